Context: an optimization exercise on an open-source flow, tuned for small area, a short achievable clock period and few clock cycles per item. The choices shown serve that exercise and are no tape-out recipe. At most, simulation tests tie the RTL to the original design; equivalence was not proved. Runs are listed by start time; runs that overlapped did not see each other's results, and the first one shown may already differ from the original design. The series may have gaps, and a smaller design here may also do less where the tests do not look. The RTL of runs 2 to 4 was laid out without a check of its function.

[design/flow/run.sh]
#!/bin/bash
# synth_recipe.tcl (not shown) runs the flow's synth.tcl, then flattens the netlist and writes it again
# the make line also repeats each setting of config.mk as NAME=value (left out here)
make -C /OpenROAD-flow-scripts/flow DESIGN_CONFIG=/design/flow/config.mk WORK_HOME=/design/flow/orfs CLKGATE_MAP_FILE= SYNTH_SCRIPT=/design/flow/synth_recipe.tcl finish
[design/flow/config.mk]
export PLATFORM = sky130hd
export DESIGN_NAME = fullcon_seq_mac
export DESIGN_NICKNAME = fullcon_seq_mac
export VERILOG_FILES = /design/flow/design.v
export SDC_FILE = /design/flow/constraint.sdc
export NUM_CORES = 4
export LEC_CHECK = 0
export CAP_MARGIN = 20
export CORE_MARGIN = 2
export CORE_UTILIZATION = 40
export SLEW_MARGIN = 20
[design/flow/constraint.sdc]
create_clock -name core_clock -period 12.0 [get_ports {clk}]
set_input_delay 2.4000 -clock core_clock [delete_from_list [all_inputs] [get_ports {clk}]]
set_output_delay 2.4000 -clock core_clock [all_outputs]
set_load 0.01 [all_outputs]
[design/flow/design.v]
module fullcon_seq_mac #(
   parameter int DEPTH_IN     = 12,
   parameter int N_OUT        = 4,
   parameter int LANES        = 4,
   parameter int WIDTH_DATA   = 16,
   parameter int WIDTH_KERNEL = 8,
   parameter int RELU_EN      = 0
) (
   input  logic                                   clk,
   input  logic                                   rst,
   input  logic                                   in_valid,
   output logic                                   in_ready,
   input  logic [WIDTH_DATA*DEPTH_IN-1:0]         data_in,
   input  logic [WIDTH_KERNEL*DEPTH_IN*N_OUT-1:0] kernel_in,
   input  logic [(WIDTH_DATA+WIDTH_KERNEL+$clog2(DEPTH_IN)+1)*N_OUT-1:0] bias_in,
   output logic                                   out_valid,
   input  logic                                   out_ready,
   output logic [WIDTH_DATA+WIDTH_KERNEL+$clog2(DEPTH_IN):0] data_o,
   output logic [((N_OUT > 1) ? $clog2(N_OUT) : 1)-1:0] out_idx,
   output logic                                   out_last
);
   localparam int WIDTH_ACC   = WIDTH_DATA + WIDTH_KERNEL + $clog2(DEPTH_IN) + 1;
   localparam int WIDTH_PROD  = WIDTH_DATA + WIDTH_KERNEL;
   localparam int WIDTH_IDX   = (N_OUT > 1) ? $clog2(N_OUT) : 1;
   localparam int CHUNKS      = DEPTH_IN / LANES;
   localparam int WIDTH_CHUNK = (CHUNKS > 1) ? $clog2(CHUNKS) : 1;
   localparam int WIDTH_ELEM  = (DEPTH_IN > 1) ? $clog2(DEPTH_IN) : 1;
   localparam int WIDTH_KIDX  = (DEPTH_IN*N_OUT > 1) ? $clog2(DEPTH_IN*N_OUT) : 1;
   typedef enum logic [1:0] {ST_IDLE, ST_MAC, ST_OUT} state_t;
   state_t                                 state_q, state_d;
   logic [WIDTH_DATA*DEPTH_IN-1:0]         data_q, data_d;
   logic [WIDTH_KERNEL*DEPTH_IN*N_OUT-1:0] kernel_q, kernel_d;
   logic [WIDTH_ACC*N_OUT-1:0]             bias_q, bias_d;
   logic signed [WIDTH_ACC-1:0]            acc_q, acc_d;
   logic [WIDTH_CHUNK-1:0]                 chunk_q, chunk_d;
   logic [WIDTH_IDX-1:0]                   n_q, n_d;
   logic [DEPTH_IN-1:0][WIDTH_DATA-1:0]         data_v;
   logic [N_OUT*DEPTH_IN-1:0][WIDTH_KERNEL-1:0] kern_v;
   logic [N_OUT-1:0][WIDTH_ACC-1:0]             bias_v;
   logic signed [WIDTH_ACC-1:0]            mac_sum;
   logic signed [WIDTH_PROD-1:0]           prod;
   logic [WIDTH_ELEM-1:0]                  elem;
   logic [WIDTH_KIDX-1:0]                  kidx;
   assign data_v = data_q;
   assign kern_v = kernel_q;
   assign bias_v = bias_q;
   always_comb begin
      mac_sum = acc_q;
      prod    = '0;
      elem    = '0;
      kidx    = '0;
      for (int l = 0; l < LANES; l++) begin
         elem    = WIDTH_ELEM'(chunk_q) * WIDTH_ELEM'(LANES) + WIDTH_ELEM'(l);
         kidx    = WIDTH_KIDX'(n_q) * WIDTH_KIDX'(DEPTH_IN) + WIDTH_KIDX'(elem);
         prod    = $signed(data_v[elem]) * $signed(kern_v[kidx]);
         mac_sum = mac_sum + {{(WIDTH_ACC-WIDTH_PROD){prod[WIDTH_PROD-1]}}, prod};
      end
   end
   always_comb begin
      state_d  = state_q;
      data_d   = data_q;
      kernel_d = kernel_q;
      bias_d   = bias_q;
      acc_d    = acc_q;
      chunk_d  = chunk_q;
      n_d      = n_q;
      case (state_q)
         ST_IDLE: begin
            if (in_valid) begin
               data_d   = data_in;
               kernel_d = kernel_in;
               bias_d   = bias_in;
               acc_d    = bias_in[WIDTH_ACC-1:0];
               chunk_d  = '0;
               n_d      = '0;
               state_d  = ST_MAC;
            end
         end
         ST_MAC: begin
            acc_d = mac_sum;
            if (chunk_q == WIDTH_CHUNK'(CHUNKS - 1)) begin
               chunk_d = '0;
               state_d = ST_OUT;
            end else begin
               chunk_d = chunk_q + WIDTH_CHUNK'(1);
            end
         end
         ST_OUT: begin
            if (out_ready) begin
               if (n_q == WIDTH_IDX'(N_OUT - 1)) begin
                  state_d = ST_IDLE;
               end else begin
                  n_d     = n_q + WIDTH_IDX'(1);
                  acc_d   = bias_v[n_d];
                  state_d = ST_MAC;
               end
            end
         end
         default: state_d = ST_IDLE;
      endcase
   end
   always_ff @(posedge clk) begin
      if (rst) begin
         state_q <= ST_IDLE;
         acc_q   <= '0;
         chunk_q <= '0;
         n_q     <= '0;
      end else begin
         state_q <= state_d;
         acc_q   <= acc_d;
         chunk_q <= chunk_d;
         n_q     <= n_d;
      end
   end
   always_ff @(posedge clk) begin
      data_q   <= data_d;
      kernel_q <= kernel_d;
      bias_q   <= bias_d;
   end
   assign in_ready  = (state_q == ST_IDLE);
   assign out_valid = (state_q == ST_OUT);
   assign data_o    = ((RELU_EN != 0) && acc_q[WIDTH_ACC-1]) ? '0 : acc_q;
   assign out_idx   = n_q;
   assign out_last  = (state_q == ST_OUT) && (n_q == WIDTH_IDX'(N_OUT - 1));
endmodule
==> results of run 1 <==
==> what timing repair did <==
item	4_1_cts	5_1_grt
hold buffers	0	0
setup endpoints to repair	0	1
setup buffers	0	0
gates resized for setup	0	2
==> critical path, delay by kind of cell, from the launching register on <==
| kind | cells | cell delay, ns |
|---|---|---|
| buf+inv | 8 | 0.63 |
| flops | 1 | 0.33 |
| mux | 1 | 0.33 |
| fa+ha+maj | 11 | 5.13 |
| simple gates | 2 | 0.34 |
| xor+xnor | 3 | 0.72 |
| compound gates | 19 | 3.69 |
==> flip-flops by register name, indices dropped and copies added (netlist names) <==
register,cells
data_q,192
chunk_q,2
kernel_q,384
bias_q,116
acc_q,29
state_q,2
n_q,2
==> final cells by class <==
cell class                 instances  share of cell area (%)
multi-input combinational       2345                   39.76
sequential                       727                   35.26
timing repair buffer             823                   13.30
inverter                         659                   4.059
clock buffer                      99                   3.472
tap                             1612                   3.310
clock inverter                    52                  0.7905
antenna                           12                 0.04928
==> per-stage QoR <==
| stage | cell area (um^2) | setup WS (ns) |
|---|---|---|
| final | 60940 | 0.6294 |
| after global routing | 60920 | 0.001388 |
| after CTS | 60880 | 0.5367 |
| after detailed placement | 58280 | 0.5735 |
| after global placement | 58280 | 0.7257 |
| after floorplan | 48440 | 0.1041 |
==> cells in the final DEF (no fill, tap or decap), drive strengths merged, types with 21 or more instances in the layout <==
master,count
a211oi,22
a21o,31
a21oi,191
a31oi,31
and2,22
buf,94
clkbuf,99
clkdlybuf4s50,729
clkinv,39
dfxtp,35
edfxtp,692
fa,497
ha,216
inv,664
mux2i,74
mux4,125
nand2,155
nand2b,76
nand3,21
nor2,486
nor2b,24
o21ai,43
or2,52
xnor2,92
xor2,33
==> worst paths after layout <==
kind | slack (ns) | depth (start not counted) | to | start
worst max-delay path | 0.63 | 44 | acc_q[28] | n_q[0]
worst min-delay path | 0.49 | 2 | acc_q[23] | acc_q[23]
worst max register to register | 0.63 | 44 | acc_q[28] | n_q[0]
worst min register to register | 0.49 | 2 | acc_q[23] | acc_q[23]
==> logic make-up after synthesis <==
family,count (synthesis),synth area share [%]
AOI/OAI and AO/OA,418,5.570
xor gates and xnor gates,127,2.384
adders and majority gates,713,26.12
buffers and inverters,784,6.125
DFF,727,44.35
muxes,200,7.365
and+or+nand+nor,887,8.083
==> per-layer routing <==
metal / vias up / global-route usage, % / routed length [um]
met5: - / 0 / 70
met4: 10 / 5.322 / 3021
met3: 153 / 5.150 / 8604
met2: 880 / 40.34 / 72310
met1: 15960 / 28.76 / 57850
li1: 14510 / - / -
==> impl_metrics.py, run 1 <==
metrics = {
    "run_status": {
        "status": "complete, no violations",
    },
    "global_routing": {
        "track_usage_pct": 22.96,
        "grt_max_degree": 160,
        "first_global_vias": 33640,
        "grt-ovfl-total": 0,
        "grt_pass1_wl_mm": 212.3,
        "antenna_found_initial": 14,
    },
    "layout": {
        "finalNetCount": 6046,
        "final_core_util_pct": 50.79,
        "area_growth_syn_to_layout_pct": 25.82,
        "final_cells": 6329,
        "seqCellArea_um2": 21490,
        "multiInputGateArea_um2": 24230,
        "fillerInstances": 10470,
        "layout-drive-gt1-share_pct": 9.522,
    },
    "sta": {
        "hold_viol": 0,
        "min_period_over_period_pct": 94.75,
        "worst_slew_pin_slew_ns": 1.068,
        "setup_violations": 0,
        "grt_setup_unrepaired": "no",
        "skew_ns": 0.04682,
        "fmax_mhz": 87.95,
        "hold-worst-slack_ns": 0.4935,
        "relSlewSlack_pct": 28.78,
        "setup_tns_ns": 0,
        "slew_violations": 0,
        "min_period_ns": 11.37,
    },
    "synth": {
        "synth-edff-count": 692,
        "ys_ff_latch": 727,
        "syn_inst": 3856,
        "synth_top_area_cell": "edfxtp_1",
        "syn_area_per_cell_um2": 12.56,
        "synth.most_common_cell": "edfxtp_1",
        "synthArstFlopShare_pct": 0,
        "synthFlopType": "edfxtp_1",
        "synth_cell_type_count": 79,
        "ys_seq_area_share_pct": 44.35,
        "synth_common_cells": "edfxtp_1, inv_1, fa_1, nor2_1, ha_1",
        "synth_top_area_share_pct": 42.90,
        "synth_nets": 5265,
        "synth.area.top_cells": "edfxtp_1, fa_1, mux4_2",
        "netlist_area_um2": 48430,
        "ys.warnings.count": 1,
    },
    "floorplan": {
        "rows": 127,
        "die_area_um2": 123900,
        "die_h_um": 352.0,
        "boundaryPins": 730,
        "die_w_um": 352.0,
        "fp.coreArea_um2": 120000,
        "start_util_pct": 40.37,
    },
    "place": {
        "io_buffer_count": 729,
        "hpwl_mm": 115.1,
        "dp_cells": 6166,
        "gp_congestion": 0.9073,
    },
    "cts": {
        "clockBufferDepth": 3,
        "cts_buffers": 81,
        "cts_tree": "built",
        "clk_latency_ns": 0.70,
        "clk_pin_slew_ns": 0.06,
        "clock-root-buffer": "clkbuf_16",
        "clock_sinks": 727,
        "htreeDepth": 3,
    },
    "drt": {
        "drt-wirelength-per-cell_um": 22.41,
        "drc": 0,
        "vias": 31510,
        "drtAntennaViolNets": 0,
        "wl_mm": 141.9,
        "avgViaCountPerCell": 4.979,
        "firstDrtPassIters": 7,
        "drt_iter0_drc": 2202,
    },
    "critical_path": {
        "path_class": "reg -> reg",
        "crit_slowest_cell": "fa_4",
        "worst-path-max-fanout": 24,
        "cp-end-kind": "flop",
        "cp.arrival_ns": 11.94,
        "max_stage_delay_ns": 0.93,
        "worstPathRequired_ns": 12.57,
        "crit_path_start_kind": "flop",
    },
    "worst_hold_path": {
        "hold_class": "reg -> reg",
    },
    "flow_run": {
        "maxCapViolCount": 0,
    },
}
Testbench counts, summed over its fixed seeds: cycles 6,528, items 1,536.
Power of run 1 is not shown: default switching activity piles up to over one toggle a cycle in this logic, so the estimate is an artifact.
==> run 2: too many edits to list; what changed since run 1 <==
design/flow/design.v: 125 -> 5489 lines; modules unchanged: 0
  fullcon_seq_mac: edited, 125 -> 5489 lines, shown in part
==> module fullcon_seq_mac as of run 2, first 41 of 5489 lines <==
module fullcon_seq_mac #(
   parameter int DEPTH_IN     = 12,
   parameter int N_OUT        = 4,
   parameter int LANES        = 12,
   parameter int WIDTH_DATA   = 16,
   parameter int WIDTH_KERNEL = 8,
   parameter int RELU_EN      = 0
) (
   input  logic                                   clk,
   input  logic                                   rst,
   input  logic                                   in_valid,
   output logic                                   in_ready,
   input  logic [WIDTH_DATA*DEPTH_IN-1:0]         data_in,
   input  logic [WIDTH_KERNEL*DEPTH_IN*N_OUT-1:0] kernel_in,
   input  logic [(WIDTH_DATA+WIDTH_KERNEL+$clog2(DEPTH_IN)+1)*N_OUT-1:0] bias_in,
   output logic                                   out_valid,
   input  logic                                   out_ready,
   output logic [WIDTH_DATA+WIDTH_KERNEL+$clog2(DEPTH_IN):0] data_o,
   output logic [((N_OUT > 1) ? $clog2(N_OUT) : 1)-1:0] out_idx,
   output logic                                   out_last
);
   localparam int WA = 29;    
   localparam int S  = 1;     
   localparam int QD = 3;     
   logic [11:0][15:0]      data_q;
   logic [3:0][11:0][7:0]  kern_q;      
   logic [3:0][WA-1:0]     bias_q;      
   logic                   vld_q;       
   logic [1:0]             n_q;         
   logic [S:0]             pv_q;        
   logic [QD-1:0][WA-1:0]  q_q;         
   logic [$clog2(QD+1)-1:0] qc_q;       
   logic                   ov_q;        
   logic [1:0]             oi_q;        
   logic issue, accept, last_n, pop, push;
   logic [$clog2(QD+2)-1:0] inflight;
   always_comb begin
      inflight = $bits(inflight)'(qc_q);
      for (int s = 1; s <= S; s++) inflight = inflight + $bits(inflight)'(pv_q[s]);
   end
   assign last_n   = (n_q == 2'd3);
==> run 2 against run 1 <==
Net effect: first-iteration DRC count grew to 4.0 times the previous value; non-clock buffer count grew 3; final cell count grew 85%; critical endpoint is now cs1_q[52]; largest cell class unchanged; highest routed layer unchanged.
==> impl_metrics.py, run 2 <==
metrics = {
    "drt": {
        "drt-wirelength-per-cell_um": 27.28,
        "avgViaCountPerCell": 5.746,
        "vias": 67210,
        "drtAntennaViolNets": 0,
        "wl_mm": 319.1,
        "firstDrtPassIters": 8,
        "drc": 0,
        "drt_iter0_drc": 8789,
    },
    "layout": {
        "final_cell_mix": "nand2_1, fa_1, edfxtp_1",
        "largest-register": "kern_q",
        "layout_commonest_cell": "nand2_1",
        "area_growth_syn_to_layout_pct": 13.95,
        "layout-drive-gt1-share_pct": 3.626,
        "finalNetCount": 10520,
        "fillerInstances": 19170,
        "reg_top3": "kern_q: 384 flops, data_q: 192 flops, bias_q: 116 flops",
        "largest_register_ffs": 384,
    },
    "global_routing": {
        "grt_pass1_wl_mm": 452.0,
        "first_global_vias": 62170,
        "grt-ovfl-total": 0,
        "antenna_found_initial": 25,
        "grt_max_degree": 161,
        "track_usage_pct": 30.66,
    },
    "synth": {
        "synth.area.top_cells": "edfxtp_1, fa_1, nand2_1",
        "synthArstFlopShare_pct": 0,
        "synth-edff-count": 779,
        "syn_area_per_cell_um2": 8.844,
        "synth_cell_type_count": 75,
        "ys.warnings.count": 2,
        "ys_ff_latch": 893,
        "syn_inst": 8991,
        "synth_top_area_cell": "edfxtp_1",
        "netlist_area_um2": 79520,
        "synth.most_common_cell": "nand2_1",
        "synth_nets": 10560,
        "ys_seq_area_share_pct": 32.29,
        "synth_common_cells": "nand2_1, fa_1, edfxtp_1, inv_1, clkbuf_1",
        "synthFlopType": "edfxtp_1",
        "synth_top_area_share_pct": 29.42,
    },
    "critical_path": {
        "cp-end-kind": "flop",
        "crit_path_start_kind": "flop",
        "worstPathRequired_ns": 12.63,
        "worst-path-max-fanout": 22,
        "path_class": "reg -> reg",
        "cp.arrival_ns": 7.24,
    },
    "place": {
        "gp_congestion": 1.020,
        "io_buffer_count": 729,
        "hpwl_mm": 250.1,
    },
    "sta": {
        "grt_setup_unrepaired": "no",
        "min_period_ns": 6.603,
        "skew_ns": 0.05849,
        "fmax_mhz": 151.4,
        "setup_tns_ns": 0,
        "hold_viol": 0,
        "relSlewSlack_pct": 20.46,
        "setup_violations": 0,
        "min_period_over_period_pct": 55.03,
        "worst_slew_pin_slew_ns": 1.189,
        "slew_violations": 0,
    },
    "floorplan": {
        "die_h_um": 449.9,
        "die_w_um": 449.9,
        "fp.coreArea_um2": 197400,
        "start_util_pct": 40.28,
        "rows": 163,
        "die_area_um2": 202400,
        "boundaryPins": 730,
    },
    "cts": {
        "clk_latency_ns": 0.80,
        "clk_pin_slew_ns": 0.06,
        "clock-root-buffer": "clkbuf_16",
        "cts_buffers": 104,
        "cts_tree": "built",
        "cts_hold_buf": 0,
        "post_cts_buffers": 0,
        "clock_sinks": 893,
        "clockBufferDepth": 3,
        "htreeDepth": 3,
        "cts_resized": 0,
    },
    "flow_run": {
        "maxCapViolCount": 0,
    },
    "run_status": {
        "status": "complete, no violations",
    },
    "worst_hold_path": {
        "hold_class": "reg -> reg",
    },
}
## run 2: cell types whose count changed after synthesis, moves of 153 or more
| cell | before | now |
|---|---|---|
| nand2_1 | 155 | 1834 |
| clkbuf_1 | 82 | 720 |
| o21ai_0 | 30 | 483 |
| a21oi_1 | 185 | 637 |
| o22ai_1 | 1 | 370 |
| a22oi_1 | 16 | 340 |
| fa_1 | 497 | 808 |
| maj3_1 | 0 | 195 |
| ha_1 | 216 | 63 |
## run 2: per-stage QoR
step | std cells | cell area, um^2 | util, % | hold slack, ns | setup slack, ns
floorplan | 8991 | 79520 | - | 0.3233 | 1.100
global placement | 11480 | 87000 | 44.07 | 0.3303 | 5.499
detailed placement | 11480 | 87020 | 44.08 | 0.3269 | 5.470
CTS | 11680 | 90440 | 45.81 | 0.3413 | 5.392
global route | 11690 | 90600 | 45.89 | 0.3494 | 5.039
finish | 11700 | 90610 | 45.90 | 0.3426 | 5.397
## run 2: routing by layer
layer	routed length [um]	share of wire [%]	GRT usage, %
met1	135100	42	42.76
met2	142900	45	47.06
met3	27500	8.6	6.145
met4	13580	4.3	11.40
met5	75	0.024	0
## run 2: final cells by class
type | instances | area [um^2] | area share [%]
multi-input cells | 6393 | 47270 | 52.17
flip-flops and latches | 893 | 25670 | 28.34
repair buffers | 826 | 8130 | 8.973
well taps | 2640 | 3303 | 3.646
inverters | 738 | 2778 | 3.066
clock buffers | 130 | 2760 | 3.046
clock inverters | 66 | 659.4 | 0.7277
diodes | 12 | 30.03 | 0.03314
## run 2: worst paths after layout
kind | slack [ns] | from | depth (start not counted) | end
setup / recovery | 5.40 | kern_q[30] | 14 | cs1_q[52]
setup reg to reg | 5.40 | kern_q[30] | 14 | cs1_q[52]
hold reg to reg | 0.34 | bias_q[25] | 0 | cs1_q[100]
hold / removal | 0.34 | bias_q[25] | 0 | cs1_q[100]
## run 2: cell families (layout without fill, tap and decap cells)
kind of cell	Yosys count	after routing	synth area share [%]
xor+xnor	155	155	1.717
buf+inv	1705	1760	8.330
simple gates	2725	2725	13.88
compound gates	2309	2309	18.21
mux	138	138	1.781
fa+ha+maj	1066	1066	23.79
other cells	0	12	0
flops	893	893	32.29
## run 2: worst max-delay path, stage by stage (launching register included)
cell      delay (ns)
edfxtp_1        0.88
inv_1           0.48
nor2_1          0.89
a22oi_1         0.14
o221ai_1        0.40
fa_1            0.50
inv_1           0.09
fa_1            0.44
inv_1           0.10
fa_1            0.44
fa_1            0.50
fa_1            0.58
inv_1           0.07
fa_1            0.52
fa_1            0.42
Power of run 2 is left out for the same reason.
==> inputs of run 3 (changes only) <==
--- a/design/flow/design.v
+++ b/design/flow/design.v
@@ -33,29 +33,40 @@
    logic                   ov_q;        
    logic [1:0]             oi_q;        
    logic issue, accept, last_n, pop, push;
-   logic [$clog2(QD+2)-1:0] inflight;
-   always_comb begin
-      inflight = $bits(inflight)'(qc_q);
-      for (int s = 1; s <= S; s++) inflight = inflight + $bits(inflight)'(pv_q[s]);
-   end
+   logic issue_q, in_ready_q;           
+   logic [$clog2(QD+1)-1:0] occ_q;      
+   logic vld_nx, room_nopop, room_pop, room_d, last_nx;
    assign last_n   = (n_q == 2'd3);
-   assign issue    = vld_q && (inflight < $bits(inflight)'(QD));
-   assign in_ready = !vld_q || (last_n && issue);
+   assign issue    = issue_q;
+   assign in_ready = in_ready_q;
    assign accept   = in_valid && in_ready;
    assign pop      = ov_q && out_ready;
    assign pv_q[0]  = issue;
    assign push     = pv_q[S];
+   assign vld_nx     = vld_q && !(issue && last_n);              
+   assign last_nx    = ((n_q + 2'(issue)) == 2'd3);
+   assign room_nopop = (32'(occ_q) + 32'(issue)) < QD;
+   assign room_pop   = (32'(occ_q) + 32'(issue)) <= QD;
+   assign room_d     = pop ? room_pop : room_nopop;
    always_ff @(posedge clk) begin
       if (rst) begin
-         vld_q <= 1'b0;
-         n_q   <= 2'd0;
+         vld_q      <= 1'b0;
+         n_q        <= 2'd0;
+         issue_q    <= 1'b0;
+         in_ready_q <= 1'b1;
+         occ_q      <= '0;
       end else begin
+         occ_q <= occ_q + $bits(occ_q)'(issue) - $bits(occ_q)'(pop);
          if (accept) begin
-            vld_q <= 1'b1;
-            n_q   <= 2'd0;
-         end else if (issue) begin
-            if (last_n) vld_q <= 1'b0;
-            n_q <= n_q + 2'd1;
+            vld_q      <= 1'b1;
+            n_q        <= 2'd0;
+            issue_q    <= room_d;
+            in_ready_q <= 1'b0;
+         end else begin
+            vld_q      <= vld_nx;
+            n_q        <= n_q + 2'(issue);
+            issue_q    <= vld_nx && room_d;
+            in_ready_q <= !vld_nx || (last_nx && room_d);
          end
       end
    end
@@ -91,7 +102,7 @@
       end
    end
    assign bias0 = bias_q[0];
-   logic [107:0] cs1_q;
+   logic [154:0] cs1_q;
    logic [WA-1:0] row_a, row_b, result;
    logic p1;
    logic p2;
@@ -5147,318 +5158,365 @@
    assign c2423 = (c2103 & c2105) | (c2103 & c2277) | (c2105 & c2277);
    assign s2424 = c2279 ^ c2281 ^ c2283;
    assign c2425 = (c2279 & c2281) | (c2279 & c2283) | (c2281 & c2283);
-   assign s2426 = s1850 ^ s1852 ^ s2106;
-   assign c2427 = (s1850 & s1852) | (s1850 & s2106) | (s1852 & s2106);
-   assign s2428 = c2109 ^ s2288 ^ s2290;
-   assign c2429 = (c2109 & s2288) | (c2109 & s2290) | (s2288 & s2290);
-   assign s2430 = s2292 ^ c2285;
-   assign c2431 = s2292 & c2285;
-   assign s2432 = s2294 ^ s2296 ^ s2298;
-   assign c2433 = (s2294 & s2296) | (s2294 & s2298) | (s2296 & s2298);
-   assign s2434 = c2289 ^ c2291 ^ c2293;
-   assign c2435 = (c2289 & c2291) | (c2289 & c2293) | (c2291 & c2293);
-   assign s2436 = s2300 ^ s2302 ^ s2304;
-   assign c2437 = (s2300 & s2302) | (s2300 & s2304) | (s2302 & s2304);
-   assign s2438 = c2295 ^ c2297 ^ c2299;
-   assign c2439 = (c2295 & c2297) | (c2295 & c2299) | (c2297 & c2299);
-   assign s2440 = s2306 ^ s2308 ^ s2310;
-   assign c2441 = (s2306 & s2308) | (s2306 & s2310) | (s2308 & s2310);
-   assign s2442 = c2301 ^ c2303 ^ c2305;
-   assign c2443 = (c2301 & c2303) | (c2301 & c2305) | (c2303 & c2305);
-   assign s2444 = s2312 ^ s2314 ^ s2316;
-   assign c2445 = (s2312 & s2314) | (s2312 & s2316) | (s2314 & s2316);
-   assign s2446 = c2307 ^ c2309 ^ c2311;
-   assign c2447 = (c2307 & c2309) | (c2307 & c2311) | (c2309 & c2311);
-   assign s2448 = s2318 ^ s2320 ^ s2322;
-   assign c2449 = (s2318 & s2320) | (s2318 & s2322) | (s2320 & s2322);
-   assign s2450 = c2313 ^ c2315 ^ c2317;
-   assign c2451 = (c2313 & c2315) | (c2313 & c2317) | (c2315 & c2317);
-   assign s2452 = s2324 ^ s2326 ^ s2328;
-   assign c2453 = (s2324 & s2326) | (s2324 & s2328) | (s2326 & s2328);
-   assign s2454 = c2319 ^ c2321 ^ c2323;
-   assign c2455 = (c2319 & c2321) | (c2319 & c2323) | (c2321 & c2323);
-   assign s2456 = s2330 ^ s2332 ^ s2334;
-   assign c2457 = (s2330 & s2332) | (s2330 & s2334) | (s2332 & s2334);
-   assign s2458 = c2325 ^ c2327 ^ c2329;
-   assign c2459 = (c2325 & c2327) | (c2325 & c2329) | (c2327 & c2329);
-   assign s2460 = s2336 ^ s2338 ^ s2340;
-   assign c2461 = (s2336 & s2338) | (s2336 & s2340) | (s2338 & s2340);
-   assign s2462 = c2331 ^ c2333 ^ c2335;
-   assign c2463 = (c2331 & c2333) | (c2331 & c2335) | (c2333 & c2335);
-   assign s2464 = s2342 ^ s2344 ^ s2346;
-   assign c2465 = (s2342 & s2344) | (s2342 & s2346) | (s2344 & s2346);
-   assign s2466 = c2337 ^ c2339 ^ c2341;
-   assign c2467 = (c2337 & c2339) | (c2337 & c2341) | (c2339 & c2341);
-   assign s2468 = s2348 ^ s2350 ^ s2352;
-   assign c2469 = (s2348 & s2350) | (s2348 & s2352) | (s2350 & s2352);
-   assign s2470 = c2343 ^ c2345 ^ c2347;
-   assign c2471 = (c2343 & c2345) | (c2343 & c2347) | (c2345 & c2347);
-   assign s2472 = s2354 ^ s2356 ^ s2358;
-   assign c2473 = (s2354 & s2356) | (s2354 & s2358) | (s2356 & s2358);
-   assign s2474 = c2349 ^ c2351 ^ c2353;
-   assign c2475 = (c2349 & c2351) | (c2349 & c2353) | (c2351 & c2353);
-   assign s2476 = s2360 ^ s2362 ^ s2364;
-   assign c2477 = (s2360 & s2362) | (s2360 & s2364) | (s2362 & s2364);
-   assign s2478 = c2355 ^ c2357 ^ c2359;
-   assign c2479 = (c2355 & c2357) | (c2355 & c2359) | (c2357 & c2359);
-   assign s2480 = s2366 ^ s2368 ^ s2370;
-   assign c2481 = (s2366 & s2368) | (s2366 & s2370) | (s2368 & s2370);
-   assign s2482 = c2361 ^ c2363 ^ c2365;
-   assign c2483 = (c2361 & c2363) | (c2361 & c2365) | (c2363 & c2365);
-   assign s2484 = s2372 ^ s2374 ^ s2376;
-   assign c2485 = (s2372 & s2374) | (s2372 & s2376) | (s2374 & s2376);
-   assign s2486 = c2367 ^ c2369 ^ c2371;
-   assign c2487 = (c2367 & c2369) | (c2367 & c2371) | (c2369 & c2371);
-   assign s2488 = s2378 ^ s2380 ^ s2382;
-   assign c2489 = (s2378 & s2380) | (s2378 & s2382) | (s2380 & s2382);
-   assign s2490 = c2373 ^ c2375 ^ c2377;
-   assign c2491 = (c2373 & c2375) | (c2373 & c2377) | (c2375 & c2377);
-   assign s2492 = s2384 ^ s2386 ^ s2388;
-   assign c2493 = (s2384 & s2386) | (s2384 & s2388) | (s2386 & s2388);
-   assign s2494 = c2379 ^ c2381 ^ c2383;
-   assign c2495 = (c2379 & c2381) | (c2379 & c2383) | (c2381 & c2383);
-   assign s2496 = s2390 ^ s2392 ^ s2394;
-   assign c2497 = (s2390 & s2392) | (s2390 & s2394) | (s2392 & s2394);
-   assign s2498 = c2385 ^ c2387 ^ c2389;
-   assign c2499 = (c2385 & c2387) | (c2385 & c2389) | (c2387 & c2389);
-   assign s2500 = s2396 ^ s2398 ^ s2400;
-   assign c2501 = (s2396 & s2398) | (s2396 & s2400) | (s2398 & s2400);
-   assign s2502 = c2391 ^ c2393 ^ c2395;
-   assign c2503 = (c2391 & c2393) | (c2391 & c2395) | (c2393 & c2395);
-   assign s2504 = s2402 ^ s2404 ^ s2406;
-   assign c2505 = (s2402 & s2404) | (s2402 & s2406) | (s2404 & s2406);
-   assign s2506 = c2397 ^ c2399 ^ c2401;
-   assign c2507 = (c2397 & c2399) | (c2397 & c2401) | (c2399 & c2401);
-   assign s2508 = s2408 ^ s2410 ^ s2412;
-   assign c2509 = (s2408 & s2410) | (s2408 & s2412) | (s2410 & s2412);
-   assign s2510 = c2403 ^ c2405 ^ c2407;
-   assign c2511 = (c2403 & c2405) | (c2403 & c2407) | (c2405 & c2407);
-   assign s2512 = s2414 ^ s2416 ^ s2418;
-   assign c2513 = (s2414 & s2416) | (s2414 & s2418) | (s2416 & s2418);
-   assign s2514 = c2409 ^ c2411 ^ c2413;
-   assign c2515 = (c2409 & c2411) | (c2409 & c2413) | (c2411 & c2413);
-   assign s2516 = s2420 ^ s2422 ^ s2424;
-   assign c2517 = (s2420 & s2422) | (s2420 & s2424) | (s2422 & s2424);
-   assign s2518 = c2415 ^ c2417 ^ c2419;
-   assign c2519 = (c2415 & c2417) | (c2415 & c2419) | (c2417 & c2419);
-   assign s2520 = p889 ^ c2421 ^ c2423;
-   assign c2521 = (p889 & c2421) | (p889 & c2423) | (c2421 & c2423);
-   assign s2522 = cs1_q[0] ^ cs1_q[1];
-   assign c2523 = cs1_q[0] & cs1_q[1];
-   assign s2524 = cs1_q[4] ^ cs1_q[5] ^ cs1_q[6];
-   assign c2525 = (cs1_q[4] & cs1_q[5]) | (cs1_q[4] & cs1_q[6]) | (cs1_q[5] & cs1_q[6]);
-   assign s2526 = cs1_q[8] ^ cs1_q[9] ^ cs1_q[10];
-   assign c2527 = (cs1_q[8] & cs1_q[9]) | (cs1_q[8] & cs1_q[10]) | (cs1_q[9] & cs1_q[10]);
-   assign s2528 = cs1_q[12] ^ cs1_q[13] ^ cs1_q[14];
-   assign c2529 = (cs1_q[12] & cs1_q[13]) | (cs1_q[12] & cs1_q[14]) | (cs1_q[13] & cs1_q[14]);
-   assign s2530 = cs1_q[16] ^ cs1_q[17] ^ cs1_q[18];
-   assign c2531 = (cs1_q[16] & cs1_q[17]) | (cs1_q[16] & cs1_q[18]) | (cs1_q[17] & cs1_q[18]);
-   assign s2532 = cs1_q[20] ^ cs1_q[21] ^ cs1_q[22];
-   assign c2533 = (cs1_q[20] & cs1_q[21]) | (cs1_q[20] & cs1_q[22]) | (cs1_q[21] & cs1_q[22]);
-   assign s2534 = cs1_q[24] ^ cs1_q[25] ^ cs1_q[26];
-   assign c2535 = (cs1_q[24] & cs1_q[25]) | (cs1_q[24] & cs1_q[26]) | (cs1_q[25] & cs1_q[26]);
-   assign s2536 = cs1_q[28] ^ cs1_q[29] ^ cs1_q[30];
-   assign c2537 = (cs1_q[28] & cs1_q[29]) | (cs1_q[28] & cs1_q[30]) | (cs1_q[29] & cs1_q[30]);
-   assign s2538 = cs1_q[32] ^ cs1_q[33] ^ cs1_q[34];
-   assign c2539 = (cs1_q[32] & cs1_q[33]) | (cs1_q[32] & cs1_q[34]) | (cs1_q[33] & cs1_q[34]);
-   assign s2540 = cs1_q[36] ^ cs1_q[37] ^ cs1_q[38];
-   assign c2541 = (cs1_q[36] & cs1_q[37]) | (cs1_q[36] & cs1_q[38]) | (cs1_q[37] & cs1_q[38]);
-   assign s2542 = cs1_q[40] ^ cs1_q[41] ^ cs1_q[42];
-   assign c2543 = (cs1_q[40] & cs1_q[41]) | (cs1_q[40] & cs1_q[42]) | (cs1_q[41] & cs1_q[42]);
-   assign s2544 = cs1_q[44] ^ cs1_q[45] ^ cs1_q[46];
-   assign c2545 = (cs1_q[44] & cs1_q[45]) | (cs1_q[44] & cs1_q[46]) | (cs1_q[45] & cs1_q[46]);
-   assign s2546 = cs1_q[48] ^ cs1_q[49] ^ cs1_q[50];
-   assign c2547 = (cs1_q[48] & cs1_q[49]) | (cs1_q[48] & cs1_q[50]) | (cs1_q[49] & cs1_q[50]);
-   assign s2548 = cs1_q[52] ^ cs1_q[53] ^ cs1_q[54];
-   assign c2549 = (cs1_q[52] & cs1_q[53]) | (cs1_q[52] & cs1_q[54]) | (cs1_q[53] & cs1_q[54]);
-   assign s2550 = cs1_q[56] ^ cs1_q[57] ^ cs1_q[58];
-   assign c2551 = (cs1_q[56] & cs1_q[57]) | (cs1_q[56] & cs1_q[58]) | (cs1_q[57] & cs1_q[58]);
-   assign s2552 = cs1_q[60] ^ cs1_q[61] ^ cs1_q[62];
-   assign c2553 = (cs1_q[60] & cs1_q[61]) | (cs1_q[60] & cs1_q[62]) | (cs1_q[61] & cs1_q[62]);
-   assign s2554 = cs1_q[64] ^ cs1_q[65] ^ cs1_q[66];
-   assign c2555 = (cs1_q[64] & cs1_q[65]) | (cs1_q[64] & cs1_q[66]) | (cs1_q[65] & cs1_q[66]);
-   assign s2556 = cs1_q[68] ^ cs1_q[69] ^ cs1_q[70];
-   assign c2557 = (cs1_q[68] & cs1_q[69]) | (cs1_q[68] & cs1_q[70]) | (cs1_q[69] & cs1_q[70]);
-   assign s2558 = cs1_q[72] ^ cs1_q[73] ^ cs1_q[74];
-   assign c2559 = (cs1_q[72] & cs1_q[73]) | (cs1_q[72] & cs1_q[74]) | (cs1_q[73] & cs1_q[74]);
-   assign s2560 = cs1_q[76] ^ cs1_q[77] ^ cs1_q[78];
-   assign c2561 = (cs1_q[76] & cs1_q[77]) | (cs1_q[76] & cs1_q[78]) | (cs1_q[77] & cs1_q[78]);
-   assign s2562 = cs1_q[80] ^ cs1_q[81] ^ cs1_q[82];
-   assign c2563 = (cs1_q[80] & cs1_q[81]) | (cs1_q[80] & cs1_q[82]) | (cs1_q[81] & cs1_q[82]);
-   assign s2564 = cs1_q[84] ^ cs1_q[85] ^ cs1_q[86];
-   assign c2565 = (cs1_q[84] & cs1_q[85]) | (cs1_q[84] & cs1_q[86]) | (cs1_q[85] & cs1_q[86]);
-   assign s2566 = cs1_q[88] ^ cs1_q[89] ^ cs1_q[90];
-   assign c2567 = (cs1_q[88] & cs1_q[89]) | (cs1_q[88] & cs1_q[90]) | (cs1_q[89] & cs1_q[90]);
-   assign s2568 = cs1_q[92] ^ cs1_q[93] ^ cs1_q[94];
-   assign c2569 = (cs1_q[92] & cs1_q[93]) | (cs1_q[92] & cs1_q[94]) | (cs1_q[93] & cs1_q[94]);
-   assign s2570 = cs1_q[96] ^ cs1_q[97] ^ cs1_q[98];
-   assign c2571 = (cs1_q[96] & cs1_q[97]) | (cs1_q[96] & cs1_q[98]) | (cs1_q[97] & cs1_q[98]);
-   assign s2572 = cs1_q[2] ^ cs1_q[3];
-   assign c2573 = cs1_q[2] & cs1_q[3];
-   assign s2574 = cs1_q[7] ^ s2524 ^ c2523;
-   assign c2575 = (cs1_q[7] & s2524) | (cs1_q[7] & c2523) | (s2524 & c2523);
-   assign s2576 = cs1_q[11] ^ s2526 ^ c2525;
-   assign c2577 = (cs1_q[11] & s2526) | (cs1_q[11] & c2525) | (s2526 & c2525);
-   assign s2578 = cs1_q[15] ^ s2528 ^ c2527;
-   assign c2579 = (cs1_q[15] & s2528) | (cs1_q[15] & c2527) | (s2528 & c2527);
-   assign s2580 = cs1_q[19] ^ s2530 ^ c2529;
-   assign c2581 = (cs1_q[19] & s2530) | (cs1_q[19] & c2529) | (s2530 & c2529);
-   assign s2582 = cs1_q[23] ^ s2532 ^ c2531;
-   assign c2583 = (cs1_q[23] & s2532) | (cs1_q[23] & c2531) | (s2532 & c2531);
-   assign s2584 = cs1_q[27] ^ s2534 ^ c2533;
-   assign c2585 = (cs1_q[27] & s2534) | (cs1_q[27] & c2533) | (s2534 & c2533);
-   assign s2586 = cs1_q[31] ^ s2536 ^ c2535;
-   assign c2587 = (cs1_q[31] & s2536) | (cs1_q[31] & c2535) | (s2536 & c2535);
-   assign s2588 = cs1_q[35] ^ s2538 ^ c2537;
-   assign c2589 = (cs1_q[35] & s2538) | (cs1_q[35] & c2537) | (s2538 & c2537);
-   assign s2590 = cs1_q[39] ^ s2540 ^ c2539;
-   assign c2591 = (cs1_q[39] & s2540) | (cs1_q[39] & c2539) | (s2540 & c2539);
-   assign s2592 = cs1_q[43] ^ s2542 ^ c2541;
-   assign c2593 = (cs1_q[43] & s2542) | (cs1_q[43] & c2541) | (s2542 & c2541);
-   assign s2594 = cs1_q[47] ^ s2544 ^ c2543;
-   assign c2595 = (cs1_q[47] & s2544) | (cs1_q[47] & c2543) | (s2544 & c2543);
-   assign s2596 = cs1_q[51] ^ s2546 ^ c2545;
-   assign c2597 = (cs1_q[51] & s2546) | (cs1_q[51] & c2545) | (s2546 & c2545);
-   assign s2598 = cs1_q[55] ^ s2548 ^ c2547;
-   assign c2599 = (cs1_q[55] & s2548) | (cs1_q[55] & c2547) | (s2548 & c2547);
-   assign s2600 = cs1_q[59] ^ s2550 ^ c2549;
-   assign c2601 = (cs1_q[59] & s2550) | (cs1_q[59] & c2549) | (s2550 & c2549);
-   assign s2602 = cs1_q[63] ^ s2552 ^ c2551;
-   assign c2603 = (cs1_q[63] & s2552) | (cs1_q[63] & c2551) | (s2552 & c2551);
-   assign s2604 = cs1_q[67] ^ s2554 ^ c2553;
-   assign c2605 = (cs1_q[67] & s2554) | (cs1_q[67] & c2553) | (s2554 & c2553);
-   assign s2606 = cs1_q[71] ^ s2556 ^ c2555;
-   assign c2607 = (cs1_q[71] & s2556) | (cs1_q[71] & c2555) | (s2556 & c2555);
-   assign s2608 = cs1_q[75] ^ s2558 ^ c2557;
-   assign c2609 = (cs1_q[75] & s2558) | (cs1_q[75] & c2557) | (s2558 & c2557);
-   assign s2610 = cs1_q[79] ^ s2560 ^ c2559;
-   assign c2611 = (cs1_q[79] & s2560) | (cs1_q[79] & c2559) | (s2560 & c2559);
-   assign s2612 = cs1_q[83] ^ s2562 ^ c2561;
-   assign c2613 = (cs1_q[83] & s2562) | (cs1_q[83] & c2561) | (s2562 & c2561);
-   assign s2614 = cs1_q[87] ^ s2564 ^ c2563;
-   assign c2615 = (cs1_q[87] & s2564) | (cs1_q[87] & c2563) | (s2564 & c2563);
-   assign s2616 = cs1_q[91] ^ s2566 ^ c2565;
-   assign c2617 = (cs1_q[91] & s2566) | (cs1_q[91] & c2565) | (s2566 & c2565);
-   assign s2618 = cs1_q[95] ^ s2568 ^ c2567;
-   assign c2619 = (cs1_q[95] & s2568) | (cs1_q[95] & c2567) | (s2568 & c2567);
-   assign s2620 = cs1_q[99] ^ s2570 ^ c2569;
-   assign c2621 = (cs1_q[99] & s2570) | (cs1_q[99] & c2569) | (s2570 & c2569);
-   assign s2622 = cs1_q[100] ^ cs1_q[101] ^ c2571;
-   assign c2623 = (cs1_q[100] & cs1_q[101]) | (cs1_q[100] & c2571) | (cs1_q[101] & c2571);
-   assign s2624 = cs1_q[102] ^ 1'b1;
-   assign c2625 = cs1_q[102] & 1'b1;
-   assign s2626 = cs1_q[104] ^ 1'b1;
-   assign c2627 = cs1_q[104] & 1'b1;
-   assign s2628 = cs1_q[106] ^ 1'b1;
-   assign c2629 = cs1_q[106] & 1'b1;
+   assign s2426 = cs1_q[0] ^ cs1_q[1] ^ cs1_q[2];
+   assign c2427 = (cs1_q[0] & cs1_q[1]) | (cs1_q[0] & cs1_q[2]) | (cs1_q[1] & cs1_q[2]);
+   assign s2428 = cs1_q[6] ^ cs1_q[7] ^ cs1_q[8];
+   assign c2429 = (cs1_q[6] & cs1_q[7]) | (cs1_q[6] & cs1_q[8]) | (cs1_q[7] & cs1_q[8]);
+   assign s2430 = cs1_q[9] ^ cs1_q[10];
+   assign c2431 = cs1_q[9] & cs1_q[10];
+   assign s2432 = cs1_q[12] ^ cs1_q[13] ^ cs1_q[14];
+   assign c2433 = (cs1_q[12] & cs1_q[13]) | (cs1_q[12] & cs1_q[14]) | (cs1_q[13] & cs1_q[14]);
+   assign s2434 = cs1_q[15] ^ cs1_q[16] ^ cs1_q[17];
+   assign c2435 = (cs1_q[15] & cs1_q[16]) | (cs1_q[15] & cs1_q[17]) | (cs1_q[16] & cs1_q[17]);
+   assign s2436 = cs1_q[18] ^ cs1_q[19] ^ cs1_q[20];
+   assign c2437 = (cs1_q[18] & cs1_q[19]) | (cs1_q[18] & cs1_q[20]) | (cs1_q[19] & cs1_q[20]);
+   assign s2438 = cs1_q[21] ^ cs1_q[22] ^ cs1_q[23];
+   assign c2439 = (cs1_q[21] & cs1_q[22]) | (cs1_q[21] & cs1_q[23]) | (cs1_q[22] & cs1_q[23]);
+   assign s2440 = cs1_q[24] ^ cs1_q[25] ^ cs1_q[26];
+   assign c2441 = (cs1_q[24] & cs1_q[25]) | (cs1_q[24] & cs1_q[26]) | (cs1_q[25] & cs1_q[26]);
+   assign s2442 = cs1_q[27] ^ cs1_q[28] ^ cs1_q[29];
+   assign c2443 = (cs1_q[27] & cs1_q[28]) | (cs1_q[27] & cs1_q[29]) | (cs1_q[28] & cs1_q[29]);
+   assign s2444 = cs1_q[30] ^ cs1_q[31] ^ cs1_q[32];
+   assign c2445 = (cs1_q[30] & cs1_q[31]) | (cs1_q[30] & cs1_q[32]) | (cs1_q[31] & cs1_q[32]);
+   assign s2446 = cs1_q[33] ^ cs1_q[34] ^ cs1_q[35];
+   assign c2447 = (cs1_q[33] & cs1_q[34]) | (cs1_q[33] & cs1_q[35]) | (cs1_q[34] & cs1_q[35]);
+   assign s2448 = cs1_q[36] ^ cs1_q[37] ^ cs1_q[38];
+   assign c2449 = (cs1_q[36] & cs1_q[37]) | (cs1_q[36] & cs1_q[38]) | (cs1_q[37] & cs1_q[38]);
+   assign s2450 = cs1_q[39] ^ cs1_q[40] ^ cs1_q[41];
+   assign c2451 = (cs1_q[39] & cs1_q[40]) | (cs1_q[39] & cs1_q[41]) | (cs1_q[40] & cs1_q[41]);
+   assign s2452 = cs1_q[42] ^ cs1_q[43] ^ cs1_q[44];
+   assign c2453 = (cs1_q[42] & cs1_q[43]) | (cs1_q[42] & cs1_q[44]) | (cs1_q[43] & cs1_q[44]);
+   assign s2454 = cs1_q[45] ^ cs1_q[46] ^ cs1_q[47];
+   assign c2455 = (cs1_q[45] & cs1_q[46]) | (cs1_q[45] & cs1_q[47]) | (cs1_q[46] & cs1_q[47]);
+   assign s2456 = cs1_q[48] ^ cs1_q[49] ^ cs1_q[50];
+   assign c2457 = (cs1_q[48] & cs1_q[49]) | (cs1_q[48] & cs1_q[50]) | (cs1_q[49] & cs1_q[50]);
+   assign s2458 = cs1_q[51] ^ cs1_q[52] ^ cs1_q[53];
+   assign c2459 = (cs1_q[51] & cs1_q[52]) | (cs1_q[51] & cs1_q[53]) | (cs1_q[52] & cs1_q[53]);
+   assign s2460 = cs1_q[54] ^ cs1_q[55] ^ cs1_q[56];
+   assign c2461 = (cs1_q[54] & cs1_q[55]) | (cs1_q[54] & cs1_q[56]) | (cs1_q[55] & cs1_q[56]);
+   assign s2462 = cs1_q[57] ^ cs1_q[58] ^ cs1_q[59];
+   assign c2463 = (cs1_q[57] & cs1_q[58]) | (cs1_q[57] & cs1_q[59]) | (cs1_q[58] & cs1_q[59]);
+   assign s2464 = cs1_q[60] ^ cs1_q[61] ^ cs1_q[62];
+   assign c2465 = (cs1_q[60] & cs1_q[61]) | (cs1_q[60] & cs1_q[62]) | (cs1_q[61] & cs1_q[62]);
+   assign s2466 = cs1_q[63] ^ cs1_q[64] ^ cs1_q[65];
+   assign c2467 = (cs1_q[63] & cs1_q[64]) | (cs1_q[63] & cs1_q[65]) | (cs1_q[64] & cs1_q[65]);
+   assign s2468 = cs1_q[66] ^ cs1_q[67] ^ cs1_q[68];
+   assign c2469 = (cs1_q[66] & cs1_q[67]) | (cs1_q[66] & cs1_q[68]) | (cs1_q[67] & cs1_q[68]);
+   assign s2470 = cs1_q[69] ^ cs1_q[70] ^ cs1_q[71];
+   assign c2471 = (cs1_q[69] & cs1_q[70]) | (cs1_q[69] & cs1_q[71]) | (cs1_q[70] & cs1_q[71]);
+   assign s2472 = cs1_q[72] ^ cs1_q[73] ^ cs1_q[74];
+   assign c2473 = (cs1_q[72] & cs1_q[73]) | (cs1_q[72] & cs1_q[74]) | (cs1_q[73] & cs1_q[74]);
+   assign s2474 = cs1_q[75] ^ cs1_q[76] ^ cs1_q[77];
+   assign c2475 = (cs1_q[75] & cs1_q[76]) | (cs1_q[75] & cs1_q[77]) | (cs1_q[76] & cs1_q[77]);
+   assign s2476 = cs1_q[78] ^ cs1_q[79] ^ cs1_q[80];
+   assign c2477 = (cs1_q[78] & cs1_q[79]) | (cs1_q[78] & cs1_q[80]) | (cs1_q[79] & cs1_q[80]);
+   assign s2478 = cs1_q[81] ^ cs1_q[82] ^ cs1_q[83];
+   assign c2479 = (cs1_q[81] & cs1_q[82]) | (cs1_q[81] & cs1_q[83]) | (cs1_q[82] & cs1_q[83]);
+   assign s2480 = cs1_q[84] ^ cs1_q[85] ^ cs1_q[86];
+   assign c2481 = (cs1_q[84] & cs1_q[85]) | (cs1_q[84] & cs1_q[86]) | (cs1_q[85] & cs1_q[86]);
+   assign s2482 = cs1_q[87] ^ cs1_q[88] ^ cs1_q[89];
+   assign c2483 = (cs1_q[87] & cs1_q[88]) | (cs1_q[87] & cs1_q[89]) | (cs1_q[88] & cs1_q[89]);
+   assign s2484 = cs1_q[90] ^ cs1_q[91] ^ cs1_q[92];
+   assign c2485 = (cs1_q[90] & cs1_q[91]) | (cs1_q[90] & cs1_q[92]) | (cs1_q[91] & cs1_q[92]);
+   assign s2486 = cs1_q[93] ^ cs1_q[94] ^ cs1_q[95];
+   assign c2487 = (cs1_q[93] & cs1_q[94]) | (cs1_q[93] & cs1_q[95]) | (cs1_q[94] & cs1_q[95]);
+   assign s2488 = cs1_q[96] ^ cs1_q[97] ^ cs1_q[98];
+   assign c2489 = (cs1_q[96] & cs1_q[97]) | (cs1_q[96] & cs1_q[98]) | (cs1_q[97] & cs1_q[98]);
+   assign s2490 = cs1_q[99] ^ cs1_q[100] ^ cs1_q[101];
+   assign c2491 = (cs1_q[99] & cs1_q[100]) | (cs1_q[99] & cs1_q[101]) | (cs1_q[100] & cs1_q[101]);
+   assign s2492 = cs1_q[102] ^ cs1_q[103] ^ cs1_q[104];
+   assign c2493 = (cs1_q[102] & cs1_q[103]) | (cs1_q[102] & cs1_q[104]) | (cs1_q[103] & cs1_q[104]);
+   assign s2494 = cs1_q[105] ^ cs1_q[106] ^ cs1_q[107];
+   assign c2495 = (cs1_q[105] & cs1_q[106]) | (cs1_q[105] & cs1_q[107]) | (cs1_q[106] & cs1_q[107]);
+   assign s2496 = cs1_q[108] ^ cs1_q[109] ^ cs1_q[110];
+   assign c2497 = (cs1_q[108] & cs1_q[109]) | (cs1_q[108] & cs1_q[110]) | (cs1_q[109] & cs1_q[110]);
+   assign s2498 = cs1_q[111] ^ cs1_q[112] ^ cs1_q[113];
+   assign c2499 = (cs1_q[111] & cs1_q[112]) | (cs1_q[111] & cs1_q[113]) | (cs1_q[112] & cs1_q[113]);
+   assign s2500 = cs1_q[114] ^ cs1_q[115] ^ cs1_q[116];
+   assign c2501 = (cs1_q[114] & cs1_q[115]) | (cs1_q[114] & cs1_q[116]) | (cs1_q[115] & cs1_q[116]);
+   assign s2502 = cs1_q[117] ^ cs1_q[118] ^ cs1_q[119];
+   assign c2503 = (cs1_q[117] & cs1_q[118]) | (cs1_q[117] & cs1_q[119]) | (cs1_q[118] & cs1_q[119]);
+   assign s2504 = cs1_q[120] ^ cs1_q[121] ^ cs1_q[122];
+   assign c2505 = (cs1_q[120] & cs1_q[121]) | (cs1_q[120] & cs1_q[122]) | (cs1_q[121] & cs1_q[122]);
+   assign s2506 = cs1_q[123] ^ cs1_q[124] ^ cs1_q[125];
+   assign c2507 = (cs1_q[123] & cs1_q[124]) | (cs1_q[123] & cs1_q[125]) | (cs1_q[124] & cs1_q[125]);
+   assign s2508 = cs1_q[126] ^ cs1_q[127] ^ cs1_q[128];
+   assign c2509 = (cs1_q[126] & cs1_q[127]) | (cs1_q[126] & cs1_q[128]) | (cs1_q[127] & cs1_q[128]);
+   assign s2510 = cs1_q[129] ^ cs1_q[130] ^ cs1_q[131];
+   assign c2511 = (cs1_q[129] & cs1_q[130]) | (cs1_q[129] & cs1_q[131]) | (cs1_q[130] & cs1_q[131]);
+   assign s2512 = cs1_q[132] ^ cs1_q[133] ^ cs1_q[134];
+   assign c2513 = (cs1_q[132] & cs1_q[133]) | (cs1_q[132] & cs1_q[134]) | (cs1_q[133] & cs1_q[134]);
+   assign s2514 = cs1_q[135] ^ cs1_q[136] ^ cs1_q[137];
+   assign c2515 = (cs1_q[135] & cs1_q[136]) | (cs1_q[135] & cs1_q[137]) | (cs1_q[136] & cs1_q[137]);
+   assign s2516 = cs1_q[138] ^ cs1_q[139] ^ cs1_q[140];
+   assign c2517 = (cs1_q[138] & cs1_q[139]) | (cs1_q[138] & cs1_q[140]) | (cs1_q[139] & cs1_q[140]);
+   assign s2518 = cs1_q[141] ^ cs1_q[142] ^ cs1_q[143];
+   assign c2519 = (cs1_q[141] & cs1_q[142]) | (cs1_q[141] & cs1_q[143]) | (cs1_q[142] & cs1_q[143]);
+   assign s2520 = cs1_q[144] ^ cs1_q[145] ^ cs1_q[146];
+   assign c2521 = (cs1_q[144] & cs1_q[145]) | (cs1_q[144] & cs1_q[146]) | (cs1_q[145] & cs1_q[146]);
+   assign s2522 = cs1_q[3] ^ cs1_q[4];
+   assign c2523 = cs1_q[3] & cs1_q[4];
+   assign s2524 = cs1_q[11] ^ s2428 ^ s2430;
+   assign c2525 = (cs1_q[11] & s2428) | (cs1_q[11] & s2430) | (s2428 & s2430);
+   assign s2526 = s2432 ^ s2434 ^ c2429;
+   assign c2527 = (s2432 & s2434) | (s2432 & c2429) | (s2434 & c2429);
+   assign s2528 = s2436 ^ s2438 ^ c2433;
+   assign c2529 = (s2436 & s2438) | (s2436 & c2433) | (s2438 & c2433);
+   assign s2530 = s2440 ^ s2442 ^ c2437;
+   assign c2531 = (s2440 & s2442) | (s2440 & c2437) | (s2442 & c2437);
+   assign s2532 = s2444 ^ s2446 ^ c2441;
+   assign c2533 = (s2444 & s2446) | (s2444 & c2441) | (s2446 & c2441);
+   assign s2534 = s2448 ^ s2450 ^ c2445;
+   assign c2535 = (s2448 & s2450) | (s2448 & c2445) | (s2450 & c2445);
+   assign s2536 = s2452 ^ s2454 ^ c2449;
+   assign c2537 = (s2452 & s2454) | (s2452 & c2449) | (s2454 & c2449);
+   assign s2538 = s2456 ^ s2458 ^ c2453;
+   assign c2539 = (s2456 & s2458) | (s2456 & c2453) | (s2458 & c2453);
+   assign s2540 = s2460 ^ s2462 ^ c2457;
+   assign c2541 = (s2460 & s2462) | (s2460 & c2457) | (s2462 & c2457);
+   assign s2542 = s2464 ^ s2466 ^ c2461;
+   assign c2543 = (s2464 & s2466) | (s2464 & c2461) | (s2466 & c2461);
+   assign s2544 = s2468 ^ s2470 ^ c2465;
+   assign c2545 = (s2468 & s2470) | (s2468 & c2465) | (s2470 & c2465);
+   assign s2546 = s2472 ^ s2474 ^ c2469;
+   assign c2547 = (s2472 & s2474) | (s2472 & c2469) | (s2474 & c2469);
+   assign s2548 = s2476 ^ s2478 ^ c2473;
+   assign c2549 = (s2476 & s2478) | (s2476 & c2473) | (s2478 & c2473);
+   assign s2550 = s2480 ^ s2482 ^ c2477;
+   assign c2551 = (s2480 & s2482) | (s2480 & c2477) | (s2482 & c2477);
+   assign s2552 = s2484 ^ s2486 ^ c2481;
+   assign c2553 = (s2484 & s2486) | (s2484 & c2481) | (s2486 & c2481);
+   assign s2554 = s2488 ^ s2490 ^ c2485;
+   assign c2555 = (s2488 & s2490) | (s2488 & c2485) | (s2490 & c2485);
+   assign s2556 = s2492 ^ s2494 ^ c2489;
+   assign c2557 = (s2492 & s2494) | (s2492 & c2489) | (s2494 & c2489);
+   assign s2558 = s2496 ^ s2498 ^ c2493;
+   assign c2559 = (s2496 & s2498) | (s2496 & c2493) | (s2498 & c2493);
+   assign s2560 = s2500 ^ s2502 ^ c2497;
+   assign c2561 = (s2500 & s2502) | (s2500 & c2497) | (s2502 & c2497);
+   assign s2562 = s2504 ^ s2506 ^ c2501;
+   assign c2563 = (s2504 & s2506) | (s2504 & c2501) | (s2506 & c2501);
+   assign s2564 = s2508 ^ s2510 ^ c2505;
+   assign c2565 = (s2508 & s2510) | (s2508 & c2505) | (s2510 & c2505);
+   assign s2566 = s2512 ^ s2514 ^ c2509;
+   assign c2567 = (s2512 & s2514) | (s2512 & c2509) | (s2514 & c2509);
+   assign s2568 = s2516 ^ s2518 ^ c2513;
+   assign c2569 = (s2516 & s2518) | (s2516 & c2513) | (s2518 & c2513);
+   assign s2570 = cs1_q[147] ^ s2520 ^ c2517;
+   assign c2571 = (cs1_q[147] & s2520) | (cs1_q[147] & c2517) | (s2520 & c2517);
+   assign s2572 = cs1_q[5] ^ s2426;
+   assign c2573 = cs1_q[5] & s2426;
+   assign s2574 = c2427 ^ s2524 ^ c2523;
+   assign c2575 = (c2427 & s2524) | (c2427 & c2523) | (s2524 & c2523);
+   assign s2576 = c2431 ^ s2526 ^ c2525;
+   assign c2577 = (c2431 & s2526) | (c2431 & c2525) | (s2526 & c2525);
+   assign s2578 = c2435 ^ s2528 ^ c2527;
+   assign c2579 = (c2435 & s2528) | (c2435 & c2527) | (s2528 & c2527);
+   assign s2580 = c2439 ^ s2530 ^ c2529;
+   assign c2581 = (c2439 & s2530) | (c2439 & c2529) | (s2530 & c2529);
+   assign s2582 = c2443 ^ s2532 ^ c2531;
+   assign c2583 = (c2443 & s2532) | (c2443 & c2531) | (s2532 & c2531);
+   assign s2584 = c2447 ^ s2534 ^ c2533;
+   assign c2585 = (c2447 & s2534) | (c2447 & c2533) | (s2534 & c2533);
+   assign s2586 = c2451 ^ s2536 ^ c2535;
+   assign c2587 = (c2451 & s2536) | (c2451 & c2535) | (s2536 & c2535);
+   assign s2588 = c2455 ^ s2538 ^ c2537;
+   assign c2589 = (c2455 & s2538) | (c2455 & c2537) | (s2538 & c2537);
+   assign s2590 = c2459 ^ s2540 ^ c2539;
+   assign c2591 = (c2459 & s2540) | (c2459 & c2539) | (s2540 & c2539);
+   assign s2592 = c2463 ^ s2542 ^ c2541;
+   assign c2593 = (c2463 & s2542) | (c2463 & c2541) | (s2542 & c2541);
+   assign s2594 = c2467 ^ s2544 ^ c2543;
+   assign c2595 = (c2467 & s2544) | (c2467 & c2543) | (s2544 & c2543);
+   assign s2596 = c2471 ^ s2546 ^ c2545;
+   assign c2597 = (c2471 & s2546) | (c2471 & c2545) | (s2546 & c2545);
+   assign s2598 = c2475 ^ s2548 ^ c2547;
+   assign c2599 = (c2475 & s2548) | (c2475 & c2547) | (s2548 & c2547);
+   assign s2600 = c2479 ^ s2550 ^ c2549;
+   assign c2601 = (c2479 & s2550) | (c2479 & c2549) | (s2550 & c2549);
+   assign s2602 = c2483 ^ s2552 ^ c2551;
+   assign c2603 = (c2483 & s2552) | (c2483 & c2551) | (s2552 & c2551);
+   assign s2604 = c2487 ^ s2554 ^ c2553;
+   assign c2605 = (c2487 & s2554) | (c2487 & c2553) | (s2554 & c2553);
+   assign s2606 = c2491 ^ s2556 ^ c2555;
+   assign c2607 = (c2491 & s2556) | (c2491 & c2555) | (s2556 & c2555);
+   assign s2608 = c2495 ^ s2558 ^ c2557;
+   assign c2609 = (c2495 & s2558) | (c2495 & c2557) | (s2558 & c2557);
+   assign s2610 = c2499 ^ s2560 ^ c2559;
+   assign c2611 = (c2499 & s2560) | (c2499 & c2559) | (s2560 & c2559);
+   assign s2612 = c2503 ^ s2562 ^ c2561;
+   assign c2613 = (c2503 & s2562) | (c2503 & c2561) | (s2562 & c2561);
+   assign s2614 = c2507 ^ s2564 ^ c2563;
+   assign c2615 = (c2507 & s2564) | (c2507 & c2563) | (s2564 & c2563);
+   assign s2616 = c2511 ^ s2566 ^ c2565;
+   assign c2617 = (c2511 & s2566) | (c2511 & c2565) | (s2566 & c2565);
+   assign s2618 = c2515 ^ s2568 ^ c2567;
+   assign c2619 = (c2515 & s2568) | (c2515 & c2567) | (s2568 & c2567);
+   assign s2620 = c2519 ^ s2570 ^ c2569;
+   assign c2621 = (c2519 & s2570) | (c2519 & c2569) | (s2570 & c2569);
+   assign s2622 = cs1_q[148] ^ c2521 ^ c2571;
+   assign c2623 = (cs1_q[148] & c2521) | (cs1_q[148] & c2571) | (c2521 & c2571);
+   assign s2624 = cs1_q[149] ^ 1'b1;
+   assign c2625 = cs1_q[149] & 1'b1;
+   assign s2626 = cs1_q[151] ^ 1'b1;
+   assign c2627 = cs1_q[151] & 1'b1;
+   assign s2628 = cs1_q[153] ^ 1'b1;
+   assign c2629 = cs1_q[153] & 1'b1;
    assign row_a = {s2628, s2626, s2624, s2622, s2620, s2618, s2616, s2614, s2612, s2610, s2608, s2606, s2604, s2602, s2600, s2598, s2596, s2594, s2592, s2590, s2588, s2586, s2584, s2582, s2580, s2578, s2576, s2574, s2522};
    assign row_b = {c2627, c2625, c2623, c2621, c2619, c2617, c2615, c2613, c2611, c2609, c2607, c2605, c2603, c2601, c2599, c2597, c2595, c2593, c2591, c2589, c2587, c2585, c2583, c2581, c2579, c2577, c2575, c2573, s2572};
    always_ff @(posedge clk) begin
-      cs1_q[0] <= s2108;
-      cs1_q[1] <= s2284;
-      cs1_q[2] <= s2286;
-      cs1_q[3] <= s2426;
-      cs1_q[4] <= c2287;
-      cs1_q[5] <= s2428;
-      cs1_q[6] <= s2430;
-      cs1_q[7] <= c2427;
-      cs1_q[8] <= s2432;
-      cs1_q[9] <= s2434;
-      cs1_q[10] <= c2429;
-      cs1_q[11] <= c2431;
-      cs1_q[12] <= s2436;
-      cs1_q[13] <= s2438;
-      cs1_q[14] <= c2433;
-      cs1_q[15] <= c2435;
-      cs1_q[16] <= s2440;
-      cs1_q[17] <= s2442;
-      cs1_q[18] <= c2437;
-      cs1_q[19] <= c2439;
-      cs1_q[20] <= s2444;
-      cs1_q[21] <= s2446;
-      cs1_q[22] <= c2441;
-      cs1_q[23] <= c2443;
-      cs1_q[24] <= s2448;
-      cs1_q[25] <= s2450;
-      cs1_q[26] <= c2445;
-      cs1_q[27] <= c2447;
-      cs1_q[28] <= s2452;
-      cs1_q[29] <= s2454;
-      cs1_q[30] <= c2449;
-      cs1_q[31] <= c2451;
-      cs1_q[32] <= s2456;
-      cs1_q[33] <= s2458;
-      cs1_q[34] <= c2453;
-      cs1_q[35] <= c2455;
-      cs1_q[36] <= s2460;
-      cs1_q[37] <= s2462;
-      cs1_q[38] <= c2457;
-      cs1_q[39] <= c2459;
-      cs1_q[40] <= s2464;
-      cs1_q[41] <= s2466;
-      cs1_q[42] <= c2461;
-      cs1_q[43] <= c2463;
-      cs1_q[44] <= s2468;
-      cs1_q[45] <= s2470;
-      cs1_q[46] <= c2465;
-      cs1_q[47] <= c2467;
-      cs1_q[48] <= s2472;
-      cs1_q[49] <= s2474;
-      cs1_q[50] <= c2469;
-      cs1_q[51] <= c2471;
-      cs1_q[52] <= s2476;
-      cs1_q[53] <= s2478;
-      cs1_q[54] <= c2473;
-      cs1_q[55] <= c2475;
-      cs1_q[56] <= s2480;
-      cs1_q[57] <= s2482;
-      cs1_q[58] <= c2477;
-      cs1_q[59] <= c2479;
-      cs1_q[60] <= s2484;
-      cs1_q[61] <= s2486;
-      cs1_q[62] <= c2481;
-      cs1_q[63] <= c2483;
-      cs1_q[64] <= s2488;
-      cs1_q[65] <= s2490;
-      cs1_q[66] <= c2485;
-      cs1_q[67] <= c2487;
-      cs1_q[68] <= s2492;
-      cs1_q[69] <= s2494;
-      cs1_q[70] <= c2489;
-      cs1_q[71] <= c2491;
-      cs1_q[72] <= s2496;
-      cs1_q[73] <= s2498;
-      cs1_q[74] <= c2493;
-      cs1_q[75] <= c2495;
-      cs1_q[76] <= s2500;
-      cs1_q[77] <= s2502;
-      cs1_q[78] <= c2497;
-      cs1_q[79] <= c2499;
-      cs1_q[80] <= s2504;
-      cs1_q[81] <= s2506;
-      cs1_q[82] <= c2501;
-      cs1_q[83] <= c2503;
-      cs1_q[84] <= s2508;
-      cs1_q[85] <= s2510;
-      cs1_q[86] <= c2505;
-      cs1_q[87] <= c2507;
-      cs1_q[88] <= s2512;
-      cs1_q[89] <= s2514;
-      cs1_q[90] <= c2509;
-      cs1_q[91] <= c2511;
-      cs1_q[92] <= s2516;
-      cs1_q[93] <= s2518;
-      cs1_q[94] <= c2513;
-      cs1_q[95] <= c2515;
-      cs1_q[96] <= c2425;
-      cs1_q[97] <= s2520;
-      cs1_q[98] <= c2517;
-      cs1_q[99] <= c2519;
-      cs1_q[100] <= p890;
-      cs1_q[101] <= c2521;
-      cs1_q[102] <= p891;
-      cs1_q[104] <= p892;
-      cs1_q[106] <= p893;
+      cs1_q[0] <= s1850;
+      cs1_q[1] <= s1852;
+      cs1_q[2] <= s2106;
+      cs1_q[3] <= s2108;
+      cs1_q[4] <= s2284;
+      cs1_q[5] <= s2286;
+      cs1_q[6] <= c2109;
+      cs1_q[7] <= s2288;
+      cs1_q[8] <= s2290;
+      cs1_q[9] <= s2292;
+      cs1_q[10] <= c2285;
+      cs1_q[11] <= c2287;
+      cs1_q[12] <= s2294;
+      cs1_q[13] <= s2296;
+      cs1_q[14] <= s2298;
+      cs1_q[15] <= c2289;
+      cs1_q[16] <= c2291;
+      cs1_q[17] <= c2293;
+      cs1_q[18] <= s2300;
+      cs1_q[19] <= s2302;
+      cs1_q[20] <= s2304;
+      cs1_q[21] <= c2295;
+      cs1_q[22] <= c2297;
+      cs1_q[23] <= c2299;
+      cs1_q[24] <= s2306;
+      cs1_q[25] <= s2308;
+      cs1_q[26] <= s2310;
+      cs1_q[27] <= c2301;
+      cs1_q[28] <= c2303;
+      cs1_q[29] <= c2305;
+      cs1_q[30] <= s2312;
+      cs1_q[31] <= s2314;
+      cs1_q[32] <= s2316;
+      cs1_q[33] <= c2307;
+      cs1_q[34] <= c2309;
+      cs1_q[35] <= c2311;
+      cs1_q[36] <= s2318;
+      cs1_q[37] <= s2320;
+      cs1_q[38] <= s2322;
+      cs1_q[39] <= c2313;
+      cs1_q[40] <= c2315;
+      cs1_q[41] <= c2317;
+      cs1_q[42] <= s2324;
+      cs1_q[43] <= s2326;
+      cs1_q[44] <= s2328;
+      cs1_q[45] <= c2319;
+      cs1_q[46] <= c2321;
+      cs1_q[47] <= c2323;
+      cs1_q[48] <= s2330;
+      cs1_q[49] <= s2332;
+      cs1_q[50] <= s2334;
+      cs1_q[51] <= c2325;
+      cs1_q[52] <= c2327;
+      cs1_q[53] <= c2329;
+      cs1_q[54] <= s2336;
+      cs1_q[55] <= s2338;
+      cs1_q[56] <= s2340;
+      cs1_q[57] <= c2331;
+      cs1_q[58] <= c2333;
+      cs1_q[59] <= c2335;
+      cs1_q[60] <= s2342;
+      cs1_q[61] <= s2344;
+      cs1_q[62] <= s2346;
+      cs1_q[63] <= c2337;
+      cs1_q[64] <= c2339;
+      cs1_q[65] <= c2341;
+      cs1_q[66] <= s2348;
+      cs1_q[67] <= s2350;
+      cs1_q[68] <= s2352;
+      cs1_q[69] <= c2343;
+      cs1_q[70] <= c2345;
+      cs1_q[71] <= c2347;
+      cs1_q[72] <= s2354;
+      cs1_q[73] <= s2356;
+      cs1_q[74] <= s2358;
+      cs1_q[75] <= c2349;
+      cs1_q[76] <= c2351;
+      cs1_q[77] <= c2353;
+      cs1_q[78] <= s2360;
+      cs1_q[79] <= s2362;
+      cs1_q[80] <= s2364;
+      cs1_q[81] <= c2355;
+      cs1_q[82] <= c2357;
+      cs1_q[83] <= c2359;
+      cs1_q[84] <= s2366;
+      cs1_q[85] <= s2368;
+      cs1_q[86] <= s2370;
+      cs1_q[87] <= c2361;
+      cs1_q[88] <= c2363;
+      cs1_q[89] <= c2365;
+      cs1_q[90] <= s2372;
+      cs1_q[91] <= s2374;
+      cs1_q[92] <= s2376;
+      cs1_q[93] <= c2367;
+      cs1_q[94] <= c2369;
+      cs1_q[95] <= c2371;
+      cs1_q[96] <= s2378;
+      cs1_q[97] <= s2380;
+      cs1_q[98] <= s2382;
+      cs1_q[99] <= c2373;
+      cs1_q[100] <= c2375;
+      cs1_q[101] <= c2377;
+      cs1_q[102] <= s2384;
+      cs1_q[103] <= s2386;
+      cs1_q[104] <= s2388;
+      cs1_q[105] <= c2379;
+      cs1_q[106] <= c2381;
+      cs1_q[107] <= c2383;
+      cs1_q[108] <= s2390;
+      cs1_q[109] <= s2392;
+      cs1_q[110] <= s2394;
+      cs1_q[111] <= c2385;
+      cs1_q[112] <= c2387;
+      cs1_q[113] <= c2389;
+      cs1_q[114] <= s2396;
+      cs1_q[115] <= s2398;
+      cs1_q[116] <= s2400;
+      cs1_q[117] <= c2391;
+      cs1_q[118] <= c2393;
+      cs1_q[119] <= c2395;
+      cs1_q[120] <= s2402;
+      cs1_q[121] <= s2404;
+      cs1_q[122] <= s2406;
+      cs1_q[123] <= c2397;
+      cs1_q[124] <= c2399;
+      cs1_q[125] <= c2401;
+      cs1_q[126] <= s2408;
+      cs1_q[127] <= s2410;
+      cs1_q[128] <= s2412;
+      cs1_q[129] <= c2403;
+      cs1_q[130] <= c2405;
+      cs1_q[131] <= c2407;
+      cs1_q[132] <= s2414;
+      cs1_q[133] <= s2416;
+      cs1_q[134] <= s2418;
+      cs1_q[135] <= c2409;
+      cs1_q[136] <= c2411;
+      cs1_q[137] <= c2413;
+      cs1_q[138] <= s2420;
+      cs1_q[139] <= s2422;
+      cs1_q[140] <= s2424;
+      cs1_q[141] <= c2415;
+      cs1_q[142] <= c2417;
+      cs1_q[143] <= c2419;
+      cs1_q[144] <= p889;
+      cs1_q[145] <= c2421;
+      cs1_q[146] <= c2423;
+      cs1_q[147] <= c2425;
+      cs1_q[148] <= p890;
+      cs1_q[149] <= p891;
+      cs1_q[151] <= p892;
+      cs1_q[153] <= p893;
    end
    assign result = row_a + row_b;
    always_ff @(posedge clk) begin
@@ -5467,8 +5525,12 @@
    end
    always_ff @(posedge clk) begin
       for (int e = 0; e < QD; e++) begin
-         if (push && (32'(qc_q) - 32'(pop) == e)) q_q[e] <= result;
-         else if (pop && e < QD - 1) q_q[e] <= q_q[e+1];
+         if (pop) begin
+            if (e == QD - 1 || (push && qc_q == $bits(qc_q)'(e + 1))) q_q[e] <= result;
+            else q_q[e] <= q_q[(e == QD - 1) ? e : e + 1];
+         end else if (push && qc_q == $bits(qc_q)'(e)) begin
+            q_q[e] <= result;
+         end
       end
    end
    always_ff @(posedge clk) begin
@@ -5478,7 +5540,7 @@
          oi_q <= 2'd0;
       end else begin
          qc_q <= qc_q + $bits(qc_q)'(push) - $bits(qc_q)'(pop);
-         ov_q <= (qc_q + $bits(qc_q)'(push) - $bits(qc_q)'(pop)) != '0;
+         ov_q <= (qc_q != '0 && !(qc_q == $bits(qc_q)'(1) && pop)) || push;
          if (pop) oi_q <= oi_q + 2'd1;
       end
    end
==> run 3 against run 2 <==
Net effect: core utilization fell by 0.075 points; setup slack improved by 0.12 ns; largest cell class unchanged; critical endpoint is now cs1_q[42]; critical path type unchanged; area after synthesis rose by 3.3%; sequential cell count rose by 51; maximum frequency rose by 1.9%; hold slack got worse by 0.00088 ns; final cell count fell by 2.2%; wire length rose by 0.95%; critical path depth fell by 1.
==> impl_metrics.py, run 3 <==
metrics = {
    "sta": {
        "setup_tns_ns": 0,
        "fmax_mhz": 154.3,
        "min_period_over_period_pct": 54.01,
        "worst_slew_pin_slew_ns": 1.203,
        "grt_setup_unrepaired": "no",
        "min_period_ns": 6.481,
        "hold_viol": 0,
        "skew_ns": 0.06265,
        "relSlewSlack_pct": 19.82,
        "setup_violations": 0,
        "setup_ws_ns": 5.519,
        "slew_violations": 0,
    },
    "synth": {
        "synth_nets": 10190,
        "ys_seq_area_share_pct": 31.78,
        "synth_comb_area_leader": "adder cells",
        "synth_top_area_cell": "edfxtp_1",
        "synth_cell_type_count": 67,
        "ys.warnings.count": 1,
        "synth.area.mux_share_pct": 5.987,
        "ys_ff_latch": 944,
        "syn_area_per_cell_um2": 9.526,
        "synth_xor_area_share_pct": 2.270,
        "synth.area.top_cells": "edfxtp_1, fa_1, dfxtp_1",
        "synth-edff-count": 721,
        "synthArstFlopShare_pct": 0,
        "synth_simple_gate_area_share_pct": 9.427,
        "syn_inst": 8626,
        "synth.most_common_cell": "nand2_1",
        "netlist_area_um2": 82170,
        "synth_top_area_share_pct": 26.35,
        "synth_common_cells": "nand2_1, inv_1, fa_1, clkbuf_1, edfxtp_1",
        "synthFlopType": "edfxtp_1",
        "synth-compound-area-share_pct": 18.32,
        "synthAdderAreaFrac_pct": 24.08,
    },
    "layout": {
        "reg_top3": "kern_q: 384 flops, data_q: 192 flops, cs1_q: 149 flops",
        "layout-drive-gt1-share_pct": 7.782,
        "area_growth_syn_to_layout_pct": 13.97,
        "final_cells": 11440,
        "final_cell_mix": "nand2_1, inv_1, fa_1",
        "largest-register": "kern_q",
        "largest_register_ffs": 384,
        "fillerInstances": 19350,
        "layout_commonest_cell": "nand2_1",
        "finalNetCount": 10220,
    },
    "drt": {
        "drt_iter0_drc": 8272,
        "drt-wirelength-per-cell_um": 28.15,
        "drtAntennaViolNets": 0,
        "avgViaCountPerCell": 5.846,
        "wl_mm": 322.1,
        "drc": 0,
        "firstDrtPassIters": 9,
        "vias": 66900,
    },
    "critical_path": {
        "reg2reg_slack_ns": 5.52,
        "crit_path_start_kind": "flop",
        "r2r-end": "cs1_q[42]",
        "r2r_cells": 13,
        "rr_startpoint": "kern_q[42]",
        "cp.arrival_ns": 7.16,
        "worstPathRequired_ns": 12.68,
        "path_class": "reg -> reg",
        "cp-end-kind": "flop",
        "max_stage_delay_ns": 1.08,
        "crit_slowest_cell": "edfxtp_1",
        "worst-path-max-fanout": 30,
        "cp_common_cell": "fa_1",
        "path_cells": "inv_1 > nor2_1 > a21oi_1 > o22ai_1 > a21oi_1 > fa_1 > fa_1 > inv_1 > fa_1 > fa_1 > fa_1 > inv_1 > fa_1",
    },
    "worst_hold_path": {
        "hold_class": "reg -> reg",
        "hold_end": "cs1_q[148]",
        "holdPathStages": 0,
        "hp-start": "bias_q[25]",
    },
    "floorplan": {
        "die_area_um2": 209100,
        "boundaryPins": 730,
        "rows": 166,
        "start_util_pct": 40.20,
        "fp.coreArea_um2": 204400,
        "die_h_um": 457.2,
        "die_w_um": 457.2,
    },
    "cts": {
        "cts_hold_buf": 0,
        "clock-root-buffer": "clkbuf_16",
        "cts_buffers": 110,
        "clk_pin_slew_ns": 0.07,
        "clock_sinks": 944,
        "clockBufferDepth": 3,
        "post_cts_buffers": 0,
        "cts_resized": 0,
        "htreeDepth": 3,
        "cts_tree": "built",
        "clk_latency_ns": 0.82,
    },
    "global_routing": {
        "antenna_found_initial": 14,
        "grt_pass1_wl_mm": 455.9,
        "track_usage_pct": 30.12,
        "grt-ovfl-total": 0,
        "first_global_vias": 62560,
        "grt_max_degree": 181,
    },
    "place": {
        "dp_cells": 11230,
        "preCtsSetupSlack_ns": 5.721,
        "gp_congestion": 1.034,
        "io_buffer_count": 729,
        "hpwl_mm": 252.9,
    },
    "run_status": {
        "status": "complete, no violations",
    },
    "flow_run": {
        "maxCapViolCount": 0,
    },
}
[run 3: cell type report]
cell class,count,area [um^2],area share [%]
Antenna cell,4,10.01,0.01069
Multi-Input combinational cell,5933,49390,52.74
Sequential cell,944,26120,27.89
Clock inverter,68,580.6,0.6199
Timing Repair Buffer,833,8155,8.708
Inverter,832,3123,3.335
Tap cell,2688,3363,3.591
Clock buffer,141,2910,3.108
[run 3: logic make-up (layout without fill, tap and decap cells)]
group	after synthesis	after routing
flip-flops	944	944
other	0	4
AO/OA/AOI/OAI	2377	2377
AND/OR/NAND/NOR	1747	1747
buffers and inverters	1749	1874
multiplexers	443	443
XOR/XNOR	213	213
adder cells (fa/ha/maj)	1153	1153
[run 3: how the worst max path moves through the flow]
stage               start   endpoint  slack [ns]  depth (start not counted)
2_1_floorplan  in_ready_q  bias_q[0]        1.79                          4
3_3_place_gp   kern_q[42]  cs1_q[42]        5.71                         13
3_5_place_dp   kern_q[42]  cs1_q[42]        5.72                         13
4_1_cts        kern_q[42]  cs1_q[42]        5.67                         13
5_1_grt        kern_q[42]  cs1_q[48]        5.35                         13
6_report       kern_q[42]  cs1_q[42]        5.52                         13
[run 3: worst max-delay path, delay by kind of cell (launching register included)]
kind,cells,cell delay (ns)
fa+ha+maj,6,3.15
flops,1,1.08
simple gates,1,0.98
buf+inv,3,0.70
compound gates,3,0.42
[run 3: stage by stage]
| step | instance area [um^2] | util [%] | hold WS [ns] |
|---|---|---|---|
| after floorplan | 82170 | - | 0.3233 |
| after global placement | 90120 | 44.09 | 0.3326 |
| after detailed placement | 90120 | 44.09 | 0.3304 |
| after CTS | 93610 | 45.80 | 0.3438 |
| after global routing | 93640 | 45.82 | 0.3534 |
| final | 93650 | 45.82 | 0.3417 |
[run 3: metal layers]
metal | vias up | share of wire (%) | GRT usage (%)
li1 | 30160 | - | -
met4 | 14 | 4.7 | 11.85
met3 | 450 | 9.1 | 7.063
met5 | - | 0.031 | 0
met1 | 33200 | 42 | 41.26
met2 | 3075 | 45 | 46.01
Power of run 3 is left out for the same reason.
==> inputs of run 4 (changes only) <==
--- a/design/flow/config.mk
+++ b/design/flow/config.mk
@@ -5,7 +5,7 @@
 export SDC_FILE = /design/flow/constraint.sdc
 export NUM_CORES = 4
 export LEC_CHECK = 0
-export CAP_MARGIN = 20
+export CAP_MARGIN = 40
 export CORE_MARGIN = 2
 export CORE_UTILIZATION = 40
-export SLEW_MARGIN = 20
+export SLEW_MARGIN = 65
==> run 4 against run 3 <==
Net effect: largest cell class unchanged; design area rose by 4.4%; core utilization rose by 2.0 points; synthesized cell count did not move; via count rose by 2.3%; non-clock buffer count rose by 361; first-iteration DRC count rose by 4.0%; final cell count rose by 3.1%; maximum frequency rose by 19%; clock-buffer cell count fell by 1; sequential cell count did not move; setup slack improved by 1.1 ns.
==> impl_metrics.py, run 4 <==
metrics = {
    "synth": {
        "synth_xor_area_share_pct": 2.270,
        "syn_inst": 8626,
        "ys_ff_latch": 944,
        "synth-compound-area-share_pct": 18.32,
        "netlist_area_um2": 82170,
        "synth.area.mux_share_pct": 5.987,
        "synth_common_cells": "nand2_1, inv_1, fa_1, clkbuf_1, edfxtp_1",
        "synth.area.top_cells": "edfxtp_1, fa_1, dfxtp_1",
        "ys.warnings.count": 1,
        "synthAdderAreaFrac_pct": 24.08,
        "ys_seq_area_share_pct": 31.78,
        "synthFlopType": "edfxtp_1",
        "synth_simple_gate_area_share_pct": 9.427,
        "synth_top_area_cell": "edfxtp_1",
        "synth_nets": 10190,
        "synth_top_area_share_pct": 26.35,
        "syn_area_per_cell_um2": 9.526,
        "synth.most_common_cell": "nand2_1",
        "synth_cell_type_count": 67,
        "synth-edff-count": 721,
        "synth_comb_area_leader": "adder cells",
        "synthArstFlopShare_pct": 0,
    },
    "sta": {
        "setup_tns_ns": 0,
        "setup_violations": 0,
        "min_period_ns": 5.431,
        "setup_ws_ns": 6.569,
        "relSlewSlack_pct": 58.35,
        "worst_slew_pin_slew_ns": 0.6240,
        "skew_ns": 0.05700,
        "fmax_mhz": 184.1,
        "min_period_over_period_pct": 45.25,
        "grt_setup_unrepaired": "no",
        "hold_viol": 0,
        "slew_violations": 0,
    },
    "drt": {
        "avgViaCountPerCell": 5.801,
        "firstDrtPassIters": 6,
        "drt-wirelength-per-cell_um": 27.50,
        "drt_iter0_drc": 8604,
        "wl_mm": 324.5,
        "drtAntennaViolNets": 0,
        "vias": 68460,
        "drc": 0,
    },
    "global_routing": {
        "grt_pass1_wl_mm": 462.4,
        "antenna_found_initial": 15,
        "grt_max_degree": 86,
        "track_usage_pct": 30.33,
        "grt-ovfl-total": 0,
        "first_global_vias": 64530,
    },
    "critical_path": {
        "cp.arrival_ns": 6.12,
        "worstPathRequired_ns": 12.69,
        "path_class": "reg -> reg",
        "worst-path-max-fanout": 12,
        "cp-end-kind": "flop",
        "crit_path_start_kind": "flop",
    },
    "place": {
        "io_buffer_count": 729,
        "preCtsSetupSlack_ns": 6.635,
        "hpwl_mm": 262.6,
        "gp_congestion": 1.034,
        "dp_cells": 11580,
    },
    "floorplan": {
        "die_w_um": 457.2,
        "boundaryPins": 730,
        "rows": 166,
        "fp.coreArea_um2": 204400,
        "die_h_um": 457.2,
        "die_area_um2": 209100,
        "start_util_pct": 40.20,
    },
    "cts": {
        "clock-root-buffer": "clkbuf_16",
        "clockBufferDepth": 3,
        "cts_tree": "built",
        "cts_resized": 0,
        "cts_hold_buf": 0,
        "clk_latency_ns": 0.82,
        "post_cts_buffers": 0,
        "clock_sinks": 944,
        "cts_buffers": 110,
        "htreeDepth": 3,
        "clk_pin_slew_ns": 0.07,
    },
    "layout": {
        "reg_top3": "kern_q: 384 flops, data_q: 192 flops, cs1_q: 149 flops",
        "layout-drive-gt1-share_pct": 13.00,
        "largest_register_ffs": 384,
        "finalNetCount": 10580,
        "final_cell_mix": "nand2_1, inv_1, fa_1",
        "largest-register": "kern_q",
        "layout_commonest_cell": "nand2_1",
        "area_growth_syn_to_layout_pct": 18.99,
        "final_cells": 11800,
    },
    "run_status": {
        "status": "complete, no violations",
    },
    "flow_run": {
        "maxCapViolCount": 0,
    },
    "worst_hold_path": {
        "hold_class": "reg -> reg",
    },
}
## run 4: changes by cell type in the layout (fill, tap and decap cells not counted), sizes merged
cell           before  now
clkinv             57   52
inv               834  830
diode               4    6
clkdlybuf4s18       0    2
dlymetal6s2s        0    2
clkbuf            141  159
buf               104  442
bufinv              4    9
## run 4: through the flow
| step | hold slack [ns] | cell area (um^2) | utilization [%] |
|---|---|---|---|
| 5_1_grt | 0.3474 | 97760 | 47.84 |
| 6_report | 0.3394 | 97770 | 47.84 |
| 3_3_place_gp | 0.3326 | 90120 | 44.09 |
| 4_1_cts | 0.3419 | 97390 | 47.65 |
| 3_5_place_dp | 0.3288 | 93780 | 45.89 |
| 2_1_floorplan | 0.3233 | 82170 | - |
## run 4: critical path, stage by stage (launching register included)
cell and delay, ns:
edfxtp_1 0.56, buf_4 0.24, buf_4 0.16, inv_1 0.29, nor2_2 0.18, a22oi_1 0.19, o221ai_1 0.25, fa_1 0.59
inv_1 0.05, fa_1 0.55, inv_1 0.13, fa_1 0.59, fa_1 0.47, fa_1 0.56, inv_1 0.05, fa_1 0.43
## run 4: final timing paths
| path | from | to | slack [ns] | depth (start not counted) |
|---|---|---|---|---|
| max | kern_q[46] | cs1_q[48] | 6.57 | 15 |
| min | bias_q[26] | c2625 | 0.34 | 0 |
| max reg2reg | kern_q[46] | cs1_q[48] | 6.57 | 15 |
| min reg2reg | bias_q[26] | c2625 | 0.34 | 0 |
## run 4: area by class of cell
| type | count | area (um^2) |
|---|---|---|
| diodes | 6 | 15.01 |
| clock buffers | 140 | 2927 |
| clock inverters | 64 | 689.4 |
| fillers | 19070 | 106600 |
| inverters | 832 | 3128 |
| multi-input cells | 5933 | 50040 |
| flip-flops and latches | 944 | 26120 |
| well taps | 2688 | 3363 |
| repair buffers | 1194 | 11490 |
## run 4: layer usage
| layer | GRT usage, % | routed length (um) | up-vias |
|---|---|---|---|
| met3 | 5.698 | 28120 | 429 |
| met2 | 46.71 | 145200 | 3186 |
| li1 | - | - | 30870 |
| met5 | 0 | 94 | - |
| met4 | 11.83 | 14570 | 14 |
| met1 | 42.17 | 136500 | 33960 |
## run 4: kinds of logic after synthesis
family,Yosys count
compound gates,2377
xor+xnor,213
flops,944
simple gates,1747
fa+ha+maj,1153
buf+inv,1749
mux,443
Power of run 4 is left out for the same reason.
==> inputs of run 5 (changes only) <==
--- a/design/flow/design.v
+++ b/design/flow/design.v
@@ -22,6 +22,7 @@
    localparam int WA = 29;    
    localparam int S  = 1;     
    localparam int QD = 3;     
+   localparam int WC = $clog2(QD + 1);    
    logic [11:0][15:0]      data_q;
    logic [3:0][11:0][7:0]  kern_q;      
    logic [3:0][WA-1:0]     bias_q;      
@@ -29,12 +30,12 @@
    logic [1:0]             n_q;         
    logic [S:0]             pv_q;        
    logic [QD-1:0][WA-1:0]  q_q;         
-   logic [$clog2(QD+1)-1:0] qc_q;       
+   logic [WC-1:0] qc_q;       
    logic                   ov_q;        
    logic [1:0]             oi_q;        
    logic issue, accept, last_n, pop, push;
    logic issue_q, in_ready_q;           
-   logic [$clog2(QD+1)-1:0] occ_q;      
+   logic [WC-1:0] occ_q;      
    logic vld_nx, room_nopop, room_pop, room_d, last_nx;
    assign last_n   = (n_q == 2'd3);
    assign issue    = issue_q;
@@ -56,7 +57,7 @@
          in_ready_q <= 1'b1;
          occ_q      <= '0;
       end else begin
-         occ_q <= occ_q + $bits(occ_q)'(issue) - $bits(occ_q)'(pop);
+         occ_q <= occ_q + WC'(issue) - WC'(pop);
          if (accept) begin
             vld_q      <= 1'b1;
             n_q        <= 2'd0;
@@ -5526,9 +5527,9 @@
    always_ff @(posedge clk) begin
       for (int e = 0; e < QD; e++) begin
          if (pop) begin
-            if (e == QD - 1 || (push && qc_q == $bits(qc_q)'(e + 1))) q_q[e] <= result;
+            if (e == QD - 1 || (push && qc_q == WC'(e + 1))) q_q[e] <= result;
             else q_q[e] <= q_q[(e == QD - 1) ? e : e + 1];
-         end else if (push && qc_q == $bits(qc_q)'(e)) begin
+         end else if (push && qc_q == WC'(e)) begin
             q_q[e] <= result;
          end
       end
@@ -5539,8 +5540,8 @@
          ov_q <= 1'b0;
          oi_q <= 2'd0;
       end else begin
-         qc_q <= qc_q + $bits(qc_q)'(push) - $bits(qc_q)'(pop);
-         ov_q <= (qc_q != '0 && !(qc_q == $bits(qc_q)'(1) && pop)) || push;
+         qc_q <= qc_q + WC'(push) - WC'(pop);
+         ov_q <= (qc_q != '0 && !(qc_q == WC'(1) && pop)) || push;
          if (pop) oi_q <= oi_q + 2'd1;
       end
    end
==> design/flow/flow/run.sh (new file) <==
#!/bin/bash
set -euo pipefail
export BUFFER_PORTS_ARGS="-buffer_cell sky130_fd_sc_hd__buf_1"
bash standard.sh finish > standard.log 2>&1
==> design/flow/standard.sh (new file) <==
#!/bin/bash
# synth_recipe.tcl (not shown) runs the flow's synth.tcl, then flattens the netlist and writes it again
# the make line also repeats each setting of config.mk as NAME=value (left out here)
make -C /OpenROAD-flow-scripts/flow DESIGN_CONFIG=/design/flow/config.mk WORK_HOME=/design/flow/orfs CLKGATE_MAP_FILE= SYNTH_SCRIPT=/design/flow/synth_recipe.tcl "${@:-finish}"
removed: design/flow/run.sh
==> run 5 against run 4 <==
Net effect: critical endpoint is now cs1_q[96]; hold slack improved by 0.0049 ns; non-clock buffer count is 20 lower; clock skew fell by 0.00094 ns; design area decreased by 3.7%; critical path depth is 1 lower; area after synthesis rose by 1.1%; via count rose by 0.96%; global-route usage is 1.1 points lower; largest cell class unchanged; sequential cell count unchanged; core utilization decreased by 2.3 points.
==> impl_metrics.py, run 5 <==
metrics = {
    "cts": {
        "clock-root-buffer": "clkbuf_16",
        "htreeDepth": 3,
        "cts_tree": "built",
        "cts_hold_buf": 0,
        "post_cts_buffers": 0,
        "clockBufferDepth": 3,
        "clk_pin_slew_ns": 0.08,
        "clock_sinks": 944,
        "cts_buffers": 109,
        "clk_latency_ns": 0.82,
        "cts_resized": 0,
    },
    "global_routing": {
        "track_usage_pct": 29.21,
        "first_global_vias": 64740,
        "grt_pass1_wl_mm": 450.5,
        "antenna_found_initial": 27,
        "grt_max_degree": 90,
        "grt-ovfl-total": 0,
    },
    "sta": {
        "setup_tns_ns": 0,
        "fmax_mhz": 184.9,
        "hold_viol": 0,
        "grt_setup_unrepaired": "no",
        "min_period_ns": 5.409,
        "min_period_over_period_pct": 45.07,
        "relSlewSlack_pct": 60.54,
        "worst_slew_pin_slew_ns": 0.5918,
        "slew_violations": 0,
        "setup_violations": 0,
        "skew_ns": 0.05607,
    },
    "floorplan": {
        "rows": 167,
        "die_area_um2": 211300,
        "die_h_um": 459.6,
        "boundaryPins": 730,
        "start_util_pct": 40.19,
        "fp.coreArea_um2": 206700,
        "die_w_um": 459.6,
    },
    "drt": {
        "wl_met3_mm": 29.15,
        "drt-wirelength-per-cell_um": 26.58,
        "wl_mm": 316.2,
        "wl_met2_mm": 139.8,
        "avgViaCountPerCell": 5.809,
        "drt_iter0_drc": 8667,
        "drtAntennaViolNets": 0,
        "routed.top_layer": "met5",
        "drc": 0,
        "vias": 69110,
        "firstDrtPassIters": 6,
        "drt-met1-wl_mm": 132.6,
    },
    "critical_path": {
        "cp.arrival_ns": 6.11,
        "worstPathRequired_ns": 12.70,
        "cp-end-kind": "flop",
        "worst-path-max-fanout": 17,
        "path_class": "reg -> reg",
        "crit_path_start_kind": "flop",
    },
    "flow_run": {
        "maxCapViolCount": 0,
    },
    "synth": {
        "syn_inst": 8729,
        "synth_cell_type_count": 64,
        "synth_common_cells": "nand2_1, inv_1, fa_1, clkbuf_1, edfxtp_1",
        "synth.most_common_cell": "nand2_1",
        "synthArstFlopShare_pct": 0,
        "synth-edff-count": 721,
        "synth_top_area_cell": "edfxtp_1",
        "synthFlopType": "edfxtp_1",
        "netlist_area_um2": 83040,
        "ys.warnings.count": 1,
        "synth.area.top_cells": "edfxtp_1, fa_1, dfxtp_1",
        "ys_ff_latch": 944,
        "syn_area_per_cell_um2": 9.514,
        "ys_seq_area_share_pct": 31.45,
        "synth_nets": 10300,
        "synth_top_area_share_pct": 26.07,
    },
    "place": {
        "gp_congestion": 1.067,
        "io_buffer_count": 729,
        "hpwl_mm": 253.7,
    },
    "layout": {
        "layout-drive-gt1-share_pct": 12.92,
        "finalNetCount": 10660,
        "final_cell_mix": "nand2_1, inv_1, fa_1",
        "layout_commonest_cell": "nand2_1",
        "largest-register": "kern_q",
        "area_growth_syn_to_layout_pct": 13.40,
        "reg_top3": "kern_q: 384 flops, data_q: 192 flops, cs1_q: 149 flops",
        "largest_register_ffs": 384,
    },
    "run_status": {
        "status": "complete, no violations",
    },
    "worst_hold_path": {
        "hold_class": "reg -> reg",
    },
}
-- run 5: changes by cell type after synthesis, moves of 14 or more --
| cell | delta |
|---|---|
| a211oi_1 | +31 |
| a21oi_1 | -20 |
| a22oi_1 | -32 |
| maj3_1 | +38 |
| mux2i_1 | +17 |
| nand2_1 | +65 |
| nor2_1 | -24 |
| nor2b_1 | +34 |
| o21ai_0 | -47 |
| o22ai_1 | -18 |
| o311a_1 | +28 |
| xor2_1 | -14 |
-- run 5: logic make-up after synthesis --
logic type               count (synthesis)  synth area share (%)
XOR/XNOR                               202                 2.130
AND/OR/NAND/NOR                       1817                 9.692
adder cells (fa/ha/maj)               1191                 24.29
AO/OA/AOI/OAI                         2351                 18.18
flip-flops                             944                 31.45
buffers and inverters                 1761                 8.094
multiplexers                           463                 6.170
-- run 5: final timing paths --
path / from / end / slack, ns / cells after the start
worst max-delay path: kern_q[30] / cs1_q[96] / 6.59 / 14
worst min-delay path: bias_q[26] / c2625 / 0.34 / 0
worst max register to register: kern_q[30] / cs1_q[96] / 6.59 / 14
worst min register to register: bias_q[26] / c2625 / 0.34 / 0
-- run 5: final cells by class --
type | count | area [um^2]
multi-input cells | 6024 | 50990
repair buffers | 1174 | 6744
inverters | 839 | 3156
diodes | 7 | 17.52
fillers | 19570 | 112500
clock buffers | 137 | 2959
flip-flops and latches | 944 | 26120
well taps | 2704 | 3383
clock inverters | 69 | 809.5
-- run 5: per-stage QoR --
| step | cell area, um^2 | hold WS (ns) | std cells | setup WS [ns] | utilization [%] |
|---|---|---|---|---|---|
| final | 94180 | 0.3442 | 11900 | 6.591 | 45.57 |
| after global routing | 94160 | 0.3514 | 11890 | 6.379 | 45.57 |
| after CTS | 93570 | 0.3485 | 11850 | 6.571 | 45.28 |
| after detailed placement | 89800 | 0.3304 | 11650 | 6.571 | 43.45 |
| after global placement | 86440 | 0.3320 | 11350 | 6.159 | 41.83 |
| after floorplan | 83050 | 0.3233 | 8729 | 1.790 | - |
-- run 5: metal layers --
metal / GRT usage, % / up-vias
met5: 0 / -
met4: 11.46 / 24
li1: - / 31200
met1: 40.34 / 34290
met3: 6.597 / 475
met2: 44.39 / 3125
-- run 5: worst max-delay path: stages, from the launching register on --
cell	delay, ns
edfxtp_1	0.49
buf_4	0.23
buf_4	0.17
clkinv_1	0.40
a22oi_1	0.34
o221ai_1	0.30
fa_1	0.57
inv_1	0.11
fa_1	0.55
inv_1	0.06
fa_1	0.49
fa_1	0.52
fa_1	0.55
inv_1	0.07
fa_1	0.44
Testbench counts for the RTL of run 5, summed over its fixed seeds: cycles 1,560, items 1,536.
Power of run 5 is left out for the same reason.
==> inputs of run 6 (changes only) <==
--- a/design/flow/design.v
+++ b/design/flow/design.v
@@ -20,8 +20,8 @@
    output logic                                   out_last
 );
    localparam int WA = 29;    
-   localparam int S  = 1;     
-   localparam int QD = 3;     
+   localparam int S  = 2;     
+   localparam int QD = 4;     
    localparam int WC = $clog2(QD + 1);    
    logic [11:0][15:0]      data_q;
    logic [3:0][11:0][7:0]  kern_q;      
@@ -103,7 +103,8 @@
       end
    end
    assign bias0 = bias_q[0];
-   logic [154:0] cs1_q;
+   logic [311:0] cs1_q;
+   logic [83:0] cs2_q;
    logic [WA-1:0] row_a, row_b, result;
    logic p1;
    logic p2;
@@ -4839,426 +4840,426 @@
    assign c2103 = (p881 & p882) | (p881 & p883) | (p882 & p883);
    assign s2104 = p884 ^ p885 ^ p886;
    assign c2105 = (p884 & p885) | (p884 & p886) | (p885 & p886);
-   assign s2106 = p19 ^ p20 ^ p21;
-   assign c2107 = (p19 & p20) | (p19 & p21) | (p20 & p21);
-   assign s2108 = p22 ^ p23 ^ p24;
-   assign c2109 = (p22 & p23) | (p22 & p24) | (p23 & p24);
-   assign s2110 = p35 ^ p36 ^ p37;
-   assign c2111 = (p35 & p36) | (p35 & p37) | (p36 & p37);
-   assign s2112 = p38 ^ c1511 ^ c1513;
-   assign c2113 = (p38 & c1511) | (p38 & c1513) | (c1511 & c1513);
-   assign s2114 = c1515 ^ s1854 ^ s1856;
-   assign c2115 = (c1515 & s1854) | (c1515 & s1856) | (s1854 & s1856);
-   assign s2116 = s1516 ^ s1518 ^ s1520;
-   assign c2117 = (s1516 & s1518) | (s1516 & s1520) | (s1518 & s1520);
-   assign s2118 = s1522 ^ s1524 ^ s1860;
-   assign c2119 = (s1522 & s1524) | (s1522 & s1860) | (s1524 & s1860);
-   assign s2120 = s1862 ^ s1864 ^ s1866;
-   assign c2121 = (s1862 & s1864) | (s1862 & s1866) | (s1864 & s1866);
-   assign s2122 = s1868 ^ c1855;
-   assign c2123 = s1868 & c1855;
-   assign s2124 = c1523 ^ c1525 ^ s1870;
-   assign c2125 = (c1523 & c1525) | (c1523 & s1870) | (c1525 & s1870);
-   assign s2126 = s1872 ^ s1874 ^ s1876;
-   assign c2127 = (s1872 & s1874) | (s1872 & s1876) | (s1874 & s1876);
-   assign s2128 = s1878 ^ s1880 ^ c1861;
-   assign c2129 = (s1878 & s1880) | (s1878 & c1861) | (s1880 & c1861);
-   assign s2130 = c1863 ^ c1865 ^ c1867;
-   assign c2131 = (c1863 & c1865) | (c1863 & c1867) | (c1865 & c1867);
-   assign s2132 = c1539 ^ s1882 ^ s1884;
-   assign c2133 = (c1539 & s1882) | (c1539 & s1884) | (s1882 & s1884);
-   assign s2134 = s1886 ^ s1888 ^ s1890;
-   assign c2135 = (s1886 & s1888) | (s1886 & s1890) | (s1888 & s1890);
-   assign s2136 = s1892 ^ c1871 ^ c1873;
-   assign c2137 = (s1892 & c1871) | (s1892 & c1873) | (c1871 & c1873);
-   assign s2138 = c1875 ^ c1877 ^ c1879;
-   assign c2139 = (c1875 & c1877) | (c1875 & c1879) | (c1877 & c1879);
-   assign s2140 = c1555 ^ s1894 ^ s1896;
-   assign c2141 = (c1555 & s1894) | (c1555 & s1896) | (s1894 & s1896);
-   assign s2142 = s1898 ^ s1900 ^ s1902;
-   assign c2143 = (s1898 & s1900) | (s1898 & s1902) | (s1900 & s1902);
-   assign s2144 = s1904 ^ c1883 ^ c1885;
-   assign c2145 = (s1904 & c1883) | (s1904 & c1885) | (c1883 & c1885);
-   assign s2146 = c1887 ^ c1889 ^ c1891;
-   assign c2147 = (c1887 & c1889) | (c1887 & c1891) | (c1889 & c1891);
-   assign s2148 = c1573 ^ s1906 ^ s1908;
-   assign c2149 = (c1573 & s1906) | (c1573 & s1908) | (s1906 & s1908);
-   assign s2150 = s1910 ^ s1912 ^ s1914;
-   assign c2151 = (s1910 & s1912) | (s1910 & s1914) | (s1912 & s1914);
-   assign s2152 = s1916 ^ c1895 ^ c1897;
-   assign c2153 = (s1916 & c1895) | (s1916 & c1897) | (c1895 & c1897);
-   assign s2154 = c1899 ^ c1901 ^ c1903;
-   assign c2155 = (c1899 & c1901) | (c1899 & c1903) | (c1901 & c1903);
-   assign s2156 = c1591 ^ s1918 ^ s1920;
-   assign c2157 = (c1591 & s1918) | (c1591 & s1920) | (s1918 & s1920);
-   assign s2158 = s1922 ^ s1924 ^ s1926;
-   assign c2159 = (s1922 & s1924) | (s1922 & s1926) | (s1924 & s1926);
-   assign s2160 = s1928 ^ c1907 ^ c1909;
-   assign c2161 = (s1928 & c1907) | (s1928 & c1909) | (c1907 & c1909);
-   assign s2162 = c1911 ^ c1913 ^ c1915;
-   assign c2163 = (c1911 & c1913) | (c1911 & c1915) | (c1913 & c1915);
-   assign s2164 = c1609 ^ s1930 ^ s1932;
-   assign c2165 = (c1609 & s1930) | (c1609 & s1932) | (s1930 & s1932);
-   assign s2166 = s1934 ^ s1936 ^ s1938;
-   assign c2167 = (s1934 & s1936) | (s1934 & s1938) | (s1936 & s1938);
-   assign s2168 = s1940 ^ c1919 ^ c1921;
-   assign c2169 = (s1940 & c1919) | (s1940 & c1921) | (c1919 & c1921);
-   assign s2170 = c1923 ^ c1925 ^ c1927;
-   assign c2171 = (c1923 & c1925) | (c1923 & c1927) | (c1925 & c1927);
-   assign s2172 = c1627 ^ s1942 ^ s1944;
-   assign c2173 = (c1627 & s1942) | (c1627 & s1944) | (s1942 & s1944);
-   assign s2174 = s1946 ^ s1948 ^ s1950;
-   assign c2175 = (s1946 & s1948) | (s1946 & s1950) | (s1948 & s1950);
-   assign s2176 = s1952 ^ c1931 ^ c1933;
-   assign c2177 = (s1952 & c1931) | (s1952 & c1933) | (c1931 & c1933);
-   assign s2178 = c1935 ^ c1937 ^ c1939;
-   assign c2179 = (c1935 & c1937) | (c1935 & c1939) | (c1937 & c1939);
-   assign s2180 = c1645 ^ s1954 ^ s1956;
-   assign c2181 = (c1645 & s1954) | (c1645 & s1956) | (s1954 & s1956);
-   assign s2182 = s1958 ^ s1960 ^ s1962;
-   assign c2183 = (s1958 & s1960) | (s1958 & s1962) | (s1960 & s1962);
-   assign s2184 = s1964 ^ c1943 ^ c1945;
-   assign c2185 = (s1964 & c1943) | (s1964 & c1945) | (c1943 & c1945);
-   assign s2186 = c1947 ^ c1949 ^ c1951;
-   assign c2187 = (c1947 & c1949) | (c1947 & c1951) | (c1949 & c1951);
-   assign s2188 = c1663 ^ s1966 ^ s1968;
-   assign c2189 = (c1663 & s1966) | (c1663 & s1968) | (s1966 & s1968);
-   assign s2190 = s1970 ^ s1972 ^ s1974;
-   assign c2191 = (s1970 & s1972) | (s1970 & s1974) | (s1972 & s1974);
-   assign s2192 = s1976 ^ c1955 ^ c1957;
-   assign c2193 = (s1976 & c1955) | (s1976 & c1957) | (c1955 & c1957);
-   assign s2194 = c1959 ^ c1961 ^ c1963;
-   assign c2195 = (c1959 & c1961) | (c1959 & c1963) | (c1961 & c1963);
-   assign s2196 = c1681 ^ s1978 ^ s1980;
-   assign c2197 = (c1681 & s1978) | (c1681 & s1980) | (s1978 & s1980);
-   assign s2198 = s1982 ^ s1984 ^ s1986;
-   assign c2199 = (s1982 & s1984) | (s1982 & s1986) | (s1984 & s1986);
-   assign s2200 = s1988 ^ c1967 ^ c1969;
-   assign c2201 = (s1988 & c1967) | (s1988 & c1969) | (c1967 & c1969);
-   assign s2202 = c1971 ^ c1973 ^ c1975;
-   assign c2203 = (c1971 & c1973) | (c1971 & c1975) | (c1973 & c1975);
-   assign s2204 = c1699 ^ s1990 ^ s1992;
-   assign c2205 = (c1699 & s1990) | (c1699 & s1992) | (s1990 & s1992);
-   assign s2206 = s1994 ^ s1996 ^ s1998;
-   assign c2207 = (s1994 & s1996) | (s1994 & s1998) | (s1996 & s1998);
-   assign s2208 = s2000 ^ c1979 ^ c1981;
-   assign c2209 = (s2000 & c1979) | (s2000 & c1981) | (c1979 & c1981);
-   assign s2210 = c1983 ^ c1985 ^ c1987;
-   assign c2211 = (c1983 & c1985) | (c1983 & c1987) | (c1985 & c1987);
-   assign s2212 = c1717 ^ s2002 ^ s2004;
-   assign c2213 = (c1717 & s2002) | (c1717 & s2004) | (s2002 & s2004);
-   assign s2214 = s2006 ^ s2008 ^ s2010;
-   assign c2215 = (s2006 & s2008) | (s2006 & s2010) | (s2008 & s2010);
-   assign s2216 = s2012 ^ c1991 ^ c1993;
-   assign c2217 = (s2012 & c1991) | (s2012 & c1993) | (c1991 & c1993);
-   assign s2218 = c1995 ^ c1997 ^ c1999;
-   assign c2219 = (c1995 & c1997) | (c1995 & c1999) | (c1997 & c1999);
-   assign s2220 = c1735 ^ s2014 ^ s2016;
-   assign c2221 = (c1735 & s2014) | (c1735 & s2016) | (s2014 & s2016);
-   assign s2222 = s2018 ^ s2020 ^ s2022;
-   assign c2223 = (s2018 & s2020) | (s2018 & s2022) | (s2020 & s2022);
-   assign s2224 = s2024 ^ c2003 ^ c2005;
-   assign c2225 = (s2024 & c2003) | (s2024 & c2005) | (c2003 & c2005);
-   assign s2226 = c2007 ^ c2009 ^ c2011;
-   assign c2227 = (c2007 & c2009) | (c2007 & c2011) | (c2009 & c2011);
-   assign s2228 = c1753 ^ s2026 ^ s2028;
-   assign c2229 = (c1753 & s2026) | (c1753 & s2028) | (s2026 & s2028);
-   assign s2230 = s2030 ^ s2032 ^ s2034;
-   assign c2231 = (s2030 & s2032) | (s2030 & s2034) | (s2032 & s2034);
-   assign s2232 = s2036 ^ c2015 ^ c2017;
-   assign c2233 = (s2036 & c2015) | (s2036 & c2017) | (c2015 & c2017);
-   assign s2234 = c2019 ^ c2021 ^ c2023;
-   assign c2235 = (c2019 & c2021) | (c2019 & c2023) | (c2021 & c2023);
-   assign s2236 = c1771 ^ s2038 ^ s2040;
-   assign c2237 = (c1771 & s2038) | (c1771 & s2040) | (s2038 & s2040);
-   assign s2238 = s2042 ^ s2044 ^ s2046;
-   assign c2239 = (s2042 & s2044) | (s2042 & s2046) | (s2044 & s2046);
-   assign s2240 = s2048 ^ c2027 ^ c2029;
-   assign c2241 = (s2048 & c2027) | (s2048 & c2029) | (c2027 & c2029);
-   assign s2242 = c2031 ^ c2033 ^ c2035;
-   assign c2243 = (c2031 & c2033) | (c2031 & c2035) | (c2033 & c2035);
-   assign s2244 = c1789 ^ s2050 ^ s2052;
-   assign c2245 = (c1789 & s2050) | (c1789 & s2052) | (s2050 & s2052);
-   assign s2246 = s2054 ^ s2056 ^ s2058;
-   assign c2247 = (s2054 & s2056) | (s2054 & s2058) | (s2056 & s2058);
-   assign s2248 = s2060 ^ c2039 ^ c2041;
-   assign c2249 = (s2060 & c2039) | (s2060 & c2041) | (c2039 & c2041);
-   assign s2250 = c2043 ^ c2045 ^ c2047;
-   assign c2251 = (c2043 & c2045) | (c2043 & c2047) | (c2045 & c2047);
-   assign s2252 = c1807 ^ s2062 ^ s2064;
-   assign c2253 = (c1807 & s2062) | (c1807 & s2064) | (s2062 & s2064);
-   assign s2254 = s2066 ^ s2068 ^ s2070;
-   assign c2255 = (s2066 & s2068) | (s2066 & s2070) | (s2068 & s2070);
-   assign s2256 = s2072 ^ c2051 ^ c2053;
-   assign c2257 = (s2072 & c2051) | (s2072 & c2053) | (c2051 & c2053);
-   assign s2258 = c2055 ^ c2057 ^ c2059;
-   assign c2259 = (c2055 & c2057) | (c2055 & c2059) | (c2057 & c2059);
-   assign s2260 = c1825 ^ s2074 ^ s2076;
-   assign c2261 = (c1825 & s2074) | (c1825 & s2076) | (s2074 & s2076);
-   assign s2262 = s2078 ^ s2080 ^ s2082;
-   assign c2263 = (s2078 & s2080) | (s2078 & s2082) | (s2080 & s2082);
-   assign s2264 = s2084 ^ c2063 ^ c2065;
-   assign c2265 = (s2084 & c2063) | (s2084 & c2065) | (c2063 & c2065);
-   assign s2266 = c2067 ^ c2069 ^ c2071;
-   assign c2267 = (c2067 & c2069) | (c2067 & c2071) | (c2069 & c2071);
-   assign s2268 = c1843 ^ s2086 ^ s2088;
-   assign c2269 = (c1843 & s2086) | (c1843 & s2088) | (s2086 & s2088);
-   assign s2270 = s2090 ^ s2092 ^ s2094;
-   assign c2271 = (s2090 & s2092) | (s2090 & s2094) | (s2092 & s2094);
-   assign s2272 = s2096 ^ c2075 ^ c2077;
-   assign c2273 = (s2096 & c2075) | (s2096 & c2077) | (c2075 & c2077);
-   assign s2274 = c2079 ^ c2081 ^ c2083;
-   assign c2275 = (c2079 & c2081) | (c2079 & c2083) | (c2081 & c2083);
-   assign s2276 = p887 ^ c1845 ^ c1847;
-   assign c2277 = (p887 & c1845) | (p887 & c1847) | (c1845 & c1847);
-   assign s2278 = s2098 ^ s2100 ^ s2102;
-   assign c2279 = (s2098 & s2100) | (s2098 & s2102) | (s2100 & s2102);
-   assign s2280 = s2104 ^ c2087 ^ c2089;
-   assign c2281 = (s2104 & c2087) | (s2104 & c2089) | (c2087 & c2089);
-   assign s2282 = c2091 ^ c2093 ^ c2095;
-   assign c2283 = (c2091 & c2093) | (c2091 & c2095) | (c2093 & c2095);
-   assign s2284 = p25 ^ s1510 ^ s1512;
-   assign c2285 = (p25 & s1510) | (p25 & s1512) | (s1510 & s1512);
-   assign s2286 = s1514 ^ s1848;
-   assign c2287 = s1514 & s1848;
-   assign s2288 = s1858 ^ c1849 ^ c1851;
-   assign c2289 = (s1858 & c1849) | (s1858 & c1851) | (c1849 & c1851);
-   assign s2290 = c1853 ^ s2110 ^ s2112;
-   assign c2291 = (c1853 & s2110) | (c1853 & s2112) | (s2110 & s2112);
+   assign s2106 = cs1_q[0] ^ cs1_q[1] ^ cs1_q[2];
+   assign c2107 = (cs1_q[0] & cs1_q[1]) | (cs1_q[0] & cs1_q[2]) | (cs1_q[1] & cs1_q[2]);
+   assign s2108 = cs1_q[3] ^ cs1_q[4] ^ cs1_q[5];
+   assign c2109 = (cs1_q[3] & cs1_q[4]) | (cs1_q[3] & cs1_q[5]) | (cs1_q[4] & cs1_q[5]);
+   assign s2110 = cs1_q[13] ^ cs1_q[14] ^ cs1_q[15];
+   assign c2111 = (cs1_q[13] & cs1_q[14]) | (cs1_q[13] & cs1_q[15]) | (cs1_q[14] & cs1_q[15]);
+   assign s2112 = cs1_q[16] ^ cs1_q[17] ^ cs1_q[18];
+   assign c2113 = (cs1_q[16] & cs1_q[17]) | (cs1_q[16] & cs1_q[18]) | (cs1_q[17] & cs1_q[18]);
+   assign s2114 = cs1_q[19] ^ cs1_q[20] ^ cs1_q[21];
+   assign c2115 = (cs1_q[19] & cs1_q[20]) | (cs1_q[19] & cs1_q[21]) | (cs1_q[20] & cs1_q[21]);
+   assign s2116 = cs1_q[26] ^ cs1_q[27] ^ cs1_q[28];
+   assign c2117 = (cs1_q[26] & cs1_q[27]) | (cs1_q[26] & cs1_q[28]) | (cs1_q[27] & cs1_q[28]);
+   assign s2118 = cs1_q[29] ^ cs1_q[30] ^ cs1_q[31];
+   assign c2119 = (cs1_q[29] & cs1_q[30]) | (cs1_q[29] & cs1_q[31]) | (cs1_q[30] & cs1_q[31]);
+   assign s2120 = cs1_q[32] ^ cs1_q[33] ^ cs1_q[34];
+   assign c2121 = (cs1_q[32] & cs1_q[33]) | (cs1_q[32] & cs1_q[34]) | (cs1_q[33] & cs1_q[34]);
+   assign s2122 = cs1_q[35] ^ cs1_q[36];
+   assign c2123 = cs1_q[35] & cs1_q[36];
+   assign s2124 = cs1_q[39] ^ cs1_q[40] ^ cs1_q[41];
+   assign c2125 = (cs1_q[39] & cs1_q[40]) | (cs1_q[39] & cs1_q[41]) | (cs1_q[40] & cs1_q[41]);
+   assign s2126 = cs1_q[42] ^ cs1_q[43] ^ cs1_q[44];
+   assign c2127 = (cs1_q[42] & cs1_q[43]) | (cs1_q[42] & cs1_q[44]) | (cs1_q[43] & cs1_q[44]);
+   assign s2128 = cs1_q[45] ^ cs1_q[46] ^ cs1_q[47];
+   assign c2129 = (cs1_q[45] & cs1_q[46]) | (cs1_q[45] & cs1_q[47]) | (cs1_q[46] & cs1_q[47]);
+   assign s2130 = cs1_q[48] ^ cs1_q[49] ^ cs1_q[50];
+   assign c2131 = (cs1_q[48] & cs1_q[49]) | (cs1_q[48] & cs1_q[50]) | (cs1_q[49] & cs1_q[50]);
+   assign s2132 = cs1_q[52] ^ cs1_q[53] ^ cs1_q[54];
+   assign c2133 = (cs1_q[52] & cs1_q[53]) | (cs1_q[52] & cs1_q[54]) | (cs1_q[53] & cs1_q[54]);
+   assign s2134 = cs1_q[55] ^ cs1_q[56] ^ cs1_q[57];
+   assign c2135 = (cs1_q[55] & cs1_q[56]) | (cs1_q[55] & cs1_q[57]) | (cs1_q[56] & cs1_q[57]);
+   assign s2136 = cs1_q[58] ^ cs1_q[59] ^ cs1_q[60];
+   assign c2137 = (cs1_q[58] & cs1_q[59]) | (cs1_q[58] & cs1_q[60]) | (cs1_q[59] & cs1_q[60]);
+   assign s2138 = cs1_q[61] ^ cs1_q[62] ^ cs1_q[63];
+   assign c2139 = (cs1_q[61] & cs1_q[62]) | (cs1_q[61] & cs1_q[63]) | (cs1_q[62] & cs1_q[63]);
+   assign s2140 = cs1_q[65] ^ cs1_q[66] ^ cs1_q[67];
+   assign c2141 = (cs1_q[65] & cs1_q[66]) | (cs1_q[65] & cs1_q[67]) | (cs1_q[66] & cs1_q[67]);
+   assign s2142 = cs1_q[68] ^ cs1_q[69] ^ cs1_q[70];
+   assign c2143 = (cs1_q[68] & cs1_q[69]) | (cs1_q[68] & cs1_q[70]) | (cs1_q[69] & cs1_q[70]);
+   assign s2144 = cs1_q[71] ^ cs1_q[72] ^ cs1_q[73];
+   assign c2145 = (cs1_q[71] & cs1_q[72]) | (cs1_q[71] & cs1_q[73]) | (cs1_q[72] & cs1_q[73]);
+   assign s2146 = cs1_q[74] ^ cs1_q[75] ^ cs1_q[76];
+   assign c2147 = (cs1_q[74] & cs1_q[75]) | (cs1_q[74] & cs1_q[76]) | (cs1_q[75] & cs1_q[76]);
+   assign s2148 = cs1_q[78] ^ cs1_q[79] ^ cs1_q[80];
+   assign c2149 = (cs1_q[78] & cs1_q[79]) | (cs1_q[78] & cs1_q[80]) | (cs1_q[79] & cs1_q[80]);
+   assign s2150 = cs1_q[81] ^ cs1_q[82] ^ cs1_q[83];
+   assign c2151 = (cs1_q[81] & cs1_q[82]) | (cs1_q[81] & cs1_q[83]) | (cs1_q[82] & cs1_q[83]);
+   assign s2152 = cs1_q[84] ^ cs1_q[85] ^ cs1_q[86];
+   assign c2153 = (cs1_q[84] & cs1_q[85]) | (cs1_q[84] & cs1_q[86]) | (cs1_q[85] & cs1_q[86]);
+   assign s2154 = cs1_q[87] ^ cs1_q[88] ^ cs1_q[89];
+   assign c2155 = (cs1_q[87] & cs1_q[88]) | (cs1_q[87] & cs1_q[89]) | (cs1_q[88] & cs1_q[89]);
+   assign s2156 = cs1_q[91] ^ cs1_q[92] ^ cs1_q[93];
+   assign c2157 = (cs1_q[91] & cs1_q[92]) | (cs1_q[91] & cs1_q[93]) | (cs1_q[92] & cs1_q[93]);
+   assign s2158 = cs1_q[94] ^ cs1_q[95] ^ cs1_q[96];
+   assign c2159 = (cs1_q[94] & cs1_q[95]) | (cs1_q[94] & cs1_q[96]) | (cs1_q[95] & cs1_q[96]);
+   assign s2160 = cs1_q[97] ^ cs1_q[98] ^ cs1_q[99];
+   assign c2161 = (cs1_q[97] & cs1_q[98]) | (cs1_q[97] & cs1_q[99]) | (cs1_q[98] & cs1_q[99]);
+   assign s2162 = cs1_q[100] ^ cs1_q[101] ^ cs1_q[102];
+   assign c2163 = (cs1_q[100] & cs1_q[101]) | (cs1_q[100] & cs1_q[102]) | (cs1_q[101] & cs1_q[102]);
+   assign s2164 = cs1_q[104] ^ cs1_q[105] ^ cs1_q[106];
+   assign c2165 = (cs1_q[104] & cs1_q[105]) | (cs1_q[104] & cs1_q[106]) | (cs1_q[105] & cs1_q[106]);
+   assign s2166 = cs1_q[107] ^ cs1_q[108] ^ cs1_q[109];
+   assign c2167 = (cs1_q[107] & cs1_q[108]) | (cs1_q[107] & cs1_q[109]) | (cs1_q[108] & cs1_q[109]);
+   assign s2168 = cs1_q[110] ^ cs1_q[111] ^ cs1_q[112];
+   assign c2169 = (cs1_q[110] & cs1_q[111]) | (cs1_q[110] & cs1_q[112]) | (cs1_q[111] & cs1_q[112]);
+   assign s2170 = cs1_q[113] ^ cs1_q[114] ^ cs1_q[115];
+   assign c2171 = (cs1_q[113] & cs1_q[114]) | (cs1_q[113] & cs1_q[115]) | (cs1_q[114] & cs1_q[115]);
+   assign s2172 = cs1_q[117] ^ cs1_q[118] ^ cs1_q[119];
+   assign c2173 = (cs1_q[117] & cs1_q[118]) | (cs1_q[117] & cs1_q[119]) | (cs1_q[118] & cs1_q[119]);
+   assign s2174 = cs1_q[120] ^ cs1_q[121] ^ cs1_q[122];
+   assign c2175 = (cs1_q[120] & cs1_q[121]) | (cs1_q[120] & cs1_q[122]) | (cs1_q[121] & cs1_q[122]);
+   assign s2176 = cs1_q[123] ^ cs1_q[124] ^ cs1_q[125];
+   assign c2177 = (cs1_q[123] & cs1_q[124]) | (cs1_q[123] & cs1_q[125]) | (cs1_q[124] & cs1_q[125]);
+   assign s2178 = cs1_q[126] ^ cs1_q[127] ^ cs1_q[128];
+   assign c2179 = (cs1_q[126] & cs1_q[127]) | (cs1_q[126] & cs1_q[128]) | (cs1_q[127] & cs1_q[128]);
+   assign s2180 = cs1_q[130] ^ cs1_q[131] ^ cs1_q[132];
+   assign c2181 = (cs1_q[130] & cs1_q[131]) | (cs1_q[130] & cs1_q[132]) | (cs1_q[131] & cs1_q[132]);
+   assign s2182 = cs1_q[133] ^ cs1_q[134] ^ cs1_q[135];
+   assign c2183 = (cs1_q[133] & cs1_q[134]) | (cs1_q[133] & cs1_q[135]) | (cs1_q[134] & cs1_q[135]);
+   assign s2184 = cs1_q[136] ^ cs1_q[137] ^ cs1_q[138];
+   assign c2185 = (cs1_q[136] & cs1_q[137]) | (cs1_q[136] & cs1_q[138]) | (cs1_q[137] & cs1_q[138]);
+   assign s2186 = cs1_q[139] ^ cs1_q[140] ^ cs1_q[141];
+   assign c2187 = (cs1_q[139] & cs1_q[140]) | (cs1_q[139] & cs1_q[141]) | (cs1_q[140] & cs1_q[141]);
+   assign s2188 = cs1_q[143] ^ cs1_q[144] ^ cs1_q[145];
+   assign c2189 = (cs1_q[143] & cs1_q[144]) | (cs1_q[143] & cs1_q[145]) | (cs1_q[144] & cs1_q[145]);
+   assign s2190 = cs1_q[146] ^ cs1_q[147] ^ cs1_q[148];
+   assign c2191 = (cs1_q[146] & cs1_q[147]) | (cs1_q[146] & cs1_q[148]) | (cs1_q[147] & cs1_q[148]);
+   assign s2192 = cs1_q[149] ^ cs1_q[150] ^ cs1_q[151];
+   assign c2193 = (cs1_q[149] & cs1_q[150]) | (cs1_q[149] & cs1_q[151]) | (cs1_q[150] & cs1_q[151]);
+   assign s2194 = cs1_q[152] ^ cs1_q[153] ^ cs1_q[154];
+   assign c2195 = (cs1_q[152] & cs1_q[153]) | (cs1_q[152] & cs1_q[154]) | (cs1_q[153] & cs1_q[154]);
+   assign s2196 = cs1_q[156] ^ cs1_q[157] ^ cs1_q[158];
+   assign c2197 = (cs1_q[156] & cs1_q[157]) | (cs1_q[156] & cs1_q[158]) | (cs1_q[157] & cs1_q[158]);
+   assign s2198 = cs1_q[159] ^ cs1_q[160] ^ cs1_q[161];
+   assign c2199 = (cs1_q[159] & cs1_q[160]) | (cs1_q[159] & cs1_q[161]) | (cs1_q[160] & cs1_q[161]);
+   assign s2200 = cs1_q[162] ^ cs1_q[163] ^ cs1_q[164];
+   assign c2201 = (cs1_q[162] & cs1_q[163]) | (cs1_q[162] & cs1_q[164]) | (cs1_q[163] & cs1_q[164]);
+   assign s2202 = cs1_q[165] ^ cs1_q[166] ^ cs1_q[167];
+   assign c2203 = (cs1_q[165] & cs1_q[166]) | (cs1_q[165] & cs1_q[167]) | (cs1_q[166] & cs1_q[167]);
+   assign s2204 = cs1_q[169] ^ cs1_q[170] ^ cs1_q[171];
+   assign c2205 = (cs1_q[169] & cs1_q[170]) | (cs1_q[169] & cs1_q[171]) | (cs1_q[170] & cs1_q[171]);
+   assign s2206 = cs1_q[172] ^ cs1_q[173] ^ cs1_q[174];
+   assign c2207 = (cs1_q[172] & cs1_q[173]) | (cs1_q[172] & cs1_q[174]) | (cs1_q[173] & cs1_q[174]);
+   assign s2208 = cs1_q[175] ^ cs1_q[176] ^ cs1_q[177];
+   assign c2209 = (cs1_q[175] & cs1_q[176]) | (cs1_q[175] & cs1_q[177]) | (cs1_q[176] & cs1_q[177]);
+   assign s2210 = cs1_q[178] ^ cs1_q[179] ^ cs1_q[180];
+   assign c2211 = (cs1_q[178] & cs1_q[179]) | (cs1_q[178] & cs1_q[180]) | (cs1_q[179] & cs1_q[180]);
+   assign s2212 = cs1_q[182] ^ cs1_q[183] ^ cs1_q[184];
+   assign c2213 = (cs1_q[182] & cs1_q[183]) | (cs1_q[182] & cs1_q[184]) | (cs1_q[183] & cs1_q[184]);
+   assign s2214 = cs1_q[185] ^ cs1_q[186] ^ cs1_q[187];
+   assign c2215 = (cs1_q[185] & cs1_q[186]) | (cs1_q[185] & cs1_q[187]) | (cs1_q[186] & cs1_q[187]);
+   assign s2216 = cs1_q[188] ^ cs1_q[189] ^ cs1_q[190];
+   assign c2217 = (cs1_q[188] & cs1_q[189]) | (cs1_q[188] & cs1_q[190]) | (cs1_q[189] & cs1_q[190]);
+   assign s2218 = cs1_q[191] ^ cs1_q[192] ^ cs1_q[193];
+   assign c2219 = (cs1_q[191] & cs1_q[192]) | (cs1_q[191] & cs1_q[193]) | (cs1_q[192] & cs1_q[193]);
+   assign s2220 = cs1_q[195] ^ cs1_q[196] ^ cs1_q[197];
+   assign c2221 = (cs1_q[195] & cs1_q[196]) | (cs1_q[195] & cs1_q[197]) | (cs1_q[196] & cs1_q[197]);
+   assign s2222 = cs1_q[198] ^ cs1_q[199] ^ cs1_q[200];
+   assign c2223 = (cs1_q[198] & cs1_q[199]) | (cs1_q[198] & cs1_q[200]) | (cs1_q[199] & cs1_q[200]);
+   assign s2224 = cs1_q[201] ^ cs1_q[202] ^ cs1_q[203];
+   assign c2225 = (cs1_q[201] & cs1_q[202]) | (cs1_q[201] & cs1_q[203]) | (cs1_q[202] & cs1_q[203]);
+   assign s2226 = cs1_q[204] ^ cs1_q[205] ^ cs1_q[206];
+   assign c2227 = (cs1_q[204] & cs1_q[205]) | (cs1_q[204] & cs1_q[206]) | (cs1_q[205] & cs1_q[206]);
+   assign s2228 = cs1_q[208] ^ cs1_q[209] ^ cs1_q[210];
+   assign c2229 = (cs1_q[208] & cs1_q[209]) | (cs1_q[208] & cs1_q[210]) | (cs1_q[209] & cs1_q[210]);
+   assign s2230 = cs1_q[211] ^ cs1_q[212] ^ cs1_q[213];
+   assign c2231 = (cs1_q[211] & cs1_q[212]) | (cs1_q[211] & cs1_q[213]) | (cs1_q[212] & cs1_q[213]);
+   assign s2232 = cs1_q[214] ^ cs1_q[215] ^ cs1_q[216];
+   assign c2233 = (cs1_q[214] & cs1_q[215]) | (cs1_q[214] & cs1_q[216]) | (cs1_q[215] & cs1_q[216]);
+   assign s2234 = cs1_q[217] ^ cs1_q[218] ^ cs1_q[219];
+   assign c2235 = (cs1_q[217] & cs1_q[218]) | (cs1_q[217] & cs1_q[219]) | (cs1_q[218] & cs1_q[219]);
+   assign s2236 = cs1_q[221] ^ cs1_q[222] ^ cs1_q[223];
+   assign c2237 = (cs1_q[221] & cs1_q[222]) | (cs1_q[221] & cs1_q[223]) | (cs1_q[222] & cs1_q[223]);
+   assign s2238 = cs1_q[224] ^ cs1_q[225] ^ cs1_q[226];
+   assign c2239 = (cs1_q[224] & cs1_q[225]) | (cs1_q[224] & cs1_q[226]) | (cs1_q[225] & cs1_q[226]);
+   assign s2240 = cs1_q[227] ^ cs1_q[228] ^ cs1_q[229];
+   assign c2241 = (cs1_q[227] & cs1_q[228]) | (cs1_q[227] & cs1_q[229]) | (cs1_q[228] & cs1_q[229]);
+   assign s2242 = cs1_q[230] ^ cs1_q[231] ^ cs1_q[232];
+   assign c2243 = (cs1_q[230] & cs1_q[231]) | (cs1_q[230] & cs1_q[232]) | (cs1_q[231] & cs1_q[232]);
+   assign s2244 = cs1_q[234] ^ cs1_q[235] ^ cs1_q[236];
+   assign c2245 = (cs1_q[234] & cs1_q[235]) | (cs1_q[234] & cs1_q[236]) | (cs1_q[235] & cs1_q[236]);
+   assign s2246 = cs1_q[237] ^ cs1_q[238] ^ cs1_q[239];
+   assign c2247 = (cs1_q[237] & cs1_q[238]) | (cs1_q[237] & cs1_q[239]) | (cs1_q[238] & cs1_q[239]);
+   assign s2248 = cs1_q[240] ^ cs1_q[241] ^ cs1_q[242];
+   assign c2249 = (cs1_q[240] & cs1_q[241]) | (cs1_q[240] & cs1_q[242]) | (cs1_q[241] & cs1_q[242]);
+   assign s2250 = cs1_q[243] ^ cs1_q[244] ^ cs1_q[245];
+   assign c2251 = (cs1_q[243] & cs1_q[244]) | (cs1_q[243] & cs1_q[245]) | (cs1_q[244] & cs1_q[245]);
+   assign s2252 = cs1_q[247] ^ cs1_q[248] ^ cs1_q[249];
+   assign c2253 = (cs1_q[247] & cs1_q[248]) | (cs1_q[247] & cs1_q[249]) | (cs1_q[248] & cs1_q[249]);
+   assign s2254 = cs1_q[250] ^ cs1_q[251] ^ cs1_q[252];
+   assign c2255 = (cs1_q[250] & cs1_q[251]) | (cs1_q[250] & cs1_q[252]) | (cs1_q[251] & cs1_q[252]);
+   assign s2256 = cs1_q[253] ^ cs1_q[254] ^ cs1_q[255];
+   assign c2257 = (cs1_q[253] & cs1_q[254]) | (cs1_q[253] & cs1_q[255]) | (cs1_q[254] & cs1_q[255]);
+   assign s2258 = cs1_q[256] ^ cs1_q[257] ^ cs1_q[258];
+   assign c2259 = (cs1_q[256] & cs1_q[257]) | (cs1_q[256] & cs1_q[258]) | (cs1_q[257] & cs1_q[258]);
+   assign s2260 = cs1_q[260] ^ cs1_q[261] ^ cs1_q[262];
+   assign c2261 = (cs1_q[260] & cs1_q[261]) | (cs1_q[260] & cs1_q[262]) | (cs1_q[261] & cs1_q[262]);
+   assign s2262 = cs1_q[263] ^ cs1_q[264] ^ cs1_q[265];
+   assign c2263 = (cs1_q[263] & cs1_q[264]) | (cs1_q[263] & cs1_q[265]) | (cs1_q[264] & cs1_q[265]);
+   assign s2264 = cs1_q[266] ^ cs1_q[267] ^ cs1_q[268];
+   assign c2265 = (cs1_q[266] & cs1_q[267]) | (cs1_q[266] & cs1_q[268]) | (cs1_q[267] & cs1_q[268]);
+   assign s2266 = cs1_q[269] ^ cs1_q[270] ^ cs1_q[271];
+   assign c2267 = (cs1_q[269] & cs1_q[270]) | (cs1_q[269] & cs1_q[271]) | (cs1_q[270] & cs1_q[271]);
+   assign s2268 = cs1_q[273] ^ cs1_q[274] ^ cs1_q[275];
+   assign c2269 = (cs1_q[273] & cs1_q[274]) | (cs1_q[273] & cs1_q[275]) | (cs1_q[274] & cs1_q[275]);
+   assign s2270 = cs1_q[276] ^ cs1_q[277] ^ cs1_q[278];
+   assign c2271 = (cs1_q[276] & cs1_q[277]) | (cs1_q[276] & cs1_q[278]) | (cs1_q[277] & cs1_q[278]);
+   assign s2272 = cs1_q[279] ^ cs1_q[280] ^ cs1_q[281];
+   assign c2273 = (cs1_q[279] & cs1_q[280]) | (cs1_q[279] & cs1_q[281]) | (cs1_q[280] & cs1_q[281]);
+   assign s2274 = cs1_q[282] ^ cs1_q[283] ^ cs1_q[284];
+   assign c2275 = (cs1_q[282] & cs1_q[283]) | (cs1_q[282] & cs1_q[284]) | (cs1_q[283] & cs1_q[284]);
+   assign s2276 = cs1_q[286] ^ cs1_q[287] ^ cs1_q[288];
+   assign c2277 = (cs1_q[286] & cs1_q[287]) | (cs1_q[286] & cs1_q[288]) | (cs1_q[287] & cs1_q[288]);
+   assign s2278 = cs1_q[289] ^ cs1_q[290] ^ cs1_q[291];
+   assign c2279 = (cs1_q[289] & cs1_q[290]) | (cs1_q[289] & cs1_q[291]) | (cs1_q[290] & cs1_q[291]);
+   assign s2280 = cs1_q[292] ^ cs1_q[293] ^ cs1_q[294];
+   assign c2281 = (cs1_q[292] & cs1_q[293]) | (cs1_q[292] & cs1_q[294]) | (cs1_q[293] & cs1_q[294]);
+   assign s2282 = cs1_q[295] ^ cs1_q[296] ^ cs1_q[297];
+   assign c2283 = (cs1_q[295] & cs1_q[296]) | (cs1_q[295] & cs1_q[297]) | (cs1_q[296] & cs1_q[297]);
+   assign s2284 = cs1_q[6] ^ cs1_q[7] ^ cs1_q[8];
+   assign c2285 = (cs1_q[6] & cs1_q[7]) | (cs1_q[6] & cs1_q[8]) | (cs1_q[7] & cs1_q[8]);
+   assign s2286 = cs1_q[9] ^ cs1_q[10];
+   assign c2287 = cs1_q[9] & cs1_q[10];
+   assign s2288 = cs1_q[22] ^ cs1_q[23] ^ cs1_q[24];
+   assign c2289 = (cs1_q[22] & cs1_q[23]) | (cs1_q[22] & cs1_q[24]) | (cs1_q[23] & cs1_q[24]);
+   assign s2290 = cs1_q[25] ^ s2110 ^ s2112;
+   assign c2291 = (cs1_q[25] & s2110) | (cs1_q[25] & s2112) | (s2110 & s2112);
    assign s2292 = s2114 ^ c2107;
    assign c2293 = s2114 & c2107;
-   assign s2294 = c1857 ^ c1859 ^ s2116;
-   assign c2295 = (c1857 & c1859) | (c1857 & s2116) | (c1859 & s2116);
+   assign s2294 = cs1_q[37] ^ cs1_q[38] ^ s2116;
+   assign c2295 = (cs1_q[37] & cs1_q[38]) | (cs1_q[37] & s2116) | (cs1_q[38] & s2116);
    assign s2296 = s2118 ^ s2120 ^ s2122;
    assign c2297 = (s2118 & s2120) | (s2118 & s2122) | (s2120 & s2122);
    assign s2298 = c2111 ^ c2113 ^ c2115;
    assign c2299 = (c2111 & c2113) | (c2111 & c2115) | (c2113 & c2115);
-   assign s2300 = c1869 ^ s2124 ^ s2126;
-   assign c2301 = (c1869 & s2124) | (c1869 & s2126) | (s2124 & s2126);
+   assign s2300 = cs1_q[51] ^ s2124 ^ s2126;
+   assign c2301 = (cs1_q[51] & s2124) | (cs1_q[51] & s2126) | (s2124 & s2126);
    assign s2302 = s2128 ^ s2130 ^ c2117;
    assign c2303 = (s2128 & s2130) | (s2128 & c2117) | (s2130 & c2117);
    assign s2304 = c2119 ^ c2121 ^ c2123;
    assign c2305 = (c2119 & c2121) | (c2119 & c2123) | (c2121 & c2123);
-   assign s2306 = c1881 ^ s2132 ^ s2134;
-   assign c2307 = (c1881 & s2132) | (c1881 & s2134) | (s2132 & s2134);
+   assign s2306 = cs1_q[64] ^ s2132 ^ s2134;
+   assign c2307 = (cs1_q[64] & s2132) | (cs1_q[64] & s2134) | (s2132 & s2134);
    assign s2308 = s2136 ^ s2138 ^ c2125;
    assign c2309 = (s2136 & s2138) | (s2136 & c2125) | (s2138 & c2125);
    assign s2310 = c2127 ^ c2129 ^ c2131;
    assign c2311 = (c2127 & c2129) | (c2127 & c2131) | (c2129 & c2131);
-   assign s2312 = c1893 ^ s2140 ^ s2142;
-   assign c2313 = (c1893 & s2140) | (c1893 & s2142) | (s2140 & s2142);
+   assign s2312 = cs1_q[77] ^ s2140 ^ s2142;
+   assign c2313 = (cs1_q[77] & s2140) | (cs1_q[77] & s2142) | (s2140 & s2142);
    assign s2314 = s2144 ^ s2146 ^ c2133;
    assign c2315 = (s2144 & s2146) | (s2144 & c2133) | (s2146 & c2133);
    assign s2316 = c2135 ^ c2137 ^ c2139;
    assign c2317 = (c2135 & c2137) | (c2135 & c2139) | (c2137 & c2139);
-   assign s2318 = c1905 ^ s2148 ^ s2150;
-   assign c2319 = (c1905 & s2148) | (c1905 & s2150) | (s2148 & s2150);
+   assign s2318 = cs1_q[90] ^ s2148 ^ s2150;
+   assign c2319 = (cs1_q[90] & s2148) | (cs1_q[90] & s2150) | (s2148 & s2150);
    assign s2320 = s2152 ^ s2154 ^ c2141;
    assign c2321 = (s2152 & s2154) | (s2152 & c2141) | (s2154 & c2141);
    assign s2322 = c2143 ^ c2145 ^ c2147;
    assign c2323 = (c2143 & c2145) | (c2143 & c2147) | (c2145 & c2147);
-   assign s2324 = c1917 ^ s2156 ^ s2158;
-   assign c2325 = (c1917 & s2156) | (c1917 & s2158) | (s2156 & s2158);
+   assign s2324 = cs1_q[103] ^ s2156 ^ s2158;
+   assign c2325 = (cs1_q[103] & s2156) | (cs1_q[103] & s2158) | (s2156 & s2158);
    assign s2326 = s2160 ^ s2162 ^ c2149;
    assign c2327 = (s2160 & s2162) | (s2160 & c2149) | (s2162 & c2149);
    assign s2328 = c2151 ^ c2153 ^ c2155;
    assign c2329 = (c2151 & c2153) | (c2151 & c2155) | (c2153 & c2155);
-   assign s2330 = c1929 ^ s2164 ^ s2166;
-   assign c2331 = (c1929 & s2164) | (c1929 & s2166) | (s2164 & s2166);
+   assign s2330 = cs1_q[116] ^ s2164 ^ s2166;
+   assign c2331 = (cs1_q[116] & s2164) | (cs1_q[116] & s2166) | (s2164 & s2166);
    assign s2332 = s2168 ^ s2170 ^ c2157;
    assign c2333 = (s2168 & s2170) | (s2168 & c2157) | (s2170 & c2157);
    assign s2334 = c2159 ^ c2161 ^ c2163;
    assign c2335 = (c2159 & c2161) | (c2159 & c2163) | (c2161 & c2163);
-   assign s2336 = c1941 ^ s2172 ^ s2174;
-   assign c2337 = (c1941 & s2172) | (c1941 & s2174) | (s2172 & s2174);
+   assign s2336 = cs1_q[129] ^ s2172 ^ s2174;
+   assign c2337 = (cs1_q[129] & s2172) | (cs1_q[129] & s2174) | (s2172 & s2174);
    assign s2338 = s2176 ^ s2178 ^ c2165;
    assign c2339 = (s2176 & s2178) | (s2176 & c2165) | (s2178 & c2165);
    assign s2340 = c2167 ^ c2169 ^ c2171;
    assign c2341 = (c2167 & c2169) | (c2167 & c2171) | (c2169 & c2171);
-   assign s2342 = c1953 ^ s2180 ^ s2182;
-   assign c2343 = (c1953 & s2180) | (c1953 & s2182) | (s2180 & s2182);
+   assign s2342 = cs1_q[142] ^ s2180 ^ s2182;
+   assign c2343 = (cs1_q[142] & s2180) | (cs1_q[142] & s2182) | (s2180 & s2182);
    assign s2344 = s2184 ^ s2186 ^ c2173;
    assign c2345 = (s2184 & s2186) | (s2184 & c2173) | (s2186 & c2173);
    assign s2346 = c2175 ^ c2177 ^ c2179;
    assign c2347 = (c2175 & c2177) | (c2175 & c2179) | (c2177 & c2179);
-   assign s2348 = c1965 ^ s2188 ^ s2190;
-   assign c2349 = (c1965 & s2188) | (c1965 & s2190) | (s2188 & s2190);
+   assign s2348 = cs1_q[155] ^ s2188 ^ s2190;
+   assign c2349 = (cs1_q[155] & s2188) | (cs1_q[155] & s2190) | (s2188 & s2190);
    assign s2350 = s2192 ^ s2194 ^ c2181;
    assign c2351 = (s2192 & s2194) | (s2192 & c2181) | (s2194 & c2181);
    assign s2352 = c2183 ^ c2185 ^ c2187;
    assign c2353 = (c2183 & c2185) | (c2183 & c2187) | (c2185 & c2187);
-   assign s2354 = c1977 ^ s2196 ^ s2198;
-   assign c2355 = (c1977 & s2196) | (c1977 & s2198) | (s2196 & s2198);
+   assign s2354 = cs1_q[168] ^ s2196 ^ s2198;
+   assign c2355 = (cs1_q[168] & s2196) | (cs1_q[168] & s2198) | (s2196 & s2198);
    assign s2356 = s2200 ^ s2202 ^ c2189;
    assign c2357 = (s2200 & s2202) | (s2200 & c2189) | (s2202 & c2189);
    assign s2358 = c2191 ^ c2193 ^ c2195;
    assign c2359 = (c2191 & c2193) | (c2191 & c2195) | (c2193 & c2195);
-   assign s2360 = c1989 ^ s2204 ^ s2206;
-   assign c2361 = (c1989 & s2204) | (c1989 & s2206) | (s2204 & s2206);
+   assign s2360 = cs1_q[181] ^ s2204 ^ s2206;
+   assign c2361 = (cs1_q[181] & s2204) | (cs1_q[181] & s2206) | (s2204 & s2206);
    assign s2362 = s2208 ^ s2210 ^ c2197;
    assign c2363 = (s2208 & s2210) | (s2208 & c2197) | (s2210 & c2197);
    assign s2364 = c2199 ^ c2201 ^ c2203;
    assign c2365 = (c2199 & c2201) | (c2199 & c2203) | (c2201 & c2203);
-   assign s2366 = c2001 ^ s2212 ^ s2214;
-   assign c2367 = (c2001 & s2212) | (c2001 & s2214) | (s2212 & s2214);
+   assign s2366 = cs1_q[194] ^ s2212 ^ s2214;
+   assign c2367 = (cs1_q[194] & s2212) | (cs1_q[194] & s2214) | (s2212 & s2214);
    assign s2368 = s2216 ^ s2218 ^ c2205;
    assign c2369 = (s2216 & s2218) | (s2216 & c2205) | (s2218 & c2205);
    assign s2370 = c2207 ^ c2209 ^ c2211;
    assign c2371 = (c2207 & c2209) | (c2207 & c2211) | (c2209 & c2211);
-   assign s2372 = c2013 ^ s2220 ^ s2222;
-   assign c2373 = (c2013 & s2220) | (c2013 & s2222) | (s2220 & s2222);
+   assign s2372 = cs1_q[207] ^ s2220 ^ s2222;
+   assign c2373 = (cs1_q[207] & s2220) | (cs1_q[207] & s2222) | (s2220 & s2222);
    assign s2374 = s2224 ^ s2226 ^ c2213;
    assign c2375 = (s2224 & s2226) | (s2224 & c2213) | (s2226 & c2213);
    assign s2376 = c2215 ^ c2217 ^ c2219;
    assign c2377 = (c2215 & c2217) | (c2215 & c2219) | (c2217 & c2219);
-   assign s2378 = c2025 ^ s2228 ^ s2230;
-   assign c2379 = (c2025 & s2228) | (c2025 & s2230) | (s2228 & s2230);
+   assign s2378 = cs1_q[220] ^ s2228 ^ s2230;
+   assign c2379 = (cs1_q[220] & s2228) | (cs1_q[220] & s2230) | (s2228 & s2230);
    assign s2380 = s2232 ^ s2234 ^ c2221;
    assign c2381 = (s2232 & s2234) | (s2232 & c2221) | (s2234 & c2221);
    assign s2382 = c2223 ^ c2225 ^ c2227;
    assign c2383 = (c2223 & c2225) | (c2223 & c2227) | (c2225 & c2227);
-   assign s2384 = c2037 ^ s2236 ^ s2238;
-   assign c2385 = (c2037 & s2236) | (c2037 & s2238) | (s2236 & s2238);
+   assign s2384 = cs1_q[233] ^ s2236 ^ s2238;
+   assign c2385 = (cs1_q[233] & s2236) | (cs1_q[233] & s2238) | (s2236 & s2238);
    assign s2386 = s2240 ^ s2242 ^ c2229;
    assign c2387 = (s2240 & s2242) | (s2240 & c2229) | (s2242 & c2229);
    assign s2388 = c2231 ^ c2233 ^ c2235;
    assign c2389 = (c2231 & c2233) | (c2231 & c2235) | (c2233 & c2235);
-   assign s2390 = c2049 ^ s2244 ^ s2246;
-   assign c2391 = (c2049 & s2244) | (c2049 & s2246) | (s2244 & s2246);
+   assign s2390 = cs1_q[246] ^ s2244 ^ s2246;
+   assign c2391 = (cs1_q[246] & s2244) | (cs1_q[246] & s2246) | (s2244 & s2246);
    assign s2392 = s2248 ^ s2250 ^ c2237;
    assign c2393 = (s2248 & s2250) | (s2248 & c2237) | (s2250 & c2237);
    assign s2394 = c2239 ^ c2241 ^ c2243;
    assign c2395 = (c2239 & c2241) | (c2239 & c2243) | (c2241 & c2243);
-   assign s2396 = c2061 ^ s2252 ^ s2254;
-   assign c2397 = (c2061 & s2252) | (c2061 & s2254) | (s2252 & s2254);
+   assign s2396 = cs1_q[259] ^ s2252 ^ s2254;
+   assign c2397 = (cs1_q[259] & s2252) | (cs1_q[259] & s2254) | (s2252 & s2254);
    assign s2398 = s2256 ^ s2258 ^ c2245;
    assign c2399 = (s2256 & s2258) | (s2256 & c2245) | (s2258 & c2245);
    assign s2400 = c2247 ^ c2249 ^ c2251;
    assign c2401 = (c2247 & c2249) | (c2247 & c2251) | (c2249 & c2251);
-   assign s2402 = c2073 ^ s2260 ^ s2262;
-   assign c2403 = (c2073 & s2260) | (c2073 & s2262) | (s2260 & s2262);
+   assign s2402 = cs1_q[272] ^ s2260 ^ s2262;
+   assign c2403 = (cs1_q[272] & s2260) | (cs1_q[272] & s2262) | (s2260 & s2262);
    assign s2404 = s2264 ^ s2266 ^ c2253;
    assign c2405 = (s2264 & s2266) | (s2264 & c2253) | (s2266 & c2253);
    assign s2406 = c2255 ^ c2257 ^ c2259;
    assign c2407 = (c2255 & c2257) | (c2255 & c2259) | (c2257 & c2259);
-   assign s2408 = c2085 ^ s2268 ^ s2270;
-   assign c2409 = (c2085 & s2268) | (c2085 & s2270) | (s2268 & s2270);
+   assign s2408 = cs1_q[285] ^ s2268 ^ s2270;
+   assign c2409 = (cs1_q[285] & s2268) | (cs1_q[285] & s2270) | (s2268 & s2270);
    assign s2410 = s2272 ^ s2274 ^ c2261;
    assign c2411 = (s2272 & s2274) | (s2272 & c2261) | (s2274 & c2261);
    assign s2412 = c2263 ^ c2265 ^ c2267;
    assign c2413 = (c2263 & c2265) | (c2263 & c2267) | (c2265 & c2267);
-   assign s2414 = c2097 ^ s2276 ^ s2278;
-   assign c2415 = (c2097 & s2276) | (c2097 & s2278) | (s2276 & s2278);
+   assign s2414 = cs1_q[298] ^ s2276 ^ s2278;
+   assign c2415 = (cs1_q[298] & s2276) | (cs1_q[298] & s2278) | (s2276 & s2278);
    assign s2416 = s2280 ^ s2282 ^ c2269;
    assign c2417 = (s2280 & s2282) | (s2280 & c2269) | (s2282 & c2269);
    assign s2418 = c2271 ^ c2273 ^ c2275;
    assign c2419 = (c2271 & c2273) | (c2271 & c2275) | (c2273 & c2275);
-   assign s2420 = p888 ^ c2099 ^ c2101;
-   assign c2421 = (p888 & c2099) | (p888 & c2101) | (c2099 & c2101);
-   assign s2422 = c2103 ^ c2105 ^ c2277;
-   assign c2423 = (c2103 & c2105) | (c2103 & c2277) | (c2105 & c2277);
+   assign s2420 = cs1_q[299] ^ cs1_q[300] ^ cs1_q[301];
+   assign c2421 = (cs1_q[299] & cs1_q[300]) | (cs1_q[299] & cs1_q[301]) | (cs1_q[300] & cs1_q[301]);
+   assign s2422 = cs1_q[302] ^ cs1_q[303] ^ c2277;
+   assign c2423 = (cs1_q[302] & cs1_q[303]) | (cs1_q[302] & c2277) | (cs1_q[303] & c2277);
    assign s2424 = c2279 ^ c2281 ^ c2283;
    assign c2425 = (c2279 & c2281) | (c2279 & c2283) | (c2281 & c2283);
-   assign s2426 = cs1_q[0] ^ cs1_q[1] ^ cs1_q[2];
-   assign c2427 = (cs1_q[0] & cs1_q[1]) | (cs1_q[0] & cs1_q[2]) | (cs1_q[1] & cs1_q[2]);
-   assign s2428 = cs1_q[6] ^ cs1_q[7] ^ cs1_q[8];
-   assign c2429 = (cs1_q[6] & cs1_q[7]) | (cs1_q[6] & cs1_q[8]) | (cs1_q[7] & cs1_q[8]);
-   assign s2430 = cs1_q[9] ^ cs1_q[10];
-   assign c2431 = cs1_q[9] & cs1_q[10];
-   assign s2432 = cs1_q[12] ^ cs1_q[13] ^ cs1_q[14];
-   assign c2433 = (cs1_q[12] & cs1_q[13]) | (cs1_q[12] & cs1_q[14]) | (cs1_q[13] & cs1_q[14]);
-   assign s2434 = cs1_q[15] ^ cs1_q[16] ^ cs1_q[17];
-   assign c2435 = (cs1_q[15] & cs1_q[16]) | (cs1_q[15] & cs1_q[17]) | (cs1_q[16] & cs1_q[17]);
-   assign s2436 = cs1_q[18] ^ cs1_q[19] ^ cs1_q[20];
-   assign c2437 = (cs1_q[18] & cs1_q[19]) | (cs1_q[18] & cs1_q[20]) | (cs1_q[19] & cs1_q[20]);
-   assign s2438 = cs1_q[21] ^ cs1_q[22] ^ cs1_q[23];
-   assign c2439 = (cs1_q[21] & cs1_q[22]) | (cs1_q[21] & cs1_q[23]) | (cs1_q[22] & cs1_q[23]);
-   assign s2440 = cs1_q[24] ^ cs1_q[25] ^ cs1_q[26];
-   assign c2441 = (cs1_q[24] & cs1_q[25]) | (cs1_q[24] & cs1_q[26]) | (cs1_q[25] & cs1_q[26]);
-   assign s2442 = cs1_q[27] ^ cs1_q[28] ^ cs1_q[29];
-   assign c2443 = (cs1_q[27] & cs1_q[28]) | (cs1_q[27] & cs1_q[29]) | (cs1_q[28] & cs1_q[29]);
-   assign s2444 = cs1_q[30] ^ cs1_q[31] ^ cs1_q[32];
-   assign c2445 = (cs1_q[30] & cs1_q[31]) | (cs1_q[30] & cs1_q[32]) | (cs1_q[31] & cs1_q[32]);
-   assign s2446 = cs1_q[33] ^ cs1_q[34] ^ cs1_q[35];
-   assign c2447 = (cs1_q[33] & cs1_q[34]) | (cs1_q[33] & cs1_q[35]) | (cs1_q[34] & cs1_q[35]);
-   assign s2448 = cs1_q[36] ^ cs1_q[37] ^ cs1_q[38];
-   assign c2449 = (cs1_q[36] & cs1_q[37]) | (cs1_q[36] & cs1_q[38]) | (cs1_q[37] & cs1_q[38]);
-   assign s2450 = cs1_q[39] ^ cs1_q[40] ^ cs1_q[41];
-   assign c2451 = (cs1_q[39] & cs1_q[40]) | (cs1_q[39] & cs1_q[41]) | (cs1_q[40] & cs1_q[41]);
-   assign s2452 = cs1_q[42] ^ cs1_q[43] ^ cs1_q[44];
-   assign c2453 = (cs1_q[42] & cs1_q[43]) | (cs1_q[42] & cs1_q[44]) | (cs1_q[43] & cs1_q[44]);
-   assign s2454 = cs1_q[45] ^ cs1_q[46] ^ cs1_q[47];
-   assign c2455 = (cs1_q[45] & cs1_q[46]) | (cs1_q[45] & cs1_q[47]) | (cs1_q[46] & cs1_q[47]);
-   assign s2456 = cs1_q[48] ^ cs1_q[49] ^ cs1_q[50];
-   assign c2457 = (cs1_q[48] & cs1_q[49]) | (cs1_q[48] & cs1_q[50]) | (cs1_q[49] & cs1_q[50]);
-   assign s2458 = cs1_q[51] ^ cs1_q[52] ^ cs1_q[53];
-   assign c2459 = (cs1_q[51] & cs1_q[52]) | (cs1_q[51] & cs1_q[53]) | (cs1_q[52] & cs1_q[53]);
-   assign s2460 = cs1_q[54] ^ cs1_q[55] ^ cs1_q[56];
-   assign c2461 = (cs1_q[54] & cs1_q[55]) | (cs1_q[54] & cs1_q[56]) | (cs1_q[55] & cs1_q[56]);
-   assign s2462 = cs1_q[57] ^ cs1_q[58] ^ cs1_q[59];
-   assign c2463 = (cs1_q[57] & cs1_q[58]) | (cs1_q[57] & cs1_q[59]) | (cs1_q[58] & cs1_q[59]);
-   assign s2464 = cs1_q[60] ^ cs1_q[61] ^ cs1_q[62];
-   assign c2465 = (cs1_q[60] & cs1_q[61]) | (cs1_q[60] & cs1_q[62]) | (cs1_q[61] & cs1_q[62]);
-   assign s2466 = cs1_q[63] ^ cs1_q[64] ^ cs1_q[65];
-   assign c2467 = (cs1_q[63] & cs1_q[64]) | (cs1_q[63] & cs1_q[65]) | (cs1_q[64] & cs1_q[65]);
-   assign s2468 = cs1_q[66] ^ cs1_q[67] ^ cs1_q[68];
-   assign c2469 = (cs1_q[66] & cs1_q[67]) | (cs1_q[66] & cs1_q[68]) | (cs1_q[67] & cs1_q[68]);
-   assign s2470 = cs1_q[69] ^ cs1_q[70] ^ cs1_q[71];
-   assign c2471 = (cs1_q[69] & cs1_q[70]) | (cs1_q[69] & cs1_q[71]) | (cs1_q[70] & cs1_q[71]);
-   assign s2472 = cs1_q[72] ^ cs1_q[73] ^ cs1_q[74];
-   assign c2473 = (cs1_q[72] & cs1_q[73]) | (cs1_q[72] & cs1_q[74]) | (cs1_q[73] & cs1_q[74]);
-   assign s2474 = cs1_q[75] ^ cs1_q[76] ^ cs1_q[77];
-   assign c2475 = (cs1_q[75] & cs1_q[76]) | (cs1_q[75] & cs1_q[77]) | (cs1_q[76] & cs1_q[77]);
-   assign s2476 = cs1_q[78] ^ cs1_q[79] ^ cs1_q[80];
-   assign c2477 = (cs1_q[78] & cs1_q[79]) | (cs1_q[78] & cs1_q[80]) | (cs1_q[79] & cs1_q[80]);
-   assign s2478 = cs1_q[81] ^ cs1_q[82] ^ cs1_q[83];
-   assign c2479 = (cs1_q[81] & cs1_q[82]) | (cs1_q[81] & cs1_q[83]) | (cs1_q[82] & cs1_q[83]);
-   assign s2480 = cs1_q[84] ^ cs1_q[85] ^ cs1_q[86];
-   assign c2481 = (cs1_q[84] & cs1_q[85]) | (cs1_q[84] & cs1_q[86]) | (cs1_q[85] & cs1_q[86]);
-   assign s2482 = cs1_q[87] ^ cs1_q[88] ^ cs1_q[89];
-   assign c2483 = (cs1_q[87] & cs1_q[88]) | (cs1_q[87] & cs1_q[89]) | (cs1_q[88] & cs1_q[89]);
-   assign s2484 = cs1_q[90] ^ cs1_q[91] ^ cs1_q[92];
-   assign c2485 = (cs1_q[90] & cs1_q[91]) | (cs1_q[90] & cs1_q[92]) | (cs1_q[91] & cs1_q[92]);
-   assign s2486 = cs1_q[93] ^ cs1_q[94] ^ cs1_q[95];
-   assign c2487 = (cs1_q[93] & cs1_q[94]) | (cs1_q[93] & cs1_q[95]) | (cs1_q[94] & cs1_q[95]);
-   assign s2488 = cs1_q[96] ^ cs1_q[97] ^ cs1_q[98];
-   assign c2489 = (cs1_q[96] & cs1_q[97]) | (cs1_q[96] & cs1_q[98]) | (cs1_q[97] & cs1_q[98]);
-   assign s2490 = cs1_q[99] ^ cs1_q[100] ^ cs1_q[101];
-   assign c2491 = (cs1_q[99] & cs1_q[100]) | (cs1_q[99] & cs1_q[101]) | (cs1_q[100] & cs1_q[101]);
-   assign s2492 = cs1_q[102] ^ cs1_q[103] ^ cs1_q[104];
-   assign c2493 = (cs1_q[102] & cs1_q[103]) | (cs1_q[102] & cs1_q[104]) | (cs1_q[103] & cs1_q[104]);
-   assign s2494 = cs1_q[105] ^ cs1_q[106] ^ cs1_q[107];
-   assign c2495 = (cs1_q[105] & cs1_q[106]) | (cs1_q[105] & cs1_q[107]) | (cs1_q[106] & cs1_q[107]);
-   assign s2496 = cs1_q[108] ^ cs1_q[109] ^ cs1_q[110];
-   assign c2497 = (cs1_q[108] & cs1_q[109]) | (cs1_q[108] & cs1_q[110]) | (cs1_q[109] & cs1_q[110]);
-   assign s2498 = cs1_q[111] ^ cs1_q[112] ^ cs1_q[113];
-   assign c2499 = (cs1_q[111] & cs1_q[112]) | (cs1_q[111] & cs1_q[113]) | (cs1_q[112] & cs1_q[113]);
-   assign s2500 = cs1_q[114] ^ cs1_q[115] ^ cs1_q[116];
-   assign c2501 = (cs1_q[114] & cs1_q[115]) | (cs1_q[114] & cs1_q[116]) | (cs1_q[115] & cs1_q[116]);
-   assign s2502 = cs1_q[117] ^ cs1_q[118] ^ cs1_q[119];
-   assign c2503 = (cs1_q[117] & cs1_q[118]) | (cs1_q[117] & cs1_q[119]) | (cs1_q[118] & cs1_q[119]);
-   assign s2504 = cs1_q[120] ^ cs1_q[121] ^ cs1_q[122];
-   assign c2505 = (cs1_q[120] & cs1_q[121]) | (cs1_q[120] & cs1_q[122]) | (cs1_q[121] & cs1_q[122]);
-   assign s2506 = cs1_q[123] ^ cs1_q[124] ^ cs1_q[125];
-   assign c2507 = (cs1_q[123] & cs1_q[124]) | (cs1_q[123] & cs1_q[125]) | (cs1_q[124] & cs1_q[125]);
-   assign s2508 = cs1_q[126] ^ cs1_q[127] ^ cs1_q[128];
-   assign c2509 = (cs1_q[126] & cs1_q[127]) | (cs1_q[126] & cs1_q[128]) | (cs1_q[127] & cs1_q[128]);
-   assign s2510 = cs1_q[129] ^ cs1_q[130] ^ cs1_q[131];
-   assign c2511 = (cs1_q[129] & cs1_q[130]) | (cs1_q[129] & cs1_q[131]) | (cs1_q[130] & cs1_q[131]);
-   assign s2512 = cs1_q[132] ^ cs1_q[133] ^ cs1_q[134];
-   assign c2513 = (cs1_q[132] & cs1_q[133]) | (cs1_q[132] & cs1_q[134]) | (cs1_q[133] & cs1_q[134]);
-   assign s2514 = cs1_q[135] ^ cs1_q[136] ^ cs1_q[137];
-   assign c2515 = (cs1_q[135] & cs1_q[136]) | (cs1_q[135] & cs1_q[137]) | (cs1_q[136] & cs1_q[137]);
-   assign s2516 = cs1_q[138] ^ cs1_q[139] ^ cs1_q[140];
-   assign c2517 = (cs1_q[138] & cs1_q[139]) | (cs1_q[138] & cs1_q[140]) | (cs1_q[139] & cs1_q[140]);
-   assign s2518 = cs1_q[141] ^ cs1_q[142] ^ cs1_q[143];
-   assign c2519 = (cs1_q[141] & cs1_q[142]) | (cs1_q[141] & cs1_q[143]) | (cs1_q[142] & cs1_q[143]);
-   assign s2520 = cs1_q[144] ^ cs1_q[145] ^ cs1_q[146];
-   assign c2521 = (cs1_q[144] & cs1_q[145]) | (cs1_q[144] & cs1_q[146]) | (cs1_q[145] & cs1_q[146]);
-   assign s2522 = cs1_q[3] ^ cs1_q[4];
-   assign c2523 = cs1_q[3] & cs1_q[4];
-   assign s2524 = cs1_q[11] ^ s2428 ^ s2430;
-   assign c2525 = (cs1_q[11] & s2428) | (cs1_q[11] & s2430) | (s2428 & s2430);
+   assign s2426 = cs1_q[11] ^ cs1_q[12] ^ s2106;
+   assign c2427 = (cs1_q[11] & cs1_q[12]) | (cs1_q[11] & s2106) | (cs1_q[12] & s2106);
+   assign s2428 = c2109 ^ s2288 ^ s2290;
+   assign c2429 = (c2109 & s2288) | (c2109 & s2290) | (s2288 & s2290);
+   assign s2430 = s2292 ^ c2285;
+   assign c2431 = s2292 & c2285;
+   assign s2432 = s2294 ^ s2296 ^ s2298;
+   assign c2433 = (s2294 & s2296) | (s2294 & s2298) | (s2296 & s2298);
+   assign s2434 = c2289 ^ c2291 ^ c2293;
+   assign c2435 = (c2289 & c2291) | (c2289 & c2293) | (c2291 & c2293);
+   assign s2436 = s2300 ^ s2302 ^ s2304;
+   assign c2437 = (s2300 & s2302) | (s2300 & s2304) | (s2302 & s2304);
+   assign s2438 = c2295 ^ c2297 ^ c2299;
+   assign c2439 = (c2295 & c2297) | (c2295 & c2299) | (c2297 & c2299);
+   assign s2440 = s2306 ^ s2308 ^ s2310;
+   assign c2441 = (s2306 & s2308) | (s2306 & s2310) | (s2308 & s2310);
+   assign s2442 = c2301 ^ c2303 ^ c2305;
+   assign c2443 = (c2301 & c2303) | (c2301 & c2305) | (c2303 & c2305);
+   assign s2444 = s2312 ^ s2314 ^ s2316;
+   assign c2445 = (s2312 & s2314) | (s2312 & s2316) | (s2314 & s2316);
+   assign s2446 = c2307 ^ c2309 ^ c2311;
+   assign c2447 = (c2307 & c2309) | (c2307 & c2311) | (c2309 & c2311);
+   assign s2448 = s2318 ^ s2320 ^ s2322;
+   assign c2449 = (s2318 & s2320) | (s2318 & s2322) | (s2320 & s2322);
+   assign s2450 = c2313 ^ c2315 ^ c2317;
+   assign c2451 = (c2313 & c2315) | (c2313 & c2317) | (c2315 & c2317);
+   assign s2452 = s2324 ^ s2326 ^ s2328;
+   assign c2453 = (s2324 & s2326) | (s2324 & s2328) | (s2326 & s2328);
+   assign s2454 = c2319 ^ c2321 ^ c2323;
+   assign c2455 = (c2319 & c2321) | (c2319 & c2323) | (c2321 & c2323);
+   assign s2456 = s2330 ^ s2332 ^ s2334;
+   assign c2457 = (s2330 & s2332) | (s2330 & s2334) | (s2332 & s2334);
+   assign s2458 = c2325 ^ c2327 ^ c2329;
+   assign c2459 = (c2325 & c2327) | (c2325 & c2329) | (c2327 & c2329);
+   assign s2460 = s2336 ^ s2338 ^ s2340;
+   assign c2461 = (s2336 & s2338) | (s2336 & s2340) | (s2338 & s2340);
+   assign s2462 = c2331 ^ c2333 ^ c2335;
+   assign c2463 = (c2331 & c2333) | (c2331 & c2335) | (c2333 & c2335);
+   assign s2464 = s2342 ^ s2344 ^ s2346;
+   assign c2465 = (s2342 & s2344) | (s2342 & s2346) | (s2344 & s2346);
+   assign s2466 = c2337 ^ c2339 ^ c2341;
+   assign c2467 = (c2337 & c2339) | (c2337 & c2341) | (c2339 & c2341);
+   assign s2468 = s2348 ^ s2350 ^ s2352;
+   assign c2469 = (s2348 & s2350) | (s2348 & s2352) | (s2350 & s2352);
+   assign s2470 = c2343 ^ c2345 ^ c2347;
+   assign c2471 = (c2343 & c2345) | (c2343 & c2347) | (c2345 & c2347);
+   assign s2472 = s2354 ^ s2356 ^ s2358;
+   assign c2473 = (s2354 & s2356) | (s2354 & s2358) | (s2356 & s2358);
+   assign s2474 = c2349 ^ c2351 ^ c2353;
+   assign c2475 = (c2349 & c2351) | (c2349 & c2353) | (c2351 & c2353);
+   assign s2476 = s2360 ^ s2362 ^ s2364;
+   assign c2477 = (s2360 & s2362) | (s2360 & s2364) | (s2362 & s2364);
+   assign s2478 = c2355 ^ c2357 ^ c2359;
+   assign c2479 = (c2355 & c2357) | (c2355 & c2359) | (c2357 & c2359);
+   assign s2480 = s2366 ^ s2368 ^ s2370;
+   assign c2481 = (s2366 & s2368) | (s2366 & s2370) | (s2368 & s2370);
+   assign s2482 = c2361 ^ c2363 ^ c2365;
+   assign c2483 = (c2361 & c2363) | (c2361 & c2365) | (c2363 & c2365);
+   assign s2484 = s2372 ^ s2374 ^ s2376;
+   assign c2485 = (s2372 & s2374) | (s2372 & s2376) | (s2374 & s2376);
+   assign s2486 = c2367 ^ c2369 ^ c2371;
+   assign c2487 = (c2367 & c2369) | (c2367 & c2371) | (c2369 & c2371);
+   assign s2488 = s2378 ^ s2380 ^ s2382;
+   assign c2489 = (s2378 & s2380) | (s2378 & s2382) | (s2380 & s2382);
+   assign s2490 = c2373 ^ c2375 ^ c2377;
+   assign c2491 = (c2373 & c2375) | (c2373 & c2377) | (c2375 & c2377);
+   assign s2492 = s2384 ^ s2386 ^ s2388;
+   assign c2493 = (s2384 & s2386) | (s2384 & s2388) | (s2386 & s2388);
+   assign s2494 = c2379 ^ c2381 ^ c2383;
+   assign c2495 = (c2379 & c2381) | (c2379 & c2383) | (c2381 & c2383);
+   assign s2496 = s2390 ^ s2392 ^ s2394;
+   assign c2497 = (s2390 & s2392) | (s2390 & s2394) | (s2392 & s2394);
+   assign s2498 = c2385 ^ c2387 ^ c2389;
+   assign c2499 = (c2385 & c2387) | (c2385 & c2389) | (c2387 & c2389);
+   assign s2500 = s2396 ^ s2398 ^ s2400;
+   assign c2501 = (s2396 & s2398) | (s2396 & s2400) | (s2398 & s2400);
+   assign s2502 = c2391 ^ c2393 ^ c2395;
+   assign c2503 = (c2391 & c2393) | (c2391 & c2395) | (c2393 & c2395);
+   assign s2504 = s2402 ^ s2404 ^ s2406;
+   assign c2505 = (s2402 & s2404) | (s2402 & s2406) | (s2404 & s2406);
+   assign s2506 = c2397 ^ c2399 ^ c2401;
+   assign c2507 = (c2397 & c2399) | (c2397 & c2401) | (c2399 & c2401);
+   assign s2508 = s2408 ^ s2410 ^ s2412;
+   assign c2509 = (s2408 & s2410) | (s2408 & s2412) | (s2410 & s2412);
+   assign s2510 = c2403 ^ c2405 ^ c2407;
+   assign c2511 = (c2403 & c2405) | (c2403 & c2407) | (c2405 & c2407);
+   assign s2512 = s2414 ^ s2416 ^ s2418;
+   assign c2513 = (s2414 & s2416) | (s2414 & s2418) | (s2416 & s2418);
+   assign s2514 = c2409 ^ c2411 ^ c2413;
+   assign c2515 = (c2409 & c2411) | (c2409 & c2413) | (c2411 & c2413);
+   assign s2516 = s2420 ^ s2422 ^ s2424;
+   assign c2517 = (s2420 & s2422) | (s2420 & s2424) | (s2422 & s2424);
+   assign s2518 = c2415 ^ c2417 ^ c2419;
+   assign c2519 = (c2415 & c2417) | (c2415 & c2419) | (c2417 & c2419);
+   assign s2520 = cs1_q[304] ^ c2421 ^ c2423;
+   assign c2521 = (cs1_q[304] & c2421) | (cs1_q[304] & c2423) | (c2421 & c2423);
+   assign s2522 = s2108 ^ s2284;
+   assign c2523 = s2108 & s2284;
+   assign s2524 = c2287 ^ s2428 ^ s2430;
+   assign c2525 = (c2287 & s2428) | (c2287 & s2430) | (s2428 & s2430);
    assign s2526 = s2432 ^ s2434 ^ c2429;
    assign c2527 = (s2432 & s2434) | (s2432 & c2429) | (s2434 & c2429);
    assign s2528 = s2436 ^ s2438 ^ c2433;
@@ -5303,221 +5304,461 @@
    assign c2567 = (s2512 & s2514) | (s2512 & c2509) | (s2514 & c2509);
    assign s2568 = s2516 ^ s2518 ^ c2513;
    assign c2569 = (s2516 & s2518) | (s2516 & c2513) | (s2518 & c2513);
-   assign s2570 = cs1_q[147] ^ s2520 ^ c2517;
-   assign c2571 = (cs1_q[147] & s2520) | (cs1_q[147] & c2517) | (s2520 & c2517);
-   assign s2572 = cs1_q[5] ^ s2426;
-   assign c2573 = cs1_q[5] & s2426;
-   assign s2574 = c2427 ^ s2524 ^ c2523;
-   assign c2575 = (c2427 & s2524) | (c2427 & c2523) | (s2524 & c2523);
-   assign s2576 = c2431 ^ s2526 ^ c2525;
-   assign c2577 = (c2431 & s2526) | (c2431 & c2525) | (s2526 & c2525);
-   assign s2578 = c2435 ^ s2528 ^ c2527;
-   assign c2579 = (c2435 & s2528) | (c2435 & c2527) | (s2528 & c2527);
-   assign s2580 = c2439 ^ s2530 ^ c2529;
-   assign c2581 = (c2439 & s2530) | (c2439 & c2529) | (s2530 & c2529);
-   assign s2582 = c2443 ^ s2532 ^ c2531;
-   assign c2583 = (c2443 & s2532) | (c2443 & c2531) | (s2532 & c2531);
-   assign s2584 = c2447 ^ s2534 ^ c2533;
-   assign c2585 = (c2447 & s2534) | (c2447 & c2533) | (s2534 & c2533);
-   assign s2586 = c2451 ^ s2536 ^ c2535;
-   assign c2587 = (c2451 & s2536) | (c2451 & c2535) | (s2536 & c2535);
-   assign s2588 = c2455 ^ s2538 ^ c2537;
-   assign c2589 = (c2455 & s2538) | (c2455 & c2537) | (s2538 & c2537);
-   assign s2590 = c2459 ^ s2540 ^ c2539;
-   assign c2591 = (c2459 & s2540) | (c2459 & c2539) | (s2540 & c2539);
-   assign s2592 = c2463 ^ s2542 ^ c2541;
-   assign c2593 = (c2463 & s2542) | (c2463 & c2541) | (s2542 & c2541);
-   assign s2594 = c2467 ^ s2544 ^ c2543;
-   assign c2595 = (c2467 & s2544) | (c2467 & c2543) | (s2544 & c2543);
-   assign s2596 = c2471 ^ s2546 ^ c2545;
-   assign c2597 = (c2471 & s2546) | (c2471 & c2545) | (s2546 & c2545);
-   assign s2598 = c2475 ^ s2548 ^ c2547;
-   assign c2599 = (c2475 & s2548) | (c2475 & c2547) | (s2548 & c2547);
-   assign s2600 = c2479 ^ s2550 ^ c2549;
-   assign c2601 = (c2479 & s2550) | (c2479 & c2549) | (s2550 & c2549);
-   assign s2602 = c2483 ^ s2552 ^ c2551;
-   assign c2603 = (c2483 & s2552) | (c2483 & c2551) | (s2552 & c2551);
-   assign s2604 = c2487 ^ s2554 ^ c2553;
-   assign c2605 = (c2487 & s2554) | (c2487 & c2553) | (s2554 & c2553);
-   assign s2606 = c2491 ^ s2556 ^ c2555;
-   assign c2607 = (c2491 & s2556) | (c2491 & c2555) | (s2556 & c2555);
-   assign s2608 = c2495 ^ s2558 ^ c2557;
-   assign c2609 = (c2495 & s2558) | (c2495 & c2557) | (s2558 & c2557);
-   assign s2610 = c2499 ^ s2560 ^ c2559;
-   assign c2611 = (c2499 & s2560) | (c2499 & c2559) | (s2560 & c2559);
-   assign s2612 = c2503 ^ s2562 ^ c2561;
-   assign c2613 = (c2503 & s2562) | (c2503 & c2561) | (s2562 & c2561);
-   assign s2614 = c2507 ^ s2564 ^ c2563;
-   assign c2615 = (c2507 & s2564) | (c2507 & c2563) | (s2564 & c2563);
-   assign s2616 = c2511 ^ s2566 ^ c2565;
-   assign c2617 = (c2511 & s2566) | (c2511 & c2565) | (s2566 & c2565);
-   assign s2618 = c2515 ^ s2568 ^ c2567;
-   assign c2619 = (c2515 & s2568) | (c2515 & c2567) | (s2568 & c2567);
-   assign s2620 = c2519 ^ s2570 ^ c2569;
-   assign c2621 = (c2519 & s2570) | (c2519 & c2569) | (s2570 & c2569);
-   assign s2622 = cs1_q[148] ^ c2521 ^ c2571;
-   assign c2623 = (cs1_q[148] & c2521) | (cs1_q[148] & c2571) | (c2521 & c2571);
-   assign s2624 = cs1_q[149] ^ 1'b1;
-   assign c2625 = cs1_q[149] & 1'b1;
-   assign s2626 = cs1_q[151] ^ 1'b1;
-   assign c2627 = cs1_q[151] & 1'b1;
-   assign s2628 = cs1_q[153] ^ 1'b1;
-   assign c2629 = cs1_q[153] & 1'b1;
-   assign row_a = {s2628, s2626, s2624, s2622, s2620, s2618, s2616, s2614, s2612, s2610, s2608, s2606, s2604, s2602, s2600, s2598, s2596, s2594, s2592, s2590, s2588, s2586, s2584, s2582, s2580, s2578, s2576, s2574, s2522};
+   assign s2570 = c2425 ^ s2520 ^ c2517;
+   assign c2571 = (c2425 & s2520) | (c2425 & c2517) | (s2520 & c2517);
+   assign s2572 = cs2_q[0] ^ cs2_q[1];
+   assign c2573 = cs2_q[0] & cs2_q[1];
+   assign s2574 = cs2_q[3] ^ cs2_q[4] ^ cs2_q[5];
+   assign c2575 = (cs2_q[3] & cs2_q[4]) | (cs2_q[3] & cs2_q[5]) | (cs2_q[4] & cs2_q[5]);
+   assign s2576 = cs2_q[6] ^ cs2_q[7] ^ cs2_q[8];
+   assign c2577 = (cs2_q[6] & cs2_q[7]) | (cs2_q[6] & cs2_q[8]) | (cs2_q[7] & cs2_q[8]);
+   assign s2578 = cs2_q[9] ^ cs2_q[10] ^ cs2_q[11];
+   assign c2579 = (cs2_q[9] & cs2_q[10]) | (cs2_q[9] & cs2_q[11]) | (cs2_q[10] & cs2_q[11]);
+   assign s2580 = cs2_q[12] ^ cs2_q[13] ^ cs2_q[14];
+   assign c2581 = (cs2_q[12] & cs2_q[13]) | (cs2_q[12] & cs2_q[14]) | (cs2_q[13] & cs2_q[14]);
+   assign s2582 = cs2_q[15] ^ cs2_q[16] ^ cs2_q[17];
+   assign c2583 = (cs2_q[15] & cs2_q[16]) | (cs2_q[15] & cs2_q[17]) | (cs2_q[16] & cs2_q[17]);
+   assign s2584 = cs2_q[18] ^ cs2_q[19] ^ cs2_q[20];
+   assign c2585 = (cs2_q[18] & cs2_q[19]) | (cs2_q[18] & cs2_q[20]) | (cs2_q[19] & cs2_q[20]);
+   assign s2586 = cs2_q[21] ^ cs2_q[22] ^ cs2_q[23];
+   assign c2587 = (cs2_q[21] & cs2_q[22]) | (cs2_q[21] & cs2_q[23]) | (cs2_q[22] & cs2_q[23]);
+   assign s2588 = cs2_q[24] ^ cs2_q[25] ^ cs2_q[26];
+   assign c2589 = (cs2_q[24] & cs2_q[25]) | (cs2_q[24] & cs2_q[26]) | (cs2_q[25] & cs2_q[26]);
+   assign s2590 = cs2_q[27] ^ cs2_q[28] ^ cs2_q[29];
+   assign c2591 = (cs2_q[27] & cs2_q[28]) | (cs2_q[27] & cs2_q[29]) | (cs2_q[28] & cs2_q[29]);
+   assign s2592 = cs2_q[30] ^ cs2_q[31] ^ cs2_q[32];
+   assign c2593 = (cs2_q[30] & cs2_q[31]) | (cs2_q[30] & cs2_q[32]) | (cs2_q[31] & cs2_q[32]);
+   assign s2594 = cs2_q[33] ^ cs2_q[34] ^ cs2_q[35];
+   assign c2595 = (cs2_q[33] & cs2_q[34]) | (cs2_q[33] & cs2_q[35]) | (cs2_q[34] & cs2_q[35]);
+   assign s2596 = cs2_q[36] ^ cs2_q[37] ^ cs2_q[38];
+   assign c2597 = (cs2_q[36] & cs2_q[37]) | (cs2_q[36] & cs2_q[38]) | (cs2_q[37] & cs2_q[38]);
+   assign s2598 = cs2_q[39] ^ cs2_q[40] ^ cs2_q[41];
+   assign c2599 = (cs2_q[39] & cs2_q[40]) | (cs2_q[39] & cs2_q[41]) | (cs2_q[40] & cs2_q[41]);
+   assign s2600 = cs2_q[42] ^ cs2_q[43] ^ cs2_q[44];
+   assign c2601 = (cs2_q[42] & cs2_q[43]) | (cs2_q[42] & cs2_q[44]) | (cs2_q[43] & cs2_q[44]);
+   assign s2602 = cs2_q[45] ^ cs2_q[46] ^ cs2_q[47];
+   assign c2603 = (cs2_q[45] & cs2_q[46]) | (cs2_q[45] & cs2_q[47]) | (cs2_q[46] & cs2_q[47]);
+   assign s2604 = cs2_q[48] ^ cs2_q[49] ^ cs2_q[50];
+   assign c2605 = (cs2_q[48] & cs2_q[49]) | (cs2_q[48] & cs2_q[50]) | (cs2_q[49] & cs2_q[50]);
+   assign s2606 = cs2_q[51] ^ cs2_q[52] ^ cs2_q[53];
+   assign c2607 = (cs2_q[51] & cs2_q[52]) | (cs2_q[51] & cs2_q[53]) | (cs2_q[52] & cs2_q[53]);
+   assign s2608 = cs2_q[54] ^ cs2_q[55] ^ cs2_q[56];
+   assign c2609 = (cs2_q[54] & cs2_q[55]) | (cs2_q[54] & cs2_q[56]) | (cs2_q[55] & cs2_q[56]);
+   assign s2610 = cs2_q[57] ^ cs2_q[58] ^ cs2_q[59];
+   assign c2611 = (cs2_q[57] & cs2_q[58]) | (cs2_q[57] & cs2_q[59]) | (cs2_q[58] & cs2_q[59]);
+   assign s2612 = cs2_q[60] ^ cs2_q[61] ^ cs2_q[62];
+   assign c2613 = (cs2_q[60] & cs2_q[61]) | (cs2_q[60] & cs2_q[62]) | (cs2_q[61] & cs2_q[62]);
+   assign s2614 = cs2_q[63] ^ cs2_q[64] ^ cs2_q[65];
+   assign c2615 = (cs2_q[63] & cs2_q[64]) | (cs2_q[63] & cs2_q[65]) | (cs2_q[64] & cs2_q[65]);
+   assign s2616 = cs2_q[66] ^ cs2_q[67] ^ cs2_q[68];
+   assign c2617 = (cs2_q[66] & cs2_q[67]) | (cs2_q[66] & cs2_q[68]) | (cs2_q[67] & cs2_q[68]);
+   assign s2618 = cs2_q[69] ^ cs2_q[70] ^ cs2_q[71];
+   assign c2619 = (cs2_q[69] & cs2_q[70]) | (cs2_q[69] & cs2_q[71]) | (cs2_q[70] & cs2_q[71]);
+   assign s2620 = cs2_q[72] ^ cs2_q[73] ^ cs2_q[74];
+   assign c2621 = (cs2_q[72] & cs2_q[73]) | (cs2_q[72] & cs2_q[74]) | (cs2_q[73] & cs2_q[74]);
+   assign s2622 = cs2_q[75] ^ cs2_q[76] ^ cs2_q[77];
+   assign c2623 = (cs2_q[75] & cs2_q[76]) | (cs2_q[75] & cs2_q[77]) | (cs2_q[76] & cs2_q[77]);
+   assign s2624 = cs2_q[78] ^ 1'b1;
+   assign c2625 = cs2_q[78] & 1'b1;
+   assign s2626 = cs2_q[80] ^ 1'b1;
+   assign c2627 = cs2_q[80] & 1'b1;
+   assign s2628 = cs2_q[82] ^ 1'b1;
+   assign c2629 = cs2_q[82] & 1'b1;
+   assign row_a = {s2628, s2626, s2624, s2622, s2620, s2618, s2616, s2614, s2612, s2610, s2608, s2606, s2604, s2602, s2600, s2598, s2596, s2594, s2592, s2590, s2588, s2586, s2584, s2582, s2580, s2578, s2576, s2574, cs2_q[2]};
    assign row_b = {c2627, c2625, c2623, c2621, c2619, c2617, c2615, c2613, c2611, c2609, c2607, c2605, c2603, c2601, c2599, c2597, c2595, c2593, c2591, c2589, c2587, c2585, c2583, c2581, c2579, c2577, c2575, c2573, s2572};
    always_ff @(posedge clk) begin
-      cs1_q[0] <= s1850;
-      cs1_q[1] <= s1852;
-      cs1_q[2] <= s2106;
-      cs1_q[3] <= s2108;
-      cs1_q[4] <= s2284;
-      cs1_q[5] <= s2286;
-      cs1_q[6] <= c2109;
-      cs1_q[7] <= s2288;
-      cs1_q[8] <= s2290;
-      cs1_q[9] <= s2292;
-      cs1_q[10] <= c2285;
-      cs1_q[11] <= c2287;
-      cs1_q[12] <= s2294;
-      cs1_q[13] <= s2296;
-      cs1_q[14] <= s2298;
-      cs1_q[15] <= c2289;
-      cs1_q[16] <= c2291;
-      cs1_q[17] <= c2293;
-      cs1_q[18] <= s2300;
-      cs1_q[19] <= s2302;
-      cs1_q[20] <= s2304;
-      cs1_q[21] <= c2295;
-      cs1_q[22] <= c2297;
-      cs1_q[23] <= c2299;
-      cs1_q[24] <= s2306;
-      cs1_q[25] <= s2308;
-      cs1_q[26] <= s2310;
-      cs1_q[27] <= c2301;
-      cs1_q[28] <= c2303;
-      cs1_q[29] <= c2305;
-      cs1_q[30] <= s2312;
-      cs1_q[31] <= s2314;
-      cs1_q[32] <= s2316;
-      cs1_q[33] <= c2307;
-      cs1_q[34] <= c2309;
-      cs1_q[35] <= c2311;
-      cs1_q[36] <= s2318;
-      cs1_q[37] <= s2320;
-      cs1_q[38] <= s2322;
-      cs1_q[39] <= c2313;
-      cs1_q[40] <= c2315;
-      cs1_q[41] <= c2317;
-      cs1_q[42] <= s2324;
-      cs1_q[43] <= s2326;
-      cs1_q[44] <= s2328;
-      cs1_q[45] <= c2319;
-      cs1_q[46] <= c2321;
-      cs1_q[47] <= c2323;
-      cs1_q[48] <= s2330;
-      cs1_q[49] <= s2332;
-      cs1_q[50] <= s2334;
-      cs1_q[51] <= c2325;
-      cs1_q[52] <= c2327;
-      cs1_q[53] <= c2329;
-      cs1_q[54] <= s2336;
-      cs1_q[55] <= s2338;
-      cs1_q[56] <= s2340;
-      cs1_q[57] <= c2331;
-      cs1_q[58] <= c2333;
-      cs1_q[59] <= c2335;
-      cs1_q[60] <= s2342;
-      cs1_q[61] <= s2344;
-      cs1_q[62] <= s2346;
-      cs1_q[63] <= c2337;
-      cs1_q[64] <= c2339;
-      cs1_q[65] <= c2341;
-      cs1_q[66] <= s2348;
-      cs1_q[67] <= s2350;
-      cs1_q[68] <= s2352;
-      cs1_q[69] <= c2343;
-      cs1_q[70] <= c2345;
-      cs1_q[71] <= c2347;
-      cs1_q[72] <= s2354;
-      cs1_q[73] <= s2356;
-      cs1_q[74] <= s2358;
-      cs1_q[75] <= c2349;
-      cs1_q[76] <= c2351;
-      cs1_q[77] <= c2353;
-      cs1_q[78] <= s2360;
-      cs1_q[79] <= s2362;
-      cs1_q[80] <= s2364;
-      cs1_q[81] <= c2355;
-      cs1_q[82] <= c2357;
-      cs1_q[83] <= c2359;
-      cs1_q[84] <= s2366;
-      cs1_q[85] <= s2368;
-      cs1_q[86] <= s2370;
-      cs1_q[87] <= c2361;
-      cs1_q[88] <= c2363;
-      cs1_q[89] <= c2365;
-      cs1_q[90] <= s2372;
-      cs1_q[91] <= s2374;
-      cs1_q[92] <= s2376;
-      cs1_q[93] <= c2367;
-      cs1_q[94] <= c2369;
-      cs1_q[95] <= c2371;
-      cs1_q[96] <= s2378;
-      cs1_q[97] <= s2380;
-      cs1_q[98] <= s2382;
-      cs1_q[99] <= c2373;
-      cs1_q[100] <= c2375;
-      cs1_q[101] <= c2377;
-      cs1_q[102] <= s2384;
-      cs1_q[103] <= s2386;
-      cs1_q[104] <= s2388;
-      cs1_q[105] <= c2379;
-      cs1_q[106] <= c2381;
-      cs1_q[107] <= c2383;
-      cs1_q[108] <= s2390;
-      cs1_q[109] <= s2392;
-      cs1_q[110] <= s2394;
-      cs1_q[111] <= c2385;
-      cs1_q[112] <= c2387;
-      cs1_q[113] <= c2389;
-      cs1_q[114] <= s2396;
-      cs1_q[115] <= s2398;
-      cs1_q[116] <= s2400;
-      cs1_q[117] <= c2391;
-      cs1_q[118] <= c2393;
-      cs1_q[119] <= c2395;
-      cs1_q[120] <= s2402;
-      cs1_q[121] <= s2404;
-      cs1_q[122] <= s2406;
-      cs1_q[123] <= c2397;
-      cs1_q[124] <= c2399;
-      cs1_q[125] <= c2401;
-      cs1_q[126] <= s2408;
-      cs1_q[127] <= s2410;
-      cs1_q[128] <= s2412;
-      cs1_q[129] <= c2403;
-      cs1_q[130] <= c2405;
-      cs1_q[131] <= c2407;
-      cs1_q[132] <= s2414;
-      cs1_q[133] <= s2416;
-      cs1_q[134] <= s2418;
-      cs1_q[135] <= c2409;
-      cs1_q[136] <= c2411;
-      cs1_q[137] <= c2413;
-      cs1_q[138] <= s2420;
-      cs1_q[139] <= s2422;
-      cs1_q[140] <= s2424;
-      cs1_q[141] <= c2415;
-      cs1_q[142] <= c2417;
-      cs1_q[143] <= c2419;
-      cs1_q[144] <= p889;
-      cs1_q[145] <= c2421;
-      cs1_q[146] <= c2423;
-      cs1_q[147] <= c2425;
-      cs1_q[148] <= p890;
-      cs1_q[149] <= p891;
-      cs1_q[151] <= p892;
-      cs1_q[153] <= p893;
+      cs1_q[0] <= p19;
+      cs1_q[1] <= p20;
+      cs1_q[2] <= p21;
+      cs1_q[3] <= p22;
+      cs1_q[4] <= p23;
+      cs1_q[5] <= p24;
+      cs1_q[6] <= p25;
+      cs1_q[7] <= s1510;
+      cs1_q[8] <= s1512;
+      cs1_q[9] <= s1514;
+      cs1_q[10] <= s1848;
+      cs1_q[11] <= s1850;
+      cs1_q[12] <= s1852;
+      cs1_q[13] <= p35;
+      cs1_q[14] <= p36;
+      cs1_q[15] <= p37;
+      cs1_q[16] <= p38;
+      cs1_q[17] <= c1511;
+      cs1_q[18] <= c1513;
+      cs1_q[19] <= c1515;
+      cs1_q[20] <= s1854;
+      cs1_q[21] <= s1856;
+      cs1_q[22] <= s1858;
+      cs1_q[23] <= c1849;
+      cs1_q[24] <= c1851;
+      cs1_q[25] <= c1853;
+      cs1_q[26] <= s1516;
+      cs1_q[27] <= s1518;
+      cs1_q[28] <= s1520;
+      cs1_q[29] <= s1522;
+      cs1_q[30] <= s1524;
+      cs1_q[31] <= s1860;
+      cs1_q[32] <= s1862;
+      cs1_q[33] <= s1864;
+      cs1_q[34] <= s1866;
+      cs1_q[35] <= s1868;
+      cs1_q[36] <= c1855;
+      cs1_q[37] <= c1857;
+      cs1_q[38] <= c1859;
+      cs1_q[39] <= c1523;
+      cs1_q[40] <= c1525;
+      cs1_q[41] <= s1870;
+      cs1_q[42] <= s1872;
+      cs1_q[43] <= s1874;
+      cs1_q[44] <= s1876;
+      cs1_q[45] <= s1878;
+      cs1_q[46] <= s1880;
+      cs1_q[47] <= c1861;
+      cs1_q[48] <= c1863;
+      cs1_q[49] <= c1865;
+      cs1_q[50] <= c1867;
+      cs1_q[51] <= c1869;
+      cs1_q[52] <= c1539;
+      cs1_q[53] <= s1882;
+      cs1_q[54] <= s1884;
+      cs1_q[55] <= s1886;
+      cs1_q[56] <= s1888;
+      cs1_q[57] <= s1890;
+      cs1_q[58] <= s1892;
+      cs1_q[59] <= c1871;
+      cs1_q[60] <= c1873;
+      cs1_q[61] <= c1875;
+      cs1_q[62] <= c1877;
+      cs1_q[63] <= c1879;
+      cs1_q[64] <= c1881;
+      cs1_q[65] <= c1555;
+      cs1_q[66] <= s1894;
+      cs1_q[67] <= s1896;
+      cs1_q[68] <= s1898;
+      cs1_q[69] <= s1900;
+      cs1_q[70] <= s1902;
+      cs1_q[71] <= s1904;
+      cs1_q[72] <= c1883;
+      cs1_q[73] <= c1885;
+      cs1_q[74] <= c1887;
+      cs1_q[75] <= c1889;
+      cs1_q[76] <= c1891;
+      cs1_q[77] <= c1893;
+      cs1_q[78] <= c1573;
+      cs1_q[79] <= s1906;
+      cs1_q[80] <= s1908;
+      cs1_q[81] <= s1910;
+      cs1_q[82] <= s1912;
+      cs1_q[83] <= s1914;
+      cs1_q[84] <= s1916;
+      cs1_q[85] <= c1895;
+      cs1_q[86] <= c1897;
+      cs1_q[87] <= c1899;
+      cs1_q[88] <= c1901;
+      cs1_q[89] <= c1903;
+      cs1_q[90] <= c1905;
+      cs1_q[91] <= c1591;
+      cs1_q[92] <= s1918;
+      cs1_q[93] <= s1920;
+      cs1_q[94] <= s1922;
+      cs1_q[95] <= s1924;
+      cs1_q[96] <= s1926;
+      cs1_q[97] <= s1928;
+      cs1_q[98] <= c1907;
+      cs1_q[99] <= c1909;
+      cs1_q[100] <= c1911;
+      cs1_q[101] <= c1913;
+      cs1_q[102] <= c1915;
+      cs1_q[103] <= c1917;
+      cs1_q[104] <= c1609;
+      cs1_q[105] <= s1930;
+      cs1_q[106] <= s1932;
+      cs1_q[107] <= s1934;
+      cs1_q[108] <= s1936;
+      cs1_q[109] <= s1938;
+      cs1_q[110] <= s1940;
+      cs1_q[111] <= c1919;
+      cs1_q[112] <= c1921;
+      cs1_q[113] <= c1923;
+      cs1_q[114] <= c1925;
+      cs1_q[115] <= c1927;
+      cs1_q[116] <= c1929;
+      cs1_q[117] <= c1627;
+      cs1_q[118] <= s1942;
+      cs1_q[119] <= s1944;
+      cs1_q[120] <= s1946;
+      cs1_q[121] <= s1948;
+      cs1_q[122] <= s1950;
+      cs1_q[123] <= s1952;
+      cs1_q[124] <= c1931;
+      cs1_q[125] <= c1933;
+      cs1_q[126] <= c1935;
+      cs1_q[127] <= c1937;
+      cs1_q[128] <= c1939;
+      cs1_q[129] <= c1941;
+      cs1_q[130] <= c1645;
+      cs1_q[131] <= s1954;
+      cs1_q[132] <= s1956;
+      cs1_q[133] <= s1958;
+      cs1_q[134] <= s1960;
+      cs1_q[135] <= s1962;
+      cs1_q[136] <= s1964;
+      cs1_q[137] <= c1943;
+      cs1_q[138] <= c1945;
+      cs1_q[139] <= c1947;
+      cs1_q[140] <= c1949;
+      cs1_q[141] <= c1951;
+      cs1_q[142] <= c1953;
+      cs1_q[143] <= c1663;
+      cs1_q[144] <= s1966;
+      cs1_q[145] <= s1968;
+      cs1_q[146] <= s1970;
+      cs1_q[147] <= s1972;
+      cs1_q[148] <= s1974;
+      cs1_q[149] <= s1976;
+      cs1_q[150] <= c1955;
+      cs1_q[151] <= c1957;
+      cs1_q[152] <= c1959;
+      cs1_q[153] <= c1961;
+      cs1_q[154] <= c1963;
+      cs1_q[155] <= c1965;
+      cs1_q[156] <= c1681;
+      cs1_q[157] <= s1978;
+      cs1_q[158] <= s1980;
+      cs1_q[159] <= s1982;
+      cs1_q[160] <= s1984;
+      cs1_q[161] <= s1986;
+      cs1_q[162] <= s1988;
+      cs1_q[163] <= c1967;
+      cs1_q[164] <= c1969;
+      cs1_q[165] <= c1971;
+      cs1_q[166] <= c1973;
+      cs1_q[167] <= c1975;
+      cs1_q[168] <= c1977;
+      cs1_q[169] <= c1699;
+      cs1_q[170] <= s1990;
+      cs1_q[171] <= s1992;
+      cs1_q[172] <= s1994;
+      cs1_q[173] <= s1996;
+      cs1_q[174] <= s1998;
+      cs1_q[175] <= s2000;
+      cs1_q[176] <= c1979;
+      cs1_q[177] <= c1981;
+      cs1_q[178] <= c1983;
+      cs1_q[179] <= c1985;
+      cs1_q[180] <= c1987;
+      cs1_q[181] <= c1989;
+      cs1_q[182] <= c1717;
+      cs1_q[183] <= s2002;
+      cs1_q[184] <= s2004;
+      cs1_q[185] <= s2006;
+      cs1_q[186] <= s2008;
+      cs1_q[187] <= s2010;
+      cs1_q[188] <= s2012;
+      cs1_q[189] <= c1991;
+      cs1_q[190] <= c1993;
+      cs1_q[191] <= c1995;
+      cs1_q[192] <= c1997;
+      cs1_q[193] <= c1999;
+      cs1_q[194] <= c2001;
+      cs1_q[195] <= c1735;
+      cs1_q[196] <= s2014;
+      cs1_q[197] <= s2016;
+      cs1_q[198] <= s2018;
+      cs1_q[199] <= s2020;
+      cs1_q[200] <= s2022;
+      cs1_q[201] <= s2024;
+      cs1_q[202] <= c2003;
+      cs1_q[203] <= c2005;
+      cs1_q[204] <= c2007;
+      cs1_q[205] <= c2009;
+      cs1_q[206] <= c2011;
+      cs1_q[207] <= c2013;
+      cs1_q[208] <= c1753;
+      cs1_q[209] <= s2026;
+      cs1_q[210] <= s2028;
+      cs1_q[211] <= s2030;
+      cs1_q[212] <= s2032;
+      cs1_q[213] <= s2034;
+      cs1_q[214] <= s2036;
+      cs1_q[215] <= c2015;
+      cs1_q[216] <= c2017;
+      cs1_q[217] <= c2019;
+      cs1_q[218] <= c2021;
+      cs1_q[219] <= c2023;
+      cs1_q[220] <= c2025;
+      cs1_q[221] <= c1771;
+      cs1_q[222] <= s2038;
+      cs1_q[223] <= s2040;
+      cs1_q[224] <= s2042;
+      cs1_q[225] <= s2044;
+      cs1_q[226] <= s2046;
+      cs1_q[227] <= s2048;
+      cs1_q[228] <= c2027;
+      cs1_q[229] <= c2029;
+      cs1_q[230] <= c2031;
+      cs1_q[231] <= c2033;
+      cs1_q[232] <= c2035;
+      cs1_q[233] <= c2037;
+      cs1_q[234] <= c1789;
+      cs1_q[235] <= s2050;
+      cs1_q[236] <= s2052;
+      cs1_q[237] <= s2054;
+      cs1_q[238] <= s2056;
+      cs1_q[239] <= s2058;
+      cs1_q[240] <= s2060;
+      cs1_q[241] <= c2039;
+      cs1_q[242] <= c2041;
+      cs1_q[243] <= c2043;
+      cs1_q[244] <= c2045;
+      cs1_q[245] <= c2047;
+      cs1_q[246] <= c2049;
+      cs1_q[247] <= c1807;
+      cs1_q[248] <= s2062;
+      cs1_q[249] <= s2064;
+      cs1_q[250] <= s2066;
+      cs1_q[251] <= s2068;
+      cs1_q[252] <= s2070;
+      cs1_q[253] <= s2072;
+      cs1_q[254] <= c2051;
+      cs1_q[255] <= c2053;
+      cs1_q[256] <= c2055;
+      cs1_q[257] <= c2057;
+      cs1_q[258] <= c2059;
+      cs1_q[259] <= c2061;
+      cs1_q[260] <= c1825;
+      cs1_q[261] <= s2074;
+      cs1_q[262] <= s2076;
+      cs1_q[263] <= s2078;
+      cs1_q[264] <= s2080;
+      cs1_q[265] <= s2082;
+      cs1_q[266] <= s2084;
+      cs1_q[267] <= c2063;
+      cs1_q[268] <= c2065;
+      cs1_q[269] <= c2067;
+      cs1_q[270] <= c2069;
+      cs1_q[271] <= c2071;
+      cs1_q[272] <= c2073;
+      cs1_q[273] <= c1843;
+      cs1_q[274] <= s2086;
+      cs1_q[275] <= s2088;
+      cs1_q[276] <= s2090;
+      cs1_q[277] <= s2092;
+      cs1_q[278] <= s2094;
+      cs1_q[279] <= s2096;
+      cs1_q[280] <= c2075;
+      cs1_q[281] <= c2077;
+      cs1_q[282] <= c2079;
+      cs1_q[283] <= c2081;
+      cs1_q[284] <= c2083;
+      cs1_q[285] <= c2085;
+      cs1_q[286] <= p887;
+      cs1_q[287] <= c1845;
+      cs1_q[288] <= c1847;
+      cs1_q[289] <= s2098;
+      cs1_q[290] <= s2100;
+      cs1_q[291] <= s2102;
+      cs1_q[292] <= s2104;
+      cs1_q[293] <= c2087;
+      cs1_q[294] <= c2089;
+      cs1_q[295] <= c2091;
+      cs1_q[296] <= c2093;
+      cs1_q[297] <= c2095;
+      cs1_q[298] <= c2097;
+      cs1_q[299] <= p888;
+      cs1_q[300] <= c2099;
+      cs1_q[301] <= c2101;
+      cs1_q[302] <= c2103;
+      cs1_q[303] <= c2105;
+      cs1_q[304] <= p889;
+      cs1_q[305] <= p890;
+      cs1_q[306] <= p891;
+      cs1_q[308] <= p892;
+      cs1_q[310] <= p893;
+   end
+   always_ff @(posedge clk) begin
+      cs2_q[0] <= s2286;
+      cs2_q[1] <= s2426;
+      cs2_q[2] <= s2522;
+      cs2_q[3] <= c2427;
+      cs2_q[4] <= s2524;
+      cs2_q[5] <= c2523;
+      cs2_q[6] <= c2431;
+      cs2_q[7] <= s2526;
+      cs2_q[8] <= c2525;
+      cs2_q[9] <= c2435;
+      cs2_q[10] <= s2528;
+      cs2_q[11] <= c2527;
+      cs2_q[12] <= c2439;
+      cs2_q[13] <= s2530;
+      cs2_q[14] <= c2529;
+      cs2_q[15] <= c2443;
+      cs2_q[16] <= s2532;
+      cs2_q[17] <= c2531;
+      cs2_q[18] <= c2447;
+      cs2_q[19] <= s2534;
+      cs2_q[20] <= c2533;
+      cs2_q[21] <= c2451;
+      cs2_q[22] <= s2536;
+      cs2_q[23] <= c2535;
+      cs2_q[24] <= c2455;
+      cs2_q[25] <= s2538;
+      cs2_q[26] <= c2537;
+      cs2_q[27] <= c2459;
+      cs2_q[28] <= s2540;
+      cs2_q[29] <= c2539;
+      cs2_q[30] <= c2463;
+      cs2_q[31] <= s2542;
+      cs2_q[32] <= c2541;
+      cs2_q[33] <= c2467;
+      cs2_q[34] <= s2544;
+      cs2_q[35] <= c2543;
+      cs2_q[36] <= c2471;
+      cs2_q[37] <= s2546;
+      cs2_q[38] <= c2545;
+      cs2_q[39] <= c2475;
+      cs2_q[40] <= s2548;
+      cs2_q[41] <= c2547;
+      cs2_q[42] <= c2479;
+      cs2_q[43] <= s2550;
+      cs2_q[44] <= c2549;
+      cs2_q[45] <= c2483;
+      cs2_q[46] <= s2552;
+      cs2_q[47] <= c2551;
+      cs2_q[48] <= c2487;
+      cs2_q[49] <= s2554;
+      cs2_q[50] <= c2553;
+      cs2_q[51] <= c2491;
+      cs2_q[52] <= s2556;
+      cs2_q[53] <= c2555;
+      cs2_q[54] <= c2495;
+      cs2_q[55] <= s2558;
+      cs2_q[56] <= c2557;
+      cs2_q[57] <= c2499;
+      cs2_q[58] <= s2560;
+      cs2_q[59] <= c2559;
+      cs2_q[60] <= c2503;
+      cs2_q[61] <= s2562;
+      cs2_q[62] <= c2561;
+      cs2_q[63] <= c2507;
+      cs2_q[64] <= s2564;
+      cs2_q[65] <= c2563;
+      cs2_q[66] <= c2511;
+      cs2_q[67] <= s2566;
+      cs2_q[68] <= c2565;
+      cs2_q[69] <= c2515;
+      cs2_q[70] <= s2568;
+      cs2_q[71] <= c2567;
+      cs2_q[72] <= c2519;
+      cs2_q[73] <= s2570;
+      cs2_q[74] <= c2569;
+      cs2_q[75] <= cs1_q[305];
+      cs2_q[76] <= c2521;
+      cs2_q[77] <= c2571;
+      cs2_q[78] <= cs1_q[306];
+      cs2_q[80] <= cs1_q[308];
+      cs2_q[82] <= cs1_q[310];
    end
    assign result = row_a + row_b;
    always_ff @(posedge clk) begin
==> run 6 against run 5 <==
Net effect: still clean on timing, DRC and antenna; hold slack worse by 0.025 ns; sequential cell count up 270; critical path depth down 3; design area up 7.3%; final cell count up 6.8%; global-route usage down 1.9 points; non-clock buffer count up 14; wire length about the same; register-to-register slack better by 0.90 ns; first-iteration DRC count down 4.6%; critical endpoint is now cs1_q[132]; largest cell class unchanged.
==> impl_metrics.py, run 6 <==
metrics = {
    "sta": {
        "min_period_ns": 4.508,
        "grt_setup_unrepaired": "no",
        "hold_viol": 0,
        "setup_ws_ns": 7.492,
        "skew_ns": 0.03555,
        "slew_violations": 0,
        "min_period_over_period_pct": 37.56,
        "fmax_mhz": 221.8,
        "worst_slew_pin_slew_ns": 0.5713,
        "relSlewSlack_pct": 61.92,
        "setup_tns_ns": 0,
        "setup_violations": 0,
    },
    "cts": {
        "clock_sinks": 1214,
        "clockBufferDepth": 3,
        "htreeDepth": 4,
        "cts_tree": "built",
        "cts_buffers": 142,
        "cts_hold_buf": 0,
        "clk_latency_ns": 0.82,
        "cts_resized": 0,
        "post_cts_buffers": 0,
        "clk_pin_slew_ns": 0.06,
        "clock-root-buffer": "clkbuf_16",
    },
    "worst_hold_path": {
        "hold_class": "reg -> reg",
        "holdPathStages": 0,
        "hp-start": "cs1_q[310]",
        "hold_end": "c2629",
    },
    "critical_path": {
        "cp-end-kind": "flop",
        "r2r_cells": 11,
        "cp.arrival_ns": 5.19,
        "reg2reg_slack_ns": 7.49,
        "worstPathRequired_ns": 12.69,
        "r2r-end": "cs1_q[132]",
        "rr_startpoint": "kern_q[1]",
        "worst-path-max-fanout": 46,
        "crit_path_start_kind": "flop",
        "path_class": "reg -> reg",
    },
    "layout": {
        "final_core_util_pct": 45.92,
        "finalNetCount": 11190,
        "layout_commonest_cell": "nand2_1",
        "seqCellArea_um2": 31530,
        "largest_register_ffs": 384,
        "multiInputGateArea_um2": 50960,
        "largest-register": "kern_q",
        "fillerInstances": 20760,
        "reg_top3": "kern_q: 384 flops, cs1_q: 309 flops, data_q: 192 flops",
        "final_cell_mix": "nand2_1, inv_1, fa_1",
        "area_growth_syn_to_layout_pct": 13.90,
        "layout-drive-gt1-share_pct": 12.81,
    },
    "drt": {
        "vias": 72250,
        "drt-wirelength-per-cell_um": 24.90,
        "firstDrtPassIters": 6,
        "drc": 0,
        "drtAntennaViolNets": 0,
        "wl_mm": 316.3,
        "avgViaCountPerCell": 5.687,
        "drt_iter0_drc": 8269,
    },
    "synth": {
        "ys_seq_area_share_pct": 35.51,
        "syn_area_per_cell_um2": 9.649,
        "ys.warnings.count": 1,
        "synth_common_cells": "nand2_1, inv_1, fa_1, a21oi_1, clkbuf_1",
        "synthFlopType": "edfxtp_1",
        "synth_nets": 10770,
        "synthArstFlopShare_pct": 0,
        "synth_top_area_cell": "edfxtp_1",
        "ys_ff_latch": 1214,
        "synth_top_area_share_pct": 24.39,
        "synth-edff-count": 721,
        "syn_inst": 9198,
        "synth.area.top_cells": "edfxtp_1, fa_1, dfxtp_1",
        "netlist_area_um2": 88750,
        "synth.most_common_cell": "nand2_1",
        "synth_cell_type_count": 80,
    },
    "place": {
        "io_buffer_count": 729,
        "preCtsSetupSlack_ns": 7.007,
        "hpwl_mm": 249.2,
        "gp_congestion": 0.9965,
    },
    "floorplan": {
        "rows": 172,
        "start_util_pct": 40.31,
        "boundaryPins": 730,
        "die_w_um": 475.0,
        "die_h_um": 475.0,
        "fp.coreArea_um2": 220200,
        "die_area_um2": 225700,
    },
    "flow_run": {
        "maxCapViolCount": 0,
    },
    "global_routing": {
        "grt_max_degree": 84,
        "grt_pass1_wl_mm": 455.1,
        "track_usage_pct": 27.31,
        "antenna_found_initial": 33,
        "first_global_vias": 67500,
        "grt-ovfl-total": 0,
    },
    "run_status": {
        "status": "complete, no violations",
    },
}
## run 6: logic make-up after synthesis
| logic type | synth area share, % |
|---|---|
| AOI/OAI and AO/OA | 17.48 |
| xor gates and xnor gates | 2.296 |
| adders and majority gates | 22.25 |
| buffers and inverters | 7.720 |
| DFF | 35.51 |
| muxes | 5.344 |
| and+or+nand+nor | 9.392 |
## run 6: worst max-delay path by stage
stage / cells past startpoint / start / to
floorplan: 4 / in_ready_q / bias_q[0]
global placement: 9 / out_ready / q_q[73]
detailed placement: 12 / out_ready / occ_q[2]
CTS: 13 / kern_q[1] / cs1_q[80]
global route: 13 / kern_q[1] / cs1_q[80]
finish: 11 / kern_q[1] / cs1_q[132]
## run 6: through the flow
| stage | hold slack, ns | instances | area (um^2) |
|---|---|---|---|
| finish | 0.3197 | 12700 | 101100 |
| global route | 0.3345 | 12700 | 101100 |
| CTS | 0.3248 | 12650 | 100500 |
| detailed placement | 0.3165 | 12390 | 95770 |
| global placement | 0.3155 | 12080 | 92480 |
| floorplan | 0.3096 | 9198 | 88760 |
## run 6: layout make-up
| class | instances | area share, % |
|---|---|---|
| multi-input cells | 6188 | 50.41 |
| flip-flops and latches | 1214 | 31.19 |
| inverters | 886 | 3.299 |
| repair buffers | 1188 | 6.703 |
| well taps | 2958 | 3.661 |
| diodes | 11 | 0.02723 |
| clock buffers | 182 | 3.880 |
| clock inverters | 77 | 0.8305 |
## run 6: metal layers
layer  track usage, %  share of wire, %
met5                0             0.066
met4            12.66               5.3
met3            5.490               8.8
met2            41.88                45
met1            37.04                41
## run 6: worst max-delay path, stage by stage, from the launching register on
cell,delay [ns]
edfxtp_1,0.34
buf_6,0.35
clkinv_1,0.42
nor2_2,0.41
nand2_1,0.09
a21oi_1,0.13
o21ai_0,0.16
fa_1,0.56
inv_1,0.06
fa_1,0.51
fa_1,0.82
fa_1,0.49
Testbench counts for the RTL of run 6, summed over its fixed seeds: cycles 1,568, items 1,536.
Power of run 6 is not shown: the default activity estimate is doubtful for this run.
==> inputs of run 7 (changes only) <==
--- a/design/flow/design.v
+++ b/design/flow/design.v
@@ -24,19 +24,21 @@
    localparam int QD = 4;     
    localparam int WC = $clog2(QD + 1);    
    logic [11:0][15:0]      data_q;
-   logic [3:0][11:0][7:0]  kern_q;      
+   logic [11:0][3:0]       hd_one_q, hd_two_q, hd_neg_q;   
+   logic [3:1][11:0][7:0]  kern_q;      
    logic [3:0][WA-1:0]     bias_q;      
    logic                   vld_q;       
    logic [1:0]             n_q;         
    logic [S:0]             pv_q;        
    logic [QD-1:0][WA-1:0]  q_q;         
-   logic [WC-1:0] qc_q;       
+   logic [QD-1:0]          qt_q;        
+   logic [QD-1:0]          ot_q;        
    logic                   ov_q;        
    logic [1:0]             oi_q;        
    logic issue, accept, last_n, pop, push;
    logic issue_q, in_ready_q;           
-   logic [WC-1:0] occ_q;      
    logic vld_nx, room_nopop, room_pop, room_d, last_nx;
+   logic [QD-1:0] ot_nopop, ot_pop, qt_nopop, qt_pop;
    assign last_n   = (n_q == 2'd3);
    assign issue    = issue_q;
    assign in_ready = in_ready_q;
@@ -46,18 +48,22 @@
    assign push     = pv_q[S];
    assign vld_nx     = vld_q && !(issue && last_n);              
    assign last_nx    = ((n_q + 2'(issue)) == 2'd3);
-   assign room_nopop = (32'(occ_q) + 32'(issue)) < QD;
-   assign room_pop   = (32'(occ_q) + 32'(issue)) <= QD;
+   assign room_nopop = issue ? !ot_q[QD-2] : !ot_q[QD-1];        
+   assign room_pop   = issue ? !ot_q[QD-1] : 1'b1;               
    assign room_d     = pop ? room_pop : room_nopop;
+   assign ot_nopop   = issue ? {ot_q[QD-2:0], 1'b1} : ot_q;
+   assign ot_pop     = issue ? ot_q : {1'b0, ot_q[QD-1:1]};
+   assign qt_nopop   = push ? {qt_q[QD-2:0], 1'b1} : qt_q;
+   assign qt_pop     = push ? qt_q : {1'b0, qt_q[QD-1:1]};
    always_ff @(posedge clk) begin
       if (rst) begin
          vld_q      <= 1'b0;
          n_q        <= 2'd0;
          issue_q    <= 1'b0;
          in_ready_q <= 1'b1;
-         occ_q      <= '0;
+         ot_q       <= '0;
       end else begin
-         occ_q <= occ_q + WC'(issue) - WC'(pop);
+         ot_q <= pop ? ot_pop : ot_nopop;
          if (accept) begin
             vld_q      <= 1'b1;
             n_q        <= 2'd0;
@@ -71,37 +77,49 @@
          end
       end
    end
+   logic [11:0][7:0] hd_w;      
+   logic [11:0][3:0] hd_one, hd_two, hd_neg;
+   assign hd_w = in_ready ? kernel_in[95:0] : kern_q[1];
+   always_comb begin
+      for (int i = 0; i < 12; i++) begin
+         for (int k = 0; k < 4; k++) begin
+            logic w2, w1, w0;
+            w2 = hd_w[i][2*k+1];
+            w1 = hd_w[i][2*k];
+            w0 = (k == 0) ? 1'b0 : hd_w[i][2*k-1];
+            hd_one[i][k] = w1 ^ w0;
+            hd_two[i][k] = (w2 & ~w1 & ~w0) | (~w2 & w1 & w0);
+            hd_neg[i][k] = w2;
+         end
+      end
+   end
    always_ff @(posedge clk) begin
       if (in_ready) data_q <= data_in;
    end
    always_ff @(posedge clk) begin
+      if (in_ready || issue) begin
+         hd_one_q <= hd_one;
+         hd_two_q <= hd_two;
+         hd_neg_q <= hd_neg;
+      end
       if (in_ready) begin
-         kern_q <= kernel_in;
+         kern_q <= kernel_in[383:96];
          bias_q <= bias_in;
       end else if (issue) begin
-         for (int n = 0; n < 3; n++) begin
-            kern_q[n] <= kern_q[n+1];
-            bias_q[n] <= bias_q[n+1];
-         end
+         kern_q[1] <= kern_q[2];
+         kern_q[2] <= kern_q[3];
+         for (int n = 0; n < 3; n++) bias_q[n] <= bias_q[n+1];
       end
    end
    logic [11:0][16:0] xs;
    logic [11:0][3:0]  b_one, b_two, b_neg;
    logic [WA-1:0]     bias0;
    always_comb begin
-      for (int i = 0; i < 12; i++) begin
-         xs[i] = {data_q[i][15], data_q[i]};
-         for (int k = 0; k < 4; k++) begin
-            logic w2, w1, w0;
-            w2 = kern_q[0][i][2*k+1];
-            w1 = kern_q[0][i][2*k];
-            w0 = (k == 0) ? 1'b0 : kern_q[0][i][2*k-1];
-            b_one[i][k] = w1 ^ w0;
-            b_two[i][k] = (w2 & ~w1 & ~w0) | (~w2 & w1 & w0);
-            b_neg[i][k] = w2;
-         end
-      end
+      for (int i = 0; i < 12; i++) xs[i] = {data_q[i][15], data_q[i]};
    end
+   assign b_one = hd_one_q;
+   assign b_two = hd_two_q;
+   assign b_neg = hd_neg_q;
    assign bias0 = bias_q[0];
    logic [311:0] cs1_q;
    logic [83:0] cs2_q;
@@ -5765,24 +5783,31 @@
       if (rst) pv_q[S:1] <= '0;
       else     pv_q[S:1] <= pv_q[S-1:0];
    end
+   logic [QD-1:0] wr_nopop, wr_pop;
+   always_comb begin
+      for (int e = 0; e < QD; e++) begin
+         wr_nopop[e] = push && ((e == 0) ? !qt_q[0] : (qt_q[e-1] && !qt_q[e]));
+         wr_pop[e]   = push && ((e == QD - 1) ? 1'b0 : (qt_q[e] && !qt_q[e+1]));
+      end
+   end
    always_ff @(posedge clk) begin
       for (int e = 0; e < QD; e++) begin
          if (pop) begin
-            if (e == QD - 1 || (push && qc_q == WC'(e + 1))) q_q[e] <= result;
+            if (e == QD - 1 || wr_pop[e]) q_q[e] <= result;
             else q_q[e] <= q_q[(e == QD - 1) ? e : e + 1];
-         end else if (push && qc_q == WC'(e)) begin
+         end else if (wr_nopop[e]) begin
             q_q[e] <= result;
          end
       end
    end
    always_ff @(posedge clk) begin
       if (rst) begin
-         qc_q <= '0;
+         qt_q <= '0;
          ov_q <= 1'b0;
          oi_q <= 2'd0;
       end else begin
-         qc_q <= qc_q + WC'(push) - WC'(pop);
-         ov_q <= (qc_q != '0 && !(qc_q == WC'(1) && pop)) || push;
+         qt_q <= pop ? qt_pop : qt_nopop;
+         ov_q <= pop ? qt_pop[0] : qt_nopop[0];
          if (pop) oi_q <= oi_q + 2'd1;
       end
    end
==> run 7 against run 6 <==
Net effect: largest cell class unchanged; critical path depth fell by 10; critical endpoint is now in_ready; critical path type is now reg -> out; via count shrank 29%; sequential share of layout area is 6.0 points higher; maximum frequency grew 12%; core utilization rose by 0.25 points; hold slack better by 0.022 ns; clock skew is 0.022 ns higher; register-to-register slack better by 0.67 ns; final cell count is 24% lower; setup slack better by 0.48 ns; synthesized cell count shrank 31%; global-route usage shrank 0.87 points; highest routed layer unchanged.
==> impl_metrics.py, run 7 <==
metrics = {
    "sta": {
        "relSlewSlack_pct": 62.73,
        "setup_violations": 0,
        "skew_ns": 0.05732,
        "min_period_over_period_pct": 33.57,
        "hold_viol": 0,
        "setup_tns_ns": 0,
        "slew_violations": 0,
        "min_period_ns": 4.028,
        "grt_setup_unrepaired": "no",
        "worst_slew_pin_slew_ns": 0.5551,
        "fmax_mhz": 248.3,
        "hold-worst-slack_ns": 0.3420,
    },
    "synth": {
        "ys_ff_latch": 1263,
        "synth_nets": 7943,
        "synthFlopType": "edfxtp_1",
        "synth.area.top_cells": "edfxtp_1, fa_1, dfxtp_1",
        "synth.most_common_cell": "inv_1",
        "synth_top_area_cell": "edfxtp_1",
        "synth-edff-count": 769,
        "synth_common_cells": "inv_1, fa_1, edfxtp_1, a22oi_1, dfxtp_1",
        "ys.warnings.count": 1,
        "syn_inst": 6378,
        "synth_top_area_share_pct": 29.86,
        "ys_seq_area_share_pct": 42.65,
        "syn_area_per_cell_um2": 12.12,
        "synthArstFlopShare_pct": 0,
        "synth_cell_type_count": 59,
        "netlist_area_um2": 77330,
    },
    "layout": {
        "area_growth_syn_to_layout_pct": 14.85,
        "largest_register_ffs": 309,
        "layout_commonest_cell": "inv_1",
        "reg_top3": "cs1_q: 309 flops, kern_q: 288 flops, data_q: 192 flops",
        "largest-register": "cs1_q",
        "finalNetCount": 8569,
        "layout-drive-gt1-share_pct": 13.05,
        "final_cell_mix": "inv_1, fa_1, edfxtp_1",
        "fillerInstances": 17450,
    },
    "critical_path": {
        "critPathBufInv": 1,
        "crit_family": "flip-flops",
        "path_cells": "buf_1",
        "worstPathRequired_ns": 9.60,
        "crit_slowest_cell": "dfxtp_4",
        "path_class": "reg -> out",
        "reg2reg_slack_ns": 8.16,
        "cp-end-kind": "output port",
        "cp.arrival_ns": 1.63,
        "max_stage_delay_ns": 0.47,
        "crit_path_start_kind": "flop",
        "worst-path-max-fanout": 4,
    },
    "drt": {
        "wl_mm": 262.8,
        "firstDrtPassIters": 7,
        "drt-wirelength-per-cell_um": 27.22,
        "vias": 51370,
        "avgViaCountPerCell": 5.321,
        "drc": 0,
        "drtAntennaViolNets": 0,
        "drt_iter0_drc": 5803,
    },
    "floorplan": {
        "die_w_um": 443.7,
        "rows": 161,
        "die_h_um": 443.7,
        "fp.coreArea_um2": 192400,
        "die_area_um2": 196900,
        "boundaryPins": 730,
        "start_util_pct": 40.20,
    },
    "global_routing": {
        "grt_pass1_wl_mm": 373.3,
        "first_global_vias": 52270,
        "grt_max_degree": 85,
        "grt-ovfl-total": 0,
        "antenna_found_initial": 20,
        "track_usage_pct": 26.44,
    },
    "cts": {
        "cts_hold_buf": 0,
        "clk_pin_slew_ns": 0.06,
        "clockBufferDepth": 3,
        "clock_sinks": 1263,
        "clk_latency_ns": 0.83,
        "cts_buffers": 143,
        "clock-root-buffer": "clkbuf_16",
        "htreeDepth": 4,
        "cts_tree": "built",
        "post_cts_buffers": 0,
        "cts_resized": 0,
    },
    "place": {
        "io_buffer_count": 729,
        "hpwl_mm": 216.0,
        "gp_congestion": 1.012,
    },
    "flow_run": {
        "maxCapViolCount": 0,
    },
    "worst_hold_path": {
        "hold_class": "reg -> reg",
    },
    "run_status": {
        "status": "complete, no violations",
    },
}
-- run 7: changes by cell type in the layout (fill, tap and decap cells not counted), moves of 91 or more --
cell,change
maj3_1,-268
a211oi_1,-114
xnor2_1,+376
nor2b_1,-191
xor2_1,+274
nor2_1,-343
o21ai_0,-356
nand2_1,-655
o22ai_1,-313
a21oi_1,-693
a221oi_1,-91
a22oi_1,+509
-- run 7: cells by family after synthesis --
family          share of synthesized area, %
compound gates                         9.773
buf+inv                                7.351
xor+xnor                               9.956
mux                                    5.889
flops                                  42.65
simple gates                           2.458
fa+ha+maj                              21.92
-- run 7: stage by stage --
step	std cells	instance area, um^2	worst slack (ns)	util, %
final	9654	88820	7.972	46.17
after global routing	9652	88810	7.871	46.17
after CTS	9635	88490	7.914	46.00
after detailed placement	9374	83590	7.462	43.45
after global placement	9103	81060	7.205	42.14
after floorplan	6378	77330	0.6546	-
-- run 7: layer usage --
metal  vias up  GRT usage (%)  wire (um)  share of wire [%]
met3       480          6.203      23190                8.8
met4        14          12.64      14210                5.4
met1     25890          33.73     102300                 39
li1      22450              -          -                  -
met5         -              0         94              0.036
met2      2542          42.41     123000                 47
-- run 7: worst paths after layout --
path | start | end | cells after the start
max | in_ready_q | in_ready | 1
min reg2reg | bias_q[1] | cs1_q[16] | 0
min | bias_q[1] | cs1_q[16] | 0
max reg2reg | cs2_q[9] | q_q[27] | 13
-- run 7: layout make-up --
| class | instances | area (um^2) | area share (%) |
|---|---|---|---|
| multi-input combinational | 3687 | 38960 | 43.86 |
| sequential | 1263 | 32990 | 37.14 |
| timing repair buffer | 1043 | 5545 | 6.244 |
| clock buffer | 187 | 3887 | 4.377 |
| inverter | 866 | 3252 | 3.661 |
| tap | 2526 | 3161 | 3.558 |
| clock inverter | 74 | 1010 | 1.137 |
| antenna | 8 | 20.02 | 0.02254 |
Testbench counts for the RTL of run 7, summed over its fixed seeds: cycles 1,568, items 1,536.
Power of run 7 is not shown: default switching activity piles up to over one toggle a cycle in this logic, so the estimate is an artifact.
==> inputs of run 8 (changes only) <==
--- a/design/flow/design.v
+++ b/design/flow/design.v
@@ -122,7 +122,7 @@
    assign b_neg = hd_neg_q;
    assign bias0 = bias_q[0];
    logic [311:0] cs1_q;
-   logic [83:0] cs2_q;
+   logic [57:0] cs2_q;
    logic [WA-1:0] row_a, row_b, result;
    logic p1;
    logic p2;
@@ -5324,66 +5324,66 @@
    assign c2569 = (s2516 & s2518) | (s2516 & c2513) | (s2518 & c2513);
    assign s2570 = c2425 ^ s2520 ^ c2517;
    assign c2571 = (c2425 & s2520) | (c2425 & c2517) | (s2520 & c2517);
-   assign s2572 = cs2_q[0] ^ cs2_q[1];
-   assign c2573 = cs2_q[0] & cs2_q[1];
-   assign s2574 = cs2_q[3] ^ cs2_q[4] ^ cs2_q[5];
-   assign c2575 = (cs2_q[3] & cs2_q[4]) | (cs2_q[3] & cs2_q[5]) | (cs2_q[4] & cs2_q[5]);
-   assign s2576 = cs2_q[6] ^ cs2_q[7] ^ cs2_q[8];
-   assign c2577 = (cs2_q[6] & cs2_q[7]) | (cs2_q[6] & cs2_q[8]) | (cs2_q[7] & cs2_q[8]);
-   assign s2578 = cs2_q[9] ^ cs2_q[10] ^ cs2_q[11];
-   assign c2579 = (cs2_q[9] & cs2_q[10]) | (cs2_q[9] & cs2_q[11]) | (cs2_q[10] & cs2_q[11]);
-   assign s2580 = cs2_q[12] ^ cs2_q[13] ^ cs2_q[14];
-   assign c2581 = (cs2_q[12] & cs2_q[13]) | (cs2_q[12] & cs2_q[14]) | (cs2_q[13] & cs2_q[14]);
-   assign s2582 = cs2_q[15] ^ cs2_q[16] ^ cs2_q[17];
-   assign c2583 = (cs2_q[15] & cs2_q[16]) | (cs2_q[15] & cs2_q[17]) | (cs2_q[16] & cs2_q[17]);
-   assign s2584 = cs2_q[18] ^ cs2_q[19] ^ cs2_q[20];
-   assign c2585 = (cs2_q[18] & cs2_q[19]) | (cs2_q[18] & cs2_q[20]) | (cs2_q[19] & cs2_q[20]);
-   assign s2586 = cs2_q[21] ^ cs2_q[22] ^ cs2_q[23];
-   assign c2587 = (cs2_q[21] & cs2_q[22]) | (cs2_q[21] & cs2_q[23]) | (cs2_q[22] & cs2_q[23]);
-   assign s2588 = cs2_q[24] ^ cs2_q[25] ^ cs2_q[26];
-   assign c2589 = (cs2_q[24] & cs2_q[25]) | (cs2_q[24] & cs2_q[26]) | (cs2_q[25] & cs2_q[26]);
-   assign s2590 = cs2_q[27] ^ cs2_q[28] ^ cs2_q[29];
-   assign c2591 = (cs2_q[27] & cs2_q[28]) | (cs2_q[27] & cs2_q[29]) | (cs2_q[28] & cs2_q[29]);
-   assign s2592 = cs2_q[30] ^ cs2_q[31] ^ cs2_q[32];
-   assign c2593 = (cs2_q[30] & cs2_q[31]) | (cs2_q[30] & cs2_q[32]) | (cs2_q[31] & cs2_q[32]);
-   assign s2594 = cs2_q[33] ^ cs2_q[34] ^ cs2_q[35];
-   assign c2595 = (cs2_q[33] & cs2_q[34]) | (cs2_q[33] & cs2_q[35]) | (cs2_q[34] & cs2_q[35]);
-   assign s2596 = cs2_q[36] ^ cs2_q[37] ^ cs2_q[38];
-   assign c2597 = (cs2_q[36] & cs2_q[37]) | (cs2_q[36] & cs2_q[38]) | (cs2_q[37] & cs2_q[38]);
-   assign s2598 = cs2_q[39] ^ cs2_q[40] ^ cs2_q[41];
-   assign c2599 = (cs2_q[39] & cs2_q[40]) | (cs2_q[39] & cs2_q[41]) | (cs2_q[40] & cs2_q[41]);
-   assign s2600 = cs2_q[42] ^ cs2_q[43] ^ cs2_q[44];
-   assign c2601 = (cs2_q[42] & cs2_q[43]) | (cs2_q[42] & cs2_q[44]) | (cs2_q[43] & cs2_q[44]);
-   assign s2602 = cs2_q[45] ^ cs2_q[46] ^ cs2_q[47];
-   assign c2603 = (cs2_q[45] & cs2_q[46]) | (cs2_q[45] & cs2_q[47]) | (cs2_q[46] & cs2_q[47]);
-   assign s2604 = cs2_q[48] ^ cs2_q[49] ^ cs2_q[50];
-   assign c2605 = (cs2_q[48] & cs2_q[49]) | (cs2_q[48] & cs2_q[50]) | (cs2_q[49] & cs2_q[50]);
-   assign s2606 = cs2_q[51] ^ cs2_q[52] ^ cs2_q[53];
-   assign c2607 = (cs2_q[51] & cs2_q[52]) | (cs2_q[51] & cs2_q[53]) | (cs2_q[52] & cs2_q[53]);
-   assign s2608 = cs2_q[54] ^ cs2_q[55] ^ cs2_q[56];
-   assign c2609 = (cs2_q[54] & cs2_q[55]) | (cs2_q[54] & cs2_q[56]) | (cs2_q[55] & cs2_q[56]);
-   assign s2610 = cs2_q[57] ^ cs2_q[58] ^ cs2_q[59];
-   assign c2611 = (cs2_q[57] & cs2_q[58]) | (cs2_q[57] & cs2_q[59]) | (cs2_q[58] & cs2_q[59]);
-   assign s2612 = cs2_q[60] ^ cs2_q[61] ^ cs2_q[62];
-   assign c2613 = (cs2_q[60] & cs2_q[61]) | (cs2_q[60] & cs2_q[62]) | (cs2_q[61] & cs2_q[62]);
-   assign s2614 = cs2_q[63] ^ cs2_q[64] ^ cs2_q[65];
-   assign c2615 = (cs2_q[63] & cs2_q[64]) | (cs2_q[63] & cs2_q[65]) | (cs2_q[64] & cs2_q[65]);
-   assign s2616 = cs2_q[66] ^ cs2_q[67] ^ cs2_q[68];
-   assign c2617 = (cs2_q[66] & cs2_q[67]) | (cs2_q[66] & cs2_q[68]) | (cs2_q[67] & cs2_q[68]);
-   assign s2618 = cs2_q[69] ^ cs2_q[70] ^ cs2_q[71];
-   assign c2619 = (cs2_q[69] & cs2_q[70]) | (cs2_q[69] & cs2_q[71]) | (cs2_q[70] & cs2_q[71]);
-   assign s2620 = cs2_q[72] ^ cs2_q[73] ^ cs2_q[74];
-   assign c2621 = (cs2_q[72] & cs2_q[73]) | (cs2_q[72] & cs2_q[74]) | (cs2_q[73] & cs2_q[74]);
-   assign s2622 = cs2_q[75] ^ cs2_q[76] ^ cs2_q[77];
-   assign c2623 = (cs2_q[75] & cs2_q[76]) | (cs2_q[75] & cs2_q[77]) | (cs2_q[76] & cs2_q[77]);
-   assign s2624 = cs2_q[78] ^ 1'b1;
-   assign c2625 = cs2_q[78] & 1'b1;
-   assign s2626 = cs2_q[80] ^ 1'b1;
-   assign c2627 = cs2_q[80] & 1'b1;
-   assign s2628 = cs2_q[82] ^ 1'b1;
-   assign c2629 = cs2_q[82] & 1'b1;
-   assign row_a = {s2628, s2626, s2624, s2622, s2620, s2618, s2616, s2614, s2612, s2610, s2608, s2606, s2604, s2602, s2600, s2598, s2596, s2594, s2592, s2590, s2588, s2586, s2584, s2582, s2580, s2578, s2576, s2574, cs2_q[2]};
-   assign row_b = {c2627, c2625, c2623, c2621, c2619, c2617, c2615, c2613, c2611, c2609, c2607, c2605, c2603, c2601, c2599, c2597, c2595, c2593, c2591, c2589, c2587, c2585, c2583, c2581, c2579, c2577, c2575, c2573, s2572};
+   assign s2572 = s2286 ^ s2426;
+   assign c2573 = s2286 & s2426;
+   assign s2574 = c2427 ^ s2524 ^ c2523;
+   assign c2575 = (c2427 & s2524) | (c2427 & c2523) | (s2524 & c2523);
+   assign s2576 = c2431 ^ s2526 ^ c2525;
+   assign c2577 = (c2431 & s2526) | (c2431 & c2525) | (s2526 & c2525);
+   assign s2578 = c2435 ^ s2528 ^ c2527;
+   assign c2579 = (c2435 & s2528) | (c2435 & c2527) | (s2528 & c2527);
+   assign s2580 = c2439 ^ s2530 ^ c2529;
+   assign c2581 = (c2439 & s2530) | (c2439 & c2529) | (s2530 & c2529);
+   assign s2582 = c2443 ^ s2532 ^ c2531;
+   assign c2583 = (c2443 & s2532) | (c2443 & c2531) | (s2532 & c2531);
+   assign s2584 = c2447 ^ s2534 ^ c2533;
+   assign c2585 = (c2447 & s2534) | (c2447 & c2533) | (s2534 & c2533);
+   assign s2586 = c2451 ^ s2536 ^ c2535;
+   assign c2587 = (c2451 & s2536) | (c2451 & c2535) | (s2536 & c2535);
+   assign s2588 = c2455 ^ s2538 ^ c2537;
+   assign c2589 = (c2455 & s2538) | (c2455 & c2537) | (s2538 & c2537);
+   assign s2590 = c2459 ^ s2540 ^ c2539;
+   assign c2591 = (c2459 & s2540) | (c2459 & c2539) | (s2540 & c2539);
+   assign s2592 = c2463 ^ s2542 ^ c2541;
+   assign c2593 = (c2463 & s2542) | (c2463 & c2541) | (s2542 & c2541);
+   assign s2594 = c2467 ^ s2544 ^ c2543;
+   assign c2595 = (c2467 & s2544) | (c2467 & c2543) | (s2544 & c2543);
+   assign s2596 = c2471 ^ s2546 ^ c2545;
+   assign c2597 = (c2471 & s2546) | (c2471 & c2545) | (s2546 & c2545);
+   assign s2598 = c2475 ^ s2548 ^ c2547;
+   assign c2599 = (c2475 & s2548) | (c2475 & c2547) | (s2548 & c2547);
+   assign s2600 = c2479 ^ s2550 ^ c2549;
+   assign c2601 = (c2479 & s2550) | (c2479 & c2549) | (s2550 & c2549);
+   assign s2602 = c2483 ^ s2552 ^ c2551;
+   assign c2603 = (c2483 & s2552) | (c2483 & c2551) | (s2552 & c2551);
+   assign s2604 = c2487 ^ s2554 ^ c2553;
+   assign c2605 = (c2487 & s2554) | (c2487 & c2553) | (s2554 & c2553);
+   assign s2606 = c2491 ^ s2556 ^ c2555;
+   assign c2607 = (c2491 & s2556) | (c2491 & c2555) | (s2556 & c2555);
+   assign s2608 = c2495 ^ s2558 ^ c2557;
+   assign c2609 = (c2495 & s2558) | (c2495 & c2557) | (s2558 & c2557);
+   assign s2610 = c2499 ^ s2560 ^ c2559;
+   assign c2611 = (c2499 & s2560) | (c2499 & c2559) | (s2560 & c2559);
+   assign s2612 = c2503 ^ s2562 ^ c2561;
+   assign c2613 = (c2503 & s2562) | (c2503 & c2561) | (s2562 & c2561);
+   assign s2614 = c2507 ^ s2564 ^ c2563;
+   assign c2615 = (c2507 & s2564) | (c2507 & c2563) | (s2564 & c2563);
+   assign s2616 = c2511 ^ s2566 ^ c2565;
+   assign c2617 = (c2511 & s2566) | (c2511 & c2565) | (s2566 & c2565);
+   assign s2618 = c2515 ^ s2568 ^ c2567;
+   assign c2619 = (c2515 & s2568) | (c2515 & c2567) | (s2568 & c2567);
+   assign s2620 = c2519 ^ s2570 ^ c2569;
+   assign c2621 = (c2519 & s2570) | (c2519 & c2569) | (s2570 & c2569);
+   assign s2622 = cs1_q[305] ^ c2521 ^ c2571;
+   assign c2623 = (cs1_q[305] & c2521) | (cs1_q[305] & c2571) | (c2521 & c2571);
+   assign s2624 = cs1_q[306] ^ 1'b1;
+   assign c2625 = cs1_q[306] & 1'b1;
+   assign s2626 = cs1_q[308] ^ 1'b1;
+   assign c2627 = cs1_q[308] & 1'b1;
+   assign s2628 = cs1_q[310] ^ 1'b1;
+   assign c2629 = cs1_q[310] & 1'b1;
+   assign row_a = {cs2_q[56], cs2_q[54], cs2_q[52], cs2_q[50], cs2_q[48], cs2_q[46], cs2_q[44], cs2_q[42], cs2_q[40], cs2_q[38], cs2_q[36], cs2_q[34], cs2_q[32], cs2_q[30], cs2_q[28], cs2_q[26], cs2_q[24], cs2_q[22], cs2_q[20], cs2_q[18], cs2_q[16], cs2_q[14], cs2_q[12], cs2_q[10], cs2_q[8], cs2_q[6], cs2_q[4], cs2_q[2], cs2_q[0]};
+   assign row_b = {cs2_q[57], cs2_q[55], cs2_q[53], cs2_q[51], cs2_q[49], cs2_q[47], cs2_q[45], cs2_q[43], cs2_q[41], cs2_q[39], cs2_q[37], cs2_q[35], cs2_q[33], cs2_q[31], cs2_q[29], cs2_q[27], cs2_q[25], cs2_q[23], cs2_q[21], cs2_q[19], cs2_q[17], cs2_q[15], cs2_q[13], cs2_q[11], cs2_q[9], cs2_q[7], cs2_q[5], cs2_q[3], cs2_q[1]};
    always_ff @(posedge clk) begin
       cs1_q[0] <= p19;
       cs1_q[1] <= p20;
@@ -5696,87 +5696,64 @@
       cs1_q[310] <= p893;
    end
    always_ff @(posedge clk) begin
-      cs2_q[0] <= s2286;
-      cs2_q[1] <= s2426;
-      cs2_q[2] <= s2522;
-      cs2_q[3] <= c2427;
-      cs2_q[4] <= s2524;
-      cs2_q[5] <= c2523;
-      cs2_q[6] <= c2431;
-      cs2_q[7] <= s2526;
-      cs2_q[8] <= c2525;
-      cs2_q[9] <= c2435;
-      cs2_q[10] <= s2528;
-      cs2_q[11] <= c2527;
-      cs2_q[12] <= c2439;
-      cs2_q[13] <= s2530;
-      cs2_q[14] <= c2529;
-      cs2_q[15] <= c2443;
-      cs2_q[16] <= s2532;
-      cs2_q[17] <= c2531;
-      cs2_q[18] <= c2447;
-      cs2_q[19] <= s2534;
-      cs2_q[20] <= c2533;
-      cs2_q[21] <= c2451;
-      cs2_q[22] <= s2536;
-      cs2_q[23] <= c2535;
-      cs2_q[24] <= c2455;
-      cs2_q[25] <= s2538;
-      cs2_q[26] <= c2537;
-      cs2_q[27] <= c2459;
-      cs2_q[28] <= s2540;
-      cs2_q[29] <= c2539;
-      cs2_q[30] <= c2463;
-      cs2_q[31] <= s2542;
-      cs2_q[32] <= c2541;
-      cs2_q[33] <= c2467;
-      cs2_q[34] <= s2544;
-      cs2_q[35] <= c2543;
-      cs2_q[36] <= c2471;
-      cs2_q[37] <= s2546;
-      cs2_q[38] <= c2545;
-      cs2_q[39] <= c2475;
-      cs2_q[40] <= s2548;
-      cs2_q[41] <= c2547;
-      cs2_q[42] <= c2479;
-      cs2_q[43] <= s2550;
-      cs2_q[44] <= c2549;
-      cs2_q[45] <= c2483;
-      cs2_q[46] <= s2552;
-      cs2_q[47] <= c2551;
-      cs2_q[48] <= c2487;
-      cs2_q[49] <= s2554;
-      cs2_q[50] <= c2553;
-      cs2_q[51] <= c2491;
-      cs2_q[52] <= s2556;
-      cs2_q[53] <= c2555;
-      cs2_q[54] <= c2495;
-      cs2_q[55] <= s2558;
-      cs2_q[56] <= c2557;
-      cs2_q[57] <= c2499;
-      cs2_q[58] <= s2560;
-      cs2_q[59] <= c2559;
-      cs2_q[60] <= c2503;
-      cs2_q[61] <= s2562;
-      cs2_q[62] <= c2561;
-      cs2_q[63] <= c2507;
-      cs2_q[64] <= s2564;
-      cs2_q[65] <= c2563;
-      cs2_q[66] <= c2511;
-      cs2_q[67] <= s2566;
-      cs2_q[68] <= c2565;
-      cs2_q[69] <= c2515;
-      cs2_q[70] <= s2568;
-      cs2_q[71] <= c2567;
-      cs2_q[72] <= c2519;
-      cs2_q[73] <= s2570;
-      cs2_q[74] <= c2569;
-      cs2_q[75] <= cs1_q[305];
-      cs2_q[76] <= c2521;
-      cs2_q[77] <= c2571;
-      cs2_q[78] <= cs1_q[306];
-      cs2_q[80] <= cs1_q[308];
-      cs2_q[82] <= cs1_q[310];
+      cs2_q[0] <= s2522;
+      cs2_q[1] <= s2572;
+      cs2_q[2] <= s2574;
+      cs2_q[3] <= c2573;
+      cs2_q[4] <= s2576;
+      cs2_q[5] <= c2575;
+      cs2_q[6] <= s2578;
+      cs2_q[7] <= c2577;
+      cs2_q[8] <= s2580;
+      cs2_q[9] <= c2579;
+      cs2_q[10] <= s2582;
+      cs2_q[11] <= c2581;
+      cs2_q[12] <= s2584;
+      cs2_q[13] <= c2583;
+      cs2_q[14] <= s2586;
+      cs2_q[15] <= c2585;
+      cs2_q[16] <= s2588;
+      cs2_q[17] <= c2587;
+      cs2_q[18] <= s2590;
+      cs2_q[19] <= c2589;
+      cs2_q[20] <= s2592;
+      cs2_q[21] <= c2591;
+      cs2_q[22] <= s2594;
+      cs2_q[23] <= c2593;
+      cs2_q[24] <= s2596;
+      cs2_q[25] <= c2595;
+      cs2_q[26] <= s2598;
+      cs2_q[27] <= c2597;
+      cs2_q[28] <= s2600;
+      cs2_q[29] <= c2599;
+      cs2_q[30] <= s2602;
+      cs2_q[31] <= c2601;
+      cs2_q[32] <= s2604;
+      cs2_q[33] <= c2603;
+      cs2_q[34] <= s2606;
+      cs2_q[35] <= c2605;
+      cs2_q[36] <= s2608;
+      cs2_q[37] <= c2607;
+      cs2_q[38] <= s2610;
+      cs2_q[39] <= c2609;
+      cs2_q[40] <= s2612;
+      cs2_q[41] <= c2611;
+      cs2_q[42] <= s2614;
+      cs2_q[43] <= c2613;
+      cs2_q[44] <= s2616;
+      cs2_q[45] <= c2615;
+      cs2_q[46] <= s2618;
+      cs2_q[47] <= c2617;
+      cs2_q[48] <= s2620;
+      cs2_q[49] <= c2619;
+      cs2_q[50] <= s2622;
+      cs2_q[51] <= c2621;
+      cs2_q[52] <= s2624;
+      cs2_q[53] <= c2623;
+      cs2_q[54] <= s2626;
+      cs2_q[55] <= c2625;
+      cs2_q[56] <= s2628;
+      cs2_q[57] <= c2627;
    end
    assign result = row_a + row_b;
    always_ff @(posedge clk) begin
==> run 8 against run 7 <==
Net effect: critical path type unchanged; hold slack lost 0.0025 ns; area after synthesis fell by 0.70%; core utilization up 0.080 points; setup slack worse by 0.25 ns; clock-buffer cell count fell by 13; critical endpoint unchanged; still clean; maximum frequency decreased by 5.8%; design area shrank 0.87%.
==> impl_metrics.py, run 8 <==
metrics = {
    "cts": {
        "clockBufferDepth": 3,
        "cts_buffers": 139,
        "post_cts_buffers": 0,
        "htreeDepth": 4,
        "clock-root-buffer": "clkbuf_16",
        "cts_tree": "built",
        "clk_pin_slew_ns": 0.06,
        "clock_sinks": 1240,
        "cts_hold_buf": 0,
        "clk_latency_ns": 0.85,
        "cts_resized": 0,
    },
    "drt": {
        "drt_iter0_drc": 5164,
        "drt-met1-wl_mm": 96.89,
        "wl_met2_mm": 121.9,
        "drc": 0,
        "routed.top_layer": "met5",
        "firstDrtPassIters": 5,
        "wl_mm": 253.7,
        "wl_met3_mm": 21.79,
        "avgViaCountPerCell": 5.264,
        "vias": 50350,
        "drt-wirelength-per-cell_um": 26.52,
        "drtAntennaViolNets": 0,
    },
    "sta": {
        "fmax_mhz": 233.9,
        "min_period_ns": 4.276,
        "min_period_over_period_pct": 35.63,
        "setup_tns_ns": 0,
        "relSlewSlack_pct": 61.74,
        "slew_violations": 0,
        "grt_setup_unrepaired": "no",
        "skew_ns": 0.08759,
        "hold_viol": 0,
        "setup_violations": 0,
        "worst_slew_pin_slew_ns": 0.5732,
    },
    "global_routing": {
        "first_global_vias": 52600,
        "grt-ovfl-total": 0,
        "antenna_found_initial": 25,
        "grt_pass1_wl_mm": 365.1,
        "grt_max_degree": 82,
        "track_usage_pct": 25.77,
    },
    "layout": {
        "fillerInstances": 17370,
        "largest_register_ffs": 306,
        "reg_top3": "cs1_q: 306 flops, kern_q: 288 flops, data_q: 192 flops",
        "fin_area_um2": 88050,
        "final_cell_mix": "inv_1, fa_1, edfxtp_1",
        "finalNetCount": 8499,
        "area_growth_syn_to_layout_pct": 14.67,
        "largest-register": "cs1_q",
        "final_core_util_pct": 46.25,
        "layout-drive-gt1-share_pct": 13.03,
        "layout_commonest_cell": "inv_1",
    },
    "critical_path": {
        "worst-path-max-fanout": 21,
        "crit_path_start_kind": "flop",
        "cp-end-kind": "output port",
        "reg2reg_slack_ns": 8.28,
        "worstPathRequired_ns": 9.60,
        "path_class": "reg -> out",
        "cp.arrival_ns": 1.88,
    },
    "floorplan": {
        "die_area_um2": 195500,
        "rows": 160,
        "boundaryPins": 730,
        "fp.coreArea_um2": 190400,
        "start_util_pct": 40.33,
        "die_h_um": 442.1,
        "die_w_um": 442.1,
    },
    "synth": {
        "synth.most_common_cell": "inv_1",
        "syn_inst": 6326,
        "synth-edff-count": 769,
        "synth_top_area_share_pct": 30.07,
        "synth.area.top_cells": "edfxtp_1, fa_1, dfxtp_1",
        "synth_common_cells": "inv_1, fa_1, edfxtp_1, a22oi_1, xnor2_1",
        "ys_ff_latch": 1240,
        "synth_top_area_cell": "edfxtp_1",
        "synth_nets": 7891,
        "synthFlopType": "edfxtp_1",
        "ys.warnings.count": 1,
        "netlist_area_um2": 76790,
        "synth_cell_type_count": 71,
        "syn_area_per_cell_um2": 12.14,
        "ys_seq_area_share_pct": 42.35,
        "synthArstFlopShare_pct": 0,
    },
    "place": {
        "hpwl_mm": 208.7,
        "gp_congestion": 1.001,
        "place_area_um2": 83000,
        "io_buffer_count": 729,
    },
    "run_status": {
        "status": "complete, no violations",
    },
    "flow_run": {
        "maxCapViolCount": 0,
    },
    "worst_hold_path": {
        "hold_class": "reg -> reg",
    },
}
-- run 8: cell count changes after synthesis, sizes merged, moves of 17 or more --
| cell | change |
|---|---|
| inv | -27 |
| clkbuf | -23 |
| nor2 | +17 |
| buf | +32 |
| xnor2 | +19 |
| dfxtp | -23 |
| xor2 | -19 |
-- run 8: layout make-up --
class	instances	area (um^2)	area share [%]
clock buffers	174	3741	4.249
inverters	839	3151	3.578
clock inverters	79	1126	1.279
well taps	2511	3142	3.568
diodes	7	17.52	0.01989
multi-input cells	3685	38950	44.23
flip-flops and latches	1240	32530	36.94
repair buffers	1029	5396	6.129
-- run 8: routing by layer --
layer | GRT usage, % | vias to the layer above
met5 | 0 | -
met4 | 11.73 | 22
met3 | 6.160 | 479
met2 | 42.62 | 2331
met1 | 31.93 | 25260
li1 | - | 22250
-- run 8: critical path, stage by stage, from the launching register on --
cell,delay [ns]
dfxtp_4,0.50
buf_12,0.22
buf_2,0.30
-- run 8: worst paths after layout --
path | cells past startpoint | endpoint | startpoint
worst max-delay path | 2 | in_ready | in_ready_q
worst min-delay path | 0 | c2627 | bias_q[27]
worst max register to register | 9 | cs1_q[80] | hd_one_q[0]
worst min register to register | 0 | c2627 | bias_q[27]
-- run 8: cell families after synthesis --
family          after synthesis  synth area share (%)
buf+inv                    1401                 7.284
flops                      1240                 42.35
compound gates             1090                 9.896
xor+xnor                    879                 10.06
fa+ha+maj                   869                 22.08
simple gates                437                 2.462
mux                         410                 5.871
-- run 8: stage by stage --
| stage | hold slack, ns | worst slack [ns] | cells |
|---|---|---|---|
| CTS | 0.3419 | 7.679 | 9549 |
| floorplan | 0.3233 | 0.9718 | 6326 |
| global placement | 0.3291 | 7.770 | 9038 |
| finish | 0.3396 | 7.724 | 9564 |
| global route | 0.3503 | 7.675 | 9559 |
| detailed placement | 0.3279 | 7.839 | 9296 |
Testbench counts for the RTL of run 8, summed over its fixed seeds: cycles 1,568, items 1,536.
Power of run 8 is left out for the same reason.
==> inputs of run 9 (changes only) <==
--- a/design/flow/design.v
+++ b/design/flow/design.v
@@ -79,7 +79,7 @@
    end
    logic [11:0][7:0] hd_w;      
    logic [11:0][3:0] hd_one, hd_two, hd_neg;
-   assign hd_w = in_ready ? kernel_in[95:0] : kern_q[1];
+   assign hd_w = accept ? kernel_in[95:0] : kern_q[1];
    always_comb begin
       for (int i = 0; i < 12; i++) begin
          for (int k = 0; k < 4; k++) begin
@@ -94,15 +94,15 @@
       end
    end
    always_ff @(posedge clk) begin
-      if (in_ready) data_q <= data_in;
+      if (accept) data_q <= data_in;
    end
    always_ff @(posedge clk) begin
-      if (in_ready || issue) begin
+      if (accept || issue) begin
          hd_one_q <= hd_one;
          hd_two_q <= hd_two;
          hd_neg_q <= hd_neg;
       end
-      if (in_ready) begin
+      if (accept) begin
          kern_q <= kernel_in[383:96];
          bias_q <= bias_in;
       end else if (issue) begin
--- a/design/flow/config.mk
+++ b/design/flow/config.mk
@@ -5,7 +5,7 @@
 export SDC_FILE = /design/flow/constraint.sdc
 export NUM_CORES = 4
 export LEC_CHECK = 0
-export CAP_MARGIN = 40
+export CAP_MARGIN = 20
 export CORE_MARGIN = 2
 export CORE_UTILIZATION = 40
-export SLEW_MARGIN = 65
+export SLEW_MARGIN = 20
==> run 9 against run 8 <==
Net effect: still clean; non-clock buffer count down 244; design area fell by 2.7%; setup slack worse by 0.70 ns; via count rose by 5.8%; clock-buffer cell count is 5 lower; critical path type is now in -> reg; highest routed layer unchanged.
==> impl_metrics.py, run 9 <==
metrics = {
    "sta": {
        "min_period_ns": 4.974,
        "worst_slew_pin_slew_ns": 1.170,
        "hold_viol": 0,
        "setup_violations": 0,
        "hold-worst-slack_ns": 0.3399,
        "fmax_mhz": 201.1,
        "slew_violations": 0,
        "relSlewSlack_pct": 21.99,
        "grt_setup_unrepaired": "no",
        "skew_ns": 0.05772,
        "setup_tns_ns": 0,
        "min_period_over_period_pct": 41.45,
    },
    "place": {
        "place_area_um2": 80710,
        "gp_congestion": 0.9720,
        "hpwl_mm": 210.2,
        "io_buffer_count": 729,
        "dp_cells": 9708,
    },
    "layout": {
        "largest_register_ffs": 306,
        "layout_commonest_cell": "nand2_1",
        "finalNetCount": 8910,
        "area_growth_syn_to_layout_pct": 11.45,
        "final_cell_mix": "nand2_1, inv_1, fa_1",
        "reg_top3": "cs1_q: 306 flops, kern_q: 288 flops, data_q: 192 flops",
        "final_cells": 9987,
        "largest-register": "cs1_q",
        "fin_area_um2": 85690,
        "multiInputGateArea_um2": 38790,
        "layout-drive-gt1-share_pct": 4.488,
        "fillerInstances": 17850,
        "seqCellArea_um2": 32520,
    },
    "worst_hold_path": {
        "holdPathStages": 0,
        "hp-start": "bias_q[28]",
        "hold_class": "reg -> reg",
        "hold_end": "c2629",
    },
    "cts": {
        "htreeDepth": 4,
        "clock-root-buffer": "clkbuf_16",
        "clockBufferDepth": 3,
        "cts_hold_buf": 0,
        "cts_tree": "built",
        "clk_latency_ns": 0.83,
        "clock_sinks": 1240,
        "cts_buffers": 143,
        "clk_pin_slew_ns": 0.06,
        "cts_resized": 0,
        "post_cts_buffers": 0,
    },
    "synth": {
        "synth.area.top_cells": "edfxtp_1, fa_1, dfxtp_1",
        "ys_ff_latch": 1240,
        "ys_seq_area_share_pct": 42.30,
        "synthArstFlopShare_pct": 0,
        "syn_area_per_cell_um2": 10.97,
        "synth_nets": 8576,
        "synth-edff-count": 769,
        "synth.most_common_cell": "nand2_1",
        "synth_top_area_share_pct": 30.04,
        "netlist_area_um2": 76880,
        "synthFlopType": "edfxtp_1",
        "syn_inst": 7011,
        "synth_cell_type_count": 71,
        "synth_common_cells": "nand2_1, inv_1, fa_1, edfxtp_1, a22oi_1",
        "ys.warnings.count": 1,
        "synth_top_area_cell": "edfxtp_1",
    },
    "critical_path": {
        "critPathBufInv": 4,
        "reg2reg_slack_ns": 7.94,
        "crit_slowest_cell": "buf_4",
        "worst-path-max-fanout": 159,
        "worstPathRequired_ns": 12.55,
        "rr_startpoint": "hd_neg_q[2]",
        "max_stage_delay_ns": 0.69,
        "cp.arrival_ns": 5.52,
        "r2r-end": "cs1_q[132]",
        "crit_path_start_kind": "primary input",
        "crit_family": "buffers and inverters",
        "r2r_cells": 7,
        "path_cells": "buf_1 > nand2_4 > inv_8 > buf_12 > buf_4 > mux2i_1 > nor2_1 > nand2_1 > o21ai_0",
        "cp-end-kind": "flop",
        "path_class": "in -> reg",
    },
    "drt": {
        "avgViaCountPerCell": 5.332,
        "wl_mm": 264.3,
        "firstDrtPassIters": 7,
        "drt_iter0_drc": 5909,
        "drc": 0,
        "vias": 53250,
        "drtAntennaViolNets": 0,
        "drt-wirelength-per-cell_um": 26.46,
    },
    "floorplan": {
        "rows": 160,
        "die_w_um": 442.4,
        "boundaryPins": 730,
        "start_util_pct": 40.34,
        "die_h_um": 442.4,
        "die_area_um2": 195700,
        "fp.coreArea_um2": 190600,
    },
    "global_routing": {
        "antenna_found_initial": 50,
        "grt-ovfl-total": 0,
        "grt_pass1_wl_mm": 377.4,
        "grt_max_degree": 175,
        "first_global_vias": 53730,
        "track_usage_pct": 26.66,
    },
    "run_status": {
        "status": "complete, no violations",
    },
    "flow_run": {
        "maxCapViolCount": 0,
    },
}
-- run 9: cell types whose count changed in the layout (fill, tap and decap cells not counted), moves of 11 or more --
cell	before	now
mux2_2	323	20
xnor2_2	20	1
inv_1	833	811
nor2_1	109	131
clkinv_1	14	28
nand2_1	212	1211
mux2i_1	75	64
xor2_1	391	407
clkbuf_1	23	12
nand3_1	52	29
buf_4	256	49
-- run 9: layout make-up --
cell class	count	area share, %
Sequential cell	1240	37.95
Clock inverter	96	1.227
Antenna cell	11	0.03212
Timing Repair Buffer	785	3.778
Tap cell	2511	3.667
Clock buffer	169	4.493
Multi-Input combinational cell	4359	45.27
Inverter	816	3.583
-- run 9: cells by family after synthesis --
group	Yosys count	synth area share, %
and+or+nand+nor	1438	7.310
buffers and inverters	1412	7.294
DFF	1240	42.30
AOI/OAI and AO/OA	1089	9.874
xor gates and xnor gates	879	10.04
adders and majority gates	869	22.05
muxes	84	1.126
-- run 9: how the worst max path moves through the flow --
stage / startpoint / end / slack, ns / cells past startpoint
floorplan: in_valid / bias_q[0] / 3.34 / 4
global placement: in_valid / hd_two_q[39] / 6.21 / 9
detailed placement: in_valid / hd_two_q[29] / 6.17 / 8
CTS: in_valid / hd_two_q[29] / 7.04 / 8
global route: in_valid / hd_two_q[39] / 6.74 / 9
finish: in_valid / hd_two_q[39] / 7.03 / 9
-- run 9: per-layer routing --
layer	up-vias	GRT usage, %	share of wire, %
li1	23390	-	-
met1	26270	32.52	37
met2	2883	42.95	47
met3	667	5.202	8.0
met4	44	17.82	7.9
met5	-	0	0.11
-- run 9: worst reg2reg max path, stage by stage (launching register included) --
cell and delay [ns]:
edfxtp_1 0.59, inv_1 0.72, xnor2_1 0.23, fa_1 0.56
inv_1 0.09, fa_1 0.51, fa_1 0.72, fa_1 0.47
-- run 9: metrics by stage --
| stage | utilization [%] | worst slack, ns |
|---|---|---|
| after floorplan | - | 3.337 |
| after global placement | 42.34 | 6.215 |
| after detailed placement | 42.35 | 6.172 |
| after CTS | 44.92 | 7.045 |
| after global routing | 44.95 | 6.742 |
| final | 44.96 | 7.026 |
Testbench counts for the RTL of run 9, summed over its fixed seeds: cycles 1,568, items 1,536.
Power of run 9 is left out for the same reason.
==> inputs of run 10 (changes only) <==
--- a/design/flow/config.mk
+++ b/design/flow/config.mk
@@ -5,7 +5,7 @@
 export SDC_FILE = /design/flow/constraint.sdc
 export NUM_CORES = 4
 export LEC_CHECK = 0
-export CAP_MARGIN = 20
+export CAP_MARGIN = 40
 export CORE_MARGIN = 2
 export CORE_UTILIZATION = 40
-export SLEW_MARGIN = 20
+export SLEW_MARGIN = 65
==> run 10 against run 9 <==
Net effect: still clean; area after synthesis did not move; clock skew shrank 0.0048 ns; hold slack improved by 0.0052 ns; die area unchanged; register-to-register slack gained 0.31 ns; non-clock buffer count rose by 262; via count increased by 1.1%; sequential share of layout area is 1.0 points lower; final cell count up 2.5%; design area is 2.7% higher; critical path type unchanged; critical endpoint unchanged; highest routed layer unchanged.
==> impl_metrics.py, run 10 <==
metrics = {
    "run_status": {
        "status": "complete, no violations",
    },
    "global_routing": {
        "first_global_vias": 55060,
        "track_usage_pct": 26.81,
        "grt_pass1_wl_mm": 379.7,
        "antenna_found_initial": 42,
        "grt_max_degree": 86,
        "grt-ovfl-total": 0,
    },
    "synth": {
        "synth_top_area_share_pct": 30.04,
        "synthArstFlopShare_pct": 0,
        "synth.area.top_cells": "edfxtp_1, fa_1, dfxtp_1",
        "syn_inst": 7011,
        "synth-edff-count": 769,
        "ys_ff_latch": 1240,
        "netlist_area_um2": 76880,
        "ys_seq_area_share_pct": 42.30,
        "syn_area_per_cell_um2": 10.97,
        "synthFlopType": "edfxtp_1",
        "synth_cell_type_count": 71,
        "synth.most_common_cell": "nand2_1",
        "ys.warnings.count": 1,
        "synth_common_cells": "nand2_1, inv_1, fa_1, edfxtp_1, a22oi_1",
        "synth_top_area_cell": "edfxtp_1",
        "synth_nets": 8576,
    },
    "critical_path": {
        "r2r_cells": 7,
        "rr_startpoint": "hd_neg_q[2]",
        "worstPathRequired_ns": 12.54,
        "cp-end-kind": "flop",
        "worst-path-max-fanout": 85,
        "reg2reg_slack_ns": 8.25,
        "path_class": "in -> reg",
        "cp.arrival_ns": 5.04,
        "r2r-end": "cs1_q[145]",
        "crit_path_start_kind": "primary input",
    },
    "sta": {
        "setup_violations": 0,
        "skew_ns": 0.05294,
        "worst_slew_pin_slew_ns": 0.5500,
        "slew_violations": 0,
        "min_period_ns": 4.501,
        "setup_tns_ns": 0,
        "relSlewSlack_pct": 63.34,
        "min_period_over_period_pct": 37.51,
        "hold_viol": 0,
        "grt_setup_unrepaired": "no",
        "fmax_mhz": 222.2,
    },
    "layout": {
        "fillerInstances": 17700,
        "reg_top3": "cs1_q: 306 flops, kern_q: 288 flops, data_q: 192 flops",
        "multiInputGateArea_um2": 39000,
        "seqCellArea_um2": 32520,
        "layout_commonest_cell": "nand2_1",
        "final_core_util_pct": 46.18,
        "area_growth_syn_to_layout_pct": 14.47,
        "largest-register": "cs1_q",
        "fin_area_um2": 88010,
        "final_cell_mix": "nand2_1, fa_1, inv_1",
        "finalNetCount": 9169,
        "largest_register_ffs": 306,
        "layout-drive-gt1-share_pct": 7.920,
    },
    "drt": {
        "wl_mm": 265.6,
        "vias": 53840,
        "drc": 0,
        "firstDrtPassIters": 6,
        "drtAntennaViolNets": 0,
        "avgViaCountPerCell": 5.257,
        "drt-wirelength-per-cell_um": 25.93,
        "drt_iter0_drc": 5670,
    },
    "floorplan": {
        "rows": 160,
        "die_area_um2": 195700,
        "start_util_pct": 40.34,
        "die_w_um": 442.4,
        "die_h_um": 442.4,
        "boundaryPins": 730,
        "fp.coreArea_um2": 190600,
    },
    "cts": {
        "clock_sinks": 1240,
        "htreeDepth": 4,
        "post_cts_buffers": 0,
        "clk_pin_slew_ns": 0.06,
        "cts_tree": "built",
        "clock-root-buffer": "clkbuf_16",
        "cts_resized": 0,
        "cts_hold_buf": 0,
        "clockBufferDepth": 3,
        "cts_buffers": 140,
        "clk_latency_ns": 0.82,
    },
    "worst_hold_path": {
        "hp-start": "bias_q[28]",
        "hold_end": "c2629",
        "holdPathStages": 0,
        "hold_class": "reg -> reg",
    },
    "place": {
        "hpwl_mm": 217.5,
        "gp_congestion": 0.9720,
        "io_buffer_count": 729,
        "place_area_um2": 83110,
    },
    "flow_run": {
        "maxCapViolCount": 0,
    },
}
==> run 10: cell types whose count changed in the layout (fill, tap and decap cells not counted), moves of 11 or more <==
cell	previous run	this run
buf_4	49	269
buf_6	0	16
xnor2_1	469	455
xnor2_2	1	15
clkbuf_1	12	24
clkinv_2	26	15
==> run 10: worst max-delay path by stage <==
stage / startpoint / end / slack [ns] / cells past startpoint
after floorplan: in_valid / bias_q[0] / 3.34 / 4
after global placement: in_valid / hd_two_q[39] / 6.21 / 9
after detailed placement: in_valid / hd_two_q[39] / 6.60 / 10
after CTS: in_valid / hd_two_q[39] / 7.46 / 10
after global routing: in_valid / hd_two_q[39] / 7.23 / 10
final: in_valid / hd_two_q[39] / 7.50 / 10
==> run 10: cell families after synthesis <==
family          count (synthesis)  synth area share (%)
xor+xnor                      879                 10.04
buf+inv                      1412                 7.294
flops                        1240                 42.30
simple gates                 1438                 7.310
fa+ha+maj                     869                 22.05
mux                            84                 1.126
compound gates               1089                 9.874
==> run 10: cell type report <==
| class | count | share of cell area (%) |
|---|---|---|
| inverters | 816 | 3.503 |
| clock buffers | 175 | 4.325 |
| flip-flops and latches | 1240 | 36.95 |
| multi-input cells | 4359 | 44.31 |
| well taps | 2511 | 3.570 |
| clock inverters | 78 | 0.9795 |
| diodes | 15 | 0.04265 |
| repair buffers | 1047 | 6.316 |
==> run 10: metal layers <==
| metal | vias to the layer above | wire (um) | global-route usage (%) |
|---|---|---|---|
| met5 | - | 230 | 0 |
| met4 | 34 | 21310 | 18.26 |
| met3 | 651 | 19820 | 4.974 |
| met2 | 2730 | 124400 | 43.23 |
| met1 | 26510 | 99800 | 32.71 |
| li1 | 23910 | - | - |
==> run 10: critical path, stage by stage <==
cell,delay [ns]
buf_1,0.20
nand2_8,0.24
inv_16,0.35
buf_12,0.29
buf_16,0.34
clkbuf_8,0.48
mux2i_1,0.38
nor2_1,0.08
nand2_1,0.08
o21ai_0,0.08
==> run 10: through the flow <==
stage | cells | worst slack [ns] | hold slack, ns
3_3_place_gp | 9707 | 6.215 | 0.3324
4_1_cts | 10220 | 7.459 | 0.3475
3_5_place_dp | 9967 | 6.599 | 0.3328
2_1_floorplan | 7011 | 3.337 | 0.3233
5_1_grt | 10230 | 7.235 | 0.3551
6_report | 10240 | 7.499 | 0.3451
Power of run 10 is left out for the same reason.
==> inputs of run 11 (changes only) <==
--- a/design/flow/design.v
+++ b/design/flow/design.v
@@ -37,6 +37,7 @@
    logic [1:0]             oi_q;        
    logic issue, accept, last_n, pop, push;
    logic issue_q, in_ready_q;           
+   logic ld_n_q;                        
    logic vld_nx, room_nopop, room_pop, room_d, last_nx;
    logic [QD-1:0] ot_nopop, ot_pop, qt_nopop, qt_pop;
    assign last_n   = (n_q == 2'd3);
@@ -61,6 +62,7 @@
          n_q        <= 2'd0;
          issue_q    <= 1'b0;
          in_ready_q <= 1'b1;
+         ld_n_q     <= 1'b0;
          ot_q       <= '0;
       end else begin
          ot_q <= pop ? ot_pop : ot_nopop;
@@ -69,17 +71,21 @@
             n_q        <= 2'd0;
             issue_q    <= room_d;
             in_ready_q <= 1'b0;
+            ld_n_q     <= 1'b1;
          end else begin
             vld_q      <= vld_nx;
             n_q        <= n_q + 2'(issue);
             issue_q    <= vld_nx && room_d;
             in_ready_q <= !vld_nx || (last_nx && room_d);
+            ld_n_q     <= !(!vld_nx || (last_nx && room_d));
          end
       end
    end
    logic [11:0][7:0] hd_w;      
    logic [11:0][3:0] hd_one, hd_two, hd_neg;
-   assign hd_w = accept ? kernel_in[95:0] : kern_q[1];
+   logic ld;
+   assign ld   = !ld_n_q;
+   assign hd_w = ld ? kernel_in[95:0] : kern_q[1];
    always_comb begin
       for (int i = 0; i < 12; i++) begin
          for (int k = 0; k < 4; k++) begin
@@ -94,15 +100,15 @@
       end
    end
    always_ff @(posedge clk) begin
-      if (accept) data_q <= data_in;
+      if (ld) data_q <= data_in;
    end
    always_ff @(posedge clk) begin
-      if (accept || issue) begin
+      if (ld || issue) begin
          hd_one_q <= hd_one;
          hd_two_q <= hd_two;
          hd_neg_q <= hd_neg;
       end
-      if (accept) begin
+      if (ld) begin
          kern_q <= kernel_in[383:96];
          bias_q <= bias_in;
       end else if (issue) begin
--- a/design/flow/config.mk
+++ b/design/flow/config.mk
@@ -8,4 +8,5 @@
 export CAP_MARGIN = 40
 export CORE_MARGIN = 2
 export CORE_UTILIZATION = 40
+export CTS_CLUSTER_SIZE = 20
 export SLEW_MARGIN = 65
==> run 11 against run 10 <==
Net effect: now fails the layout checks on antenna rules; largest cell class unchanged; hold slack got worse by 0.0034 ns; via count decreased by 5.5%; sequential share of layout area decreased by 0.14 points; setup slack improved by 0.59 ns; wire length decreased by 3.7%; critical path depth decreased by 8; final cell count decreased by 6.1%; clock-buffer cell count increased by 12; register-to-register slack got worse by 0.07 ns; sequential cell count increased by 1; area after synthesis increased by 0.17%; die area increased by 0.17%.
==> impl_metrics.py, run 11 <==
metrics = {
    "run_status": {
        "status": "complete, but fails checks",
        "check.faults": "antenna rules",
    },
    "synth": {
        "synth.area.top_cells": "edfxtp_1, fa_1, dfxtp_1",
        "ys_seq_area_share_pct": 42.26,
        "synth.most_common_cell": "inv_1",
        "ys_ff_latch": 1241,
        "synth_top_area_cell": "edfxtp_1",
        "synth_nets": 7907,
        "synth-edff-count": 769,
        "syn_area_per_cell_um2": 12.14,
        "synthArstFlopShare_pct": 0,
        "syn_inst": 6342,
        "synth_cell_type_count": 73,
        "synth_top_area_share_pct": 29.99,
        "netlist_area_um2": 77010,
        "ys.warnings.count": 1,
        "synth_common_cells": "inv_1, fa_1, edfxtp_1, a22oi_1, xnor2_1",
        "synthFlopType": "edfxtp_1",
    },
    "drt": {
        "avgViaCountPerCell": 5.294,
        "drtAntennaViolNets": 1,
        "wl_mm": 255.7,
        "drt-wirelength-per-cell_um": 26.60,
        "firstDrtPassIters": 6,
        "drt_iter0_drc": 5895,
        "vias": 50880,
        "drc": 0,
    },
    "cts": {
        "clockBufferDepth": 3,
        "cts_resized": 0,
        "post_cts_buffers": 0,
        "cts_buffers": 145,
        "htreeDepth": 4,
        "cts_hold_buf": 0,
        "clock-root-buffer": "clkbuf_16",
        "clk_latency_ns": 0.84,
        "cts_tree": "built",
        "clock_sinks": 1241,
        "clk_pin_slew_ns": 0.07,
    },
    "sta": {
        "setup_violations": 0,
        "hold_viol": 0,
        "worst_slew_pin_slew_ns": 0.5705,
        "min_period_over_period_pct": 32.62,
        "fmax_mhz": 255.5,
        "setup_tns_ns": 0,
        "relSlewSlack_pct": 61.84,
        "skew_ns": 0.06254,
        "grt_setup_unrepaired": "no",
        "min_period_ns": 3.914,
        "slew_violations": 0,
    },
    "layout": {
        "largest_register_ffs": 306,
        "layout-drive-gt1-share_pct": 13.37,
        "area_growth_syn_to_layout_pct": 14.80,
        "layout_commonest_cell": "inv_1",
        "fillerInstances": 17450,
        "final_cell_mix": "inv_1, fa_1, edfxtp_1",
        "finalNetCount": 8518,
        "reg_top3": "cs1_q: 306 flops, kern_q: 288 flops, data_q: 192 flops",
        "largest-register": "cs1_q",
    },
    "floorplan": {
        "start_util_pct": 40.11,
        "die_h_um": 442.8,
        "boundaryPins": 730,
        "fp.coreArea_um2": 192000,
        "rows": 161,
        "die_area_um2": 196100,
        "die_w_um": 442.8,
    },
    "flow_run": {
        "maxCapViolCount": 0,
    },
    "critical_path": {
        "worstPathRequired_ns": 9.60,
        "worst-path-max-fanout": 3,
        "path_class": "reg -> out",
        "max_stage_delay_ns": 0.38,
        "cp-end-kind": "output port",
        "crit_path_start_kind": "flop",
        "path_cells": "ha_1 > buf_1",
        "cp.arrival_ns": 1.51,
        "crit_slowest_cell": "dfxtp_1",
    },
    "global_routing": {
        "grt_pass1_wl_mm": 367.5,
        "grt-ovfl-total": 0,
        "grt_max_degree": 106,
        "track_usage_pct": 25.89,
        "antenna_found_initial": 28,
        "first_global_vias": 52960,
    },
    "place": {
        "io_buffer_count": 729,
        "hpwl_mm": 208.9,
        "gp_congestion": 0.9859,
    },
    "worst_hold_path": {
        "hold_class": "reg -> reg",
    },
}
run 11: changes by cell type after synthesis, moves of 8 or more:
cell | before | now
nand2_1 | 1213 | 224
mux2_2 | 20 | 321
clkbuf_1 | 416 | 359
buf_2 | 6 | 43
nor2_1 | 133 | 101
inv_1 | 811 | 835
nand3_1 | 29 | 52
mux2i_1 | 64 | 85
a21oi_1 | 99 | 83
buf_1 | 30 | 21
xnor2_1 | 469 | 478
o211ai_1 | 11 | 19
run 11: cell type report:
cell class | instances | area, um^2 | share of cell area (%)
multi-input combinational | 3693 | 39120 | 44.25
clock buffer | 187 | 4010 | 4.536
inverter | 838 | 3173 | 3.589
tap | 2526 | 3161 | 3.575
timing repair buffer | 1034 | 5522 | 6.246
clock inverter | 77 | 837.1 | 0.9468
sequential | 1241 | 32550 | 36.81
antenna | 16 | 40.04 | 0.04529
run 11: metal layers:
metal	vias to the layer above	track usage (%)	part of all wire, %
met5	-	0	0.048
met3	506	5.746	8.3
met2	2394	42.51	48
li1	22350	-	-
met1	25620	32.11	38
met4	18	13.17	5.8
run 11: cell families after synthesis:
group | after synthesis | share of synthesized area (%)
muxes | 406 | 5.799
DFF | 1241 | 42.26
buffers and inverters | 1408 | 7.354
xor gates and xnor gates | 883 | 10.08
AOI/OAI and AO/OA | 1094 | 10.03
adders and majority gates | 869 | 22.01
and+or+nand+nor | 441 | 2.461
run 11: worst paths after layout:
path / from / endpoint / depth (start not counted) / slack [ns]
max: oi_q[0] / out_last / 2 / 8.09
min: bias_q[28] / c2629 / 0 / 0.34
max reg2reg: hd_two_q[2] / cs1_q[80] / 9 / 8.18
min reg2reg: bias_q[28] / c2629 / 0 / 0.34
run 11: worst max-delay path: cells and delay by family, from the launching register on:
kind	cells	cell delay, ns
DFF	1	0.38
buffers and inverters	1	0.15
adders and majority gates	1	0.16
run 11: stage by stage:
step	cells	util, %	setup slack, ns	instance area [um^2]	hold slack [ns]
after global placement	9061	42.06	7.081	80740	0.3318
after global routing	9598	46.03	8.014	88370	0.3543
final	9612	46.05	8.086	88410	0.3417
after CTS	9589	45.95	8.014	88210	0.3456
after floorplan	6342	-	0.4614	77010	0.3233
after detailed placement	9325	43.42	7.663	83360	0.3321
Testbench counts for the RTL of run 11, summed over its fixed seeds: cycles 1,568, items 1,536.
Power of run 11 is left out for the same reason.
==> inputs of run 12 (changes only) <==
--- a/design/flow/config.mk
+++ b/design/flow/config.mk
@@ -8,5 +8,4 @@
 export CAP_MARGIN = 40
 export CORE_MARGIN = 2
 export CORE_UTILIZATION = 40
-export CTS_CLUSTER_SIZE = 20
 export SLEW_MARGIN = 65
==> run 12 against run 11 <==
Net effect: the run now finishes clean; hold slack lost 0.0069 ns; clock-buffer cell count increased by 3; first-iteration DRC count decreased by 6.8%; non-clock buffer count grew 2; synthesized cell count did not move; die area did not move; maximum frequency grew 0.28%; largest cell class unchanged.
==> impl_metrics.py, run 12 <==
metrics = {
    "run_status": {
        "status": "complete, no violations",
    },
    "sta": {
        "hold-worst-slack_ns": 0.3348,
        "setup_tns_ns": 0,
        "worst_slew_pin_slew_ns": 0.6502,
        "hold_viol": 0,
        "min_period_ns": 3.904,
        "grt_setup_unrepaired": "no",
        "slew_violations": 0,
        "skew_ns": 0.03819,
        "setup_violations": 0,
        "fmax_mhz": 256.2,
        "min_period_over_period_pct": 32.53,
        "relSlewSlack_pct": 56.51,
    },
    "worst_hold_path": {
        "hp-start": "bias_q[28]",
        "hold_class": "reg -> reg",
    },
    "synth": {
        "synth.most_common_cell": "inv_1",
        "synthArstFlopShare_pct": 0,
        "syn_area_per_cell_um2": 12.14,
        "ys.warnings.count": 1,
        "ys_ff_latch": 1241,
        "synth_common_cells": "inv_1, fa_1, edfxtp_1, a22oi_1, xnor2_1",
        "synth_nets": 7907,
        "synth_cell_type_count": 73,
        "synthFlopType": "edfxtp_1",
        "syn_inst": 6342,
        "synth-edff-count": 769,
        "netlist_area_um2": 77010,
        "synth_top_area_share_pct": 29.99,
        "synth.area.top_cells": "edfxtp_1, fa_1, dfxtp_1",
        "ys_seq_area_share_pct": 42.26,
        "synth_top_area_cell": "edfxtp_1",
    },
    "floorplan": {
        "start_util_pct": 40.11,
        "die_h_um": 442.8,
        "die_area_um2": 196100,
        "die_w_um": 442.8,
        "boundaryPins": 730,
        "fp.coreArea_um2": 192000,
        "rows": 161,
    },
    "cts": {
        "htreeDepth": 4,
        "clock_sinks": 1241,
        "post_cts_buffers": 0,
        "clock-root-buffer": "clkbuf_16",
        "cts_buffers": 145,
        "cts_tree": "built",
        "clockBufferDepth": 3,
        "cts_hold_buf": 0,
        "clk_pin_slew_ns": 0.07,
        "cts_resized": 0,
        "clk_latency_ns": 0.82,
    },
    "critical_path": {
        "cp-end-kind": "output port",
        "rr_startpoint": "hd_two_q[2]",
        "worstPathRequired_ns": 9.60,
        "crit_path_start_kind": "flop",
        "startpoint": "oi_q[0]",
        "path_class": "reg -> out",
        "cp.arrival_ns": 1.50,
        "worst-path-max-fanout": 3,
    },
    "place": {
        "dp_cells": 9325,
        "io_buffer_count": 729,
        "gp_congestion": 0.9859,
        "hpwl_mm": 208.9,
    },
    "layout": {
        "largest_register_ffs": 306,
        "final_core_util_pct": 45.98,
        "largest-register": "cs1_q",
        "reg_top3": "cs1_q: 306 flops, kern_q: 288 flops, data_q: 192 flops",
        "final_cell_mix": "inv_1, fa_1, edfxtp_1",
        "layout-drive-gt1-share_pct": 13.33,
        "final_cells": 9609,
        "area_growth_syn_to_layout_pct": 14.61,
        "finalNetCount": 8520,
        "layout_commonest_cell": "inv_1",
    },
    "drt": {
        "drt_iter0_drc": 5497,
        "firstDrtPassIters": 9,
        "avgViaCountPerCell": 5.316,
        "vias": 51080,
        "drt-wirelength-per-cell_um": 26.60,
        "drtAntennaViolNets": 0,
        "drc": 0,
        "wl_mm": 255.6,
    },
    "global_routing": {
        "grt-ovfl-total": 0,
        "grt_use_met3_pct": 5.491,
        "grt-busiest-layer": "met2",
        "grt.met1_usage_pct": 32.26,
        "antenna_found_initial": 27,
        "met2_usage_pct": 42.20,
        "grt_max_degree": 106,
        "grt_pass1_wl_mm": 367.5,
        "track_usage_pct": 25.90,
        "first_global_vias": 52970,
    },
    "flow_run": {
        "maxCapViolCount": 0,
    },
}
-- run 12: cell families after synthesis --
family | count (synthesis) | share of synthesized area, %
mux | 406 | 5.799
flops | 1241 | 42.26
buf+inv | 1408 | 7.354
simple gates | 441 | 2.461
compound gates | 1094 | 10.03
fa+ha+maj | 869 | 22.01
xor+xnor | 883 | 10.08
-- run 12: path summary, 6_finish.rpt --
path / end / slack, ns / cells past startpoint
worst max-delay path: out_last / 8.10 / 2
worst min-delay path: c2629 / 0.33 / 0
worst min register to register: c2629 / 0.33 / 0
worst max register to register: cs1_q[80] / 8.19 / 9
-- run 12: metal layers --
layer,vias to the layer above,part of all wire [%]
met3,524,8.3
met5,-,0.049
li1,22370,-
met1,25750,38
met2,2427,48
met4,18,6.1
-- run 12: final cells by class --
class	count	area (um^2)
inverters	838	3173
flip-flops and latches	1241	32550
clock inverters	75	713.2
repair buffers	1036	5534
diodes	10	25.02
clock buffers	190	3993
well taps	2526	3161
multi-input cells	3693	39120
fillers	17480	103700
-- run 12: worst max-delay path: stages, from the launching register on --
cell,delay (ns)
dfxtp_1,0.38
ha_1,0.16
buf_1,0.15
-- run 12: per-stage QoR --
| step | worst slack [ns] | cell area, um^2 |
|---|---|---|
| floorplan | 0.4614 | 77010 |
| global placement | 7.081 | 80740 |
| detailed placement | 7.663 | 83360 |
| CTS | 8.039 | 88070 |
| global route | 8.016 | 88240 |
| finish | 8.096 | 88260 |
Power of run 12 is left out for the same reason.
==> inputs of run 13 (changes only) <==
--- a/design/flow/design.v
+++ b/design/flow/design.v
@@ -35,6 +35,7 @@
    logic [QD-1:0]          ot_q;        
    logic                   ov_q;        
    logic [1:0]             oi_q;        
+   logic                   last_q;      
    logic issue, accept, last_n, pop, push;
    logic issue_q, in_ready_q;           
    logic ld_n_q;                        
@@ -5788,14 +5789,18 @@
          qt_q <= '0;
          ov_q <= 1'b0;
          oi_q <= 2'd0;
+         last_q <= 1'b0;
       end else begin
          qt_q <= pop ? qt_pop : qt_nopop;
          ov_q <= pop ? qt_pop[0] : qt_nopop[0];
-         if (pop) oi_q <= oi_q + 2'd1;
+         if (pop) begin
+            oi_q   <= oi_q + 2'd1;
+            last_q <= (oi_q == 2'd2);
+         end
       end
    end
    assign out_valid = ov_q;
    assign data_o    = ((RELU_EN != 0) && q_q[0][WA-1]) ? '0 : q_q[0];
    assign out_idx   = oi_q;
-   assign out_last  = (oi_q == 2'd3);
+   assign out_last  = last_q;
 endmodule
--- a/design/flow/config.mk
+++ b/design/flow/config.mk
@@ -8,4 +8,5 @@
 export CAP_MARGIN = 40
 export CORE_MARGIN = 2
 export CORE_UTILIZATION = 40
+export CTS_BUF_LIST = sky130_fd_sc_hd__clkbuf_8
 export SLEW_MARGIN = 65
==> run 13 against run 12 <==
Net effect: maximum frequency down 3.1%; wire length is 0.20% lower; area after synthesis decreased by 0.19%; final cell count grew 1.1%; core utilization up 0.15 points; register-to-register slack improved by 0.10 ns; sequential share of layout area is 0.17 points higher; critical endpoint is now out_valid; setup slack worse by 0.12 ns; critical path depth is 1 lower; still clean on timing, DRC and antenna; highest routed layer unchanged; hold slack improved by 0.011 ns; synthesized cell count is 0.17% lower.
==> impl_metrics.py, run 13 <==
metrics = {
    "run_status": {
        "status": "complete, no violations",
    },
    "layout": {
        "area_growth_syn_to_layout_pct": 14.37,
        "fillerInstances": 17470,
        "reg_top3": "cs1_q: 306 flops, kern_q: 288 flops, data_q: 192 flops",
        "final_cells": 9719,
        "largest-register": "cs1_q",
        "finalNetCount": 8584,
        "layout-drive-gt1-share_pct": 13.96,
        "layout_commonest_cell": "inv_1",
        "largest_register_ffs": 306,
        "fin_area_um2": 87910,
        "final_cell_mix": "inv_1, fa_1, edfxtp_1",
    },
    "synth": {
        "ys_seq_area_share_pct": 42.36,
        "synth.area.top_cells": "edfxtp_1, fa_1, dfxtp_1",
        "synth_top_area_share_pct": 30.04,
        "netlist_area_um2": 76860,
        "synthArstFlopShare_pct": 0,
        "syn_area_per_cell_um2": 12.14,
        "synth_nets": 7896,
        "synthFlopType": "edfxtp_1",
        "synth_cell_type_count": 72,
        "synth_top_area_cell": "edfxtp_1",
        "ys.warnings.count": 1,
        "synth_common_cells": "inv_1, fa_1, edfxtp_1, a22oi_1, xnor2_1",
        "ys_ff_latch": 1242,
        "synth-edff-count": 769,
        "syn_inst": 6331,
        "synth.most_common_cell": "inv_1",
    },
    "critical_path": {
        "crit_slowest_cell": "dfxtp_1",
        "cp.arrival_ns": 1.63,
        "worstPathRequired_ns": 9.60,
        "path_cells": "buf_1",
        "path_class": "reg -> out",
        "critPathBufInv": 1,
        "crit_path_start_kind": "flop",
        "r2r_cells": 10,
        "cp-end-kind": "output port",
        "reg2reg_slack_ns": 8.29,
        "crit_family": "flip-flops",
        "max_stage_delay_ns": 0.47,
        "rr_startpoint": "hd_one_q[0]",
        "worst-path-max-fanout": 7,
        "r2r-end": "cs1_q[80]",
    },
    "drt": {
        "drc": 0,
        "drt-wirelength-per-cell_um": 26.25,
        "avgViaCountPerCell": 5.231,
        "wl_mm": 255.1,
        "firstDrtPassIters": 7,
        "vias": 50840,
        "drt_iter0_drc": 5426,
        "drtAntennaViolNets": 0,
    },
    "global_routing": {
        "grt_pass1_wl_mm": 367.2,
        "first_global_vias": 53300,
        "grt_max_degree": 83,
        "grt-ovfl-total": 0,
        "antenna_found_initial": 39,
        "track_usage_pct": 25.87,
    },
    "sta": {
        "slew_violations": 0,
        "setup_tns_ns": 0,
        "fmax_mhz": 248.4,
        "min_period_ns": 4.026,
        "relSlewSlack_pct": 62.26,
        "min_period_over_period_pct": 33.55,
        "hold_viol": 0,
        "worst_slew_pin_slew_ns": 0.5552,
        "hold-worst-slack_ns": 0.3453,
        "grt_setup_unrepaired": "no",
        "skew_ns": 0.09046,
        "setup_violations": 0,
    },
    "worst_hold_path": {
        "hold_class": "reg -> reg",
        "holdPathStages": 0,
        "hp-start": "bias_q[22]",
        "hold_end": "cs1_q[286]",
    },
    "floorplan": {
        "rows": 160,
        "fp.coreArea_um2": 190600,
        "die_area_um2": 195700,
        "die_w_um": 442.4,
        "die_h_um": 442.4,
        "boundaryPins": 730,
        "start_util_pct": 40.33,
    },
    "cts": {
        "clockBufferDepth": 3,
        "cts_tree": "built",
        "cts_resized": 0,
        "post_cts_buffers": 0,
        "clk_pin_slew_ns": 0.06,
        "cts_hold_buf": 0,
        "clock-root-buffer": "clkbuf_8",
        "cts_buffers": 215,
        "htreeDepth": 4,
        "clock_sinks": 1242,
        "clk_latency_ns": 1.01,
    },
    "place": {
        "place_area_um2": 83260,
        "io_buffer_count": 729,
        "hpwl_mm": 209.6,
        "dp_cells": 9304,
        "gp_congestion": 0.9565,
    },
    "flow_run": {
        "maxCapViolCount": 0,
    },
}
## run 13: cell families (layout without fill, tap and decap cells)
logic type	count (synthesis)	count (layout)	synth area share, %
flip-flops	1242	1242	42.36
XOR/XNOR	882	882	10.09
other	0	7	0
AND/OR/NAND/NOR	444	444	2.435
adder cells (fa/ha/maj)	869	869	22.06
AO/OA/AOI/OAI	1079	1079	9.847
multiplexers	412	412	5.896
buffers and inverters	1403	2273	7.309
## run 13: per-layer routing
metal	track usage [%]	part of all wire, %	up-vias
li1	-	-	22440
met1	31.47	38	25520
met2	43.24	48	2348
met3	5.928	7.9	497
met4	12.74	5.6	36
met5	0	0.092	-
## run 13: worst max-delay path by stage
stage | cells after the start | from | to
floorplan | 5 | ld_n_q | bias_q[0]
global placement | 7 | out_ready | q_q[26]
detailed placement | 7 | out_ready | q_q[26]
CTS | 1 | flop | out_valid
global route | 1 | flop | out_valid
finish | 1 | flop | out_valid
## run 13: through the flow
stage | util, % | setup WS (ns)
floorplan | - | 0.4193
global route | 46.12 | 7.854
finish | 46.13 | 7.974
CTS | 46.02 | 7.850
global placement | 42.28 | 7.208
detailed placement | 43.69 | 7.560
## run 13: layout make-up
type | count | area [um^2] | area share (%)
multi-input combinational | 3686 | 39050 | 44.42
sequential | 1242 | 32570 | 37.04
timing repair buffer | 1037 | 5530 | 6.291
clock buffer | 235 | 3234 | 3.679
inverter | 837 | 3161 | 3.595
tap | 2511 | 3142 | 3.574
clock inverter | 164 | 1205 | 1.371
antenna | 7 | 17.52 | 0.01993
Testbench counts for the RTL of run 13, summed over its fixed seeds: cycles 1,568, items 1,536.
Power of run 13 is left out for the same reason.
==> inputs of run 14 (changes only) <==
--- a/design/flow/config.mk
+++ b/design/flow/config.mk
@@ -8,5 +8,4 @@
 export CAP_MARGIN = 40
 export CORE_MARGIN = 2
 export CORE_UTILIZATION = 40
-export CTS_BUF_LIST = sky130_fd_sc_hd__clkbuf_8
 export SLEW_MARGIN = 65
==> run 14 against run 13 <==
Net effect: sequential share of layout area decreased by 0.21 points; still clean on timing, DRC and antenna; highest routed layer unchanged; largest cell class unchanged; register-to-register slack about the same; hold slack got worse by 0.0018 ns; synthesized cell count unchanged; area after synthesis unchanged; clock skew increased by 0.0059 ns; wire length decreased by 0.13%; final cell count decreased by 1.4%; clock-buffer cell count decreased by 50; die area unchanged.
==> impl_metrics.py, run 14 <==
metrics = {
    "run_status": {
        "status": "complete, no violations",
    },
    "synth": {
        "ys.warnings.count": 1,
        "synth.most_common_cell": "inv_1",
        "netlist_area_um2": 76860,
        "syn_area_per_cell_um2": 12.14,
        "synth.area.top_cells": "edfxtp_1, fa_1, dfxtp_1",
        "syn_inst": 6331,
        "synthFlopType": "edfxtp_1",
        "synthArstFlopShare_pct": 0,
        "synth_common_cells": "inv_1, fa_1, edfxtp_1, a22oi_1, xnor2_1",
        "synth_top_area_share_pct": 30.04,
        "ys_ff_latch": 1242,
        "synth_nets": 7896,
        "synth_cell_type_count": 72,
        "synth-edff-count": 769,
        "synth_top_area_cell": "edfxtp_1",
        "ys_seq_area_share_pct": 42.36,
    },
    "drt": {
        "avgViaCountPerCell": 5.268,
        "wl_mm": 254.7,
        "drt-wirelength-per-cell_um": 26.59,
        "firstDrtPassIters": 8,
        "drc": 0,
        "drt_iter0_drc": 5036,
        "vias": 50470,
        "drtAntennaViolNets": 0,
    },
    "cts": {
        "clk_latency_ns": 0.84,
        "clock-root-buffer": "clkbuf_16",
        "cts_tree": "built",
        "htreeDepth": 4,
        "cts_resized": 0,
        "cts_buffers": 144,
        "clockBufferDepth": 3,
        "clock_sinks": 1242,
        "cts_hold_buf": 0,
        "post_cts_buffers": 0,
        "clk_pin_slew_ns": 0.06,
    },
    "floorplan": {
        "boundaryPins": 730,
        "die_h_um": 442.4,
        "start_util_pct": 40.33,
        "die_w_um": 442.4,
        "die_area_um2": 195700,
        "fp.coreArea_um2": 190600,
        "rows": 160,
    },
    "critical_path": {
        "cp-end-kind": "output port",
        "path_cells": "buf_1",
        "cp.arrival_ns": 1.47,
        "crit_path_start_kind": "flop",
        "worstPathRequired_ns": 9.60,
        "crit_slowest_cell": "dfxtp_1",
        "max_stage_delay_ns": 0.47,
        "critPathBufInv": 1,
        "path_class": "reg -> out",
        "worst-path-max-fanout": 7,
        "crit_family": "flip-flops",
    },
    "global_routing": {
        "antenna_found_initial": 37,
        "track_usage_pct": 25.87,
        "grt-ovfl-total": 0,
        "grt_max_degree": 83,
        "first_global_vias": 52770,
        "grt_pass1_wl_mm": 366.3,
    },
    "layout": {
        "layout_commonest_cell": "inv_1",
        "final_core_util_pct": 46.38,
        "fillerInstances": 17380,
        "final_cell_mix": "inv_1, fa_1, edfxtp_1",
        "reg_top3": "cs1_q: 306 flops, kern_q: 288 flops, data_q: 192 flops",
        "layout-drive-gt1-share_pct": 13.30,
        "finalNetCount": 8513,
        "area_growth_syn_to_layout_pct": 15.02,
        "largest-register": "cs1_q",
        "largest_register_ffs": 306,
    },
    "place": {
        "gp_congestion": 0.9565,
        "io_buffer_count": 729,
        "hpwl_mm": 209.6,
    },
    "sta": {
        "fmax_mhz": 258.2,
        "skew_ns": 0.09633,
        "min_period_over_period_pct": 32.27,
        "setup_violations": 0,
        "worst_slew_pin_slew_ns": 0.5536,
        "min_period_ns": 3.872,
        "setup_tns_ns": 0,
        "relSlewSlack_pct": 63.04,
        "hold_viol": 0,
        "slew_violations": 0,
        "grt_setup_unrepaired": "no",
    },
    "flow_run": {
        "maxCapViolCount": 0,
    },
    "worst_hold_path": {
        "hold_class": "reg -> reg",
    },
}
run 14: cell counts after synthesis:
Identical to the previous run, type by type.
run 14: cell families (layout without fill, tap and decap cells):
kind of cell / after synthesis / count (layout) / share of synthesized area [%]
other: 0 / 7 / 0
adder cells (fa/ha/maj): 869 / 869 / 22.06
flip-flops: 1242 / 1242 / 42.36
multiplexers: 412 / 412 / 5.896
XOR/XNOR: 882 / 882 / 10.09
AND/OR/NAND/NOR: 444 / 444 / 2.435
buffers and inverters: 1403 / 2133 / 7.309
AO/OA/AOI/OAI: 1079 / 1079 / 9.847
run 14: path summary, 6_finish.rpt:
check | startpoint | end | slack (ns) | depth (start not counted)
max | flop | out_valid | 8.13 | 1
min reg2reg | bias_q[22] | cs1_q[286] | 0.34 | 0
max reg2reg | hd_one_q[0] | cs1_q[80] | 8.30 | 10
min | bias_q[22] | cs1_q[286] | 0.34 | 0
run 14: routing by layer:
layer  track usage (%)  up-vias  part of all wire [%]
met5                 0        -                 0.099
li1                  -    22260                     -
met1             31.46    25340                    38
met2             43.37     2347                    49
met3             6.007      481                   8.0
met4             12.32       40                   5.4
run 14: layout make-up:
cell class	count	area (um^2)	area share (%)
Clock buffer	185	3910	4.423
Tap cell	2511	3142	3.554
Clock inverter	74	1020	1.154
Sequential cell	1242	32570	36.84
Antenna cell	7	17.52	0.01982
Timing Repair Buffer	1037	5524	6.249
Inverter	837	3161	3.575
Multi-Input combinational cell	3686	39060	44.19
run 14: stage by stage:
stage                     instance area, um^2  instances  hold slack, ns  worst slack, ns
after floorplan                         76860       6331          0.3233           0.4193
after global placement                  80570       9039          0.3322            7.208
final                                   88400       9579          0.3435            8.128
after CTS                               88190       9563          0.3486            8.061
after global routing                    88390       9574          0.3616            8.036
after detailed placement                83260       9304          0.3338            7.560
Power of run 14 is left out for the same reason.
==> inputs of run 15 (changes only) <==
--- a/design/flow/design.v
+++ b/design/flow/design.v
@@ -34,6 +34,8 @@
    logic [QD-1:0]          qt_q;        
    logic [QD-1:0]          ot_q;        
    logic                   ov_q;        
+   logic                   ovn_q;       
+   logic [QD-1:0]          qt;          
    logic [1:0]             oi_q;        
    logic                   last_q;      
    logic issue, accept, last_n, pop, push;
@@ -45,7 +47,8 @@
    assign issue    = issue_q;
    assign in_ready = in_ready_q;
    assign accept   = in_valid && in_ready;
-   assign pop      = ov_q && out_ready;
+   assign pop      = !ovn_q && out_ready;
+   assign qt       = {qt_q[QD-1:1], !ovn_q};
    assign pv_q[0]  = issue;
    assign push     = pv_q[S];
    assign vld_nx     = vld_q && !(issue && last_n);              
@@ -55,8 +58,8 @@
    assign room_d     = pop ? room_pop : room_nopop;
    assign ot_nopop   = issue ? {ot_q[QD-2:0], 1'b1} : ot_q;
    assign ot_pop     = issue ? ot_q : {1'b0, ot_q[QD-1:1]};
-   assign qt_nopop   = push ? {qt_q[QD-2:0], 1'b1} : qt_q;
-   assign qt_pop     = push ? qt_q : {1'b0, qt_q[QD-1:1]};
+   assign qt_nopop   = push ? {qt[QD-2:0], 1'b1} : qt;
+   assign qt_pop     = push ? qt : {1'b0, qt[QD-1:1]};
    always_ff @(posedge clk) begin
       if (rst) begin
          vld_q      <= 1'b0;
@@ -5770,8 +5773,8 @@
    logic [QD-1:0] wr_nopop, wr_pop;
    always_comb begin
       for (int e = 0; e < QD; e++) begin
-         wr_nopop[e] = push && ((e == 0) ? !qt_q[0] : (qt_q[e-1] && !qt_q[e]));
-         wr_pop[e]   = push && ((e == QD - 1) ? 1'b0 : (qt_q[e] && !qt_q[e+1]));
+         wr_nopop[e] = push && ((e == 0) ? !qt[0] : (qt[e-1] && !qt[e]));
+         wr_pop[e]   = push && ((e == QD - 1) ? 1'b0 : (qt[e] && !qt[e+1]));
       end
    end
    always_ff @(posedge clk) begin
@@ -5788,11 +5791,13 @@
       if (rst) begin
          qt_q <= '0;
          ov_q <= 1'b0;
+         ovn_q <= 1'b1;
          oi_q <= 2'd0;
          last_q <= 1'b0;
       end else begin
          qt_q <= pop ? qt_pop : qt_nopop;
          ov_q <= pop ? qt_pop[0] : qt_nopop[0];
+         ovn_q <= !(pop ? qt_pop[0] : qt_nopop[0]);
          if (pop) begin
             oi_q   <= oi_q + 2'd1;
             last_q <= (oi_q == 2'd2);
==> run 15 against run 14 <==
Net effect: still clean on timing, DRC and antenna; synthesized cell count decreased by 0.25%; sequential cell count up 1; design area is 0.33% lower; via count rose by 0.26%; final cell count is 0.29% lower; wire length increased by 1.3%; critical path depth up 12; core utilization shrank 0.15 points.
==> impl_metrics.py, run 15 <==
metrics = {
    "run_status": {
        "status": "complete, no violations",
    },
    "critical_path": {
        "path_cells": "buf_12 > buf_16 > buf_8 > buf_12 > buf_16 > buf_16 > buf_12 > buf_16 > buf_16 > mux2i_1 > inv_1 > nand3_1 > o21ai_0",
        "crit_slowest_cell": "dfxtp_4",
        "max_stage_delay_ns": 0.40,
        "worstPathRequired_ns": 12.55,
        "worst-path-max-fanout": 59,
        "cp-end-kind": "flop",
        "path_class": "reg -> reg",
        "cp_common_cell": "buf_16",
        "critPathBufInv": 10,
        "crit_path_start_kind": "flop",
        "crit_family": "buffers and inverters",
        "cp.arrival_ns": 4.58,
    },
    "cts": {
        "post_cts_buffers": 0,
        "cts_resized": 0,
        "htreeDepth": 4,
        "cts_buffers": 140,
        "clockBufferDepth": 3,
        "clock_sinks": 1243,
        "clk_pin_slew_ns": 0.07,
        "clock-root-buffer": "clkbuf_16",
        "cts_tree": "built",
        "cts_hold_buf": 0,
        "clk_latency_ns": 0.83,
    },
    "floorplan": {
        "rows": 160,
        "fp.coreArea_um2": 190600,
        "die_w_um": 442.3,
        "boundaryPins": 730,
        "start_util_pct": 40.32,
        "die_area_um2": 195600,
        "die_h_um": 442.3,
    },
    "synth": {
        "synth_top_area_share_pct": 30.05,
        "ys_seq_area_share_pct": 42.40,
        "synthArstFlopShare_pct": 0,
        "synth_common_cells": "inv_1, fa_1, edfxtp_1, a22oi_1, xnor2_1",
        "ys.warnings.count": 1,
        "synth-edff-count": 769,
        "synth_top_area_cell": "edfxtp_1",
        "synth.area.top_cells": "edfxtp_1, fa_1, dfxtp_1",
        "synth_cell_type_count": 74,
        "netlist_area_um2": 76840,
        "synthFlopType": "edfxtp_1",
        "synth.most_common_cell": "inv_1",
        "syn_inst": 6315,
        "ys_ff_latch": 1243,
        "synth_nets": 7879,
        "syn_area_per_cell_um2": 12.17,
    },
    "sta": {
        "relSlewSlack_pct": 63.08,
        "min_period_over_period_pct": 33.63,
        "min_period_ns": 4.036,
        "setup_violations": 0,
        "grt_setup_unrepaired": "no",
        "skew_ns": 0.06739,
        "worst_slew_pin_slew_ns": 0.5520,
        "slew_violations": 0,
        "hold_viol": 0,
        "setup_tns_ns": 0,
        "fmax_mhz": 247.8,
    },
    "global_routing": {
        "first_global_vias": 51630,
        "grt-ovfl-total": 0,
        "antenna_found_initial": 24,
        "track_usage_pct": 26.09,
        "grt_pass1_wl_mm": 368.4,
        "grt_max_degree": 84,
    },
    "layout": {
        "largest_register_ffs": 306,
        "fillerInstances": 17480,
        "seqCellArea_um2": 32590,
        "multiInputGateArea_um2": 38930,
        "reg_top3": "cs1_q: 306 flops, kern_q: 288 flops, data_q: 192 flops",
        "layout_commonest_cell": "inv_1",
        "layout-drive-gt1-share_pct": 12.91,
        "finalNetCount": 8481,
        "area_growth_syn_to_layout_pct": 14.66,
        "final_cell_mix": "inv_1, fa_1, edfxtp_1",
        "largest-register": "cs1_q",
    },
    "drt": {
        "drtAntennaViolNets": 0,
        "drt-wirelength-per-cell_um": 27.02,
        "avgViaCountPerCell": 5.298,
        "wl_mm": 258.1,
        "drc": 0,
        "vias": 50600,
        "drt_iter0_drc": 5610,
        "firstDrtPassIters": 9,
    },
    "worst_hold_path": {
        "hold_class": "reg -> reg",
    },
    "place": {
        "io_buffer_count": 729,
        "hpwl_mm": 212.6,
        "gp_congestion": 1.001,
    },
    "flow_run": {
        "maxCapViolCount": 0,
    },
}
-- run 15: per-stage QoR --
step | setup slack, ns | hold WS (ns) | instances | util, % | area, um^2
2_1_floorplan | 0.4720 | 0.3233 | 6315 | - | 76840
3_3_place_gp | 7.353 | 0.3303 | 9014 | 42.22 | 80460
3_5_place_dp | 7.777 | 0.3285 | 9282 | 43.64 | 83170
4_1_cts | 8.010 | 0.3427 | 9539 | 46.15 | 87940
5_1_grt | 7.764 | 0.3542 | 9544 | 46.22 | 88090
6_report | 7.964 | 0.3410 | 9551 | 46.23 | 88110
-- run 15: logic make-up after synthesis --
logic type	after synthesis	synth area share (%)
AOI/OAI and AO/OA	1085	9.848
xor gates and xnor gates	881	10.06
adders and majority gates	868	22.05
buffers and inverters	1413	7.433
DFF	1243	42.40
muxes	410	5.875
and+or+nand+nor	415	2.337
-- run 15: area by class of cell --
type / count / share of cell area (%)
antenna: 8 / 0.02272
clock buffer: 191 / 4.314
clock inverter: 66 / 1.102
inverter: 847 / 3.628
multi-input combinational: 3659 / 44.18
sequential: 1243 / 36.98
tap: 2511 / 3.566
timing repair buffer: 1026 / 6.203
-- run 15: path summary, 6_finish.rpt --
path | from | cells after the start | end | slack, ns
setup / recovery | ld_n_q | 13 | hd_two_q[26] | 7.96
hold reg to reg | bias_q[1] | 0 | cs1_q[16] | 0.34
setup reg to reg | ld_n_q | 13 | hd_two_q[26] | 7.96
hold / removal | bias_q[1] | 0 | cs1_q[16] | 0.34
-- run 15: metal layers --
layer | track usage (%) | part of all wire (%) | vias to the layer above
met5 | 0 | 0.076 | -
met1 | 33.27 | 39 | 25320
met4 | 13.79 | 6.2 | 28
met2 | 41.99 | 47 | 2521
met3 | 5.199 | 7.9 | 544
li1 | - | - | 22180
Testbench counts for the RTL of run 15, summed over its fixed seeds: cycles 1,568, items 1,536.
Power of run 15 is left out for the same reason.
==> inputs of run 16 (changes only) <==
--- a/design/flow/config.mk
+++ b/design/flow/config.mk
@@ -8,4 +8,5 @@
 export CAP_MARGIN = 40
 export CORE_MARGIN = 2
 export CORE_UTILIZATION = 40
+export PLACE_DENSITY = 0.7
 export SLEW_MARGIN = 65
==> run 16 against run 15 <==
Net effect: global-route usage shrank 0.28 points; clock-buffer cell count shrank 12; critical path depth shrank 1; die area is the same; wire length shrank 0.51%; hold slack lost 0.0040 ns; sequential share of layout area is essentially flat; non-clock buffer count shrank 14; design area is essentially flat; critical path type unchanged.
==> impl_metrics.py, run 16 <==
metrics = {
    "run_status": {
        "status": "complete, no violations",
    },
    "drt": {
        "firstDrtPassIters": 7,
        "wl_mm": 256.7,
        "drt-wirelength-per-cell_um": 26.90,
        "drt_iter0_drc": 6408,
        "drtAntennaViolNets": 0,
        "vias": 51300,
        "drc": 0,
        "avgViaCountPerCell": 5.375,
    },
    "worst_hold_path": {
        "hold_class": "reg -> reg",
        "holdPathStages": 0,
    },
    "global_routing": {
        "track_usage_pct": 25.81,
        "grt_max_degree": 84,
        "grt_pass1_wl_mm": 365.8,
        "first_global_vias": 52380,
        "grt-ovfl-total": 0,
        "antenna_found_initial": 38,
    },
    "sta": {
        "setup_tns_ns": 0,
        "slew_violations": 0,
        "fmax_mhz": 251.1,
        "min_period_ns": 3.982,
        "grt_setup_unrepaired": "no",
        "worst_slew_pin_slew_ns": 0.5743,
        "relSlewSlack_pct": 61.58,
        "setup_violations": 0,
        "hold_viol": 0,
        "skew_ns": 0.09165,
        "min_period_over_period_pct": 33.18,
    },
    "synth": {
        "syn_inst": 6315,
        "synth.area.top_cells": "edfxtp_1, fa_1, dfxtp_1",
        "synth.most_common_cell": "inv_1",
        "synth_nets": 7879,
        "synth_cell_type_count": 74,
        "syn_area_per_cell_um2": 12.17,
        "synthFlopType": "edfxtp_1",
        "synth_top_area_share_pct": 30.05,
        "ys.warnings.count": 1,
        "netlist_area_um2": 76840,
        "ys_ff_latch": 1243,
        "synth-edff-count": 769,
        "synth_top_area_cell": "edfxtp_1",
        "ys_seq_area_share_pct": 42.40,
        "synth_common_cells": "inv_1, fa_1, edfxtp_1, a22oi_1, xnor2_1",
        "synthArstFlopShare_pct": 0,
    },
    "cts": {
        "clk_pin_slew_ns": 0.06,
        "clock_sinks": 1243,
        "post_cts_buffers": 0,
        "clock-root-buffer": "clkbuf_16",
        "clockBufferDepth": 3,
        "cts_hold_buf": 0,
        "cts_tree": "built",
        "htreeDepth": 4,
        "clk_latency_ns": 0.85,
        "cts_buffers": 139,
        "cts_resized": 0,
    },
    "critical_path": {
        "cp-end-kind": "flop",
        "reg2reg_slack_ns": 8.02,
        "r2r_cells": 12,
        "crit_path_start_kind": "flop",
        "cp.arrival_ns": 4.56,
        "worstPathRequired_ns": 12.58,
        "path_class": "reg -> reg",
        "worst-path-max-fanout": 62,
    },
    "layout": {
        "reg_top3": "cs1_q: 306 flops, kern_q: 288 flops, data_q: 192 flops",
        "finalNetCount": 8466,
        "largest-register": "cs1_q",
        "layout_commonest_cell": "inv_1",
        "area_growth_syn_to_layout_pct": 14.63,
        "fillerInstances": 17170,
        "layout-drive-gt1-share_pct": 13.07,
        "largest_register_ffs": 306,
        "final_cell_mix": "inv_1, fa_1, edfxtp_1",
        "final_cells": 9545,
    },
    "place": {
        "gp_congestion": 1.028,
        "io_buffer_count": 729,
        "hpwl_mm": 210.5,
        "dp_cells": 9262,
    },
    "floorplan": {
        "rows": 160,
        "die_area_um2": 195600,
        "die_w_um": 442.3,
        "boundaryPins": 730,
        "fp.coreArea_um2": 190600,
        "start_util_pct": 40.32,
        "die_h_um": 442.3,
    },
    "flow_run": {
        "maxCapViolCount": 0,
    },
}
run 16: cell counts after synthesis:
No cell type changed its count.
run 16: cell families after synthesis:
group | share of synthesized area [%]
xor gates and xnor gates | 10.06
adders and majority gates | 22.05
muxes | 5.875
and+or+nand+nor | 2.337
AOI/OAI and AO/OA | 9.848
DFF | 42.40
buffers and inverters | 7.433
run 16: metal layers:
layer  track usage (%)  vias up  wire length (um)
li1                  -    22180                 -
met1             32.11    25620             96450
met2             41.80     2904            121000
met3             5.111      586             22370
met4             15.17        8             16910
met5                 0        -                54
run 16: stage by stage:
step           hold slack, ns  setup slack (ns)  cell area, um^2  util [%]
2_1_floorplan          0.3233            0.4720            76840         -
3_3_place_gp           0.3279             7.404            80450     42.21
3_5_place_dp           0.3269             7.808            83070     43.59
4_1_cts                0.3393             8.127            87840     46.09
5_1_grt                0.3497             7.851            88070     46.21
6_report               0.3370             8.018            88080     46.22
run 16: final cells by class:
cell class | count | area, um^2 | area share (%)
inverter | 847 | 3193 | 3.625
clock buffer | 179 | 3801 | 4.315
multi-input combinational | 3659 | 38960 | 44.23
tap | 2511 | 3142 | 3.567
clock inverter | 78 | 970.9 | 1.102
sequential | 1243 | 32590 | 36.99
antenna | 16 | 40.04 | 0.04545
timing repair buffer | 1012 | 5394 | 6.124
run 16: path summary, 6_finish.rpt:
path / startpoint / endpoint
max: ld_n_q / hd_two_q[22]
min: bias_q[25] / cs1_q[305]
max reg2reg: ld_n_q / hd_two_q[22]
min reg2reg: bias_q[25] / cs1_q[305]
run 16: worst max-delay path, stage by stage, from the launching register on:
cell,delay (ns)
dfxtp_4,0.44
buf_8,0.20
buf_16,0.26
buf_12,0.23
buf_16,0.29
buf_16,0.30
buf_12,0.27
buf_16,0.32
buf_16,0.29
mux2i_1,0.49
inv_1,0.17
nand3_1,0.09
o21ai_0,0.08
Power of run 16 is left out for the same reason.
==> inputs of run 17 (changes only) <==
--- a/design/flow/design.v
+++ b/design/flow/design.v
@@ -85,24 +85,31 @@
          end
       end
    end
-   logic [11:0][7:0] hd_w;      
+   logic [1:0][11:0][7:0] hd_w;
+   logic [1:0][11:0][3:0] hd_one_c, hd_two_c, hd_neg_c;
    logic [11:0][3:0] hd_one, hd_two, hd_neg;
    logic ld;
-   assign ld   = !ld_n_q;
-   assign hd_w = ld ? kernel_in[95:0] : kern_q[1];
+   assign ld      = !ld_n_q;
+   assign hd_w[1] = kernel_in[95:0];
+   assign hd_w[0] = kern_q[1];
    always_comb begin
-      for (int i = 0; i < 12; i++) begin
-         for (int k = 0; k < 4; k++) begin
-            logic w2, w1, w0;
-            w2 = hd_w[i][2*k+1];
-            w1 = hd_w[i][2*k];
-            w0 = (k == 0) ? 1'b0 : hd_w[i][2*k-1];
-            hd_one[i][k] = w1 ^ w0;
-            hd_two[i][k] = (w2 & ~w1 & ~w0) | (~w2 & w1 & w0);
-            hd_neg[i][k] = w2;
+      for (int c = 0; c < 2; c++) begin
+         for (int i = 0; i < 12; i++) begin
+            for (int k = 0; k < 4; k++) begin
+               logic w2, w1, w0;
+               w2 = hd_w[c][i][2*k+1];
+               w1 = hd_w[c][i][2*k];
+               w0 = (k == 0) ? 1'b0 : hd_w[c][i][2*k-1];
+               hd_one_c[c][i][k] = w1 ^ w0;
+               hd_two_c[c][i][k] = (w2 & ~w1 & ~w0) | (~w2 & w1 & w0);
+               hd_neg_c[c][i][k] = w2;
+            end
          end
       end
    end
+   assign hd_one = ld ? hd_one_c[1] : hd_one_c[0];
+   assign hd_two = ld ? hd_two_c[1] : hd_two_c[0];
+   assign hd_neg = ld ? hd_neg_c[1] : hd_neg_c[0];
    always_ff @(posedge clk) begin
       if (ld) data_q <= data_in;
    end
--- a/design/flow/config.mk
+++ b/design/flow/config.mk
@@ -8,5 +8,4 @@
 export CAP_MARGIN = 40
 export CORE_MARGIN = 2
 export CORE_UTILIZATION = 40
-export PLACE_DENSITY = 0.7
-export SLEW_MARGIN = 65
+export SLEW_MARGIN = 80
==> run 17 against run 16 <==
Net effect: register-to-register slack lost 0.28 ns; sequential share of layout area shrank 3.4 points; still clean; largest cell class unchanged; core utilization grew 3.7 points; non-clock buffer count grew 721; global-route usage rose by 0.37 points; clock-buffer cell count is 7 higher.
==> impl_metrics.py, run 17 <==
metrics = {
    "run_status": {
        "status": "complete, no violations",
    },
    "cts": {
        "clk_latency_ns": 0.84,
        "post_cts_buffers": 0,
        "cts_resized": 0,
        "htreeDepth": 4,
        "cts_buffers": 147,
        "clockBufferDepth": 3,
        "cts_tree": "built",
        "clock-root-buffer": "clkbuf_16",
        "cts_hold_buf": 0,
        "clk_pin_slew_ns": 0.06,
        "clock_sinks": 1243,
    },
    "layout": {
        "layout-drive-gt1-share_pct": 22.21,
        "layout_commonest_cell": "inv_1",
        "largest_register_ffs": 306,
        "largest-register": "cs1_q",
        "area_growth_syn_to_layout_pct": 24.28,
        "finalNetCount": 9485,
        "multiInputGateArea_um2": 41670,
        "final_cell_mix": "inv_1, buf_1, fa_1",
        "seqCellArea_um2": 32600,
        "fillerInstances": 17140,
        "reg_top3": "cs1_q: 306 flops, kern_q: 288 flops, data_q: 192 flops",
    },
    "drt": {
        "avgViaCountPerCell": 5.235,
        "drt_iter0_drc": 5610,
        "firstDrtPassIters": 8,
        "vias": 55510,
        "wl_mm": 262.9,
        "drt-wirelength-per-cell_um": 24.79,
        "drc": 0,
        "drtAntennaViolNets": 0,
    },
    "sta": {
        "setup_violations": 0,
        "fmax_mhz": 234.9,
        "skew_ns": 0.05596,
        "min_period_ns": 4.258,
        "min_period_over_period_pct": 35.48,
        "grt_setup_unrepaired": "no",
        "relSlewSlack_pct": 75.89,
        "worst_slew_pin_slew_ns": 0.3612,
        "hold_viol": 0,
        "setup_tns_ns": 0,
        "slew_violations": 0,
    },
    "floorplan": {
        "fp.coreArea_um2": 194400,
        "start_util_pct": 40.18,
        "die_h_um": 445.9,
        "rows": 162,
        "boundaryPins": 730,
        "die_area_um2": 198800,
        "die_w_um": 445.9,
    },
    "worst_hold_path": {
        "hold_class": "reg -> reg",
        "holdPathStages": 0,
    },
    "synth": {
        "netlist_area_um2": 78100,
        "ys.warnings.count": 1,
        "synth-edff-count": 769,
        "synthArstFlopShare_pct": 0,
        "syn_area_per_cell_um2": 11.79,
        "ys_ff_latch": 1243,
        "synth_nets": 8190,
        "synth.area.top_cells": "edfxtp_1, fa_1, dfxtp_1",
        "ys_seq_area_share_pct": 41.72,
        "synth_top_area_cell": "edfxtp_1",
        "synth.most_common_cell": "inv_1",
        "synth_cell_type_count": 71,
        "syn_inst": 6626,
        "synth_common_cells": "inv_1, fa_1, edfxtp_1, a22oi_1, xnor2_1",
        "synthFlopType": "edfxtp_1",
        "synth_top_area_share_pct": 29.57,
    },
    "critical_path": {
        "crit_family": "adder cells",
        "path_class": "reg -> reg",
        "crit_slowest_cell": "fa_1",
        "worst-path-max-fanout": 4,
        "cp.arrival_ns": 4.94,
        "cp-end-kind": "flop",
        "path_cells": "buf_2 > clkdlybuf4s18_2 > clkdlybuf4s18_2 > buf_2 > buf_2 > clkdlybuf4s18_2 > xor2_1 > fa_1 > fa_1 > fa_1 > inv_1 > fa_1",
        "crit_path_start_kind": "flop",
        "max_stage_delay_ns": 0.70,
        "worstPathRequired_ns": 12.68,
        "r2r_cells": 12,
        "worst-path-stages": 12,
        "critPathBufInv": 7,
        "cp_common_cell": "fa_1",
    },
    "global_routing": {
        "antenna_found_initial": 49,
        "track_usage_pct": 26.18,
        "grt-ovfl-total": 0,
        "grt_max_degree": 48,
        "grt_pass1_wl_mm": 379.4,
        "first_global_vias": 57740,
    },
    "flow_run": {
        "maxCapViolCount": 0,
    },
    "place": {
        "gp_congestion": 1.009,
        "io_buffer_count": 729,
        "hpwl_mm": 220.6,
    },
}
==> run 17: cell count changes after synthesis, moves of 37 or more <==
cell / delta
a21oi_1: +65
nor2_1: +135
mux2i_1: -72
a211oi_1: +37
clkbuf_1: +44
nand2_1: +113
nand3_1: -41
==> run 17: area by class of cell <==
cell class,instances,area share (%)
Clock inverter,84,1.258
Sequential cell,1243,33.58
Multi-Input combinational cell,3975,42.93
Clock buffer,186,4.087
Timing Repair Buffer,1733,11.61
Antenna cell,19,0.04898
Tap cell,2542,3.277
Inverter,821,3.210
==> run 17: cell families (layout without fill, tap and decap cells) <==
logic type,count (synthesis),in the layout,share of synthesized area (%)
DFF,1243,1243,41.72
muxes,372,372,5.347
AOI/OAI and AO/OA,1204,1204,10.65
xor gates and xnor gates,919,919,10.31
buffers and inverters,1408,2824,7.164
adders and majority gates,868,868,21.69
other,0,19,0
and+or+nand+nor,612,612,3.125
==> run 17: worst paths after layout <==
path	slack, ns	endpoint	startpoint
min	0.34	cs1_q[299]	bias_q[23]
max reg2reg	7.74	cs1_q[119]	hd_neg_q[11]
max	7.74	cs1_q[119]	hd_neg_q[11]
min reg2reg	0.34	cs1_q[299]	bias_q[23]
==> run 17: metrics by stage <==
step / util [%] / instance area (um^2) / setup WS, ns / instances / hold WS [ns]
CTS: 49.41 / 96040 / 7.776 / 10510 / 0.3443
global placement: 42.08 / 81800 / 7.284 / 9340 / 0.3292
global route: 49.93 / 97060 / 7.639 / 10600 / 0.3566
finish: 49.94 / 97070 / 7.742 / 10600 / 0.3429
detailed placement: 46.74 / 90860 / 7.762 / 10240 / 0.3286
floorplan: - / 78100 / 0.5244 / 6626 / 0.3233
==> run 17: routing by layer <==
| layer | vias to the layer above | GRT usage, % | share of wire, % |
|---|---|---|---|
| met5 | - | 0 | 0.090 |
| met4 | 32 | 14.15 | 6.4 |
| met3 | 643 | 5.744 | 8.4 |
| met2 | 2612 | 43.41 | 48 |
| met1 | 27550 | 31.76 | 37 |
| li1 | 24670 | - | - |
Testbench counts for the RTL of run 17, summed over its fixed seeds: cycles 1,568, items 1,536.
Power of run 17 is left out for the same reason.
==> inputs of run 18 (changes only) <==
--- a/design/flow/config.mk
+++ b/design/flow/config.mk
@@ -8,4 +8,4 @@
 export CAP_MARGIN = 40
 export CORE_MARGIN = 2
 export CORE_UTILIZATION = 40
-export SLEW_MARGIN = 80
+export SLEW_MARGIN = 65
==> run 18 against run 17 <==
Net effect: first-iteration DRC count up 2.9%; clock-buffer cell count down 7; setup slack better by 0.49 ns; via count down 5.3%; global-route usage down 0.41 points; non-clock buffer count down 699; sequential share of layout area up 2.7 points; maximum frequency up 13%; sequential cell count unchanged; critical path type unchanged; area after synthesis unchanged; still clean on timing, DRC and antenna; critical path depth down 3; hold slack worse by 0.0029 ns.
==> impl_metrics.py, run 18 <==
metrics = {
    "cts": {
        "clock-root-buffer": "clkbuf_16",
        "cts_resized": 0,
        "cts_tree": "built",
        "clk_pin_slew_ns": 0.06,
        "htreeDepth": 4,
        "cts_hold_buf": 0,
        "clock_sinks": 1243,
        "post_cts_buffers": 0,
        "cts_buffers": 145,
        "clockBufferDepth": 3,
        "clk_latency_ns": 0.85,
    },
    "global_routing": {
        "track_usage_pct": 25.77,
        "grt_pass1_wl_mm": 369.5,
        "grt_max_degree": 77,
        "antenna_found_initial": 50,
        "grt-ovfl-total": 0,
        "first_global_vias": 54090,
    },
    "sta": {
        "skew_ns": 0.06545,
        "hold_viol": 0,
        "relSlewSlack_pct": 59.99,
        "slew_violations": 0,
        "fmax_mhz": 265.1,
        "worst_slew_pin_slew_ns": 0.5993,
        "setup_violations": 0,
        "setup_tns_ns": 0,
        "grt_setup_unrepaired": "no",
        "min_period_over_period_pct": 31.44,
        "min_period_ns": 3.773,
    },
    "floorplan": {
        "fp.coreArea_um2": 194400,
        "die_area_um2": 198800,
        "rows": 162,
        "boundaryPins": 730,
        "start_util_pct": 40.18,
        "die_w_um": 445.9,
        "die_h_um": 445.9,
    },
    "synth": {
        "synthArstFlopShare_pct": 0,
        "syn_area_per_cell_um2": 11.79,
        "ys.warnings.count": 1,
        "ys_seq_area_share_pct": 41.72,
        "synth_top_area_cell": "edfxtp_1",
        "ys_ff_latch": 1243,
        "synth_cell_type_count": 71,
        "synthFlopType": "edfxtp_1",
        "synth.most_common_cell": "inv_1",
        "synth-edff-count": 769,
        "synth_common_cells": "inv_1, fa_1, edfxtp_1, a22oi_1, xnor2_1",
        "synth_nets": 8190,
        "synth_top_area_share_pct": 29.57,
        "syn_inst": 6626,
        "netlist_area_um2": 78100,
        "synth.area.top_cells": "edfxtp_1, fa_1, dfxtp_1",
    },
    "layout": {
        "fillerInstances": 17630,
        "final_cell_mix": "inv_1, fa_1, edfxtp_1",
        "largest_register_ffs": 306,
        "largest-register": "cs1_q",
        "finalNetCount": 8784,
        "final_core_util_pct": 46.15,
        "final_cells": 9901,
        "reg_top3": "cs1_q: 306 flops, kern_q: 288 flops, data_q: 192 flops",
        "area_growth_syn_to_layout_pct": 14.86,
        "fin_area_um2": 89710,
        "layout_commonest_cell": "inv_1",
        "layout-drive-gt1-share_pct": 13.17,
    },
    "run_status": {
        "status": "complete, no violations",
    },
    "drt": {
        "drtAntennaViolNets": 0,
        "avgViaCountPerCell": 5.308,
        "vias": 52550,
        "drc": 0,
        "wl_mm": 257.7,
        "firstDrtPassIters": 7,
        "drt-wirelength-per-cell_um": 26.02,
        "drt_iter0_drc": 5774,
    },
    "place": {
        "io_buffer_count": 729,
        "dp_cells": 9605,
        "hpwl_mm": 211.5,
        "gp_congestion": 1.009,
        "place_area_um2": 84350,
    },
    "critical_path": {
        "reg2reg_slack_ns": 8.23,
        "r2r-end": "cs1_q[106]",
        "worst-path-max-fanout": 7,
        "rr_startpoint": "hd_neg_q[5]",
        "crit_path_start_kind": "flop",
        "cp-end-kind": "flop",
        "worstPathRequired_ns": 12.68,
        "r2r_cells": 9,
        "cp.arrival_ns": 4.45,
        "startpoint": "hd_neg_q[5]",
        "path_class": "reg -> reg",
    },
    "worst_hold_path": {
        "hold_class": "reg -> reg",
        "hp-start": "bias_q[28]",
        "holdPathStages": 0,
        "hold_end": "c2629",
    },
    "flow_run": {
        "maxCapViolCount": 0,
    },
}
-- run 18: cell types whose count changed in the layout (fill, tap and decap cells not counted), moves of 34 or more --
cell / delta
fa_1: +35
clkdlybuf4s15_2: -179
xnor2_2: -67
clkdlybuf4s18_2: -230
buf_1: -52
clkbuf_2: -40
buf_4: +246
fa_2: -34
buf_2: -368
xnor2_1: +73
-- run 18: worst max-delay path by stage --
stage | to | slack (ns)
4_1_cts | in_ready | 8.18
3_3_place_gp | q_q[15] | 7.28
2_1_floorplan | bias_q[0] | 0.52
3_5_place_dp | q_q[14] | 7.61
5_1_grt | in_ready | 8.14
6_report | cs1_q[106] | 8.23
-- run 18: cell families (layout without fill, tap and decap cells) --
family | after synthesis | after routing | synth area share (%)
DFF | 1243 | 1243 | 41.72
muxes | 372 | 372 | 5.347
and+or+nand+nor | 612 | 612 | 3.125
other | 0 | 19 | 0
adders and majority gates | 868 | 868 | 21.69
buffers and inverters | 1408 | 2122 | 7.164
AOI/OAI and AO/OA | 1204 | 1204 | 10.65
xor gates and xnor gates | 919 | 919 | 10.31
-- run 18: per-layer routing --
layer	part of all wire (%)	GRT usage (%)
met5	0.12	0
met4	5.6	12.97
met3	8.8	6.340
met2	48	42.37
met1	38	31.50
-- run 18: per-stage QoR --
stage / hold slack, ns / setup slack (ns)
3_3_place_gp: 0.3292 / 7.284
2_1_floorplan: 0.3233 / 0.5244
4_1_cts: 0.3408 / 8.177
3_5_place_dp: 0.3269 / 7.612
5_1_grt: 0.3466 / 8.135
6_report: 0.3400 / 8.227
-- run 18: worst max-delay path, stage by stage, from the launching register on --
cell and delay (ns):
edfxtp_1 0.48, buf_2 0.21, buf_4 0.18, buf_4 0.17, xor2_1 0.18, fa_1 0.55
inv_1 0.07, fa_1 0.50, fa_1 0.79, fa_1 0.50
-- run 18: layout make-up --
class | count | area [um^2] | area share, %
multi-input combinational | 3975 | 40210 | 44.82
sequential | 1243 | 32590 | 36.32
timing repair buffer | 1034 | 5458 | 6.084
clock buffer | 179 | 3940 | 4.392
tap | 2542 | 3181 | 3.545
inverter | 821 | 3099 | 3.455
clock inverter | 88 | 1190 | 1.326
antenna | 19 | 47.55 | 0.05300
Power of run 18 is left out for the same reason.

separate check: timing with driven ports:
No port has a modelled driver above. Below, the same layouts with a new extraction and two added sets of constraints. Step 1 assumes that a clkbuf_16 drives the clock port and a buf_2 every other input. Step 2 also shifts input and output timing later by t, the mid clock arrival at the registers, as if the neighbouring blocks saw the same clock. Three values: ideal ports, drivers, drivers and shift; two values: the first two.
run	t (ns)	slack for setup (ns)	worst hold slack (ns)	latest minus earliest clock arrival (ns)
run 1	0.754	0.629 / 0.629 / 0.629	0.493 / 0.493 / 0.493	0.049 / 0.048
run 2	0.861	5.397 / 5.397 / 5.397	0.343 / 0.343 / 0.343	0.061 / 0.060
run 3	0.871	5.519 / 5.519 / 5.519	0.342 / 0.342 / 0.342	0.063 / 0.062
run 4	0.887	6.569 / 6.569 / 6.569	0.339 / 0.339 / 0.339	0.057 / 0.057
run 5	0.881	6.591 / 6.591 / 6.591	0.344 / 0.344 / 0.344	0.056 / 0.057
run 6	0.903	7.492 / 7.492 / 6.873	0.320 / 0.320 / 0.320	0.037 / 0.036
run 7	0.896	7.972 / 7.873 / 7.756	0.342 / 0.342 / 0.342	0.064 / 0.064
run 8	0.905	7.724 / 7.628 / 7.831	0.340 / 0.340 / 0.340	0.088 / 0.088
run 9	0.905	7.026 / 7.105 / 6.200	0.340 / 0.340 / 0.340	0.065 / 0.065
run 10	0.896	7.499 / 7.576 / 6.680	0.345 / 0.345 / 0.345	0.054 / 0.054
run 11	0.906	8.086 / 7.990 / 7.626	0.342 / 0.342 / 0.342	0.065 / 0.066
run 12	0.883	8.096 / 8.016 / 7.635	0.335 / 0.335 / 0.335	0.043 / 0.043
run 13	1.057	7.974 / 7.880 / 7.559	0.345 / 0.345 / 0.345	0.097 / 0.096
run 14	0.893	8.128 / 8.031 / 7.572	0.343 / 0.343 / 0.343	0.096 / 0.097
run 15	0.891	7.964 / 7.964 / 7.799	0.341 / 0.341 / 0.341	0.068 / 0.067
run 16	0.889	8.018 / 8.018 / 7.757	0.337 / 0.337 / 0.337	0.092 / 0.092
run 17	0.905	7.742 / 7.742 / 7.729	0.343 / 0.343 / 0.343	0.059 / 0.059
run 18	0.903	8.227 / 8.146 / 7.835	0.340 / 0.340 / 0.340	0.066 / 0.067
For run 9, which loses most, drivers alone change the setup slack by +0.079 ns; drivers and shift together by -0.826 ns.
